This design comes from an exercise in tuning for small area, a short achievable clock period and few clock cycles per item on the open sky130 flow, not from production work. The RTL was checked by simulation tests, not by an equivalence proof against the original design. Order is by start time. A run may have started before the one above it ended, and the first run may already hold edits. Not every run is shown, and edits may drop behaviour that the tests do not exercise. Power figures rest on the tool's default switching activity, not on a simulated workload.

==> flow/config.mk <==
export PLATFORM = sky130hd
export DESIGN_NAME = npu_top
export DESIGN_NICKNAME = npu_top
export VERILOG_FILES = /design/flow/design.v
export SDC_FILE = /design/flow/constraint.sdc
export NUM_CORES = 4
export LEC_CHECK = 0
export CAP_MARGIN = 20
export CORE_MARGIN = 2
export CORE_UTILIZATION = 40
export SLEW_MARGIN = 20
==> flow/constraint.sdc <==
create_clock -name core_clock -period 8.0 [get_ports {i_clk}]
set_input_delay 1.6000 -clock core_clock [delete_from_list [all_inputs] [get_ports {i_clk}]]
set_output_delay 1.6000 -clock core_clock [all_outputs]
set_load 0.01 [all_outputs]
==> flow/design.v <==
package npu_pkg;
    localparam int ELEM_W = 16;
    localparam int WORD_W = 32;
    typedef struct packed {
        logic              sop;
        logic              eop;
        logic              vld;
        logic [WORD_W-1:0] data;
    } stream_beat_t;
    typedef struct packed {
        logic              vld;
        logic              eop;
        logic [ELEM_W-1:0] data;
    } rd_beat_t;
    typedef enum logic [1:0] {
        ST_IDLE,
        ST_CLEAR,
        ST_CALC,
        ST_SAVE
    } npu_state_e;
endpackage
`timescale 1ns/10ps
module operand_loader #(
    parameter int N = 4
) (
    input  logic                                      i_clk,
    input  logic                                      i_rst_n,
    input  npu_pkg::stream_beat_t                     i_beat,
    input  logic                                      i_consume,
    output logic                                      o_loaded,
    output logic [N-1:0][N-1:0][npu_pkg::ELEM_W-1:0] o_matrix
);
    localparam int IW    = $clog2(N);
    localparam int HALF  = N / 2;
    localparam int WORDS = N * N / 2;
    localparam int PW    = $clog2(WORDS);
    logic [PW-1:0] wr_ptr;
    logic [PW-1:0] word_idx;
    logic [IW-1:0] wr_row;
    logic [IW-1:0] wr_col_lo;
    logic [IW-1:0] wr_col_hi;
    assign word_idx = i_beat.sop ? '0 : wr_ptr;
    always_comb begin
        wr_row    = IW'(word_idx / HALF);
        wr_col_lo = IW'(2 * (word_idx % HALF));
        wr_col_hi = IW'(2 * (word_idx % HALF) + 1);
    end
    always_ff @(posedge i_clk) begin
        if (!i_rst_n) begin
            wr_ptr   <= '0;
            o_loaded <= 1'b0;
        end else begin
            if (i_beat.vld) begin
                wr_ptr <= PW'(word_idx + 1'b1);
            end
            if (i_beat.vld && i_beat.eop) begin
                o_loaded <= 1'b1;
            end else if (i_consume) begin
                o_loaded <= 1'b0;
            end
        end
    end
    always_ff @(posedge i_clk) begin
        if (i_beat.vld) begin
            o_matrix[wr_row][wr_col_lo] <= i_beat.data[npu_pkg::ELEM_W-1:0];
            o_matrix[wr_row][wr_col_hi] <= i_beat.data[npu_pkg::WORD_W-1:npu_pkg::ELEM_W];
        end
    end
endmodule
`timescale 1ns/10ps
module npu_controller #(
    parameter int N = 4
) (
    input  logic                 i_clk,
    input  logic                 i_rst_n,
    input  logic                 i_map_loaded,
    input  logic                 i_weight_loaded,
    output logic                 o_consume,
    output logic                 o_clear,
    output logic                 o_acc_en,
    output logic [$clog2(N)-1:0] o_step,
    output logic                 o_save,
    output logic                 o_save_finish
);
    localparam int IW = $clog2(N);
    npu_pkg::npu_state_e state;
    npu_pkg::npu_state_e state_nxt;
    logic [IW-1:0]       step_cnt;
    logic                both_loaded;
    assign both_loaded = i_map_loaded && i_weight_loaded;
    always_comb begin
        state_nxt = state;
        case (state)
            npu_pkg::ST_IDLE: begin
                if (both_loaded) begin
                    state_nxt = npu_pkg::ST_CLEAR;
                end
            end
            npu_pkg::ST_CLEAR: state_nxt = npu_pkg::ST_CALC;
            npu_pkg::ST_CALC: begin
                if (step_cnt == IW'(N - 1)) begin
                    state_nxt = npu_pkg::ST_SAVE;
                end
            end
            default: state_nxt = npu_pkg::ST_IDLE;
        endcase
    end
    always_ff @(posedge i_clk) begin
        if (!i_rst_n) begin
            state         <= npu_pkg::ST_IDLE;
            step_cnt      <= '0;
            o_save_finish <= 1'b0;
        end else begin
            state         <= state_nxt;
            o_save_finish <= (state == npu_pkg::ST_SAVE);
            if (state == npu_pkg::ST_CALC) begin
                step_cnt <= step_cnt + 1'b1;
            end else begin
                step_cnt <= '0;
            end
        end
    end
    assign o_consume = (state == npu_pkg::ST_IDLE) && both_loaded;
    assign o_clear   = (state == npu_pkg::ST_CLEAR);
    assign o_acc_en  = (state == npu_pkg::ST_CALC);
    assign o_step    = step_cnt;
    assign o_save    = (state == npu_pkg::ST_SAVE);
endmodule
`timescale 1ns/10ps
module pe_array #(
    parameter int N = 4
) (
    input  logic                                      i_clk,
    input  logic                                      i_rst_n,
    input  logic                                      i_clear,
    input  logic                                      i_acc_en,
    input  logic [$clog2(N)-1:0]                      i_step,
    input  logic [N-1:0][N-1:0][npu_pkg::ELEM_W-1:0] i_map,
    input  logic [N-1:0][N-1:0][npu_pkg::ELEM_W-1:0] i_weight,
    output logic [N-1:0][N-1:0][npu_pkg::ELEM_W-1:0] o_acc
);
    localparam int EW = npu_pkg::ELEM_W;
    logic [N-1:0][EW-1:0] row_op;
    logic [N-1:0][EW-1:0] col_op;
    genvar gi;
    genvar gj;
    generate
        for (gi = 0; gi < N; gi++) begin : g_sel
            assign row_op[gi] = i_map[gi][i_step];
            assign col_op[gi] = i_weight[i_step][gi];
        end
    endgenerate
    generate
        for (gi = 0; gi < N; gi++) begin : g_row
            for (gj = 0; gj < N; gj++) begin : g_col
                logic [EW-1:0] prod;
                assign prod = row_op[gi] * col_op[gj];
                always_ff @(posedge i_clk) begin
                    if (!i_rst_n) begin
                        o_acc[gi][gj] <= '0;
                    end else if (i_clear) begin
                        o_acc[gi][gj] <= '0;
                    end else if (i_acc_en) begin
                        o_acc[gi][gj] <= o_acc[gi][gj] + prod;
                    end
                end
            end
        end
    endgenerate
endmodule
`timescale 1ns/10ps
module result_cache #(
    parameter int N = 4
) (
    input  logic                                      i_clk,
    input  logic                                      i_rst_n,
    input  logic                                      i_save,
    input  logic [N-1:0][N-1:0][npu_pkg::ELEM_W-1:0] i_acc,
    input  logic                                      i_rd_sop,
    input  logic [$clog2(N)-1:0]                      i_rd_col,
    output npu_pkg::rd_beat_t                         o_rd_beat
);
    localparam int IW = $clog2(N);
    logic [N-1:0][N-1:0][npu_pkg::ELEM_W-1:0] snap;
    logic                                      busy;
    logic [IW-1:0]                             rd_row;
    logic [IW-1:0]                             rd_col;
    logic                                      last_row;
    assign last_row = (rd_row == IW'(N - 1));
    always_ff @(posedge i_clk) begin
        if (i_save) begin
            snap <= i_acc;
        end
    end
    always_ff @(posedge i_clk) begin
        if (!i_rst_n) begin
            busy   <= 1'b0;
            rd_row <= '0;
            rd_col <= '0;
        end else if (!busy) begin
            if (i_rd_sop) begin
                busy   <= 1'b1;
                rd_row <= '0;
                rd_col <= i_rd_col;
            end
        end else begin
            rd_row <= rd_row + 1'b1;
            if (last_row) begin
                busy <= 1'b0;
            end
        end
    end
    always_comb begin
        o_rd_beat.vld  = busy;
        o_rd_beat.eop  = busy && last_row;
        o_rd_beat.data = snap[rd_row][rd_col];
    end
endmodule
`timescale 1ns/10ps
module npu_top #(
    parameter int N = 4
) (
    input  logic                  i_clk,
    input  logic                  i_rst_n,
    input  logic                  i_map_sop,
    input  logic                  i_map_eop,
    input  logic                  i_map_vld,
    input  logic [31:0]           i_map_data,
    input  logic                  i_weight_sop,
    input  logic                  i_weight_eop,
    input  logic                  i_weight_vld,
    input  logic [31:0]           i_weight_data,
    input  logic                  i_rd_sop,
    input  logic [$clog2(N)-1:0]  i_rd_col,
    output logic                  o_save_finish,
    output logic                  o_rd_vld,
    output logic                  o_rd_eop,
    output logic [15:0]           o_rd_data
);
    npu_pkg::stream_beat_t i_map_beat;
    npu_pkg::stream_beat_t i_weight_beat;
    npu_pkg::rd_beat_t     o_rd_beat;
    assign i_map_beat    = {i_map_sop, i_map_eop, i_map_vld, i_map_data};
    assign i_weight_beat = {i_weight_sop, i_weight_eop, i_weight_vld, i_weight_data};
    assign o_rd_vld      = o_rd_beat.vld;
    assign o_rd_eop      = o_rd_beat.eop;
    assign o_rd_data     = o_rd_beat.data;
    logic                                      map_loaded;
    logic                                      weight_loaded;
    logic                                      consume;
    logic                                      clear;
    logic                                      acc_en;
    logic [$clog2(N)-1:0]                      step;
    logic                                      save;
    logic [N-1:0][N-1:0][npu_pkg::ELEM_W-1:0] map_matrix;
    logic [N-1:0][N-1:0][npu_pkg::ELEM_W-1:0] weight_matrix;
    logic [N-1:0][N-1:0][npu_pkg::ELEM_W-1:0] acc;
    operand_loader #(.N(N)) u_map_loader (
        .i_clk     (i_clk),
        .i_rst_n   (i_rst_n),
        .i_beat    (i_map_beat),
        .i_consume (consume),
        .o_loaded  (map_loaded),
        .o_matrix  (map_matrix)
    );
    operand_loader #(.N(N)) u_weight_loader (
        .i_clk     (i_clk),
        .i_rst_n   (i_rst_n),
        .i_beat    (i_weight_beat),
        .i_consume (consume),
        .o_loaded  (weight_loaded),
        .o_matrix  (weight_matrix)
    );
    npu_controller #(.N(N)) u_controller (
        .i_clk           (i_clk),
        .i_rst_n         (i_rst_n),
        .i_map_loaded    (map_loaded),
        .i_weight_loaded (weight_loaded),
        .o_consume       (consume),
        .o_clear         (clear),
        .o_acc_en        (acc_en),
        .o_step          (step),
        .o_save          (save),
        .o_save_finish   (o_save_finish)
    );
    pe_array #(.N(N)) u_pe_array (
        .i_clk    (i_clk),
        .i_rst_n  (i_rst_n),
        .i_clear  (clear),
        .i_acc_en (acc_en),
        .i_step   (step),
        .i_map    (map_matrix),
        .i_weight (weight_matrix),
        .o_acc    (acc)
    );
    result_cache #(.N(N)) u_result_cache (
        .i_clk     (i_clk),
        .i_rst_n   (i_rst_n),
        .i_save    (save),
        .i_acc     (acc),
        .i_rd_sop  (i_rd_sop),
        .i_rd_col  (i_rd_col),
        .o_rd_beat (o_rd_beat)
    );
endmodule
==> flow/run.sh <==
#!/bin/bash
# synth_recipe.tcl (not shown) runs the flow's synth.tcl, then flattens the netlist and writes it again
# the make line also repeats each setting of config.mk as NAME=value (left out here)
make -C /OpenROAD-flow-scripts/flow DESIGN_CONFIG=/design/flow/config.mk WORK_HOME=/design/flow/orfs CLKGATE_MAP_FILE= SYNTH_SCRIPT=/design/flow/synth_recipe.tcl finish
==> results_dict.tcl, run 1 <==
set metrics [dict create \
    track_usage_pct 27.47 \
    status "finished clean" \
    vdd.ir_drop.worst_uv 535.3 \
    arrival_ns 8.25 \
    ys_seq_area_share_pct 24.90 \
    min_period_ns 7.551 \
    drv_slew 0 \
    vias_per_cell 5.375 \
    port_buffers 93 \
    startpoint_type "flop" \
    hold_slack_ns 0.4282 \
    fillers 27330 \
    synthArstFlopShare_pct 0 \
    powerDensity_nw_per_um2 469.9 \
    overflow 0 \
    final_cell_mix "inv_1, nand2_1, fa_1" \
    cp.required_ns 8.70 \
    worst_pin_slew_ns 1.264 \
    numCtsBuffers 121 \
    max_stage_delay_ns 0.95 \
    syn-cell-area_um2 114600 \
    layout_commonest_cell "inv_1" \
    ios 94 \
    ctsHoldBuffers 0 \
    num_vias 84615 \
    start_util_pct 40.19 \
    dpl.cell_count 15499 \
    cpLargestDelayFamily "adder cells" \
    drt-initial-drc-count 9301 \
    tns_ns 0 \
    rsz0062_at_grt "false" \
    synth_cell_types 50 \
    post_cts_buffers 0 \
    pre_cts_ws_ns 0.6264 \
    synth_flop_cell "edfxtp_1" \
    min_period_over_period_pct 94.39 \
    cts_tree "built" \
    core_area_um2 285200 \
    p_leak_nw 56.14 \
    ctsResizeCount 0 \
    grt_pass1_wl_mm 586.0 \
    path_cells "buf_4, buf_4, buf_4, mux4_2, nand2_1, fa_1, inv_1, fa_1, inv_1, fa_1, fa_1, fa_1, fa_1, xor2_1, xnor2_1, xnor2_1, xnor2_1, xnor2_1, xnor2_1, xnor2_1, o21ai_1" \
    synthesis.nets 14359 \
    seqCellArea_um2 28560 \
    slew_headroom_pct 15.72 \
    dieArea_um2 290900 \
    grt_max_degree 166 \
    grt_pass1_vias 83817 \
    multi_input_area_um2 74300 \
    layout.cells.non_filler 15742 \
    clk_path_buf_depth 3 \
    nets 14298 \
    clock_skew_ns 0.08070 \
    htreeDepth 3 \
    wl_mm 396.6 \
    clockRootBuffer "clkbuf_16" \
    clk_latency_ns 0.84 \
    path_max_fanout 33 \
    design_area_um2 125500 \
    clock.fmax_mhz 132.4 \
    synth_edf_count 768 \
    numClockSinks 1042 \
    path_class "reg2reg" \
    yosys_warnings 4 \
    p_total_mw 58.95 \
    antenna_found_initial 15 \
    die_x_um 539.3 \
    cp-end-kind "flop" \
    syn-instance-count 11922 \
    avgSynthCellArea_um2 9.615 \
    ys_seq_elements 1042 \
    place_area_um2 121400 \
    finalWeightedCongestion 0.9577 \
    final_util_pct 43.99 \
    worst-path-buf-inv 5 \
    die_h_um 539.3 \
    dp_hpwl_mm 289.7 \
    layout_setup_ws_ns 0.4488 \
    crit_path_top_delay_cell "mux4_2" \
    wire_per_inst_um 25.20 \
    drc 0 \
    postRouteAntennaNets 0 \
    drive_gt1_share_pct 7.804 \
    clk_pin_slew_ns 0.07 \
    finalSetupViolations 0 \
    drv_cap 0 \
    hold_violations 0 \
    hp-class "reg2reg" \
    rows 196 \
    first_pass_iters 8 \
    area_growth_pct 9.439 \
]
-- power by group --
group	switching, mW	leakage, nW	internal (mW)
sequential	0.346	9.59	6.21
clock	2.63	1.92	3.15
combinational	26.2	44.6	20.4
total	29.2	56.1	29.8
-- Yosys cell counts (44+ instances only) --
cell type / instances / area, um^2
a21o_1: 53 / 397.9
edfxtp_1: 768 / 23060
xnor2_1: 543 / 4756
ha_1: 858 / 10740
xor2_1: 91 / 797.0
buf_1: 67 / 251.5
nor2_1: 958 / 3596
inv_1: 2597 / 9748
a21oi_1: 114 / 570.6
buf_2: 55 / 275.3
and2_1: 145 / 907.1
clkbuf_1: 478 / 1794
o21ai_0: 357 / 1787
nand2_1: 1814 / 6809
o31ai_1: 48 / 360.4
mux2i_1: 247 / 2472
fa_1: 1504 / 30110
o21ai_1: 44 / 220.2
nand2b_1: 49 / 306.5
a32o_1: 64 / 640.6
a22o_1: 176 / 1541
dfxtp_1: 274 / 5485
mux4_2: 207 / 4662
mux2_2: 103 / 1160
-- layer usage --
metal / routed length, um / part of all wire (%) / global-route usage [%]
met1: 163700 / 41 / 38.40
met2: 164100 / 41 / 39.38
met4: 23800 / 6.0 / 13.57
met5: 21 / 0.0053 / 0
met3: 45010 / 11 / 7.018
-- final timing paths --
check                           slack [ns]  depth (start not counted)                                end                           startpoint
worst max-delay path                  0.45                         21  u_pe_array.o_acc[15]$_SDFFE_PP0P_  u_controller.step_cnt[0]$_SDFF_PN0_
worst min register to register        0.43                          0  u_result_cache.snap[92]$_DFFE_PP_    u_pe_array.o_acc[92]$_SDFFE_PP0P_
worst min-delay path                  0.43                          0  u_result_cache.snap[92]$_DFFE_PP_    u_pe_array.o_acc[92]$_SDFFE_PP0P_
worst max register to register        0.45                         21  u_pe_array.o_acc[15]$_SDFFE_PP0P_  u_controller.step_cnt[0]$_SDFF_PN0_
-- cell type report --
| type | count | area share (%) |
|---|---|---|
| well taps | 3762 | 3.752 |
| flip-flops and latches | 1042 | 22.77 |
| multi-input cells | 7642 | 59.22 |
| inverters | 2600 | 7.779 |
| diodes | 12 | 0.02394 |
| clock buffers | 157 | 2.561 |
| repair buffers | 454 | 3.261 |
| clock inverters | 73 | 0.6293 |
-- state kept, by name (all words and copies together), names as in the netlist --
signal                      count
u_controller.o_save_finish      1
u_controller.state              2
u_controller.step_cnt           2
u_map_loader.o_loaded           1
u_map_loader.o_matrix         256
u_map_loader.wr_ptr             3
u_pe_array.o_acc              256
u_result_cache.busy             1
u_result_cache.rd_col           2
u_result_cache.rd_row           2
u_result_cache.snap           256
u_weight_loader.o_loaded        1
u_weight_loader.o_matrix      256
u_weight_loader.wr_ptr          3
-- cells by family (layout without fill, tap and decap cells) --
family,Yosys count,in the layout,synth area share [%]
AOI/OAI and AO/OA,1006,1006,5.849
xor gates and xnor gates,634,634,4.844
adders and majority gates,2362,2362,35.63
buffers and inverters,3238,3284,10.76
DFF,1042,1042,24.90
muxes,561,561,7.281
other,0,12,0
and+or+nand+nor,3079,3079,10.73
Testbench counts, summed over its fixed seeds: cycles 9,024, items 320.
==> run 2, diff against run 1 <==
==> flow/design.v (replaced) <==
package npu_pkg;
    localparam int ELEM_W = 16;
    localparam int WORD_W = 32;
    localparam int N     = 4;
    localparam int WORDS = N * N / 2;
    localparam int PIPE = 3;
endpackage
`timescale 1ns/10ps
module operand_loader (
    input  logic       i_clk,
    input  logic       i_rst_n,
    input  logic       i_vld,
    input  logic       i_sop,
    input  logic       i_eop,
    input  logic       i_consume,
    output logic [7:0] o_we,
    output logic       o_loaded,
    output logic       o_done
);
    logic [7:0] wr_ptr;
    logic [7:0] word_oh;
    assign word_oh = i_sop ? 8'd1 : wr_ptr;
    assign o_we    = i_vld ? word_oh : 8'd0;
    assign o_done = o_loaded || (i_vld && i_eop);
    always_ff @(posedge i_clk) begin
        if (!i_rst_n) begin
            wr_ptr   <= 8'd1;
            o_loaded <= 1'b0;
        end else begin
            if (i_vld) begin
                wr_ptr <= {word_oh[6:0], word_oh[7]};
            end
            o_loaded <= o_done && !i_consume;
        end
    end
endmodule
`timescale 1ns/10ps
module npu_controller (
    input  logic       i_clk,
    input  logic       i_rst_n,
    input  logic       i_map_done,
    input  logic       i_weight_done,
    output logic       o_start,
    output logic [3:0] o_row_sel,
    output logic [3:0] o_col_sel,
    output logic       o_wb,
    output logic [3:0] o_wb_slot,
    output logic       o_copy,
    output logic       o_save_finish
);
    logic       busy;
    logic [4:0] cnt;
    logic [4:0] wb_idx;
    logic [3:0] row_sel;
    logic [3:0] col_sel;
    assign o_row_sel = row_sel;
    assign o_col_sel = col_sel;
    assign o_start = !busy && i_map_done && i_weight_done;
    assign wb_idx    = cnt - 5'(npu_pkg::PIPE);
    assign o_wb      = busy && (cnt >= 5'(npu_pkg::PIPE)) && (cnt <= 5'(npu_pkg::PIPE + 13));
    assign o_wb_slot = wb_idx[3:0];
    assign o_copy    = busy && (cnt == 5'(npu_pkg::PIPE + 14));
    always_ff @(posedge i_clk) begin
        if (!i_rst_n) begin
            row_sel       <= 4'b0001;
            col_sel       <= 4'b0001;
            busy          <= 1'b0;
            cnt           <= '0;
            o_save_finish <= 1'b0;
        end else begin
            o_save_finish <= busy && (cnt == 5'(npu_pkg::PIPE + 15));
            if (o_start || busy) begin
                col_sel <= {col_sel[2:0], col_sel[3]};
                if (col_sel[3]) begin
                    row_sel <= {row_sel[2:0], row_sel[3]};
                end
            end
            if (o_start) begin
                busy <= 1'b1;
                cnt  <= 5'd1;
            end else if (busy) begin
                if (cnt == 5'(npu_pkg::PIPE + 15)) begin
                    busy    <= 1'b0;
                    cnt     <= '0;
                    row_sel <= 4'b0001;
                    col_sel <= 4'b0001;
                end else begin
                    cnt <= cnt + 5'd1;
                end
            end
        end
    end
endmodule
module pe_array (
    input  logic        i_clk,
    input  logic [31:0] a_one,
    input  logic [31:0] a_two,
    input  logic [31:0] a_neg,
    input  logic [63:0] b,
    output logic [15:0] y_next,
    output logic [15:0] y
);
    logic pp1;
    logic pp2;
    logic pp3;
    logic pp4;
    logic pp5;
    logic pp6;
    logic pp7;
    logic pp8;
    logic pp9;
    logic pp10;
    logic pp11;
    logic pp12;
    logic pp13;
    logic pp14;
    logic pp15;
    logic pp16;
    logic pp17;
    logic pp18;
    logic pp19;
    logic pp20;
    logic pp21;
    logic pp22;
    logic pp23;
    logic pp24;
    logic pp25;
    logic pp26;
    logic pp27;
    logic pp28;
    logic pp29;
    logic pp30;
    logic pp31;
    logic pp32;
    logic pp33;
    logic pp34;
    logic pp35;
    logic pp36;
    logic pp37;
    logic pp38;
    logic pp39;
    logic pp40;
    logic pp41;
    logic pp42;
    logic pp43;
    logic pp44;
    logic pp45;
    logic pp46;
    logic pp47;
    logic pp48;
    logic pp49;
    logic pp50;
    logic pp51;
    logic pp52;
    logic pp53;
    logic pp54;
    logic pp55;
    logic pp56;
    logic pp57;
    logic pp58;
    logic pp59;
    logic pp60;
    logic pp61;
    logic pp62;
    logic pp63;
    logic pp64;
    logic pp65;
    logic pp66;
    logic pp67;
    logic pp68;
    logic pp69;
    logic pp70;
    logic pp71;
    logic pp72;
    logic pp73;
    logic pp74;
    logic pp75;
    logic pp76;
    logic pp77;
    logic pp78;
    logic pp79;
    logic pp80;
    logic pp81;
    logic pp82;
    logic pp83;
    logic pp84;
    logic pp85;
    logic pp86;
    logic pp87;
    logic pp88;
    logic pp89;
    logic pp90;
    logic pp91;
    logic pp92;
    logic pp93;
    logic pp94;
    logic pp95;
    logic pp96;
    logic pp97;
    logic pp98;
    logic pp99;
    logic pp100;
    logic pp101;
    logic pp102;
    logic pp103;
    logic pp104;
    logic pp105;
    logic pp106;
    logic pp107;
    logic pp108;
    logic pp109;
    logic pp110;
    logic pp111;
    logic pp112;
    logic pp113;
    logic pp114;
    logic pp115;
    logic pp116;
    logic pp117;
    logic pp118;
    logic pp119;
    logic pp120;
    logic pp121;
    logic pp122;
    logic pp123;
    logic pp124;
    logic pp125;
    logic pp126;
    logic pp127;
    logic pp128;
    logic pp129;
    logic pp130;
    logic pp131;
    logic pp132;
    logic pp133;
    logic pp134;
    logic pp135;
    logic pp136;
    logic pp137;
    logic pp138;
    logic pp139;
    logic pp140;
    logic pp141;
    logic pp142;
    logic pp143;
    logic pp144;
    logic pp145;
    logic pp146;
    logic pp147;
    logic pp148;
    logic pp149;
    logic pp150;
    logic pp151;
    logic pp152;
    logic pp153;
    logic pp154;
    logic pp155;
    logic pp156;
    logic pp157;
    logic pp158;
    logic pp159;
    logic pp160;
    logic pp161;
    logic pp162;
    logic pp163;
    logic pp164;
    logic pp165;
    logic pp166;
    logic pp167;
    logic pp168;
    logic pp169;
    logic pp170;
    logic pp171;
    logic pp172;
    logic pp173;
    logic pp174;
    logic pp175;
    logic pp176;
    logic pp177;
    logic pp178;
    logic pp179;
    logic pp180;
    logic pp181;
    logic pp182;
    logic pp183;
    logic pp184;
    logic pp185;
    logic pp186;
    logic pp187;
    logic pp188;
    logic pp189;
    logic pp190;
    logic pp191;
    logic pp192;
    logic pp193;
    logic pp194;
    logic pp195;
    logic pp196;
    logic pp197;
    logic pp198;
    logic pp199;
    logic pp200;
    logic pp201;
    logic pp202;
    logic pp203;
    logic pp204;
    logic pp205;
    logic pp206;
    logic pp207;
    logic pp208;
    logic pp209;
    logic pp210;
    logic pp211;
    logic pp212;
    logic pp213;
    logic pp214;
    logic pp215;
    logic pp216;
    logic pp217;
    logic pp218;
    logic pp219;
    logic pp220;
    logic pp221;
    logic pp222;
    logic pp223;
    logic pp224;
    logic pp225;
    logic pp226;
    logic pp227;
    logic pp228;
    logic pp229;
    logic pp230;
    logic pp231;
    logic pp232;
    logic pp233;
    logic pp234;
    logic pp235;
    logic pp236;
    logic pp237;
    logic pp238;
    logic pp239;
    logic pp240;
    logic pp241;
    logic pp242;
    logic pp243;
    logic pp244;
    logic pp245;
    logic pp246;
    logic pp247;
    logic pp248;
    logic pp249;
    logic pp250;
    logic pp251;
    logic pp252;
    logic pp253;
    logic pp254;
    logic pp255;
    logic pp256;
    logic pp257;
    logic pp258;
    logic pp259;
    logic pp260;
    logic pp261;
    logic pp262;
    logic pp263;
    logic pp264;
    logic pp265;
    logic pp266;
    logic pp267;
    logic pp268;
    logic pp269;
    logic pp270;
    logic pp271;
    logic pp272;
    logic pp273;
    logic pp274;
    logic pp275;
    logic pp276;
    logic pp277;
    logic pp278;
    logic pp279;
    logic pp280;
    logic pp281;
    logic pp282;
    logic pp283;
    logic pp284;
    logic pp285;
    logic pp286;
    logic pp287;
    logic pp288;
    logic s289;
    logic c290;
    logic s291;
    logic c292;
    logic s293;
    logic c294;
    logic s295;
    logic c296;
    logic s297;
    logic c298;
    logic s299;
    logic c300;
    logic s301;
    logic c302;
    logic s303;
    logic c304;
    logic s305;
    logic c306;
    logic s307;
    logic c308;
    logic s309;
    logic c310;
    logic s311;
    logic c312;
    logic s313;
    logic c314;
    logic s315;
    logic c316;
    logic s317;
    logic c318;
    logic s319;
    logic c320;
    logic s321;
    logic c322;
    logic s323;
    logic c324;
    logic s325;
    logic c326;
    logic s327;
    logic c328;
    logic s329;
    logic c330;
    logic s331;
    logic c332;
    logic s333;
    logic c334;
    logic s335;
    logic c336;
    logic s337;
    logic c338;
    logic s339;
    logic c340;
    logic s341;
    logic c342;
    logic s343;
    logic c344;
    logic s345;
    logic c346;
    logic s347;
    logic c348;
    logic s349;
    logic c350;
    logic s351;
    logic c352;
    logic s353;
    logic c354;
    logic s355;
    logic c356;
    logic s357;
    logic c358;
    logic s359;
    logic c360;
    logic s361;
    logic c362;
    logic s363;
    logic c364;
    logic s365;
    logic c366;
    logic s367;
    logic c368;
    logic s369;
    logic c370;
    logic s371;
    logic c372;
    logic s373;
    logic c374;
    logic s375;
    logic c376;
    logic s377;
    logic c378;
    logic s379;
    logic c380;
    logic s381;
    logic c382;
    logic s383;
    logic c384;
    logic s385;
    logic c386;
    logic s387;
    logic c388;
    logic s389;
    logic c390;
    logic s391;
    logic c392;
    logic s393;
    logic c394;
    logic s395;
    logic c396;
    logic s397;
    logic c398;
    logic s399;
    logic c400;
    logic s401;
    logic c402;
    logic s403;
    logic c404;
    logic s405;
    logic c406;
    logic s407;
    logic c408;
    logic s409;
    logic c410;
    logic s411;
    logic c412;
    logic s413;
    logic c414;
    logic s415;
    logic c416;
    logic s417;
    logic c418;
    logic s419;
    logic c420;
    logic s421;
    logic c422;
    logic s423;
    logic c424;
    logic s425;
    logic c426;
    logic s427;
    logic c428;
    logic s429;
    logic c430;
    logic s431;
    logic c432;
    logic s433;
    logic c434;
    logic s435;
    logic c436;
    logic s437;
    logic c438;
    logic s439;
    logic c440;
    logic s441;
    logic c442;
    logic s443;
    logic c444;
    logic s445;
    logic c446;
    logic s447;
    logic c448;
    logic s449;
    logic c450;
    logic s451;
    logic c452;
    logic s453;
    logic c454;
    logic s455;
    logic c456;
    logic s457;
    logic c458;
    logic s459;
    logic c460;
    logic s461;
    logic c462;
    logic s463;
    logic c464;
    logic s465;
    logic c466;
    logic s467;
    logic c468;
    logic s469;
    logic c470;
    logic s471;
    logic s472;
    logic s473;
    logic s474;
    logic s475;
    logic s476;
    logic s477;
    logic s478;
    logic s479;
    logic s480;
    logic s481;
    logic c482;
    logic s483;
    logic c484;
    logic s485;
    logic c486;
    logic s487;
    logic c488;
    logic s489;
    logic c490;
    logic s491;
    logic c492;
    logic s493;
    logic c494;
    logic s495;
    logic c496;
    logic s497;
    logic c498;
    logic s499;
    logic c500;
    logic s501;
    logic c502;
    logic s503;
    logic c504;
    logic s505;
    logic c506;
    logic s507;
    logic c508;
    logic s509;
    logic c510;
    logic s511;
    logic c512;
    logic s513;
    logic c514;
    logic s515;
    logic c516;
    logic s517;
    logic c518;
    logic s519;
    logic c520;
    logic s521;
    logic c522;
    logic s523;
    logic c524;
    logic s525;
    logic c526;
    logic s527;
    logic c528;
    logic s529;
    logic c530;
    logic s531;
    logic c532;
    logic s533;
    logic c534;
    logic s535;
    logic c536;
    logic s537;
    logic c538;
    logic s539;
    logic c540;
    logic s541;
    logic c542;
    logic s543;
    logic c544;
    logic s545;
    logic c546;
    logic s547;
    logic c548;
    logic s549;
    logic c550;
    logic s551;
    logic c552;
    logic s553;
    logic c554;
    logic s555;
    logic c556;
    logic s557;
    logic c558;
    logic s559;
    logic c560;
    logic s561;
    logic c562;
    logic s563;
    logic c564;
    logic s565;
    logic c566;
    logic s567;
    logic c568;
    logic s569;
    logic c570;
    logic s571;
    logic c572;
    logic s573;
    logic c574;
    logic s575;
    logic c576;
    logic s577;
    logic c578;
    logic s579;
    logic c580;
    logic s581;
    logic c582;
    logic s583;
    logic c584;
    logic s585;
    logic c586;
    logic s587;
    logic c588;
    logic s589;
    logic c590;
    logic s591;
    logic c592;
    logic s593;
    logic s594;
    logic s595;
    logic s596;
    logic s597;
    logic s598;
    logic s599;
    logic s600;
    logic p2_601;
    logic p2_602;
    logic p2_603;
    logic p2_604;
    logic p2_605;
    logic p2_606;
    logic p2_607;
    logic p2_608;
    logic p2_609;
    logic p2_610;
    logic p2_611;
    logic p2_612;
    logic p2_613;
    logic p2_614;
    logic p2_615;
    logic p2_616;
    logic p2_617;
    logic p2_618;
    logic p2_619;
    logic p2_620;
    logic p2_621;
    logic p2_622;
    logic p2_623;
    logic p2_624;
    logic p2_625;
    logic p2_626;
    logic p2_627;
    logic p2_628;
    logic p2_629;
    logic p2_630;
    logic p2_631;
    logic p2_632;
    logic p2_633;
    logic p2_634;
    logic p2_635;
    logic p2_636;
    logic p2_637;
    logic p2_638;
    logic p2_639;
    logic p2_640;
    logic p2_641;
    logic p2_642;
    logic p2_643;
    logic p2_644;
    logic p2_645;
    logic p2_646;
    logic p2_647;
    logic p2_648;
    logic p2_649;
    logic p2_650;
    logic p2_651;
    logic p2_652;
    logic p2_653;
    logic p2_654;
    logic p2_655;
    logic p2_656;
    logic p2_657;
    logic p2_658;
    logic p2_659;
    logic p2_660;
    logic p2_661;
    logic p2_662;
    logic p2_663;
    logic p2_664;
    logic p2_665;
    logic p2_666;
    logic p2_667;
    logic p2_668;
    logic p2_669;
    logic p2_670;
    logic p2_671;
    logic p2_672;
    logic p2_673;
    logic p2_674;
    logic p2_675;
    logic p2_676;
    logic p2_677;
    logic p2_678;
    logic p2_679;
    logic p2_680;
    logic p2_681;
    logic p2_682;
    logic p2_683;
    logic p2_684;
    logic p2_685;
    logic p2_686;
    logic p2_687;
    logic p2_688;
    logic p2_689;
    logic p2_690;
    logic p2_691;
    logic p2_692;
    logic p2_693;
    logic p2_694;
    logic p2_695;
    logic p2_696;
    logic p2_697;
    logic p2_698;
    logic p2_699;
    logic p2_700;
    logic p2_701;
    logic p2_702;
    logic p2_703;
    logic p2_704;
    logic p2_705;
    logic p2_706;
    logic p2_707;
    logic p2_708;
    logic p2_709;
    logic p2_710;
    logic p2_711;
    logic p2_712;
    logic p2_713;
    logic p2_714;
    logic p2_715;
    logic p2_716;
    logic p2_717;
    logic p2_718;
    logic p2_719;
    logic p2_720;
    logic p2_721;
    logic p2_722;
    logic p2_723;
    logic p2_724;
    logic p2_725;
    logic p2_726;
    logic p2_727;
    logic p2_728;
    logic p2_729;
    logic p2_730;
    logic p2_731;
    logic p2_732;
    logic p2_733;
    logic p2_734;
    logic p2_735;
    logic p2_736;
    logic p2_737;
    logic s738;
    logic c739;
    logic s740;
    logic c741;
    logic s742;
    logic c743;
    logic s744;
    logic c745;
    logic s746;
    logic c747;
    logic s748;
    logic c749;
    logic s750;
    logic c751;
    logic s752;
    logic c753;
    logic s754;
    logic c755;
    logic s756;
    logic c757;
    logic s758;
    logic c759;
    logic s760;
    logic c761;
    logic s762;
    logic c763;
    logic s764;
    logic c765;
    logic s766;
    logic c767;
    logic s768;
    logic c769;
    logic s770;
    logic c771;
    logic s772;
    logic c773;
    logic s774;
    logic c775;
    logic s776;
    logic c777;
    logic s778;
    logic c779;
    logic s780;
    logic c781;
    logic s782;
    logic c783;
    logic s784;
    logic c785;
    logic s786;
    logic c787;
    logic s788;
    logic c789;
    logic s790;
    logic c791;
    logic s792;
    logic c793;
    logic s794;
    logic c795;
    logic s796;
    logic c797;
    logic s798;
    logic c799;
    logic s800;
    logic c801;
    logic s802;
    logic c803;
    logic s804;
    logic c805;
    logic s806;
    logic c807;
    logic s808;
    logic s809;
    logic s810;
    logic s811;
    logic s812;
    logic s813;
    logic c814;
    logic s815;
    logic c816;
    logic s817;
    logic c818;
    logic s819;
    logic c820;
    logic s821;
    logic c822;
    logic s823;
    logic c824;
    logic s825;
    logic c826;
    logic s827;
    logic c828;
    logic s829;
    logic c830;
    logic s831;
    logic c832;
    logic s833;
    logic c834;
    logic s835;
    logic c836;
    logic s837;
    logic c838;
    logic s839;
    logic c840;
    logic s841;
    logic c842;
    logic s843;
    logic c844;
    logic s845;
    logic c846;
    logic s847;
    logic c848;
    logic s849;
    logic c850;
    logic s851;
    logic c852;
    logic s853;
    logic c854;
    logic s855;
    logic c856;
    logic s857;
    logic c858;
    logic s859;
    logic s860;
    logic s861;
    logic s862;
    logic c863;
    logic s864;
    logic c865;
    logic s866;
    logic c867;
    logic s868;
    logic c869;
    logic s870;
    logic c871;
    logic s872;
    logic c873;
    logic s874;
    logic c875;
    logic s876;
    logic c877;
    logic s878;
    logic c879;
    logic s880;
    logic c881;
    logic s882;
    logic c883;
    logic s884;
    logic c885;
    logic s886;
    logic c887;
    logic s888;
    logic c889;
    logic s890;
    logic c891;
    logic s892;
    logic s893;
    logic p5_894;
    logic p5_895;
    logic p5_896;
    logic p5_897;
    logic p5_898;
    logic p5_899;
    logic p5_900;
    logic p5_901;
    logic p5_902;
    logic p5_903;
    logic p5_904;
    logic p5_905;
    logic p5_906;
    logic p5_907;
    logic p5_908;
    logic p5_909;
    logic p5_910;
    logic p5_911;
    logic p5_912;
    logic p5_913;
    logic p5_914;
    logic p5_915;
    logic p5_916;
    logic p5_917;
    logic p5_918;
    logic p5_919;
    logic p5_920;
    logic p5_921;
    logic p5_922;
    logic p5_923;
    logic p5_924;
    logic p5_925;
    logic p5_926;
    logic p5_927;
    logic p5_928;
    logic p5_929;
    logic p5_930;
    logic p5_931;
    logic p5_932;
    logic p5_933;
    logic p5_934;
    logic p5_935;
    logic p5_936;
    logic p5_937;
    logic p5_938;
    logic s939;
    logic c940;
    logic s941;
    logic c942;
    logic s943;
    logic c944;
    logic s945;
    logic c946;
    logic s947;
    logic s948;
    logic c949;
    logic s950;
    logic c951;
    logic s952;
    logic c953;
    logic s954;
    logic c955;
    logic s956;
    logic c957;
    logic s958;
    logic c959;
    logic s960;
    logic c961;
    logic s962;
    logic s963;
    logic c964;
    logic s965;
    logic c966;
    logic s967;
    logic c968;
    logic s969;
    logic c970;
    logic s971;
    logic c972;
    logic s973;
    logic c974;
    logic s975;
    logic c976;
    logic s977;
    logic c978;
    logic s979;
    logic c980;
    logic s981;
    logic c982;
    logic s983;
    assign pp1 = (a_one[0] & b[0]) ^ a_neg[0];
    assign pp2 = (((a_one[0] & b[1]) | (a_two[0] & b[0]))) ^ a_neg[0];
    assign pp3 = (((a_one[0] & b[2]) | (a_two[0] & b[1]))) ^ a_neg[0];
    assign pp4 = (((a_one[0] & b[3]) | (a_two[0] & b[2]))) ^ a_neg[0];
    assign pp5 = (((a_one[0] & b[4]) | (a_two[0] & b[3]))) ^ a_neg[0];
    assign pp6 = (((a_one[0] & b[5]) | (a_two[0] & b[4]))) ^ a_neg[0];
    assign pp7 = (((a_one[0] & b[6]) | (a_two[0] & b[5]))) ^ a_neg[0];
    assign pp8 = (((a_one[0] & b[7]) | (a_two[0] & b[6]))) ^ a_neg[0];
    assign pp9 = (((a_one[0] & b[8]) | (a_two[0] & b[7]))) ^ a_neg[0];
    assign pp10 = (((a_one[0] & b[9]) | (a_two[0] & b[8]))) ^ a_neg[0];
    assign pp11 = (((a_one[0] & b[10]) | (a_two[0] & b[9]))) ^ a_neg[0];
    assign pp12 = (((a_one[0] & b[11]) | (a_two[0] & b[10]))) ^ a_neg[0];
    assign pp13 = (((a_one[0] & b[12]) | (a_two[0] & b[11]))) ^ a_neg[0];
    assign pp14 = (((a_one[0] & b[13]) | (a_two[0] & b[12]))) ^ a_neg[0];
    assign pp15 = (((a_one[0] & b[14]) | (a_two[0] & b[13]))) ^ a_neg[0];
    assign pp16 = (((a_one[0] & b[15]) | (a_two[0] & b[14]))) ^ a_neg[0];
    assign pp17 = (a_one[1] & b[0]) ^ a_neg[1];
    assign pp18 = (((a_one[1] & b[1]) | (a_two[1] & b[0]))) ^ a_neg[1];
    assign pp19 = (((a_one[1] & b[2]) | (a_two[1] & b[1]))) ^ a_neg[1];
    assign pp20 = (((a_one[1] & b[3]) | (a_two[1] & b[2]))) ^ a_neg[1];
    assign pp21 = (((a_one[1] & b[4]) | (a_two[1] & b[3]))) ^ a_neg[1];
    assign pp22 = (((a_one[1] & b[5]) | (a_two[1] & b[4]))) ^ a_neg[1];
    assign pp23 = (((a_one[1] & b[6]) | (a_two[1] & b[5]))) ^ a_neg[1];
    assign pp24 = (((a_one[1] & b[7]) | (a_two[1] & b[6]))) ^ a_neg[1];
    assign pp25 = (((a_one[1] & b[8]) | (a_two[1] & b[7]))) ^ a_neg[1];
    assign pp26 = (((a_one[1] & b[9]) | (a_two[1] & b[8]))) ^ a_neg[1];
    assign pp27 = (((a_one[1] & b[10]) | (a_two[1] & b[9]))) ^ a_neg[1];
    assign pp28 = (((a_one[1] & b[11]) | (a_two[1] & b[10]))) ^ a_neg[1];
    assign pp29 = (((a_one[1] & b[12]) | (a_two[1] & b[11]))) ^ a_neg[1];
    assign pp30 = (((a_one[1] & b[13]) | (a_two[1] & b[12]))) ^ a_neg[1];
    assign pp31 = (a_one[2] & b[0]) ^ a_neg[2];
    assign pp32 = (((a_one[2] & b[1]) | (a_two[2] & b[0]))) ^ a_neg[2];
    assign pp33 = (((a_one[2] & b[2]) | (a_two[2] & b[1]))) ^ a_neg[2];
    assign pp34 = (((a_one[2] & b[3]) | (a_two[2] & b[2]))) ^ a_neg[2];
    assign pp35 = (((a_one[2] & b[4]) | (a_two[2] & b[3]))) ^ a_neg[2];
    assign pp36 = (((a_one[2] & b[5]) | (a_two[2] & b[4]))) ^ a_neg[2];
    assign pp37 = (((a_one[2] & b[6]) | (a_two[2] & b[5]))) ^ a_neg[2];
    assign pp38 = (((a_one[2] & b[7]) | (a_two[2] & b[6]))) ^ a_neg[2];
    assign pp39 = (((a_one[2] & b[8]) | (a_two[2] & b[7]))) ^ a_neg[2];
    assign pp40 = (((a_one[2] & b[9]) | (a_two[2] & b[8]))) ^ a_neg[2];
    assign pp41 = (((a_one[2] & b[10]) | (a_two[2] & b[9]))) ^ a_neg[2];
    assign pp42 = (((a_one[2] & b[11]) | (a_two[2] & b[10]))) ^ a_neg[2];
    assign pp43 = (a_one[3] & b[0]) ^ a_neg[3];
    assign pp44 = (((a_one[3] & b[1]) | (a_two[3] & b[0]))) ^ a_neg[3];
    assign pp45 = (((a_one[3] & b[2]) | (a_two[3] & b[1]))) ^ a_neg[3];
    assign pp46 = (((a_one[3] & b[3]) | (a_two[3] & b[2]))) ^ a_neg[3];
    assign pp47 = (((a_one[3] & b[4]) | (a_two[3] & b[3]))) ^ a_neg[3];
    assign pp48 = (((a_one[3] & b[5]) | (a_two[3] & b[4]))) ^ a_neg[3];
    assign pp49 = (((a_one[3] & b[6]) | (a_two[3] & b[5]))) ^ a_neg[3];
    assign pp50 = (((a_one[3] & b[7]) | (a_two[3] & b[6]))) ^ a_neg[3];
    assign pp51 = (((a_one[3] & b[8]) | (a_two[3] & b[7]))) ^ a_neg[3];
    assign pp52 = (((a_one[3] & b[9]) | (a_two[3] & b[8]))) ^ a_neg[3];
    assign pp53 = (a_one[4] & b[0]) ^ a_neg[4];
    assign pp54 = (((a_one[4] & b[1]) | (a_two[4] & b[0]))) ^ a_neg[4];
    assign pp55 = (((a_one[4] & b[2]) | (a_two[4] & b[1]))) ^ a_neg[4];
    assign pp56 = (((a_one[4] & b[3]) | (a_two[4] & b[2]))) ^ a_neg[4];
    assign pp57 = (((a_one[4] & b[4]) | (a_two[4] & b[3]))) ^ a_neg[4];
    assign pp58 = (((a_one[4] & b[5]) | (a_two[4] & b[4]))) ^ a_neg[4];
    assign pp59 = (((a_one[4] & b[6]) | (a_two[4] & b[5]))) ^ a_neg[4];
    assign pp60 = (((a_one[4] & b[7]) | (a_two[4] & b[6]))) ^ a_neg[4];
    assign pp61 = (a_one[5] & b[0]) ^ a_neg[5];
    assign pp62 = (((a_one[5] & b[1]) | (a_two[5] & b[0]))) ^ a_neg[5];
    assign pp63 = (((a_one[5] & b[2]) | (a_two[5] & b[1]))) ^ a_neg[5];
    assign pp64 = (((a_one[5] & b[3]) | (a_two[5] & b[2]))) ^ a_neg[5];
    assign pp65 = (((a_one[5] & b[4]) | (a_two[5] & b[3]))) ^ a_neg[5];
    assign pp66 = (((a_one[5] & b[5]) | (a_two[5] & b[4]))) ^ a_neg[5];
    assign pp67 = (a_one[6] & b[0]) ^ a_neg[6];
    assign pp68 = (((a_one[6] & b[1]) | (a_two[6] & b[0]))) ^ a_neg[6];
    assign pp69 = (((a_one[6] & b[2]) | (a_two[6] & b[1]))) ^ a_neg[6];
    assign pp70 = (((a_one[6] & b[3]) | (a_two[6] & b[2]))) ^ a_neg[6];
    assign pp71 = (a_one[7] & b[0]) ^ a_neg[7];
    assign pp72 = (((a_one[7] & b[1]) | (a_two[7] & b[0]))) ^ a_neg[7];
    assign pp73 = (a_one[8] & b[16]) ^ a_neg[8];
    assign pp74 = (((a_one[8] & b[17]) | (a_two[8] & b[16]))) ^ a_neg[8];
    assign pp75 = (((a_one[8] & b[18]) | (a_two[8] & b[17]))) ^ a_neg[8];
    assign pp76 = (((a_one[8] & b[19]) | (a_two[8] & b[18]))) ^ a_neg[8];
    assign pp77 = (((a_one[8] & b[20]) | (a_two[8] & b[19]))) ^ a_neg[8];
    assign pp78 = (((a_one[8] & b[21]) | (a_two[8] & b[20]))) ^ a_neg[8];
    assign pp79 = (((a_one[8] & b[22]) | (a_two[8] & b[21]))) ^ a_neg[8];
    assign pp80 = (((a_one[8] & b[23]) | (a_two[8] & b[22]))) ^ a_neg[8];
    assign pp81 = (((a_one[8] & b[24]) | (a_two[8] & b[23]))) ^ a_neg[8];
    assign pp82 = (((a_one[8] & b[25]) | (a_two[8] & b[24]))) ^ a_neg[8];
    assign pp83 = (((a_one[8] & b[26]) | (a_two[8] & b[25]))) ^ a_neg[8];
    assign pp84 = (((a_one[8] & b[27]) | (a_two[8] & b[26]))) ^ a_neg[8];
    assign pp85 = (((a_one[8] & b[28]) | (a_two[8] & b[27]))) ^ a_neg[8];
    assign pp86 = (((a_one[8] & b[29]) | (a_two[8] & b[28]))) ^ a_neg[8];
    assign pp87 = (((a_one[8] & b[30]) | (a_two[8] & b[29]))) ^ a_neg[8];
    assign pp88 = (((a_one[8] & b[31]) | (a_two[8] & b[30]))) ^ a_neg[8];
    assign pp89 = (a_one[9] & b[16]) ^ a_neg[9];
    assign pp90 = (((a_one[9] & b[17]) | (a_two[9] & b[16]))) ^ a_neg[9];
    assign pp91 = (((a_one[9] & b[18]) | (a_two[9] & b[17]))) ^ a_neg[9];
    assign pp92 = (((a_one[9] & b[19]) | (a_two[9] & b[18]))) ^ a_neg[9];
    assign pp93 = (((a_one[9] & b[20]) | (a_two[9] & b[19]))) ^ a_neg[9];
    assign pp94 = (((a_one[9] & b[21]) | (a_two[9] & b[20]))) ^ a_neg[9];
    assign pp95 = (((a_one[9] & b[22]) | (a_two[9] & b[21]))) ^ a_neg[9];
    assign pp96 = (((a_one[9] & b[23]) | (a_two[9] & b[22]))) ^ a_neg[9];
    assign pp97 = (((a_one[9] & b[24]) | (a_two[9] & b[23]))) ^ a_neg[9];
    assign pp98 = (((a_one[9] & b[25]) | (a_two[9] & b[24]))) ^ a_neg[9];
    assign pp99 = (((a_one[9] & b[26]) | (a_two[9] & b[25]))) ^ a_neg[9];
    assign pp100 = (((a_one[9] & b[27]) | (a_two[9] & b[26]))) ^ a_neg[9];
    assign pp101 = (((a_one[9] & b[28]) | (a_two[9] & b[27]))) ^ a_neg[9];
    assign pp102 = (((a_one[9] & b[29]) | (a_two[9] & b[28]))) ^ a_neg[9];
    assign pp103 = (a_one[10] & b[16]) ^ a_neg[10];
    assign pp104 = (((a_one[10] & b[17]) | (a_two[10] & b[16]))) ^ a_neg[10];
    assign pp105 = (((a_one[10] & b[18]) | (a_two[10] & b[17]))) ^ a_neg[10];
    assign pp106 = (((a_one[10] & b[19]) | (a_two[10] & b[18]))) ^ a_neg[10];
    assign pp107 = (((a_one[10] & b[20]) | (a_two[10] & b[19]))) ^ a_neg[10];
    assign pp108 = (((a_one[10] & b[21]) | (a_two[10] & b[20]))) ^ a_neg[10];
    assign pp109 = (((a_one[10] & b[22]) | (a_two[10] & b[21]))) ^ a_neg[10];
    assign pp110 = (((a_one[10] & b[23]) | (a_two[10] & b[22]))) ^ a_neg[10];
    assign pp111 = (((a_one[10] & b[24]) | (a_two[10] & b[23]))) ^ a_neg[10];
    assign pp112 = (((a_one[10] & b[25]) | (a_two[10] & b[24]))) ^ a_neg[10];
    assign pp113 = (((a_one[10] & b[26]) | (a_two[10] & b[25]))) ^ a_neg[10];
    assign pp114 = (((a_one[10] & b[27]) | (a_two[10] & b[26]))) ^ a_neg[10];
    assign pp115 = (a_one[11] & b[16]) ^ a_neg[11];
    assign pp116 = (((a_one[11] & b[17]) | (a_two[11] & b[16]))) ^ a_neg[11];
    assign pp117 = (((a_one[11] & b[18]) | (a_two[11] & b[17]))) ^ a_neg[11];
    assign pp118 = (((a_one[11] & b[19]) | (a_two[11] & b[18]))) ^ a_neg[11];
    assign pp119 = (((a_one[11] & b[20]) | (a_two[11] & b[19]))) ^ a_neg[11];
    assign pp120 = (((a_one[11] & b[21]) | (a_two[11] & b[20]))) ^ a_neg[11];
    assign pp121 = (((a_one[11] & b[22]) | (a_two[11] & b[21]))) ^ a_neg[11];
    assign pp122 = (((a_one[11] & b[23]) | (a_two[11] & b[22]))) ^ a_neg[11];
    assign pp123 = (((a_one[11] & b[24]) | (a_two[11] & b[23]))) ^ a_neg[11];
    assign pp124 = (((a_one[11] & b[25]) | (a_two[11] & b[24]))) ^ a_neg[11];
    assign pp125 = (a_one[12] & b[16]) ^ a_neg[12];
    assign pp126 = (((a_one[12] & b[17]) | (a_two[12] & b[16]))) ^ a_neg[12];
    assign pp127 = (((a_one[12] & b[18]) | (a_two[12] & b[17]))) ^ a_neg[12];
    assign pp128 = (((a_one[12] & b[19]) | (a_two[12] & b[18]))) ^ a_neg[12];
    assign pp129 = (((a_one[12] & b[20]) | (a_two[12] & b[19]))) ^ a_neg[12];
    assign pp130 = (((a_one[12] & b[21]) | (a_two[12] & b[20]))) ^ a_neg[12];
    assign pp131 = (((a_one[12] & b[22]) | (a_two[12] & b[21]))) ^ a_neg[12];
    assign pp132 = (((a_one[12] & b[23]) | (a_two[12] & b[22]))) ^ a_neg[12];
    assign pp133 = (a_one[13] & b[16]) ^ a_neg[13];
    assign pp134 = (((a_one[13] & b[17]) | (a_two[13] & b[16]))) ^ a_neg[13];
    assign pp135 = (((a_one[13] & b[18]) | (a_two[13] & b[17]))) ^ a_neg[13];
    assign pp136 = (((a_one[13] & b[19]) | (a_two[13] & b[18]))) ^ a_neg[13];
    assign pp137 = (((a_one[13] & b[20]) | (a_two[13] & b[19]))) ^ a_neg[13];
    assign pp138 = (((a_one[13] & b[21]) | (a_two[13] & b[20]))) ^ a_neg[13];
    assign pp139 = (a_one[14] & b[16]) ^ a_neg[14];
    assign pp140 = (((a_one[14] & b[17]) | (a_two[14] & b[16]))) ^ a_neg[14];
    assign pp141 = (((a_one[14] & b[18]) | (a_two[14] & b[17]))) ^ a_neg[14];
    assign pp142 = (((a_one[14] & b[19]) | (a_two[14] & b[18]))) ^ a_neg[14];
    assign pp143 = (a_one[15] & b[16]) ^ a_neg[15];
    assign pp144 = (((a_one[15] & b[17]) | (a_two[15] & b[16]))) ^ a_neg[15];
    assign pp145 = (a_one[16] & b[32]) ^ a_neg[16];
    assign pp146 = (((a_one[16] & b[33]) | (a_two[16] & b[32]))) ^ a_neg[16];
    assign pp147 = (((a_one[16] & b[34]) | (a_two[16] & b[33]))) ^ a_neg[16];
    assign pp148 = (((a_one[16] & b[35]) | (a_two[16] & b[34]))) ^ a_neg[16];
    assign pp149 = (((a_one[16] & b[36]) | (a_two[16] & b[35]))) ^ a_neg[16];
    assign pp150 = (((a_one[16] & b[37]) | (a_two[16] & b[36]))) ^ a_neg[16];
    assign pp151 = (((a_one[16] & b[38]) | (a_two[16] & b[37]))) ^ a_neg[16];
    assign pp152 = (((a_one[16] & b[39]) | (a_two[16] & b[38]))) ^ a_neg[16];
    assign pp153 = (((a_one[16] & b[40]) | (a_two[16] & b[39]))) ^ a_neg[16];
    assign pp154 = (((a_one[16] & b[41]) | (a_two[16] & b[40]))) ^ a_neg[16];
    assign pp155 = (((a_one[16] & b[42]) | (a_two[16] & b[41]))) ^ a_neg[16];
    assign pp156 = (((a_one[16] & b[43]) | (a_two[16] & b[42]))) ^ a_neg[16];
    assign pp157 = (((a_one[16] & b[44]) | (a_two[16] & b[43]))) ^ a_neg[16];
    assign pp158 = (((a_one[16] & b[45]) | (a_two[16] & b[44]))) ^ a_neg[16];
    assign pp159 = (((a_one[16] & b[46]) | (a_two[16] & b[45]))) ^ a_neg[16];
    assign pp160 = (((a_one[16] & b[47]) | (a_two[16] & b[46]))) ^ a_neg[16];
    assign pp161 = (a_one[17] & b[32]) ^ a_neg[17];
    assign pp162 = (((a_one[17] & b[33]) | (a_two[17] & b[32]))) ^ a_neg[17];
    assign pp163 = (((a_one[17] & b[34]) | (a_two[17] & b[33]))) ^ a_neg[17];
    assign pp164 = (((a_one[17] & b[35]) | (a_two[17] & b[34]))) ^ a_neg[17];
    assign pp165 = (((a_one[17] & b[36]) | (a_two[17] & b[35]))) ^ a_neg[17];
    assign pp166 = (((a_one[17] & b[37]) | (a_two[17] & b[36]))) ^ a_neg[17];
    assign pp167 = (((a_one[17] & b[38]) | (a_two[17] & b[37]))) ^ a_neg[17];
    assign pp168 = (((a_one[17] & b[39]) | (a_two[17] & b[38]))) ^ a_neg[17];
    assign pp169 = (((a_one[17] & b[40]) | (a_two[17] & b[39]))) ^ a_neg[17];
    assign pp170 = (((a_one[17] & b[41]) | (a_two[17] & b[40]))) ^ a_neg[17];
    assign pp171 = (((a_one[17] & b[42]) | (a_two[17] & b[41]))) ^ a_neg[17];
    assign pp172 = (((a_one[17] & b[43]) | (a_two[17] & b[42]))) ^ a_neg[17];
    assign pp173 = (((a_one[17] & b[44]) | (a_two[17] & b[43]))) ^ a_neg[17];
    assign pp174 = (((a_one[17] & b[45]) | (a_two[17] & b[44]))) ^ a_neg[17];
    assign pp175 = (a_one[18] & b[32]) ^ a_neg[18];
    assign pp176 = (((a_one[18] & b[33]) | (a_two[18] & b[32]))) ^ a_neg[18];
    assign pp177 = (((a_one[18] & b[34]) | (a_two[18] & b[33]))) ^ a_neg[18];
    assign pp178 = (((a_one[18] & b[35]) | (a_two[18] & b[34]))) ^ a_neg[18];
    assign pp179 = (((a_one[18] & b[36]) | (a_two[18] & b[35]))) ^ a_neg[18];
    assign pp180 = (((a_one[18] & b[37]) | (a_two[18] & b[36]))) ^ a_neg[18];
    assign pp181 = (((a_one[18] & b[38]) | (a_two[18] & b[37]))) ^ a_neg[18];
    assign pp182 = (((a_one[18] & b[39]) | (a_two[18] & b[38]))) ^ a_neg[18];
    assign pp183 = (((a_one[18] & b[40]) | (a_two[18] & b[39]))) ^ a_neg[18];
    assign pp184 = (((a_one[18] & b[41]) | (a_two[18] & b[40]))) ^ a_neg[18];
    assign pp185 = (((a_one[18] & b[42]) | (a_two[18] & b[41]))) ^ a_neg[18];
    assign pp186 = (((a_one[18] & b[43]) | (a_two[18] & b[42]))) ^ a_neg[18];
    assign pp187 = (a_one[19] & b[32]) ^ a_neg[19];
    assign pp188 = (((a_one[19] & b[33]) | (a_two[19] & b[32]))) ^ a_neg[19];
    assign pp189 = (((a_one[19] & b[34]) | (a_two[19] & b[33]))) ^ a_neg[19];
    assign pp190 = (((a_one[19] & b[35]) | (a_two[19] & b[34]))) ^ a_neg[19];
    assign pp191 = (((a_one[19] & b[36]) | (a_two[19] & b[35]))) ^ a_neg[19];
    assign pp192 = (((a_one[19] & b[37]) | (a_two[19] & b[36]))) ^ a_neg[19];
    assign pp193 = (((a_one[19] & b[38]) | (a_two[19] & b[37]))) ^ a_neg[19];
    assign pp194 = (((a_one[19] & b[39]) | (a_two[19] & b[38]))) ^ a_neg[19];
    assign pp195 = (((a_one[19] & b[40]) | (a_two[19] & b[39]))) ^ a_neg[19];
    assign pp196 = (((a_one[19] & b[41]) | (a_two[19] & b[40]))) ^ a_neg[19];
    assign pp197 = (a_one[20] & b[32]) ^ a_neg[20];
    assign pp198 = (((a_one[20] & b[33]) | (a_two[20] & b[32]))) ^ a_neg[20];
    assign pp199 = (((a_one[20] & b[34]) | (a_two[20] & b[33]))) ^ a_neg[20];
    assign pp200 = (((a_one[20] & b[35]) | (a_two[20] & b[34]))) ^ a_neg[20];
    assign pp201 = (((a_one[20] & b[36]) | (a_two[20] & b[35]))) ^ a_neg[20];
    assign pp202 = (((a_one[20] & b[37]) | (a_two[20] & b[36]))) ^ a_neg[20];
    assign pp203 = (((a_one[20] & b[38]) | (a_two[20] & b[37]))) ^ a_neg[20];
    assign pp204 = (((a_one[20] & b[39]) | (a_two[20] & b[38]))) ^ a_neg[20];
    assign pp205 = (a_one[21] & b[32]) ^ a_neg[21];
    assign pp206 = (((a_one[21] & b[33]) | (a_two[21] & b[32]))) ^ a_neg[21];
    assign pp207 = (((a_one[21] & b[34]) | (a_two[21] & b[33]))) ^ a_neg[21];
    assign pp208 = (((a_one[21] & b[35]) | (a_two[21] & b[34]))) ^ a_neg[21];
    assign pp209 = (((a_one[21] & b[36]) | (a_two[21] & b[35]))) ^ a_neg[21];
    assign pp210 = (((a_one[21] & b[37]) | (a_two[21] & b[36]))) ^ a_neg[21];
    assign pp211 = (a_one[22] & b[32]) ^ a_neg[22];
    assign pp212 = (((a_one[22] & b[33]) | (a_two[22] & b[32]))) ^ a_neg[22];
    assign pp213 = (((a_one[22] & b[34]) | (a_two[22] & b[33]))) ^ a_neg[22];
    assign pp214 = (((a_one[22] & b[35]) | (a_two[22] & b[34]))) ^ a_neg[22];
    assign pp215 = (a_one[23] & b[32]) ^ a_neg[23];
    assign pp216 = (((a_one[23] & b[33]) | (a_two[23] & b[32]))) ^ a_neg[23];
    assign pp217 = (a_one[24] & b[48]) ^ a_neg[24];
    assign pp218 = (((a_one[24] & b[49]) | (a_two[24] & b[48]))) ^ a_neg[24];
    assign pp219 = (((a_one[24] & b[50]) | (a_two[24] & b[49]))) ^ a_neg[24];
    assign pp220 = (((a_one[24] & b[51]) | (a_two[24] & b[50]))) ^ a_neg[24];
    assign pp221 = (((a_one[24] & b[52]) | (a_two[24] & b[51]))) ^ a_neg[24];
    assign pp222 = (((a_one[24] & b[53]) | (a_two[24] & b[52]))) ^ a_neg[24];
    assign pp223 = (((a_one[24] & b[54]) | (a_two[24] & b[53]))) ^ a_neg[24];
    assign pp224 = (((a_one[24] & b[55]) | (a_two[24] & b[54]))) ^ a_neg[24];
    assign pp225 = (((a_one[24] & b[56]) | (a_two[24] & b[55]))) ^ a_neg[24];
    assign pp226 = (((a_one[24] & b[57]) | (a_two[24] & b[56]))) ^ a_neg[24];
    assign pp227 = (((a_one[24] & b[58]) | (a_two[24] & b[57]))) ^ a_neg[24];
    assign pp228 = (((a_one[24] & b[59]) | (a_two[24] & b[58]))) ^ a_neg[24];
    assign pp229 = (((a_one[24] & b[60]) | (a_two[24] & b[59]))) ^ a_neg[24];
    assign pp230 = (((a_one[24] & b[61]) | (a_two[24] & b[60]))) ^ a_neg[24];
    assign pp231 = (((a_one[24] & b[62]) | (a_two[24] & b[61]))) ^ a_neg[24];
    assign pp232 = (((a_one[24] & b[63]) | (a_two[24] & b[62]))) ^ a_neg[24];
    assign pp233 = (a_one[25] & b[48]) ^ a_neg[25];
    assign pp234 = (((a_one[25] & b[49]) | (a_two[25] & b[48]))) ^ a_neg[25];
    assign pp235 = (((a_one[25] & b[50]) | (a_two[25] & b[49]))) ^ a_neg[25];
    assign pp236 = (((a_one[25] & b[51]) | (a_two[25] & b[50]))) ^ a_neg[25];
    assign pp237 = (((a_one[25] & b[52]) | (a_two[25] & b[51]))) ^ a_neg[25];
    assign pp238 = (((a_one[25] & b[53]) | (a_two[25] & b[52]))) ^ a_neg[25];
    assign pp239 = (((a_one[25] & b[54]) | (a_two[25] & b[53]))) ^ a_neg[25];
    assign pp240 = (((a_one[25] & b[55]) | (a_two[25] & b[54]))) ^ a_neg[25];
    assign pp241 = (((a_one[25] & b[56]) | (a_two[25] & b[55]))) ^ a_neg[25];
    assign pp242 = (((a_one[25] & b[57]) | (a_two[25] & b[56]))) ^ a_neg[25];
    assign pp243 = (((a_one[25] & b[58]) | (a_two[25] & b[57]))) ^ a_neg[25];
    assign pp244 = (((a_one[25] & b[59]) | (a_two[25] & b[58]))) ^ a_neg[25];
    assign pp245 = (((a_one[25] & b[60]) | (a_two[25] & b[59]))) ^ a_neg[25];
    assign pp246 = (((a_one[25] & b[61]) | (a_two[25] & b[60]))) ^ a_neg[25];
    assign pp247 = (a_one[26] & b[48]) ^ a_neg[26];
    assign pp248 = (((a_one[26] & b[49]) | (a_two[26] & b[48]))) ^ a_neg[26];
    assign pp249 = (((a_one[26] & b[50]) | (a_two[26] & b[49]))) ^ a_neg[26];
    assign pp250 = (((a_one[26] & b[51]) | (a_two[26] & b[50]))) ^ a_neg[26];
    assign pp251 = (((a_one[26] & b[52]) | (a_two[26] & b[51]))) ^ a_neg[26];
    assign pp252 = (((a_one[26] & b[53]) | (a_two[26] & b[52]))) ^ a_neg[26];
    assign pp253 = (((a_one[26] & b[54]) | (a_two[26] & b[53]))) ^ a_neg[26];
    assign pp254 = (((a_one[26] & b[55]) | (a_two[26] & b[54]))) ^ a_neg[26];
    assign pp255 = (((a_one[26] & b[56]) | (a_two[26] & b[55]))) ^ a_neg[26];
    assign pp256 = (((a_one[26] & b[57]) | (a_two[26] & b[56]))) ^ a_neg[26];
    assign pp257 = (((a_one[26] & b[58]) | (a_two[26] & b[57]))) ^ a_neg[26];
    assign pp258 = (((a_one[26] & b[59]) | (a_two[26] & b[58]))) ^ a_neg[26];
    assign pp259 = (a_one[27] & b[48]) ^ a_neg[27];
    assign pp260 = (((a_one[27] & b[49]) | (a_two[27] & b[48]))) ^ a_neg[27];
    assign pp261 = (((a_one[27] & b[50]) | (a_two[27] & b[49]))) ^ a_neg[27];
    assign pp262 = (((a_one[27] & b[51]) | (a_two[27] & b[50]))) ^ a_neg[27];
    assign pp263 = (((a_one[27] & b[52]) | (a_two[27] & b[51]))) ^ a_neg[27];
    assign pp264 = (((a_one[27] & b[53]) | (a_two[27] & b[52]))) ^ a_neg[27];
    assign pp265 = (((a_one[27] & b[54]) | (a_two[27] & b[53]))) ^ a_neg[27];
    assign pp266 = (((a_one[27] & b[55]) | (a_two[27] & b[54]))) ^ a_neg[27];
    assign pp267 = (((a_one[27] & b[56]) | (a_two[27] & b[55]))) ^ a_neg[27];
    assign pp268 = (((a_one[27] & b[57]) | (a_two[27] & b[56]))) ^ a_neg[27];
    assign pp269 = (a_one[28] & b[48]) ^ a_neg[28];
    assign pp270 = (((a_one[28] & b[49]) | (a_two[28] & b[48]))) ^ a_neg[28];
    assign pp271 = (((a_one[28] & b[50]) | (a_two[28] & b[49]))) ^ a_neg[28];
    assign pp272 = (((a_one[28] & b[51]) | (a_two[28] & b[50]))) ^ a_neg[28];
    assign pp273 = (((a_one[28] & b[52]) | (a_two[28] & b[51]))) ^ a_neg[28];
    assign pp274 = (((a_one[28] & b[53]) | (a_two[28] & b[52]))) ^ a_neg[28];
    assign pp275 = (((a_one[28] & b[54]) | (a_two[28] & b[53]))) ^ a_neg[28];
    assign pp276 = (((a_one[28] & b[55]) | (a_two[28] & b[54]))) ^ a_neg[28];
    assign pp277 = (a_one[29] & b[48]) ^ a_neg[29];
    assign pp278 = (((a_one[29] & b[49]) | (a_two[29] & b[48]))) ^ a_neg[29];
    assign pp279 = (((a_one[29] & b[50]) | (a_two[29] & b[49]))) ^ a_neg[29];
    assign pp280 = (((a_one[29] & b[51]) | (a_two[29] & b[50]))) ^ a_neg[29];
    assign pp281 = (((a_one[29] & b[52]) | (a_two[29] & b[51]))) ^ a_neg[29];
    assign pp282 = (((a_one[29] & b[53]) | (a_two[29] & b[52]))) ^ a_neg[29];
    assign pp283 = (a_one[30] & b[48]) ^ a_neg[30];
    assign pp284 = (((a_one[30] & b[49]) | (a_two[30] & b[48]))) ^ a_neg[30];
    assign pp285 = (((a_one[30] & b[50]) | (a_two[30] & b[49]))) ^ a_neg[30];
    assign pp286 = (((a_one[30] & b[51]) | (a_two[30] & b[50]))) ^ a_neg[30];
    assign pp287 = (a_one[31] & b[48]) ^ a_neg[31];
    assign pp288 = (((a_one[31] & b[49]) | (a_two[31] & b[48]))) ^ a_neg[31];
    assign s289 = pp1 ^ a_neg[0] ^ pp73;
    assign c290 = (pp1 & a_neg[0]) | (pp1 & pp73) | (a_neg[0] & pp73);
    assign s291 = a_neg[8] ^ pp145 ^ a_neg[16];
    assign c292 = (a_neg[8] & pp145) | (a_neg[8] & a_neg[16]) | (pp145 & a_neg[16]);
    assign s293 = pp2 ^ pp74 ^ pp146;
    assign c294 = (pp2 & pp74) | (pp2 & pp146) | (pp74 & pp146);
    assign s295 = pp3 ^ pp17 ^ a_neg[1];
    assign c296 = (pp3 & pp17) | (pp3 & a_neg[1]) | (pp17 & a_neg[1]);
    assign s297 = pp75 ^ pp89 ^ a_neg[9];
    assign c298 = (pp75 & pp89) | (pp75 & a_neg[9]) | (pp89 & a_neg[9]);
    assign s299 = pp147 ^ pp161 ^ a_neg[17];
    assign c300 = (pp147 & pp161) | (pp147 & a_neg[17]) | (pp161 & a_neg[17]);
    assign s301 = pp219 ^ pp233 ^ a_neg[25];
    assign c302 = (pp219 & pp233) | (pp219 & a_neg[25]) | (pp233 & a_neg[25]);
    assign s303 = pp4 ^ pp18 ^ pp76;
    assign c304 = (pp4 & pp18) | (pp4 & pp76) | (pp18 & pp76);
    assign s305 = pp90 ^ pp148 ^ pp162;
    assign c306 = (pp90 & pp148) | (pp90 & pp162) | (pp148 & pp162);
    assign s307 = pp5 ^ pp19 ^ pp31;
    assign c308 = (pp5 & pp19) | (pp5 & pp31) | (pp19 & pp31);
    assign s309 = a_neg[2] ^ pp77 ^ pp91;
    assign c310 = (a_neg[2] & pp77) | (a_neg[2] & pp91) | (pp77 & pp91);
    assign s311 = pp103 ^ a_neg[10] ^ pp149;
    assign c312 = (pp103 & a_neg[10]) | (pp103 & pp149) | (a_neg[10] & pp149);
    assign s313 = pp163 ^ pp175 ^ a_neg[18];
    assign c314 = (pp163 & pp175) | (pp163 & a_neg[18]) | (pp175 & a_neg[18]);
    assign s315 = pp221 ^ pp235 ^ pp247;
    assign c316 = (pp221 & pp235) | (pp221 & pp247) | (pp235 & pp247);
    assign s317 = pp6 ^ pp20 ^ pp32;
    assign c318 = (pp6 & pp20) | (pp6 & pp32) | (pp20 & pp32);
    assign s319 = pp78 ^ pp92 ^ pp104;
    assign c320 = (pp78 & pp92) | (pp78 & pp104) | (pp92 & pp104);
    assign s321 = pp150 ^ pp164 ^ pp176;
    assign c322 = (pp150 & pp164) | (pp150 & pp176) | (pp164 & pp176);
    assign s323 = pp222 ^ pp236 ^ pp248;
    assign c324 = (pp222 & pp236) | (pp222 & pp248) | (pp236 & pp248);
    assign s325 = pp7 ^ pp21 ^ pp33;
    assign c326 = (pp7 & pp21) | (pp7 & pp33) | (pp21 & pp33);
    assign s327 = pp43 ^ a_neg[3] ^ pp79;
    assign c328 = (pp43 & a_neg[3]) | (pp43 & pp79) | (a_neg[3] & pp79);
    assign s329 = pp93 ^ pp105 ^ pp115;
    assign c330 = (pp93 & pp105) | (pp93 & pp115) | (pp105 & pp115);
    assign s331 = a_neg[11] ^ pp151 ^ pp165;
    assign c332 = (a_neg[11] & pp151) | (a_neg[11] & pp165) | (pp151 & pp165);
    assign s333 = pp177 ^ pp187 ^ a_neg[19];
    assign c334 = (pp177 & pp187) | (pp177 & a_neg[19]) | (pp187 & a_neg[19]);
    assign s335 = pp223 ^ pp237 ^ pp249;
    assign c336 = (pp223 & pp237) | (pp223 & pp249) | (pp237 & pp249);
    assign s337 = pp8 ^ pp22 ^ pp34;
    assign c338 = (pp8 & pp22) | (pp8 & pp34) | (pp22 & pp34);
    assign s339 = pp44 ^ pp80 ^ pp94;
    assign c340 = (pp44 & pp80) | (pp44 & pp94) | (pp80 & pp94);
    assign s341 = pp106 ^ pp116 ^ pp152;
    assign c342 = (pp106 & pp116) | (pp106 & pp152) | (pp116 & pp152);
    assign s343 = pp166 ^ pp178 ^ pp188;
    assign c344 = (pp166 & pp178) | (pp166 & pp188) | (pp178 & pp188);
    assign s345 = pp224 ^ pp238 ^ pp250;
    assign c346 = (pp224 & pp238) | (pp224 & pp250) | (pp238 & pp250);
    assign s347 = pp9 ^ pp23 ^ pp35;
    assign c348 = (pp9 & pp23) | (pp9 & pp35) | (pp23 & pp35);
    assign s349 = pp45 ^ pp53 ^ a_neg[4];
    assign c350 = (pp45 & pp53) | (pp45 & a_neg[4]) | (pp53 & a_neg[4]);
    assign s351 = pp81 ^ pp95 ^ pp107;
    assign c352 = (pp81 & pp95) | (pp81 & pp107) | (pp95 & pp107);
    assign s353 = pp117 ^ pp125 ^ a_neg[12];
    assign c354 = (pp117 & pp125) | (pp117 & a_neg[12]) | (pp125 & a_neg[12]);
    assign s355 = pp153 ^ pp167 ^ pp179;
    assign c356 = (pp153 & pp167) | (pp153 & pp179) | (pp167 & pp179);
    assign s357 = pp189 ^ pp197 ^ a_neg[20];
    assign c358 = (pp189 & pp197) | (pp189 & a_neg[20]) | (pp197 & a_neg[20]);
    assign s359 = pp225 ^ pp239 ^ pp251;
    assign c360 = (pp225 & pp239) | (pp225 & pp251) | (pp239 & pp251);
    assign s361 = pp261 ^ pp269 ^ a_neg[28];
    assign c362 = (pp261 & pp269) | (pp261 & a_neg[28]) | (pp269 & a_neg[28]);
    assign s363 = pp10 ^ pp24 ^ pp36;
    assign c364 = (pp10 & pp24) | (pp10 & pp36) | (pp24 & pp36);
    assign s365 = pp46 ^ pp54 ^ pp82;
    assign c366 = (pp46 & pp54) | (pp46 & pp82) | (pp54 & pp82);
    assign s367 = pp96 ^ pp108 ^ pp118;
    assign c368 = (pp96 & pp108) | (pp96 & pp118) | (pp108 & pp118);
    assign s369 = pp126 ^ pp154 ^ pp168;
    assign c370 = (pp126 & pp154) | (pp126 & pp168) | (pp154 & pp168);
    assign s371 = pp180 ^ pp190 ^ pp198;
    assign c372 = (pp180 & pp190) | (pp180 & pp198) | (pp190 & pp198);
    assign s373 = pp226 ^ pp240 ^ pp252;
    assign c374 = (pp226 & pp240) | (pp226 & pp252) | (pp240 & pp252);
    assign s375 = pp11 ^ pp25 ^ pp37;
    assign c376 = (pp11 & pp25) | (pp11 & pp37) | (pp25 & pp37);
    assign s377 = pp47 ^ pp55 ^ pp61;
    assign c378 = (pp47 & pp55) | (pp47 & pp61) | (pp55 & pp61);
    assign s379 = a_neg[5] ^ pp83 ^ pp97;
    assign c380 = (a_neg[5] & pp83) | (a_neg[5] & pp97) | (pp83 & pp97);
    assign s381 = pp109 ^ pp119 ^ pp127;
    assign c382 = (pp109 & pp119) | (pp109 & pp127) | (pp119 & pp127);
    assign s383 = pp133 ^ a_neg[13] ^ pp155;
    assign c384 = (pp133 & a_neg[13]) | (pp133 & pp155) | (a_neg[13] & pp155);
    assign s385 = pp169 ^ pp181 ^ pp191;
    assign c386 = (pp169 & pp181) | (pp169 & pp191) | (pp181 & pp191);
    assign s387 = pp199 ^ pp205 ^ a_neg[21];
    assign c388 = (pp199 & pp205) | (pp199 & a_neg[21]) | (pp205 & a_neg[21]);
    assign s389 = pp227 ^ pp241 ^ pp253;
    assign c390 = (pp227 & pp241) | (pp227 & pp253) | (pp241 & pp253);
    assign s391 = pp263 ^ pp271 ^ pp277;
    assign c392 = (pp263 & pp271) | (pp263 & pp277) | (pp271 & pp277);
    assign s393 = pp12 ^ pp26 ^ pp38;
    assign c394 = (pp12 & pp26) | (pp12 & pp38) | (pp26 & pp38);
    assign s395 = pp48 ^ pp56 ^ pp62;
    assign c396 = (pp48 & pp56) | (pp48 & pp62) | (pp56 & pp62);
    assign s397 = pp84 ^ pp98 ^ pp110;
    assign c398 = (pp84 & pp98) | (pp84 & pp110) | (pp98 & pp110);
    assign s399 = pp120 ^ pp128 ^ pp134;
    assign c400 = (pp120 & pp128) | (pp120 & pp134) | (pp128 & pp134);
    assign s401 = pp156 ^ pp170 ^ pp182;
    assign c402 = (pp156 & pp170) | (pp156 & pp182) | (pp170 & pp182);
    assign s403 = pp192 ^ pp200 ^ pp206;
    assign c404 = (pp192 & pp200) | (pp192 & pp206) | (pp200 & pp206);
    assign s405 = pp228 ^ pp242 ^ pp254;
    assign c406 = (pp228 & pp242) | (pp228 & pp254) | (pp242 & pp254);
    assign s407 = pp264 ^ pp272 ^ pp278;
    assign c408 = (pp264 & pp272) | (pp264 & pp278) | (pp272 & pp278);
    assign s409 = pp13 ^ pp27 ^ pp39;
    assign c410 = (pp13 & pp27) | (pp13 & pp39) | (pp27 & pp39);
    assign s411 = pp49 ^ pp57 ^ pp63;
    assign c412 = (pp49 & pp57) | (pp49 & pp63) | (pp57 & pp63);
    assign s413 = pp67 ^ a_neg[6] ^ pp85;
    assign c414 = (pp67 & a_neg[6]) | (pp67 & pp85) | (a_neg[6] & pp85);
    assign s415 = pp99 ^ pp111 ^ pp121;
    assign c416 = (pp99 & pp111) | (pp99 & pp121) | (pp111 & pp121);
    assign s417 = pp129 ^ pp135 ^ pp139;
    assign c418 = (pp129 & pp135) | (pp129 & pp139) | (pp135 & pp139);
    assign s419 = a_neg[14] ^ pp157 ^ pp171;
    assign c420 = (a_neg[14] & pp157) | (a_neg[14] & pp171) | (pp157 & pp171);
    assign s421 = pp183 ^ pp193 ^ pp201;
    assign c422 = (pp183 & pp193) | (pp183 & pp201) | (pp193 & pp201);
    assign s423 = pp207 ^ pp211 ^ a_neg[22];
    assign c424 = (pp207 & pp211) | (pp207 & a_neg[22]) | (pp211 & a_neg[22]);
    assign s425 = pp229 ^ pp243 ^ pp255;
    assign c426 = (pp229 & pp243) | (pp229 & pp255) | (pp243 & pp255);
    assign s427 = pp265 ^ pp273 ^ pp279;
    assign c428 = (pp265 & pp273) | (pp265 & pp279) | (pp273 & pp279);
    assign s429 = pp14 ^ pp28 ^ pp40;
    assign c430 = (pp14 & pp28) | (pp14 & pp40) | (pp28 & pp40);
    assign s431 = pp50 ^ pp58 ^ pp64;
    assign c432 = (pp50 & pp58) | (pp50 & pp64) | (pp58 & pp64);
    assign s433 = pp68 ^ pp86 ^ pp100;
    assign c434 = (pp68 & pp86) | (pp68 & pp100) | (pp86 & pp100);
    assign s435 = pp112 ^ pp122 ^ pp130;
    assign c436 = (pp112 & pp122) | (pp112 & pp130) | (pp122 & pp130);
    assign s437 = pp136 ^ pp140 ^ pp158;
    assign c438 = (pp136 & pp140) | (pp136 & pp158) | (pp140 & pp158);
    assign s439 = pp172 ^ pp184 ^ pp194;
    assign c440 = (pp172 & pp184) | (pp172 & pp194) | (pp184 & pp194);
    assign s441 = pp202 ^ pp208 ^ pp212;
    assign c442 = (pp202 & pp208) | (pp202 & pp212) | (pp208 & pp212);
    assign s443 = pp230 ^ pp244 ^ pp256;
    assign c444 = (pp230 & pp244) | (pp230 & pp256) | (pp244 & pp256);
    assign s445 = pp266 ^ pp274 ^ pp280;
    assign c446 = (pp266 & pp274) | (pp266 & pp280) | (pp274 & pp280);
    assign s447 = pp15 ^ pp29 ^ pp41;
    assign c448 = (pp15 & pp29) | (pp15 & pp41) | (pp29 & pp41);
    assign s449 = pp51 ^ pp59 ^ pp65;
    assign c450 = (pp51 & pp59) | (pp51 & pp65) | (pp59 & pp65);
    assign s451 = pp69 ^ pp71 ^ a_neg[7];
    assign c452 = (pp69 & pp71) | (pp69 & a_neg[7]) | (pp71 & a_neg[7]);
    assign s453 = pp87 ^ pp101 ^ pp113;
    assign c454 = (pp87 & pp101) | (pp87 & pp113) | (pp101 & pp113);
    assign s455 = pp123 ^ pp131 ^ pp137;
    assign c456 = (pp123 & pp131) | (pp123 & pp137) | (pp131 & pp137);
    assign s457 = pp141 ^ pp143 ^ a_neg[15];
    assign c458 = (pp141 & pp143) | (pp141 & a_neg[15]) | (pp143 & a_neg[15]);
    assign s459 = pp159 ^ pp173 ^ pp185;
    assign c460 = (pp159 & pp173) | (pp159 & pp185) | (pp173 & pp185);
    assign s461 = pp195 ^ pp203 ^ pp209;
    assign c462 = (pp195 & pp203) | (pp195 & pp209) | (pp203 & pp209);
    assign s463 = pp213 ^ pp215 ^ a_neg[23];
    assign c464 = (pp213 & pp215) | (pp213 & a_neg[23]) | (pp215 & a_neg[23]);
    assign s465 = pp231 ^ pp245 ^ pp257;
    assign c466 = (pp231 & pp245) | (pp231 & pp257) | (pp245 & pp257);
    assign s467 = pp267 ^ pp275 ^ pp281;
    assign c468 = (pp267 & pp275) | (pp267 & pp281) | (pp275 & pp281);
    assign s469 = pp285 ^ pp287 ^ a_neg[31];
    assign c470 = (pp285 & pp287) | (pp285 & a_neg[31]) | (pp287 & a_neg[31]);
    assign s471 = pp16 ^ pp30 ^ pp42;
    assign s472 = pp52 ^ pp60 ^ pp66;
    assign s473 = pp70 ^ pp72 ^ pp88;
    assign s474 = pp102 ^ pp114 ^ pp124;
    assign s475 = pp132 ^ pp138 ^ pp142;
    assign s476 = pp144 ^ pp160 ^ pp174;
    assign s477 = pp186 ^ pp196 ^ pp204;
    assign s478 = pp210 ^ pp214 ^ pp216;
    assign s479 = pp232 ^ pp246 ^ pp258;
    assign s480 = pp268 ^ pp276 ^ pp282;
    assign s481 = pp217 ^ a_neg[24] ^ s289;
    assign c482 = (pp217 & a_neg[24]) | (pp217 & s289) | (a_neg[24] & s289);
    assign s483 = pp218 ^ s293 ^ c290;
    assign c484 = (pp218 & s293) | (pp218 & c290) | (s293 & c290);
    assign s485 = s295 ^ s297 ^ s299;
    assign c486 = (s295 & s297) | (s295 & s299) | (s297 & s299);
    assign s487 = pp220 ^ pp234 ^ s303;
    assign c488 = (pp220 & pp234) | (pp220 & s303) | (pp234 & s303);
    assign s489 = s305 ^ c296 ^ c298;
    assign c490 = (s305 & c296) | (s305 & c298) | (c296 & c298);
    assign s491 = a_neg[26] ^ s307 ^ s309;
    assign c492 = (a_neg[26] & s307) | (a_neg[26] & s309) | (s307 & s309);
    assign s493 = s311 ^ s313 ^ s315;
    assign c494 = (s311 & s313) | (s311 & s315) | (s313 & s315);
    assign s495 = s317 ^ s319 ^ s321;
    assign c496 = (s317 & s319) | (s317 & s321) | (s319 & s321);
    assign s497 = s323 ^ c308 ^ c310;
    assign c498 = (s323 & c308) | (s323 & c310) | (c308 & c310);
    assign s499 = c312 ^ c314 ^ c316;
    assign c500 = (c312 & c314) | (c312 & c316) | (c314 & c316);
    assign s501 = pp259 ^ a_neg[27] ^ s325;
    assign c502 = (pp259 & a_neg[27]) | (pp259 & s325) | (a_neg[27] & s325);
    assign s503 = s327 ^ s329 ^ s331;
    assign c504 = (s327 & s329) | (s327 & s331) | (s329 & s331);
    assign s505 = s333 ^ s335 ^ c318;
    assign c506 = (s333 & s335) | (s333 & c318) | (s335 & c318);
    assign s507 = c320 ^ c322 ^ c324;
    assign c508 = (c320 & c322) | (c320 & c324) | (c322 & c324);
    assign s509 = pp260 ^ s337 ^ s339;
    assign c510 = (pp260 & s337) | (pp260 & s339) | (s337 & s339);
    assign s511 = s341 ^ s343 ^ s345;
    assign c512 = (s341 & s343) | (s341 & s345) | (s343 & s345);
    assign s513 = c326 ^ c328 ^ c330;
    assign c514 = (c326 & c328) | (c326 & c330) | (c328 & c330);
    assign s515 = c332 ^ c334 ^ c336;
    assign c516 = (c332 & c334) | (c332 & c336) | (c334 & c336);
    assign s517 = s347 ^ s349 ^ s351;
    assign c518 = (s347 & s349) | (s347 & s351) | (s349 & s351);
    assign s519 = s353 ^ s355 ^ s357;
    assign c520 = (s353 & s355) | (s353 & s357) | (s355 & s357);
    assign s521 = s359 ^ s361 ^ c338;
    assign c522 = (s359 & s361) | (s359 & c338) | (s361 & c338);
    assign s523 = c340 ^ c342 ^ c344;
    assign c524 = (c340 & c342) | (c340 & c344) | (c342 & c344);
    assign s525 = pp262 ^ pp270 ^ s363;
    assign c526 = (pp262 & pp270) | (pp262 & s363) | (pp270 & s363);
    assign s527 = s365 ^ s367 ^ s369;
    assign c528 = (s365 & s367) | (s365 & s369) | (s367 & s369);
    assign s529 = s371 ^ s373 ^ c348;
    assign c530 = (s371 & s373) | (s371 & c348) | (s373 & c348);
    assign s531 = c350 ^ c352 ^ c354;
    assign c532 = (c350 & c352) | (c350 & c354) | (c352 & c354);
    assign s533 = c356 ^ c358 ^ c360;
    assign c534 = (c356 & c358) | (c356 & c360) | (c358 & c360);
    assign s535 = a_neg[29] ^ s375 ^ s377;
    assign c536 = (a_neg[29] & s375) | (a_neg[29] & s377) | (s375 & s377);
    assign s537 = s379 ^ s381 ^ s383;
    assign c538 = (s379 & s381) | (s379 & s383) | (s381 & s383);
    assign s539 = s385 ^ s387 ^ s389;
    assign c540 = (s385 & s387) | (s385 & s389) | (s387 & s389);
    assign s541 = s391 ^ c364 ^ c366;
    assign c542 = (s391 & c364) | (s391 & c366) | (c364 & c366);
    assign s543 = c368 ^ c370 ^ c372;
    assign c544 = (c368 & c370) | (c368 & c372) | (c370 & c372);
    assign s545 = s393 ^ s395 ^ s397;
    assign c546 = (s393 & s395) | (s393 & s397) | (s395 & s397);
    assign s547 = s399 ^ s401 ^ s403;
    assign c548 = (s399 & s401) | (s399 & s403) | (s401 & s403);
    assign s549 = s405 ^ s407 ^ c376;
    assign c550 = (s405 & s407) | (s405 & c376) | (s407 & c376);
    assign s551 = c378 ^ c380 ^ c382;
    assign c552 = (c378 & c380) | (c378 & c382) | (c380 & c382);
    assign s553 = c384 ^ c386 ^ c388;
    assign c554 = (c384 & c386) | (c384 & c388) | (c386 & c388);
    assign s555 = pp283 ^ a_neg[30] ^ s409;
    assign c556 = (pp283 & a_neg[30]) | (pp283 & s409) | (a_neg[30] & s409);
    assign s557 = s411 ^ s413 ^ s415;
    assign c558 = (s411 & s413) | (s411 & s415) | (s413 & s415);
    assign s559 = s417 ^ s419 ^ s421;
    assign c560 = (s417 & s419) | (s417 & s421) | (s419 & s421);
    assign s561 = s423 ^ s425 ^ s427;
    assign c562 = (s423 & s425) | (s423 & s427) | (s425 & s427);
    assign s563 = c394 ^ c396 ^ c398;
    assign c564 = (c394 & c396) | (c394 & c398) | (c396 & c398);
    assign s565 = c400 ^ c402 ^ c404;
    assign c566 = (c400 & c402) | (c400 & c404) | (c402 & c404);
    assign s567 = pp284 ^ s429 ^ s431;
    assign c568 = (pp284 & s429) | (pp284 & s431) | (s429 & s431);
    assign s569 = s433 ^ s435 ^ s437;
    assign c570 = (s433 & s435) | (s433 & s437) | (s435 & s437);
    assign s571 = s439 ^ s441 ^ s443;
    assign c572 = (s439 & s441) | (s439 & s443) | (s441 & s443);
    assign s573 = s445 ^ c410 ^ c412;
    assign c574 = (s445 & c410) | (s445 & c412) | (c410 & c412);
    assign s575 = c414 ^ c416 ^ c418;
    assign c576 = (c414 & c416) | (c414 & c418) | (c416 & c418);
    assign s577 = c420 ^ c422 ^ c424;
    assign c578 = (c420 & c422) | (c420 & c424) | (c422 & c424);
    assign s579 = s447 ^ s449 ^ s451;
    assign c580 = (s447 & s449) | (s447 & s451) | (s449 & s451);
    assign s581 = s453 ^ s455 ^ s457;
    assign c582 = (s453 & s455) | (s453 & s457) | (s455 & s457);
    assign s583 = s459 ^ s461 ^ s463;
    assign c584 = (s459 & s461) | (s459 & s463) | (s461 & s463);
    assign s585 = s465 ^ s467 ^ s469;
    assign c586 = (s465 & s467) | (s465 & s469) | (s467 & s469);
    assign s587 = c430 ^ c432 ^ c434;
    assign c588 = (c430 & c432) | (c430 & c434) | (c432 & c434);
    assign s589 = c436 ^ c438 ^ c440;
    assign c590 = (c436 & c438) | (c436 & c440) | (c438 & c440);
    assign s591 = c442 ^ c444 ^ c446;
    assign c592 = (c442 & c444) | (c442 & c446) | (c444 & c446);
    assign s593 = pp286 ^ pp288 ^ s471;
    assign s594 = s472 ^ s473 ^ s474;
    assign s595 = s475 ^ s476 ^ s477;
    assign s596 = s478 ^ s479 ^ s480;
    assign s597 = c448 ^ c450 ^ c452;
    assign s598 = c454 ^ c456 ^ c458;
    assign s599 = c460 ^ c462 ^ c464;
    assign s600 = c466 ^ c468 ^ c470;
    assign s738 = p2_603 ^ p2_604 ^ p2_605;
    assign c739 = (p2_603 & p2_604) | (p2_603 & p2_605) | (p2_604 & p2_605);
    assign s740 = p2_606 ^ p2_607 ^ p2_608;
    assign c741 = (p2_606 & p2_607) | (p2_606 & p2_608) | (p2_607 & p2_608);
    assign s742 = p2_610 ^ p2_611 ^ p2_612;
    assign c743 = (p2_610 & p2_611) | (p2_610 & p2_612) | (p2_611 & p2_612);
    assign s744 = p2_615 ^ p2_616 ^ p2_617;
    assign c745 = (p2_615 & p2_616) | (p2_615 & p2_617) | (p2_616 & p2_617);
    assign s746 = p2_618 ^ p2_619 ^ p2_620;
    assign c747 = (p2_618 & p2_619) | (p2_618 & p2_620) | (p2_619 & p2_620);
    assign s748 = p2_621 ^ p2_622 ^ p2_623;
    assign c749 = (p2_621 & p2_622) | (p2_621 & p2_623) | (p2_622 & p2_623);
    assign s750 = p2_626 ^ p2_627 ^ p2_628;
    assign c751 = (p2_626 & p2_627) | (p2_626 & p2_628) | (p2_627 & p2_628);
    assign s752 = p2_629 ^ p2_630 ^ p2_631;
    assign c753 = (p2_629 & p2_630) | (p2_629 & p2_631) | (p2_630 & p2_631);
    assign s754 = p2_633 ^ p2_634 ^ p2_635;
    assign c755 = (p2_633 & p2_634) | (p2_633 & p2_635) | (p2_634 & p2_635);
    assign s756 = p2_636 ^ p2_637 ^ p2_638;
    assign c757 = (p2_636 & p2_637) | (p2_636 & p2_638) | (p2_637 & p2_638);
    assign s758 = p2_641 ^ p2_642 ^ p2_643;
    assign c759 = (p2_641 & p2_642) | (p2_641 & p2_643) | (p2_642 & p2_643);
    assign s760 = p2_644 ^ p2_645 ^ p2_646;
    assign c761 = (p2_644 & p2_645) | (p2_644 & p2_646) | (p2_645 & p2_646);
    assign s762 = p2_647 ^ p2_648 ^ p2_649;
    assign c763 = (p2_647 & p2_648) | (p2_647 & p2_649) | (p2_648 & p2_649);
    assign s764 = p2_650 ^ p2_651 ^ p2_652;
    assign c765 = (p2_650 & p2_651) | (p2_650 & p2_652) | (p2_651 & p2_652);
    assign s766 = p2_653 ^ p2_654 ^ p2_655;
    assign c767 = (p2_653 & p2_654) | (p2_653 & p2_655) | (p2_654 & p2_655);
    assign s768 = p2_656 ^ p2_657 ^ p2_658;
    assign c769 = (p2_656 & p2_657) | (p2_656 & p2_658) | (p2_657 & p2_658);
    assign s770 = p2_660 ^ p2_661 ^ p2_662;
    assign c771 = (p2_660 & p2_661) | (p2_660 & p2_662) | (p2_661 & p2_662);
    assign s772 = p2_663 ^ p2_664 ^ p2_665;
    assign c773 = (p2_663 & p2_664) | (p2_663 & p2_665) | (p2_664 & p2_665);
    assign s774 = p2_666 ^ p2_667 ^ p2_668;
    assign c775 = (p2_666 & p2_667) | (p2_666 & p2_668) | (p2_667 & p2_668);
    assign s776 = p2_671 ^ p2_672 ^ p2_673;
    assign c777 = (p2_671 & p2_672) | (p2_671 & p2_673) | (p2_672 & p2_673);
    assign s778 = p2_674 ^ p2_675 ^ p2_676;
    assign c779 = (p2_674 & p2_675) | (p2_674 & p2_676) | (p2_675 & p2_676);
    assign s780 = p2_677 ^ p2_678 ^ p2_679;
    assign c781 = (p2_677 & p2_678) | (p2_677 & p2_679) | (p2_678 & p2_679);
    assign s782 = p2_680 ^ p2_681 ^ p2_682;
    assign c783 = (p2_680 & p2_681) | (p2_680 & p2_682) | (p2_681 & p2_682);
    assign s784 = p2_683 ^ p2_684 ^ p2_685;
    assign c785 = (p2_683 & p2_684) | (p2_683 & p2_685) | (p2_684 & p2_685);
    assign s786 = p2_686 ^ p2_687 ^ p2_688;
    assign c787 = (p2_686 & p2_687) | (p2_686 & p2_688) | (p2_687 & p2_688);
    assign s788 = p2_689 ^ p2_690 ^ p2_691;
    assign c789 = (p2_689 & p2_690) | (p2_689 & p2_691) | (p2_690 & p2_691);
    assign s790 = p2_692 ^ p2_693 ^ p2_694;
    assign c791 = (p2_692 & p2_693) | (p2_692 & p2_694) | (p2_693 & p2_694);
    assign s792 = p2_696 ^ p2_697 ^ p2_698;
    assign c793 = (p2_696 & p2_697) | (p2_696 & p2_698) | (p2_697 & p2_698);
    assign s794 = p2_699 ^ p2_700 ^ p2_701;
    assign c795 = (p2_699 & p2_700) | (p2_699 & p2_701) | (p2_700 & p2_701);
    assign s796 = p2_702 ^ p2_703 ^ p2_704;
    assign c797 = (p2_702 & p2_703) | (p2_702 & p2_704) | (p2_703 & p2_704);
    assign s798 = p2_705 ^ p2_706 ^ p2_707;
    assign c799 = (p2_705 & p2_706) | (p2_705 & p2_707) | (p2_706 & p2_707);
    assign s800 = p2_710 ^ p2_711 ^ p2_712;
    assign c801 = (p2_710 & p2_711) | (p2_710 & p2_712) | (p2_711 & p2_712);
    assign s802 = p2_713 ^ p2_714 ^ p2_715;
    assign c803 = (p2_713 & p2_714) | (p2_713 & p2_715) | (p2_714 & p2_715);
    assign s804 = p2_716 ^ p2_717 ^ p2_718;
    assign c805 = (p2_716 & p2_717) | (p2_716 & p2_718) | (p2_717 & p2_718);
    assign s806 = p2_719 ^ p2_720 ^ p2_721;
    assign c807 = (p2_719 & p2_720) | (p2_719 & p2_721) | (p2_720 & p2_721);
    assign s808 = p2_723 ^ p2_724 ^ p2_725;
    assign s809 = p2_726 ^ p2_727 ^ p2_728;
    assign s810 = p2_729 ^ p2_730 ^ p2_731;
    assign s811 = p2_732 ^ p2_733 ^ p2_734;
    assign s812 = p2_735 ^ p2_736 ^ p2_737;
    assign s813 = p2_609 ^ s740 ^ c739;
    assign c814 = (p2_609 & s740) | (p2_609 & c739) | (s740 & c739);
    assign s815 = p2_613 ^ p2_614 ^ s742;
    assign c816 = (p2_613 & p2_614) | (p2_613 & s742) | (p2_614 & s742);
    assign s817 = s744 ^ s746 ^ c743;
    assign c818 = (s744 & s746) | (s744 & c743) | (s746 & c743);
    assign s819 = p2_624 ^ p2_625 ^ s748;
    assign c820 = (p2_624 & p2_625) | (p2_624 & s748) | (p2_625 & s748);
    assign s821 = p2_632 ^ s750 ^ s752;
    assign c822 = (p2_632 & s750) | (p2_632 & s752) | (s750 & s752);
    assign s823 = p2_639 ^ p2_640 ^ s754;
    assign c824 = (p2_639 & p2_640) | (p2_639 & s754) | (p2_640 & s754);
    assign s825 = s756 ^ c751 ^ c753;
    assign c826 = (s756 & c751) | (s756 & c753) | (c751 & c753);
    assign s827 = s758 ^ s760 ^ s762;
    assign c828 = (s758 & s760) | (s758 & s762) | (s760 & s762);
    assign s829 = p2_659 ^ s764 ^ s766;
    assign c830 = (p2_659 & s764) | (p2_659 & s766) | (s764 & s766);
    assign s831 = s768 ^ c759 ^ c761;
    assign c832 = (s768 & c759) | (s768 & c761) | (c759 & c761);
    assign s833 = p2_669 ^ p2_670 ^ s770;
    assign c834 = (p2_669 & p2_670) | (p2_669 & s770) | (p2_670 & s770);
    assign s835 = s772 ^ s774 ^ c765;
    assign c836 = (s772 & s774) | (s772 & c765) | (s774 & c765);
    assign s837 = s776 ^ s778 ^ s780;
    assign c838 = (s776 & s778) | (s776 & s780) | (s778 & s780);
    assign s839 = s782 ^ c771 ^ c773;
    assign c840 = (s782 & c771) | (s782 & c773) | (c771 & c773);
    assign s841 = p2_695 ^ s784 ^ s786;
    assign c842 = (p2_695 & s784) | (p2_695 & s786) | (s784 & s786);
    assign s843 = s788 ^ s790 ^ c777;
    assign c844 = (s788 & s790) | (s788 & c777) | (s790 & c777);
    assign s845 = c779 ^ c781 ^ c783;
    assign c846 = (c779 & c781) | (c779 & c783) | (c781 & c783);
    assign s847 = p2_708 ^ p2_709 ^ s792;
    assign c848 = (p2_708 & p2_709) | (p2_708 & s792) | (p2_709 & s792);
    assign s849 = s794 ^ s796 ^ s798;
    assign c850 = (s794 & s796) | (s794 & s798) | (s796 & s798);
    assign s851 = c785 ^ c787 ^ c789;
    assign c852 = (c785 & c787) | (c785 & c789) | (c787 & c789);
    assign s853 = p2_722 ^ s800 ^ s802;
    assign c854 = (p2_722 & s800) | (p2_722 & s802) | (s800 & s802);
    assign s855 = s804 ^ s806 ^ c793;
    assign c856 = (s804 & s806) | (s804 & c793) | (s806 & c793);
    assign s857 = c795 ^ c797 ^ c799;
    assign c858 = (c795 & c797) | (c795 & c799) | (c797 & c799);
    assign s859 = s808 ^ s809 ^ s810;
    assign s860 = s811 ^ s812 ^ c801;
    assign s861 = c803 ^ c805 ^ c807;
    assign s862 = c741 ^ s815 ^ c814;
    assign c863 = (c741 & s815) | (c741 & c814) | (s815 & c814);
    assign s864 = s817 ^ c816;
    assign c865 = s817 & c816;
    assign s866 = c745 ^ c747 ^ s819;
    assign c867 = (c745 & c747) | (c745 & s819) | (c747 & s819);
    assign s868 = c749 ^ s821 ^ c820;
    assign c869 = (c749 & s821) | (c749 & c820) | (s821 & c820);
    assign s870 = s823 ^ s825 ^ c822;
    assign c871 = (s823 & s825) | (s823 & c822) | (s825 & c822);
    assign s872 = c755 ^ c757 ^ s827;
    assign c873 = (c755 & c757) | (c755 & s827) | (c757 & s827);
    assign s874 = c763 ^ s829 ^ s831;
    assign c875 = (c763 & s829) | (c763 & s831) | (s829 & s831);
    assign s876 = c767 ^ c769 ^ s833;
    assign c877 = (c767 & c769) | (c767 & s833) | (c769 & s833);
    assign s878 = s835 ^ c830 ^ c832;
    assign c879 = (s835 & c830) | (s835 & c832) | (c830 & c832);
    assign s880 = c775 ^ s837 ^ s839;
    assign c881 = (c775 & s837) | (c775 & s839) | (s837 & s839);
    assign s882 = s841 ^ s843 ^ s845;
    assign c883 = (s841 & s843) | (s841 & s845) | (s843 & s845);
    assign s884 = c791 ^ s847 ^ s849;
    assign c885 = (c791 & s847) | (c791 & s849) | (s847 & s849);
    assign s886 = s851 ^ c842 ^ c844;
    assign c887 = (s851 & c842) | (s851 & c844) | (c842 & c844);
    assign s888 = s853 ^ s855 ^ s857;
    assign c889 = (s853 & s855) | (s853 & s857) | (s855 & s857);
    assign s890 = c848 ^ c850 ^ c852;
    assign c891 = (c848 & c850) | (c848 & c852) | (c850 & c852);
    assign s892 = s859 ^ s860 ^ s861;
    assign s893 = c854 ^ c856 ^ c858;
    assign s939 = p5_918 ^ p5_919;
    assign c940 = p5_918 & p5_919;
    assign s941 = p5_923 ^ p5_924;
    assign c942 = p5_923 & p5_924;
    assign s943 = p5_927 ^ p5_928;
    assign c944 = p5_927 & p5_928;
    assign s945 = p5_931 ^ p5_932;
    assign c946 = p5_931 & p5_932;
    assign s947 = p5_935 ^ p5_936;
    assign s948 = p5_908 ^ p5_909;
    assign c949 = p5_908 & p5_909;
    assign s950 = p5_912 ^ p5_913;
    assign c951 = p5_912 & p5_913;
    assign s952 = p5_915 ^ p5_916;
    assign c953 = p5_915 & p5_916;
    assign s954 = p5_920 ^ p5_921 ^ p5_922;
    assign c955 = (p5_920 & p5_921) | (p5_920 & p5_922) | (p5_921 & p5_922);
    assign s956 = p5_925 ^ p5_926 ^ s941;
    assign c957 = (p5_925 & p5_926) | (p5_925 & s941) | (p5_926 & s941);
    assign s958 = p5_929 ^ p5_930 ^ s943;
    assign c959 = (p5_929 & p5_930) | (p5_929 & s943) | (p5_930 & s943);
    assign s960 = p5_933 ^ p5_934 ^ s945;
    assign c961 = (p5_933 & p5_934) | (p5_933 & s945) | (p5_934 & s945);
    assign s962 = p5_937 ^ p5_938 ^ s947;
    assign s963 = p5_901 ^ p5_902;
    assign c964 = p5_901 & p5_902;
    assign s965 = p5_904 ^ p5_905;
    assign c966 = p5_904 & p5_905;
    assign s967 = p5_906 ^ p5_907;
    assign c968 = p5_906 & p5_907;
    assign s969 = p5_910 ^ p5_911 ^ s948;
    assign c970 = (p5_910 & p5_911) | (p5_910 & s948) | (p5_911 & s948);
    assign s971 = p5_914 ^ s950 ^ c949;
    assign c972 = (p5_914 & s950) | (p5_914 & c949) | (s950 & c949);
    assign s973 = p5_917 ^ s952 ^ c951;
    assign c974 = (p5_917 & s952) | (p5_917 & c951) | (s952 & c951);
    assign s975 = s939 ^ s954 ^ c953;
    assign c976 = (s939 & s954) | (s939 & c953) | (s954 & c953);
    assign s977 = c940 ^ s956 ^ c955;
    assign c978 = (c940 & s956) | (c940 & c955) | (s956 & c955);
    assign s979 = c942 ^ s958 ^ c957;
    assign c980 = (c942 & s958) | (c942 & c957) | (s958 & c957);
    assign s981 = c944 ^ s960 ^ c959;
    assign c982 = (c944 & s960) | (c944 & c959) | (s960 & c959);
    assign s983 = c946 ^ s962 ^ c961;
    assign y_next = {s983, s981, s979, s977, s975, s973, s971, s969, s967, s965, p5_903, p5_899, p5_898, p5_897, p5_896, p5_894} + {c982, c980, c978, c976, c974, c972, c970, c968, c966, c964, s963, p5_900, 1'b0, 1'b0, 1'b0, p5_895};
    always_ff @(posedge i_clk) begin
        p2_601 <= s291;
        p2_602 <= s481;
        p2_603 <= c292;
        p2_604 <= s483;
        p2_605 <= c482;
        p2_606 <= s301;
        p2_607 <= c294;
        p2_608 <= s485;
        p2_609 <= c484;
        p2_610 <= c300;
        p2_611 <= c302;
        p2_612 <= s487;
        p2_613 <= s489;
        p2_614 <= c486;
        p2_615 <= c304;
        p2_616 <= c306;
        p2_617 <= s491;
        p2_618 <= s493;
        p2_619 <= c488;
        p2_620 <= c490;
        p2_621 <= s495;
        p2_622 <= s497;
        p2_623 <= s499;
        p2_624 <= c492;
        p2_625 <= c494;
        p2_626 <= s501;
        p2_627 <= s503;
        p2_628 <= s505;
        p2_629 <= s507;
        p2_630 <= c496;
        p2_631 <= c498;
        p2_632 <= c500;
        p2_633 <= s509;
        p2_634 <= s511;
        p2_635 <= s513;
        p2_636 <= s515;
        p2_637 <= c502;
        p2_638 <= c504;
        p2_639 <= c506;
        p2_640 <= c508;
        p2_641 <= c346;
        p2_642 <= s517;
        p2_643 <= s519;
        p2_644 <= s521;
        p2_645 <= s523;
        p2_646 <= c510;
        p2_647 <= c512;
        p2_648 <= c514;
        p2_649 <= c516;
        p2_650 <= c362;
        p2_651 <= s525;
        p2_652 <= s527;
        p2_653 <= s529;
        p2_654 <= s531;
        p2_655 <= s533;
        p2_656 <= c518;
        p2_657 <= c520;
        p2_658 <= c522;
        p2_659 <= c524;
        p2_660 <= c374;
        p2_661 <= s535;
        p2_662 <= s537;
        p2_663 <= s539;
        p2_664 <= s541;
        p2_665 <= s543;
        p2_666 <= c526;
        p2_667 <= c528;
        p2_668 <= c530;
        p2_669 <= c532;
        p2_670 <= c534;
        p2_671 <= c390;
        p2_672 <= c392;
        p2_673 <= s545;
        p2_674 <= s547;
        p2_675 <= s549;
        p2_676 <= s551;
        p2_677 <= s553;
        p2_678 <= c536;
        p2_679 <= c538;
        p2_680 <= c540;
        p2_681 <= c542;
        p2_682 <= c544;
        p2_683 <= c406;
        p2_684 <= c408;
        p2_685 <= s555;
        p2_686 <= s557;
        p2_687 <= s559;
        p2_688 <= s561;
        p2_689 <= s563;
        p2_690 <= s565;
        p2_691 <= c546;
        p2_692 <= c548;
        p2_693 <= c550;
        p2_694 <= c552;
        p2_695 <= c554;
        p2_696 <= c426;
        p2_697 <= c428;
        p2_698 <= s567;
        p2_699 <= s569;
        p2_700 <= s571;
        p2_701 <= s573;
        p2_702 <= s575;
        p2_703 <= s577;
        p2_704 <= c556;
        p2_705 <= c558;
        p2_706 <= c560;
        p2_707 <= c562;
        p2_708 <= c564;
        p2_709 <= c566;
        p2_710 <= s579;
        p2_711 <= s581;
        p2_712 <= s583;
        p2_713 <= s585;
        p2_714 <= s587;
        p2_715 <= s589;
        p2_716 <= s591;
        p2_717 <= c568;
        p2_718 <= c570;
        p2_719 <= c572;
        p2_720 <= c574;
        p2_721 <= c576;
        p2_722 <= c578;
        p2_723 <= s593;
        p2_724 <= s594;
        p2_725 <= s595;
        p2_726 <= s596;
        p2_727 <= s597;
        p2_728 <= s598;
        p2_729 <= s599;
        p2_730 <= s600;
        p2_731 <= c580;
        p2_732 <= c582;
        p2_733 <= c584;
        p2_734 <= c586;
        p2_735 <= c588;
        p2_736 <= c590;
        p2_737 <= c592;
        p5_894 <= p2_601;
        p5_895 <= p2_602;
        p5_896 <= s738;
        p5_897 <= s813;
        p5_898 <= s862;
        p5_899 <= s864;
        p5_900 <= c863;
        p5_901 <= c818;
        p5_902 <= s866;
        p5_903 <= c865;
        p5_904 <= s868;
        p5_905 <= c867;
        p5_906 <= s870;
        p5_907 <= c869;
        p5_908 <= c824;
        p5_909 <= c826;
        p5_910 <= s872;
        p5_911 <= c871;
        p5_912 <= c828;
        p5_913 <= s874;
        p5_914 <= c873;
        p5_915 <= s876;
        p5_916 <= s878;
        p5_917 <= c875;
        p5_918 <= c834;
        p5_919 <= c836;
        p5_920 <= s880;
        p5_921 <= c877;
        p5_922 <= c879;
        p5_923 <= c838;
        p5_924 <= c840;
        p5_925 <= s882;
        p5_926 <= c881;
        p5_927 <= c846;
        p5_928 <= s884;
        p5_929 <= s886;
        p5_930 <= c883;
        p5_931 <= s888;
        p5_932 <= s890;
        p5_933 <= c885;
        p5_934 <= c887;
        p5_935 <= s892;
        p5_936 <= s893;
        p5_937 <= c889;
        p5_938 <= c891;
        y <= y_next;
    end
endmodule
`timescale 1ns/10ps
module result_cache (
    input  logic                   i_clk,
    input  logic                   i_rst_n,
    input  logic                   i_copy,
    input  logic [15:0][15:0]      i_c,
    input  logic                   i_rd_sop,
    input  logic [1:0]             i_rd_col,
    output logic                   o_rd_vld,
    output logic                   o_rd_eop,
    output logic [15:0]            o_rd_data
);
    logic [15:0][15:0] snap;
    logic [1:0]        rd_row;
    logic [1:0]        rd_col;
    logic [1:0]        nxt_row;
    logic [1:0]        nxt_col;
    logic [2:0]        rd_left;
    always_ff @(posedge i_clk) begin
        if (i_copy) begin
            snap <= i_c;
        end
    end
    assign nxt_row = (rd_left != 3'd0) ? rd_row + 2'd1 : 2'd0;
    assign nxt_col = (rd_left != 3'd0) ? rd_col : i_rd_col;
    always_ff @(posedge i_clk) begin
        if (!i_rst_n) begin
            rd_left  <= '0;
            o_rd_vld <= 1'b0;
            o_rd_eop <= 1'b0;
            rd_row   <= '0;
            rd_col   <= '0;
        end else if (rd_left == 3'd0) begin
            if (i_rd_sop) begin
                rd_left  <= 3'd4;
                o_rd_vld <= 1'b1;
                rd_row   <= 2'd0;
                rd_col   <= i_rd_col;
            end
        end else begin
            rd_left  <= rd_left - 3'd1;
            rd_row   <= nxt_row;
            o_rd_vld <= (rd_left != 3'd1);
            o_rd_eop <= (rd_left == 3'd2);
        end
    end
    always_ff @(posedge i_clk) begin
        o_rd_data <= snap[{nxt_row, nxt_col}];
    end
endmodule
`timescale 1ns/10ps
module npu_top #(
    parameter int N = 4
) (
    input  logic                  i_clk,
    input  logic                  i_rst_n,
    input  logic                  i_map_sop,
    input  logic                  i_map_eop,
    input  logic                  i_map_vld,
    input  logic [31:0]           i_map_data,
    input  logic                  i_weight_sop,
    input  logic                  i_weight_eop,
    input  logic                  i_weight_vld,
    input  logic [31:0]           i_weight_data,
    input  logic                  i_rd_sop,
    input  logic [$clog2(N)-1:0]  i_rd_col,
    output logic                  o_save_finish,
    output logic                  o_rd_vld,
    output logic                  o_rd_eop,
    output logic [15:0]           o_rd_data
);
    logic [7:0]        map_we;
    logic [7:0]        weight_we;
    logic              map_loaded;
    logic              weight_loaded;
    logic              map_done;
    logic              weight_done;
    logic              start;
    logic [3:0]        row_sel;
    logic [3:0]        col_sel;
    logic              wb;
    logic [3:0]        wb_slot;
    logic              copy;
    logic [15:0][15:0] a_mem;
    logic [15:0][15:0] b_mem;
    logic [3:0]        a_next_sel;
    logic [3:0][15:0]  a_next;
    logic [31:0]       a_one;
    logic [31:0]       a_two;
    logic [31:0]       a_neg;
    logic [3:0][15:0]  b_col;
    logic [15:0]       dot;
    logic [15:0]       dot_next;
    logic [15:0]       a_wdata_lo;
    logic [15:0]       a_wdata_hi;
    logic [15:0][15:0] c_new;
    operand_loader u_map_loader (
        .i_clk     (i_clk),
        .i_rst_n   (i_rst_n),
        .i_vld     (i_map_vld),
        .i_sop     (i_map_sop),
        .i_eop     (i_map_eop),
        .i_consume (start),
        .o_we      (map_we),
        .o_loaded  (map_loaded),
        .o_done    (map_done)
    );
    operand_loader u_weight_loader (
        .i_clk     (i_clk),
        .i_rst_n   (i_rst_n),
        .i_vld     (i_weight_vld),
        .i_sop     (i_weight_sop),
        .i_eop     (i_weight_eop),
        .i_consume (start),
        .o_we      (weight_we),
        .o_loaded  (weight_loaded),
        .o_done    (weight_done)
    );
    assign a_wdata_lo = wb ? dot : i_map_data[15:0];
    assign a_wdata_hi = wb ? dot : i_map_data[31:16];
    always_ff @(posedge i_clk) begin
        for (int w = 0; w < 8; w++) begin
            if (map_we[w] || (wb && wb_slot == 4'(2 * w))) begin
                a_mem[2 * w] <= a_wdata_lo;
            end
            if (map_we[w] || (wb && wb_slot == 4'(2 * w + 1))) begin
                a_mem[2 * w + 1] <= a_wdata_hi;
            end
            if (weight_we[w]) begin
                b_mem[2 * w]     <= i_weight_data[15:0];
                b_mem[2 * w + 1] <= i_weight_data[31:16];
            end
        end
    end
    npu_controller u_controller (
        .i_clk         (i_clk),
        .i_rst_n       (i_rst_n),
        .i_map_done    (map_done),
        .i_weight_done (weight_done),
        .o_start       (start),
        .o_row_sel     (row_sel),
        .o_col_sel     (col_sel),
        .o_wb          (wb),
        .o_wb_slot     (wb_slot),
        .o_copy        (copy),
        .o_save_finish (o_save_finish)
    );
    always_comb begin
        for (int k = 0; k < 4; k++) begin
            b_col[k] = '0;
            for (int r = 0; r < 4; r++) begin
                b_col[k] = b_col[k] | ({16{col_sel[r]}} & b_mem[4 * k + r]);
            end
        end
    end
    assign a_next_sel = col_sel[3] ? {row_sel[2:0], row_sel[3]} : row_sel;
    always_comb begin
        for (int k = 0; k < 4; k++) begin
            a_next[k] = '0;
            for (int r = 0; r < 4; r++) begin
                a_next[k] = a_next[k] | ({16{a_next_sel[r]}} & a_mem[4 * r + k]);
            end
        end
    end
    always_ff @(posedge i_clk) begin
        for (int k = 0; k < 4; k++) begin
            for (int i = 0; i < 8; i++) begin
                logic lo;
                lo = (i == 0) ? 1'b0 : a_next[k][2 * i - 1];
                a_one[8 * k + i] <= a_next[k][2 * i] ^ lo;
                a_two[8 * k + i] <= (a_next[k][2 * i + 1] & ~a_next[k][2 * i] & ~lo)
                                  | (~a_next[k][2 * i + 1] & a_next[k][2 * i] & lo);
                a_neg[8 * k + i] <= a_next[k][2 * i + 1];
            end
        end
    end
    pe_array u_pe_array (
        .i_clk (i_clk),
        .a_one (a_one),
        .a_two (a_two),
        .a_neg (a_neg),
        .b     (b_col),
        .y_next (dot_next),
        .y     (dot)
    );
    always_comb begin
        c_new     = a_mem;
        c_new[14] = dot;
        c_new[15] = dot_next;
    end
    result_cache u_result_cache (
        .i_clk     (i_clk),
        .i_rst_n   (i_rst_n),
        .i_copy    (copy),
        .i_c       (c_new),
        .i_rd_sop  (i_rd_sop),
        .i_rd_col  (i_rd_col),
        .o_rd_vld  (o_rd_vld),
        .o_rd_eop  (o_rd_eop),
        .o_rd_data (o_rd_data)
    );
endmodule
--- a/flow/config.mk
+++ b/flow/config.mk
@@ -10,2 +10,3 @@
 export CORE_UTILIZATION = 40
+export SETUP_SLACK_MARGIN = 5
 export SLEW_MARGIN = 20
==> run 2 against run 1 <==
  * Hold slack got worse by 0.098 ns
  * Sequential share of layout area rose by 30 points
  * Non-clock buffer count fell by 273
  * Routed wire length fell by 64%
  * Largest power group unchanged
  * Sequential power rose by 19%
  * Core utilization rose by 2.7 points
  * Sequential cell count rose by 78
  * Synthesized cell count fell by 72%
  * Clock power fell by 7.6%
  * Critical path depth fell by 9
  * Register-to-register slack improved by 4.4 ns
  * Combinational power fell by 74%
  * Critical endpoint is now u_result_cache.snap[255]$_DFFE_PP_
==> results_dict.tcl, run 2 <==
set metrics [dict create \
    finalWeightedCongestion 0.9004 \
    num_vias 28947 \
    numCtsBuffers 109 \
    yosys.area.top_type_share_pct 47.18 \
    clock_skew_ns 0.02214 \
    vias_per_cell 5.557 \
    cpLargestDelayFamily "adder cells" \
    dieArea_um2 125000 \
    min_period_over_period_pct 39.11 \
    ios 94 \
    arrival_ns 3.57 \
    port_buffers 93 \
    ys_seq_elements 1120 \
    ys_seq_area_share_pct 61.60 \
    postRouteAntennaNets 0 \
    wl_mm 143.6 \
    layout_commonest_cell "edfxtp_1" \
    overflow 0 \
    path_max_fanout 3 \
    antenna_found_initial 3 \
    start_util_pct 40.21 \
    clk_latency_ns 0.69 \
    hp-class "reg2reg" \
    status "finished clean" \
    grt_pass1_vias 28584 \
    startpoint_type "flop" \
    finalSetupViolations 0 \
    sw_frac_of_total_pct 37.81 \
    combPwrFrac_pct 47.7 \
    multi_input_area_um2 17740 \
    synth_common_cells "edfxtp_1, a22oi_1, dfxtp_1" \
    layout_setup_ws_ns 4.871 \
    avgSynthCellArea_um2 14.47 \
    htreeDepth 3 \
    power_frac_seq_pct 31.0 \
    max_stage_delay_ns 0.48 \
    synthArstFlopShare_pct 0 \
    switching_power_mw 9.491 \
    min_period_ns 3.129 \
    core_area_um2 121600 \
    vdd.ir_drop.worst_uv 1157 \
    powerDensity_nw_per_um2 442.4 \
    grt_max_degree 188 \
    p_clk_share_pct 21.3 \
    yosysMostFrequentCell "edfxtp_1" \
    wire_per_inst_um 27.57 \
    synth_flop_cell "edfxtp_1" \
    internal-power_mw 15.61 \
    clock.fmax_mhz 319.6 \
    cts_tree "built" \
    yosys_warnings 5 \
    cp.required_ns 8.44 \
    worst_pin_slew_ns 1.086 \
    fillers 10465 \
    grt_pass1_wl_mm 201.5 \
    tns_ns 0 \
    synth_cell_types 55 \
    clk_path_buf_depth 3 \
    top_regs "a_mem (256), b_mem (256), u_result_cache.snap (256)" \
    seqCellArea_um2 30140 \
    dp_hpwl_mm 93.74 \
    pre_cts_ws_ns 3.300 \
    final_cell_mix "edfxtp_1, a22oi_1, dfxtp_1" \
    nets 3802 \
    die_h_um 353.6 \
    crit_path_top_delay_cell "fa_1" \
    rows 128 \
    ctsHoldBuffers 0 \
    hold_violations 0 \
    drc 0 \
    path_cells "ha_4, inv_2, fa_1, inv_2, fa_2, xnor2_2, xnor2_2, xnor2_2, or3_4, a311oi_4, a211oi_4, buf_12" \
    numClockSinks 1120 \
    die_x_um 353.6 \
    p_total_mw 25.10 \
    synth_edf_count 768 \
    path_class "reg2reg" \
    slew_headroom_pct 27.49 \
    rsz0062_at_grt "true" \
    syn-instance-count 3379 \
    yosys.area.top_type "edfxtp_1" \
    first_pass_iters 6 \
    drv_cap 0 \
    clk_pin_slew_ns 0.06 \
    syn-cell-area_um2 48880 \
    clockRootBuffer "clkbuf_16" \
    drt-initial-drc-count 3374 \
    p_leak_nw 20.49 \
    synthTopCellsByArea "edfxtp_1, dfxtp_1, fa_1, a22oi_1, xnor2_1" \
    track_usage_pct 22.21 \
    drv_slew 0 \
    area_growth_pct 16.08 \
    worst-path-buf-inv 3 \
    drive_gt1_share_pct 15.24 \
    synthesis.nets 3690 \
    path_common_cell "xnor2_2" \
    cp-end-kind "flop" \
]
[run 2: changes by cell type after synthesis, moves of 122 or more]
cell	delta
inv_1	-2364
xnor2_1	-299
nor2_1	-915
o21ai_0	-334
nand2_1	-1535
a22o_1	-176
clkbuf_1	-375
a22oi_1	+466
fa_1	-1299
ha_1	-827
and2_1	-122
mux2i_1	-237
mux4_2	-143
[run 2: area by class of cell]
class / count / share of cell area (%)
Sequential cell: 1120 / 53.12
Timing Repair Buffer: 181 / 3.890
Multi-Input combinational cell: 1845 / 31.27
Clock inverter: 52 / 1.116
Clock buffer: 150 / 5.460
Inverter: 234 / 1.557
Tap cell: 1625 / 3.583
Antenna cell: 2 / 0.008820
[run 2: worst paths after layout]
path                             start                            endpoint  slack, ns  depth (start not counted)
max          u_pe_array.p5_932$_DFF_P_  u_result_cache.snap[255]$_DFFE_PP_       4.87                         12
min          u_pe_array.p2_602$_DFF_P_           u_pe_array.p5_895$_DFF_P_       0.33                          0
min reg2reg  u_pe_array.p2_602$_DFF_P_           u_pe_array.p5_895$_DFF_P_       0.33                          0
max reg2reg  u_pe_array.p5_932$_DFF_P_  u_result_cache.snap[255]$_DFFE_PP_       4.87                         12
[run 2: cells by family (layout without fill, tap and decap cells)]
family	count (synthesis)	after routing	synth area share (%)
adder cells (fa/ha/maj)	236	236	9.190
flip-flops	1120	1120	61.60
multiplexers	97	97	3.704
other	0	2	0
XOR/XNOR	392	392	7.108
buffers and inverters	424	617	3.773
AO/OA/AOI/OAI	656	656	10.43
AND/OR/NAND/NOR	454	464	4.201
[run 2: worst register-to-register path: stages (launching register included)]
cell	delay, ns
dfxtp_2	0.32
ha_4	0.26
inv_2	0.03
fa_1	0.48
inv_2	0.04
fa_2	0.35
xnor2_2	0.16
xnor2_2	0.15
xnor2_2	0.20
or3_4	0.39
a311oi_4	0.26
a211oi_4	0.08
buf_12	0.16
[run 2: power groups by stage]
stage	registers, mW	logic, mW	clock network (mW)
floorplan	7.57	5.80	0
global placement	7.87	9.19	0
detailed placement	7.88	9.34	0
CTS	7.78	11.6	5.39
global route	7.86	13.1	5.62
finish	7.79	12.0	5.34
[run 2: metal layers]
layer / GRT usage [%] / routed length, um
met5: 0 / 13
met4: 7.736 / 4723
met3: 3.046 / 10210
met2: 36.96 / 69830
met1: 29.91 / 58850
[run 2: stage by stage]
stage               std cells  hold slack, ns  cell area (um^2)  utilization, %
CTS                      5188          0.3278             56300           46.31
finish                   5209          0.3306             56740           46.68
detailed placement       4940          0.3143             51360           42.26
floorplan                3379          0.3096             48940               -
global route             5207          0.3332             56740           46.67
global placement         4938          0.3113             51310           42.21
[run 2: repair_timing]
item                                    4_1_cts  5_1_grt
hold endpoints to repair                      0        0
setup buffers                                35       10
pin swaps                                    45       20
endpoints found under the setup margin      762      508
cloned                                       11        9
resized for setup                           171       31
Testbench counts for the RTL of run 2, summed over its fixed seeds: cycles 12,544, items 320.
==> run 3, diff against run 2 <==
--- a/flow/design.v
+++ b/flow/design.v
@@ -702,169 +702,169 @@
     logic s600;
-    logic p2_601;
-    logic p2_602;
-    logic p2_603;
-    logic p2_604;
-    logic p2_605;
-    logic p2_606;
-    logic p2_607;
-    logic p2_608;
-    logic p2_609;
-    logic p2_610;
-    logic p2_611;
-    logic p2_612;
-    logic p2_613;
-    logic p2_614;
-    logic p2_615;
-    logic p2_616;
-    logic p2_617;
-    logic p2_618;
-    logic p2_619;
-    logic p2_620;
-    logic p2_621;
-    logic p2_622;
-    logic p2_623;
-    logic p2_624;
-    logic p2_625;
-    logic p2_626;
-    logic p2_627;
-    logic p2_628;
-    logic p2_629;
-    logic p2_630;
-    logic p2_631;
-    logic p2_632;
-    logic p2_633;
-    logic p2_634;
-    logic p2_635;
-    logic p2_636;
-    logic p2_637;
-    logic p2_638;
-    logic p2_639;
-    logic p2_640;
-    logic p2_641;
-    logic p2_642;
-    logic p2_643;
-    logic p2_644;
-    logic p2_645;
-    logic p2_646;
-    logic p2_647;
-    logic p2_648;
-    logic p2_649;
-    logic p2_650;
-    logic p2_651;
-    logic p2_652;
-    logic p2_653;
-    logic p2_654;
-    logic p2_655;
-    logic p2_656;
-    logic p2_657;
-    logic p2_658;
-    logic p2_659;
-    logic p2_660;
-    logic p2_661;
-    logic p2_662;
-    logic p2_663;
-    logic p2_664;
-    logic p2_665;
-    logic p2_666;
-    logic p2_667;
-    logic p2_668;
-    logic p2_669;
-    logic p2_670;
-    logic p2_671;
-    logic p2_672;
-    logic p2_673;
-    logic p2_674;
-    logic p2_675;
-    logic p2_676;
-    logic p2_677;
-    logic p2_678;
-    logic p2_679;
-    logic p2_680;
-    logic p2_681;
-    logic p2_682;
-    logic p2_683;
-    logic p2_684;
-    logic p2_685;
-    logic p2_686;
-    logic p2_687;
-    logic p2_688;
-    logic p2_689;
-    logic p2_690;
-    logic p2_691;
-    logic p2_692;
-    logic p2_693;
-    logic p2_694;
-    logic p2_695;
-    logic p2_696;
-    logic p2_697;
-    logic p2_698;
-    logic p2_699;
-    logic p2_700;
-    logic p2_701;
-    logic p2_702;
-    logic p2_703;
-    logic p2_704;
-    logic p2_705;
-    logic p2_706;
-    logic p2_707;
-    logic p2_708;
-    logic p2_709;
-    logic p2_710;
-    logic p2_711;
-    logic p2_712;
-    logic p2_713;
-    logic p2_714;
-    logic p2_715;
-    logic p2_716;
-    logic p2_717;
-    logic p2_718;
-    logic p2_719;
-    logic p2_720;
-    logic p2_721;
-    logic p2_722;
-    logic p2_723;
-    logic p2_724;
-    logic p2_725;
-    logic p2_726;
-    logic p2_727;
-    logic p2_728;
-    logic p2_729;
-    logic p2_730;
-    logic p2_731;
-    logic p2_732;
-    logic p2_733;
-    logic p2_734;
-    logic p2_735;
-    logic p2_736;
-    logic p2_737;
-    logic s738;
-    logic c739;
-    logic s740;
-    logic c741;
-    logic s742;
-    logic c743;
-    logic s744;
-    logic c745;
-    logic s746;
-    logic c747;
-    logic s748;
-    logic c749;
-    logic s750;
-    logic c751;
-    logic s752;
-    logic c753;
-    logic s754;
-    logic c755;
-    logic s756;
-    logic c757;
-    logic s758;
-    logic c759;
-    logic s760;
-    logic c761;
-    logic s762;
-    logic c763;
-    logic s764;
-    logic c765;
-    logic s766;
-    logic c767;
+    logic s601;
+    logic c602;
+    logic s603;
+    logic c604;
+    logic s605;
+    logic c606;
+    logic s607;
+    logic c608;
+    logic s609;
+    logic c610;
+    logic s611;
+    logic c612;
+    logic s613;
+    logic c614;
+    logic s615;
+    logic c616;
+    logic s617;
+    logic c618;
+    logic s619;
+    logic c620;
+    logic s621;
+    logic c622;
+    logic s623;
+    logic c624;
+    logic s625;
+    logic c626;
+    logic s627;
+    logic c628;
+    logic s629;
+    logic c630;
+    logic s631;
+    logic c632;
+    logic s633;
+    logic c634;
+    logic s635;
+    logic c636;
+    logic s637;
+    logic c638;
+    logic s639;
+    logic c640;
+    logic s641;
+    logic c642;
+    logic s643;
+    logic c644;
+    logic s645;
+    logic c646;
+    logic s647;
+    logic c648;
+    logic s649;
+    logic c650;
+    logic s651;
+    logic c652;
+    logic s653;
+    logic c654;
+    logic s655;
+    logic c656;
+    logic s657;
+    logic c658;
+    logic s659;
+    logic c660;
+    logic s661;
+    logic c662;
+    logic s663;
+    logic c664;
+    logic s665;
+    logic c666;
+    logic s667;
+    logic c668;
+    logic s669;
+    logic c670;
+    logic s671;
+    logic s672;
+    logic s673;
+    logic s674;
+    logic s675;
+    logic p3_676;
+    logic p3_677;
+    logic p3_678;
+    logic p3_679;
+    logic p3_680;
+    logic p3_681;
+    logic p3_682;
+    logic p3_683;
+    logic p3_684;
+    logic p3_685;
+    logic p3_686;
+    logic p3_687;
+    logic p3_688;
+    logic p3_689;
+    logic p3_690;
+    logic p3_691;
+    logic p3_692;
+    logic p3_693;
+    logic p3_694;
+    logic p3_695;
+    logic p3_696;
+    logic p3_697;
+    logic p3_698;
+    logic p3_699;
+    logic p3_700;
+    logic p3_701;
+    logic p3_702;
+    logic p3_703;
+    logic p3_704;
+    logic p3_705;
+    logic p3_706;
+    logic p3_707;
+    logic p3_708;
+    logic p3_709;
+    logic p3_710;
+    logic p3_711;
+    logic p3_712;
+    logic p3_713;
+    logic p3_714;
+    logic p3_715;
+    logic p3_716;
+    logic p3_717;
+    logic p3_718;
+    logic p3_719;
+    logic p3_720;
+    logic p3_721;
+    logic p3_722;
+    logic p3_723;
+    logic p3_724;
+    logic p3_725;
+    logic p3_726;
+    logic p3_727;
+    logic p3_728;
+    logic p3_729;
+    logic p3_730;
+    logic p3_731;
+    logic p3_732;
+    logic p3_733;
+    logic p3_734;
+    logic p3_735;
+    logic p3_736;
+    logic p3_737;
+    logic p3_738;
+    logic p3_739;
+    logic p3_740;
+    logic p3_741;
+    logic p3_742;
+    logic p3_743;
+    logic p3_744;
+    logic p3_745;
+    logic p3_746;
+    logic p3_747;
+    logic p3_748;
+    logic p3_749;
+    logic p3_750;
+    logic p3_751;
+    logic p3_752;
+    logic p3_753;
+    logic p3_754;
+    logic p3_755;
+    logic p3_756;
+    logic p3_757;
+    logic p3_758;
+    logic p3_759;
+    logic p3_760;
+    logic p3_761;
+    logic p3_762;
+    logic p3_763;
+    logic p3_764;
+    logic p3_765;
+    logic p3_766;
+    logic p3_767;
     logic s768;
@@ -910,10 +910,10 @@
     logic s808;
-    logic s809;
+    logic c809;
     logic s810;
-    logic s811;
+    logic c811;
     logic s812;
-    logic s813;
-    logic c814;
+    logic c813;
+    logic s814;
     logic s815;
-    logic c816;
+    logic s816;
     logic s817;
@@ -949,3 +949,3 @@
     logic s847;
-    logic c848;
+    logic s848;
     logic s849;
@@ -959,128 +959,82 @@
     logic s857;
-    logic c858;
-    logic s859;
-    logic s860;
-    logic s861;
-    logic s862;
-    logic c863;
-    logic s864;
-    logic c865;
-    logic s866;
-    logic c867;
-    logic s868;
-    logic c869;
-    logic s870;
-    logic c871;
-    logic s872;
-    logic c873;
-    logic s874;
-    logic c875;
-    logic s876;
-    logic c877;
-    logic s878;
-    logic c879;
-    logic s880;
-    logic c881;
-    logic s882;
-    logic c883;
-    logic s884;
-    logic c885;
-    logic s886;
-    logic c887;
-    logic s888;
-    logic c889;
-    logic s890;
-    logic c891;
-    logic s892;
-    logic s893;
-    logic p5_894;
-    logic p5_895;
-    logic p5_896;
-    logic p5_897;
-    logic p5_898;
-    logic p5_899;
-    logic p5_900;
-    logic p5_901;
-    logic p5_902;
-    logic p5_903;
-    logic p5_904;
-    logic p5_905;
-    logic p5_906;
-    logic p5_907;
-    logic p5_908;
-    logic p5_909;
-    logic p5_910;
-    logic p5_911;
-    logic p5_912;
-    logic p5_913;
-    logic p5_914;
-    logic p5_915;
-    logic p5_916;
-    logic p5_917;
-    logic p5_918;
-    logic p5_919;
-    logic p5_920;
-    logic p5_921;
-    logic p5_922;
-    logic p5_923;
-    logic p5_924;
-    logic p5_925;
-    logic p5_926;
-    logic p5_927;
-    logic p5_928;
-    logic p5_929;
-    logic p5_930;
-    logic p5_931;
-    logic p5_932;
-    logic p5_933;
-    logic p5_934;
-    logic p5_935;
-    logic p5_936;
-    logic p5_937;
-    logic p5_938;
-    logic s939;
-    logic c940;
-    logic s941;
-    logic c942;
-    logic s943;
-    logic c944;
-    logic s945;
-    logic c946;
-    logic s947;
-    logic s948;
-    logic c949;
-    logic s950;
-    logic c951;
-    logic s952;
-    logic c953;
-    logic s954;
-    logic c955;
-    logic s956;
-    logic c957;
-    logic s958;
-    logic c959;
-    logic s960;
-    logic c961;
-    logic s962;
-    logic s963;
-    logic c964;
-    logic s965;
-    logic c966;
-    logic s967;
-    logic c968;
-    logic s969;
-    logic c970;
-    logic s971;
-    logic c972;
-    logic s973;
-    logic c974;
-    logic s975;
-    logic c976;
-    logic s977;
-    logic c978;
-    logic s979;
-    logic c980;
-    logic s981;
-    logic c982;
-    logic s983;
+    logic p6_858;
+    logic p6_859;
+    logic p6_860;
+    logic p6_861;
+    logic p6_862;
+    logic p6_863;
+    logic p6_864;
+    logic p6_865;
+    logic p6_866;
+    logic p6_867;
+    logic p6_868;
+    logic p6_869;
+    logic p6_870;
+    logic p6_871;
+    logic p6_872;
+    logic p6_873;
+    logic p6_874;
+    logic p6_875;
+    logic p6_876;
+    logic p6_877;
+    logic p6_878;
+    logic p6_879;
+    logic p6_880;
+    logic p6_881;
+    logic p6_882;
+    logic p6_883;
+    logic p6_884;
+    logic p6_885;
+    logic p6_886;
+    logic p6_887;
+    logic p6_888;
+    logic p6_889;
+    logic p6_890;
+    logic p6_891;
+    logic p6_892;
+    logic p6_893;
+    logic p6_894;
+    logic p6_895;
+    logic p6_896;
+    logic p6_897;
+    logic p6_898;
+    logic p6_899;
+    logic p6_900;
+    logic p6_901;
+    logic s902;
+    logic c903;
+    logic s904;
+    logic c905;
+    logic s906;
+    logic c907;
+    logic s908;
+    logic c909;
+    logic s910;
+    logic c911;
+    logic s912;
+    logic c913;
+    logic s914;
+    logic c915;
+    logic s916;
+    logic s917;
+    logic c918;
+    logic s919;
+    logic c920;
+    logic s921;
+    logic c922;
+    logic s923;
+    logic c924;
+    logic s925;
+    logic c926;
+    logic s927;
+    logic c928;
+    logic s929;
+    logic c930;
+    logic s931;
+    logic c932;
+    logic s933;
+    logic c934;
+    logic s935;
+    logic c936;
+    logic s937;
     assign pp1 = (a_one[0] & b[0]) ^ a_neg[0];
@@ -1685,387 +1639,341 @@
     assign s600 = c466 ^ c468 ^ c470;
-    assign s738 = p2_603 ^ p2_604 ^ p2_605;
-    assign c739 = (p2_603 & p2_604) | (p2_603 & p2_605) | (p2_604 & p2_605);
-    assign s740 = p2_606 ^ p2_607 ^ p2_608;
-    assign c741 = (p2_606 & p2_607) | (p2_606 & p2_608) | (p2_607 & p2_608);
-    assign s742 = p2_610 ^ p2_611 ^ p2_612;
-    assign c743 = (p2_610 & p2_611) | (p2_610 & p2_612) | (p2_611 & p2_612);
-    assign s744 = p2_615 ^ p2_616 ^ p2_617;
-    assign c745 = (p2_615 & p2_616) | (p2_615 & p2_617) | (p2_616 & p2_617);
-    assign s746 = p2_618 ^ p2_619 ^ p2_620;
-    assign c747 = (p2_618 & p2_619) | (p2_618 & p2_620) | (p2_619 & p2_620);
-    assign s748 = p2_621 ^ p2_622 ^ p2_623;
-    assign c749 = (p2_621 & p2_622) | (p2_621 & p2_623) | (p2_622 & p2_623);
-    assign s750 = p2_626 ^ p2_627 ^ p2_628;
-    assign c751 = (p2_626 & p2_627) | (p2_626 & p2_628) | (p2_627 & p2_628);
-    assign s752 = p2_629 ^ p2_630 ^ p2_631;
-    assign c753 = (p2_629 & p2_630) | (p2_629 & p2_631) | (p2_630 & p2_631);
-    assign s754 = p2_633 ^ p2_634 ^ p2_635;
-    assign c755 = (p2_633 & p2_634) | (p2_633 & p2_635) | (p2_634 & p2_635);
-    assign s756 = p2_636 ^ p2_637 ^ p2_638;
-    assign c757 = (p2_636 & p2_637) | (p2_636 & p2_638) | (p2_637 & p2_638);
-    assign s758 = p2_641 ^ p2_642 ^ p2_643;
-    assign c759 = (p2_641 & p2_642) | (p2_641 & p2_643) | (p2_642 & p2_643);
-    assign s760 = p2_644 ^ p2_645 ^ p2_646;
-    assign c761 = (p2_644 & p2_645) | (p2_644 & p2_646) | (p2_645 & p2_646);
-    assign s762 = p2_647 ^ p2_648 ^ p2_649;
-    assign c763 = (p2_647 & p2_648) | (p2_647 & p2_649) | (p2_648 & p2_649);
-    assign s764 = p2_650 ^ p2_651 ^ p2_652;
-    assign c765 = (p2_650 & p2_651) | (p2_650 & p2_652) | (p2_651 & p2_652);
-    assign s766 = p2_653 ^ p2_654 ^ p2_655;
-    assign c767 = (p2_653 & p2_654) | (p2_653 & p2_655) | (p2_654 & p2_655);
-    assign s768 = p2_656 ^ p2_657 ^ p2_658;
-    assign c769 = (p2_656 & p2_657) | (p2_656 & p2_658) | (p2_657 & p2_658);
-    assign s770 = p2_660 ^ p2_661 ^ p2_662;
-    assign c771 = (p2_660 & p2_661) | (p2_660 & p2_662) | (p2_661 & p2_662);
-    assign s772 = p2_663 ^ p2_664 ^ p2_665;
-    assign c773 = (p2_663 & p2_664) | (p2_663 & p2_665) | (p2_664 & p2_665);
-    assign s774 = p2_666 ^ p2_667 ^ p2_668;
-    assign c775 = (p2_666 & p2_667) | (p2_666 & p2_668) | (p2_667 & p2_668);
-    assign s776 = p2_671 ^ p2_672 ^ p2_673;
-    assign c777 = (p2_671 & p2_672) | (p2_671 & p2_673) | (p2_672 & p2_673);
-    assign s778 = p2_674 ^ p2_675 ^ p2_676;
-    assign c779 = (p2_674 & p2_675) | (p2_674 & p2_676) | (p2_675 & p2_676);
-    assign s780 = p2_677 ^ p2_678 ^ p2_679;
-    assign c781 = (p2_677 & p2_678) | (p2_677 & p2_679) | (p2_678 & p2_679);
-    assign s782 = p2_680 ^ p2_681 ^ p2_682;
-    assign c783 = (p2_680 & p2_681) | (p2_680 & p2_682) | (p2_681 & p2_682);
-    assign s784 = p2_683 ^ p2_684 ^ p2_685;
-    assign c785 = (p2_683 & p2_684) | (p2_683 & p2_685) | (p2_684 & p2_685);
-    assign s786 = p2_686 ^ p2_687 ^ p2_688;
-    assign c787 = (p2_686 & p2_687) | (p2_686 & p2_688) | (p2_687 & p2_688);
-    assign s788 = p2_689 ^ p2_690 ^ p2_691;
-    assign c789 = (p2_689 & p2_690) | (p2_689 & p2_691) | (p2_690 & p2_691);
-    assign s790 = p2_692 ^ p2_693 ^ p2_694;
-    assign c791 = (p2_692 & p2_693) | (p2_692 & p2_694) | (p2_693 & p2_694);
-    assign s792 = p2_696 ^ p2_697 ^ p2_698;
-    assign c793 = (p2_696 & p2_697) | (p2_696 & p2_698) | (p2_697 & p2_698);
-    assign s794 = p2_699 ^ p2_700 ^ p2_701;
-    assign c795 = (p2_699 & p2_700) | (p2_699 & p2_701) | (p2_700 & p2_701);
-    assign s796 = p2_702 ^ p2_703 ^ p2_704;
-    assign c797 = (p2_702 & p2_703) | (p2_702 & p2_704) | (p2_703 & p2_704);
-    assign s798 = p2_705 ^ p2_706 ^ p2_707;
-    assign c799 = (p2_705 & p2_706) | (p2_705 & p2_707) | (p2_706 & p2_707);
-    assign s800 = p2_710 ^ p2_711 ^ p2_712;
-    assign c801 = (p2_710 & p2_711) | (p2_710 & p2_712) | (p2_711 & p2_712);
-    assign s802 = p2_713 ^ p2_714 ^ p2_715;
-    assign c803 = (p2_713 & p2_714) | (p2_713 & p2_715) | (p2_714 & p2_715);
-    assign s804 = p2_716 ^ p2_717 ^ p2_718;
-    assign c805 = (p2_716 & p2_717) | (p2_716 & p2_718) | (p2_717 & p2_718);
-    assign s806 = p2_719 ^ p2_720 ^ p2_721;
-    assign c807 = (p2_719 & p2_720) | (p2_719 & p2_721) | (p2_720 & p2_721);
-    assign s808 = p2_723 ^ p2_724 ^ p2_725;
-    assign s809 = p2_726 ^ p2_727 ^ p2_728;
-    assign s810 = p2_729 ^ p2_730 ^ p2_731;
-    assign s811 = p2_732 ^ p2_733 ^ p2_734;
-    assign s812 = p2_735 ^ p2_736 ^ p2_737;
-    assign s813 = p2_609 ^ s740 ^ c739;
-    assign c814 = (p2_609 & s740) | (p2_609 & c739) | (s740 & c739);
-    assign s815 = p2_613 ^ p2_614 ^ s742;
-    assign c816 = (p2_613 & p2_614) | (p2_613 & s742) | (p2_614 & s742);
-    assign s817 = s744 ^ s746 ^ c743;
-    assign c818 = (s744 & s746) | (s744 & c743) | (s746 & c743);
-    assign s819 = p2_624 ^ p2_625 ^ s748;
-    assign c820 = (p2_624 & p2_625) | (p2_624 & s748) | (p2_625 & s748);
-    assign s821 = p2_632 ^ s750 ^ s752;
-    assign c822 = (p2_632 & s750) | (p2_632 & s752) | (s750 & s752);
-    assign s823 = p2_639 ^ p2_640 ^ s754;
-    assign c824 = (p2_639 & p2_640) | (p2_639 & s754) | (p2_640 & s754);
-    assign s825 = s756 ^ c751 ^ c753;
-    assign c826 = (s756 & c751) | (s756 & c753) | (c751 & c753);
-    assign s827 = s758 ^ s760 ^ s762;
-    assign c828 = (s758 & s760) | (s758 & s762) | (s760 & s762);
-    assign s829 = p2_659 ^ s764 ^ s766;
-    assign c830 = (p2_659 & s764) | (p2_659 & s766) | (s764 & s766);
-    assign s831 = s768 ^ c759 ^ c761;
-    assign c832 = (s768 & c759) | (s768 & c761) | (c759 & c761);
-    assign s833 = p2_669 ^ p2_670 ^ s770;
-    assign c834 = (p2_669 & p2_670) | (p2_669 & s770) | (p2_670 & s770);
-    assign s835 = s772 ^ s774 ^ c765;
-    assign c836 = (s772 & s774) | (s772 & c765) | (s774 & c765);
-    assign s837 = s776 ^ s778 ^ s780;
-    assign c838 = (s776 & s778) | (s776 & s780) | (s778 & s780);
-    assign s839 = s782 ^ c771 ^ c773;
-    assign c840 = (s782 & c771) | (s782 & c773) | (c771 & c773);
-    assign s841 = p2_695 ^ s784 ^ s786;
-    assign c842 = (p2_695 & s784) | (p2_695 & s786) | (s784 & s786);
-    assign s843 = s788 ^ s790 ^ c777;
-    assign c844 = (s788 & s790) | (s788 & c777) | (s790 & c777);
-    assign s845 = c779 ^ c781 ^ c783;
-    assign c846 = (c779 & c781) | (c779 & c783) | (c781 & c783);
-    assign s847 = p2_708 ^ p2_709 ^ s792;
-    assign c848 = (p2_708 & p2_709) | (p2_708 & s792) | (p2_709 & s792);
-    assign s849 = s794 ^ s796 ^ s798;
-    assign c850 = (s794 & s796) | (s794 & s798) | (s796 & s798);
-    assign s851 = c785 ^ c787 ^ c789;
-    assign c852 = (c785 & c787) | (c785 & c789) | (c787 & c789);
-    assign s853 = p2_722 ^ s800 ^ s802;
-    assign c854 = (p2_722 & s800) | (p2_722 & s802) | (s800 & s802);
-    assign s855 = s804 ^ s806 ^ c793;
-    assign c856 = (s804 & s806) | (s804 & c793) | (s806 & c793);
-    assign s857 = c795 ^ c797 ^ c799;
-    assign c858 = (c795 & c797) | (c795 & c799) | (c797 & c799);
-    assign s859 = s808 ^ s809 ^ s810;
-    assign s860 = s811 ^ s812 ^ c801;
-    assign s861 = c803 ^ c805 ^ c807;
-    assign s862 = c741 ^ s815 ^ c814;
-    assign c863 = (c741 & s815) | (c741 & c814) | (s815 & c814);
-    assign s864 = s817 ^ c816;
-    assign c865 = s817 & c816;
-    assign s866 = c745 ^ c747 ^ s819;
-    assign c867 = (c745 & c747) | (c745 & s819) | (c747 & s819);
-    assign s868 = c749 ^ s821 ^ c820;
-    assign c869 = (c749 & s821) | (c749 & c820) | (s821 & c820);
-    assign s870 = s823 ^ s825 ^ c822;
-    assign c871 = (s823 & s825) | (s823 & c822) | (s825 & c822);
-    assign s872 = c755 ^ c757 ^ s827;
-    assign c873 = (c755 & c757) | (c755 & s827) | (c757 & s827);
-    assign s874 = c763 ^ s829 ^ s831;
-    assign c875 = (c763 & s829) | (c763 & s831) | (s829 & s831);
-    assign s876 = c767 ^ c769 ^ s833;
-    assign c877 = (c767 & c769) | (c767 & s833) | (c769 & s833);
-    assign s878 = s835 ^ c830 ^ c832;
-    assign c879 = (s835 & c830) | (s835 & c832) | (c830 & c832);
-    assign s880 = c775 ^ s837 ^ s839;
-    assign c881 = (c775 & s837) | (c775 & s839) | (s837 & s839);
-    assign s882 = s841 ^ s843 ^ s845;
-    assign c883 = (s841 & s843) | (s841 & s845) | (s843 & s845);
-    assign s884 = c791 ^ s847 ^ s849;
-    assign c885 = (c791 & s847) | (c791 & s849) | (s847 & s849);
-    assign s886 = s851 ^ c842 ^ c844;
-    assign c887 = (s851 & c842) | (s851 & c844) | (c842 & c844);
-    assign s888 = s853 ^ s855 ^ s857;
-    assign c889 = (s853 & s855) | (s853 & s857) | (s855 & s857);
-    assign s890 = c848 ^ c850 ^ c852;
-    assign c891 = (c848 & c850) | (c848 & c852) | (c850 & c852);
-    assign s892 = s859 ^ s860 ^ s861;
-    assign s893 = c854 ^ c856 ^ c858;
-    assign s939 = p5_918 ^ p5_919;
-    assign c940 = p5_918 & p5_919;
-    assign s941 = p5_923 ^ p5_924;
-    assign c942 = p5_923 & p5_924;
-    assign s943 = p5_927 ^ p5_928;
-    assign c944 = p5_927 & p5_928;
-    assign s945 = p5_931 ^ p5_932;
-    assign c946 = p5_931 & p5_932;
-    assign s947 = p5_935 ^ p5_936;
-    assign s948 = p5_908 ^ p5_909;
-    assign c949 = p5_908 & p5_909;
-    assign s950 = p5_912 ^ p5_913;
-    assign c951 = p5_912 & p5_913;
-    assign s952 = p5_915 ^ p5_916;
-    assign c953 = p5_915 & p5_916;
-    assign s954 = p5_920 ^ p5_921 ^ p5_922;
-    assign c955 = (p5_920 & p5_921) | (p5_920 & p5_922) | (p5_921 & p5_922);
-    assign s956 = p5_925 ^ p5_926 ^ s941;
-    assign c957 = (p5_925 & p5_926) | (p5_925 & s941) | (p5_926 & s941);
-    assign s958 = p5_929 ^ p5_930 ^ s943;
-    assign c959 = (p5_929 & p5_930) | (p5_929 & s943) | (p5_930 & s943);
-    assign s960 = p5_933 ^ p5_934 ^ s945;
-    assign c961 = (p5_933 & p5_934) | (p5_933 & s945) | (p5_934 & s945);
-    assign s962 = p5_937 ^ p5_938 ^ s947;
-    assign s963 = p5_901 ^ p5_902;
-    assign c964 = p5_901 & p5_902;
-    assign s965 = p5_904 ^ p5_905;
-    assign c966 = p5_904 & p5_905;
-    assign s967 = p5_906 ^ p5_907;
-    assign c968 = p5_906 & p5_907;
-    assign s969 = p5_910 ^ p5_911 ^ s948;
-    assign c970 = (p5_910 & p5_911) | (p5_910 & s948) | (p5_911 & s948);
-    assign s971 = p5_914 ^ s950 ^ c949;
-    assign c972 = (p5_914 & s950) | (p5_914 & c949) | (s950 & c949);
-    assign s973 = p5_917 ^ s952 ^ c951;
-    assign c974 = (p5_917 & s952) | (p5_917 & c951) | (s952 & c951);
-    assign s975 = s939 ^ s954 ^ c953;
-    assign c976 = (s939 & s954) | (s939 & c953) | (s954 & c953);
-    assign s977 = c940 ^ s956 ^ c955;
-    assign c978 = (c940 & s956) | (c940 & c955) | (s956 & c955);
-    assign s979 = c942 ^ s958 ^ c957;
-    assign c980 = (c942 & s958) | (c942 & c957) | (s958 & c957);
-    assign s981 = c944 ^ s960 ^ c959;
-    assign c982 = (c944 & s960) | (c944 & c959) | (s960 & c959);
-    assign s983 = c946 ^ s962 ^ c961;
-    assign y_next = {s983, s981, s979, s977, s975, s973, s971, s969, s967, s965, p5_903, p5_899, p5_898, p5_897, p5_896, p5_894} + {c982, c980, c978, c976, c974, c972, c970, c968, c966, c964, s963, p5_900, 1'b0, 1'b0, 1'b0, p5_895};
+    assign s601 = c292 ^ s483 ^ c482;
+    assign c602 = (c292 & s483) | (c292 & c482) | (s483 & c482);
+    assign s603 = s301 ^ c294 ^ s485;
+    assign c604 = (s301 & c294) | (s301 & s485) | (c294 & s485);
+    assign s605 = c300 ^ c302 ^ s487;
+    assign c606 = (c300 & c302) | (c300 & s487) | (c302 & s487);
+    assign s607 = c304 ^ c306 ^ s491;
+    assign c608 = (c304 & c306) | (c304 & s491) | (c306 & s491);
+    assign s609 = s493 ^ c488 ^ c490;
+    assign c610 = (s493 & c488) | (s493 & c490) | (c488 & c490);
+    assign s611 = s495 ^ s497 ^ s499;
+    assign c612 = (s495 & s497) | (s495 & s499) | (s497 & s499);
+    assign s613 = s501 ^ s503 ^ s505;
+    assign c614 = (s501 & s503) | (s501 & s505) | (s503 & s505);
+    assign s615 = s507 ^ c496 ^ c498;
+    assign c616 = (s507 & c496) | (s507 & c498) | (c496 & c498);
+    assign s617 = s509 ^ s511 ^ s513;
+    assign c618 = (s509 & s511) | (s509 & s513) | (s511 & s513);
+    assign s619 = s515 ^ c502 ^ c504;
+    assign c620 = (s515 & c502) | (s515 & c504) | (c502 & c504);
+    assign s621 = c346 ^ s517 ^ s519;
+    assign c622 = (c346 & s517) | (c346 & s519) | (s517 & s519);
+    assign s623 = s521 ^ s523 ^ c510;
+    assign c624 = (s521 & s523) | (s521 & c510) | (s523 & c510);
+    assign s625 = c512 ^ c514 ^ c516;
+    assign c626 = (c512 & c514) | (c512 & c516) | (c514 & c516);
+    assign s627 = c362 ^ s525 ^ s527;
+    assign c628 = (c362 & s525) | (c362 & s527) | (s525 & s527);
+    assign s629 = s529 ^ s531 ^ s533;
+    assign c630 = (s529 & s531) | (s529 & s533) | (s531 & s533);
+    assign s631 = c518 ^ c520 ^ c522;
+    assign c632 = (c518 & c520) | (c518 & c522) | (c520 & c522);
+    assign s633 = c374 ^ s535 ^ s537;
+    assign c634 = (c374 & s535) | (c374 & s537) | (s535 & s537);
+    assign s635 = s539 ^ s541 ^ s543;
+    assign c636 = (s539 & s541) | (s539 & s543) | (s541 & s543);
+    assign s637 = c526 ^ c528 ^ c530;
+    assign c638 = (c526 & c528) | (c526 & c530) | (c528 & c530);
+    assign s639 = c390 ^ c392 ^ s545;
+    assign c640 = (c390 & c392) | (c390 & s545) | (c392 & s545);
+    assign s641 = s547 ^ s549 ^ s551;
+    assign c642 = (s547 & s549) | (s547 & s551) | (s549 & s551);
+    assign s643 = s553 ^ c536 ^ c538;
+    assign c644 = (s553 & c536) | (s553 & c538) | (c536 & c538);
+    assign s645 = c540 ^ c542 ^ c544;
+    assign c646 = (c540 & c542) | (c540 & c544) | (c542 & c544);
+    assign s647 = c406 ^ c408 ^ s555;
+    assign c648 = (c406 & c408) | (c406 & s555) | (c408 & s555);
+    assign s649 = s557 ^ s559 ^ s561;
+    assign c650 = (s557 & s559) | (s557 & s561) | (s559 & s561);
+    assign s651 = s563 ^ s565 ^ c546;
+    assign c652 = (s563 & s565) | (s563 & c546) | (s565 & c546);
+    assign s653 = c548 ^ c550 ^ c552;
+    assign c654 = (c548 & c550) | (c548 & c552) | (c550 & c552);
+    assign s655 = c426 ^ c428 ^ s567;
+    assign c656 = (c426 & c428) | (c426 & s567) | (c428 & s567);
+    assign s657 = s569 ^ s571 ^ s573;
+    assign c658 = (s569 & s571) | (s569 & s573) | (s571 & s573);
+    assign s659 = s575 ^ s577 ^ c556;
+    assign c660 = (s575 & s577) | (s575 & c556) | (s577 & c556);
+    assign s661 = c558 ^ c560 ^ c562;
+    assign c662 = (c558 & c560) | (c558 & c562) | (c560 & c562);
+    assign s663 = s579 ^ s581 ^ s583;
+    assign c664 = (s579 & s581) | (s579 & s583) | (s581 & s583);
+    assign s665 = s585 ^ s587 ^ s589;
+    assign c666 = (s585 & s587) | (s585 & s589) | (s587 & s589);
+    assign s667 = s591 ^ c568 ^ c570;
+    assign c668 = (s591 & c568) | (s591 & c570) | (c568 & c570);
+    assign s669 = c572 ^ c574 ^ c576;
+    assign c670 = (c572 & c574) | (c572 & c576) | (c574 & c576);
+    assign s671 = s593 ^ s594 ^ s595;
+    assign s672 = s596 ^ s597 ^ s598;
+    assign s673 = s599 ^ s600 ^ c580;
+    assign s674 = c582 ^ c584 ^ c586;
+    assign s675 = c588 ^ c590 ^ c592;
+    assign s768 = p3_679 ^ p3_680 ^ p3_681;
+    assign c769 = (p3_679 & p3_680) | (p3_679 & p3_681) | (p3_680 & p3_681);
+    assign s770 = p3_682 ^ p3_683 ^ p3_684;
+    assign c771 = (p3_682 & p3_683) | (p3_682 & p3_684) | (p3_683 & p3_684);
+    assign s772 = p3_686 ^ p3_687 ^ p3_688;
+    assign c773 = (p3_686 & p3_687) | (p3_686 & p3_688) | (p3_687 & p3_688);
+    assign s774 = p3_689 ^ p3_690 ^ p3_691;
+    assign c775 = (p3_689 & p3_690) | (p3_689 & p3_691) | (p3_690 & p3_691);
+    assign s776 = p3_694 ^ p3_695 ^ p3_696;
+    assign c777 = (p3_694 & p3_695) | (p3_694 & p3_696) | (p3_695 & p3_696);
+    assign s778 = p3_698 ^ p3_699 ^ p3_700;
+    assign c779 = (p3_698 & p3_699) | (p3_698 & p3_700) | (p3_699 & p3_700);
+    assign s780 = p3_701 ^ p3_702 ^ p3_703;
+    assign c781 = (p3_701 & p3_702) | (p3_701 & p3_703) | (p3_702 & p3_703);
+    assign s782 = p3_704 ^ p3_705 ^ p3_706;
+    assign c783 = (p3_704 & p3_705) | (p3_704 & p3_706) | (p3_705 & p3_706);
+    assign s784 = p3_709 ^ p3_710 ^ p3_711;
+    assign c785 = (p3_709 & p3_710) | (p3_709 & p3_711) | (p3_710 & p3_711);
+    assign s786 = p3_712 ^ p3_713 ^ p3_714;
+    assign c787 = (p3_712 & p3_713) | (p3_712 & p3_714) | (p3_713 & p3_714);
+    assign s788 = p3_716 ^ p3_717 ^ p3_718;
+    assign c789 = (p3_716 & p3_717) | (p3_716 & p3_718) | (p3_717 & p3_718);
+    assign s790 = p3_719 ^ p3_720 ^ p3_721;
+    assign c791 = (p3_719 & p3_720) | (p3_719 & p3_721) | (p3_720 & p3_721);
+    assign s792 = p3_724 ^ p3_725 ^ p3_726;
+    assign c793 = (p3_724 & p3_725) | (p3_724 & p3_726) | (p3_725 & p3_726);
+    assign s794 = p3_727 ^ p3_728 ^ p3_729;
+    assign c795 = (p3_727 & p3_728) | (p3_727 & p3_729) | (p3_728 & p3_729);
+    assign s796 = p3_731 ^ p3_732 ^ p3_733;
+    assign c797 = (p3_731 & p3_732) | (p3_731 & p3_733) | (p3_732 & p3_733);
+    assign s798 = p3_734 ^ p3_735 ^ p3_736;
+    assign c799 = (p3_734 & p3_735) | (p3_734 & p3_736) | (p3_735 & p3_736);
+    assign s800 = p3_737 ^ p3_738 ^ p3_739;
+    assign c801 = (p3_737 & p3_738) | (p3_737 & p3_739) | (p3_738 & p3_739);
+    assign s802 = p3_740 ^ p3_741 ^ p3_742;
+    assign c803 = (p3_740 & p3_741) | (p3_740 & p3_742) | (p3_741 & p3_742);
+    assign s804 = p3_743 ^ p3_744 ^ p3_745;
+    assign c805 = (p3_743 & p3_744) | (p3_743 & p3_745) | (p3_744 & p3_745);
+    assign s806 = p3_746 ^ p3_747 ^ p3_748;
+    assign c807 = (p3_746 & p3_747) | (p3_746 & p3_748) | (p3_747 & p3_748);
+    assign s808 = p3_750 ^ p3_751 ^ p3_752;
+    assign c809 = (p3_750 & p3_751) | (p3_750 & p3_752) | (p3_751 & p3_752);
+    assign s810 = p3_753 ^ p3_754 ^ p3_755;
+    assign c811 = (p3_753 & p3_754) | (p3_753 & p3_755) | (p3_754 & p3_755);
+    assign s812 = p3_756 ^ p3_757 ^ p3_758;
+    assign c813 = (p3_756 & p3_757) | (p3_756 & p3_758) | (p3_757 & p3_758);
+    assign s814 = p3_759 ^ p3_760 ^ p3_761;
+    assign s815 = p3_762 ^ p3_763 ^ p3_764;
+    assign s816 = p3_765 ^ p3_766 ^ p3_767;
+    assign s817 = p3_685 ^ s770 ^ c769;
+    assign c818 = (p3_685 & s770) | (p3_685 & c769) | (s770 & c769);
+    assign s819 = s772 ^ c771;
+    assign c820 = s772 & c771;
+    assign s821 = p3_692 ^ p3_693 ^ s774;
+    assign c822 = (p3_692 & p3_693) | (p3_692 & s774) | (p3_693 & s774);
+    assign s823 = p3_697 ^ s776 ^ c775;
+    assign c824 = (p3_697 & s776) | (p3_697 & c775) | (s776 & c775);
+    assign s825 = s778 ^ s780 ^ c777;
+    assign c826 = (s778 & s780) | (s778 & c777) | (s780 & c777);
+    assign s827 = p3_707 ^ p3_708 ^ s782;
+    assign c828 = (p3_707 & p3_708) | (p3_707 & s782) | (p3_708 & s782);
+    assign s829 = p3_715 ^ s784 ^ s786;
+    assign c830 = (p3_715 & s784) | (p3_715 & s786) | (s784 & s786);
+    assign s831 = p3_722 ^ p3_723 ^ s788;
+    assign c832 = (p3_722 & p3_723) | (p3_722 & s788) | (p3_723 & s788);
+    assign s833 = s790 ^ c785 ^ c787;
+    assign c834 = (s790 & c785) | (s790 & c787) | (c785 & c787);
+    assign s835 = p3_730 ^ s792 ^ s794;
+    assign c836 = (p3_730 & s792) | (p3_730 & s794) | (s792 & s794);
+    assign s837 = s796 ^ s798 ^ s800;
+    assign c838 = (s796 & s798) | (s796 & s800) | (s798 & s800);
+    assign s839 = p3_749 ^ s802 ^ s804;
+    assign c840 = (p3_749 & s802) | (p3_749 & s804) | (s802 & s804);
+    assign s841 = s806 ^ c797 ^ c799;
+    assign c842 = (s806 & c797) | (s806 & c799) | (c797 & c799);
+    assign s843 = s808 ^ s810 ^ s812;
+    assign c844 = (s808 & s810) | (s808 & s812) | (s810 & s812);
+    assign s845 = c803 ^ c805 ^ c807;
+    assign c846 = (c803 & c805) | (c803 & c807) | (c805 & c807);
+    assign s847 = s814 ^ s815 ^ s816;
+    assign s848 = c809 ^ c811 ^ c813;
+    assign s849 = c789 ^ c791;
+    assign c850 = c789 & c791;
+    assign s851 = c793 ^ c795;
+    assign c852 = c793 & c795;
+    assign s853 = c801 ^ s839;
+    assign c854 = c801 & s839;
+    assign s855 = s843 ^ s845;
+    assign c856 = s843 & s845;
+    assign s857 = s847 ^ s848;
+    assign s902 = p6_872 ^ p6_873;
+    assign c903 = p6_872 & p6_873;
+    assign s904 = p6_876 ^ p6_877;
+    assign c905 = p6_876 & p6_877;
+    assign s906 = p6_879 ^ p6_880;
+    assign c907 = p6_879 & p6_880;
+    assign s908 = p6_882 ^ p6_883 ^ p6_884;
+    assign c909 = (p6_882 & p6_883) | (p6_882 & p6_884) | (p6_883 & p6_884);
+    assign s910 = p6_886 ^ p6_887 ^ p6_888;
+    assign c911 = (p6_886 & p6_887) | (p6_886 & p6_888) | (p6_887 & p6_888);
+    assign s912 = p6_890 ^ p6_891 ^ p6_892;
+    assign c913 = (p6_890 & p6_891) | (p6_890 & p6_892) | (p6_891 & p6_892);
+    assign s914 = p6_894 ^ p6_895 ^ p6_896;
+    assign c915 = (p6_894 & p6_895) | (p6_894 & p6_896) | (p6_895 & p6_896);
+    assign s916 = p6_898 ^ p6_899 ^ p6_900;
+    assign s917 = p6_865 ^ p6_866;
+    assign c918 = p6_865 & p6_866;
+    assign s919 = p6_868 ^ p6_869;
+    assign c920 = p6_868 & p6_869;
+    assign s921 = p6_870 ^ p6_871;
+    assign c922 = p6_870 & p6_871;
+    assign s923 = p6_874 ^ p6_875 ^ s902;
+    assign c924 = (p6_874 & p6_875) | (p6_874 & s902) | (p6_875 & s902);
+    assign s925 = p6_878 ^ s904 ^ c903;
+    assign c926 = (p6_878 & s904) | (p6_878 & c903) | (s904 & c903);
+    assign s927 = p6_881 ^ s906 ^ c905;
+    assign c928 = (p6_881 & s906) | (p6_881 & c905) | (s906 & c905);
+    assign s929 = p6_885 ^ s908 ^ c907;
+    assign c930 = (p6_885 & s908) | (p6_885 & c907) | (s908 & c907);
+    assign s931 = p6_889 ^ s910 ^ c909;
+    assign c932 = (p6_889 & s910) | (p6_889 & c909) | (s910 & c909);
+    assign s933 = p6_893 ^ s912 ^ c911;
+    assign c934 = (p6_893 & s912) | (p6_893 & c911) | (s912 & c911);
+    assign s935 = p6_897 ^ s914 ^ c913;
+    assign c936 = (p6_897 & s914) | (p6_897 & c913) | (s914 & c913);
+    assign s937 = p6_901 ^ s916 ^ c915;
+    assign y_next = {s937, s935, s933, s931, s929, s927, s925, s923, s921, s919, p6_867, p6_863, p6_862, p6_861, p6_860, p6_858} + {c936, c934, c932, c930, c928, c926, c924, c922, c920, c918, s917, p6_864, 1'b0, 1'b0, 1'b0, p6_859};
     always_ff @(posedge i_clk) begin
-        p2_601 <= s291;
-        p2_602 <= s481;
-        p2_603 <= c292;
-        p2_604 <= s483;
-        p2_605 <= c482;
-        p2_606 <= s301;
-        p2_607 <= c294;
-        p2_608 <= s485;
-        p2_609 <= c484;
-        p2_610 <= c300;
-        p2_611 <= c302;
-        p2_612 <= s487;
-        p2_613 <= s489;
-        p2_614 <= c486;
-        p2_615 <= c304;
-        p2_616 <= c306;
-        p2_617 <= s491;
-        p2_618 <= s493;
-        p2_619 <= c488;
-        p2_620 <= c490;
-        p2_621 <= s495;
-        p2_622 <= s497;
-        p2_623 <= s499;
-        p2_624 <= c492;
-        p2_625 <= c494;
-        p2_626 <= s501;
-        p2_627 <= s503;
-        p2_628 <= s505;
-        p2_629 <= s507;
-        p2_630 <= c496;
-        p2_631 <= c498;
-        p2_632 <= c500;
-        p2_633 <= s509;
-        p2_634 <= s511;
-        p2_635 <= s513;
-        p2_636 <= s515;
-        p2_637 <= c502;
-        p2_638 <= c504;
-        p2_639 <= c506;
-        p2_640 <= c508;
-        p2_641 <= c346;
-        p2_642 <= s517;
-        p2_643 <= s519;
-        p2_644 <= s521;
-        p2_645 <= s523;
-        p2_646 <= c510;
-        p2_647 <= c512;
-        p2_648 <= c514;
-        p2_649 <= c516;
-        p2_650 <= c362;
-        p2_651 <= s525;
-        p2_652 <= s527;
-        p2_653 <= s529;
-        p2_654 <= s531;
-        p2_655 <= s533;
-        p2_656 <= c518;
-        p2_657 <= c520;
-        p2_658 <= c522;
-        p2_659 <= c524;
-        p2_660 <= c374;
-        p2_661 <= s535;
-        p2_662 <= s537;
-        p2_663 <= s539;
-        p2_664 <= s541;
-        p2_665 <= s543;
-        p2_666 <= c526;
-        p2_667 <= c528;
-        p2_668 <= c530;
-        p2_669 <= c532;
-        p2_670 <= c534;
-        p2_671 <= c390;
-        p2_672 <= c392;
-        p2_673 <= s545;
-        p2_674 <= s547;
-        p2_675 <= s549;
-        p2_676 <= s551;
-        p2_677 <= s553;
-        p2_678 <= c536;
-        p2_679 <= c538;
-        p2_680 <= c540;
-        p2_681 <= c542;
-        p2_682 <= c544;
-        p2_683 <= c406;
-        p2_684 <= c408;
-        p2_685 <= s555;
-        p2_686 <= s557;
-        p2_687 <= s559;
-        p2_688 <= s561;
-        p2_689 <= s563;
-        p2_690 <= s565;
-        p2_691 <= c546;
-        p2_692 <= c548;
-        p2_693 <= c550;
-        p2_694 <= c552;
-        p2_695 <= c554;
-        p2_696 <= c426;
-        p2_697 <= c428;
-        p2_698 <= s567;
-        p2_699 <= s569;
-        p2_700 <= s571;
-        p2_701 <= s573;
-        p2_702 <= s575;
-        p2_703 <= s577;
-        p2_704 <= c556;
-        p2_705 <= c558;
-        p2_706 <= c560;
-        p2_707 <= c562;
-        p2_708 <= c564;
-        p2_709 <= c566;
-        p2_710 <= s579;
-        p2_711 <= s581;
-        p2_712 <= s583;
-        p2_713 <= s585;
-        p2_714 <= s587;
-        p2_715 <= s589;
-        p2_716 <= s591;
-        p2_717 <= c568;
-        p2_718 <= c570;
-        p2_719 <= c572;
-        p2_720 <= c574;
-        p2_721 <= c576;
-        p2_722 <= c578;
-        p2_723 <= s593;
-        p2_724 <= s594;
-        p2_725 <= s595;
-        p2_726 <= s596;
-        p2_727 <= s597;
-        p2_728 <= s598;
-        p2_729 <= s599;
-        p2_730 <= s600;
-        p2_731 <= c580;
-        p2_732 <= c582;
-        p2_733 <= c584;
-        p2_734 <= c586;
-        p2_735 <= c588;
-        p2_736 <= c590;
-        p2_737 <= c592;
-        p5_894 <= p2_601;
-        p5_895 <= p2_602;
-        p5_896 <= s738;
-        p5_897 <= s813;
-        p5_898 <= s862;
-        p5_899 <= s864;
-        p5_900 <= c863;
-        p5_901 <= c818;
-        p5_902 <= s866;
-        p5_903 <= c865;
-        p5_904 <= s868;
-        p5_905 <= c867;
-        p5_906 <= s870;
-        p5_907 <= c869;
-        p5_908 <= c824;
-        p5_909 <= c826;
-        p5_910 <= s872;
-        p5_911 <= c871;
-        p5_912 <= c828;
-        p5_913 <= s874;
-        p5_914 <= c873;
-        p5_915 <= s876;
-        p5_916 <= s878;
-        p5_917 <= c875;
-        p5_918 <= c834;
-        p5_919 <= c836;
-        p5_920 <= s880;
-        p5_921 <= c877;
-        p5_922 <= c879;
-        p5_923 <= c838;
-        p5_924 <= c840;
-        p5_925 <= s882;
-        p5_926 <= c881;
-        p5_927 <= c846;
-        p5_928 <= s884;
-        p5_929 <= s886;
-        p5_930 <= c883;
-        p5_931 <= s888;
-        p5_932 <= s890;
-        p5_933 <= c885;
-        p5_934 <= c887;
-        p5_935 <= s892;
-        p5_936 <= s893;
-        p5_937 <= c889;
-        p5_938 <= c891;
+        p3_676 <= s291;
+        p3_677 <= s481;
+        p3_678 <= s601;
+        p3_679 <= c484;
+        p3_680 <= s603;
+        p3_681 <= c602;
+        p3_682 <= s489;
+        p3_683 <= c486;
+        p3_684 <= s605;
+        p3_685 <= c604;
+        p3_686 <= s607;
+        p3_687 <= s609;
+        p3_688 <= c606;
+        p3_689 <= c492;
+        p3_690 <= c494;
+        p3_691 <= s611;
+        p3_692 <= c608;
+        p3_693 <= c610;
+        p3_694 <= c500;
+        p3_695 <= s613;
+        p3_696 <= s615;
+        p3_697 <= c612;
+        p3_698 <= c506;
+        p3_699 <= c508;
+        p3_700 <= s617;
+        p3_701 <= s619;
+        p3_702 <= c614;
+        p3_703 <= c616;
+        p3_704 <= s621;
+        p3_705 <= s623;
+        p3_706 <= s625;
+        p3_707 <= c618;
+        p3_708 <= c620;
+        p3_709 <= c524;
+        p3_710 <= s627;
+        p3_711 <= s629;
+        p3_712 <= s631;
+        p3_713 <= c622;
+        p3_714 <= c624;
+        p3_715 <= c626;
+        p3_716 <= c532;
+        p3_717 <= c534;
+        p3_718 <= s633;
+        p3_719 <= s635;
+        p3_720 <= s637;
+        p3_721 <= c628;
+        p3_722 <= c630;
+        p3_723 <= c632;
+        p3_724 <= s639;
+        p3_725 <= s641;
+        p3_726 <= s643;
+        p3_727 <= s645;
+        p3_728 <= c634;
+        p3_729 <= c636;
+        p3_730 <= c638;
+        p3_731 <= c554;
+        p3_732 <= s647;
+        p3_733 <= s649;
+        p3_734 <= s651;
+        p3_735 <= s653;
+        p3_736 <= c640;
+        p3_737 <= c642;
+        p3_738 <= c644;
+        p3_739 <= c646;
+        p3_740 <= c564;
+        p3_741 <= c566;
+        p3_742 <= s655;
+        p3_743 <= s657;
+        p3_744 <= s659;
+        p3_745 <= s661;
+        p3_746 <= c648;
+        p3_747 <= c650;
+        p3_748 <= c652;
+        p3_749 <= c654;
+        p3_750 <= c578;
+        p3_751 <= s663;
+        p3_752 <= s665;
+        p3_753 <= s667;
+        p3_754 <= s669;
+        p3_755 <= c656;
+        p3_756 <= c658;
+        p3_757 <= c660;
+        p3_758 <= c662;
+        p3_759 <= s671;
+        p3_760 <= s672;
+        p3_761 <= s673;
+        p3_762 <= s674;
+        p3_763 <= s675;
+        p3_764 <= c664;
+        p3_765 <= c666;
+        p3_766 <= c668;
+        p3_767 <= c670;
+        p6_858 <= p3_676;
+        p6_859 <= p3_677;
+        p6_860 <= p3_678;
+        p6_861 <= s768;
+        p6_862 <= s817;
+        p6_863 <= s819;
+        p6_864 <= c818;
+        p6_865 <= c773;
+        p6_866 <= s821;
+        p6_867 <= c820;
+        p6_868 <= s823;
+        p6_869 <= c822;
+        p6_870 <= s825;
+        p6_871 <= c824;
+        p6_872 <= c779;
+        p6_873 <= c781;
+        p6_874 <= s827;
+        p6_875 <= c826;
+        p6_876 <= c783;
+        p6_877 <= s829;
+        p6_878 <= c828;
+        p6_879 <= s831;
+        p6_880 <= s833;
+        p6_881 <= c830;
+        p6_882 <= s835;
+        p6_883 <= c832;
+        p6_884 <= c834;
+        p6_885 <= s849;
+        p6_886 <= s837;
+        p6_887 <= c836;
+        p6_888 <= s851;
+        p6_889 <= c850;
+        p6_890 <= s841;
+        p6_891 <= c838;
+        p6_892 <= s853;
+        p6_893 <= c852;
+        p6_894 <= c840;
+        p6_895 <= c842;
+        p6_896 <= s855;
+        p6_897 <= c854;
+        p6_898 <= c844;
+        p6_899 <= c846;
+        p6_900 <= s857;
+        p6_901 <= c856;
         y <= y_next;
==> run 3 against run 2 <==
  * Sequential cell count is 46 lower
  * Global-route usage increased by 2.5 points
  * Sequential share of layout area shrank 3.2 points
  * Clock skew increased by 0.039 ns
  * Core utilization is 2.9 points higher
==> results_dict.tcl, run 3 <==
set metrics [dict create \
    combPwrFrac_pct 40.4 \
    drt-initial-drc-count 3408 \
    tns_ns 0 \
    vias_per_cell 5.763 \
    core_area_um2 118100 \
    fillers 9763 \
    wl_mm 155.5 \
    ctsHoldBuffers 0 \
    vdd.ir_drop.worst_uv 929.0 \
    p_total_mw 20.42 \
    layout.cells.non_filler 5201 \
    startpoint_type "flop" \
    synthArstFlopShare_pct 0 \
    finalSetupViolations 0 \
    grt_max_degree 179 \
    arrival_ns 3.96 \
    yosys.area.top_type "edfxtp_1" \
    internal-power_mw 13.06 \
    ios 94 \
    first_pass_iters 7 \
    numCtsBuffers 107 \
    hold_slack_ns 0.3314 \
    clk_latency_ns 0.74 \
    grt_pass1_vias 29665 \
    nets 3885 \
    min_period_over_period_pct 42.54 \
    final_cell_mix "edfxtp_1, dfxtp_1, a22oi_1" \
    rows 126 \
    min_period_ns 3.403 \
    drv_slew 0 \
    syn-instance-count 3293 \
    layout_setup_ws_ns 4.597 \
    clock.fmax_mhz 293.9 \
    yosys.area.top_type_share_pct 48.44 \
    grt_pass1_wl_mm 214.6 \
    die_h_um 349.0 \
    sw_frac_of_total_pct 36.04 \
    wire_per_inst_um 29.90 \
    pre_cts_ws_ns 3.307 \
    worst_pin_slew_ns 1.129 \
    dieArea_um2 121800 \
    avgSynthCellArea_um2 14.46 \
    drive_gt1_share_pct 27.09 \
    num_vias 29971 \
    clk_path_buf_depth 3 \
    track_usage_pct 24.69 \
    ys_seq_area_share_pct 61.30 \
    drc 0 \
    postRouteAntennaNets 0 \
    synth_flop_cell "edfxtp_1" \
    path_class "reg2reg" \
    syn-cell-area_um2 47610 \
    path_max_fanout 7 \
    numClockSinks 1074 \
    power_frac_seq_pct 34.9 \
    switching_power_mw 7.360 \
    htreeDepth 3 \
    yosys_warnings 5 \
    antenna_cells 0 \
    slew_headroom_pct 24.63 \
    layout_commonest_cell "edfxtp_1" \
    area_growth_pct 22.90 \
    cp.required_ns 8.56 \
    die_x_um 349.0 \
    ys_seq_elements 1074 \
    hold_violations 0 \
    place_area_um2 50390 \
    drv_cap 0 \
    p_clk_share_pct 24.7 \
    antenna_found_initial 2 \
    rsz0062_at_grt "true" \
    finalWeightedCongestion 0.8966 \
    dpl.cell_count 4776 \
    top_regs "a_mem (256), b_mem (256), u_result_cache.snap (256)" \
    start_util_pct 40.32 \
    synthTopCellsByArea "edfxtp_1, dfxtp_1, fa_1, a22oi_1, xnor2_1" \
    status "finished clean" \
    synthesis.nets 3604 \
    synth_cell_types 54 \
    p_leak_nw 20.84 \
    cts_tree "built" \
    yosysMostFrequentCell "edfxtp_1" \
    final_util_pct 49.56 \
    design_area_um2 58520 \
    clk_pin_slew_ns 0.06 \
    overflow 0 \
    synth_common_cells "edfxtp_1, a22oi_1, dfxtp_1" \
    clockRootBuffer "clkbuf_16" \
    dp_hpwl_mm 92.54 \
    synth_edf_count 768 \
    clock_skew_ns 0.06066 \
    cp-end-kind "flop" \
    port_buffers 93 \
    hp-class "reg2reg" \
    powerDensity_nw_per_um2 349.0 \
]
==> run 3: cell types whose count changed after synthesis, moves of 8 or more <==
| cell | delta |
|---|---|
| nand2_1 | +12 |
| xor2_1 | +30 |
| inv_1 | -44 |
| dfxtp_1 | -46 |
| xnor2_1 | -24 |
| buf_2 | +8 |
==> run 3: worst paths after layout <==
kind,from,endpoint,slack [ns],cells after the start
setup / recovery,u_controller.col_sel[2]$_SDFF_PN0_,u_pe_array.p3_733$_DFF_P_,4.60,11
hold / removal,u_pe_array.p3_676$_DFF_P_,u_pe_array.p6_858$_DFF_P_,0.33,0
setup reg to reg,u_controller.col_sel[2]$_SDFF_PN0_,u_pe_array.p3_733$_DFF_P_,4.60,11
hold reg to reg,u_pe_array.p3_676$_DFF_P_,u_pe_array.p6_858$_DFF_P_,0.33,0
==> run 3: cell type report <==
cell class              count  area (um^2)  area share, %
clock inverters            57        571.8         0.9772
flip-flops and latches   1074        29220          49.94
well taps                1536         1922          3.284
repair buffers            341         3945          6.742
multi-input cells        1860        19190          32.80
clock buffers             143         2945          5.033
inverters                 190        716.9          1.225
==> run 3: critical path, stage by stage, from the launching register on <==
cell,delay (ns)
dfxtp_4,0.38
buf_12,0.16
buf_16,0.15
a22oi_2,0.24
nand2_4,0.20
buf_6,0.18
a22oi_2,0.15
xor2_1,0.23
fa_2,0.50
fa_2,0.59
inv_2,0.04
fa_1,0.41
==> run 3: cell families (layout without fill, tap and decap cells) <==
logic type	after synthesis	in the layout	synth area share, %
multiplexers	96	96	3.760
adder cells (fa/ha/maj)	236	236	9.434
flip-flops	1074	1074	61.30
XOR/XNOR	396	396	7.300
AND/OR/NAND/NOR	448	471	4.184
buffers and inverters	382	731	3.414
AO/OA/AOI/OAI	661	661	10.61
==> run 3: power groups by stage <==
stage                     clock network, mW  registers [mW]  logic (mW)
after floorplan                           0            7.03        4.20
after global placement                    0            7.22        6.55
after detailed placement                  0            7.23        6.75
after CTS                              5.09            7.11        7.74
after global routing                   5.29            7.17        8.87
final                                  5.04            7.13        8.26
==> run 3: repair_timing <==
action / CTS / global route
pin swaps: 104 / 140
endpoints found under the setup margin: 708 / 354
gates resized for setup: 304 / 209
setup buffers: 122 / 63
endpoints found under the hold margin: 0 / 0
cloned: 30 / 10
==> run 3: layer usage <==
layer | vias to the layer above | GRT usage (%) | routed length (um) | share of wire [%]
li1 | 12600 | - | - | -
met1 | 15415 | 32.58 | 61450 | 40
met2 | 1599 | 39.28 | 72370 | 47
met3 | 353 | 5.541 | 14650 | 9.4
met4 | 4 | 10.49 | 7045 | 4.5
met5 | - | 0 | 24 | 0.015
Testbench counts for the RTL of run 3, summed over its fixed seeds: cycles 12,544, items 320.
==> run 4, diff against run 3 <==
--- a/flow/design.v
+++ b/flow/design.v
@@ -702,169 +702,169 @@
     logic s600;
-    logic s601;
-    logic c602;
-    logic s603;
-    logic c604;
-    logic s605;
-    logic c606;
-    logic s607;
-    logic c608;
-    logic s609;
-    logic c610;
-    logic s611;
-    logic c612;
-    logic s613;
-    logic c614;
-    logic s615;
-    logic c616;
-    logic s617;
-    logic c618;
-    logic s619;
-    logic c620;
-    logic s621;
-    logic c622;
-    logic s623;
-    logic c624;
-    logic s625;
-    logic c626;
-    logic s627;
-    logic c628;
-    logic s629;
-    logic c630;
-    logic s631;
-    logic c632;
-    logic s633;
-    logic c634;
-    logic s635;
-    logic c636;
-    logic s637;
-    logic c638;
-    logic s639;
-    logic c640;
-    logic s641;
-    logic c642;
-    logic s643;
-    logic c644;
-    logic s645;
-    logic c646;
-    logic s647;
-    logic c648;
-    logic s649;
-    logic c650;
-    logic s651;
-    logic c652;
-    logic s653;
-    logic c654;
-    logic s655;
-    logic c656;
-    logic s657;
-    logic c658;
-    logic s659;
-    logic c660;
-    logic s661;
-    logic c662;
-    logic s663;
-    logic c664;
-    logic s665;
-    logic c666;
-    logic s667;
-    logic c668;
-    logic s669;
-    logic c670;
-    logic s671;
-    logic s672;
-    logic s673;
-    logic s674;
-    logic s675;
-    logic p3_676;
-    logic p3_677;
-    logic p3_678;
-    logic p3_679;
-    logic p3_680;
-    logic p3_681;
-    logic p3_682;
-    logic p3_683;
-    logic p3_684;
-    logic p3_685;
-    logic p3_686;
-    logic p3_687;
-    logic p3_688;
-    logic p3_689;
-    logic p3_690;
-    logic p3_691;
-    logic p3_692;
-    logic p3_693;
-    logic p3_694;
-    logic p3_695;
-    logic p3_696;
-    logic p3_697;
-    logic p3_698;
-    logic p3_699;
-    logic p3_700;
-    logic p3_701;
-    logic p3_702;
-    logic p3_703;
-    logic p3_704;
-    logic p3_705;
-    logic p3_706;
-    logic p3_707;
-    logic p3_708;
-    logic p3_709;
-    logic p3_710;
-    logic p3_711;
-    logic p3_712;
-    logic p3_713;
-    logic p3_714;
-    logic p3_715;
-    logic p3_716;
-    logic p3_717;
-    logic p3_718;
-    logic p3_719;
-    logic p3_720;
-    logic p3_721;
-    logic p3_722;
-    logic p3_723;
-    logic p3_724;
-    logic p3_725;
-    logic p3_726;
-    logic p3_727;
-    logic p3_728;
-    logic p3_729;
-    logic p3_730;
-    logic p3_731;
-    logic p3_732;
-    logic p3_733;
-    logic p3_734;
-    logic p3_735;
-    logic p3_736;
-    logic p3_737;
-    logic p3_738;
-    logic p3_739;
-    logic p3_740;
-    logic p3_741;
-    logic p3_742;
-    logic p3_743;
-    logic p3_744;
-    logic p3_745;
-    logic p3_746;
-    logic p3_747;
-    logic p3_748;
-    logic p3_749;
-    logic p3_750;
-    logic p3_751;
-    logic p3_752;
-    logic p3_753;
-    logic p3_754;
-    logic p3_755;
-    logic p3_756;
-    logic p3_757;
-    logic p3_758;
-    logic p3_759;
-    logic p3_760;
-    logic p3_761;
-    logic p3_762;
-    logic p3_763;
-    logic p3_764;
-    logic p3_765;
-    logic p3_766;
-    logic p3_767;
+    logic p2_601;
+    logic p2_602;
+    logic p2_603;
+    logic p2_604;
+    logic p2_605;
+    logic p2_606;
+    logic p2_607;
+    logic p2_608;
+    logic p2_609;
+    logic p2_610;
+    logic p2_611;
+    logic p2_612;
+    logic p2_613;
+    logic p2_614;
+    logic p2_615;
+    logic p2_616;
+    logic p2_617;
+    logic p2_618;
+    logic p2_619;
+    logic p2_620;
+    logic p2_621;
+    logic p2_622;
+    logic p2_623;
+    logic p2_624;
+    logic p2_625;
+    logic p2_626;
+    logic p2_627;
+    logic p2_628;
+    logic p2_629;
+    logic p2_630;
+    logic p2_631;
+    logic p2_632;
+    logic p2_633;
+    logic p2_634;
+    logic p2_635;
+    logic p2_636;
+    logic p2_637;
+    logic p2_638;
+    logic p2_639;
+    logic p2_640;
+    logic p2_641;
+    logic p2_642;
+    logic p2_643;
+    logic p2_644;
+    logic p2_645;
+    logic p2_646;
+    logic p2_647;
+    logic p2_648;
+    logic p2_649;
+    logic p2_650;
+    logic p2_651;
+    logic p2_652;
+    logic p2_653;
+    logic p2_654;
+    logic p2_655;
+    logic p2_656;
+    logic p2_657;
+    logic p2_658;
+    logic p2_659;
+    logic p2_660;
+    logic p2_661;
+    logic p2_662;
+    logic p2_663;
+    logic p2_664;
+    logic p2_665;
+    logic p2_666;
+    logic p2_667;
+    logic p2_668;
+    logic p2_669;
+    logic p2_670;
+    logic p2_671;
+    logic p2_672;
+    logic p2_673;
+    logic p2_674;
+    logic p2_675;
+    logic p2_676;
+    logic p2_677;
+    logic p2_678;
+    logic p2_679;
+    logic p2_680;
+    logic p2_681;
+    logic p2_682;
+    logic p2_683;
+    logic p2_684;
+    logic p2_685;
+    logic p2_686;
+    logic p2_687;
+    logic p2_688;
+    logic p2_689;
+    logic p2_690;
+    logic p2_691;
+    logic p2_692;
+    logic p2_693;
+    logic p2_694;
+    logic p2_695;
+    logic p2_696;
+    logic p2_697;
+    logic p2_698;
+    logic p2_699;
+    logic p2_700;
+    logic p2_701;
+    logic p2_702;
+    logic p2_703;
+    logic p2_704;
+    logic p2_705;
+    logic p2_706;
+    logic p2_707;
+    logic p2_708;
+    logic p2_709;
+    logic p2_710;
+    logic p2_711;
+    logic p2_712;
+    logic p2_713;
+    logic p2_714;
+    logic p2_715;
+    logic p2_716;
+    logic p2_717;
+    logic p2_718;
+    logic p2_719;
+    logic p2_720;
+    logic p2_721;
+    logic p2_722;
+    logic p2_723;
+    logic p2_724;
+    logic p2_725;
+    logic p2_726;
+    logic p2_727;
+    logic p2_728;
+    logic p2_729;
+    logic p2_730;
+    logic p2_731;
+    logic p2_732;
+    logic p2_733;
+    logic p2_734;
+    logic p2_735;
+    logic p2_736;
+    logic p2_737;
+    logic s738;
+    logic c739;
+    logic s740;
+    logic c741;
+    logic s742;
+    logic c743;
+    logic s744;
+    logic c745;
+    logic s746;
+    logic c747;
+    logic s748;
+    logic c749;
+    logic s750;
+    logic c751;
+    logic s752;
+    logic c753;
+    logic s754;
+    logic c755;
+    logic s756;
+    logic c757;
+    logic s758;
+    logic c759;
+    logic s760;
+    logic c761;
+    logic s762;
+    logic c763;
+    logic s764;
+    logic c765;
+    logic s766;
+    logic c767;
     logic s768;
@@ -910,10 +910,10 @@
     logic s808;
-    logic c809;
+    logic s809;
     logic s810;
-    logic c811;
+    logic s811;
     logic s812;
-    logic c813;
-    logic s814;
+    logic s813;
+    logic c814;
     logic s815;
-    logic s816;
+    logic c816;
     logic s817;
@@ -949,3 +949,3 @@
     logic s847;
-    logic s848;
+    logic c848;
     logic s849;
@@ -959,82 +959,127 @@
     logic s857;
-    logic p6_858;
-    logic p6_859;
-    logic p6_860;
-    logic p6_861;
-    logic p6_862;
-    logic p6_863;
-    logic p6_864;
-    logic p6_865;
-    logic p6_866;
-    logic p6_867;
-    logic p6_868;
-    logic p6_869;
-    logic p6_870;
-    logic p6_871;
-    logic p6_872;
-    logic p6_873;
-    logic p6_874;
-    logic p6_875;
-    logic p6_876;
-    logic p6_877;
-    logic p6_878;
-    logic p6_879;
-    logic p6_880;
-    logic p6_881;
-    logic p6_882;
-    logic p6_883;
-    logic p6_884;
-    logic p6_885;
-    logic p6_886;
-    logic p6_887;
-    logic p6_888;
-    logic p6_889;
-    logic p6_890;
-    logic p6_891;
-    logic p6_892;
-    logic p6_893;
-    logic p6_894;
-    logic p6_895;
-    logic p6_896;
-    logic p6_897;
-    logic p6_898;
-    logic p6_899;
-    logic p6_900;
-    logic p6_901;
+    logic c858;
+    logic s859;
+    logic s860;
+    logic s861;
+    logic s862;
+    logic c863;
+    logic s864;
+    logic c865;
+    logic s866;
+    logic c867;
+    logic s868;
+    logic c869;
+    logic s870;
+    logic c871;
+    logic s872;
+    logic c873;
+    logic s874;
+    logic c875;
+    logic s876;
+    logic c877;
+    logic s878;
+    logic c879;
+    logic s880;
+    logic c881;
+    logic s882;
+    logic c883;
+    logic s884;
+    logic c885;
+    logic s886;
+    logic c887;
+    logic s888;
+    logic c889;
+    logic s890;
+    logic c891;
+    logic s892;
+    logic s893;
+    logic s894;
+    logic c895;
+    logic s896;
+    logic c897;
+    logic s898;
+    logic c899;
+    logic s900;
+    logic c901;
     logic s902;
-    logic c903;
-    logic s904;
-    logic c905;
-    logic s906;
-    logic c907;
-    logic s908;
-    logic c909;
-    logic s910;
-    logic c911;
-    logic s912;
-    logic c913;
-    logic s914;
-    logic c915;
-    logic s916;
-    logic s917;
-    logic c918;
-    logic s919;
-    logic c920;
-    logic s921;
-    logic c922;
-    logic s923;
-    logic c924;
-    logic s925;
-    logic c926;
-    logic s927;
-    logic c928;
-    logic s929;
-    logic c930;
-    logic s931;
-    logic c932;
-    logic s933;
-    logic c934;
-    logic s935;
-    logic c936;
-    logic s937;
+    logic p6_903;
+    logic p6_904;
+    logic p6_905;
+    logic p6_906;
+    logic p6_907;
+    logic p6_908;
+    logic p6_909;
+    logic p6_910;
+    logic p6_911;
+    logic p6_912;
+    logic p6_913;
+    logic p6_914;
+    logic p6_915;
+    logic p6_916;
+    logic p6_917;
+    logic p6_918;
+    logic p6_919;
+    logic p6_920;
+    logic p6_921;
+    logic p6_922;
+    logic p6_923;
+    logic p6_924;
+    logic p6_925;
+    logic p6_926;
+    logic p6_927;
+    logic p6_928;
+    logic p6_929;
+    logic p6_930;
+    logic p6_931;
+    logic p6_932;
+    logic p6_933;
+    logic p6_934;
+    logic p6_935;
+    logic p6_936;
+    logic p6_937;
+    logic p6_938;
+    logic p6_939;
+    logic p6_940;
+    logic p6_941;
+    logic p6_942;
+    logic p6_943;
+    logic p6_944;
+    logic p6_945;
+    logic p6_946;
+    logic s947;
+    logic c948;
+    logic s949;
+    logic c950;
+    logic s951;
+    logic c952;
+    logic s953;
+    logic c954;
+    logic s955;
+    logic c956;
+    logic s957;
+    logic c958;
+    logic s959;
+    logic c960;
+    logic s961;
+    logic s962;
+    logic c963;
+    logic s964;
+    logic c965;
+    logic s966;
+    logic c967;
+    logic s968;
+    logic c969;
+    logic s970;
+    logic c971;
+    logic s972;
+    logic c973;
+    logic s974;
+    logic c975;
+    logic s976;
+    logic c977;
+    logic s978;
+    logic c979;
+    logic s980;
+    logic c981;
+    logic s982;
     assign pp1 = (a_one[0] & b[0]) ^ a_neg[0];
@@ -1639,341 +1684,386 @@
     assign s600 = c466 ^ c468 ^ c470;
-    assign s601 = c292 ^ s483 ^ c482;
-    assign c602 = (c292 & s483) | (c292 & c482) | (s483 & c482);
-    assign s603 = s301 ^ c294 ^ s485;
-    assign c604 = (s301 & c294) | (s301 & s485) | (c294 & s485);
-    assign s605 = c300 ^ c302 ^ s487;
-    assign c606 = (c300 & c302) | (c300 & s487) | (c302 & s487);
-    assign s607 = c304 ^ c306 ^ s491;
-    assign c608 = (c304 & c306) | (c304 & s491) | (c306 & s491);
-    assign s609 = s493 ^ c488 ^ c490;
-    assign c610 = (s493 & c488) | (s493 & c490) | (c488 & c490);
-    assign s611 = s495 ^ s497 ^ s499;
-    assign c612 = (s495 & s497) | (s495 & s499) | (s497 & s499);
-    assign s613 = s501 ^ s503 ^ s505;
-    assign c614 = (s501 & s503) | (s501 & s505) | (s503 & s505);
-    assign s615 = s507 ^ c496 ^ c498;
-    assign c616 = (s507 & c496) | (s507 & c498) | (c496 & c498);
-    assign s617 = s509 ^ s511 ^ s513;
-    assign c618 = (s509 & s511) | (s509 & s513) | (s511 & s513);
-    assign s619 = s515 ^ c502 ^ c504;
-    assign c620 = (s515 & c502) | (s515 & c504) | (c502 & c504);
-    assign s621 = c346 ^ s517 ^ s519;
-    assign c622 = (c346 & s517) | (c346 & s519) | (s517 & s519);
-    assign s623 = s521 ^ s523 ^ c510;
-    assign c624 = (s521 & s523) | (s521 & c510) | (s523 & c510);
-    assign s625 = c512 ^ c514 ^ c516;
-    assign c626 = (c512 & c514) | (c512 & c516) | (c514 & c516);
-    assign s627 = c362 ^ s525 ^ s527;
-    assign c628 = (c362 & s525) | (c362 & s527) | (s525 & s527);
-    assign s629 = s529 ^ s531 ^ s533;
-    assign c630 = (s529 & s531) | (s529 & s533) | (s531 & s533);
-    assign s631 = c518 ^ c520 ^ c522;
-    assign c632 = (c518 & c520) | (c518 & c522) | (c520 & c522);
-    assign s633 = c374 ^ s535 ^ s537;
-    assign c634 = (c374 & s535) | (c374 & s537) | (s535 & s537);
-    assign s635 = s539 ^ s541 ^ s543;
-    assign c636 = (s539 & s541) | (s539 & s543) | (s541 & s543);
-    assign s637 = c526 ^ c528 ^ c530;
-    assign c638 = (c526 & c528) | (c526 & c530) | (c528 & c530);
-    assign s639 = c390 ^ c392 ^ s545;
-    assign c640 = (c390 & c392) | (c390 & s545) | (c392 & s545);
-    assign s641 = s547 ^ s549 ^ s551;
-    assign c642 = (s547 & s549) | (s547 & s551) | (s549 & s551);
-    assign s643 = s553 ^ c536 ^ c538;
-    assign c644 = (s553 & c536) | (s553 & c538) | (c536 & c538);
-    assign s645 = c540 ^ c542 ^ c544;
-    assign c646 = (c540 & c542) | (c540 & c544) | (c542 & c544);
-    assign s647 = c406 ^ c408 ^ s555;
-    assign c648 = (c406 & c408) | (c406 & s555) | (c408 & s555);
-    assign s649 = s557 ^ s559 ^ s561;
-    assign c650 = (s557 & s559) | (s557 & s561) | (s559 & s561);
-    assign s651 = s563 ^ s565 ^ c546;
-    assign c652 = (s563 & s565) | (s563 & c546) | (s565 & c546);
-    assign s653 = c548 ^ c550 ^ c552;
-    assign c654 = (c548 & c550) | (c548 & c552) | (c550 & c552);
-    assign s655 = c426 ^ c428 ^ s567;
-    assign c656 = (c426 & c428) | (c426 & s567) | (c428 & s567);
-    assign s657 = s569 ^ s571 ^ s573;
-    assign c658 = (s569 & s571) | (s569 & s573) | (s571 & s573);
-    assign s659 = s575 ^ s577 ^ c556;
-    assign c660 = (s575 & s577) | (s575 & c556) | (s577 & c556);
-    assign s661 = c558 ^ c560 ^ c562;
-    assign c662 = (c558 & c560) | (c558 & c562) | (c560 & c562);
-    assign s663 = s579 ^ s581 ^ s583;
-    assign c664 = (s579 & s581) | (s579 & s583) | (s581 & s583);
-    assign s665 = s585 ^ s587 ^ s589;
-    assign c666 = (s585 & s587) | (s585 & s589) | (s587 & s589);
-    assign s667 = s591 ^ c568 ^ c570;
-    assign c668 = (s591 & c568) | (s591 & c570) | (c568 & c570);
-    assign s669 = c572 ^ c574 ^ c576;
-    assign c670 = (c572 & c574) | (c572 & c576) | (c574 & c576);
-    assign s671 = s593 ^ s594 ^ s595;
-    assign s672 = s596 ^ s597 ^ s598;
-    assign s673 = s599 ^ s600 ^ c580;
-    assign s674 = c582 ^ c584 ^ c586;
-    assign s675 = c588 ^ c590 ^ c592;
-    assign s768 = p3_679 ^ p3_680 ^ p3_681;
-    assign c769 = (p3_679 & p3_680) | (p3_679 & p3_681) | (p3_680 & p3_681);
-    assign s770 = p3_682 ^ p3_683 ^ p3_684;
-    assign c771 = (p3_682 & p3_683) | (p3_682 & p3_684) | (p3_683 & p3_684);
-    assign s772 = p3_686 ^ p3_687 ^ p3_688;
-    assign c773 = (p3_686 & p3_687) | (p3_686 & p3_688) | (p3_687 & p3_688);
-    assign s774 = p3_689 ^ p3_690 ^ p3_691;
-    assign c775 = (p3_689 & p3_690) | (p3_689 & p3_691) | (p3_690 & p3_691);
-    assign s776 = p3_694 ^ p3_695 ^ p3_696;
-    assign c777 = (p3_694 & p3_695) | (p3_694 & p3_696) | (p3_695 & p3_696);
-    assign s778 = p3_698 ^ p3_699 ^ p3_700;
-    assign c779 = (p3_698 & p3_699) | (p3_698 & p3_700) | (p3_699 & p3_700);
-    assign s780 = p3_701 ^ p3_702 ^ p3_703;
-    assign c781 = (p3_701 & p3_702) | (p3_701 & p3_703) | (p3_702 & p3_703);
-    assign s782 = p3_704 ^ p3_705 ^ p3_706;
-    assign c783 = (p3_704 & p3_705) | (p3_704 & p3_706) | (p3_705 & p3_706);
-    assign s784 = p3_709 ^ p3_710 ^ p3_711;
-    assign c785 = (p3_709 & p3_710) | (p3_709 & p3_711) | (p3_710 & p3_711);
-    assign s786 = p3_712 ^ p3_713 ^ p3_714;
-    assign c787 = (p3_712 & p3_713) | (p3_712 & p3_714) | (p3_713 & p3_714);
-    assign s788 = p3_716 ^ p3_717 ^ p3_718;
-    assign c789 = (p3_716 & p3_717) | (p3_716 & p3_718) | (p3_717 & p3_718);
-    assign s790 = p3_719 ^ p3_720 ^ p3_721;
-    assign c791 = (p3_719 & p3_720) | (p3_719 & p3_721) | (p3_720 & p3_721);
-    assign s792 = p3_724 ^ p3_725 ^ p3_726;
-    assign c793 = (p3_724 & p3_725) | (p3_724 & p3_726) | (p3_725 & p3_726);
-    assign s794 = p3_727 ^ p3_728 ^ p3_729;
-    assign c795 = (p3_727 & p3_728) | (p3_727 & p3_729) | (p3_728 & p3_729);
-    assign s796 = p3_731 ^ p3_732 ^ p3_733;
-    assign c797 = (p3_731 & p3_732) | (p3_731 & p3_733) | (p3_732 & p3_733);
-    assign s798 = p3_734 ^ p3_735 ^ p3_736;
-    assign c799 = (p3_734 & p3_735) | (p3_734 & p3_736) | (p3_735 & p3_736);
-    assign s800 = p3_737 ^ p3_738 ^ p3_739;
-    assign c801 = (p3_737 & p3_738) | (p3_737 & p3_739) | (p3_738 & p3_739);
-    assign s802 = p3_740 ^ p3_741 ^ p3_742;
-    assign c803 = (p3_740 & p3_741) | (p3_740 & p3_742) | (p3_741 & p3_742);
-    assign s804 = p3_743 ^ p3_744 ^ p3_745;
-    assign c805 = (p3_743 & p3_744) | (p3_743 & p3_745) | (p3_744 & p3_745);
-    assign s806 = p3_746 ^ p3_747 ^ p3_748;
-    assign c807 = (p3_746 & p3_747) | (p3_746 & p3_748) | (p3_747 & p3_748);
-    assign s808 = p3_750 ^ p3_751 ^ p3_752;
-    assign c809 = (p3_750 & p3_751) | (p3_750 & p3_752) | (p3_751 & p3_752);
-    assign s810 = p3_753 ^ p3_754 ^ p3_755;
-    assign c811 = (p3_753 & p3_754) | (p3_753 & p3_755) | (p3_754 & p3_755);
-    assign s812 = p3_756 ^ p3_757 ^ p3_758;
-    assign c813 = (p3_756 & p3_757) | (p3_756 & p3_758) | (p3_757 & p3_758);
-    assign s814 = p3_759 ^ p3_760 ^ p3_761;
-    assign s815 = p3_762 ^ p3_763 ^ p3_764;
-    assign s816 = p3_765 ^ p3_766 ^ p3_767;
-    assign s817 = p3_685 ^ s770 ^ c769;
-    assign c818 = (p3_685 & s770) | (p3_685 & c769) | (s770 & c769);
-    assign s819 = s772 ^ c771;
-    assign c820 = s772 & c771;
-    assign s821 = p3_692 ^ p3_693 ^ s774;
-    assign c822 = (p3_692 & p3_693) | (p3_692 & s774) | (p3_693 & s774);
-    assign s823 = p3_697 ^ s776 ^ c775;
-    assign c824 = (p3_697 & s776) | (p3_697 & c775) | (s776 & c775);
-    assign s825 = s778 ^ s780 ^ c777;
-    assign c826 = (s778 & s780) | (s778 & c777) | (s780 & c777);
-    assign s827 = p3_707 ^ p3_708 ^ s782;
-    assign c828 = (p3_707 & p3_708) | (p3_707 & s782) | (p3_708 & s782);
-    assign s829 = p3_715 ^ s784 ^ s786;
-    assign c830 = (p3_715 & s784) | (p3_715 & s786) | (s784 & s786);
-    assign s831 = p3_722 ^ p3_723 ^ s788;
-    assign c832 = (p3_722 & p3_723) | (p3_722 & s788) | (p3_723 & s788);
-    assign s833 = s790 ^ c785 ^ c787;
-    assign c834 = (s790 & c785) | (s790 & c787) | (c785 & c787);
-    assign s835 = p3_730 ^ s792 ^ s794;
-    assign c836 = (p3_730 & s792) | (p3_730 & s794) | (s792 & s794);
-    assign s837 = s796 ^ s798 ^ s800;
-    assign c838 = (s796 & s798) | (s796 & s800) | (s798 & s800);
-    assign s839 = p3_749 ^ s802 ^ s804;
-    assign c840 = (p3_749 & s802) | (p3_749 & s804) | (s802 & s804);
-    assign s841 = s806 ^ c797 ^ c799;
-    assign c842 = (s806 & c797) | (s806 & c799) | (c797 & c799);
-    assign s843 = s808 ^ s810 ^ s812;
-    assign c844 = (s808 & s810) | (s808 & s812) | (s810 & s812);
-    assign s845 = c803 ^ c805 ^ c807;
-    assign c846 = (c803 & c805) | (c803 & c807) | (c805 & c807);
-    assign s847 = s814 ^ s815 ^ s816;
-    assign s848 = c809 ^ c811 ^ c813;
-    assign s849 = c789 ^ c791;
-    assign c850 = c789 & c791;
-    assign s851 = c793 ^ c795;
-    assign c852 = c793 & c795;
-    assign s853 = c801 ^ s839;
-    assign c854 = c801 & s839;
-    assign s855 = s843 ^ s845;
-    assign c856 = s843 & s845;
-    assign s857 = s847 ^ s848;
-    assign s902 = p6_872 ^ p6_873;
-    assign c903 = p6_872 & p6_873;
-    assign s904 = p6_876 ^ p6_877;
-    assign c905 = p6_876 & p6_877;
-    assign s906 = p6_879 ^ p6_880;
-    assign c907 = p6_879 & p6_880;
-    assign s908 = p6_882 ^ p6_883 ^ p6_884;
-    assign c909 = (p6_882 & p6_883) | (p6_882 & p6_884) | (p6_883 & p6_884);
-    assign s910 = p6_886 ^ p6_887 ^ p6_888;
-    assign c911 = (p6_886 & p6_887) | (p6_886 & p6_888) | (p6_887 & p6_888);
-    assign s912 = p6_890 ^ p6_891 ^ p6_892;
-    assign c913 = (p6_890 & p6_891) | (p6_890 & p6_892) | (p6_891 & p6_892);
-    assign s914 = p6_894 ^ p6_895 ^ p6_896;
-    assign c915 = (p6_894 & p6_895) | (p6_894 & p6_896) | (p6_895 & p6_896);
-    assign s916 = p6_898 ^ p6_899 ^ p6_900;
-    assign s917 = p6_865 ^ p6_866;
-    assign c918 = p6_865 & p6_866;
-    assign s919 = p6_868 ^ p6_869;
-    assign c920 = p6_868 & p6_869;
-    assign s921 = p6_870 ^ p6_871;
-    assign c922 = p6_870 & p6_871;
-    assign s923 = p6_874 ^ p6_875 ^ s902;
-    assign c924 = (p6_874 & p6_875) | (p6_874 & s902) | (p6_875 & s902);
-    assign s925 = p6_878 ^ s904 ^ c903;
-    assign c926 = (p6_878 & s904) | (p6_878 & c903) | (s904 & c903);
-    assign s927 = p6_881 ^ s906 ^ c905;
-    assign c928 = (p6_881 & s906) | (p6_881 & c905) | (s906 & c905);
-    assign s929 = p6_885 ^ s908 ^ c907;
-    assign c930 = (p6_885 & s908) | (p6_885 & c907) | (s908 & c907);
-    assign s931 = p6_889 ^ s910 ^ c909;
-    assign c932 = (p6_889 & s910) | (p6_889 & c909) | (s910 & c909);
-    assign s933 = p6_893 ^ s912 ^ c911;
-    assign c934 = (p6_893 & s912) | (p6_893 & c911) | (s912 & c911);
-    assign s935 = p6_897 ^ s914 ^ c913;
-    assign c936 = (p6_897 & s914) | (p6_897 & c913) | (s914 & c913);
-    assign s937 = p6_901 ^ s916 ^ c915;
-    assign y_next = {s937, s935, s933, s931, s929, s927, s925, s923, s921, s919, p6_867, p6_863, p6_862, p6_861, p6_860, p6_858} + {c936, c934, c932, c930, c928, c926, c924, c922, c920, c918, s917, p6_864, 1'b0, 1'b0, 1'b0, p6_859};
+    assign s738 = p2_603 ^ p2_604 ^ p2_605;
+    assign c739 = (p2_603 & p2_604) | (p2_603 & p2_605) | (p2_604 & p2_605);
+    assign s740 = p2_606 ^ p2_607 ^ p2_608;
+    assign c741 = (p2_606 & p2_607) | (p2_606 & p2_608) | (p2_607 & p2_608);
+    assign s742 = p2_610 ^ p2_611 ^ p2_612;
+    assign c743 = (p2_610 & p2_611) | (p2_610 & p2_612) | (p2_611 & p2_612);
+    assign s744 = p2_615 ^ p2_616 ^ p2_617;
+    assign c745 = (p2_615 & p2_616) | (p2_615 & p2_617) | (p2_616 & p2_617);
+    assign s746 = p2_618 ^ p2_619 ^ p2_620;
+    assign c747 = (p2_618 & p2_619) | (p2_618 & p2_620) | (p2_619 & p2_620);
+    assign s748 = p2_621 ^ p2_622 ^ p2_623;
+    assign c749 = (p2_621 & p2_622) | (p2_621 & p2_623) | (p2_622 & p2_623);
+    assign s750 = p2_626 ^ p2_627 ^ p2_628;
+    assign c751 = (p2_626 & p2_627) | (p2_626 & p2_628) | (p2_627 & p2_628);
+    assign s752 = p2_629 ^ p2_630 ^ p2_631;
+    assign c753 = (p2_629 & p2_630) | (p2_629 & p2_631) | (p2_630 & p2_631);
+    assign s754 = p2_633 ^ p2_634 ^ p2_635;
+    assign c755 = (p2_633 & p2_634) | (p2_633 & p2_635) | (p2_634 & p2_635);
+    assign s756 = p2_636 ^ p2_637 ^ p2_638;
+    assign c757 = (p2_636 & p2_637) | (p2_636 & p2_638) | (p2_637 & p2_638);
+    assign s758 = p2_641 ^ p2_642 ^ p2_643;
+    assign c759 = (p2_641 & p2_642) | (p2_641 & p2_643) | (p2_642 & p2_643);
+    assign s760 = p2_644 ^ p2_645 ^ p2_646;
+    assign c761 = (p2_644 & p2_645) | (p2_644 & p2_646) | (p2_645 & p2_646);
+    assign s762 = p2_647 ^ p2_648 ^ p2_649;
+    assign c763 = (p2_647 & p2_648) | (p2_647 & p2_649) | (p2_648 & p2_649);
+    assign s764 = p2_650 ^ p2_651 ^ p2_652;
+    assign c765 = (p2_650 & p2_651) | (p2_650 & p2_652) | (p2_651 & p2_652);
+    assign s766 = p2_653 ^ p2_654 ^ p2_655;
+    assign c767 = (p2_653 & p2_654) | (p2_653 & p2_655) | (p2_654 & p2_655);
+    assign s768 = p2_656 ^ p2_657 ^ p2_658;
+    assign c769 = (p2_656 & p2_657) | (p2_656 & p2_658) | (p2_657 & p2_658);
+    assign s770 = p2_660 ^ p2_661 ^ p2_662;
+    assign c771 = (p2_660 & p2_661) | (p2_660 & p2_662) | (p2_661 & p2_662);
+    assign s772 = p2_663 ^ p2_664 ^ p2_665;
+    assign c773 = (p2_663 & p2_664) | (p2_663 & p2_665) | (p2_664 & p2_665);
+    assign s774 = p2_666 ^ p2_667 ^ p2_668;
+    assign c775 = (p2_666 & p2_667) | (p2_666 & p2_668) | (p2_667 & p2_668);
+    assign s776 = p2_671 ^ p2_672 ^ p2_673;
+    assign c777 = (p2_671 & p2_672) | (p2_671 & p2_673) | (p2_672 & p2_673);
+    assign s778 = p2_674 ^ p2_675 ^ p2_676;
+    assign c779 = (p2_674 & p2_675) | (p2_674 & p2_676) | (p2_675 & p2_676);
+    assign s780 = p2_677 ^ p2_678 ^ p2_679;
+    assign c781 = (p2_677 & p2_678) | (p2_677 & p2_679) | (p2_678 & p2_679);
+    assign s782 = p2_680 ^ p2_681 ^ p2_682;
+    assign c783 = (p2_680 & p2_681) | (p2_680 & p2_682) | (p2_681 & p2_682);
+    assign s784 = p2_683 ^ p2_684 ^ p2_685;
+    assign c785 = (p2_683 & p2_684) | (p2_683 & p2_685) | (p2_684 & p2_685);
+    assign s786 = p2_686 ^ p2_687 ^ p2_688;
+    assign c787 = (p2_686 & p2_687) | (p2_686 & p2_688) | (p2_687 & p2_688);
+    assign s788 = p2_689 ^ p2_690 ^ p2_691;
+    assign c789 = (p2_689 & p2_690) | (p2_689 & p2_691) | (p2_690 & p2_691);
+    assign s790 = p2_692 ^ p2_693 ^ p2_694;
+    assign c791 = (p2_692 & p2_693) | (p2_692 & p2_694) | (p2_693 & p2_694);
+    assign s792 = p2_696 ^ p2_697 ^ p2_698;
+    assign c793 = (p2_696 & p2_697) | (p2_696 & p2_698) | (p2_697 & p2_698);
+    assign s794 = p2_699 ^ p2_700 ^ p2_701;
+    assign c795 = (p2_699 & p2_700) | (p2_699 & p2_701) | (p2_700 & p2_701);
+    assign s796 = p2_702 ^ p2_703 ^ p2_704;
+    assign c797 = (p2_702 & p2_703) | (p2_702 & p2_704) | (p2_703 & p2_704);
+    assign s798 = p2_705 ^ p2_706 ^ p2_707;
+    assign c799 = (p2_705 & p2_706) | (p2_705 & p2_707) | (p2_706 & p2_707);
+    assign s800 = p2_710 ^ p2_711 ^ p2_712;
+    assign c801 = (p2_710 & p2_711) | (p2_710 & p2_712) | (p2_711 & p2_712);
+    assign s802 = p2_713 ^ p2_714 ^ p2_715;
+    assign c803 = (p2_713 & p2_714) | (p2_713 & p2_715) | (p2_714 & p2_715);
+    assign s804 = p2_716 ^ p2_717 ^ p2_718;
+    assign c805 = (p2_716 & p2_717) | (p2_716 & p2_718) | (p2_717 & p2_718);
+    assign s806 = p2_719 ^ p2_720 ^ p2_721;
+    assign c807 = (p2_719 & p2_720) | (p2_719 & p2_721) | (p2_720 & p2_721);
+    assign s808 = p2_723 ^ p2_724 ^ p2_725;
+    assign s809 = p2_726 ^ p2_727 ^ p2_728;
+    assign s810 = p2_729 ^ p2_730 ^ p2_731;
+    assign s811 = p2_732 ^ p2_733 ^ p2_734;
+    assign s812 = p2_735 ^ p2_736 ^ p2_737;
+    assign s813 = p2_609 ^ s740 ^ c739;
+    assign c814 = (p2_609 & s740) | (p2_609 & c739) | (s740 & c739);
+    assign s815 = p2_613 ^ p2_614 ^ s742;
+    assign c816 = (p2_613 & p2_614) | (p2_613 & s742) | (p2_614 & s742);
+    assign s817 = s744 ^ s746 ^ c743;
+    assign c818 = (s744 & s746) | (s744 & c743) | (s746 & c743);
+    assign s819 = p2_624 ^ p2_625 ^ s748;
+    assign c820 = (p2_624 & p2_625) | (p2_624 & s748) | (p2_625 & s748);
+    assign s821 = p2_632 ^ s750 ^ s752;
+    assign c822 = (p2_632 & s750) | (p2_632 & s752) | (s750 & s752);
+    assign s823 = p2_639 ^ p2_640 ^ s754;
+    assign c824 = (p2_639 & p2_640) | (p2_639 & s754) | (p2_640 & s754);
+    assign s825 = s756 ^ c751 ^ c753;
+    assign c826 = (s756 & c751) | (s756 & c753) | (c751 & c753);
+    assign s827 = s758 ^ s760 ^ s762;
+    assign c828 = (s758 & s760) | (s758 & s762) | (s760 & s762);
+    assign s829 = p2_659 ^ s764 ^ s766;
+    assign c830 = (p2_659 & s764) | (p2_659 & s766) | (s764 & s766);
+    assign s831 = s768 ^ c759 ^ c761;
+    assign c832 = (s768 & c759) | (s768 & c761) | (c759 & c761);
+    assign s833 = p2_669 ^ p2_670 ^ s770;
+    assign c834 = (p2_669 & p2_670) | (p2_669 & s770) | (p2_670 & s770);
+    assign s835 = s772 ^ s774 ^ c765;
+    assign c836 = (s772 & s774) | (s772 & c765) | (s774 & c765);
+    assign s837 = s776 ^ s778 ^ s780;
+    assign c838 = (s776 & s778) | (s776 & s780) | (s778 & s780);
+    assign s839 = s782 ^ c771 ^ c773;
+    assign c840 = (s782 & c771) | (s782 & c773) | (c771 & c773);
+    assign s841 = p2_695 ^ s784 ^ s786;
+    assign c842 = (p2_695 & s784) | (p2_695 & s786) | (s784 & s786);
+    assign s843 = s788 ^ s790 ^ c777;
+    assign c844 = (s788 & s790) | (s788 & c777) | (s790 & c777);
+    assign s845 = c779 ^ c781 ^ c783;
+    assign c846 = (c779 & c781) | (c779 & c783) | (c781 & c783);
+    assign s847 = p2_708 ^ p2_709 ^ s792;
+    assign c848 = (p2_708 & p2_709) | (p2_708 & s792) | (p2_709 & s792);
+    assign s849 = s794 ^ s796 ^ s798;
+    assign c850 = (s794 & s796) | (s794 & s798) | (s796 & s798);
+    assign s851 = c785 ^ c787 ^ c789;
+    assign c852 = (c785 & c787) | (c785 & c789) | (c787 & c789);
+    assign s853 = p2_722 ^ s800 ^ s802;
+    assign c854 = (p2_722 & s800) | (p2_722 & s802) | (s800 & s802);
+    assign s855 = s804 ^ s806 ^ c793;
+    assign c856 = (s804 & s806) | (s804 & c793) | (s806 & c793);
+    assign s857 = c795 ^ c797 ^ c799;
+    assign c858 = (c795 & c797) | (c795 & c799) | (c797 & c799);
+    assign s859 = s808 ^ s809 ^ s810;
+    assign s860 = s811 ^ s812 ^ c801;
+    assign s861 = c803 ^ c805 ^ c807;
+    assign s862 = c741 ^ s815 ^ c814;
+    assign c863 = (c741 & s815) | (c741 & c814) | (s815 & c814);
+    assign s864 = s817 ^ c816;
+    assign c865 = s817 & c816;
+    assign s866 = c745 ^ c747 ^ s819;
+    assign c867 = (c745 & c747) | (c745 & s819) | (c747 & s819);
+    assign s868 = c749 ^ s821 ^ c820;
+    assign c869 = (c749 & s821) | (c749 & c820) | (s821 & c820);
+    assign s870 = s823 ^ s825 ^ c822;
+    assign c871 = (s823 & s825) | (s823 & c822) | (s825 & c822);
+    assign s872 = c755 ^ c757 ^ s827;
+    assign c873 = (c755 & c757) | (c755 & s827) | (c757 & s827);
+    assign s874 = c763 ^ s829 ^ s831;
+    assign c875 = (c763 & s829) | (c763 & s831) | (s829 & s831);
+    assign s876 = c767 ^ c769 ^ s833;
+    assign c877 = (c767 & c769) | (c767 & s833) | (c769 & s833);
+    assign s878 = s835 ^ c830 ^ c832;
+    assign c879 = (s835 & c830) | (s835 & c832) | (c830 & c832);
+    assign s880 = c775 ^ s837 ^ s839;
+    assign c881 = (c775 & s837) | (c775 & s839) | (s837 & s839);
+    assign s882 = s841 ^ s843 ^ s845;
+    assign c883 = (s841 & s843) | (s841 & s845) | (s843 & s845);
+    assign s884 = c791 ^ s847 ^ s849;
+    assign c885 = (c791 & s847) | (c791 & s849) | (s847 & s849);
+    assign s886 = s851 ^ c842 ^ c844;
+    assign c887 = (s851 & c842) | (s851 & c844) | (c842 & c844);
+    assign s888 = s853 ^ s855 ^ s857;
+    assign c889 = (s853 & s855) | (s853 & s857) | (s855 & s857);
+    assign s890 = c848 ^ c850 ^ c852;
+    assign c891 = (c848 & c850) | (c848 & c852) | (c850 & c852);
+    assign s892 = s859 ^ s860 ^ s861;
+    assign s893 = c854 ^ c856 ^ c858;
+    assign s894 = c834 ^ c836;
+    assign c895 = c834 & c836;
+    assign s896 = c838 ^ c840;
+    assign c897 = c838 & c840;
+    assign s898 = c846 ^ s884;
+    assign c899 = c846 & s884;
+    assign s900 = s888 ^ s890;
+    assign c901 = s888 & s890;
+    assign s902 = s892 ^ s893;
+    assign s947 = p6_917 ^ p6_918;
+    assign c948 = p6_917 & p6_918;
+    assign s949 = p6_921 ^ p6_922;
+    assign c950 = p6_921 & p6_922;
+    assign s951 = p6_924 ^ p6_925;
+    assign c952 = p6_924 & p6_925;
+    assign s953 = p6_927 ^ p6_928 ^ p6_929;
+    assign c954 = (p6_927 & p6_928) | (p6_927 & p6_929) | (p6_928 & p6_929);
+    assign s955 = p6_931 ^ p6_932 ^ p6_933;
+    assign c956 = (p6_931 & p6_932) | (p6_931 & p6_933) | (p6_932 & p6_933);
+    assign s957 = p6_935 ^ p6_936 ^ p6_937;
+    assign c958 = (p6_935 & p6_936) | (p6_935 & p6_937) | (p6_936 & p6_937);
+    assign s959 = p6_939 ^ p6_940 ^ p6_941;
+    assign c960 = (p6_939 & p6_940) | (p6_939 & p6_941) | (p6_940 & p6_941);
+    assign s961 = p6_943 ^ p6_944 ^ p6_945;
+    assign s962 = p6_910 ^ p6_911;
+    assign c963 = p6_910 & p6_911;
+    assign s964 = p6_913 ^ p6_914;
+    assign c965 = p6_913 & p6_914;
+    assign s966 = p6_915 ^ p6_916;
+    assign c967 = p6_915 & p6_916;
+    assign s968 = p6_919 ^ p6_920 ^ s947;
+    assign c969 = (p6_919 & p6_920) | (p6_919 & s947) | (p6_920 & s947);
+    assign s970 = p6_923 ^ s949 ^ c948;
+    assign c971 = (p6_923 & s949) | (p6_923 & c948) | (s949 & c948);
+    assign s972 = p6_926 ^ s951 ^ c950;
+    assign c973 = (p6_926 & s951) | (p6_926 & c950) | (s951 & c950);
+    assign s974 = p6_930 ^ s953 ^ c952;
+    assign c975 = (p6_930 & s953) | (p6_930 & c952) | (s953 & c952);
+    assign s976 = p6_934 ^ s955 ^ c954;
+    assign c977 = (p6_934 & s955) | (p6_934 & c954) | (s955 & c954);
+    assign s978 = p6_938 ^ s957 ^ c956;
+    assign c979 = (p6_938 & s957) | (p6_938 & c956) | (s957 & c956);
+    assign s980 = p6_942 ^ s959 ^ c958;
+    assign c981 = (p6_942 & s959) | (p6_942 & c958) | (s959 & c958);
+    assign s982 = p6_946 ^ s961 ^ c960;
+    assign y_next = {s982, s980, s978, s976, s974, s972, s970, s968, s966, s964, p6_912, p6_908, p6_907, p6_906, p6_905, p6_903} + {c981, c979, c977, c975, c973, c971, c969, c967, c965, c963, s962, p6_909, 1'b0, 1'b0, 1'b0, p6_904};
     always_ff @(posedge i_clk) begin
-        p3_676 <= s291;
-        p3_677 <= s481;
-        p3_678 <= s601;
-        p3_679 <= c484;
-        p3_680 <= s603;
-        p3_681 <= c602;
-        p3_682 <= s489;
-        p3_683 <= c486;
-        p3_684 <= s605;
-        p3_685 <= c604;
-        p3_686 <= s607;
-        p3_687 <= s609;
-        p3_688 <= c606;
-        p3_689 <= c492;
-        p3_690 <= c494;
-        p3_691 <= s611;
-        p3_692 <= c608;
-        p3_693 <= c610;
-        p3_694 <= c500;
-        p3_695 <= s613;
-        p3_696 <= s615;
-        p3_697 <= c612;
-        p3_698 <= c506;
-        p3_699 <= c508;
-        p3_700 <= s617;
-        p3_701 <= s619;
-        p3_702 <= c614;
-        p3_703 <= c616;
-        p3_704 <= s621;
-        p3_705 <= s623;
-        p3_706 <= s625;
-        p3_707 <= c618;
-        p3_708 <= c620;
-        p3_709 <= c524;
-        p3_710 <= s627;
-        p3_711 <= s629;
-        p3_712 <= s631;
-        p3_713 <= c622;
-        p3_714 <= c624;
-        p3_715 <= c626;
-        p3_716 <= c532;
-        p3_717 <= c534;
-        p3_718 <= s633;
-        p3_719 <= s635;
-        p3_720 <= s637;
-        p3_721 <= c628;
-        p3_722 <= c630;
-        p3_723 <= c632;
-        p3_724 <= s639;
-        p3_725 <= s641;
-        p3_726 <= s643;
-        p3_727 <= s645;
-        p3_728 <= c634;
-        p3_729 <= c636;
-        p3_730 <= c638;
-        p3_731 <= c554;
-        p3_732 <= s647;
-        p3_733 <= s649;
-        p3_734 <= s651;
-        p3_735 <= s653;
-        p3_736 <= c640;
-        p3_737 <= c642;
-        p3_738 <= c644;
-        p3_739 <= c646;
-        p3_740 <= c564;
-        p3_741 <= c566;
-        p3_742 <= s655;
-        p3_743 <= s657;
-        p3_744 <= s659;
-        p3_745 <= s661;
-        p3_746 <= c648;
-        p3_747 <= c650;
-        p3_748 <= c652;
-        p3_749 <= c654;
-        p3_750 <= c578;
-        p3_751 <= s663;
-        p3_752 <= s665;
-        p3_753 <= s667;
-        p3_754 <= s669;
-        p3_755 <= c656;
-        p3_756 <= c658;
-        p3_757 <= c660;
-        p3_758 <= c662;
-        p3_759 <= s671;
-        p3_760 <= s672;
-        p3_761 <= s673;
-        p3_762 <= s674;
-        p3_763 <= s675;
-        p3_764 <= c664;
-        p3_765 <= c666;
-        p3_766 <= c668;
-        p3_767 <= c670;
-        p6_858 <= p3_676;
-        p6_859 <= p3_677;
-        p6_860 <= p3_678;
-        p6_861 <= s768;
-        p6_862 <= s817;
-        p6_863 <= s819;
-        p6_864 <= c818;
-        p6_865 <= c773;
-        p6_866 <= s821;
-        p6_867 <= c820;
-        p6_868 <= s823;
-        p6_869 <= c822;
-        p6_870 <= s825;
-        p6_871 <= c824;
-        p6_872 <= c779;
-        p6_873 <= c781;
-        p6_874 <= s827;
-        p6_875 <= c826;
-        p6_876 <= c783;
-        p6_877 <= s829;
-        p6_878 <= c828;
-        p6_879 <= s831;
-        p6_880 <= s833;
-        p6_881 <= c830;
-        p6_882 <= s835;
-        p6_883 <= c832;
-        p6_884 <= c834;
-        p6_885 <= s849;
-        p6_886 <= s837;
-        p6_887 <= c836;
-        p6_888 <= s851;
-        p6_889 <= c850;
-        p6_890 <= s841;
-        p6_891 <= c838;
-        p6_892 <= s853;
-        p6_893 <= c852;
-        p6_894 <= c840;
-        p6_895 <= c842;
-        p6_896 <= s855;
-        p6_897 <= c854;
-        p6_898 <= c844;
-        p6_899 <= c846;
-        p6_900 <= s857;
-        p6_901 <= c856;
+        p2_601 <= s291;
+        p2_602 <= s481;
+        p2_603 <= c292;
+        p2_604 <= s483;
+        p2_605 <= c482;
+        p2_606 <= s301;
+        p2_607 <= c294;
+        p2_608 <= s485;
+        p2_609 <= c484;
+        p2_610 <= c300;
+        p2_611 <= c302;
+        p2_612 <= s487;
+        p2_613 <= s489;
+        p2_614 <= c486;
+        p2_615 <= c304;
+        p2_616 <= c306;
+        p2_617 <= s491;
+        p2_618 <= s493;
+        p2_619 <= c488;
+        p2_620 <= c490;
+        p2_621 <= s495;
+        p2_622 <= s497;
+        p2_623 <= s499;
+        p2_624 <= c492;
+        p2_625 <= c494;
+        p2_626 <= s501;
+        p2_627 <= s503;
+        p2_628 <= s505;
+        p2_629 <= s507;
+        p2_630 <= c496;
+        p2_631 <= c498;
+        p2_632 <= c500;
+        p2_633 <= s509;
+        p2_634 <= s511;
+        p2_635 <= s513;
+        p2_636 <= s515;
+        p2_637 <= c502;
+        p2_638 <= c504;
+        p2_639 <= c506;
+        p2_640 <= c508;
+        p2_641 <= c346;
+        p2_642 <= s517;
+        p2_643 <= s519;
+        p2_644 <= s521;
+        p2_645 <= s523;
+        p2_646 <= c510;
+        p2_647 <= c512;
+        p2_648 <= c514;
+        p2_649 <= c516;
+        p2_650 <= c362;
+        p2_651 <= s525;
+        p2_652 <= s527;
+        p2_653 <= s529;
+        p2_654 <= s531;
+        p2_655 <= s533;
+        p2_656 <= c518;
+        p2_657 <= c520;
+        p2_658 <= c522;
+        p2_659 <= c524;
+        p2_660 <= c374;
+        p2_661 <= s535;
+        p2_662 <= s537;
+        p2_663 <= s539;
+        p2_664 <= s541;
+        p2_665 <= s543;
+        p2_666 <= c526;
+        p2_667 <= c528;
+        p2_668 <= c530;
+        p2_669 <= c532;
+        p2_670 <= c534;
+        p2_671 <= c390;
+        p2_672 <= c392;
+        p2_673 <= s545;
+        p2_674 <= s547;
+        p2_675 <= s549;
+        p2_676 <= s551;
+        p2_677 <= s553;
+        p2_678 <= c536;
+        p2_679 <= c538;
+        p2_680 <= c540;
+        p2_681 <= c542;
+        p2_682 <= c544;
+        p2_683 <= c406;
+        p2_684 <= c408;
+        p2_685 <= s555;
+        p2_686 <= s557;
+        p2_687 <= s559;
+        p2_688 <= s561;
+        p2_689 <= s563;
+        p2_690 <= s565;
+        p2_691 <= c546;
+        p2_692 <= c548;
+        p2_693 <= c550;
+        p2_694 <= c552;
+        p2_695 <= c554;
+        p2_696 <= c426;
+        p2_697 <= c428;
+        p2_698 <= s567;
+        p2_699 <= s569;
+        p2_700 <= s571;
+        p2_701 <= s573;
+        p2_702 <= s575;
+        p2_703 <= s577;
+        p2_704 <= c556;
+        p2_705 <= c558;
+        p2_706 <= c560;
+        p2_707 <= c562;
+        p2_708 <= c564;
+        p2_709 <= c566;
+        p2_710 <= s579;
+        p2_711 <= s581;
+        p2_712 <= s583;
+        p2_713 <= s585;
+        p2_714 <= s587;
+        p2_715 <= s589;
+        p2_716 <= s591;
+        p2_717 <= c568;
+        p2_718 <= c570;
+        p2_719 <= c572;
+        p2_720 <= c574;
+        p2_721 <= c576;
+        p2_722 <= c578;
+        p2_723 <= s593;
+        p2_724 <= s594;
+        p2_725 <= s595;
+        p2_726 <= s596;
+        p2_727 <= s597;
+        p2_728 <= s598;
+        p2_729 <= s599;
+        p2_730 <= s600;
+        p2_731 <= c580;
+        p2_732 <= c582;
+        p2_733 <= c584;
+        p2_734 <= c586;
+        p2_735 <= c588;
+        p2_736 <= c590;
+        p2_737 <= c592;
+        p6_903 <= p2_601;
+        p6_904 <= p2_602;
+        p6_905 <= s738;
+        p6_906 <= s813;
+        p6_907 <= s862;
+        p6_908 <= s864;
+        p6_909 <= c863;
+        p6_910 <= c818;
+        p6_911 <= s866;
+        p6_912 <= c865;
+        p6_913 <= s868;
+        p6_914 <= c867;
+        p6_915 <= s870;
+        p6_916 <= c869;
+        p6_917 <= c824;
+        p6_918 <= c826;
+        p6_919 <= s872;
+        p6_920 <= c871;
+        p6_921 <= c828;
+        p6_922 <= s874;
+        p6_923 <= c873;
+        p6_924 <= s876;
+        p6_925 <= s878;
+        p6_926 <= c875;
+        p6_927 <= s880;
+        p6_928 <= c877;
+        p6_929 <= c879;
+        p6_930 <= s894;
+        p6_931 <= s882;
+        p6_932 <= c881;
+        p6_933 <= s896;
+        p6_934 <= c895;
+        p6_935 <= s886;
+        p6_936 <= c883;
+        p6_937 <= s898;
+        p6_938 <= c897;
+        p6_939 <= c885;
+        p6_940 <= c887;
+        p6_941 <= s900;
+        p6_942 <= c899;
+        p6_943 <= c889;
+        p6_944 <= c891;
+        p6_945 <= s902;
+        p6_946 <= c901;
         y <= y_next;
==> run 4 against run 3 <==
  * Largest power group unchanged
  * Routed wire length decreased by 6.1%
  * Synthesized area rose by 2.5%
  * Register-to-register slack improved by 0.45 ns
==> results_dict.tcl, run 4 <==
set metrics [dict create \
    status "finished clean" \
    synth_edf_count 768 \
    grt_pass1_vias 28980 \
    clock_skew_ns 0.02925 \
    worstSetupEndpoint "u_result_cache.o_rd_data[0]$_DFF_P_" \
    drt-initial-drc-count 3272 \
    ys_seq_area_share_pct 61.67 \
    antenna_found_initial 2 \
    num_vias 29084 \
    overflow 0 \
    vias_per_cell 5.607 \
    yosys_warnings 5 \
    grt_pass1_wl_mm 204.4 \
    startpoint_type "primary input" \
    clock.fmax_mhz 334.2 \
    finalWeightedCongestion 0.9082 \
    worst_pin_slew_ns 1.123 \
    start_util_pct 40.19 \
    rows 128 \
    synthesis.nets 3693 \
    numClockSinks 1119 \
    syn-cell-area_um2 48790 \
    ios 94 \
    rsz0062_at_grt "true" \
    clockRootBuffer "clkbuf_16" \
    dpl.cell_count 4944 \
    synth_cell_types 50 \
    startpoint "i_rd_col[1]" \
    r2r_cells 7 \
    fillers 10765 \
    clk_path_buf_depth 3 \
    yosys.area.top_type "edfxtp_1" \
    core_area_um2 121400 \
    postRouteAntennaNets 0 \
    area_growth_pct 14.87 \
    yosysMostFrequentCell "edfxtp_1" \
    nets 3779 \
    path_class "in2reg" \
    ys_seq_elements 1119 \
    clk_latency_ns 0.70 \
    wire_per_inst_um 28.15 \
    min_period_over_period_pct 37.40 \
    cp.required_ns 8.55 \
    dieArea_um2 124800 \
    dp_hpwl_mm 93.46 \
    cp-end-kind "flop" \
    hold_violations 0 \
    p_total_mw 22.87 \
    first_pass_iters 5 \
    cts_tree "built" \
    min_period_ns 2.992 \
    path_max_fanout 16 \
    numCtsBuffers 108 \
    vdd.ir_drop.worst_uv 371.3 \
    top_regs "a_mem (256), b_mem (256), u_result_cache.snap (256)" \
    layout_commonest_cell "edfxtp_1" \
    grt_max_degree 124 \
    slew_headroom_pct 25.03 \
    htreeDepth 3 \
    r2r-end "u_pe_array.p2_652$_DFF_P_" \
    port_buffers 93 \
    ctsHoldBuffers 0 \
    synthTopCellsByArea "edfxtp_1, dfxtp_1, fa_1, a22oi_1, xnor2_1" \
    powerDensity_nw_per_um2 408.0 \
    finalSetupViolations 0 \
    synthArstFlopShare_pct 0 \
    reg2reg_from "u_controller.col_sel[2]$_SDFF_PN0_" \
    drc 0 \
    p_leak_nw 20.17 \
    tns_ns 0 \
    yosys.area.top_type_share_pct 47.27 \
    drive_gt1_share_pct 13.81 \
    final_cell_mix "edfxtp_1, a22oi_1, dfxtp_1" \
    r2r_slack_ns 5.05 \
    synth_common_cells "edfxtp_1, a22oi_1, dfxtp_1" \
    hold_slack_ns 0.3311 \
    syn-instance-count 3382 \
    layout.cells.non_filler 5187 \
    die_h_um 353.3 \
    drv_cap 0 \
    synth_flop_cell "edfxtp_1" \
    drv_slew 0 \
    clk_pin_slew_ns 0.06 \
    antenna_cells 0 \
    track_usage_pct 22.56 \
    avgSynthCellArea_um2 14.43 \
    die_x_um 353.3 \
    wl_mm 146.0 \
    hp-class "reg2reg" \
    arrival_ns 3.54 \
]
==> run 4: worst min-delay path by stage <==
stage,startpoint,end,slack [ns],depth (start not counted)
after floorplan,u_pe_array.p2_601$_DFF_P_,u_pe_array.p6_903$_DFF_P_,0.31,0
after global routing,u_pe_array.p2_602$_DFF_P_,u_pe_array.p6_904$_DFF_P_,0.34,0
after global placement,u_pe_array.p2_601$_DFF_P_,u_pe_array.p6_903$_DFF_P_,0.31,0
final,u_pe_array.p2_602$_DFF_P_,u_pe_array.p6_904$_DFF_P_,0.33,0
after detailed placement,u_pe_array.p2_601$_DFF_P_,u_pe_array.p6_903$_DFF_P_,0.31,0
after CTS,u_pe_array.p2_602$_DFF_P_,u_pe_array.p6_904$_DFF_P_,0.33,0
==> run 4: metal layers <==
metal  vias up  GRT usage, %  wire length (um)
met5         -             0                 0
met4         0         8.230              5545
met1     14949         30.18             59030
met2      1413         36.56             69160
li1      12431             -                 -
met3       291         4.413             12270
==> run 4: critical path: stages <==
cell and delay [ns]:
clkdlybuf4s50_1 0.52, mux2i_4 0.19, buf_4 0.18, buf_6 0.31, mux4_2 0.34, and2_1 0.14, a211oi_1 0.17, a31oi_1 0.06
==> run 4: cells by family (layout without fill, tap and decap cells) <==
family                   Yosys count  after routing  share of synthesized area (%)
adder cells (fa/ha/maj)          236            236                          9.206
AO/OA/AOI/OAI                    656            656                          10.32
buffers and inverters            425            598                          3.777
XOR/XNOR                         392            392                          7.121
AND/OR/NAND/NOR                  456            463                          4.177
flip-flops                      1119           1119                          61.67
multiplexers                      98             98                          3.731
==> run 4: final cells by class <==
cell class	instances	area, um^2	area share (%)
Tap cell	1625	2033	3.627
Clock buffer	144	2959	5.279
Clock inverter	60	747.0	1.333
Sequential cell	1119	30110	53.72
Multi-Input combinational cell	1845	17540	31.29
Inverter	234	878.3	1.567
Timing Repair Buffer	160	1780	3.177
==> run 4: timing repair <==
action                     in CTS  in global routing
resized for setup             117                 60
setup buffers                  16                 10
cloned                          3                  9
hold endpoints to repair        0                  0
pin swaps                      18                 27
setup endpoints to repair     731                635
==> run 4: report_power, final <==
group          switching [mW]  internal [mW]  total (mW)
Clock                    2.23           3.06        5.29
Combinational            5.59           4.13        9.73
Sequential              0.674           7.17        7.85
Total                    8.50           14.4        22.9
==> run 4: per-stage QoR <==
step	instance area (um^2)	utilization [%]	setup WS, ns
floorplan	48860	-	4.777
global placement	51250	42.21	3.852
detailed placement	51250	42.22	3.825
CTS	55610	45.81	4.731
global route	56050	46.17	4.980
finish	56050	46.17	5.008
Testbench counts for the RTL of run 4, summed over its fixed seeds: cycles 12,544, items 320.
==> run 5, diff against run 4 <==
--- a/flow/config.mk
+++ b/flow/config.mk
@@ -10,2 +10,3 @@
 export CORE_UTILIZATION = 40
+export CTS_BUF_LIST = sky130_fd_sc_hd__clkbuf_8
 export SETUP_SLACK_MARGIN = 5
==> run 5 against run 4 <==
  * Synthesized area unchanged
  * Global-route usage increased by 0.20 points
  * Core utilization decreased by 0.34 points
  * First-iteration DRC count decreased by 6.9%
  * Non-clock buffer count fell by 3
  * Register-to-register slack about the same
  * Sequential power barely moved
  * Routed wire length decreased by 1.5%
  * Setup slack got worse by 0.040 ns
  * Final cell count rose by 2.1%
  * Clock skew rose by 0.024 ns
  * Largest power group unchanged
==> results_dict.tcl, run 5 <==
set metrics [dict create \
    numCtsBuffers 175 \
    clk_pin_slew_ns 0.06 \
    wire_per_inst_um 27.15 \
    design_area_um2 55630 \
    rows 128 \
    syn-cell-area_um2 48790 \
    internal-power_mw 13.74 \
    synthesis.nets 3693 \
    synthArstFlopShare_pct 0 \
    drv_slew 0 \
    start_util_pct 40.19 \
    avgSynthCellArea_um2 14.43 \
    path_max_fanout 33 \
    r2r_slack_ns 5.05 \
    port_buffers 93 \
    clk_path_buf_depth 3 \
    die_x_um 353.3 \
    postRouteAntennaNets 0 \
    status "finished clean" \
    vdd.ir_drop.worst_uv 376.9 \
    yosys.area.top_type_share_pct 47.27 \
    startpoint "i_weight_vld" \
    drt-initial-drc-count 3046 \
    finalWeightedCongestion 0.9082 \
    sw_frac_of_total_pct 38.16 \
    min_period_over_period_pct 37.91 \
    core_area_um2 121400 \
    reg2reg_from "u_pe_array.p6_937$_DFF_P_" \
    ios 94 \
    path_class "in2reg" \
    wl_mm 143.8 \
    grt_max_degree 124 \
    clock_skew_ns 0.05362 \
    vias_per_cell 5.519 \
    clockRootBuffer "clkbuf_8" \
    clock.fmax_mhz 329.7 \
    clk_latency_ns 0.89 \
    min_period_ns 3.033 \
    drv_cap 0 \
    first_pass_iters 6 \
    hp-class "reg2reg" \
    final_cell_mix "edfxtp_1, a22oi_1, dfxtp_1" \
    hold_slack_ns 0.3190 \
    yosys_warnings 5 \
    rsz0062_at_grt "true" \
    synthTopCellsByArea "edfxtp_1, dfxtp_1, fa_1, a22oi_1, xnor2_1" \
    synth_cell_types 50 \
    num_vias 29240 \
    place_area_um2 51250 \
    area_growth_pct 14.02 \
    arrival_ns 3.51 \
    worst_pin_slew_ns 1.153 \
    ys_seq_elements 1119 \
    drc 0 \
    grt_pass1_wl_mm 205.2 \
    synth_flop_cell "edfxtp_1" \
    htreeDepth 4 \
    layout_setup_ws_ns 4.967 \
    numClockSinks 1119 \
    yosysMostFrequentCell "edfxtp_1" \
    p_leak_nw 20.25 \
    cp.required_ns 8.48 \
    synth_common_cells "edfxtp_1, a22oi_1, dfxtp_1" \
    cts_tree "built" \
    layout_commonest_cell "edfxtp_1" \
    switching_power_mw 8.480 \
    ctsHoldBuffers 0 \
    powerDensity_nw_per_um2 399.4 \
    ys_seq_area_share_pct 61.67 \
    tns_ns 0 \
    synth_edf_count 768 \
    nets 3838 \
    top_regs "a_mem (256), b_mem (256), u_result_cache.snap (256)" \
    yosys.area.top_type "edfxtp_1" \
    slew_headroom_pct 23.04 \
    finalSetupViolations 0 \
    combPwrFrac_pct 43.4 \
    pre_cts_ws_ns 3.825 \
    hold_violations 0 \
    power_frac_seq_pct 35.4 \
    syn-instance-count 3382 \
    overflow 0 \
    antenna_found_initial 3 \
    p_clk_share_pct 21.2 \
    startpoint_type "primary input" \
    cp-end-kind "flop" \
    dieArea_um2 124800 \
    drive_gt1_share_pct 15.86 \
    grt_pass1_vias 29542 \
    track_usage_pct 22.76 \
    die_h_um 353.3 \
    hp-start "u_pe_array.p2_601$_DFF_P_" \
    dp_hpwl_mm 93.46 \
]
run 5: cell counts after synthesis:
No cell type changed its count.
run 5: layout make-up:
cell class / count / area, um^2
Clock buffer: 193 / 2656
Inverter: 234 / 878.3
Antenna cell: 3 / 7.507
Multi-Input combinational cell: 1840 / 17470
Clock inverter: 127 / 770.7
Timing Repair Buffer: 157 / 1687
Fill cell: 10858 / 65760
Sequential cell: 1119 / 30130
Tap cell: 1625 / 2033
run 5: metrics by stage:
step | total power [mW] | instances | utilization [%]
6_report | 22.22 | 5298 | 45.83
3_3_place_gp | 16.65 | 4944 | 42.21
3_5_place_dp | 16.77 | 4944 | 42.22
5_1_grt | 23.71 | 5297 | 45.83
2_1_floorplan | 13.30 | 3382 | -
4_1_cts | 22.21 | 5283 | 45.53
run 5: routing by layer:
| layer | up-vias | track usage, % | wire (um) |
|---|---|---|---|
| li1 | 12590 | - | - |
| met1 | 14912 | 29.86 | 57860 |
| met2 | 1442 | 36.50 | 68060 |
| met3 | 290 | 5.256 | 12270 |
| met4 | 6 | 9.268 | 5575 |
| met5 | - | 0 | 70 |
run 5: critical path, cell delays in order:
cell and delay, ns:
clkdlybuf4s50_1 0.69, inv_1 0.18, nor2_2 0.43, and2_4 0.58
run 5: what timing repair did:
item | in CTS | in global routing
pin swaps | 18 | 21
gates resized for setup | 176 | 56
cloned | 2 | 3
setup buffers | 17 | 8
endpoints found under the setup margin | 681 | 548
run 5: power groups by stage:
stage | clock [mW] | sequential, mW | combinational, mW
6_report | 4.72 | 7.86 | 9.64
5_1_grt | 5.05 | 7.91 | 10.7
4_1_cts | 4.82 | 7.85 | 9.55
3_5_place_dp | 0 | 7.95 | 8.82
3_3_place_gp | 0 | 7.94 | 8.70
2_1_floorplan | 0 | 7.55 | 5.74
run 5: final timing paths:
kind	to	cells after the start
hold reg to reg	u_pe_array.p6_903$_DFF_P_	0
setup reg to reg	u_result_cache.snap[254]$_DFFE_PP_	8
hold / removal	u_pe_array.p6_903$_DFF_P_	0
setup / recovery	b_mem[235]$_DFFE_PP_	4
run 5: logic make-up after synthesis:
family	count (synthesis)	share of synthesized area (%)
buffers and inverters	425	3.777
AND/OR/NAND/NOR	456	4.177
AO/OA/AOI/OAI	656	10.32
multiplexers	98	3.731
XOR/XNOR	392	7.121
flip-flops	1119	61.67
adder cells (fa/ha/maj)	236	9.206
==> run 6, diff against run 5 <==
--- a/flow/design.v
+++ b/flow/design.v
@@ -2087,3 +2087,2 @@
     logic [1:0]        nxt_row;
-    logic [1:0]        nxt_col;
     logic [2:0]        rd_left;
@@ -2095,3 +2094,2 @@
     assign nxt_row = (rd_left != 3'd0) ? rd_row + 2'd1 : 2'd0;
-    assign nxt_col = (rd_left != 3'd0) ? rd_col : i_rd_col;
     always_ff @(posedge i_clk) begin
@@ -2118,3 +2116,7 @@
     always_ff @(posedge i_clk) begin
-        o_rd_data <= snap[{nxt_row, nxt_col}];
+        if (rd_left != 3'd0) begin
+            o_rd_data <= snap[{nxt_row, rd_col}];
+        end else begin
+            o_rd_data <= snap[{2'd0, i_rd_col}];
+        end
     end
--- a/flow/config.mk
+++ b/flow/config.mk
@@ -10,3 +10,2 @@
 export CORE_UTILIZATION = 40
-export CTS_BUF_LIST = sky130_fd_sc_hd__clkbuf_8
 export SETUP_SLACK_MARGIN = 5
==> run 6 against run 5 <==
  * Global-route usage down 0.89 points
  * Critical path depth up 6
  * First-iteration DRC count down 6.1%
  * Count of clock-buffer cells in the layout shrank 43
  * Core utilization increased by 0.53 points
  * Largest cell class unchanged
  * Highest routed layer unchanged
==> results_dict.tcl, run 6 <==
set metrics [dict create \
    synth_mux_area_share_pct 3.707 \
    grt_max_degree 131 \
    cp-end-kind "flop" \
    core_area_um2 121400 \
    yosys_warnings 5 \
    final_util_pct 46.36 \
    path_max_fanout 4 \
    layout_commonest_cell "edfxtp_1" \
    synth_comb_area_leader "compound AO/OA/AOI/OAI gates" \
    min_period_ns 2.977 \
    drv_slew 0 \
    tns_ns 0 \
    fillers 10744 \
    p_leak_nw 20.16 \
    r2r-end "u_result_cache.snap[251]$_DFFE_PP_" \
    area_growth_pct 15.23 \
    numClockSinks 1119 \
    synth_flop_cell "edfxtp_1" \
    die_h_um 353.4 \
    powerDensity_nw_per_um2 417.7 \
    synth_edf_count 768 \
    start_util_pct 40.23 \
    worstSetupEndpoint "u_result_cache.snap[251]$_DFFE_PP_" \
    final_cell_mix "edfxtp_1, a22oi_1, dfxtp_1" \
    ys_seq_area_share_pct 61.61 \
    finalSetupViolations 0 \
    wl_met2_mm 67.51 \
    htreeDepth 3 \
    nets 3780 \
    ios 94 \
    startpoint "u_pe_array.p6_917$_DFF_P_" \
    place_area_um2 51310 \
    reg2reg_from "u_pe_array.p6_917$_DFF_P_" \
    top_layer "met5" \
    avgSynthCellArea_um2 14.48 \
    drc 0 \
    overflow 0 \
    status "finished clean" \
    yosys.area_share.simple_pct 4.189 \
    antenna_found_initial 4 \
    clk_latency_ns 0.72 \
    arrival_ns 3.40 \
    ys_seq_elements 1119 \
    startpoint_type "flop" \
    slew_headroom_pct 18.54 \
    r2r_slack_ns 5.02 \
    rows 128 \
    ctsHoldBuffers 0 \
    clock_skew_ns 0.06460 \
    vias_per_cell 5.547 \
    multi_input_area_um2 17680 \
    r2r_cells 10 \
    drt-initial-drc-count 2861 \
    dp_hpwl_mm 91.70 \
    synthAdderAreaFrac_pct 9.198 \
    synthArstFlopShare_pct 0 \
    synth_compound_area_share_pct 10.43 \
    yosys.area.top_type "edfxtp_1" \
    syn-cell-area_um2 48840 \
    grt_pass1_wl_mm 199.4 \
    hp-class "reg2reg" \
    antenna_cells 0 \
    wl_met3_mm 9.923 \
    yosysMostFrequentCell "edfxtp_1" \
    cts_tree "built" \
    port_buffers 93 \
    drive_gt1_share_pct 14.06 \
    synth_common_cells "edfxtp_1, a22oi_1, dfxtp_1" \
    vdd.ir_drop.worst_uv 751.2 \
    top_regs "a_mem (256), b_mem (256), u_result_cache.snap (256)" \
    dieArea_um2 124900 \
    clk_pin_slew_ns 0.06 \
    clock.fmax_mhz 335.9 \
    cp.required_ns 8.43 \
    hold_slack_ns 0.3285 \
    hold_violations 0 \
    clockRootBuffer "clkbuf_16" \
    syn-instance-count 3373 \
    wire_per_inst_um 26.98 \
    synthesis.nets 3684 \
    synthTopCellsByArea "edfxtp_1, dfxtp_1, fa_1, a22oi_1, xnor2_1" \
    num_vias 28785 \
    p_total_mw 23.51 \
    grt_pass1_vias 28741 \
    postRouteAntennaNets 0 \
    finalWeightedCongestion 0.8975 \
    track_usage_pct 21.86 \
    rsz0062_at_grt "true" \
    numCtsBuffers 108 \
    seqCellArea_um2 30110 \
    clk_path_buf_depth 3 \
    wl_mm 140.0 \
    die_x_um 353.4 \
    synth_xor_area_share_pct 7.115 \
    first_pass_iters 8 \
    worst_pin_slew_ns 1.220 \
    drv_cap 0 \
    yosys.area.top_type_share_pct 47.22 \
    min_period_over_period_pct 37.21 \
    path_class "reg2reg" \
    synth_cell_types 56 \
    design_area_um2 56270 \
    wl_met1_mm 57.41 \
]
run 6: cell types whose count changed after synthesis, moves of 3 or more:
cell / change
nand2_2: +6
nand2_1: -9
buf_1: +3
a21oi_1: -3
a22oi_1: -7
inv_1: -4
xor2_1: +4
buf_2: -3
a22oi_2: +6
xnor2_1: -4
run 6: how the worst min path moves through the flow:
stage | cells past startpoint | start | endpoint | slack, ns
floorplan | 0 | u_pe_array.p2_601$_DFF_P_ | u_pe_array.p6_903$_DFF_P_ | 0.31
global placement | 0 | u_pe_array.p2_601$_DFF_P_ | u_pe_array.p6_903$_DFF_P_ | 0.32
detailed placement | 0 | u_pe_array.p2_602$_DFF_P_ | u_pe_array.p6_904$_DFF_P_ | 0.32
CTS | 0 | u_pe_array.p2_602$_DFF_P_ | u_pe_array.p6_904$_DFF_P_ | 0.33
global route | 0 | u_pe_array.p2_602$_DFF_P_ | u_pe_array.p6_904$_DFF_P_ | 0.34
finish | 0 | u_pe_array.p2_602$_DFF_P_ | u_pe_array.p6_904$_DFF_P_ | 0.33
run 6: where the power goes:
group	leakage (nW)	internal (mW)	switching [mW]
logic	8.52	4.49	6.08
registers	9.90	7.17	0.610
clock network	1.74	2.93	2.22
run 6: per-layer routing:
layer / vias to the layer above / global-route usage, %
li1: 12445 / -
met1: 14965 / 29.43
met2: 1154 / 36.12
met3: 217 / 3.098
met4: 4 / 8.077
met5: - / 0
run 6: critical path, cell delays in order, from the launching register on:
cell     delay [ns]
dfxtp_1        0.32
ha_4           0.26
inv_2          0.03
fa_1           0.51
inv_2          0.05
ha_4           0.22
a21o_1         0.16
a21o_1         0.17
a221o_2        0.42
buf_4          0.17
xor2_2         0.43
run 6: cell families (layout without fill, tap and decap cells):
group | after synthesis | in the layout
flip-flops | 1119 | 1119
XOR/XNOR | 392 | 392
AO/OA/AOI/OAI | 656 | 656
multiplexers | 97 | 97
buffers and inverters | 420 | 601
adder cells (fa/ha/maj) | 236 | 236
AND/OR/NAND/NOR | 453 | 463
run 6: area by class of cell:
class	instances	area share, %
Sequential cell	1119	53.51
Multi-Input combinational cell	1844	31.42
Clock buffer	150	5.354
Tap cell	1625	3.613
Timing Repair Buffer	166	3.564
Inverter	230	1.534
Clock inverter	55	1.003
run 6: timing repair:
item / in CTS / in global routing
setup buffers: 28 / 11
endpoints found under the setup margin: 744 / 613
cloned: 10 / 5
resized for setup: 146 / 35
pin swaps: 29 / 15
run 6: through the flow:
| step | worst slack (ns) | instances |
|---|---|---|
| after floorplan | 4.777 | 3373 |
| after global placement | 3.705 | 4929 |
| after detailed placement | 3.654 | 4930 |
| after CTS | 4.969 | 5173 |
| after global routing | 4.941 | 5189 |
| final | 5.023 | 5189 |
Testbench counts for the RTL of run 6, summed over its fixed seeds: cycles 12,544, items 320.
==> run 7, diff against run 6 <==
--- a/flow/config.mk
+++ b/flow/config.mk
@@ -9,3 +9,3 @@
 export CORE_MARGIN = 2
-export CORE_UTILIZATION = 40
+export CORE_UTILIZATION = 55
 export SETUP_SLACK_MARGIN = 5
==> run 7 against run 6 <==
  * Final area decreased by 0.88%
  * Synthesized cell count unchanged
  * Setup slack got worse by 0.065 ns
  * Sequential cell count unchanged
  * Count of clock-buffer cells in the layout increased by 6
  * Sequential share of layout area increased by 0.46 points
  * Die area decreased by 27%
  * Hold slack improved by 0.00054 ns
  * Largest cell class unchanged
==> results_dict.tcl, run 7 <==
set metrics [dict create \
    syn-instance-count 3373 \
    numClockSinks 1119 \
    min_period_ns 3.042 \
    yosys.area.top_type "edfxtp_1" \
    track_usage_pct 30.56 \
    grt_util_met3_pct 4.992 \
    path_max_fanout 33 \
    use_met1_pct 42.28 \
    crit_path_top_delay_cell "clkdlybuf4s50_1" \
    cpLargestDelayFamily "buffers and inverters" \
    grt_pass1_vias 29576 \
    dieArea_um2 91190 \
    vias_per_cell 6.073 \
    clock.fmax_mhz 328.8 \
    dp_hpwl_mm 91.85 \
    wire_per_inst_um 29.03 \
    rsz0062_at_grt "true" \
    powerDensity_nw_per_um2 422.7 \
    ctsHoldBuffers 0 \
    yosys_warnings 5 \
    drt-initial-drc-count 3050 \
    ios 94 \
    synth_cell_types 56 \
    slew_headroom_pct 22.53 \
    overflow 0 \
    antenna_found_initial 2 \
    num_vias 28797 \
    ys_seq_elements 1119 \
    clockRootBuffer "clkbuf_16" \
    max_stage_delay_ns 0.67 \
    die_h_um 302.0 \
    clock_skew_ns 0.03067 \
    port_buffers 93 \
    final_util_pct 63.21 \
    finalSetupViolations 0 \
    synth_edf_count 768 \
    top_regs "a_mem (256), b_mem (256), u_result_cache.snap (256)" \
    worst_pin_slew_ns 1.161 \
    clk_pin_slew_ns 0.06 \
    r2r_cells 11 \
    drv_cap 0 \
    met2_usage_pct 49.99 \
    numCtsBuffers 112 \
    hp-class "reg2reg" \
    avgSynthCellArea_um2 14.48 \
    synth_flop_cell "edfxtp_1" \
    vdd.ir_drop.worst_uv 1938 \
    htreeDepth 3 \
    status "finished clean" \
    clk_path_buf_depth 3 \
    arrival_ns 3.37 \
    drive_gt1_share_pct 14.07 \
    layout_commonest_cell "edfxtp_1" \
    grt_max_degree 182 \
    synthTopCellsByArea "edfxtp_1, dfxtp_1, fa_1, a22oi_1, xnor2_1" \
    pre_cts_ws_ns 3.244 \
    die_x_um 302.0 \
    path_class "in2reg" \
    tns_ns 0 \
    syn-cell-area_um2 48840 \
    synth_common_cells "edfxtp_1, a22oi_1, dfxtp_1" \
    synthesis.nets 3684 \
    drv_slew 0 \
    top_usage_layer "met2" \
    hold_violations 0 \
    p_leak_nw 20.24 \
    hold_slack_ns 0.3290 \
    cp-end-kind "flop" \
    min_path_cells 0 \
    startpoint_type "primary input" \
    r2r_slack_ns 4.97 \
    area_growth_pct 14.22 \
    wl_mm 137.7 \
    cp.required_ns 8.33 \
    worstSetupPathDepth 4 \
    ys_seq_area_share_pct 61.61 \
    nets 3791 \
    postRouteAntennaNets 0 \
    yosys.area.top_type_share_pct 47.22 \
    start_util_pct 55.35 \
    rows 109 \
    finalWeightedCongestion 0.9128 \
    layout_setup_ws_ns 4.958 \
    min_period_over_period_pct 38.02 \
    cts_tree "built" \
    yosysMostFrequentCell "edfxtp_1" \
    first_pass_iters 6 \
    grt_pass1_wl_mm 199.7 \
    drc 0 \
    path_cells "clkdlybuf4s50_1, inv_1, nor2_4, and2_4" \
    core_area_um2 88240 \
    synthArstFlopShare_pct 0 \
    clk_latency_ns 0.71 \
    final_cell_mix "edfxtp_1, a22oi_1, dfxtp_1" \
    worst-path-buf-inv 2 \
]
[run 7: cell count changes in the layout (fill, tap and decap cells not counted), sizes merged, moves of 2 or more]
cell / change
clkinv: +3
clkbuf: +4
bufinv: -2
inv: -3
diode: +2
and2: -2
clkdlybuf4s15: -2
dlygate4sd2: +4
buf: +12
[run 7: area by class of cell]
class | instances | area (um^2)
flip-flops and latches | 1119 | 30100
inverters | 230 | 863.3
fillers | 6504 | 32460
repair buffers | 176 | 2100
multi-input cells | 1841 | 17590
well taps | 1165 | 1458
diodes | 2 | 5.005
clock buffers | 156 | 3182
clock inverters | 53 | 480.5
[run 7: cell families after synthesis]
logic type | count (synthesis) | synth area share [%]
adders and majority gates | 236 | 9.198
AOI/OAI and AO/OA | 656 | 10.43
muxes | 97 | 3.707
buffers and inverters | 420 | 3.751
xor gates and xnor gates | 392 | 7.115
and+or+nand+nor | 453 | 4.189
DFF | 1119 | 61.61
[run 7: final timing paths]
check / startpoint / end
min reg2reg: u_pe_array.p2_602$_DFF_P_ / u_pe_array.p6_904$_DFF_P_
min: u_pe_array.p2_602$_DFF_P_ / u_pe_array.p6_904$_DFF_P_
max: i_weight_vld / b_mem[84]$_DFFE_PP_
max reg2reg: u_pe_array.p6_917$_DFF_P_ / u_result_cache.snap[253]$_DFFE_PP_
[run 7: worst register-to-register path, cell delays in order, from the launching register on]
cell     delay (ns)
dfxtp_1        0.30
ha_1           0.28
inv_2          0.04
fa_1           0.51
inv_2          0.05
ha_4           0.22
a21o_1         0.16
a21o_1         0.15
a221o_2        0.43
a31o_4         0.31
xor2_4         0.16
buf_12         0.15
[run 7: where the power goes]
part	internal [mW]	switching, mW
registers	7.17	0.599
logic	4.44	6.17
clock network	2.99	2.20
total	14.6	8.98
[run 7: per-stage QoR]
step | instance area (um^2) | instances | power [mW]
floorplan | 48900 | 3373 | 13.31
global placement | 50690 | 4466 | 17.05
detailed placement | 50700 | 4466 | 17.34
CTS | 55420 | 4726 | 23.59
global route | 55770 | 4740 | 25.01
finish | 55780 | 4742 | 23.58
[run 7: timing repair]
action | CTS | global route
hold endpoints to repair | 0 | 0
gates cloned | 8 | 2
pin swaps | 18 | 11
setup buffers | 43 | 9
gates resized for setup | 125 | 26
setup endpoints to repair | 806 | 263
[run 7: metal layers]
layer / share of wire [%] / up-vias
li1: - / 12480
met1: 41 / 14801
met2: 49 / 1302
met5: 0 / -
met4: 2.9 / 0
met3: 7.7 / 214
==> run 8, diff against run 7 <==
--- a/flow/config.mk
+++ b/flow/config.mk
@@ -9,3 +9,5 @@
 export CORE_MARGIN = 2
-export CORE_UTILIZATION = 55
+export CORE_UTILIZATION = 40
+export CTS_CLUSTER_DIAMETER = 100
+export CTS_CLUSTER_SIZE = 24
 export SETUP_SLACK_MARGIN = 5
==> run 8 against run 7 <==
  * Sequential share of layout area is 1.5 points higher
  * Final cell count is 7.2% higher
  * Synthesized cell count stayed put
  * Synthesized area stayed put
  * Via count is 1.5% lower
  * First-iteration DRC count is 4.0% lower
  * Critical path depth is 7 higher
  * Sequential cell count stayed put
  * Hold slack better by 0.013 ns
  * Fmax is 2.5% higher
==> results_dict.tcl, run 8 <==
set metrics [dict create \
    status "finished clean" \
    drt-initial-drc-count 2927 \
    combPwrFrac_pct 49.4 \
    fillers 10926 \
    path_class "reg2reg" \
    overflow 0 \
    ios 94 \
    startpoint_type "flop" \
    cp.required_ns 8.51 \
    clock.fmax_mhz 336.8 \
    htreeDepth 2 \
    first_pass_iters 6 \
    p_clk_share_pct 14.6 \
    yosys.area.top_type "edfxtp_1" \
    path_cells "ha_4, inv_2, fa_1, inv_2, ha_4, a21o_1, a21o_1, or4_4, a211o_1, o211ai_1, buf_6" \
    synth_common_cells "edfxtp_1, a22oi_1, dfxtp_1" \
    top_regs "a_mem (256), b_mem (256), u_result_cache.snap (256)" \
    postRouteAntennaNets 0 \
    grt_max_degree 131 \
    clockRootBuffer "clkbuf_16" \
    path_max_fanout 4 \
    p_total_mw 21.59 \
    cpLargestDelayFamily "adder cells" \
    p_leak_nw 19.21 \
    drc 0 \
    vdd.ir_drop.worst_uv 766.9 \
    wire_per_inst_um 27.34 \
    drv_cap 0 \
    ys_seq_area_share_pct 61.61 \
    grt_pass1_vias 28096 \
    rows 128 \
    hold_violations 0 \
    port_buffers 93 \
    grt_pass1_wl_mm 197.3 \
    clk_latency_ns 0.68 \
    synthArstFlopShare_pct 0 \
    slew_headroom_pct 23.03 \
    numClockSinks 1119 \
    synth_flop_cell "edfxtp_1" \
    cp-end-kind "flop" \
    nets 3726 \
    min_period_ns 2.969 \
    ys_seq_elements 1119 \
    r2r_cells 11 \
    crit_path_top_delay_cell "fa_1" \
    core_area_um2 121400 \
    syn-instance-count 3373 \
    layout_commonest_cell "edfxtp_1" \
    numCtsBuffers 54 \
    sw_frac_of_total_pct 39.77 \
    synth_edf_count 768 \
    track_usage_pct 21.65 \
    switching_power_mw 8.586 \
    final_cell_mix "edfxtp_1, a22oi_1, dfxtp_1" \
    antenna_found_initial 6 \
    yosys.area.top_type_share_pct 47.22 \
    area_growth_pct 11.21 \
    start_util_pct 40.23 \
    clock_skew_ns 0.04782 \
    reg2reg_from "u_pe_array.p6_918$_DFF_P_" \
    finalSetupViolations 0 \
    arrival_ns 3.48 \
    syn-cell-area_um2 48840 \
    r2r_slack_ns 5.03 \
    synthesis.nets 3684 \
    tns_ns 0 \
    dieArea_um2 124900 \
    finalWeightedCongestion 0.8975 \
    synth_cell_types 56 \
    rsz0062_at_grt "true" \
    internal-power_mw 13.00 \
    die_x_um 353.4 \
    worst-path-buf-inv 3 \
    wl_mm 139.0 \
    synthTopCellsByArea "edfxtp_1, dfxtp_1, fa_1, a22oi_1, xnor2_1" \
    startpoint "u_pe_array.p6_918$_DFF_P_" \
    worst_pin_slew_ns 1.153 \
    yosys_warnings 5 \
    die_h_um 353.4 \
    power_frac_seq_pct 36.0 \
    worstSetupPathDepth 11 \
    min_period_over_period_pct 37.11 \
    yosysMostFrequentCell "edfxtp_1" \
    clk_path_buf_depth 3 \
    cts_tree "built" \
    hp-class "reg2reg" \
    num_vias 28365 \
    worstSetupEndpoint "u_result_cache.snap[254]$_DFFE_PP_" \
    max_stage_delay_ns 0.48 \
    vias_per_cell 5.578 \
    powerDensity_nw_per_um2 397.5 \
    clk_pin_slew_ns 0.10 \
    drive_gt1_share_pct 11.83 \
    avgSynthCellArea_um2 14.48 \
    r2r-end "u_result_cache.snap[254]$_DFFE_PP_" \
    dp_hpwl_mm 91.70 \
    drv_slew 0 \
]
-- run 8: cell counts after synthesis --
Identical to the previous run, type by type.
-- run 8: cells by family after synthesis --
family | Yosys count | share of synthesized area (%)
xor+xnor | 392 | 7.115
fa+ha+maj | 236 | 9.198
flops | 1119 | 61.61
mux | 97 | 3.707
buf+inv | 420 | 3.751
simple gates | 453 | 4.189
compound gates | 656 | 10.43
-- run 8: stage by stage --
stage	cell area, um^2	utilization, %	worst slack, ns	cells	hold slack [ns]
floorplan	48900	-	4.777	3373	0.3096
global placement	51280	42.24	3.705	4929	0.3166
detailed placement	51310	42.26	3.654	4930	0.3150
CTS	53950	44.44	4.927	5067	0.3412
global route	54310	44.74	4.927	5083	0.3532
finish	54310	44.74	5.031	5085	0.3424
-- run 8: repair_timing --
item,CTS,global route
resized for setup,142,37
setup endpoints to repair,749,646
setup buffers,27,12
cloned,11,4
pin swaps,29,7
hold endpoints to repair,0,0
hold buffers,0,0
-- run 8: worst min-delay path by stage --
stage / to / cells past startpoint / startpoint / slack [ns]
after floorplan: u_pe_array.p6_903$_DFF_P_ / 0 / u_pe_array.p2_601$_DFF_P_ / 0.31
after global routing: u_pe_array.p6_904$_DFF_P_ / 0 / u_pe_array.p2_602$_DFF_P_ / 0.35
after global placement: u_pe_array.p6_903$_DFF_P_ / 0 / u_pe_array.p2_601$_DFF_P_ / 0.32
final: u_pe_array.p6_904$_DFF_P_ / 0 / u_pe_array.p2_602$_DFF_P_ / 0.34
after detailed placement: u_pe_array.p6_904$_DFF_P_ / 0 / u_pe_array.p2_602$_DFF_P_ / 0.32
after CTS: u_pe_array.p6_903$_DFF_P_ / 0 / u_pe_array.p2_601$_DFF_P_ / 0.34
-- run 8: power groups by stage --
stage | clock [mW] | sequential (mW) | combinational (mW)
floorplan | 0 | 7.56 | 5.75
global placement | 0 | 7.89 | 9.22
detailed placement | 0 | 7.90 | 9.33
CTS | 3.22 | 7.76 | 10.6
global route | 3.40 | 7.83 | 11.7
finish | 3.16 | 7.77 | 10.7
-- run 8: area by class of cell --
| cell class | instances | area (um^2) | area share [%] |
|---|---|---|---|
| clock inverter | 8 | 120.1 | 0.2212 |
| timing repair buffer | 166 | 2004 | 3.691 |
| multi-input combinational | 1844 | 17680 | 32.56 |
| clock buffer | 91 | 1490 | 2.744 |
| sequential | 1119 | 30110 | 55.44 |
| antenna | 2 | 5.005 | 0.009215 |
| tap | 1625 | 2033 | 3.744 |
| inverter | 230 | 863.3 | 1.590 |
-- run 8: routing by layer --
metal | routed length (um) | vias up | global-route usage, % | part of all wire, %
li1 | - | 12291 | - | -
met1 | 58040 | 14887 | 29.78 | 42
met2 | 67570 | 1016 | 36.07 | 49
met3 | 8756 | 165 | 2.371 | 6.3
met4 | 4597 | 6 | 6.928 | 3.3
met5 | 46 | - | 0 | 0.033
==> run 9, diff against run 8 <==
--- a/flow/config.mk
+++ b/flow/config.mk
@@ -7,3 +7,3 @@
 export LEC_CHECK = 0
-export CAP_MARGIN = 20
+export CAP_MARGIN = 10
 export CORE_MARGIN = 2
@@ -13,2 +13,2 @@
 export SETUP_SLACK_MARGIN = 5
-export SLEW_MARGIN = 20
+export SLEW_MARGIN = 10
==> run 9 against run 8 <==
  * Synthesized area unchanged
  * Global-route usage is 0.067 points lower
  * Critical path depth is the same
  * Total power shrank 0.30%
  * Hold slack got worse by 0.0019 ns
  * Clock power barely moved
  * Die area stayed put
  * Setup slack worse by 0.024 ns
  * Final area is 0.13% lower
  * Critical path type unchanged
  * Largest power group unchanged
==> results_dict.tcl, run 9 <==
set metrics [dict create \
    track_usage_pct 21.58 \
    hold_slack_ns 0.3406 \
    hp-class "reg2reg" \
    synth_cell_types 56 \
    avgSynthCellArea_um2 14.48 \
    rsz0062_at_grt "true" \
    startpoint_type "flop" \
    top_usage_layer "met2" \
    cp.required_ns 8.52 \
    die_x_um 353.4 \
    synth_common_cells "edfxtp_1, a22oi_1, dfxtp_1" \
    synthesis.nets 3684 \
    slew_headroom_pct 20.73 \
    powerDensity_nw_per_um2 396.8 \
    yosys.area.top_type_share_pct 47.22 \
    ctsHoldBuffers 0 \
    wl_mm 138.7 \
    seqCellArea_um2 30110 \
    drc 0 \
    final_cell_mix "edfxtp_1, a22oi_1, dfxtp_1" \
    grt_util_met3_pct 2.675 \
    nets 3724 \
    synth_flop_cell "edfxtp_1" \
    cts_tree "built" \
    grt_pass1_wl_mm 196.9 \
    num_vias 28262 \
    syn-instance-count 3373 \
    min_period_ns 2.993 \
    postRouteAntennaNets 0 \
    wire_per_inst_um 27.28 \
    met2_usage_pct 36.10 \
    area_growth_pct 11.07 \
    drive_gt1_share_pct 11.83 \
    drv_slew 0 \
    overflow 0 \
    tns_ns 0 \
    clk_path_buf_depth 3 \
    ios 94 \
    grt_max_degree 131 \
    synth_edf_count 768 \
    fillers 10906 \
    synthTopCellsByArea "edfxtp_1, dfxtp_1, fa_1, a22oi_1, xnor2_1" \
    clock.fmax_mhz 334.1 \
    yosys.area.top_type "edfxtp_1" \
    place_area_um2 51280 \
    drv_cap 0 \
    start_util_pct 40.23 \
    worst_pin_slew_ns 1.187 \
    vias_per_cell 5.561 \
    path_class "reg2reg" \
    clk_latency_ns 0.70 \
    r2r_slack_ns 5.01 \
    dp_hpwl_mm 91.44 \
    yosysMostFrequentCell "edfxtp_1" \
    design_area_um2 54240 \
    antenna_found_initial 4 \
    die_h_um 353.4 \
    ys_seq_elements 1119 \
    use_met1_pct 29.44 \
    dieArea_um2 124900 \
    ys_seq_area_share_pct 61.61 \
    numCtsBuffers 54 \
    first_pass_iters 6 \
    path_max_fanout 4 \
    synthArstFlopShare_pct 0 \
    min_period_over_period_pct 37.41 \
    status "finished clean" \
    layout_commonest_cell "edfxtp_1" \
    core_area_um2 121400 \
    clk_pin_slew_ns 0.10 \
    numClockSinks 1119 \
    rows 128 \
    clock_skew_ns 0.05498 \
    multi_input_area_um2 17690 \
    clockRootBuffer "clkbuf_16" \
    vdd.ir_drop.worst_uv 767.1 \
    top_regs "a_mem (256), b_mem (256), u_result_cache.snap (256)" \
    yosys_warnings 5 \
    port_buffers 93 \
    finalWeightedCongestion 0.8975 \
    p_leak_nw 19.17 \
    grt_pass1_vias 28001 \
    finalSetupViolations 0 \
    hold_violations 0 \
    syn-cell-area_um2 48840 \
    htreeDepth 2 \
    arrival_ns 3.51 \
    cp-end-kind "flop" \
    drt-initial-drc-count 2897 \
]
-- run 9: cell types whose count changed in the layout (fill, tap and decap cells not counted), moves of 2 or more --
| cell | change |
|---|---|
| buf_6 | -2 |
| buf_12 | -3 |
| nand2_4 | +5 |
| dlygate4sd2_1 | -2 |
| xnor2_1 | +2 |
| nand2_2 | -5 |
| xnor2_2 | -2 |
| buf_4 | +3 |
-- run 9: critical path, stage by stage (launching register included) --
cell	delay (ns)
dfxtp_2	0.34
ha_4	0.26
inv_2	0.03
fa_1	0.48
inv_2	0.05
ha_4	0.24
a21o_1	0.16
a21o_1	0.20
or4_4	0.47
a211o_1	0.27
o211ai_1	0.13
buf_6	0.21
-- run 9: worst paths after layout --
check                             from                                 end  cells after the start
max          u_pe_array.p6_918$_DFF_P_  u_result_cache.snap[254]$_DFFE_PP_                     11
min          u_pe_array.p2_601$_DFF_P_           u_pe_array.p6_903$_DFF_P_                      0
max reg2reg  u_pe_array.p6_918$_DFF_P_  u_result_cache.snap[254]$_DFFE_PP_                     11
min reg2reg  u_pe_array.p2_601$_DFF_P_           u_pe_array.p6_903$_DFF_P_                      0
-- run 9: area by class of cell --
class                           count  share of cell area (%)
Sequential cell                  1119                   55.52
Inverter                          230                   1.592
Clock inverter                      9                  0.2237
Clock buffer                       90                   2.740
Tap cell                         1625                   3.748
Multi-Input combinational cell   1844                   32.61
Antenna cell                        1                0.004613
Timing Repair Buffer              164                   3.568
-- run 9: cells by family (layout without fill, tap and decap cells) --
kind of cell               Yosys count  in the layout  synth area share, %
muxes                               97             97                3.707
and+or+nand+nor                    453            463                4.189
adders and majority gates          236            236                9.198
buffers and inverters              420            493                3.751
xor gates and xnor gates           392            392                7.115
other                                0              1                    0
AOI/OAI and AO/OA                  656            656                10.43
DFF                               1119           1119                61.61
-- run 9: metrics by stage --
stage | power, mW | std cells | util, % | worst slack (ns)
2_1_floorplan | 13.31 | 3373 | - | 4.777
3_3_place_gp | 17.10 | 4929 | 42.24 | 3.705
3_5_place_dp | 17.20 | 4929 | 42.24 | 3.694
4_1_cts | 21.58 | 5066 | 44.40 | 4.943
5_1_grt | 22.92 | 5081 | 44.68 | 4.922
6_report | 21.52 | 5082 | 44.68 | 5.007
-- run 9: where the power goes --
part           leakage [nW]  switching, mW  internal, mW
registers              9.90          0.611          7.16
clock network         0.766           1.85          1.31
logic                  8.51           6.07          4.52
-- run 9: repair_timing --
item                                    4_1_cts  5_1_grt
pin swaps                                    29        8
setup buffers                                28       10
endpoints found under the setup margin      755      611
gates cloned                                 10        5
resized for setup                           146       39
-- run 9: per-layer routing --
layer	up-vias	share of wire (%)
met4	6	3.4
met2	1112	48
li1	12282	-
met3	205	6.6
met1	14657	42
met5	-	0.033
==> run 10, diff against run 9 <==
--- a/flow/config.mk
+++ b/flow/config.mk
@@ -7,3 +7,3 @@
 export LEC_CHECK = 0
-export CAP_MARGIN = 10
+export CAP_MARGIN = 20
 export CORE_MARGIN = 2
@@ -12,3 +12,4 @@
 export CTS_CLUSTER_SIZE = 24
+export PLACE_DENSITY = 0.7
 export SETUP_SLACK_MARGIN = 5
-export SLEW_MARGIN = 10
+export SLEW_MARGIN = 20
==> run 10 against run 9 <==
  * Non-clock buffer count shrank 3
  * Largest cell class unchanged
  * Still clean
  * Die area is the same
  * Synthesized area is the same
  * Hold slack lost 0.0043 ns
  * Via count grew 2.0%
  * Count of clock-buffer cells in the layout grew 1
  * Combinational power is essentially flat
  * First-iteration DRC count grew 16%
==> results_dict.tcl, run 10 <==
set metrics [dict create \
    clk_path_buf_depth 3 \
    hold_slack_ns 0.3362 \
    wl_mm 134.4 \
    synthTopCellsByArea "edfxtp_1, dfxtp_1, fa_1, a22oi_1, xnor2_1" \
    start_util_pct 40.23 \
    nets 3718 \
    final_util_pct 44.52 \
    track_usage_pct 20.74 \
    grt_pass1_vias 28387 \
    powerDensity_nw_per_um2 394.5 \
    hp-class "reg2reg" \
    drv_slew 0 \
    final_cell_mix "edfxtp_1, a22oi_1, dfxtp_1" \
    synth_cell_types 56 \
    p_leak_nw 19.12 \
    ios 94 \
    grt_max_degree 81 \
    drv_cap 0 \
    postRouteAntennaNets 0 \
    dp_hpwl_mm 88.82 \
    syn-instance-count 3373 \
    num_vias 28823 \
    clk_pin_slew_ns 0.10 \
    die_x_um 353.4 \
    synth_flop_cell "edfxtp_1" \
    dpl.cell_count 4934 \
    finalWeightedCongestion 0.9357 \
    numClockSinks 1119 \
    vias_per_cell 5.679 \
    drt-initial-drc-count 3366 \
    yosysMostFrequentCell "edfxtp_1" \
    wire_per_inst_um 26.48 \
    avgSynthCellArea_um2 14.48 \
    synthArstFlopShare_pct 0 \
    clock.fmax_mhz 327.3 \
    min_period_ns 3.055 \
    synth_edf_count 768 \
    cp.required_ns 8.41 \
    antenna_cells 0 \
    port_buffers 93 \
    grt_pass1_wl_mm 191.4 \
    ctsHoldBuffers 0 \
    drive_gt1_share_pct 11.59 \
    tns_ns 0 \
    worst_pin_slew_ns 1.062 \
    path_class "reg2reg" \
    clk_latency_ns 0.67 \
    clockRootBuffer "clkbuf_16" \
    min_period_over_period_pct 38.19 \
    layout_commonest_cell "edfxtp_1" \
    ys_seq_elements 1119 \
    startpoint_type "flop" \
    numCtsBuffers 53 \
    overflow 0 \
    syn-cell-area_um2 48840 \
    area_growth_pct 10.68 \
    die_h_um 353.4 \
    cp-end-kind "flop" \
    first_pass_iters 6 \
    path_max_fanout 4 \
    drc 0 \
    layout.cells.non_filler 5075 \
    cts_tree "built" \
    vdd.ir_drop.worst_uv 779.4 \
    yosys.area.top_type "edfxtp_1" \
    rows 128 \
    synthesis.nets 3684 \
    hold_violations 0 \
    synth_common_cells "edfxtp_1, a22oi_1, dfxtp_1" \
    yosys.area.top_type_share_pct 47.22 \
    dieArea_um2 124900 \
    status "finished clean" \
    slew_headroom_pct 28.71 \
    ys_seq_area_share_pct 61.61 \
    clock_skew_ns 0.02583 \
    htreeDepth 2 \
    top_regs "a_mem (256), b_mem (256), u_result_cache.snap (256)" \
    yosys_warnings 5 \
    fillers 10730 \
    arrival_ns 3.47 \
    core_area_um2 121400 \
    rsz0062_at_grt "true" \
    antenna_found_initial 1 \
    finalSetupViolations 0 \
]
==> run 10: power by group <==
part	internal [mW]	switching, mW	total (mW)	leakage (nW)
clock	1.34	1.79	3.14	0.769
sequential	7.16	0.644	7.81	9.90
combinational	4.39	5.99	10.4	8.45
total	12.9	8.43	21.3	19.1
==> run 10: path summary, 6_finish.rpt <==
path                        startpoint                                  to  slack (ns)  cells past startpoint
max          u_pe_array.p6_918$_DFF_P_  u_result_cache.snap[253]$_DFFE_PP_        4.94                     11
min          u_pe_array.p2_602$_DFF_P_           u_pe_array.p6_904$_DFF_P_        0.34                      0
max reg2reg  u_pe_array.p6_918$_DFF_P_  u_result_cache.snap[253]$_DFFE_PP_        4.94                     11
min reg2reg  u_pe_array.p2_602$_DFF_P_           u_pe_array.p6_904$_DFF_P_        0.34                      0
==> run 10: cell type report <==
| cell class | count | area [um^2] | area share, % |
|---|---|---|---|
| clock buffer | 91 | 1511 | 2.796 |
| clock inverter | 7 | 100.1 | 0.1852 |
| inverter | 230 | 863.3 | 1.597 |
| multi-input combinational | 1842 | 17560 | 32.48 |
| sequential | 1119 | 30110 | 55.71 |
| tap | 1625 | 2033 | 3.762 |
| timing repair buffer | 161 | 1871 | 3.461 |
==> run 10: kinds of logic after synthesis <==
| kind of cell | synth area share [%] |
|---|---|
| adders and majority gates | 9.198 |
| and+or+nand+nor | 4.189 |
| xor gates and xnor gates | 7.115 |
| muxes | 3.707 |
| AOI/OAI and AO/OA | 10.43 |
| DFF | 61.61 |
| buffers and inverters | 3.751 |
==> run 10: repair_timing <==
item | CTS | global route
resized for setup | 114 | 52
setup endpoints to repair | 700 | 614
cloned | 4 | 11
setup buffers | 20 | 7
pin swaps | 16 | 15
==> run 10: critical path: stages, from the launching register on <==
cell and delay [ns]:
dfxtp_2 0.34, ha_4 0.26, inv_2 0.03, fa_1 0.50, inv_2 0.05, ha_4 0.25, a21o_1 0.18, a21o_1 0.16
a221o_2 0.41, a31o_4 0.30, xor2_4 0.16, buf_12 0.16
==> run 10: routing by layer <==
metal  GRT usage, %  wire length [um]  vias up
li1               -                 -    12266
met1          27.77             52150    14796
met2          33.91             64380     1526
met3          2.923             11600      233
met4          8.774              6234        2
met5              0                13        -
==> run 10: per-stage QoR <==
step                      cell area, um^2  worst slack, ns  power (mW)
final                               54050            4.945       21.32
after global routing                54050            4.877       22.67
after CTS                           53650            4.729       21.20
after detailed placement            51270            3.936       16.89
after global placement              51270            3.956       16.69
after floorplan                     48900            4.777       13.31
==> run 11, diff against run 10 <==
--- a/flow/config.mk
+++ b/flow/config.mk
@@ -9,6 +9,5 @@
 export CORE_MARGIN = 2
-export CORE_UTILIZATION = 40
+export CORE_UTILIZATION = 45
 export CTS_CLUSTER_DIAMETER = 100
 export CTS_CLUSTER_SIZE = 24
-export PLACE_DENSITY = 0.7
 export SETUP_SLACK_MARGIN = 5
==> run 11 against run 10 <==
  * First-iteration DRC count decreased by 5.8%
  * Clock power about the same
  * Routed wire length increased by 1.8%
  * Clock skew increased by 0.034 ns
  * Register-to-register slack improved by 0.06 ns
  * Synthesized cell count unchanged
  * Critical path depth decreased by 7
  * Sequential cell count unchanged
  * Core utilization increased by 6.0 points
==> results_dict.tcl, run 11 <==
set metrics [dict create \
    status "finished clean" \
    finalWeightedCongestion 0.8952 \
    numClockSinks 1119 \
    p_leak_nw 19.25 \
    yosysMostFrequentCell "edfxtp_1" \
    rows 120 \
    grt_pass1_vias 28000 \
    vias_per_cell 5.835 \
    cp-end-kind "flop" \
    min_period_ns 3.062 \
    tns_ns 0 \
    wl_mm 136.8 \
    ctsHoldBuffers 0 \
    design_area_um2 54210 \
    ys_seq_elements 1119 \
    synthesis.nets 3684 \
    p_clk_share_pct 14.6 \
    synthArstFlopShare_pct 0 \
    internal-power_mw 13.04 \
    power_frac_seq_pct 35.9 \
    path_max_fanout 16 \
    worst_pin_slew_ns 1.158 \
    grt_max_degree 83 \
    ios 94 \
    synthTopCellsByArea "edfxtp_1, dfxtp_1, fa_1, a22oi_1, xnor2_1" \
    cp.required_ns 8.32 \
    cts_tree "built" \
    rsz0062_at_grt "true" \
    clockRootBuffer "clkbuf_16" \
    layout.cells.non_filler 4868 \
    syn-instance-count 3373 \
    avgSynthCellArea_um2 14.48 \
    antenna_found_initial 2 \
    hp-class "reg2reg" \
    place_area_um2 51040 \
    finalSetupViolations 0 \
    nets 3732 \
    layout_commonest_cell "edfxtp_1" \
    slew_headroom_pct 22.69 \
    port_buffers 93 \
    worst-path-buf-inv 2 \
    track_usage_pct 24.05 \
    switching_power_mw 8.575 \
    crit_path_top_delay_cell "clkdlybuf4s50_1" \
    overflow 0 \
    wire_per_inst_um 28.11 \
    synth_cell_types 56 \
    min_period_over_period_pct 38.28 \
    path_class "in2reg" \
    dp_hpwl_mm 91.20 \
    numCtsBuffers 54 \
    drive_gt1_share_pct 12.07 \
    syn-cell-area_um2 48840 \
    hold_violations 0 \
    clk_path_buf_depth 3 \
    yosys_warnings 5 \
    yosys.area.top_type "edfxtp_1" \
    area_growth_pct 11.01 \
    die_x_um 333.4 \
    die_h_um 333.4 \
    path_cells "clkdlybuf4s50_1, inv_1, nor2_4, and2_2" \
    core_area_um2 107400 \
    drv_cap 0 \
    clk_pin_slew_ns 0.10 \
    synth_flop_cell "edfxtp_1" \
    dieArea_um2 111200 \
    htreeDepth 2 \
    startpoint_type "primary input" \
    powerDensity_nw_per_um2 398.7 \
    cpLargestDelayFamily "buffers and inverters" \
    grt_pass1_wl_mm 194.3 \
    top_regs "a_mem (256), b_mem (256), u_result_cache.snap (256)" \
    clock_skew_ns 0.06031 \
    drt-initial-drc-count 3172 \
    drc 0 \
    first_pass_iters 5 \
    clock.fmax_mhz 326.6 \
    sw_frac_of_total_pct 39.67 \
    r2r_slack_ns 5.00 \
    start_util_pct 45.49 \
    ys_seq_area_share_pct 61.61 \
    dpl.cell_count 4709 \
    arrival_ns 3.38 \
    max_stage_delay_ns 0.69 \
    synth_edf_count 768 \
    fillers 9007 \
    postRouteAntennaNets 0 \
    drv_slew 0 \
    yosys.area.top_type_share_pct 47.22 \
    clk_latency_ns 0.69 \
    synth_common_cells "edfxtp_1, a22oi_1, dfxtp_1" \
    combPwrFrac_pct 49.5 \
    num_vias 28403 \
    vdd.ir_drop.worst_uv 881.7 \
    final_cell_mix "edfxtp_1, a22oi_1, dfxtp_1" \
]
## run 11: cell counts after synthesis
Identical to the previous run, type by type.
## run 11: stage by stage
step / util [%] / worst slack [ns] / total power, mW / hold WS [ns]
floorplan: - / 4.777 / 13.31 / 0.3096
global placement: 47.52 / 3.700 / 17.06 / 0.3156
detailed placement: 47.55 / 3.714 / 17.16 / 0.3200
CTS: 50.03 / 4.719 / 21.56 / 0.3428
global route: 50.49 / 4.888 / 23.04 / 0.3459
finish: 50.50 / 4.938 / 21.62 / 0.3395
## run 11: metal layers
layer / wire, um / global-route usage, % / part of all wire [%] / vias up
met1: 57640 / 34.02 / 42 / 14717
met2: 65050 / 38.85 / 48 / 1186
li1: - / - / - / 12301
met5: 27 / 0 / 0.020 / -
met4: 4482 / 7.654 / 3.3 / 4
met3: 9622 / 2.948 / 7.0 / 195
## run 11: power groups by stage
| stage | Combinational, mW | Clock [mW] | Sequential (mW) |
|---|---|---|---|
| 6_report | 10.7 | 3.15 | 7.77 |
| 5_1_grt | 11.8 | 3.42 | 7.84 |
| 4_1_cts | 10.6 | 3.22 | 7.76 |
| 3_5_place_dp | 9.28 | 0 | 7.89 |
| 3_3_place_gp | 9.17 | 0 | 7.89 |
| 2_1_floorplan | 5.75 | 0 | 7.56 |
## run 11: worst register-to-register path: cells and delay by family (launching register included)
family | cells | cell delay, ns
AO/OA/AOI/OAI | 4 | 0.78
adder cells (fa/ha/maj) | 3 | 1.00
buffers and inverters | 3 | 0.31
flip-flops | 1 | 0.34
AND/OR/NAND/NOR | 1 | 0.44
## run 11: cell type report
| type | count | area (um^2) | share of cell area, % |
|---|---|---|---|
| flip-flops and latches | 1119 | 30110 | 55.55 |
| well taps | 1403 | 1755 | 3.238 |
| diodes | 2 | 5.005 | 0.009232 |
| clock buffers | 91 | 1490 | 2.749 |
| repair buffers | 174 | 2202 | 4.062 |
| multi-input cells | 1842 | 17660 | 32.58 |
| inverters | 230 | 863.3 | 1.593 |
| clock inverters | 7 | 122.6 | 0.2262 |
## run 11: repair_timing
action,CTS,global route
pin swaps,25,17
setup buffers,29,14
cloned,5,11
endpoints found under the setup margin,724,503
gates resized for setup,130,52
## run 11: cell families (layout without fill, tap and decap cells)
kind of cell	Yosys count	after routing	synth area share (%)
buffers and inverters	420	502	3.751
multiplexers	97	97	3.707
XOR/XNOR	392	392	7.115
AO/OA/AOI/OAI	656	656	10.43
adder cells (fa/ha/maj)	236	236	9.198
AND/OR/NAND/NOR	453	461	4.189
other	0	2	0
flip-flops	1119	1119	61.61
## run 11: path summary, 6_finish.rpt
path	start	depth (start not counted)	endpoint
max	i_weight_vld	4	b_mem[63]$_DFFE_PP_
min	u_pe_array.p2_602$_DFF_P_	0	u_pe_array.p6_904$_DFF_P_
max reg2reg	u_pe_array.p6_918$_DFF_P_	11	u_result_cache.snap[254]$_DFFE_PP_
min reg2reg	u_pe_array.p2_602$_DFF_P_	0	u_pe_array.p6_904$_DFF_P_
==> run 12, diff against run 11 <==
--- a/flow/config.mk
+++ b/flow/config.mk
@@ -7,5 +7,6 @@
 export LEC_CHECK = 0
+export ABC_AREA = 1
 export CAP_MARGIN = 20
 export CORE_MARGIN = 2
-export CORE_UTILIZATION = 45
+export CORE_UTILIZATION = 40
 export CTS_CLUSTER_DIAMETER = 100
==> run 12 against run 11 <==
  * Synthesized cell count rose by 32%
  * Critical path depth up 6
  * Sequential power rose by 3.0%
  * Via count up 19%
  * Count of clock-buffer cells in the layout shrank 2
  * Fmax increased by 3.3%
  * Routed wire length rose by 13%
  * Non-clock buffer count is 35 higher
  * Final cell count up 28%
  * Largest power group unchanged
  * Highest routed layer is now met4
==> results_dict.tcl, run 12 <==
set metrics [dict create \
    status "finished clean" \
    yosys.area.top_type_share_pct 45.62 \
    finalWeightedCongestion 0.9727 \
    tns_ns 0 \
    synth_compound_area_share_pct 11.25 \
    yosys.area_share.simple_pct 7.907 \
    syn-cell-area_um2 50550 \
    htreeDepth 2 \
    wl_mm 155.0 \
    rsz0062_at_grt "false" \
    cp-end-kind "flop" \
    vias_per_cell 5.427 \
    vdd.ir_drop.worst_uv 304.0 \
    slew_headroom_pct 29.41 \
    grt_pass1_wl_mm 219.4 \
    core_area_um2 125600 \
    yosys.area.top_type "edfxtp_1" \
    clk_path_buf_depth 3 \
    clk_latency_ns 0.69 \
    synth_common_cells "edfxtp_1, nand2_1, inv_1" \
    start_util_pct 40.26 \
    syn-instance-count 4456 \
    crit_path_top_delay_cell "fa_1" \
    ctsHoldBuffers 0 \
    drive_gt1_share_pct 8.315 \
    drv_slew 0 \
    area_growth_pct 11.83 \
    cp.required_ns 8.53 \
    dieArea_um2 129200 \
    nets 4852 \
    port_buffers 93 \
    num_vias 33838 \
    synth_comb_area_leader "compound AO/OA/AOI/OAI gates" \
    clk_pin_slew_ns 0.10 \
    numCtsBuffers 54 \
    clock.fmax_mhz 337.4 \
    clockRootBuffer "clkbuf_16" \
    min_period_over_period_pct 37.04 \
    numClockSinks 1119 \
    hp-class "reg2reg" \
    yosysMostFrequentCell "edfxtp_1" \
    ios 94 \
    yosys_warnings 5 \
    final_cell_mix "edfxtp_1, nand2_1, inv_1" \
    p_total_mw 24.72 \
    finalSetupViolations 0 \
    hold_violations 0 \
    track_usage_pct 23.12 \
    synth_flop_cell "edfxtp_1" \
    drt-initial-drc-count 3742 \
    p_leak_nw 22.08 \
    path_cells "buf_4, buf_4, nand2_1, nand4_1, inv_4, o22ai_1, xor2_1, fa_1, inv_1, fa_1" \
    top_regs "a_mem (256), b_mem (256), u_result_cache.snap (256)" \
    clock_skew_ns 0.03877 \
    ys_seq_elements 1119 \
    drc 0 \
    synth_edf_count 768 \
    die_h_um 359.5 \
    rows 130 \
    overflow 0 \
    antenna_found_initial 7 \
    path_class "reg2reg" \
    dp_hpwl_mm 105.4 \
    path_max_fanout 9 \
    postRouteAntennaNets 0 \
    die_x_um 359.5 \
    synth_xor_area_share_pct 5.663 \
    synth_mux_area_share_pct 0.02227 \
    synthArstFlopShare_pct 0 \
    fillers 11599 \
    max_stage_delay_ns 0.55 \
    powerDensity_nw_per_um2 437.2 \
    startpoint_type "flop" \
    arrival_ns 3.50 \
    synthesis.nets 4767 \
    avgSynthCellArea_um2 11.35 \
    synthAdderAreaFrac_pct 8.885 \
    ys_seq_area_share_pct 59.52 \
    worst_pin_slew_ns 1.048 \
    first_pass_iters 7 \
    layout_commonest_cell "edfxtp_1" \
    synthTopCellsByArea "edfxtp_1, dfxtp_1, fa_1, xor2_1, nand2_1" \
    synth_cell_types 51 \
    drv_cap 0 \
    wire_per_inst_um 24.85 \
    grt_max_degree 129 \
    min_period_ns 2.963 \
    grt_pass1_vias 31647 \
    cts_tree "built" \
]
==> run 12: final cells by class <==
| cell class | instances | area [um^2] | area share [%] |
|---|---|---|---|
| Sequential cell | 1119 | 30130 | 53.30 |
| Multi-Input combinational cell | 2496 | 17710 | 31.33 |
| Inverter | 661 | 2515 | 4.448 |
| Timing Repair Buffer | 209 | 2485 | 4.395 |
| Tap cell | 1650 | 2064 | 3.652 |
| Clock buffer | 89 | 1504 | 2.660 |
| Clock inverter | 8 | 115.1 | 0.2036 |
| Antenna cell | 3 | 7.507 | 0.01328 |
==> run 12: path summary, 6_finish.rpt <==
| path | cells past startpoint | from | endpoint | slack [ns] |
|---|---|---|---|---|
| setup reg to reg | 10 | u_controller.col_sel[2]$_SDFF_PN0_ | u_pe_array.p2_687$_DFF_P_ | 5.04 |
| hold reg to reg | 0 | u_pe_array.p2_602$_DFF_P_ | u_pe_array.p6_904$_DFF_P_ | 0.35 |
| hold / removal | 0 | u_pe_array.p2_602$_DFF_P_ | u_pe_array.p6_904$_DFF_P_ | 0.35 |
| setup / recovery | 10 | u_controller.col_sel[2]$_SDFF_PN0_ | u_pe_array.p2_687$_DFF_P_ | 5.04 |
==> run 12: layer usage <==
metal  GRT usage [%]  wire [um]  vias up
li1                -          -    15173
met1           33.43      66160    16838
met2           36.32      70070     1566
met3           3.062      13290      261
met4           6.970       5443        0
met5               0          0        -
==> run 12: cells by family (layout without fill, tap and decap cells) <==
group                      count (synthesis)  in the layout
AOI/OAI and AO/OA                        948            948
xor gates and xnor gates                 326            326
adders and majority gates                236            236
buffers and inverters                    852            967
DFF                                     1119           1119
muxes                                      1              1
other                                      0              3
and+or+nand+nor                          974            985
==> run 12: critical path: cells and delay by family (launching register included) <==
family	cells	cell delay [ns]
fa+ha+maj	2	1.09
flops	1	0.38
compound gates	1	0.10
xor+xnor	1	0.20
buf+inv	4	0.66
simple gates	2	0.38
==> run 12: per-stage QoR <==
stage	setup slack (ns)	hold slack [ns]	std cells	util, %	cell area (um^2)
6_report	5.037	0.3500	6235	45.02	56540
5_1_grt	4.902	0.3517	6232	45.02	56530
4_1_cts	4.721	0.3488	6192	44.41	55770
3_5_place_dp	3.072	0.3262	6050	42.38	53210
3_3_place_gp	3.202	0.3176	6050	42.38	53210
2_1_floorplan	3.147	0.3096	4456	-	50690
==> run 12: timing repair <==
item,4_1_cts,5_1_grt
gates resized for setup,106,49
hold endpoints to repair,0,0
gates cloned,8,9
setup buffers,37,30
pin swaps,18,20
endpoints found under the setup margin,666,673
==> run 12: where the power goes <==
part,switching [mW],internal [mW],total [mW]
registers,0.610,7.39,8.00
logic,8.63,4.91,13.5
clock network,1.84,1.34,3.17
total,11.1,13.6,24.7

port drivers added, routing unchanged:
The flow's constraints put no driver on any port. The routed layouts listed below were extracted and timed again, unchanged, in two steps. Step 1 assumes that a clkbuf_16 drives the clock port and a buf_2 every other input. Step 2 times the ports against the registers' clock, not the clock port: input delays grow and output delays shrink by t, the midpoint of the rising clock arrivals with the driver on. a / b / c = ideal ports / drivers / drivers and shift; a / b = the first two.
| run | shift t [ns] | setup slack, ns | worst hold slack (ns) | cell pins on the clock port's net |
|---|---|---|---|---|
| run 1 | 0.902 | 0.449 / 0.449 / 0.449 | 0.428 / 0.428 / 0.428 | 1 |
| run 2 | 0.757 | 4.871 / 4.871 / 4.314 | 0.331 / 0.331 / 0.331 | 1 |
| run 3 | 0.778 | 4.597 / 4.597 / 4.387 | 0.331 / 0.331 / 0.331 | 1 |
| run 4 | 0.763 | 5.008 / 4.961 / 4.302 | 0.331 / 0.331 / 0.331 | 1 |
| run 5 | 0.929 | 4.967 / 4.936 / 4.088 | 0.319 / 0.319 / 0.319 | 1 |
| run 6 | 0.760 | 5.023 / 4.974 / 4.333 | 0.328 / 0.328 / 0.328 | 1 |
| run 7 | 0.766 | 4.958 / 4.967 / 4.242 | 0.329 / 0.329 / 0.329 | 1 |
| run 8 | 0.734 | 5.031 / 4.974 / 4.374 | 0.342 / 0.342 / 0.342 | 1 |
| run 9 | 0.746 | 5.007 / 4.987 / 4.361 | 0.341 / 0.341 / 0.341 | 1 |
| run 10 | 0.721 | 4.945 / 4.945 / 4.321 | 0.336 / 0.336 / 0.336 | 1 |
| run 11 | 0.728 | 4.938 / 4.983 / 4.256 | 0.339 / 0.339 / 0.339 | 1 |
| run 12 | 0.751 | 5.037 / 4.965 / 4.386 | 0.350 / 0.350 / 0.350 | 1 |
After both steps every run listed still meets setup and hold. For run 5, which loses most, drivers alone change the setup slack by -0.031 ns; drivers and shift together by -0.879 ns.
